This design comes from an exercise in tuning for small area on the open sky130 flow, not from production work.
RTL that was checked went through simulation tests only; none was proved equivalent to the original.
Runs are listed by start time; runs that overlapped did not see each other's results, and the first one shown may already differ from the original design.
Some runs may be left out. An edit can pass the tests and still lose a function that they never use.
Function not checked in runs 4 to 9, 12, 21 and 26: the RTL went through the layout flow alone.

--- flow/run.sh ---
#!/bin/bash
# synth_recipe.tcl (not shown) runs the flow's synth.tcl, then flattens the netlist and writes it again
# the make line also repeats each setting of config.mk as NAME=value (left out here)
make -C /OpenROAD-flow-scripts/flow DESIGN_CONFIG=/design/flow/config.mk WORK_HOME=/design/flow/orfs CLKGATE_MAP_FILE= SYNTH_SCRIPT=/design/flow/synth_recipe.tcl finish
--- flow/config.mk ---
export PLATFORM = sky130hd
export DESIGN_NAME = neural_network
export DESIGN_NICKNAME = neural_network
export VERILOG_FILES = /design/flow/design.v
export SDC_FILE = /design/flow/constraint.sdc
export NUM_CORES = 4
export LEC_CHECK = 0
export CAP_MARGIN = 20
export CORE_MARGIN = 2
export CORE_UTILIZATION = 40
export CTS_BUF_LIST = sky130_fd_sc_hd__clkbuf_8
export CTS_CLUSTER_DIAMETER = 50
export CTS_CLUSTER_SIZE = 22
export SLEW_MARGIN = 20
export SYNTH_HIERARCHICAL = 1
--- flow/design.v ---
package nn_pkg;
    localparam int N_NEURONS = 4;
    localparam int N_INPUTS  = 4;
    localparam int DW        = 8;
    localparam int P_PER_NEURON = N_INPUTS + 2;
    localparam int P_BYTES      = N_NEURONS * P_PER_NEURON;
    typedef enum logic [1:0] {
        LOAD_X  = 2'd0,
        LOAD_P  = 2'd1,
        COMPUTE = 2'd2,
        DONE    = 2'd3
    } state_t;
endpackage
module nn_fa (
    input  logic a,
    input  logic b,
    input  logic c,
    output logic s,
    output logic co
);
    assign s  = a ^ b ^ c;
    assign co = (a & b) | (c & (a ^ b));
endmodule
module nn_ha (
    input  logic a,
    input  logic b,
    output logic s,
    output logic co
);
    assign s  = a ^ b;
    assign co = a & b;
endmodule
module nn_neuron (
    input  logic [31:0] xn_flat,
    input  logic [31:0] wn_flat,
    input  logic [7:0]  b,
    input  logic [7:0]  thn,
    output logic        fire
);
    logic [31:0] x_flat, w_flat;
    assign x_flat = ~xn_flat;
    assign w_flat = ~wn_flat;
    logic [3:0] hi;
    generate
        for (genvar gi = 0; gi < 4; gi++) begin : g_hi
            logic [7:1] wsuf;
            assign wsuf[7] = w_flat[gi*8+7];
            for (genvar k = 6; k >= 1; k--) begin : g_suf
                assign wsuf[k] = wsuf[k+1] | w_flat[gi*8+k];
            end
            assign hi[gi] = (x_flat[gi*8+1] & wsuf[7]) | (x_flat[gi*8+2] & wsuf[6])
                          | (x_flat[gi*8+3] & wsuf[5]) | (x_flat[gi*8+4] & wsuf[4])
                          | (x_flat[gi*8+5] & wsuf[3]) | (x_flat[gi*8+6] & wsuf[2])
                          | (x_flat[gi*8+7] & wsuf[1]);
        end
    endgenerate
    logic pp1, pp2, pp3, pp4, pp5, pp6, pp7, pp8, pp9, pp10, pp11, pp12;
    logic pp13, pp14, pp15, pp16, pp17, pp18, pp19, pp20, pp21, pp22, pp23, pp24;
    logic pp25, pp26, pp27, pp28, pp29, pp30, pp31, pp32, pp33, pp34, pp35, pp36;
    logic pp37, pp38, pp39, pp40, pp41, pp42, pp43, pp44, pp45, pp46, pp47, pp48;
    logic pp49, pp50, pp51, pp52, pp53, pp54, pp55, pp56, pp57, pp58, pp59, pp60;
    logic pp61, pp62, pp63, pp64, pp65, pp66, pp67, pp68, pp69, pp70, pp71, pp72;
    logic pp73, pp74, pp75, pp76, pp77, pp78, pp79, pp80, pp81, pp82, pp83, pp84;
    logic pp85, pp86, pp87, pp88, pp89, pp90, pp91, pp92, pp93, pp94, pp95, pp96;
    logic pp97, pp98, pp99, pp100, pp101, pp102, pp103, pp104, pp105, pp106, pp107, pp108;
    logic pp109, pp110, pp111, pp112, pp113, pp114, pp115, pp116, pp117, pp118, pp119, pp120;
    logic pp121, pp122, pp123, pp124, pp125, pp126, pp127, pp128, pp129, pp130, pp131, pp132;
    logic pp133, pp134, pp135, pp136, pp137, pp138, pp139, pp140, pp141, pp142, pp143, pp144;
    logic c146, s145, c148, s147, c150, c152, s151, c154, s153, c156, s155, c158;
    logic s157, c160, s159, c162, c164, s163, c166, s165, c168, s167, c170, s169;
    logic c172, s171, c174, s173, c176, s175, c178, s177, c180, s179, c182, c184;
    logic s183, c186, s185, c188, s187, c190, s189, c192, s191, c194, s193, c196;
    logic s195, c198, s197, c200, s199, c202, s201, c204, s203, c206, s205, c208;
    logic s207, c210, c212, s211, c214, s213, c216, s215, c218, s217, c220, s219;
    logic c222, s221, c224, s223, c226, s225, c228, s227, c230, s229, c232, s231;
    logic c234, s233, c236, s235, c238, s237, c240, s239, c242, s241, c244, s243;
    logic c246, c248, s247, c250, s249, c252, s251, c254, s253, c256, s255, c258;
    logic s257, c260, s259, c262, s261, c264, s263, c266, s265, c268, s267, c270;
    logic s269, c272, s271, c274, s273, c276, s275, c278, s277, c280, s279, c282;
    logic s281, c284, s283, c286, s285, c288, s287, c290, c292, s291, c294, s293;
    logic c296, s295, c298, s297, c300, s299, c302, s301, c304, s303, c306, s305;
    logic c308, s307, c310, s309, c312, s311, c314, s313, c316, s315, c318, s317;
    logic c320, s319, c322, s321, c324, s323, c326, s325, c328, s327, c330, s329;
    logic c332, s331, c334, s333, c336, s335, c338, s337, c340, s339, c342, c344;
    logic s343, c346, s345, c348, s347, c350, s349, c352, s351, c354, s353, c356;
    logic s355, c358, s357, c360, s359, c362, s361, c364, s363, c366, s365, c368;
    logic s367, c370, s369, c372, s371, c374, s373, c376, s375, c378, s377, c380;
    logic s379, c382, s381, c384, s383, c386, s385, c388, s387, c390, s389, c392;
    logic s391, c394, s393, c396, s395, c398, s397, c400, s399, c402;
    assign pp1 = ~(xn_flat[0] | wn_flat[0]);
    assign pp2 = ~(xn_flat[1] | wn_flat[0]);
    assign pp3 = ~(xn_flat[2] | wn_flat[0]);
    assign pp4 = ~(xn_flat[3] | wn_flat[0]);
    assign pp5 = ~(xn_flat[4] | wn_flat[0]);
    assign pp6 = ~(xn_flat[5] | wn_flat[0]);
    assign pp7 = ~(xn_flat[6] | wn_flat[0]);
    assign pp8 = ~(xn_flat[7] | wn_flat[0]);
    assign pp9 = ~(xn_flat[0] | wn_flat[1]);
    assign pp10 = ~(xn_flat[1] | wn_flat[1]);
    assign pp11 = ~(xn_flat[2] | wn_flat[1]);
    assign pp12 = ~(xn_flat[3] | wn_flat[1]);
    assign pp13 = ~(xn_flat[4] | wn_flat[1]);
    assign pp14 = ~(xn_flat[5] | wn_flat[1]);
    assign pp15 = ~(xn_flat[6] | wn_flat[1]);
    assign pp16 = ~(xn_flat[0] | wn_flat[2]);
    assign pp17 = ~(xn_flat[1] | wn_flat[2]);
    assign pp18 = ~(xn_flat[2] | wn_flat[2]);
    assign pp19 = ~(xn_flat[3] | wn_flat[2]);
    assign pp20 = ~(xn_flat[4] | wn_flat[2]);
    assign pp21 = ~(xn_flat[5] | wn_flat[2]);
    assign pp22 = ~(xn_flat[0] | wn_flat[3]);
    assign pp23 = ~(xn_flat[1] | wn_flat[3]);
    assign pp24 = ~(xn_flat[2] | wn_flat[3]);
    assign pp25 = ~(xn_flat[3] | wn_flat[3]);
    assign pp26 = ~(xn_flat[4] | wn_flat[3]);
    assign pp27 = ~(xn_flat[0] | wn_flat[4]);
    assign pp28 = ~(xn_flat[1] | wn_flat[4]);
    assign pp29 = ~(xn_flat[2] | wn_flat[4]);
    assign pp30 = ~(xn_flat[3] | wn_flat[4]);
    assign pp31 = ~(xn_flat[0] | wn_flat[5]);
    assign pp32 = ~(xn_flat[1] | wn_flat[5]);
    assign pp33 = ~(xn_flat[2] | wn_flat[5]);
    assign pp34 = ~(xn_flat[0] | wn_flat[6]);
    assign pp35 = ~(xn_flat[1] | wn_flat[6]);
    assign pp36 = ~(xn_flat[0] | wn_flat[7]);
    assign pp37 = ~(xn_flat[8] | wn_flat[8]);
    assign pp38 = ~(xn_flat[9] | wn_flat[8]);
    assign pp39 = ~(xn_flat[10] | wn_flat[8]);
    assign pp40 = ~(xn_flat[11] | wn_flat[8]);
    assign pp41 = ~(xn_flat[12] | wn_flat[8]);
    assign pp42 = ~(xn_flat[13] | wn_flat[8]);
    assign pp43 = ~(xn_flat[14] | wn_flat[8]);
    assign pp44 = ~(xn_flat[15] | wn_flat[8]);
    assign pp45 = ~(xn_flat[8] | wn_flat[9]);
    assign pp46 = ~(xn_flat[9] | wn_flat[9]);
    assign pp47 = ~(xn_flat[10] | wn_flat[9]);
    assign pp48 = ~(xn_flat[11] | wn_flat[9]);
    assign pp49 = ~(xn_flat[12] | wn_flat[9]);
    assign pp50 = ~(xn_flat[13] | wn_flat[9]);
    assign pp51 = ~(xn_flat[14] | wn_flat[9]);
    assign pp52 = ~(xn_flat[8] | wn_flat[10]);
    assign pp53 = ~(xn_flat[9] | wn_flat[10]);
    assign pp54 = ~(xn_flat[10] | wn_flat[10]);
    assign pp55 = ~(xn_flat[11] | wn_flat[10]);
    assign pp56 = ~(xn_flat[12] | wn_flat[10]);
    assign pp57 = ~(xn_flat[13] | wn_flat[10]);
    assign pp58 = ~(xn_flat[8] | wn_flat[11]);
    assign pp59 = ~(xn_flat[9] | wn_flat[11]);
    assign pp60 = ~(xn_flat[10] | wn_flat[11]);
    assign pp61 = ~(xn_flat[11] | wn_flat[11]);
    assign pp62 = ~(xn_flat[12] | wn_flat[11]);
    assign pp63 = ~(xn_flat[8] | wn_flat[12]);
    assign pp64 = ~(xn_flat[9] | wn_flat[12]);
    assign pp65 = ~(xn_flat[10] | wn_flat[12]);
    assign pp66 = ~(xn_flat[11] | wn_flat[12]);
    assign pp67 = ~(xn_flat[8] | wn_flat[13]);
    assign pp68 = ~(xn_flat[9] | wn_flat[13]);
    assign pp69 = ~(xn_flat[10] | wn_flat[13]);
    assign pp70 = ~(xn_flat[8] | wn_flat[14]);
    assign pp71 = ~(xn_flat[9] | wn_flat[14]);
    assign pp72 = ~(xn_flat[8] | wn_flat[15]);
    assign pp73 = ~(xn_flat[16] | wn_flat[16]);
    assign pp74 = ~(xn_flat[17] | wn_flat[16]);
    assign pp75 = ~(xn_flat[18] | wn_flat[16]);
    assign pp76 = ~(xn_flat[19] | wn_flat[16]);
    assign pp77 = ~(xn_flat[20] | wn_flat[16]);
    assign pp78 = ~(xn_flat[21] | wn_flat[16]);
    assign pp79 = ~(xn_flat[22] | wn_flat[16]);
    assign pp80 = ~(xn_flat[23] | wn_flat[16]);
    assign pp81 = ~(xn_flat[16] | wn_flat[17]);
    assign pp82 = ~(xn_flat[17] | wn_flat[17]);
    assign pp83 = ~(xn_flat[18] | wn_flat[17]);
    assign pp84 = ~(xn_flat[19] | wn_flat[17]);
    assign pp85 = ~(xn_flat[20] | wn_flat[17]);
    assign pp86 = ~(xn_flat[21] | wn_flat[17]);
    assign pp87 = ~(xn_flat[22] | wn_flat[17]);
    assign pp88 = ~(xn_flat[16] | wn_flat[18]);
    assign pp89 = ~(xn_flat[17] | wn_flat[18]);
    assign pp90 = ~(xn_flat[18] | wn_flat[18]);
    assign pp91 = ~(xn_flat[19] | wn_flat[18]);
    assign pp92 = ~(xn_flat[20] | wn_flat[18]);
    assign pp93 = ~(xn_flat[21] | wn_flat[18]);
    assign pp94 = ~(xn_flat[16] | wn_flat[19]);
    assign pp95 = ~(xn_flat[17] | wn_flat[19]);
    assign pp96 = ~(xn_flat[18] | wn_flat[19]);
    assign pp97 = ~(xn_flat[19] | wn_flat[19]);
    assign pp98 = ~(xn_flat[20] | wn_flat[19]);
    assign pp99 = ~(xn_flat[16] | wn_flat[20]);
    assign pp100 = ~(xn_flat[17] | wn_flat[20]);
    assign pp101 = ~(xn_flat[18] | wn_flat[20]);
    assign pp102 = ~(xn_flat[19] | wn_flat[20]);
    assign pp103 = ~(xn_flat[16] | wn_flat[21]);
    assign pp104 = ~(xn_flat[17] | wn_flat[21]);
    assign pp105 = ~(xn_flat[18] | wn_flat[21]);
    assign pp106 = ~(xn_flat[16] | wn_flat[22]);
    assign pp107 = ~(xn_flat[17] | wn_flat[22]);
    assign pp108 = ~(xn_flat[16] | wn_flat[23]);
    assign pp109 = ~(xn_flat[24] | wn_flat[24]);
    assign pp110 = ~(xn_flat[25] | wn_flat[24]);
    assign pp111 = ~(xn_flat[26] | wn_flat[24]);
    assign pp112 = ~(xn_flat[27] | wn_flat[24]);
    assign pp113 = ~(xn_flat[28] | wn_flat[24]);
    assign pp114 = ~(xn_flat[29] | wn_flat[24]);
    assign pp115 = ~(xn_flat[30] | wn_flat[24]);
    assign pp116 = ~(xn_flat[31] | wn_flat[24]);
    assign pp117 = ~(xn_flat[24] | wn_flat[25]);
    assign pp118 = ~(xn_flat[25] | wn_flat[25]);
    assign pp119 = ~(xn_flat[26] | wn_flat[25]);
    assign pp120 = ~(xn_flat[27] | wn_flat[25]);
    assign pp121 = ~(xn_flat[28] | wn_flat[25]);
    assign pp122 = ~(xn_flat[29] | wn_flat[25]);
    assign pp123 = ~(xn_flat[30] | wn_flat[25]);
    assign pp124 = ~(xn_flat[24] | wn_flat[26]);
    assign pp125 = ~(xn_flat[25] | wn_flat[26]);
    assign pp126 = ~(xn_flat[26] | wn_flat[26]);
    assign pp127 = ~(xn_flat[27] | wn_flat[26]);
    assign pp128 = ~(xn_flat[28] | wn_flat[26]);
    assign pp129 = ~(xn_flat[29] | wn_flat[26]);
    assign pp130 = ~(xn_flat[24] | wn_flat[27]);
    assign pp131 = ~(xn_flat[25] | wn_flat[27]);
    assign pp132 = ~(xn_flat[26] | wn_flat[27]);
    assign pp133 = ~(xn_flat[27] | wn_flat[27]);
    assign pp134 = ~(xn_flat[28] | wn_flat[27]);
    assign pp135 = ~(xn_flat[24] | wn_flat[28]);
    assign pp136 = ~(xn_flat[25] | wn_flat[28]);
    assign pp137 = ~(xn_flat[26] | wn_flat[28]);
    assign pp138 = ~(xn_flat[27] | wn_flat[28]);
    assign pp139 = ~(xn_flat[24] | wn_flat[29]);
    assign pp140 = ~(xn_flat[25] | wn_flat[29]);
    assign pp141 = ~(xn_flat[26] | wn_flat[29]);
    assign pp142 = ~(xn_flat[24] | wn_flat[30]);
    assign pp143 = ~(xn_flat[25] | wn_flat[30]);
    assign pp144 = ~(xn_flat[24] | wn_flat[31]);
    nn_fa u_s145 (.a(pp1), .b(pp37), .c(pp73), .s(s145), .co(c146));
    nn_fa u_s147 (.a(pp109), .b(b[0]), .c(thn[0]), .s(s147), .co(c148));
    assign c150 = s145 & s147;
    nn_fa u_s151 (.a(pp2), .b(pp9), .c(pp38), .s(s151), .co(c152));
    nn_fa u_s153 (.a(pp45), .b(pp74), .c(pp81), .s(s153), .co(c154));
    nn_fa u_s155 (.a(pp110), .b(pp117), .c(b[1]), .s(s155), .co(c156));
    nn_fa u_s157 (.a(thn[1]), .b(c146), .c(c148), .s(s157), .co(c158));
    nn_fa u_s159 (.a(s151), .b(s153), .c(s155), .s(s159), .co(c160));
    assign c162 = (c150 & s157) | (c150 & s159) | (s157 & s159);
    nn_fa u_s163 (.a(pp3), .b(pp10), .c(pp16), .s(s163), .co(c164));
    nn_fa u_s165 (.a(pp39), .b(pp46), .c(pp52), .s(s165), .co(c166));
    nn_fa u_s167 (.a(pp75), .b(pp82), .c(pp88), .s(s167), .co(c168));
    nn_fa u_s169 (.a(pp111), .b(pp118), .c(pp124), .s(s169), .co(c170));
    nn_fa u_s171 (.a(b[2]), .b(thn[2]), .c(c152), .s(s171), .co(c172));
    nn_fa u_s173 (.a(c154), .b(c156), .c(s163), .s(s173), .co(c174));
    nn_fa u_s175 (.a(s165), .b(s167), .c(s169), .s(s175), .co(c176));
    nn_fa u_s177 (.a(c158), .b(c160), .c(s171), .s(s177), .co(c178));
    nn_fa u_s179 (.a(s173), .b(s175), .c(c162), .s(s179), .co(c180));
    assign c182 = s177 & s179;
    nn_fa u_s183 (.a(pp4), .b(pp11), .c(pp17), .s(s183), .co(c184));
    nn_fa u_s185 (.a(pp22), .b(pp40), .c(pp47), .s(s185), .co(c186));
    nn_fa u_s187 (.a(pp53), .b(pp58), .c(pp76), .s(s187), .co(c188));
    nn_fa u_s189 (.a(pp83), .b(pp89), .c(pp94), .s(s189), .co(c190));
    nn_fa u_s191 (.a(pp112), .b(pp119), .c(pp125), .s(s191), .co(c192));
    nn_fa u_s193 (.a(pp130), .b(b[3]), .c(thn[3]), .s(s193), .co(c194));
    nn_fa u_s195 (.a(c164), .b(c166), .c(c168), .s(s195), .co(c196));
    nn_fa u_s197 (.a(c170), .b(s183), .c(s185), .s(s197), .co(c198));
    nn_fa u_s199 (.a(s187), .b(s189), .c(s191), .s(s199), .co(c200));
    nn_fa u_s201 (.a(s193), .b(c172), .c(c174), .s(s201), .co(c202));
    nn_fa u_s203 (.a(c176), .b(s195), .c(s197), .s(s203), .co(c204));
    nn_fa u_s205 (.a(s199), .b(c178), .c(s201), .s(s205), .co(c206));
    nn_fa u_s207 (.a(s203), .b(c180), .c(s205), .s(s207), .co(c208));
    assign c210 = c182 & s207;
    nn_fa u_s211 (.a(pp5), .b(pp12), .c(pp18), .s(s211), .co(c212));
    nn_fa u_s213 (.a(pp23), .b(pp27), .c(pp41), .s(s213), .co(c214));
    nn_fa u_s215 (.a(pp48), .b(pp54), .c(pp59), .s(s215), .co(c216));
    nn_fa u_s217 (.a(pp63), .b(pp77), .c(pp84), .s(s217), .co(c218));
    nn_fa u_s219 (.a(pp90), .b(pp95), .c(pp99), .s(s219), .co(c220));
    nn_fa u_s221 (.a(pp113), .b(pp120), .c(pp126), .s(s221), .co(c222));
    nn_fa u_s223 (.a(pp131), .b(pp135), .c(b[4]), .s(s223), .co(c224));
    nn_fa u_s225 (.a(thn[4]), .b(c184), .c(c186), .s(s225), .co(c226));
    nn_fa u_s227 (.a(c188), .b(c190), .c(c192), .s(s227), .co(c228));
    nn_fa u_s229 (.a(c194), .b(s211), .c(s213), .s(s229), .co(c230));
    nn_fa u_s231 (.a(s215), .b(s217), .c(s219), .s(s231), .co(c232));
    nn_fa u_s233 (.a(s221), .b(s223), .c(c196), .s(s233), .co(c234));
    nn_fa u_s235 (.a(c198), .b(c200), .c(s225), .s(s235), .co(c236));
    nn_fa u_s237 (.a(s227), .b(s229), .c(s231), .s(s237), .co(c238));
    nn_fa u_s239 (.a(c202), .b(c204), .c(s233), .s(s239), .co(c240));
    nn_fa u_s241 (.a(s235), .b(s237), .c(c206), .s(s241), .co(c242));
    nn_fa u_s243 (.a(s239), .b(c208), .c(s241), .s(s243), .co(c244));
    assign c246 = c210 & s243;
    nn_fa u_s247 (.a(pp6), .b(pp13), .c(pp19), .s(s247), .co(c248));
    nn_fa u_s249 (.a(pp24), .b(pp28), .c(pp31), .s(s249), .co(c250));
    nn_fa u_s251 (.a(pp42), .b(pp49), .c(pp55), .s(s251), .co(c252));
    nn_fa u_s253 (.a(pp60), .b(pp64), .c(pp67), .s(s253), .co(c254));
    nn_fa u_s255 (.a(pp78), .b(pp85), .c(pp91), .s(s255), .co(c256));
    nn_fa u_s257 (.a(pp96), .b(pp100), .c(pp103), .s(s257), .co(c258));
    nn_fa u_s259 (.a(pp114), .b(pp121), .c(pp127), .s(s259), .co(c260));
    nn_fa u_s261 (.a(pp132), .b(pp136), .c(pp139), .s(s261), .co(c262));
    nn_fa u_s263 (.a(b[5]), .b(thn[5]), .c(c212), .s(s263), .co(c264));
    nn_fa u_s265 (.a(c214), .b(c216), .c(c218), .s(s265), .co(c266));
    nn_fa u_s267 (.a(c220), .b(c222), .c(c224), .s(s267), .co(c268));
    nn_fa u_s269 (.a(s247), .b(s249), .c(s251), .s(s269), .co(c270));
    nn_fa u_s271 (.a(s253), .b(s255), .c(s257), .s(s271), .co(c272));
    nn_fa u_s273 (.a(s259), .b(s261), .c(c226), .s(s273), .co(c274));
    nn_fa u_s275 (.a(c228), .b(c230), .c(c232), .s(s275), .co(c276));
    nn_fa u_s277 (.a(s263), .b(s265), .c(s267), .s(s277), .co(c278));
    nn_fa u_s279 (.a(s269), .b(s271), .c(c234), .s(s279), .co(c280));
    nn_fa u_s281 (.a(c236), .b(c238), .c(s273), .s(s281), .co(c282));
    nn_fa u_s283 (.a(s275), .b(s277), .c(c240), .s(s283), .co(c284));
    nn_fa u_s285 (.a(s279), .b(s281), .c(c242), .s(s285), .co(c286));
    nn_fa u_s287 (.a(s283), .b(c244), .c(s285), .s(s287), .co(c288));
    assign c290 = c246 & s287;
    nn_fa u_s291 (.a(pp7), .b(pp14), .c(pp20), .s(s291), .co(c292));
    nn_fa u_s293 (.a(pp25), .b(pp29), .c(pp32), .s(s293), .co(c294));
    nn_fa u_s295 (.a(pp34), .b(pp43), .c(pp50), .s(s295), .co(c296));
    nn_fa u_s297 (.a(pp56), .b(pp61), .c(pp65), .s(s297), .co(c298));
    nn_fa u_s299 (.a(pp68), .b(pp70), .c(pp79), .s(s299), .co(c300));
    nn_fa u_s301 (.a(pp86), .b(pp92), .c(pp97), .s(s301), .co(c302));
    nn_fa u_s303 (.a(pp101), .b(pp104), .c(pp106), .s(s303), .co(c304));
    nn_fa u_s305 (.a(pp115), .b(pp122), .c(pp128), .s(s305), .co(c306));
    nn_fa u_s307 (.a(pp133), .b(pp137), .c(pp140), .s(s307), .co(c308));
    nn_fa u_s309 (.a(pp142), .b(b[6]), .c(thn[6]), .s(s309), .co(c310));
    nn_fa u_s311 (.a(c248), .b(c250), .c(c252), .s(s311), .co(c312));
    nn_fa u_s313 (.a(c254), .b(c256), .c(c258), .s(s313), .co(c314));
    nn_fa u_s315 (.a(c260), .b(c262), .c(s291), .s(s315), .co(c316));
    nn_fa u_s317 (.a(s293), .b(s295), .c(s297), .s(s317), .co(c318));
    nn_fa u_s319 (.a(s299), .b(s301), .c(s303), .s(s319), .co(c320));
    nn_fa u_s321 (.a(s305), .b(s307), .c(s309), .s(s321), .co(c322));
    nn_fa u_s323 (.a(c264), .b(c266), .c(c268), .s(s323), .co(c324));
    nn_fa u_s325 (.a(c270), .b(c272), .c(s311), .s(s325), .co(c326));
    nn_fa u_s327 (.a(s313), .b(s315), .c(s317), .s(s327), .co(c328));
    nn_fa u_s329 (.a(s319), .b(s321), .c(c274), .s(s329), .co(c330));
    nn_fa u_s331 (.a(c276), .b(c278), .c(s323), .s(s331), .co(c332));
    nn_fa u_s333 (.a(s325), .b(s327), .c(c280), .s(s333), .co(c334));
    nn_fa u_s335 (.a(c282), .b(s329), .c(s331), .s(s335), .co(c336));
    nn_fa u_s337 (.a(c284), .b(s333), .c(s335), .s(s337), .co(c338));
    nn_fa u_s339 (.a(c286), .b(s337), .c(c288), .s(s339), .co(c340));
    assign c342 = c290 & s339;
    nn_fa u_s343 (.a(pp8), .b(pp15), .c(pp21), .s(s343), .co(c344));
    nn_fa u_s345 (.a(pp26), .b(pp30), .c(pp33), .s(s345), .co(c346));
    nn_fa u_s347 (.a(pp35), .b(pp36), .c(pp44), .s(s347), .co(c348));
    nn_fa u_s349 (.a(pp51), .b(pp57), .c(pp62), .s(s349), .co(c350));
    nn_fa u_s351 (.a(pp66), .b(pp69), .c(pp71), .s(s351), .co(c352));
    nn_fa u_s353 (.a(pp72), .b(pp80), .c(pp87), .s(s353), .co(c354));
    nn_fa u_s355 (.a(pp93), .b(pp98), .c(pp102), .s(s355), .co(c356));
    nn_fa u_s357 (.a(pp105), .b(pp107), .c(pp108), .s(s357), .co(c358));
    nn_fa u_s359 (.a(pp116), .b(pp123), .c(pp129), .s(s359), .co(c360));
    nn_fa u_s361 (.a(pp134), .b(pp138), .c(pp141), .s(s361), .co(c362));
    nn_fa u_s363 (.a(pp143), .b(pp144), .c(b[7]), .s(s363), .co(c364));
    nn_fa u_s365 (.a(thn[7]), .b(c292), .c(c294), .s(s365), .co(c366));
    nn_fa u_s367 (.a(c296), .b(c298), .c(c300), .s(s367), .co(c368));
    nn_fa u_s369 (.a(c302), .b(c304), .c(c306), .s(s369), .co(c370));
    nn_fa u_s371 (.a(c308), .b(c310), .c(s343), .s(s371), .co(c372));
    nn_fa u_s373 (.a(s345), .b(s347), .c(s349), .s(s373), .co(c374));
    nn_fa u_s375 (.a(s351), .b(s353), .c(s355), .s(s375), .co(c376));
    nn_fa u_s377 (.a(s357), .b(s359), .c(s361), .s(s377), .co(c378));
    nn_fa u_s379 (.a(s363), .b(c312), .c(c314), .s(s379), .co(c380));
    nn_fa u_s381 (.a(c316), .b(c318), .c(c320), .s(s381), .co(c382));
    nn_fa u_s383 (.a(c322), .b(s365), .c(s367), .s(s383), .co(c384));
    nn_fa u_s385 (.a(s369), .b(s371), .c(s373), .s(s385), .co(c386));
    nn_fa u_s387 (.a(s375), .b(s377), .c(c324), .s(s387), .co(c388));
    nn_fa u_s389 (.a(c326), .b(c328), .c(s379), .s(s389), .co(c390));
    nn_fa u_s391 (.a(s381), .b(s383), .c(s385), .s(s391), .co(c392));
    nn_fa u_s393 (.a(c330), .b(c332), .c(s387), .s(s393), .co(c394));
    nn_fa u_s395 (.a(s389), .b(s391), .c(c334), .s(s395), .co(c396));
    nn_fa u_s397 (.a(c336), .b(s393), .c(c338), .s(s397), .co(c398));
    nn_fa u_s399 (.a(s395), .b(s397), .c(c340), .s(s399), .co(c400));
    assign c402 = c342 & s399;
    assign fire = (|hi) | c344 | c346 | c348 | c350 | c352 | c354 | c356 | c358 | c360 | c362 | c364 | c366 | c368 | c370 | c372 | c374 | c376 | c378 | c380 | c382 | c384 | c386 | c388 | c390 | c392 | c394 | c396 | c398 | c400 | c402;
endmodule
module nn_half (
    input  logic [15:0] xn_flat,
    input  logic [15:0] wn_flat,
    input  logic [7:0]  e1,
    input  logic [7:0]  e2,
    output logic [7:0]  s,
    output logic        ge
);
    logic [15:0] x_flat, w_flat;
    assign x_flat = ~xn_flat;
    assign w_flat = ~wn_flat;
    logic [1:0] hi;
    generate
        for (genvar gi = 0; gi < 2; gi++) begin : g_hi
            logic [7:1] wsuf;
            assign wsuf[7] = w_flat[gi*8+7];
            for (genvar k = 6; k >= 1; k--) begin : g_suf
                assign wsuf[k] = wsuf[k+1] | w_flat[gi*8+k];
            end
            assign hi[gi] = (x_flat[gi*8+1] & wsuf[7]) | (x_flat[gi*8+2] & wsuf[6])
                          | (x_flat[gi*8+3] & wsuf[5]) | (x_flat[gi*8+4] & wsuf[4])
                          | (x_flat[gi*8+5] & wsuf[3]) | (x_flat[gi*8+6] & wsuf[2])
                          | (x_flat[gi*8+7] & wsuf[1]);
        end
    endgenerate
    logic pp1, pp2, pp3, pp4, pp5, pp6, pp7, pp8, pp9, pp10, pp11, pp12;
    logic pp13, pp14, pp15, pp16, pp17, pp18, pp19, pp20, pp21, pp22, pp23, pp24;
    logic pp25, pp26, pp27, pp28, pp29, pp30, pp31, pp32, pp33, pp34, pp35, pp36;
    logic pp37, pp38, pp39, pp40, pp41, pp42, pp43, pp44, pp45, pp46, pp47, pp48;
    logic pp49, pp50, pp51, pp52, pp53, pp54, pp55, pp56, pp57, pp58, pp59, pp60;
    logic pp61, pp62, pp63, pp64, pp65, pp66, pp67, pp68, pp69, pp70, pp71, pp72;
    logic c74, s73, c76, s75, c78, s77, c80, s79, c82, s81, c84, s83;
    logic c86, s85, c88, s87, c90, s89, c92, s91, c94, s93, c96, s95;
    logic c98, s97, c100, s99, c102, s101, c104, s103, c106, s105, c108, s107;
    logic c110, s109, c112, s111, c114, s113, c116, s115, c118, s117, c120, s119;
    logic c122, s121, c124, s123, c126, s125, c128, s127, c130, s129, c132, s131;
    logic c134, s133, c136, s135, c138, s137, c140, s139, c142, s141, c144, s143;
    logic c146, s145, c148, s147, c150, s149, c152, s151, c154, s153, c156, s155;
    logic c158, s157, c160, s159, c162, s161, c164, s163, c166, s165, c168, s167;
    logic c170, s169, c172, s171, c174, s173, c176, s175, c178, s177, c180, s179;
    logic c182, s181, c184, s183, c186, s185, c188, s187, c190, s189, c192, s191;
    logic c194, s193, c196, s195, c198, s197, c200, s199, c202, s201, c204, s203;
    logic c206, s205, c208, s207, c210, s209, c212, s211, c214, s213, c216, s215;
    assign pp1 = ~(xn_flat[0] | wn_flat[0]);
    assign pp2 = ~(xn_flat[1] | wn_flat[0]);
    assign pp3 = ~(xn_flat[2] | wn_flat[0]);
    assign pp4 = ~(xn_flat[3] | wn_flat[0]);
    assign pp5 = ~(xn_flat[4] | wn_flat[0]);
    assign pp6 = ~(xn_flat[5] | wn_flat[0]);
    assign pp7 = ~(xn_flat[6] | wn_flat[0]);
    assign pp8 = ~(xn_flat[7] | wn_flat[0]);
    assign pp9 = ~(xn_flat[0] | wn_flat[1]);
    assign pp10 = ~(xn_flat[1] | wn_flat[1]);
    assign pp11 = ~(xn_flat[2] | wn_flat[1]);
    assign pp12 = ~(xn_flat[3] | wn_flat[1]);
    assign pp13 = ~(xn_flat[4] | wn_flat[1]);
    assign pp14 = ~(xn_flat[5] | wn_flat[1]);
    assign pp15 = ~(xn_flat[6] | wn_flat[1]);
    assign pp16 = ~(xn_flat[0] | wn_flat[2]);
    assign pp17 = ~(xn_flat[1] | wn_flat[2]);
    assign pp18 = ~(xn_flat[2] | wn_flat[2]);
    assign pp19 = ~(xn_flat[3] | wn_flat[2]);
    assign pp20 = ~(xn_flat[4] | wn_flat[2]);
    assign pp21 = ~(xn_flat[5] | wn_flat[2]);
    assign pp22 = ~(xn_flat[0] | wn_flat[3]);
    assign pp23 = ~(xn_flat[1] | wn_flat[3]);
    assign pp24 = ~(xn_flat[2] | wn_flat[3]);
    assign pp25 = ~(xn_flat[3] | wn_flat[3]);
    assign pp26 = ~(xn_flat[4] | wn_flat[3]);
    assign pp27 = ~(xn_flat[0] | wn_flat[4]);
    assign pp28 = ~(xn_flat[1] | wn_flat[4]);
    assign pp29 = ~(xn_flat[2] | wn_flat[4]);
    assign pp30 = ~(xn_flat[3] | wn_flat[4]);
    assign pp31 = ~(xn_flat[0] | wn_flat[5]);
    assign pp32 = ~(xn_flat[1] | wn_flat[5]);
    assign pp33 = ~(xn_flat[2] | wn_flat[5]);
    assign pp34 = ~(xn_flat[0] | wn_flat[6]);
    assign pp35 = ~(xn_flat[1] | wn_flat[6]);
    assign pp36 = ~(xn_flat[0] | wn_flat[7]);
    assign pp37 = ~(xn_flat[8] | wn_flat[8]);
    assign pp38 = ~(xn_flat[9] | wn_flat[8]);
    assign pp39 = ~(xn_flat[10] | wn_flat[8]);
    assign pp40 = ~(xn_flat[11] | wn_flat[8]);
    assign pp41 = ~(xn_flat[12] | wn_flat[8]);
    assign pp42 = ~(xn_flat[13] | wn_flat[8]);
    assign pp43 = ~(xn_flat[14] | wn_flat[8]);
    assign pp44 = ~(xn_flat[15] | wn_flat[8]);
    assign pp45 = ~(xn_flat[8] | wn_flat[9]);
    assign pp46 = ~(xn_flat[9] | wn_flat[9]);
    assign pp47 = ~(xn_flat[10] | wn_flat[9]);
    assign pp48 = ~(xn_flat[11] | wn_flat[9]);
    assign pp49 = ~(xn_flat[12] | wn_flat[9]);
    assign pp50 = ~(xn_flat[13] | wn_flat[9]);
    assign pp51 = ~(xn_flat[14] | wn_flat[9]);
    assign pp52 = ~(xn_flat[8] | wn_flat[10]);
    assign pp53 = ~(xn_flat[9] | wn_flat[10]);
    assign pp54 = ~(xn_flat[10] | wn_flat[10]);
    assign pp55 = ~(xn_flat[11] | wn_flat[10]);
    assign pp56 = ~(xn_flat[12] | wn_flat[10]);
    assign pp57 = ~(xn_flat[13] | wn_flat[10]);
    assign pp58 = ~(xn_flat[8] | wn_flat[11]);
    assign pp59 = ~(xn_flat[9] | wn_flat[11]);
    assign pp60 = ~(xn_flat[10] | wn_flat[11]);
    assign pp61 = ~(xn_flat[11] | wn_flat[11]);
    assign pp62 = ~(xn_flat[12] | wn_flat[11]);
    assign pp63 = ~(xn_flat[8] | wn_flat[12]);
    assign pp64 = ~(xn_flat[9] | wn_flat[12]);
    assign pp65 = ~(xn_flat[10] | wn_flat[12]);
    assign pp66 = ~(xn_flat[11] | wn_flat[12]);
    assign pp67 = ~(xn_flat[8] | wn_flat[13]);
    assign pp68 = ~(xn_flat[9] | wn_flat[13]);
    assign pp69 = ~(xn_flat[10] | wn_flat[13]);
    assign pp70 = ~(xn_flat[8] | wn_flat[14]);
    assign pp71 = ~(xn_flat[9] | wn_flat[14]);
    assign pp72 = ~(xn_flat[8] | wn_flat[15]);
    nn_fa u_s73 (.a(pp1), .b(pp37), .c(e1[0]), .s(s73), .co(c74));
    nn_ha u_s75 (.a(e2[0]), .b(s73), .s(s75), .co(c76));
    nn_fa u_s77 (.a(pp2), .b(pp9), .c(pp38), .s(s77), .co(c78));
    nn_fa u_s79 (.a(pp45), .b(e1[1]), .c(e2[1]), .s(s79), .co(c80));
    nn_fa u_s81 (.a(c74), .b(s77), .c(s79), .s(s81), .co(c82));
    nn_ha u_s83 (.a(c76), .b(s81), .s(s83), .co(c84));
    nn_fa u_s85 (.a(pp3), .b(pp10), .c(pp16), .s(s85), .co(c86));
    nn_fa u_s87 (.a(pp39), .b(pp46), .c(pp52), .s(s87), .co(c88));
    nn_fa u_s89 (.a(e1[2]), .b(e2[2]), .c(c78), .s(s89), .co(c90));
    nn_fa u_s91 (.a(c80), .b(s85), .c(s87), .s(s91), .co(c92));
    nn_fa u_s93 (.a(c82), .b(s89), .c(s91), .s(s93), .co(c94));
    nn_ha u_s95 (.a(c84), .b(s93), .s(s95), .co(c96));
    nn_fa u_s97 (.a(pp4), .b(pp11), .c(pp17), .s(s97), .co(c98));
    nn_fa u_s99 (.a(pp22), .b(pp40), .c(pp47), .s(s99), .co(c100));
    nn_fa u_s101 (.a(pp53), .b(pp58), .c(e1[3]), .s(s101), .co(c102));
    nn_fa u_s103 (.a(e2[3]), .b(c86), .c(c88), .s(s103), .co(c104));
    nn_fa u_s105 (.a(s97), .b(s99), .c(s101), .s(s105), .co(c106));
    nn_fa u_s107 (.a(c90), .b(c92), .c(s103), .s(s107), .co(c108));
    nn_fa u_s109 (.a(s105), .b(c94), .c(s107), .s(s109), .co(c110));
    nn_ha u_s111 (.a(c96), .b(s109), .s(s111), .co(c112));
    nn_fa u_s113 (.a(pp5), .b(pp12), .c(pp18), .s(s113), .co(c114));
    nn_fa u_s115 (.a(pp23), .b(pp27), .c(pp41), .s(s115), .co(c116));
    nn_fa u_s117 (.a(pp48), .b(pp54), .c(pp59), .s(s117), .co(c118));
    nn_fa u_s119 (.a(pp63), .b(e1[4]), .c(e2[4]), .s(s119), .co(c120));
    nn_fa u_s121 (.a(c98), .b(c100), .c(c102), .s(s121), .co(c122));
    nn_fa u_s123 (.a(s113), .b(s115), .c(s117), .s(s123), .co(c124));
    nn_fa u_s125 (.a(s119), .b(c104), .c(c106), .s(s125), .co(c126));
    nn_fa u_s127 (.a(s121), .b(s123), .c(c108), .s(s127), .co(c128));
    nn_fa u_s129 (.a(s125), .b(c110), .c(s127), .s(s129), .co(c130));
    nn_ha u_s131 (.a(c112), .b(s129), .s(s131), .co(c132));
    nn_fa u_s133 (.a(pp6), .b(pp13), .c(pp19), .s(s133), .co(c134));
    nn_fa u_s135 (.a(pp24), .b(pp28), .c(pp31), .s(s135), .co(c136));
    nn_fa u_s137 (.a(pp42), .b(pp49), .c(pp55), .s(s137), .co(c138));
    nn_fa u_s139 (.a(pp60), .b(pp64), .c(pp67), .s(s139), .co(c140));
    nn_fa u_s141 (.a(e1[5]), .b(e2[5]), .c(c114), .s(s141), .co(c142));
    nn_fa u_s143 (.a(c116), .b(c118), .c(c120), .s(s143), .co(c144));
    nn_fa u_s145 (.a(s133), .b(s135), .c(s137), .s(s145), .co(c146));
    nn_fa u_s147 (.a(s139), .b(c122), .c(c124), .s(s147), .co(c148));
    nn_fa u_s149 (.a(s141), .b(s143), .c(s145), .s(s149), .co(c150));
    nn_fa u_s151 (.a(c126), .b(s147), .c(s149), .s(s151), .co(c152));
    nn_fa u_s153 (.a(c128), .b(s151), .c(c130), .s(s153), .co(c154));
    nn_ha u_s155 (.a(c132), .b(s153), .s(s155), .co(c156));
    nn_fa u_s157 (.a(pp7), .b(pp14), .c(pp20), .s(s157), .co(c158));
    nn_fa u_s159 (.a(pp25), .b(pp29), .c(pp32), .s(s159), .co(c160));
    nn_fa u_s161 (.a(pp34), .b(pp43), .c(pp50), .s(s161), .co(c162));
    nn_fa u_s163 (.a(pp56), .b(pp61), .c(pp65), .s(s163), .co(c164));
    nn_fa u_s165 (.a(pp68), .b(pp70), .c(e1[6]), .s(s165), .co(c166));
    nn_fa u_s167 (.a(e2[6]), .b(c134), .c(c136), .s(s167), .co(c168));
    nn_fa u_s169 (.a(c138), .b(c140), .c(s157), .s(s169), .co(c170));
    nn_fa u_s171 (.a(s159), .b(s161), .c(s163), .s(s171), .co(c172));
    nn_fa u_s173 (.a(s165), .b(c142), .c(c144), .s(s173), .co(c174));
    nn_fa u_s175 (.a(c146), .b(s167), .c(s169), .s(s175), .co(c176));
    nn_fa u_s177 (.a(s171), .b(c148), .c(c150), .s(s177), .co(c178));
    nn_fa u_s179 (.a(s173), .b(s175), .c(c152), .s(s179), .co(c180));
    nn_fa u_s181 (.a(s177), .b(s179), .c(c154), .s(s181), .co(c182));
    nn_ha u_s183 (.a(c156), .b(s181), .s(s183), .co(c184));
    nn_fa u_s185 (.a(pp8), .b(pp15), .c(pp21), .s(s185), .co(c186));
    nn_fa u_s187 (.a(pp26), .b(pp30), .c(pp33), .s(s187), .co(c188));
    nn_fa u_s189 (.a(pp35), .b(pp36), .c(pp44), .s(s189), .co(c190));
    nn_fa u_s191 (.a(pp51), .b(pp57), .c(pp62), .s(s191), .co(c192));
    nn_fa u_s193 (.a(pp66), .b(pp69), .c(pp71), .s(s193), .co(c194));
    nn_fa u_s195 (.a(pp72), .b(e1[7]), .c(e2[7]), .s(s195), .co(c196));
    nn_fa u_s197 (.a(c158), .b(c160), .c(c162), .s(s197), .co(c198));
    nn_fa u_s199 (.a(c164), .b(c166), .c(s185), .s(s199), .co(c200));
    nn_fa u_s201 (.a(s187), .b(s189), .c(s191), .s(s201), .co(c202));
    nn_fa u_s203 (.a(s193), .b(s195), .c(c168), .s(s203), .co(c204));
    nn_fa u_s205 (.a(c170), .b(c172), .c(s197), .s(s205), .co(c206));
    nn_fa u_s207 (.a(s199), .b(s201), .c(c174), .s(s207), .co(c208));
    nn_fa u_s209 (.a(c176), .b(s203), .c(s205), .s(s209), .co(c210));
    nn_fa u_s211 (.a(c178), .b(s207), .c(s209), .s(s211), .co(c212));
    nn_fa u_s213 (.a(c180), .b(s211), .c(c182), .s(s213), .co(c214));
    nn_ha u_s215 (.a(c184), .b(s213), .s(s215), .co(c216));
    assign s  = {s215, s183, s155, s131, s111, s95, s83, s75};
    assign ge = (|hi) | c186 | c188 | c190 | c192 | c194 | c196 | c198 | c200 | c202 | c204 | c206 | c208 | c210 | c212 | c214 | c216;
endmodule
module neural_network (
    input  logic        clk,
    input  logic        reset,
    input  logic        changes,
    input  logic [7:0]  data_in,
    output logic [7:0]  network_outputs
);
    nn_pkg::state_t state_reg;
    logic           changes_q_reg;
    logic [31:0]    xn_sr_reg;      
    logic [191:0]   p_sr_reg;
    logic [2:0]     x_cnt_reg;
    logic [4:0]     p_cnt_reg;
    logic           f3_q_reg;
    logic           f1_q_reg;
    logic [8:0]     h_q_reg;
    logic [3:0]     out_reg;
    logic chg_rise, in_p, in_c, shift_x, shift_p;
    assign chg_rise = changes & ~changes_q_reg;
    assign in_p     = (state_reg == nn_pkg::LOAD_P);
    assign in_c     = (state_reg == nn_pkg::COMPUTE);
    assign shift_x  = (state_reg == nn_pkg::LOAD_X) & ~changes;
    assign shift_p  = in_p & ~changes;
    function automatic logic gt_const(input logic [4:0] c, input int k);
        gt_const = 1'b0;
        for (int b = 0; b < 5; b++)
            gt_const = ((k >> b) & 1) ? (c[b] & gt_const) : (c[b] | gt_const);
    endfunction
    logic [23:0] p_ok;
    logic [3:0]  x_ok;
    generate
        for (genvar k = 0; k < 24; k++) begin : g_pok
            assign p_ok[k] = gt_const(p_cnt_reg, k);
        end
        for (genvar k = 0; k < 4; k++) begin : g_xok
            assign x_ok[k] = gt_const({2'b00, x_cnt_reg}, k);
        end
    endgenerate
    function automatic logic [7:0] lane(input int k);
        lane = p_sr_reg[k*8 +: 8];
    endfunction
    logic sa, sb, sc;
    assign sa = in_p & ~changes;
    assign sb = in_p &  changes;
    assign sc = in_c;
    logic [31:0] f_wn;
    logic [7:0]  f_b, f_th;
    logic        f_fire;
    generate
        for (genvar i = 0; i < 4; i++) begin : g_fw
            logic ma, mb, mc;
            assign ma = sa & x_ok[i] & p_ok[17+i];
            assign mb = sb & x_ok[i] & p_ok[6+i];
            assign mc = sc & x_ok[i] & p_ok[12+i];
            assign f_wn[i*8 +: 8] = ~((lane(17+i) & {8{ma}}) | (lane(6+i) & {8{mb}})
                                    | (lane(12+i) & {8{mc}}));
        end
    endgenerate
    assign f_b  = (lane(21) & {8{sa & p_ok[21]}}) | (lane(10) & {8{sb & p_ok[10]}})
                | (lane(16) & {8{sc & p_ok[16]}});
    assign f_th = (lane(22) & {8{sa & p_ok[22]}}) | (lane(11) & {8{sb & p_ok[11]}})
                | (lane(17) & {8{sc & p_ok[17]}});
    nn_neuron u_f (
        .xn_flat (xn_sr_reg),
        .wn_flat (f_wn),
        .b       (f_b),
        .thn     (~f_th),
        .fire   (f_fire)
    );
    logic [15:0] h_xn, h_wn;
    logic [7:0]  h_e1, h_e2, h_s;
    logic        h_ge;
    generate
        for (genvar i = 0; i < 2; i++) begin : g_hw
            logic m0, m1;
            assign m0 = ~in_c & x_ok[i]   & p_ok[i];
            assign m1 =  in_c & x_ok[i+2] & p_ok[i+2];
            assign h_wn[i*8 +: 8] = ~((lane(i) & {8{m0}}) | (lane(i+2) & {8{m1}}));
            assign h_xn[i*8 +: 8] = in_c ? xn_sr_reg[(i+2)*8 +: 8] : xn_sr_reg[i*8 +: 8];
        end
    endgenerate
    assign h_e1 = in_c ? h_q_reg[7:0] : (lane(4) & {8{p_ok[4]}});
    assign h_e2 = in_c ? 8'h00 : ~(lane(5) & {8{p_ok[5]}});
    nn_half u_h (
        .xn_flat (h_xn),
        .wn_flat (h_wn),
        .e1     (h_e1),
        .e2     (h_e2),
        .s      (h_s),
        .ge     (h_ge)
    );
    assign network_outputs = {4'b0000, out_reg};
    always_ff @(posedge clk) begin
        if (shift_x)
            xn_sr_reg <= {xn_sr_reg[23:0], ~data_in};
        if (shift_p) begin
            p_sr_reg <= {p_sr_reg[183:0], data_in};
            f3_q_reg <= f_fire;
        end
        f1_q_reg <= f_fire;
        h_q_reg  <= {h_ge, h_s};
    end
    always_ff @(posedge clk or posedge reset) begin
        if (reset) begin
            state_reg     <= nn_pkg::LOAD_X;
            changes_q_reg <= 1'b0;
            x_cnt_reg     <= '0;
            p_cnt_reg     <= '0;
            out_reg       <= '0;
        end else begin
            changes_q_reg <= changes;
            if (shift_x && x_cnt_reg != 3'd4)
                x_cnt_reg <= x_cnt_reg + 3'd1;
            if (shift_p && p_cnt_reg != 5'd24)
                p_cnt_reg <= p_cnt_reg + 5'd1;
            case (state_reg)
                nn_pkg::LOAD_X:  if (chg_rise) state_reg <= nn_pkg::LOAD_P;
                nn_pkg::LOAD_P:  if (chg_rise) state_reg <= nn_pkg::COMPUTE;
                nn_pkg::COMPUTE: begin
                    out_reg   <= {f3_q_reg, f_fire, f1_q_reg, h_q_reg[8] | h_ge};
                    state_reg <= nn_pkg::DONE;
                end
                default:         if (chg_rise) state_reg <= nn_pkg::LOAD_X;
            endcase
        end
    end
endmodule
--- flow/constraint.sdc ---
create_clock -name core_clock -period 10.0 [get_ports {clk}]
set_input_delay 2.0000 -clock core_clock [delete_from_list [all_inputs] [get_ports {clk}]]
set_output_delay 2.0000 -clock core_clock [all_outputs]
set_load 0.01 [all_outputs]
==> impl_metrics.toml, run 1 <==
[sta]
finalMaxSlewViolations = 0
setup_violations = 0
fin_skew_ns = 0.04503
rsz0062_at_grt = "no"
tightestPinTransition_ns = 1.233
hold_viol = 0
fmax_mhz = 112.7
finalCriticalPeriod_ns = 8.874
tns_ns = 0
relSlewSlack_pct = 17.81
post-route-period-util_pct = 88.74

[worst_hold_path]
min_path_type = "reg -> reg"
holdCritStartpoint = "p_sr_reg[110]$_DFFE_PN_"
worstHoldEndpoint = "p_sr_reg[118]$_DFFE_PN_"
whs_path_depth = 0

[floorplanning]
die_w_um = 192.2
die_h_um = 192.2
core_area_sq_um = 34710
die_area_sq_um = 36930
rows = 68
io_pins = 19
initial_core_util_pct = 40.81

[drt]
routed_via_density = 5.810
ant_nets = 0
wl_per_cell_um = 25.63
remaining_drc_errors = 0
top_layer = "met4"
wl_met3_mm = 2.676
wl_mm = 38.75
wl_met1_mm = 15.57
dr_wl_met2_mm = 18.85
drtPass1Iterations = 8
vias = 8785
initialDrtViolationCount = 1051

[logic_synthesis]
synth_enable_flop_cells = 217
synth_area_per_cell_sq_um = 14.26
synth_ff_type = "edfxtp_1"
synth_cell_types = 56
syn_area_sq_um = 14160
synthCells = 993
synth_warnings = 7
async_flop_share_pct = 6.198
ys_seq_area_share_pct = 50.07
synth-seq-cells = 242

[clock_tree]
clkTransAtPathRegs_ns = 0.10
cts_sinks = 242
cts_setup_buffers = 0
cts_hold_buf = 0
cts_made_buffers = 26
cts_root_buf = "clkbuf_8"
worstSkewPairLatency_ns = 0.60
cts_max_level = 1
cts_tree = "done"
cts_buffer_depth = 3
cts_resized = 0

[setup_path]
reg2reg_slack_ns = 1.61
arrival_ns = 9.35
cp-start-kind = "input pin"
r2r-start = "p_cnt_reg[1]$_DFFE_PP0P_"
r2r_cells = 20
setup.worst_path.start = "changes"
path_max_fanout = 8
crit_type = "in -> reg"
end_kind = "register"
crit_required_ns = 10.47
r2r-end = "out_reg[0]$_DFFE_PP0P_"

[global_routing]
grt_pass1_wl_mm = 58.69
grt_usage_pct = 22.03
grt_antenna_before_repair = 0
grt_max_degree = 81
grt_pass1_vias = 9427
overflow = 0

[placed_design]
portBuffers = 14
post-dp-hpwl_mm = 29.42
finalWeightedCongestion = 1.036

[layout]
diodes = 0
final_nets = 1252
largest_register_ffs = 184
drive_gt1_share_pct = 12.77
layout_commonest_cell = "nor2_1"
syn2layout_area_growth_pct = 10.26
layout_common_cells = "nor2_1 (235), edfxtp_1 (217), fa_1 (185)"

[outcome]
status = "finished clean"

[run]
drv_cap = 0
cell usage after synthesis (3+ instances only):
cell type,count,area [sq um]
nand2_1,13,48.80
or4_1,5,37.54
nor2b_1,5,31.28
a22oi_1,17,127.6
inv_1,22,82.58
and3_1,4,25.02
buf_2,10,50.05
ha_1,19,237.7
xnor2_1,4,35.03
fa_1,185,3704
nor4_1,11,68.82
a221o_1,8,80.08
a31oi_1,9,56.30
nor3_1,3,15.01
edfxtp_1,217,6516
dfxtp_1,10,200.2
a21oi_1,27,135.1
nor2_1,235,882.1
and4_1,4,35.03
o221ai_1,3,26.28
dfrtp_1,15,375.4
a22o_1,8,70.07
buf_4,13,97.59
o21ai_0,6,30.03
nand4_1,8,50.05
a222oi_1,40,400.4
mux2_2,22,247.7
a211oi_2,5,62.56
nor3b_1,8,60.06
clkbuf_1,24,90.09
per-module statistics from Yosys, one instance, submodules excluded:
module | flops+latches | cells inside | area, sq um | times used
nn_ha | 0 | 1 | 12.51 | 8
nn_neuron | 0 | 221 | 960.9 | 1
neural_network | 242 | 465 | 8870 | 1
nn_half | 0 | 114 | 530.5 | 1
nn_fa | 0 | 1 | 20.02 | 185
through the flow:
step	utilization, %	cell area (sq um)	std cells	hold WS (ns)	setup WS, ns
5_1_grt	44.99	15620	1512	0.4570	0.8672
3_5_place_dp	43.25	15010	1464	0.4314	0.4943
4_1_cts	44.99	15620	1512	0.4363	1.144
2_1_floorplan	-	14180	996	0.4176	1.762
6_report	44.99	15620	1512	0.4488	1.126
3_3_place_gp	43.25	15010	1464	0.4219	0.5923
metal layers:
layer / track usage, % / vias to the layer above
met5: 0 / -
met4: 8.074 / 0
met3: 3.563 / 90
met2: 36.73 / 399
met1: 29.17 / 4594
li1: - / 3702
worst max-delay path by stage:
stage	to	slack (ns)	cells after the start
final	out_reg[2]$_DFFE_PP0P_	1.13	21
after global placement	out_reg[2]$_DFFE_PP0P_	0.59	21
after detailed placement	out_reg[2]$_DFFE_PP0P_	0.49	20
after floorplan	out_reg[2]$_DFFE_PP0P_	1.76	20
after global routing	out_reg[2]$_DFFE_PP0P_	0.87	20
after CTS	out_reg[2]$_DFFE_PP0P_	1.14	20
area by class of cell:
cell class              instances  area [sq um]
repair buffers                 61         493.0
well taps                     455         569.3
multi-input cells             684          6778
clock inverters                21         231.5
clock buffers                  27         371.6
fillers                      3122         19100
flip-flops and latches        242          7092
inverters                      22         82.58
critical path, stage by stage:
cell	delay (ns)
clkdlybuf4s50_1	0.55
o211ai_2	0.17
nor2_1	0.62
a222oi_1	0.19
buf_4	0.22
nor2_1	0.13
fa_1	0.48
fa_1	0.48
fa_1	0.43
fa_1	0.48
fa_1	0.40
fa_1	0.42
fa_1	0.41
fa_1	0.39
fa_1	0.44
nand4_1	0.14
o22ai_1	0.13
or4_1	0.48
nor4_1	0.20
nand4_1	0.25
mux2_2	0.33
cells by family after synthesis:
| logic type | after synthesis | synth area share (%) |
|---|---|---|
| XOR/XNOR | 4 | 0.2473 |
| multiplexers | 23 | 1.820 |
| AND/OR/NAND/NOR | 311 | 9.708 |
| flip-flops | 242 | 50.07 |
| other | 1 | 0.02647 |
| adder cells (fa/ha/maj) | 204 | 27.82 |
| AO/OA/AOI/OAI | 138 | 8.021 |
| buffers and inverters | 70 | 2.288 |
Power of run 1 is not shown: the default activity estimate is doubtful for this run.
==> run 2, diff against run 1 <==
--- a/flow/config.mk
+++ b/flow/config.mk
@@ -9,7 +9,7 @@
 export CORE_MARGIN = 2
 export CORE_UTILIZATION = 40
 export CTS_BUF_LIST = sky130_fd_sc_hd__clkbuf_8
-export CTS_CLUSTER_DIAMETER = 50
-export CTS_CLUSTER_SIZE = 22
+export CTS_CLUSTER_DIAMETER = 60
+export CTS_CLUSTER_SIZE = 16
 export SLEW_MARGIN = 20
 export SYNTH_HIERARCHICAL = 1
==> run 2 against run 1 <==
Non-clock buffer count unchanged. First-iteration DRC count decreased by 10%. Count of clock-buffer cells in the layout decreased by 2. Sequential cell count unchanged. Core utilization decreased by 0.14 points. Largest cell class unchanged. Highest routed layer unchanged.
==> impl_metrics.toml, run 2 <==
[outcome]
status = "finished clean"

[drt]
routed_via_density = 5.736
initialDrtViolationCount = 942
wl_mm = 38.57
remaining_drc_errors = 0
vias = 8662
wl_per_cell_um = 25.55
ant_nets = 0
drtPass1Iterations = 8

[sta]
holdWs_ns = 0.4487
relSlewSlack_pct = 21.12
finalCriticalPeriod_ns = 8.868
setup_violations = 0
rsz0062_at_grt = "no"
tns_ns = 0
post-route-period-util_pct = 88.68
tightestPinTransition_ns = 1.183
fmax_mhz = 112.8
hold_viol = 0
fin_skew_ns = 0.04058
finalMaxSlewViolations = 0

[logic_synthesis]
yosysMostFrequentCell = "nor2_1"
synthAdderAreaFrac_pct = 27.82
async_flop_share_pct = 6.198
synth_ff_type = "edfxtp_1"
synth_simple_gate_area_share_pct = 9.708
synthCells = 993
syn_area_sq_um = 14160
netlist_top_cells_area = "edfxtp_1 (46%), fa_1 (26%), nor2_1 (6.2%)"
synth_xor_xnor_area_share_pct = 0.2473
yosys.area.top_type_share_pct = 46.00
synth_warnings = 7
synth_commonest_cells = "nor2_1 (235), edfxtp_1 (217), fa_1 (185)"
synth_cell_types = 56
synth_enable_flop_cells = 217
synth-seq-cells = 242
synth_top_cell_by_area = "edfxtp_1"
ys_seq_area_share_pct = 50.07
synth_area_per_cell_sq_um = 14.26
synth_comb_area_leader = "adder cells"
synth.area.mux_share_pct = 1.820
synth_compound_area_share_pct = 8.020

[clock_tree]
cts_max_level = 1
cts_resized = 0
cts_sinks = 242
cts_root_buf = "clkbuf_8"
cts_buffer_depth = 3
clkTransAtPathRegs_ns = 0.11
cts_made_buffers = 25
cts_hold_buf = 0
cts_tree = "done"
worstSkewPairLatency_ns = 0.58
cts_setup_buffers = 0

[floorplanning]
rows = 68
die_area_sq_um = 36930
die_w_um = 192.2
die_h_um = 192.2
core_area_sq_um = 34710
initial_core_util_pct = 40.81
io_pins = 19

[setup_path]
cp-start-kind = "input pin"
critPathCapture = "out_reg[2]$_DFFE_PP0P_"
r2r-end = "out_reg[0]$_DFFE_PP0P_"
arrival_ns = 9.34
r2r_cells = 20
end_kind = "register"
crit_type = "in -> reg"
reg2reg_slack_ns = 1.64
r2r-start = "p_cnt_reg[1]$_DFFE_PP0P_"
path_max_fanout = 7
crit_required_ns = 10.47
setup.worst_path.start = "changes"

[layout]
seqCellArea_sq_um = 7092
multi_input_area_sq_um = 6778
design_area_sq_um = 15570
fill_cells = 3131
largest_register_ffs = 184
layout_common_cells = "nor2_1 (235), edfxtp_1 (217), fa_1 (185)"
diodes = 0
layout_commonest_cell = "nor2_1"
final_nets = 1251
drive_gt1_share_pct = 12.61
syn2layout_area_growth_pct = 9.911

[global_routing]
grt_max_degree = 81
grt_usage_pct = 22.00
grt_pass1_vias = 9432
grt_antenna_before_repair = 0
overflow = 0
grt_pass1_wl_mm = 58.75

[placed_design]
place_area_sq_um = 15010
portBuffers = 14
finalWeightedCongestion = 1.036
post-dp-hpwl_mm = 29.42

[run]
drv_cap = 0

[worst_hold_path]
min_path_type = "reg -> reg"
whs_path_depth = 0
-- run 2: changes by cell type in the layout (fill, tap and decap cells not counted), sizes merged --
cell      before  now
bufinv         1    2
clkbuf        27   25
clkinv        10    5
clkinvlp       2    3
inv           30   33
-- run 2: logic make-up (layout without fill, tap and decap cells) --
family | Yosys count | after routing
AOI/OAI and AO/OA | 138 | 138
xor gates and xnor gates | 4 | 4
adders and majority gates | 204 | 204
buffers and inverters | 70 | 129
DFF | 242 | 242
muxes | 23 | 23
other | 1 | 4
and+or+nand+nor | 311 | 311
-- run 2: worst min-delay path by stage --
| stage | startpoint | to | slack, ns |
|---|---|---|---|
| finish | p_sr_reg[145]$_DFFE_PN_ | p_sr_reg[153]$_DFFE_PN_ | 0.45 |
| floorplan | p_sr_reg[80]$_DFFE_PN_ | p_sr_reg[88]$_DFFE_PN_ | 0.42 |
| CTS | p_sr_reg[87]$_DFFE_PN_ | p_sr_reg[95]$_DFFE_PN_ | 0.45 |
| global route | p_sr_reg[145]$_DFFE_PN_ | p_sr_reg[153]$_DFFE_PN_ | 0.46 |
| detailed placement | p_sr_reg[87]$_DFFE_PN_ | p_sr_reg[95]$_DFFE_PN_ | 0.43 |
| global placement | p_sr_reg[87]$_DFFE_PN_ | p_sr_reg[95]$_DFFE_PN_ | 0.42 |
-- run 2: worst max-delay path, stage by stage --
cell and delay (ns):
clkdlybuf4s50_1 0.49, nand3b_2 0.35, a211oi_2 0.63, a222oi_1 0.25, nor2_1 0.24, fa_1 0.46, fa_1 0.43, fa_1 0.44
fa_1 0.48, fa_1 0.40, fa_1 0.42, fa_1 0.41, fa_1 0.39, fa_1 0.44, nand4_1 0.14, o22ai_1 0.12
or4_1 0.48, nor4_1 0.20, nand4_1 0.23, mux2_2 0.32
-- run 2: layout make-up --
class                      instances  area share [%]
clock inverter                    21           1.350
clock buffer                      25           2.210
multi-input combinational        684           43.53
timing repair buffer              61           3.166
tap                              455           3.657
inverter                          22          0.5304
sequential                       242           45.55
-- run 2: Yosys stat by module (local to each module, per instance) --
| module | cells | flops+latches | times used |
|---|---|---|---|
| neural_network | 465 | 242 | 1 |
| nn_fa | 1 | 0 | 185 |
| nn_ha | 1 | 0 | 8 |
| nn_half | 114 | 0 | 1 |
| nn_neuron | 221 | 0 | 1 |
-- run 2: per-layer routing --
layer	up-vias	wire length (um)	track usage (%)
met5	-	0	0
met4	0	1512	7.663
met3	83	2595	2.722
met2	375	18940	37.17
met1	4505	15520	29.40
li1	3699	-	-
-- run 2: stage by stage --
step,utilization [%],setup WS (ns),std cells
after floorplan,-,1.762,996
after global routing,44.85,0.8479,1510
after global placement,43.25,0.5923,1464
final,44.85,1.132,1510
after CTS,44.85,1.134,1510
after detailed placement,43.25,0.4943,1464
Power of run 2 is not shown: the default activity estimate is doubtful for this run.
==> run 3, diff against run 2 <==
--- a/flow/config.mk
+++ b/flow/config.mk
@@ -11,5 +11,6 @@
 export CTS_BUF_LIST = sky130_fd_sc_hd__clkbuf_8
 export CTS_CLUSTER_DIAMETER = 60
 export CTS_CLUSTER_SIZE = 16
+export GPL_TIMING_DRIVEN = 0
 export SLEW_MARGIN = 20
 export SYNTH_HIERARCHICAL = 1
==> run 3 against run 2 <==
Largest cell class unchanged. Count of clock-buffer cells in the layout is 1 lower. Still clean on timing, DRC and antenna. Synthesized area is the same. First-iteration DRC count up 11%. Clock skew down 0.016 ns. Sequential share of layout area decreased by 0.28 points. Hold slack worse by 0.0040 ns. Synthesized cell count stayed put.
==> impl_metrics.toml, run 3 <==
[layout]
design_area_sq_um = 15660
syn2layout_area_growth_pct = 10.58
layout_commonest_cell = "nor2_1"
diodes = 0
largest_register_ffs = 184
drive_gt1_share_pct = 11.66
final_nets = 1272
fin_cells = 1527
layout_common_cells = "nor2_1 (234), edfxtp_1 (217), fa_1 (185)"

[drt]
initialDrtViolationCount = 1042
remaining_drc_errors = 0
drtPass1Iterations = 5
wl_per_cell_um = 24.41
routed_via_density = 5.739
ant_nets = 0
wl_mm = 37.28
vias = 8764

[logic_synthesis]
synth_area_per_cell_sq_um = 14.26
yosysMostFrequentCell = "nor2_1"
async_flop_share_pct = 6.198
synth_ff_type = "edfxtp_1"
synth_commonest_cells = "nor2_1 (235), edfxtp_1 (217), fa_1 (185)"
synth-seq-cells = 242
synth_enable_flop_cells = 217
synth_top_cell_by_area = "edfxtp_1"
ys_seq_area_share_pct = 50.07
synth_cell_types = 56
syn_area_sq_um = 14160
netlist_top_cells_area = "edfxtp_1 (46%), fa_1 (26%), nor2_1 (6.2%)"
yosys.area.top_type_share_pct = 46.00
synth_warnings = 7
synthCells = 993

[setup_path]
reg2reg_slack_ns = 1.14
cp-start-kind = "input pin"
crit_type = "in -> reg"
arrival_ns = 10.18
r2r_cells = 23
r2r-start = "p_cnt_reg[2]$_DFFE_PP0P_"
path_max_fanout = 10
crit_required_ns = 10.44
r2r-end = "out_reg[0]$_DFFE_PP0P_"
setup.worst_path.start = "changes"
end_kind = "register"

[global_routing]
overflow = 0
grt_antenna_before_repair = 0
grt_usage_pct = 21.07
grt_pass1_vias = 9444
grt_pass1_wl_mm = 56.93
grt_max_degree = 30

[worst_hold_path]
whs_path_depth = 0
holdCritStartpoint = "p_sr_reg[10]$_DFFE_PN_"
worstHoldEndpoint = "p_sr_reg[18]$_DFFE_PN_"
min_path_type = "reg -> reg"

[sta]
hold_viol = 0
fmax_mhz = 102.7
relSlewSlack_pct = 15.38
tightestPinTransition_ns = 1.269
rsz0062_at_grt = "no"
post-route-period-util_pct = 97.40
fin_skew_ns = 0.02490
finalMaxSlewViolations = 0
fin_ws_ns = 0.2600
finalCriticalPeriod_ns = 9.740
setup_violations = 0
tns_ns = 0

[floorplanning]
initial_core_util_pct = 40.81
die_w_um = 192.2
core_area_sq_um = 34710
die_area_sq_um = 36930
rows = 68
io_pins = 19
die_h_um = 192.2

[placed_design]
post-dp-hpwl_mm = 28.12
dp.cells = 1483
place_ws_ns = -0.5191
finalWeightedCongestion = 0.9906
portBuffers = 14
place_area_sq_um = 15140

[clock_tree]
cts_root_buf = "clkbuf_8"
cts_buffer_depth = 3
cts_max_level = 1
cts_tree = "done"
worstSkewPairLatency_ns = 0.56
cts_sinks = 242
clkTransAtPathRegs_ns = 0.09
cts_made_buffers = 24

[outcome]
status = "finished clean"

[run]
drv_cap = 0
## run 3: through the flow
step                      util (%)  hold slack (ns)
final                        45.12           0.4446
after global routing         45.12           0.4460
after CTS                    44.98           0.4426
after detailed placement     43.62           0.4272
after global placement       42.89           0.4202
after floorplan                  -           0.4176
## run 3: kinds of logic (layout without fill, tap and decap cells)
group	after synthesis	in the layout	share of synthesized area, %
flip-flops	242	242	50.07
AO/OA/AOI/OAI	138	138	8.021
adder cells (fa/ha/maj)	204	204	27.82
XOR/XNOR	4	4	0.2473
buffers and inverters	70	146	2.288
AND/OR/NAND/NOR	311	311	9.708
other	1	4	0.02647
multiplexers	23	23	1.820
## run 3: per-module statistics from Yosys, one instance, submodules excluded
| module | times used | cells |
|---|---|---|
| nn_neuron | 1 | 221 |
| nn_half | 1 | 114 |
| neural_network | 1 | 465 |
| nn_ha | 8 | 1 |
| nn_fa | 185 | 1 |
## run 3: worst max-delay path by stage
stage,to,slack [ns],depth (start not counted)
global route,out_reg[2]$_DFFE_PP0P_,0.001,22
CTS,out_reg[2]$_DFFE_PP0P_,0.1,22
finish,out_reg[2]$_DFFE_PP0P_,0.26,22
floorplan,out_reg[2]$_DFFE_PP0P_,1.76,20
global placement,out_reg[2]$_DFFE_PP0P_,-0.61,20
detailed placement,out_reg[2]$_DFFE_PP0P_,-0.52,22
## run 3: area by class of cell
cell class	instances	area, sq um
clock buffer	24	330.3
multi-input combinational	684	6805
sequential	242	7092
buffer	48	242.7
clock inverter	17	141.4
timing repair buffer	35	400.4
inverter	22	82.58
tap	455	569.3
fill	3132	19050
## run 3: metal layers
layer  part of all wire (%)  wire length, um  track usage (%)
met5                      0                0                0
met4                    3.6             1356            7.428
met3                    7.8             2907            3.855
met2                     49            18340            35.64
met1                     39            14670            27.27
## run 3: timing repair
action | 4_1_cts | 5_1_grt
setup buffers | 0 | 2
setup endpoints to repair | 0 | 3
hold buffers | 0 | 0
gates resized for setup | 0 | 7
## run 3: critical path, cell delays in order
cell             delay (ns)
clkdlybuf4s50_1        0.60
o211ai_2               0.21
buf_2                  0.34
nor2_2                 0.19
a222oi_1               0.46
clkbuf_1               0.54
nor2_1                 0.15
fa_1                   0.50
fa_1                   0.45
fa_1                   0.52
fa_1                   0.43
fa_1                   0.41
fa_1                   0.42
fa_1                   0.42
fa_1                   0.38
fa_1                   0.44
nand4_1                0.21
o22ai_1                0.13
or4_1                  0.47
nor4_1                 0.23
nand4_1                0.32
mux2_2                 0.36
Power of run 3 is not shown: default switching activity piles up to over one toggle a cycle in this logic, so the estimate is an artifact.
==> run 4, diff against run 3 <==
--- a/flow/design.v
+++ b/flow/design.v
@@ -81,12 +81,12 @@
     logic c296, s295, c298, s297, c300, s299, c302, s301, c304, s303, c306, s305;
     logic c308, s307, c310, s309, c312, s311, c314, s313, c316, s315, c318, s317;
     logic c320, s319, c322, s321, c324, s323, c326, s325, c328, s327, c330, s329;
-    logic c332, s331, c334, s333, c336, s335, c338, s337, c340, s339, c342, c344;
-    logic s343, c346, s345, c348, s347, c350, s349, c352, s351, c354, s353, c356;
-    logic s355, c358, s357, c360, s359, c362, s361, c364, s363, c366, s365, c368;
-    logic s367, c370, s369, c372, s371, c374, s373, c376, s375, c378, s377, c380;
-    logic s379, c382, s381, c384, s383, c386, s385, c388, s387, c390, s389, c392;
-    logic s391, c394, s393, c396, s395, c398, s397, c400, s399, c402;
+    logic c332, s331, c334, s333, c336, s335, c338, s337, c340, s339, c342, o343;
+    logic m344, o345, m346, o347, m348, o349, m350, o351, m352, o353, m354, o355;
+    logic m356, o357, m358, o359, m360, o361, m362, o363, m364, o365, m366, o367;
+    logic m368, o369, m370, o371, m372, o373, m374, o375, m376, o377, m378, o379;
+    logic m380, o381, m382, o383, m384, o385, m386, o387, m388, o389, m390, o391;
+    logic m392, o393, m394, o395, m396, o397, m398, o399, m400, o401, m402;
     assign pp1 = ~(xn_flat[0] | wn_flat[0]);
     assign pp2 = ~(xn_flat[1] | wn_flat[0]);
     assign pp3 = ~(xn_flat[2] | wn_flat[0]);
@@ -330,37 +330,67 @@
     nn_fa u_s337 (.a(c284), .b(s333), .c(s335), .s(s337), .co(c338));
     nn_fa u_s339 (.a(c286), .b(s337), .c(c288), .s(s339), .co(c340));
     assign c342 = c290 & s339;
-    nn_fa u_s343 (.a(pp8), .b(pp15), .c(pp21), .s(s343), .co(c344));
-    nn_fa u_s345 (.a(pp26), .b(pp30), .c(pp33), .s(s345), .co(c346));
-    nn_fa u_s347 (.a(pp35), .b(pp36), .c(pp44), .s(s347), .co(c348));
-    nn_fa u_s349 (.a(pp51), .b(pp57), .c(pp62), .s(s349), .co(c350));
-    nn_fa u_s351 (.a(pp66), .b(pp69), .c(pp71), .s(s351), .co(c352));
-    nn_fa u_s353 (.a(pp72), .b(pp80), .c(pp87), .s(s353), .co(c354));
-    nn_fa u_s355 (.a(pp93), .b(pp98), .c(pp102), .s(s355), .co(c356));
-    nn_fa u_s357 (.a(pp105), .b(pp107), .c(pp108), .s(s357), .co(c358));
-    nn_fa u_s359 (.a(pp116), .b(pp123), .c(pp129), .s(s359), .co(c360));
-    nn_fa u_s361 (.a(pp134), .b(pp138), .c(pp141), .s(s361), .co(c362));
-    nn_fa u_s363 (.a(pp143), .b(pp144), .c(b[7]), .s(s363), .co(c364));
-    nn_fa u_s365 (.a(thn[7]), .b(c292), .c(c294), .s(s365), .co(c366));
-    nn_fa u_s367 (.a(c296), .b(c298), .c(c300), .s(s367), .co(c368));
-    nn_fa u_s369 (.a(c302), .b(c304), .c(c306), .s(s369), .co(c370));
-    nn_fa u_s371 (.a(c308), .b(c310), .c(s343), .s(s371), .co(c372));
-    nn_fa u_s373 (.a(s345), .b(s347), .c(s349), .s(s373), .co(c374));
-    nn_fa u_s375 (.a(s351), .b(s353), .c(s355), .s(s375), .co(c376));
-    nn_fa u_s377 (.a(s357), .b(s359), .c(s361), .s(s377), .co(c378));
-    nn_fa u_s379 (.a(s363), .b(c312), .c(c314), .s(s379), .co(c380));
-    nn_fa u_s381 (.a(c316), .b(c318), .c(c320), .s(s381), .co(c382));
-    nn_fa u_s383 (.a(c322), .b(s365), .c(s367), .s(s383), .co(c384));
-    nn_fa u_s385 (.a(s369), .b(s371), .c(s373), .s(s385), .co(c386));
-    nn_fa u_s387 (.a(s375), .b(s377), .c(c324), .s(s387), .co(c388));
-    nn_fa u_s389 (.a(c326), .b(c328), .c(s379), .s(s389), .co(c390));
-    nn_fa u_s391 (.a(s381), .b(s383), .c(s385), .s(s391), .co(c392));
-    nn_fa u_s393 (.a(c330), .b(c332), .c(s387), .s(s393), .co(c394));
-    nn_fa u_s395 (.a(s389), .b(s391), .c(c334), .s(s395), .co(c396));
-    nn_fa u_s397 (.a(c336), .b(s393), .c(c338), .s(s397), .co(c398));
-    nn_fa u_s399 (.a(s395), .b(s397), .c(c340), .s(s399), .co(c400));
-    assign c402 = c342 & s399;
-    assign fire = (|hi) | c344 | c346 | c348 | c350 | c352 | c354 | c356 | c358 | c360 | c362 | c364 | c366 | c368 | c370 | c372 | c374 | c376 | c378 | c380 | c382 | c384 | c386 | c388 | c390 | c392 | c394 | c396 | c398 | c400 | c402;
+    assign m344 = (pp8 & pp15) | (pp8 & pp21) | (pp15 & pp21);
+    assign o343 = pp8 | pp15 | pp21;
+    assign m346 = (pp26 & pp30) | (pp26 & pp33) | (pp30 & pp33);
+    assign o345 = pp26 | pp30 | pp33;
+    assign m348 = (pp35 & pp36) | (pp35 & pp44) | (pp36 & pp44);
+    assign o347 = pp35 | pp36 | pp44;
+    assign m350 = (pp51 & pp57) | (pp51 & pp62) | (pp57 & pp62);
+    assign o349 = pp51 | pp57 | pp62;
+    assign m352 = (pp66 & pp69) | (pp66 & pp71) | (pp69 & pp71);
+    assign o351 = pp66 | pp69 | pp71;
+    assign m354 = (pp72 & pp80) | (pp72 & pp87) | (pp80 & pp87);
+    assign o353 = pp72 | pp80 | pp87;
+    assign m356 = (pp93 & pp98) | (pp93 & pp102) | (pp98 & pp102);
+    assign o355 = pp93 | pp98 | pp102;
+    assign m358 = (pp105 & pp107) | (pp105 & pp108) | (pp107 & pp108);
+    assign o357 = pp105 | pp107 | pp108;
+    assign m360 = (pp116 & pp123) | (pp116 & pp129) | (pp123 & pp129);
+    assign o359 = pp116 | pp123 | pp129;
+    assign m362 = (pp134 & pp138) | (pp134 & pp141) | (pp138 & pp141);
+    assign o361 = pp134 | pp138 | pp141;
+    assign m364 = (pp143 & pp144) | (pp143 & b[7]) | (pp144 & b[7]);
+    assign o363 = pp143 | pp144 | b[7];
+    assign m366 = (thn[7] & c292) | (thn[7] & c294) | (c292 & c294);
+    assign o365 = thn[7] | c292 | c294;
+    assign m368 = (c296 & c298) | (c296 & c300) | (c298 & c300);
+    assign o367 = c296 | c298 | c300;
+    assign m370 = (c302 & c304) | (c302 & c306) | (c304 & c306);
+    assign o369 = c302 | c304 | c306;
+    assign m372 = (c308 & c310) | (c308 & o343) | (c310 & o343);
+    assign o371 = c308 | c310 | o343;
+    assign m374 = (o345 & o347) | (o345 & o349) | (o347 & o349);
+    assign o373 = o345 | o347 | o349;
+    assign m376 = (o351 & o353) | (o351 & o355) | (o353 & o355);
+    assign o375 = o351 | o353 | o355;
+    assign m378 = (o357 & o359) | (o357 & o361) | (o359 & o361);
+    assign o377 = o357 | o359 | o361;
+    assign m380 = (o363 & c312) | (o363 & c314) | (c312 & c314);
+    assign o379 = o363 | c312 | c314;
+    assign m382 = (c316 & c318) | (c316 & c320) | (c318 & c320);
+    assign o381 = c316 | c318 | c320;
+    assign m384 = (c322 & o365) | (c322 & o367) | (o365 & o367);
+    assign o383 = c322 | o365 | o367;
+    assign m386 = (o369 & o371) | (o369 & o373) | (o371 & o373);
+    assign o385 = o369 | o371 | o373;
+    assign m388 = (o375 & o377) | (o375 & c324) | (o377 & c324);
+    assign o387 = o375 | o377 | c324;
+    assign m390 = (c326 & c328) | (c326 & o379) | (c328 & o379);
+    assign o389 = c326 | c328 | o379;
+    assign m392 = (o381 & o383) | (o381 & o385) | (o383 & o385);
+    assign o391 = o381 | o383 | o385;
+    assign m394 = (c330 & c332) | (c330 & o387) | (c332 & o387);
+    assign o393 = c330 | c332 | o387;
+    assign m396 = (o389 & o391) | (o389 & c334) | (o391 & c334);
+    assign o395 = o389 | o391 | c334;
+    assign m398 = (c336 & o393) | (c336 & c338) | (o393 & c338);
+    assign o397 = c336 | o393 | c338;
+    assign m400 = (o395 & o397) | (o395 & c340) | (o397 & c340);
+    assign o399 = o395 | o397 | c340;
+    assign m402 = c342 & o399;
+    assign o401 = c342 | o399;
+    assign fire = (|hi) | m344 | m346 | m348 | m350 | m352 | m354 | m356 | m358 | m360 | m362 | m364 | m366 | m368 | m370 | m372 | m374 | m376 | m378 | m380 | m382 | m384 | m386 | m388 | m390 | m392 | m394 | m396 | m398 | m400 | m402;
 endmodule
 module nn_half (
     input  logic [15:0] xn_flat,
--- a/flow/config.mk
+++ b/flow/config.mk
@@ -11,6 +11,5 @@
 export CTS_BUF_LIST = sky130_fd_sc_hd__clkbuf_8
 export CTS_CLUSTER_DIAMETER = 60
 export CTS_CLUSTER_SIZE = 16
-export GPL_TIMING_DRIVEN = 0
 export SLEW_MARGIN = 20
 export SYNTH_HIERARCHICAL = 1
==> run 4 against run 3 <==
Setup slack better by 1.2 ns. Final area decreased by 1.7%. Count of clock-buffer cells in the layout did not move. Die area is 0.21% lower. First-iteration DRC count is 18% higher. Global-route usage is 2.0 points higher. Register-to-register slack gained 0.36 ns.
==> impl_metrics.toml, run 4 <==
[outcome]
status = "finished clean"

[sta]
tns_ns = 0
tightestPinTransition_ns = 1.182
hold_viol = 0
finalMaxSlewViolations = 0
finalCriticalPeriod_ns = 8.558
rsz0062_at_grt = "no"
fmax_mhz = 116.8
relSlewSlack_pct = 21.20
fin_skew_ns = 0.03709
setup_violations = 0
post-route-period-util_pct = 85.58

[layout]
syn2layout_area_growth_pct = 8.896
largest_register_ffs = 184
multi_input_area_sq_um = 6725
diodes = 0
drive_gt1_share_pct = 11.49
fill_cells = 3162
seqCellArea_sq_um = 7092
layout_common_cells = "nor2_1 (220), edfxtp_1 (217), fa_1 (156)"
final_nets = 1247
layout_commonest_cell = "nor2_1"

[floorplanning]
die_h_um = 192.0
die_w_um = 192.0
io_pins = 19
core_area_sq_um = 34710
initial_core_util_pct = 40.72
rows = 68
die_area_sq_um = 36860

[global_routing]
grt_antenna_before_repair = 0
grt_pass1_wl_mm = 61.87
grt_pass1_vias = 9681
overflow = 0
grt_usage_pct = 23.11
grt_max_degree = 76

[drt]
vias = 9235
initialDrtViolationCount = 1229
remaining_drc_errors = 0
routed_via_density = 6.020
wl_mm = 41.36
wl_per_cell_um = 26.96
drtPass1Iterations = 6
ant_nets = 0

[logic_synthesis]
async_flop_share_pct = 6.198
synth_commonest_cells = "nor2_1 (220), edfxtp_1 (217), fa_1 (156)"
yosysMostFrequentCell = "nor2_1"
yosys.area.top_type_share_pct = 46.10
synth_warnings = 7
synth_top_cell_by_area = "edfxtp_1"
synth_area_per_cell_sq_um = 13.70
synth_cell_types = 75
synth-seq-cells = 242
synth_ff_type = "edfxtp_1"
synthCells = 1032
synth_enable_flop_cells = 217
netlist_top_cells_area = "edfxtp_1 (46%), fa_1 (22%), nor2_1 (5.8%)"
ys_seq_area_share_pct = 50.17
syn_area_sq_um = 14130

[clock_tree]
cts_buffer_depth = 3
cts_resized = 0
cts_tree = "done"
clkTransAtPathRegs_ns = 0.10
cts_sinks = 242
cts_max_level = 1
cts_root_buf = "clkbuf_8"
worstSkewPairLatency_ns = 0.58
cts_made_buffers = 24
cts_setup_buffers = 0
cts_hold_buf = 0

[worst_hold_path]
min_path_type = "reg -> reg"

[placed_design]
finalWeightedCongestion = 0.9794
post-dp-hpwl_mm = 30.95
portBuffers = 14

[setup_path]
arrival_ns = 9.07
path_max_fanout = 12
end_kind = "register"
reg2reg_slack_ns = 1.50
crit_type = "in -> reg"
crit_required_ns = 10.51
cp-start-kind = "input pin"

[run]
drv_cap = 0
run 4: layout make-up:
cell class / count / share of cell area, %
clock buffer: 24 / 2.146
clock inverter: 20 / 1.008
inverter: 22 / 0.5365
multi-input combinational: 720 / 43.69
sequential: 242 / 46.07
tap: 455 / 3.699
timing repair buffer: 51 / 2.845
run 4: per-stage QoR:
step,setup WS [ns],cell area [sq um],instances,utilization (%),hold WS [ns]
floorplan,2.153,14150,1035,-,0.4176
global placement,0.9637,14880,1489,42.86,0.4299
detailed placement,0.8618,14880,1489,42.86,0.4341
CTS,1.481,15360,1533,44.26,0.4411
global route,1.200,15390,1534,44.34,0.4575
finish,1.442,15390,1534,44.34,0.4448
run 4: routing by layer:
metal / vias up / GRT usage [%] / part of all wire, %
met5: - / 0 / 0
li1: 3912 / - / -
met2: 454 / 37.88 / 48
met3: 74 / 3.545 / 7.4
met1: 4795 / 32.00 / 42
met4: 0 / 6.812 / 3.0
run 4: path summary, 6_finish.rpt:
kind	startpoint	to	cells past startpoint
min in group asynchronous	reset	p_cnt_reg[1]$_DFFE_PP0P_	2
setup / recovery	changes	out_reg[2]$_DFFE_PP0P_	19
hold reg to reg	p_sr_reg[66]$_DFFE_PN_	p_sr_reg[74]$_DFFE_PN_	0
max in group asynchronous	reset	p_cnt_reg[2]$_DFFE_PP0P_	2
hold / removal	p_sr_reg[66]$_DFFE_PN_	p_sr_reg[74]$_DFFE_PN_	0
setup reg to reg	state_reg[0]$_DFFE_PP0P_	out_reg[0]$_DFFE_PP0P_	21
run 4: worst max-delay path, stage by stage:
cell	delay, ns
clkdlybuf4s50_1	0.69
o211ai_2	0.41
a211oi_2	0.77
a222oi_1	0.20
buf_4	0.23
nor2_1	0.15
fa_1	0.46
fa_1	0.46
fa_1	0.45
fa_1	0.48
fa_1	0.40
fa_1	0.42
fa_1	0.41
fa_1	0.48
and4_1	0.19
nand3_1	0.10
maj3_1	0.35
o311ai_1	0.16
mux2_2	0.24
run 4: cells by family after synthesis:
kind of cell	count (synthesis)	share of synthesized area [%]
AOI/OAI and AO/OA	186	10.59
other	1	0.02653
DFF	242	50.17
xor gates and xnor gates	4	0.2478
muxes	23	1.824
adders and majority gates	176	23.85
and+or+nand+nor	327	10.84
buffers and inverters	73	2.452
run 4: modules after synthesis, one instance, submodules excluded:
| module | cells | flip-flops and latches | times used |
|---|---|---|---|
| nn_fa | 1 | 0 | 156 |
| nn_neuron | 289 | 0 | 1 |
| nn_ha | 1 | 0 | 8 |
| neural_network | 465 | 242 | 1 |
| nn_half | 114 | 0 | 1 |
Power of run 4 is not shown: the default activity estimate is doubtful for this run.
==> run 5, diff against run 4 <==
--- a/flow/design.v
+++ b/flow/design.v
@@ -21,6 +21,16 @@
     assign s  = a ^ b ^ c;
     assign co = (a & b) | (c & (a ^ b));
 endmodule
+module nn_mo3 (
+    input  logic a,
+    input  logic b,
+    input  logic c,
+    output logic m,
+    output logic o
+);
+    assign m = (a & b) | (a & c) | (b & c);
+    assign o = a | b | c;
+endmodule
 module nn_ha (
     input  logic a,
     input  logic b,
@@ -330,64 +340,35 @@
     nn_fa u_s337 (.a(c284), .b(s333), .c(s335), .s(s337), .co(c338));
     nn_fa u_s339 (.a(c286), .b(s337), .c(c288), .s(s339), .co(c340));
     assign c342 = c290 & s339;
-    assign m344 = (pp8 & pp15) | (pp8 & pp21) | (pp15 & pp21);
-    assign o343 = pp8 | pp15 | pp21;
-    assign m346 = (pp26 & pp30) | (pp26 & pp33) | (pp30 & pp33);
-    assign o345 = pp26 | pp30 | pp33;
-    assign m348 = (pp35 & pp36) | (pp35 & pp44) | (pp36 & pp44);
-    assign o347 = pp35 | pp36 | pp44;
-    assign m350 = (pp51 & pp57) | (pp51 & pp62) | (pp57 & pp62);
-    assign o349 = pp51 | pp57 | pp62;
-    assign m352 = (pp66 & pp69) | (pp66 & pp71) | (pp69 & pp71);
-    assign o351 = pp66 | pp69 | pp71;
-    assign m354 = (pp72 & pp80) | (pp72 & pp87) | (pp80 & pp87);
-    assign o353 = pp72 | pp80 | pp87;
-    assign m356 = (pp93 & pp98) | (pp93 & pp102) | (pp98 & pp102);
-    assign o355 = pp93 | pp98 | pp102;
-    assign m358 = (pp105 & pp107) | (pp105 & pp108) | (pp107 & pp108);
-    assign o357 = pp105 | pp107 | pp108;
-    assign m360 = (pp116 & pp123) | (pp116 & pp129) | (pp123 & pp129);
-    assign o359 = pp116 | pp123 | pp129;
-    assign m362 = (pp134 & pp138) | (pp134 & pp141) | (pp138 & pp141);
-    assign o361 = pp134 | pp138 | pp141;
-    assign m364 = (pp143 & pp144) | (pp143 & b[7]) | (pp144 & b[7]);
-    assign o363 = pp143 | pp144 | b[7];
-    assign m366 = (thn[7] & c292) | (thn[7] & c294) | (c292 & c294);
-    assign o365 = thn[7] | c292 | c294;
-    assign m368 = (c296 & c298) | (c296 & c300) | (c298 & c300);
-    assign o367 = c296 | c298 | c300;
-    assign m370 = (c302 & c304) | (c302 & c306) | (c304 & c306);
-    assign o369 = c302 | c304 | c306;
-    assign m372 = (c308 & c310) | (c308 & o343) | (c310 & o343);
-    assign o371 = c308 | c310 | o343;
-    assign m374 = (o345 & o347) | (o345 & o349) | (o347 & o349);
-    assign o373 = o345 | o347 | o349;
-    assign m376 = (o351 & o353) | (o351 & o355) | (o353 & o355);
-    assign o375 = o351 | o353 | o355;
-    assign m378 = (o357 & o359) | (o357 & o361) | (o359 & o361);
-    assign o377 = o357 | o359 | o361;
-    assign m380 = (o363 & c312) | (o363 & c314) | (c312 & c314);
-    assign o379 = o363 | c312 | c314;
-    assign m382 = (c316 & c318) | (c316 & c320) | (c318 & c320);
-    assign o381 = c316 | c318 | c320;
-    assign m384 = (c322 & o365) | (c322 & o367) | (o365 & o367);
-    assign o383 = c322 | o365 | o367;
-    assign m386 = (o369 & o371) | (o369 & o373) | (o371 & o373);
-    assign o385 = o369 | o371 | o373;
-    assign m388 = (o375 & o377) | (o375 & c324) | (o377 & c324);
-    assign o387 = o375 | o377 | c324;
-    assign m390 = (c326 & c328) | (c326 & o379) | (c328 & o379);
-    assign o389 = c326 | c328 | o379;
-    assign m392 = (o381 & o383) | (o381 & o385) | (o383 & o385);
-    assign o391 = o381 | o383 | o385;
-    assign m394 = (c330 & c332) | (c330 & o387) | (c332 & o387);
-    assign o393 = c330 | c332 | o387;
-    assign m396 = (o389 & o391) | (o389 & c334) | (o391 & c334);
-    assign o395 = o389 | o391 | c334;
-    assign m398 = (c336 & o393) | (c336 & c338) | (o393 & c338);
-    assign o397 = c336 | o393 | c338;
-    assign m400 = (o395 & o397) | (o395 & c340) | (o397 & c340);
-    assign o399 = o395 | o397 | c340;
+    nn_mo3 u_m344 (.a(pp8), .b(pp15), .c(pp21), .m(m344), .o(o343));
+    nn_mo3 u_m346 (.a(pp26), .b(pp30), .c(pp33), .m(m346), .o(o345));
+    nn_mo3 u_m348 (.a(pp35), .b(pp36), .c(pp44), .m(m348), .o(o347));
+    nn_mo3 u_m350 (.a(pp51), .b(pp57), .c(pp62), .m(m350), .o(o349));
+    nn_mo3 u_m352 (.a(pp66), .b(pp69), .c(pp71), .m(m352), .o(o351));
+    nn_mo3 u_m354 (.a(pp72), .b(pp80), .c(pp87), .m(m354), .o(o353));
+    nn_mo3 u_m356 (.a(pp93), .b(pp98), .c(pp102), .m(m356), .o(o355));
+    nn_mo3 u_m358 (.a(pp105), .b(pp107), .c(pp108), .m(m358), .o(o357));
+    nn_mo3 u_m360 (.a(pp116), .b(pp123), .c(pp129), .m(m360), .o(o359));
+    nn_mo3 u_m362 (.a(pp134), .b(pp138), .c(pp141), .m(m362), .o(o361));
+    nn_mo3 u_m364 (.a(pp143), .b(pp144), .c(b[7]), .m(m364), .o(o363));
+    nn_mo3 u_m366 (.a(thn[7]), .b(c292), .c(c294), .m(m366), .o(o365));
+    nn_mo3 u_m368 (.a(c296), .b(c298), .c(c300), .m(m368), .o(o367));
+    nn_mo3 u_m370 (.a(c302), .b(c304), .c(c306), .m(m370), .o(o369));
+    nn_mo3 u_m372 (.a(c308), .b(c310), .c(o343), .m(m372), .o(o371));
+    nn_mo3 u_m374 (.a(o345), .b(o347), .c(o349), .m(m374), .o(o373));
+    nn_mo3 u_m376 (.a(o351), .b(o353), .c(o355), .m(m376), .o(o375));
+    nn_mo3 u_m378 (.a(o357), .b(o359), .c(o361), .m(m378), .o(o377));
+    nn_mo3 u_m380 (.a(o363), .b(c312), .c(c314), .m(m380), .o(o379));
+    nn_mo3 u_m382 (.a(c316), .b(c318), .c(c320), .m(m382), .o(o381));
+    nn_mo3 u_m384 (.a(c322), .b(o365), .c(o367), .m(m384), .o(o383));
+    nn_mo3 u_m386 (.a(o369), .b(o371), .c(o373), .m(m386), .o(o385));
+    nn_mo3 u_m388 (.a(o375), .b(o377), .c(c324), .m(m388), .o(o387));
+    nn_mo3 u_m390 (.a(c326), .b(c328), .c(o379), .m(m390), .o(o389));
+    nn_mo3 u_m392 (.a(o381), .b(o383), .c(o385), .m(m392), .o(o391));
+    nn_mo3 u_m394 (.a(c330), .b(c332), .c(o387), .m(m394), .o(o393));
+    nn_mo3 u_m396 (.a(o389), .b(o391), .c(c334), .m(m396), .o(o395));
+    nn_mo3 u_m398 (.a(c336), .b(o393), .c(c338), .m(m398), .o(o397));
+    nn_mo3 u_m400 (.a(o395), .b(o397), .c(c340), .m(m400), .o(o399));
     assign m402 = c342 & o399;
     assign o401 = c342 | o399;
     assign fire = (|hi) | m344 | m346 | m348 | m350 | m352 | m354 | m356 | m358 | m360 | m362 | m364 | m366 | m368 | m370 | m372 | m374 | m376 | m378 | m380 | m382 | m384 | m386 | m388 | m390 | m392 | m394 | m396 | m398 | m400 | m402;
==> run 5 against run 4 <==
Still clean on timing, DRC and antenna. Non-clock buffer count grew 8. Count of clock-buffer cells in the layout fell by 1. Sequential share of layout area up 0.075 points. First-iteration DRC count shrank 9.5%. Cell count down 0.46%. Core utilization hardly changed. Critical endpoint unchanged. Highest routed layer unchanged.
==> impl_metrics.toml, run 5 <==
[outcome]
status = "finished clean"

[layout]
final_nets = 1245
drive_gt1_share_pct = 11.57
layout_common_cells = "nor2_1 (233), edfxtp_1 (217), fa_1 (156)"
syn2layout_area_growth_pct = 9.057
layout_commonest_cell = "nor2_1"
diodes = 0
design_area_sq_um = 15370
largest_register_ffs = 184

[logic_synthesis]
synth_simple_gate_area_share_pct = 11.09
async_flop_share_pct = 6.198
synth_cell_types = 63
synth_enable_flop_cells = 217
synth_compound_area_share_pct = 8.187
netlist_top_cells_area = "edfxtp_1 (46%), fa_1 (22%), nor2_1 (6.2%)"
synth-seq-cells = 242
syn_area_sq_um = 14090
synth_area_per_cell_sq_um = 13.81
yosys.area.top_type_share_pct = 46.24
synth_comb_area_leader = "adder cells"
synthCells = 1020
synth.area.mux_share_pct = 1.829
synth_ff_type = "edfxtp_1"
ys_seq_area_share_pct = 50.33
yosysMostFrequentCell = "nor2_1"
synth_xor_xnor_area_share_pct = 0.2486
synth_commonest_cells = "nor2_1 (233), edfxtp_1 (217), fa_1 (156)"
synth_warnings = 7
synth_top_cell_by_area = "edfxtp_1"
synthAdderAreaFrac_pct = 25.91

[worst_hold_path]
holdCritStartpoint = "p_sr_reg[159]$_DFFE_PN_"
min_path_type = "reg -> reg"

[clock_tree]
worstSkewPairLatency_ns = 0.56
cts_made_buffers = 23
cts_hold_buf = 0
clkTransAtPathRegs_ns = 0.10
cts_buffer_depth = 3
cts_root_buf = "clkbuf_8"
cts_max_level = 1
cts_resized = 0
cts_sinks = 242
cts_setup_buffers = 0
cts_tree = "done"

[setup_path]
cp-start-kind = "input pin"
arrival_ns = 9.29
end_kind = "register"
path_max_fanout = 8
r2r-start = "p_cnt_reg[1]$_DFFE_PP0P_"
crit_type = "in -> reg"
setup.worst_path.start = "changes"
crit_required_ns = 10.46

[sta]
tns_ns = 0
fin_ws_ns = 1.167
hold_viol = 0
fmax_mhz = 113.2
finalMaxSlewViolations = 0
setup_violations = 0
finalCriticalPeriod_ns = 8.833
fin_skew_ns = 0.02777
rsz0062_at_grt = "no"
relSlewSlack_pct = 33.62
post-route-period-util_pct = 88.33
tightestPinTransition_ns = 0.9936

[drt]
ant_nets = 0
initialDrtViolationCount = 1112
wl_per_cell_um = 25.77
remaining_drc_errors = 0
routed_via_density = 5.930
drtPass1Iterations = 8
vias = 9055
wl_mm = 39.35

[global_routing]
grt_usage_pct = 21.97
grt_max_degree = 90
grt_antenna_before_repair = 0
overflow = 0
grt_pass1_wl_mm = 59.24
grt_pass1_vias = 9383

[placed_design]
finalWeightedCongestion = 0.9733
place_ws_ns = 0.6403
place_area_sq_um = 14900
post-dp-hpwl_mm = 29.57
portBuffers = 14

[floorplanning]
initial_core_util_pct = 40.69
io_pins = 19
rows = 68
die_w_um = 191.7
core_area_sq_um = 34630
die_area_sq_um = 36750
die_h_um = 191.7

[run]
drv_cap = 0
## run 5: cell types whose count changed in the layout (fill, tap and decap cells not counted), sizes merged, moves of 4 or more
cell,change
buf,+8
clkinv,-4
inv,-4
maj3,+28
nand2,-9
nor2,+13
nor3,-5
o21ai,-7
o22ai,-15
or3,+26
or4,-4
## run 5: final timing paths
check | endpoint | slack (ns) | cells after the start
hold reg to reg | p_sr_reg[167]$_DFFE_PN_ | 0.45 | 0
min in group asynchronous | changes_q_reg$_DFF_PP0_ | 1.88 | 2
hold / removal | p_sr_reg[167]$_DFFE_PN_ | 0.45 | 0
setup reg to reg | out_reg[0]$_DFFE_PP0P_ | 1.70 | 20
max in group asynchronous | out_reg[0]$_DFFE_PP0P_ | 7.62 | 2
setup / recovery | out_reg[2]$_DFFE_PP0P_ | 1.17 | 19
## run 5: cell type report
type	count	area [sq um]
well taps	455	569.3
fillers	3121	19260
repair buffers	59	501.7
clock buffers	23	316.6
multi-input cells	712	6693
flip-flops and latches	242	7092
inverters	21	78.83
clock inverters	15	116.4
## run 5: cells by family after synthesis
logic type,after synthesis
adder cells (fa/ha/maj),204
multiplexers,23
buffers and inverters,69
AND/OR/NAND/NOR,339
XOR/XNOR,4
other,1
flip-flops,242
AO/OA/AOI/OAI,138
## run 5: Yosys stat by module, one instance, submodules excluded
module | flops+latches | copies in the design | cells inside
neural_network | 242 | 1 | 465
nn_neuron | 0 | 1 | 219
nn_half | 0 | 1 | 114
nn_fa | 0 | 156 | 1
nn_mo3 | 0 | 29 | 2
nn_ha | 0 | 8 | 1
## run 5: critical path, cell delays in order
cell	delay [ns]
clkdlybuf4s50_1	0.50
nand3b_2	0.35
a211oi_2	0.63
a222oi_1	0.28
nor2_1	0.17
fa_1	0.47
fa_1	0.49
fa_1	0.45
fa_1	0.48
fa_1	0.41
fa_1	0.43
fa_1	0.41
fa_1	0.39
maj3_1	0.37
nor4_1	0.35
nand4_1	0.22
a2111oi_2	0.36
nand4_1	0.21
mux2_2	0.30
## run 5: per-layer routing
metal	wire length [um]	GRT usage, %	part of all wire (%)
met1	16350	30.45	42
met2	18800	36.21	48
met3	2803	2.503	7.1
met4	1397	7.249	3.6
met5	0	0	0
## run 5: metrics by stage
stage,utilization (%),cells,hold WS [ns]
2_1_floorplan,-,1023,0.4176
4_1_cts,44.29,1526,0.4312
3_5_place_dp,43.04,1488,0.4320
3_3_place_gp,43.04,1488,0.4245
5_1_grt,44.38,1527,0.4589
6_report,44.38,1527,0.4537
Power of run 5 is not shown: the default activity estimate is doubtful for this run.
==> run 6, diff against run 5 <==
==> flow/flow/run.sh (new file) <==
#!/bin/bash
# Standard ORFS flow (standard.sh) with a few layout options:
#  - port buffers of the smallest buffer cell
#  - CTS without dummy loads
#  - power recovery (downsizing off the critical paths) after global route
set -euo pipefail
bash standard.sh \
  RECOVER_POWER=100 \
  "BUFFER_PORTS_ARGS=-buffer_cell sky130_fd_sc_hd__buf_1" \
  "CTS_ARGS=-sink_clustering_enable -repair_clock_nets -sink_clustering_size 16 -sink_clustering_max_diameter 60 -buf_list sky130_fd_sc_hd__clkbuf_8 -dont_use_dummy_load" \
  finish > standard.log 2>&1
==> flow/standard.sh (new file) <==
#!/bin/bash
# synth_recipe.tcl (not shown) runs the flow's synth.tcl, then flattens the netlist and writes it again
# the make line also repeats each setting of config.mk as NAME=value (left out here)
make -C /OpenROAD-flow-scripts/flow DESIGN_CONFIG=/design/flow/config.mk WORK_HOME=/design/flow/orfs CLKGATE_MAP_FILE= SYNTH_SCRIPT=/design/flow/synth_recipe.tcl "${@:-finish}"
removed: flow/run.sh
==> run 6 against run 5 <==
Now fails the layout checks on max-capacitance violations, max-slew violations. Critical endpoint unchanged. Fmax fell by 3.8%. Largest cell class unchanged. Count of clock-buffer cells in the layout down 1. Synthesized cell count stayed put. Clock skew rose by 0.034 ns.
==> impl_metrics.toml, run 6 <==
[outcome]
status = "failed layout checks"
violations = "max-capacitance violations, max-slew violations"

[worst_hold_path]
whs_path_depth = 0
worstHoldEndpoint = "p_sr_reg[159]$_DFFE_PN_"
min_path_type = "reg -> reg"
holdCritStartpoint = "p_sr_reg[151]$_DFFE_PN_"

[logic_synthesis]
synth_cell_types = 63
synth_area_per_cell_sq_um = 13.81
synth_compound_area_share_pct = 8.187
async_flop_share_pct = 6.198
synth_enable_flop_cells = 217
yosysMostFrequentCell = "nor2_1"
synth.area.mux_share_pct = 1.829
synth_simple_gate_area_share_pct = 11.09
synth_xor_xnor_area_share_pct = 0.2486
synth_commonest_cells = "nor2_1 (233), edfxtp_1 (217), fa_1 (156)"
synth_comb_area_leader = "adder cells"
synth_ff_type = "edfxtp_1"
synth_warnings = 7
yosys.area.top_type_share_pct = 46.24
ys_seq_area_share_pct = 50.33
synth_top_cell_by_area = "edfxtp_1"
netlist_top_cells_area = "edfxtp_1 (46%), fa_1 (22%), nor2_1 (6.2%)"
synthCells = 1020
syn_area_sq_um = 14090
synth-seq-cells = 242
synthAdderAreaFrac_pct = 25.91

[global_routing]
grt_antenna_before_repair = 0
grt_pass1_vias = 9404
grt_max_degree = 191
grt_pass1_wl_mm = 59.52
overflow = 0
grt_usage_pct = 22.38

[setup_path]
end_kind = "register"
crit_required_ns = 10.42
cpPeakStageDelay_ns = 1.01
crit_chain = "clkbuf_1 > nand3b_1 > nor3_1 > a222oi_1 > buf_4 > nor2_1 > fa_1 > fa_1 > fa_1 > fa_1 > fa_1 > fa_1 > fa_1 > fa_1 > maj3_1 > nor4_1 > nand4_1 > a2111oi_0 > nand4_1 > mux2_2"
crit_type = "in -> reg"
r2r_cells = 20
r2r-start = "p_cnt_reg[1]$_DFFE_PP0P_"
cpMostUsedCell = "fa_1"
reg2reg_slack_ns = 1.00
r2r-end = "out_reg[0]$_DFFE_PP0P_"
setup.worst_path.start = "changes"
arrival_ns = 9.61
path_max_fanout = 8
cp-start-kind = "input pin"
critPathSlowestCell = "nor3_1"

[clock_tree]
cts_hold_buf = 0
cts_buffer_depth = 3
cts_made_buffers = 22
cts_max_level = 1
clkTransAtPathRegs_ns = 0.10
cts_setup_buffers = 0
cts_sinks = 242
cts_tree = "done"
cts_resized = 0
cts_root_buf = "clkbuf_8"
worstSkewPairLatency_ns = 0.56

[layout]
drive_gt1_share_pct = 9.962
final_nets = 1242
largest_register_ffs = 184
layout_commonest_cell = "nor2_1"
layout_common_cells = "nor2_1 (233), edfxtp_1 (217), fa_1 (156)"
diodes = 0
syn2layout_area_growth_pct = 6.944

[floorplanning]
initial_core_util_pct = 40.69
die_w_um = 191.7
core_area_sq_um = 34630
die_area_sq_um = 36750
die_h_um = 191.7
io_pins = 19
rows = 68

[drt]
wl_per_cell_um = 26.40
wl_mm = 39.84
drtPass1Iterations = 8
wl_met3_mm = 3.336
top_layer = "met4"
vias = 9148
dr_wl_met2_mm = 18.62
remaining_drc_errors = 0
wl_met1_mm = 15.77
routed_via_density = 6.062
initialDrtViolationCount = 1307
ant_nets = 0

[sta]
finalCriticalPeriod_ns = 9.185
rsz0062_at_grt = "no"
hold_viol = 0
fin_skew_ns = 0.06207
tns_ns = 0
post-route-period-util_pct = 91.85
finalMaxSlewViolations = 236
relSlewSlack_pct = -207.2
holdWs_ns = 0.4376
fmax_mhz = 108.9
setup_violations = 0
tightestPinTransition_ns = 4.608

[placed_design]
post-dp-hpwl_mm = 29.52
finalWeightedCongestion = 0.9585
portBuffers = 14

[run]
drv_cap = 3
-- run 6: cell counts after synthesis --
No cell type changed its count.
-- run 6: layer usage --
metal  vias up  GRT usage, %
li1       3802             -
met1      4703         29.75
met2       518         35.95
met3       125         3.947
met4         0         10.24
met5         -             0
-- run 6: worst max-delay path by stage --
| stage | end | slack, ns | cells past startpoint |
|---|---|---|---|
| 2_1_floorplan | out_reg[2]$_DFFE_PP0P_ | 1.94 | 20 |
| 3_5_place_dp | out_reg[2]$_DFFE_PP0P_ | 0.56 | 20 |
| 5_1_grt | out_reg[0]$_DFFE_PP0P_ | 0.61 | 20 |
| 3_3_place_gp | out_reg[2]$_DFFE_PP0P_ | 0.78 | 19 |
| 4_1_cts | out_reg[2]$_DFFE_PP0P_ | 1.15 | 20 |
| 6_report | out_reg[2]$_DFFE_PP0P_ | 0.82 | 20 |
-- run 6: critical path, delay by kind of cell --
kind	cells	cell delay, ns
multiplexers	1	0.30
AO/OA/AOI/OAI	2	0.71
AND/OR/NAND/NOR	6	2.27
buffers and inverters	2	0.46
adder cells (fa/ha/maj)	9	3.87
-- run 6: per-module statistics from Yosys (local to each module, per instance) --
module          flops+latches  cells inside  copies in the design
nn_neuron                   0           219                     1
nn_ha                       0             1                     8
nn_half                     0           114                     1
nn_fa                       0             1                   156
neural_network            242           465                     1
nn_mo3                      0             2                    29
-- run 6: cell families (layout without fill, tap and decap cells) --
kind of cell | Yosys count | after routing
simple gates | 339 | 339
flops | 242 | 242
fa+ha+maj | 204 | 204
compound gates | 138 | 138
buf+inv | 69 | 100
mux | 23 | 23
xor+xnor | 4 | 4
other cells | 1 | 4
-- run 6: through the flow --
step	std cells	utilization (%)	setup WS, ns	cell area, sq um
2_1_floorplan	1023	-	1.940	14100
6_report	1509	43.52	0.8153	15070
5_1_grt	1509	43.52	0.6065	15070
4_1_cts	1506	43.61	1.148	15100
3_5_place_dp	1484	42.73	0.5641	14800
3_3_place_gp	1484	42.73	0.7799	14800
-- run 6: cell type report --
type | count | area [sq um]
Timing Repair Buffer | 57 | 365.4
Clock buffer | 22 | 302.8
Inverter | 21 | 78.83
Sequential cell | 242 | 7092
Tap cell | 455 | 569.3
Fill cell | 3121 | 19560
Multi-Input combinational cell | 712 | 6661
Power of run 6 is not shown: the default activity estimate is doubtful for this run.
==> run 7, diff against run 6 <==
==> flow/flow/run.sh (replaced) <==
#!/bin/bash
# Standard ORFS flow (standard.sh) with two layout options:
#  - port buffers of the smallest buffer cell
#  - CTS without dummy loads
set -euo pipefail
bash standard.sh \
  "BUFFER_PORTS_ARGS=-buffer_cell sky130_fd_sc_hd__buf_1" \
  "CTS_ARGS=-sink_clustering_enable -repair_clock_nets -sink_clustering_size 16 -sink_clustering_max_diameter 60 -buf_list sky130_fd_sc_hd__clkbuf_8 -dont_use_dummy_load" \
  finish > standard.log 2>&1
==> run 7 against run 6 <==
Now clean on timing, DRC and antenna. Sequential cell count unchanged. Highest routed layer unchanged. Cell count did not move. Sequential share of layout area is 0.14 points lower. Synthesized area did not move. Fmax increased by 6.9%. Setup slack improved by 0.59 ns. Critical path depth is the same. Non-clock buffer count unchanged. Critical path type unchanged. Count of clock-buffer cells in the layout is the same. Via count fell by 0.69%. Wire length down 0.18%.
==> impl_metrics.toml, run 7 <==
[logic_synthesis]
synth_top_cell_by_area = "edfxtp_1"
synth_enable_flop_cells = 217
syn_area_sq_um = 14090
synth_area_per_cell_sq_um = 13.81
yosysMostFrequentCell = "nor2_1"
synth_ff_type = "edfxtp_1"
synth-seq-cells = 242
async_flop_share_pct = 6.198
synth_commonest_cells = "nor2_1 (233), edfxtp_1 (217), fa_1 (156)"
yosys.area.top_type_share_pct = 46.24
netlist_top_cells_area = "edfxtp_1 (46%), fa_1 (22%), nor2_1 (6.2%)"
synth_warnings = 7
synth_cell_types = 63
ys_seq_area_share_pct = 50.33
synthCells = 1020

[drt]
routed_via_density = 6.021
wl_met1_mm = 15.79
top_layer = "met4"
ant_nets = 0
drtPass1Iterations = 7
initialDrtViolationCount = 1145
wl_met3_mm = 3.291
vias = 9085
remaining_drc_errors = 0
wl_mm = 39.77
dr_wl_met2_mm = 18.64
wl_per_cell_um = 26.36

[layout]
diodes = 0
fin_util_pct = 43.65
layout_common_cells = "nor2_1 (233), edfxtp_1 (217), fa_1 (156)"
fin_cells = 1509
design_area_sq_um = 15120
layout_commonest_cell = "nor2_1"
syn2layout_area_growth_pct = 7.272
final_nets = 1242
largest_register_ffs = 184
drive_gt1_share_pct = 10.53

[clock_tree]
cts_max_level = 1
cts_setup_buffers = 0
cts_root_buf = "clkbuf_8"
cts_made_buffers = 22
cts_tree = "done"
cts_hold_buf = 0
cts_sinks = 242
clkTransAtPathRegs_ns = 0.10
cts_buffer_depth = 3
cts_resized = 0
worstSkewPairLatency_ns = 0.55

[floorplanning]
initial_core_util_pct = 40.69
die_h_um = 191.7
rows = 68
die_w_um = 191.7
core_area_sq_um = 34630
io_pins = 19
die_area_sq_um = 36750

[setup_path]
cp-start-kind = "input pin"
r2r_cells = 20
crit_required_ns = 10.42
crit_type = "in -> reg"
end_kind = "register"
r2r-end = "out_reg[0]$_DFFE_PP0P_"
reg2reg_slack_ns = 1.75
path_max_fanout = 8
arrival_ns = 9.01
r2r-start = "p_cnt_reg[1]$_DFFE_PP0P_"

[global_routing]
overflow = 0
grt_max_degree = 191
grt_pass1_vias = 9404
grt_pass1_wl_mm = 59.52
grt_antenna_before_repair = 0
grt_usage_pct = 22.38

[sta]
hold_viol = 0
fin_skew_ns = 0.06299
fmax_mhz = 116.4
post-route-period-util_pct = 85.93
tns_ns = 0
relSlewSlack_pct = 31.05
finalCriticalPeriod_ns = 8.593
setup_violations = 0
finalMaxSlewViolations = 0
tightestPinTransition_ns = 1.034
rsz0062_at_grt = "no"

[placed_design]
portBuffers = 14
post-dp-hpwl_mm = 29.52
dp.cells = 1484
place_area_sq_um = 14800
finalWeightedCongestion = 0.9585

[worst_hold_path]
worstHoldEndpoint = "p_sr_reg[159]$_DFFE_PN_"
min_path_type = "reg -> reg"
holdCritStartpoint = "p_sr_reg[151]$_DFFE_PN_"
whs_path_depth = 0

[outcome]
status = "finished clean"

[run]
drv_cap = 0
[run 7: cell count changes in the layout (fill, tap and decap cells not counted), sizes merged]
cell | previous run | this run
clkbuf | 27 | 25
buf | 52 | 54
[run 7: routing by layer]
metal | vias up | global-route usage [%]
met5 | - | 0
met2 | 510 | 35.95
met3 | 116 | 3.947
li1 | 3800 | -
met1 | 4659 | 29.75
met4 | 0 | 10.24
[run 7: worst max path at each step]
stage	start	to	slack [ns]
after floorplan	changes	out_reg[2]$_DFFE_PP0P_	1.94
after global placement	changes	out_reg[2]$_DFFE_PP0P_	0.78
after detailed placement	changes	out_reg[2]$_DFFE_PP0P_	0.56
after CTS	changes	out_reg[2]$_DFFE_PP0P_	1.15
after global routing	changes	out_reg[2]$_DFFE_PP0P_	1.17
final	changes	out_reg[2]$_DFFE_PP0P_	1.41
[run 7: cell type report]
cell class / count / area [sq um]
flip-flops and latches: 242 / 7092
multi-input cells: 712 / 6693
inverters: 21 / 78.83
well taps: 455 / 569.3
clock buffers: 22 / 302.8
repair buffers: 57 / 380.4
fillers: 3111 / 19510
[run 7: Yosys stat by module (local to each module, per instance)]
module	flops+latches	cells inside	times used	cell area [sq um]
nn_half	0	114	1	530.5
nn_fa	0	1	156	20.02
neural_network	242	465	1	8870
nn_ha	0	1	8	12.51
nn_neuron	0	219	1	996.0
nn_mo3	0	2	29	16.27
[run 7: kinds of logic after synthesis]
family,count (synthesis),synth area share (%)
xor+xnor,4,0.2486
mux,23,1.829
fa+ha+maj,204,25.91
simple gates,339,11.09
buf+inv,69,2.380
other cells,1,0.02661
flops,242,50.33
compound gates,138,8.187
[run 7: critical path, stage by stage]
cell       delay, ns
buf_1           0.23
nand3b_2        0.40
nor3_2          0.60
a222oi_1        0.17
buf_4           0.22
nor2_1          0.16
fa_1            0.47
fa_1            0.47
fa_1            0.44
fa_1            0.48
fa_1            0.41
fa_1            0.43
fa_1            0.41
fa_1            0.39
maj3_1          0.37
nor4_1          0.33
nand4_1         0.20
a2111oi_2       0.35
nand4_1         0.19
mux2_2          0.29
[run 7: metrics by stage]
| step | hold WS, ns | setup WS [ns] |
|---|---|---|
| 2_1_floorplan | 0.4176 | 1.940 |
| 3_3_place_gp | 0.4220 | 0.7799 |
| 3_5_place_dp | 0.4277 | 0.5641 |
| 4_1_cts | 0.4419 | 1.148 |
| 5_1_grt | 0.4497 | 1.166 |
| 6_report | 0.4377 | 1.407 |
Power of run 7 is not shown: the default activity estimate is doubtful for this run.
==> run 8, diff against run 7 <==
--- a/flow/config.mk
+++ b/flow/config.mk
@@ -5,11 +5,11 @@
 export SDC_FILE = /design/flow/constraint.sdc
 export NUM_CORES = 4
 export LEC_CHECK = 0
-export CAP_MARGIN = 20
+export CAP_MARGIN = 10
 export CORE_MARGIN = 2
 export CORE_UTILIZATION = 40
 export CTS_BUF_LIST = sky130_fd_sc_hd__clkbuf_8
 export CTS_CLUSTER_DIAMETER = 60
 export CTS_CLUSTER_SIZE = 16
-export SLEW_MARGIN = 20
+export SLEW_MARGIN = 10
 export SYNTH_HIERARCHICAL = 1
==> run 8 against run 7 <==
Final area hardly changed. Via count is 0.39% lower. Sequential share of layout area hardly changed. Die area stayed put. Critical endpoint unchanged. Fmax is 1.4% lower. Synthesized cell count stayed put.
==> impl_metrics.toml, run 8 <==
[outcome]
status = "finished clean"

[setup_path]
r2r-start = "p_cnt_reg[1]$_DFFE_PP0P_"
path_max_fanout = 7
reg2reg_slack_ns = 1.75
r2r_cells = 20
crit_type = "in -> reg"
arrival_ns = 9.13
r2r-end = "out_reg[0]$_DFFE_PP0P_"
end_kind = "register"
crit_required_ns = 10.42
cp-start-kind = "input pin"

[logic_synthesis]
netlist_top_cells_area = "edfxtp_1 (46%), fa_1 (22%), nor2_1 (6.2%)"
synth_ff_type = "edfxtp_1"
async_flop_share_pct = 6.198
syn_area_sq_um = 14090
synth-seq-cells = 242
yosysMostFrequentCell = "nor2_1"
ys_seq_area_share_pct = 50.33
synth_cell_types = 63
yosys.area.top_type_share_pct = 46.24
synth_warnings = 7
synth_enable_flop_cells = 217
synth_commonest_cells = "nor2_1 (233), edfxtp_1 (217), fa_1 (156)"
synth_top_cell_by_area = "edfxtp_1"
synth_area_per_cell_sq_um = 13.81
synthCells = 1020

[layout]
layout_common_cells = "nor2_1 (233), edfxtp_1 (217), fa_1 (156)"
syn2layout_area_growth_pct = 7.236
fin_cells = 1508
design_area_sq_um = 15110
drive_gt1_share_pct = 10.45
layout_commonest_cell = "nor2_1"
largest_register_ffs = 184
diodes = 0
final_nets = 1241

[global_routing]
grt_antenna_before_repair = 0
overflow = 0
grt_max_degree = 191
grt_pass1_wl_mm = 59.52
grt_pass1_vias = 9404
grt_usage_pct = 22.38

[sta]
post-route-period-util_pct = 87.13
fmax_mhz = 114.8
rsz0062_at_grt = "no"
relSlewSlack_pct = 15.67
hold_viol = 0
tightestPinTransition_ns = 1.265
tns_ns = 0
finalCriticalPeriod_ns = 8.713
setup_violations = 0
finalMaxSlewViolations = 0
fin_skew_ns = 0.06210
fin_ws_ns = 1.287

[clock_tree]
cts_buffer_depth = 3
worstSkewPairLatency_ns = 0.55
cts_setup_buffers = 0
cts_tree = "done"
cts_max_level = 1
cts_root_buf = "clkbuf_8"
cts_sinks = 242
cts_made_buffers = 22
cts_hold_buf = 0
clkTransAtPathRegs_ns = 0.10
cts_resized = 0

[floorplanning]
die_h_um = 191.7
initial_core_util_pct = 40.69
rows = 68
core_area_sq_um = 34630
io_pins = 19
die_area_sq_um = 36750
die_w_um = 191.7

[placed_design]
portBuffers = 14
post-dp-hpwl_mm = 29.52
dp.cells = 1484
finalWeightedCongestion = 0.9585
place_area_sq_um = 14800
place_ws_ns = 0.5641

[drt]
routed_via_density = 6.001
wl_mm = 39.69
drtPass1Iterations = 6
wl_per_cell_um = 26.32
remaining_drc_errors = 0
ant_nets = 0
vias = 9050
initialDrtViolationCount = 1181

[worst_hold_path]
whs_path_depth = 0
worstHoldEndpoint = "p_sr_reg[159]$_DFFE_PN_"
min_path_type = "reg -> reg"
holdCritStartpoint = "p_sr_reg[151]$_DFFE_PN_"

[run]
drv_cap = 0
## run 8: cell counts after synthesis
No cell type changed its count.
## run 8: metrics by stage
| stage | util (%) | hold slack (ns) |
|---|---|---|
| 5_1_grt | 43.64 | 0.4497 |
| 4_1_cts | 43.61 | 0.4419 |
| 3_3_place_gp | 42.73 | 0.4220 |
| 3_5_place_dp | 42.73 | 0.4277 |
| 2_1_floorplan | - | 0.4176 |
| 6_report | 43.64 | 0.4396 |
## run 8: kinds of logic (layout without fill, tap and decap cells)
logic type / Yosys count / count (layout) / share of synthesized area, %
AOI/OAI and AO/OA: 138 / 138 / 8.187
xor gates and xnor gates: 4 / 4 / 0.2486
adders and majority gates: 204 / 204 / 25.91
buffers and inverters: 69 / 99 / 2.380
DFF: 242 / 242 / 50.33
muxes: 23 / 23 / 1.829
other: 1 / 4 / 0.02661
and+or+nand+nor: 339 / 339 / 11.09
## run 8: worst max-delay path by stage
stage                  from                     end  slack [ns]  depth (start not counted)
finish              changes  out_reg[2]$_DFFE_PP0P_        1.29                         19
global route        changes  out_reg[2]$_DFFE_PP0P_        1.00                         20
CTS                 changes  out_reg[2]$_DFFE_PP0P_        1.15                         20
detailed placement  changes  out_reg[2]$_DFFE_PP0P_        0.56                         20
global placement    changes  out_reg[2]$_DFFE_PP0P_        0.78                         19
floorplan           changes  out_reg[2]$_DFFE_PP0P_        1.94                         20
## run 8: layer usage
metal | share of wire (%) | GRT usage [%] | routed length [um]
met4 | 5.1 | 10.24 | 2025
met3 | 8.3 | 3.947 | 3304
met2 | 47 | 35.95 | 18580
met1 | 40 | 29.75 | 15790
met5 | 0 | 0 | 0
## run 8: critical path: stages
cell and delay, ns:
buf_1 0.38, nand3b_2 0.32, a211oi_2 0.12, buf_4 0.20, a222oi_1 0.99, nor2_1 0.13, fa_1 0.45, fa_1 0.46
fa_1 0.46, fa_1 0.48, fa_1 0.57, fa_1 0.43, fa_1 0.42, maj3_1 0.37, nor4_1 0.33, nand4_1 0.20
a2111oi_2 0.35, nand4_1 0.18, mux2_2 0.29
## run 8: area by class of cell
type	instances	area (sq um)
clock buffer	22	302.8
fill	3112	19520
inverter	21	78.83
multi-input combinational	712	6693
sequential	242	7092
tap	455	569.3
timing repair buffer	56	375.4
## run 8: Yosys stat by module, one instance, submodules excluded
| module | area, sq um | cells |
|---|---|---|
| neural_network | 8870 | 465 |
| nn_fa | 20.02 | 1 |
| nn_ha | 12.51 | 1 |
| nn_half | 530.5 | 114 |
| nn_mo3 | 16.27 | 2 |
| nn_neuron | 996.0 | 219 |
Power of run 8 is not shown: the default activity estimate is doubtful for this run.
==> run 9, diff against run 8 <==
--- a/flow/config.mk
+++ b/flow/config.mk
@@ -5,11 +5,11 @@
 export SDC_FILE = /design/flow/constraint.sdc
 export NUM_CORES = 4
 export LEC_CHECK = 0
-export CAP_MARGIN = 10
+export CAP_MARGIN = 0
 export CORE_MARGIN = 2
 export CORE_UTILIZATION = 40
 export CTS_BUF_LIST = sky130_fd_sc_hd__clkbuf_8
 export CTS_CLUSTER_DIAMETER = 60
 export CTS_CLUSTER_SIZE = 16
-export SLEW_MARGIN = 10
+export SLEW_MARGIN = 0
 export SYNTH_HIERARCHICAL = 1
==> run 9 against run 8 <==
Still clean. Register-to-register slack about the same. Wire length grew 0.25%. Synthesized cell count unchanged. Critical endpoint unchanged. Highest routed layer unchanged.
==> impl_metrics.toml, run 9 <==
[setup_path]
crit_required_ns = 10.42
cp-start-kind = "input pin"
cpPeakStageDelay_ns = 1.10
cpMostUsedCell = "fa_1"
r2r-end = "out_reg[0]$_DFFE_PP0P_"
critPathSlowestCell = "a222oi_1"
setup.worst_path.start = "changes"
crit_cells = 19
critPathCapture = "out_reg[2]$_DFFE_PP0P_"
crit_type = "in -> reg"
end_kind = "register"
arrival_ns = 9.39
crit_chain = "buf_1 > nand3b_2 > a211oi_2 > a222oi_1 > nor2_1 > fa_1 > fa_1 > fa_1 > fa_1 > fa_1 > fa_1 > fa_1 > fa_1 > maj3_1 > nor4_1 > nand4_1 > a2111oi_2 > nand4_1 > mux2_2"
reg2reg_slack_ns = 1.75
crit_family = "adder cells"
r2r_cells = 19
r2r-start = "p_cnt_reg[3]$_DFFE_PP0P_"
path_buf_inv = 1
path_max_fanout = 8

[global_routing]
grt_max_degree = 191
top_usage_layer = "met2"
overflow = 0
grt_pass1_vias = 9404
gr-usage-met2_pct = 35.95
met3_usage_pct = 3.947
use_met1_pct = 29.75
grt_usage_pct = 22.38
grt_antenna_before_repair = 0
grt_pass1_wl_mm = 59.52

[clock_tree]
cts_sinks = 242
clkTransAtPathRegs_ns = 0.10
cts_root_buf = "clkbuf_8"
cts_tree = "done"
cts_setup_buffers = 0
cts_hold_buf = 0
cts_made_buffers = 22
cts_resized = 0
cts_max_level = 1
worstSkewPairLatency_ns = 0.55
cts_buffer_depth = 3

[drt]
wl_per_cell_um = 26.42
remaining_drc_errors = 0
initialDrtViolationCount = 1227
ant_nets = 0
vias = 9055
wl_mm = 39.79
drtPass1Iterations = 6
routed_via_density = 6.013

[logic_synthesis]
ys_seq_area_share_pct = 50.33
synth_commonest_cells = "nor2_1 (233), edfxtp_1 (217), fa_1 (156)"
syn_area_sq_um = 14090
synth_top_cell_by_area = "edfxtp_1"
async_flop_share_pct = 6.198
synthCells = 1020
synth_warnings = 7
netlist_top_cells_area = "edfxtp_1 (46%), fa_1 (22%), nor2_1 (6.2%)"
yosysMostFrequentCell = "nor2_1"
synth_ff_type = "edfxtp_1"
synth_area_per_cell_sq_um = 13.81
synth_cell_types = 63
synth-seq-cells = 242
synth_enable_flop_cells = 217
yosys.area.top_type_share_pct = 46.24

[layout]
layout_common_cells = "nor2_1 (233), edfxtp_1 (217), fa_1 (156)"
multi_input_area_sq_um = 6693
final_nets = 1239
drive_gt1_share_pct = 10.28
fin_util_pct = 43.61
layout_commonest_cell = "nor2_1"
syn2layout_area_growth_pct = 7.165
largest_register_ffs = 184
fill_cells = 3113
seqCellArea_sq_um = 7092
diodes = 0

[sta]
relSlewSlack_pct = 8.753
setup_violations = 0
tns_ns = 0
finalMaxSlewViolations = 0
fmax_mhz = 111.5
fin_skew_ns = 0.06571
rsz0062_at_grt = "no"
finalCriticalPeriod_ns = 8.968
hold_viol = 0
post-route-period-util_pct = 89.68
tightestPinTransition_ns = 1.369

[placed_design]
portBuffers = 14
finalWeightedCongestion = 0.9585
post-dp-hpwl_mm = 29.52

[floorplanning]
initial_core_util_pct = 40.69
rows = 68
io_pins = 19
core_area_sq_um = 34630
die_w_um = 191.7
die_area_sq_um = 36750
die_h_um = 191.7

[worst_hold_path]
min_path_type = "reg -> reg"
whs_path_depth = 0

[outcome]
status = "finished clean"

[run]
drv_cap = 0
==> run 9: cell counts after synthesis <==
No cell type changed its count.
==> run 9: worst register-to-register path, cell delays in order (launching register included) <==
cell	delay [ns]
dfrtp_1	0.60
inv_1	0.27
a311oi_2	0.89
a22oi_1	0.56
nor2_1	0.27
fa_1	0.48
fa_1	0.44
fa_1	0.46
fa_1	0.44
fa_1	0.43
fa_1	0.40
fa_1	0.39
fa_1	0.46
ha_1	0.22
or4_1	0.40
or3_1	0.37
or4_1	0.40
a2111o_1	0.45
nor2_1	0.12
a21oi_1	0.07
==> run 9: modules after synthesis, one instance, submodules excluded <==
module,copies in the design,flops+latches,area [sq um],cells
nn_neuron,1,0,996.0,219
nn_fa,156,0,20.02,1
nn_ha,8,0,12.51,1
neural_network,1,242,8870,465
nn_half,1,0,530.5,114
nn_mo3,29,0,16.27,2
==> run 9: logic make-up (layout without fill, tap and decap cells) <==
kind of cell,after synthesis,in the layout,share of synthesized area (%)
fa+ha+maj,204,204,25.91
compound gates,138,138,8.187
flops,242,242,50.33
other cells,1,4,0.02661
buf+inv,69,97,2.380
xor+xnor,4,4,0.2486
mux,23,23,1.829
simple gates,339,339,11.09
==> run 9: per-layer routing <==
layer  share of wire (%)  routed length, um
met5                   0                  0
met4                 5.2               2066
met3                 7.9               3160
met2                  47              18610
met1                  40              15950
==> run 9: worst min-delay path by stage <==
stage,from,end
4_1_cts,p_sr_reg[55]$_DFFE_PN_,p_sr_reg[63]$_DFFE_PN_
6_report,p_sr_reg[151]$_DFFE_PN_,p_sr_reg[159]$_DFFE_PN_
5_1_grt,p_sr_reg[151]$_DFFE_PN_,p_sr_reg[159]$_DFFE_PN_
3_3_place_gp,p_sr_reg[85]$_DFFE_PN_,p_sr_reg[93]$_DFFE_PN_
3_5_place_dp,p_sr_reg[82]$_DFFE_PN_,p_sr_reg[90]$_DFFE_PN_
2_1_floorplan,p_sr_reg[80]$_DFFE_PN_,p_sr_reg[88]$_DFFE_PN_
==> run 9: area by class of cell <==
type	instances	share of cell area, %
sequential	242	46.96
clock buffer	22	2.005
tap	455	3.770
inverter	21	0.5220
timing repair buffer	54	2.419
multi-input combinational	712	44.32
==> run 9: through the flow <==
stage	area, sq um	hold slack (ns)	instances	worst slack [ns]
2_1_floorplan	14100	0.4176	1023	1.940
3_3_place_gp	14800	0.4220	1484	0.7799
3_5_place_dp	14800	0.4277	1484	0.5641
4_1_cts	15100	0.4419	1506	1.148
5_1_grt	15100	0.4497	1506	0.7700
6_report	15100	0.4372	1506	1.032
Power of run 9 is not shown: the default activity estimate is doubtful for this run.
==> run 10, diff against run 9 <==
==> flow/design.v (replaced) <==
package nn_pkg;
    localparam int N_NEURONS = 4;
    localparam int N_INPUTS  = 4;
    localparam int DW        = 8;
    localparam int P_PER_NEURON = N_INPUTS + 2;
    localparam int P_BYTES      = N_NEURONS * P_PER_NEURON;
    typedef enum logic [1:0] {
        LOAD_X  = 2'd0,
        LOAD_P  = 2'd1,
        COMPUTE = 2'd2,
        DONE    = 2'd3
    } state_t;
endpackage
module nn_fa (
    input  logic a,
    input  logic b,
    input  logic c,
    output logic s,
    output logic co
);
    assign s  = a ^ b ^ c;
    assign co = (a & b) | (c & (a ^ b));
endmodule
module nn_mo3 (
    input  logic a,
    input  logic b,
    input  logic c,
    output logic m,
    output logic o
);
    assign m = (a & b) | (a & c) | (b & c);
    assign o = a | b | c;
endmodule
module nn_ha (
    input  logic a,
    input  logic b,
    output logic s,
    output logic co
);
    assign s  = a ^ b;
    assign co = a & b;
endmodule
module nn_neuron (
    input  logic [31:0] xn_flat,
    input  logic [31:0] wn_flat,
    input  logic [7:0]  b,
    input  logic [7:0]  thn,
    output logic        fire
);
    logic [31:0] x_flat, w_flat;
    assign x_flat = ~xn_flat;
    assign w_flat = ~wn_flat;
    logic [3:0] hi;
    generate
        for (genvar gi = 0; gi < 4; gi++) begin : g_hi
            logic [7:1] wsuf;
            assign wsuf[7] = w_flat[gi*8+7];
            for (genvar k = 6; k >= 1; k--) begin : g_suf
                assign wsuf[k] = wsuf[k+1] | w_flat[gi*8+k];
            end
            assign hi[gi] = (x_flat[gi*8+1] & wsuf[7]) | (x_flat[gi*8+2] & wsuf[6])
                          | (x_flat[gi*8+3] & wsuf[5]) | (x_flat[gi*8+4] & wsuf[4])
                          | (x_flat[gi*8+5] & wsuf[3]) | (x_flat[gi*8+6] & wsuf[2])
                          | (x_flat[gi*8+7] & wsuf[1]);
        end
    endgenerate
    logic pp1, pp2, pp3, pp4, pp5, pp6, pp7, pp8, pp9, pp10, pp11, pp12;
    logic pp13, pp14, pp15, pp16, pp17, pp18, pp19, pp20, pp21, q22, adj23, q24;
    logic pp25, pp26, pp27, pp28, pp29, pp30, pp31, pp32, pp33, pp34, pp35, pp36;
    logic pp37, pp38, pp39, pp40, pp41, pp42, pp43, pp44, pp45, q46, adj47, q48;
    logic pp49, pp50, pp51, pp52, pp53, pp54, pp55, pp56, pp57, pp58, pp59, pp60;
    logic pp61, pp62, pp63, pp64, pp65, pp66, pp67, pp68, pp69, q70, adj71, q72;
    logic pp73, pp74, pp75, pp76, pp77, pp78, pp79, pp80, pp81, pp82, pp83, pp84;
    logic pp85, pp86, pp87, pp88, pp89, pp90, pp91, pp92, pp93, q94, adj95, q96;
    logic c98, s97, c100, s99, c102, c104, s103, c106, s105, c108, s107, c110;
    logic s109, c112, s111, c114, c116, s115, c118, s117, c120, s119, c122, s121;
    logic c124, s123, c126, s125, c128, s127, c130, s129, c132, s131, c134, c136;
    logic s135, c138, s137, c140, s139, c142, s141, c144, s143, c146, s145, c148;
    logic s147, c150, s149, c152, s151, c154, s153, c156, s155, c158, s157, c160;
    logic s159, c162, c164, s163, c166, s165, c168, s167, c170, s169, c172, s171;
    logic c174, s173, c176, s175, c178, s177, c180, s179, c182, s181, c184, s183;
    logic c186, s185, c188, s187, c190, s189, c192, s191, c194, s193, c196, s195;
    logic c198, c200, s199, c202, s201, c204, s203, c206, s205, c208, s207, c210;
    logic s209, c212, s211, c214, s213, c216, s215, c218, s217, c220, s219, c222;
    logic s221, c224, s223, c226, s225, c228, s227, c230, s229, c232, s231, c234;
    logic s233, c236, s235, c238, s237, c240, s239, c242, c244, s243, c246, s245;
    logic c248, s247, c250, s249, c252, s251, c254, s253, c256, s255, c258, s257;
    logic c260, s259, c262, s261, c264, s263, c266, s265, c268, s267, c270, o271;
    logic m272, o273, m274, o275, m276, o277, m278, o279, m280, o281, m282, o283;
    logic m284, o285, m286, o287, m288, o289, m290;
    assign pp1 = ~(xn_flat[0] | wn_flat[0]);
    assign pp2 = ~(xn_flat[1] | wn_flat[0]);
    assign pp3 = ~(xn_flat[2] | wn_flat[0]);
    assign pp4 = ~(xn_flat[3] | wn_flat[0]);
    assign pp5 = ~(xn_flat[4] | wn_flat[0]);
    assign pp6 = ~(xn_flat[5] | wn_flat[0]);
    assign pp7 = ~(xn_flat[0] | wn_flat[1]);
    assign pp8 = ~(xn_flat[1] | wn_flat[1]);
    assign pp9 = ~(xn_flat[2] | wn_flat[1]);
    assign pp10 = ~(xn_flat[3] | wn_flat[1]);
    assign pp11 = ~(xn_flat[4] | wn_flat[1]);
    assign pp12 = ~(xn_flat[0] | wn_flat[2]);
    assign pp13 = ~(xn_flat[1] | wn_flat[2]);
    assign pp14 = ~(xn_flat[2] | wn_flat[2]);
    assign pp15 = ~(xn_flat[3] | wn_flat[2]);
    assign pp16 = ~(xn_flat[0] | wn_flat[3]);
    assign pp17 = ~(xn_flat[1] | wn_flat[3]);
    assign pp18 = ~(xn_flat[2] | wn_flat[3]);
    assign pp19 = ~(xn_flat[0] | wn_flat[4]);
    assign pp20 = ~(xn_flat[1] | wn_flat[4]);
    assign pp21 = ~(xn_flat[0] | wn_flat[5]);
    assign q22 = ~(xn_flat[6] | wn_flat[0]) | ~(xn_flat[5] | wn_flat[1]) | ~(xn_flat[4] | wn_flat[2]) | ~(xn_flat[3] | wn_flat[3]) | ~(xn_flat[2] | wn_flat[4]) | ~(xn_flat[1] | wn_flat[5]) | ~(xn_flat[0] | wn_flat[6]);
    assign adj23 = ~(xn_flat[6] | wn_flat[0] | xn_flat[5] | wn_flat[1]) | ~(xn_flat[5] | wn_flat[1] | xn_flat[4] | wn_flat[2]) | ~(xn_flat[4] | wn_flat[2] | xn_flat[3] | wn_flat[3]) | ~(xn_flat[3] | wn_flat[3] | xn_flat[2] | wn_flat[4]) | ~(xn_flat[2] | wn_flat[4] | xn_flat[1] | wn_flat[5]) | ~(xn_flat[1] | wn_flat[5] | xn_flat[0] | wn_flat[6]);
    assign q24 = ~(xn_flat[7] | wn_flat[0]) | ~(xn_flat[6] | wn_flat[1]) | ~(xn_flat[5] | wn_flat[2]) | ~(xn_flat[4] | wn_flat[3]) | ~(xn_flat[3] | wn_flat[4]) | ~(xn_flat[2] | wn_flat[5]) | ~(xn_flat[1] | wn_flat[6]) | ~(xn_flat[0] | wn_flat[7]);
    assign pp25 = ~(xn_flat[8] | wn_flat[8]);
    assign pp26 = ~(xn_flat[9] | wn_flat[8]);
    assign pp27 = ~(xn_flat[10] | wn_flat[8]);
    assign pp28 = ~(xn_flat[11] | wn_flat[8]);
    assign pp29 = ~(xn_flat[12] | wn_flat[8]);
    assign pp30 = ~(xn_flat[13] | wn_flat[8]);
    assign pp31 = ~(xn_flat[8] | wn_flat[9]);
    assign pp32 = ~(xn_flat[9] | wn_flat[9]);
    assign pp33 = ~(xn_flat[10] | wn_flat[9]);
    assign pp34 = ~(xn_flat[11] | wn_flat[9]);
    assign pp35 = ~(xn_flat[12] | wn_flat[9]);
    assign pp36 = ~(xn_flat[8] | wn_flat[10]);
    assign pp37 = ~(xn_flat[9] | wn_flat[10]);
    assign pp38 = ~(xn_flat[10] | wn_flat[10]);
    assign pp39 = ~(xn_flat[11] | wn_flat[10]);
    assign pp40 = ~(xn_flat[8] | wn_flat[11]);
    assign pp41 = ~(xn_flat[9] | wn_flat[11]);
    assign pp42 = ~(xn_flat[10] | wn_flat[11]);
    assign pp43 = ~(xn_flat[8] | wn_flat[12]);
    assign pp44 = ~(xn_flat[9] | wn_flat[12]);
    assign pp45 = ~(xn_flat[8] | wn_flat[13]);
    assign q46 = ~(xn_flat[14] | wn_flat[8]) | ~(xn_flat[13] | wn_flat[9]) | ~(xn_flat[12] | wn_flat[10]) | ~(xn_flat[11] | wn_flat[11]) | ~(xn_flat[10] | wn_flat[12]) | ~(xn_flat[9] | wn_flat[13]) | ~(xn_flat[8] | wn_flat[14]);
    assign adj47 = ~(xn_flat[14] | wn_flat[8] | xn_flat[13] | wn_flat[9]) | ~(xn_flat[13] | wn_flat[9] | xn_flat[12] | wn_flat[10]) | ~(xn_flat[12] | wn_flat[10] | xn_flat[11] | wn_flat[11]) | ~(xn_flat[11] | wn_flat[11] | xn_flat[10] | wn_flat[12]) | ~(xn_flat[10] | wn_flat[12] | xn_flat[9] | wn_flat[13]) | ~(xn_flat[9] | wn_flat[13] | xn_flat[8] | wn_flat[14]);
    assign q48 = ~(xn_flat[15] | wn_flat[8]) | ~(xn_flat[14] | wn_flat[9]) | ~(xn_flat[13] | wn_flat[10]) | ~(xn_flat[12] | wn_flat[11]) | ~(xn_flat[11] | wn_flat[12]) | ~(xn_flat[10] | wn_flat[13]) | ~(xn_flat[9] | wn_flat[14]) | ~(xn_flat[8] | wn_flat[15]);
    assign pp49 = ~(xn_flat[16] | wn_flat[16]);
    assign pp50 = ~(xn_flat[17] | wn_flat[16]);
    assign pp51 = ~(xn_flat[18] | wn_flat[16]);
    assign pp52 = ~(xn_flat[19] | wn_flat[16]);
    assign pp53 = ~(xn_flat[20] | wn_flat[16]);
    assign pp54 = ~(xn_flat[21] | wn_flat[16]);
    assign pp55 = ~(xn_flat[16] | wn_flat[17]);
    assign pp56 = ~(xn_flat[17] | wn_flat[17]);
    assign pp57 = ~(xn_flat[18] | wn_flat[17]);
    assign pp58 = ~(xn_flat[19] | wn_flat[17]);
    assign pp59 = ~(xn_flat[20] | wn_flat[17]);
    assign pp60 = ~(xn_flat[16] | wn_flat[18]);
    assign pp61 = ~(xn_flat[17] | wn_flat[18]);
    assign pp62 = ~(xn_flat[18] | wn_flat[18]);
    assign pp63 = ~(xn_flat[19] | wn_flat[18]);
    assign pp64 = ~(xn_flat[16] | wn_flat[19]);
    assign pp65 = ~(xn_flat[17] | wn_flat[19]);
    assign pp66 = ~(xn_flat[18] | wn_flat[19]);
    assign pp67 = ~(xn_flat[16] | wn_flat[20]);
    assign pp68 = ~(xn_flat[17] | wn_flat[20]);
    assign pp69 = ~(xn_flat[16] | wn_flat[21]);
    assign q70 = ~(xn_flat[22] | wn_flat[16]) | ~(xn_flat[21] | wn_flat[17]) | ~(xn_flat[20] | wn_flat[18]) | ~(xn_flat[19] | wn_flat[19]) | ~(xn_flat[18] | wn_flat[20]) | ~(xn_flat[17] | wn_flat[21]) | ~(xn_flat[16] | wn_flat[22]);
    assign adj71 = ~(xn_flat[22] | wn_flat[16] | xn_flat[21] | wn_flat[17]) | ~(xn_flat[21] | wn_flat[17] | xn_flat[20] | wn_flat[18]) | ~(xn_flat[20] | wn_flat[18] | xn_flat[19] | wn_flat[19]) | ~(xn_flat[19] | wn_flat[19] | xn_flat[18] | wn_flat[20]) | ~(xn_flat[18] | wn_flat[20] | xn_flat[17] | wn_flat[21]) | ~(xn_flat[17] | wn_flat[21] | xn_flat[16] | wn_flat[22]);
    assign q72 = ~(xn_flat[23] | wn_flat[16]) | ~(xn_flat[22] | wn_flat[17]) | ~(xn_flat[21] | wn_flat[18]) | ~(xn_flat[20] | wn_flat[19]) | ~(xn_flat[19] | wn_flat[20]) | ~(xn_flat[18] | wn_flat[21]) | ~(xn_flat[17] | wn_flat[22]) | ~(xn_flat[16] | wn_flat[23]);
    assign pp73 = ~(xn_flat[24] | wn_flat[24]);
    assign pp74 = ~(xn_flat[25] | wn_flat[24]);
    assign pp75 = ~(xn_flat[26] | wn_flat[24]);
    assign pp76 = ~(xn_flat[27] | wn_flat[24]);
    assign pp77 = ~(xn_flat[28] | wn_flat[24]);
    assign pp78 = ~(xn_flat[29] | wn_flat[24]);
    assign pp79 = ~(xn_flat[24] | wn_flat[25]);
    assign pp80 = ~(xn_flat[25] | wn_flat[25]);
    assign pp81 = ~(xn_flat[26] | wn_flat[25]);
    assign pp82 = ~(xn_flat[27] | wn_flat[25]);
    assign pp83 = ~(xn_flat[28] | wn_flat[25]);
    assign pp84 = ~(xn_flat[24] | wn_flat[26]);
    assign pp85 = ~(xn_flat[25] | wn_flat[26]);
    assign pp86 = ~(xn_flat[26] | wn_flat[26]);
    assign pp87 = ~(xn_flat[27] | wn_flat[26]);
    assign pp88 = ~(xn_flat[24] | wn_flat[27]);
    assign pp89 = ~(xn_flat[25] | wn_flat[27]);
    assign pp90 = ~(xn_flat[26] | wn_flat[27]);
    assign pp91 = ~(xn_flat[24] | wn_flat[28]);
    assign pp92 = ~(xn_flat[25] | wn_flat[28]);
    assign pp93 = ~(xn_flat[24] | wn_flat[29]);
    assign q94 = ~(xn_flat[30] | wn_flat[24]) | ~(xn_flat[29] | wn_flat[25]) | ~(xn_flat[28] | wn_flat[26]) | ~(xn_flat[27] | wn_flat[27]) | ~(xn_flat[26] | wn_flat[28]) | ~(xn_flat[25] | wn_flat[29]) | ~(xn_flat[24] | wn_flat[30]);
    assign adj95 = ~(xn_flat[30] | wn_flat[24] | xn_flat[29] | wn_flat[25]) | ~(xn_flat[29] | wn_flat[25] | xn_flat[28] | wn_flat[26]) | ~(xn_flat[28] | wn_flat[26] | xn_flat[27] | wn_flat[27]) | ~(xn_flat[27] | wn_flat[27] | xn_flat[26] | wn_flat[28]) | ~(xn_flat[26] | wn_flat[28] | xn_flat[25] | wn_flat[29]) | ~(xn_flat[25] | wn_flat[29] | xn_flat[24] | wn_flat[30]);
    assign q96 = ~(xn_flat[31] | wn_flat[24]) | ~(xn_flat[30] | wn_flat[25]) | ~(xn_flat[29] | wn_flat[26]) | ~(xn_flat[28] | wn_flat[27]) | ~(xn_flat[27] | wn_flat[28]) | ~(xn_flat[26] | wn_flat[29]) | ~(xn_flat[25] | wn_flat[30]) | ~(xn_flat[24] | wn_flat[31]);
    nn_fa u_s97 (.a(pp1), .b(pp25), .c(pp49), .s(s97), .co(c98));
    nn_fa u_s99 (.a(pp73), .b(b[0]), .c(thn[0]), .s(s99), .co(c100));
    assign c102 = s97 & s99;
    nn_fa u_s103 (.a(pp2), .b(pp7), .c(pp26), .s(s103), .co(c104));
    nn_fa u_s105 (.a(pp31), .b(pp50), .c(pp55), .s(s105), .co(c106));
    nn_fa u_s107 (.a(pp74), .b(pp79), .c(b[1]), .s(s107), .co(c108));
    nn_fa u_s109 (.a(thn[1]), .b(c98), .c(c100), .s(s109), .co(c110));
    nn_fa u_s111 (.a(s103), .b(s105), .c(s107), .s(s111), .co(c112));
    assign c114 = (c102 & s109) | (c102 & s111) | (s109 & s111);
    nn_fa u_s115 (.a(pp3), .b(pp8), .c(pp12), .s(s115), .co(c116));
    nn_fa u_s117 (.a(pp27), .b(pp32), .c(pp36), .s(s117), .co(c118));
    nn_fa u_s119 (.a(pp51), .b(pp56), .c(pp60), .s(s119), .co(c120));
    nn_fa u_s121 (.a(pp75), .b(pp80), .c(pp84), .s(s121), .co(c122));
    nn_fa u_s123 (.a(b[2]), .b(thn[2]), .c(c104), .s(s123), .co(c124));
    nn_fa u_s125 (.a(c106), .b(c108), .c(s115), .s(s125), .co(c126));
    nn_fa u_s127 (.a(s117), .b(s119), .c(s121), .s(s127), .co(c128));
    nn_fa u_s129 (.a(c110), .b(c112), .c(s123), .s(s129), .co(c130));
    nn_fa u_s131 (.a(s125), .b(s127), .c(c114), .s(s131), .co(c132));
    assign c134 = s129 & s131;
    nn_fa u_s135 (.a(pp4), .b(pp9), .c(pp13), .s(s135), .co(c136));
    nn_fa u_s137 (.a(pp16), .b(pp28), .c(pp33), .s(s137), .co(c138));
    nn_fa u_s139 (.a(pp37), .b(pp40), .c(pp52), .s(s139), .co(c140));
    nn_fa u_s141 (.a(pp57), .b(pp61), .c(pp64), .s(s141), .co(c142));
    nn_fa u_s143 (.a(pp76), .b(pp81), .c(pp85), .s(s143), .co(c144));
    nn_fa u_s145 (.a(pp88), .b(b[3]), .c(thn[3]), .s(s145), .co(c146));
    nn_fa u_s147 (.a(c116), .b(c118), .c(c120), .s(s147), .co(c148));
    nn_fa u_s149 (.a(c122), .b(s135), .c(s137), .s(s149), .co(c150));
    nn_fa u_s151 (.a(s139), .b(s141), .c(s143), .s(s151), .co(c152));
    nn_fa u_s153 (.a(s145), .b(c124), .c(c126), .s(s153), .co(c154));
    nn_fa u_s155 (.a(c128), .b(s147), .c(s149), .s(s155), .co(c156));
    nn_fa u_s157 (.a(s151), .b(c130), .c(s153), .s(s157), .co(c158));
    nn_fa u_s159 (.a(s155), .b(c132), .c(s157), .s(s159), .co(c160));
    assign c162 = c134 & s159;
    nn_fa u_s163 (.a(pp5), .b(pp10), .c(pp14), .s(s163), .co(c164));
    nn_fa u_s165 (.a(pp17), .b(pp19), .c(pp29), .s(s165), .co(c166));
    nn_fa u_s167 (.a(pp34), .b(pp38), .c(pp41), .s(s167), .co(c168));
    nn_fa u_s169 (.a(pp43), .b(pp53), .c(pp58), .s(s169), .co(c170));
    nn_fa u_s171 (.a(pp62), .b(pp65), .c(pp67), .s(s171), .co(c172));
    nn_fa u_s173 (.a(pp77), .b(pp82), .c(pp86), .s(s173), .co(c174));
    nn_fa u_s175 (.a(pp89), .b(pp91), .c(b[4]), .s(s175), .co(c176));
    nn_fa u_s177 (.a(thn[4]), .b(c136), .c(c138), .s(s177), .co(c178));
    nn_fa u_s179 (.a(c140), .b(c142), .c(c144), .s(s179), .co(c180));
    nn_fa u_s181 (.a(c146), .b(s163), .c(s165), .s(s181), .co(c182));
    nn_fa u_s183 (.a(s167), .b(s169), .c(s171), .s(s183), .co(c184));
    nn_fa u_s185 (.a(s173), .b(s175), .c(c148), .s(s185), .co(c186));
    nn_fa u_s187 (.a(c150), .b(c152), .c(s177), .s(s187), .co(c188));
    nn_fa u_s189 (.a(s179), .b(s181), .c(s183), .s(s189), .co(c190));
    nn_fa u_s191 (.a(c154), .b(c156), .c(s185), .s(s191), .co(c192));
    nn_fa u_s193 (.a(s187), .b(s189), .c(c158), .s(s193), .co(c194));
    nn_fa u_s195 (.a(s191), .b(c160), .c(s193), .s(s195), .co(c196));
    assign c198 = c162 & s195;
    nn_fa u_s199 (.a(pp6), .b(pp11), .c(pp15), .s(s199), .co(c200));
    nn_fa u_s201 (.a(pp18), .b(pp20), .c(pp21), .s(s201), .co(c202));
    nn_fa u_s203 (.a(pp30), .b(pp35), .c(pp39), .s(s203), .co(c204));
    nn_fa u_s205 (.a(pp42), .b(pp44), .c(pp45), .s(s205), .co(c206));
    nn_fa u_s207 (.a(pp54), .b(pp59), .c(pp63), .s(s207), .co(c208));
    nn_fa u_s209 (.a(pp66), .b(pp68), .c(pp69), .s(s209), .co(c210));
    nn_fa u_s211 (.a(pp78), .b(pp83), .c(pp87), .s(s211), .co(c212));
    nn_fa u_s213 (.a(pp90), .b(pp92), .c(pp93), .s(s213), .co(c214));
    nn_fa u_s215 (.a(b[5]), .b(thn[5]), .c(c164), .s(s215), .co(c216));
    nn_fa u_s217 (.a(c166), .b(c168), .c(c170), .s(s217), .co(c218));
    nn_fa u_s219 (.a(c172), .b(c174), .c(c176), .s(s219), .co(c220));
    nn_fa u_s221 (.a(s199), .b(s201), .c(s203), .s(s221), .co(c222));
    nn_fa u_s223 (.a(s205), .b(s207), .c(s209), .s(s223), .co(c224));
    nn_fa u_s225 (.a(s211), .b(s213), .c(c178), .s(s225), .co(c226));
    nn_fa u_s227 (.a(c180), .b(c182), .c(c184), .s(s227), .co(c228));
    nn_fa u_s229 (.a(s215), .b(s217), .c(s219), .s(s229), .co(c230));
    nn_fa u_s231 (.a(s221), .b(s223), .c(c186), .s(s231), .co(c232));
    nn_fa u_s233 (.a(c188), .b(c190), .c(s225), .s(s233), .co(c234));
    nn_fa u_s235 (.a(s227), .b(s229), .c(c192), .s(s235), .co(c236));
    nn_fa u_s237 (.a(s231), .b(s233), .c(c194), .s(s237), .co(c238));
    nn_fa u_s239 (.a(s235), .b(c196), .c(s237), .s(s239), .co(c240));
    assign c242 = c198 & s239;
    nn_fa u_s243 (.a(q22), .b(q46), .c(q70), .s(s243), .co(c244));
    nn_fa u_s245 (.a(q94), .b(b[6]), .c(thn[6]), .s(s245), .co(c246));
    nn_fa u_s247 (.a(c200), .b(c202), .c(c204), .s(s247), .co(c248));
    nn_fa u_s249 (.a(c206), .b(c208), .c(c210), .s(s249), .co(c250));
    nn_fa u_s251 (.a(c212), .b(c214), .c(s243), .s(s251), .co(c252));
    nn_fa u_s253 (.a(s245), .b(c216), .c(c218), .s(s253), .co(c254));
    nn_fa u_s255 (.a(c220), .b(c222), .c(c224), .s(s255), .co(c256));
    nn_fa u_s257 (.a(s247), .b(s249), .c(s251), .s(s257), .co(c258));
    nn_fa u_s259 (.a(c226), .b(c228), .c(c230), .s(s259), .co(c260));
    nn_fa u_s261 (.a(s253), .b(s255), .c(s257), .s(s261), .co(c262));
    nn_fa u_s263 (.a(c232), .b(c234), .c(s259), .s(s263), .co(c264));
    nn_fa u_s265 (.a(s261), .b(c236), .c(s263), .s(s265), .co(c266));
    nn_fa u_s267 (.a(c238), .b(s265), .c(c240), .s(s267), .co(c268));
    assign c270 = c242 & s267;
    nn_mo3 u_m272 (.a(q24), .b(q48), .c(q72), .m(m272), .o(o271));
    nn_mo3 u_m274 (.a(q96), .b(b[7]), .c(thn[7]), .m(m274), .o(o273));
    nn_mo3 u_m276 (.a(c244), .b(c246), .c(o271), .m(m276), .o(o275));
    nn_mo3 u_m278 (.a(o273), .b(c248), .c(c250), .m(m278), .o(o277));
    nn_mo3 u_m280 (.a(c252), .b(o275), .c(c254), .m(m280), .o(o279));
    nn_mo3 u_m282 (.a(c256), .b(c258), .c(o277), .m(m282), .o(o281));
    nn_mo3 u_m284 (.a(c260), .b(c262), .c(o279), .m(m284), .o(o283));
    nn_mo3 u_m286 (.a(o281), .b(c264), .c(o283), .m(m286), .o(o285));
    nn_mo3 u_m288 (.a(c266), .b(o285), .c(c268), .m(m288), .o(o287));
    assign m290 = c270 & o287;
    assign o289 = c270 | o287;
    assign fire = (|hi) | m272 | m274 | m276 | m278 | m280 | m282 | m284 | m286 | m288 | m290 | adj23 | adj47 | adj71 | adj95;
endmodule
module nn_half (
    input  logic [15:0] xn_flat,
    input  logic [15:0] wn_flat,
    input  logic [7:0]  e1,
    input  logic [7:0]  e2,
    output logic [7:0]  s,
    output logic        ge
);
    logic [15:0] x_flat, w_flat;
    assign x_flat = ~xn_flat;
    assign w_flat = ~wn_flat;
    logic [1:0] hi;
    generate
        for (genvar gi = 0; gi < 2; gi++) begin : g_hi
            logic [7:1] wsuf;
            assign wsuf[7] = w_flat[gi*8+7];
            for (genvar k = 6; k >= 1; k--) begin : g_suf
                assign wsuf[k] = wsuf[k+1] | w_flat[gi*8+k];
            end
            assign hi[gi] = (x_flat[gi*8+1] & wsuf[7]) | (x_flat[gi*8+2] & wsuf[6])
                          | (x_flat[gi*8+3] & wsuf[5]) | (x_flat[gi*8+4] & wsuf[4])
                          | (x_flat[gi*8+5] & wsuf[3]) | (x_flat[gi*8+6] & wsuf[2])
                          | (x_flat[gi*8+7] & wsuf[1]);
        end
    endgenerate
    logic pp1, pp2, pp3, pp4, pp5, pp6, pp7, pp8, pp9, pp10, pp11, pp12;
    logic pp13, pp14, pp15, pp16, pp17, pp18, pp19, pp20, pp21, q22, adj23, q24;
    logic pp25, pp26, pp27, pp28, pp29, pp30, pp31, pp32, pp33, pp34, pp35, pp36;
    logic pp37, pp38, pp39, pp40, pp41, pp42, pp43, pp44, pp45, q46, adj47, q48;
    logic c50, s49, c52, s51, c54, s53, c56, s55, c58, s57, c60, s59;
    logic c62, s61, c64, s63, c66, s65, c68, s67, c70, s69, c72, s71;
    logic c74, s73, c76, s75, c78, s77, c80, s79, c82, s81, c84, s83;
    logic c86, s85, c88, s87, c90, s89, c92, s91, c94, s93, c96, s95;
    logic c98, s97, c100, s99, c102, s101, c104, s103, c106, s105, c108, s107;
    logic c110, s109, c112, s111, c114, s113, c116, s115, c118, s117, c120, s119;
    logic c122, s121, c124, s123, c126, s125, c128, s127, c130, s129, c132, s131;
    logic c134, s133, c136, s135, c138, s137, c140, s139, c142, s141, c144, s143;
    logic c146, s145, c148, s147, c150, s149, c152, s151, c154, s153, c156, s155;
    logic c158, s157, c160, s159;
    assign pp1 = ~(xn_flat[0] | wn_flat[0]);
    assign pp2 = ~(xn_flat[1] | wn_flat[0]);
    assign pp3 = ~(xn_flat[2] | wn_flat[0]);
    assign pp4 = ~(xn_flat[3] | wn_flat[0]);
    assign pp5 = ~(xn_flat[4] | wn_flat[0]);
    assign pp6 = ~(xn_flat[5] | wn_flat[0]);
    assign pp7 = ~(xn_flat[0] | wn_flat[1]);
    assign pp8 = ~(xn_flat[1] | wn_flat[1]);
    assign pp9 = ~(xn_flat[2] | wn_flat[1]);
    assign pp10 = ~(xn_flat[3] | wn_flat[1]);
    assign pp11 = ~(xn_flat[4] | wn_flat[1]);
    assign pp12 = ~(xn_flat[0] | wn_flat[2]);
    assign pp13 = ~(xn_flat[1] | wn_flat[2]);
    assign pp14 = ~(xn_flat[2] | wn_flat[2]);
    assign pp15 = ~(xn_flat[3] | wn_flat[2]);
    assign pp16 = ~(xn_flat[0] | wn_flat[3]);
    assign pp17 = ~(xn_flat[1] | wn_flat[3]);
    assign pp18 = ~(xn_flat[2] | wn_flat[3]);
    assign pp19 = ~(xn_flat[0] | wn_flat[4]);
    assign pp20 = ~(xn_flat[1] | wn_flat[4]);
    assign pp21 = ~(xn_flat[0] | wn_flat[5]);
    assign q22 = ~(xn_flat[6] | wn_flat[0]) | ~(xn_flat[5] | wn_flat[1]) | ~(xn_flat[4] | wn_flat[2]) | ~(xn_flat[3] | wn_flat[3]) | ~(xn_flat[2] | wn_flat[4]) | ~(xn_flat[1] | wn_flat[5]) | ~(xn_flat[0] | wn_flat[6]);
    assign adj23 = ~(xn_flat[6] | wn_flat[0] | xn_flat[5] | wn_flat[1]) | ~(xn_flat[5] | wn_flat[1] | xn_flat[4] | wn_flat[2]) | ~(xn_flat[4] | wn_flat[2] | xn_flat[3] | wn_flat[3]) | ~(xn_flat[3] | wn_flat[3] | xn_flat[2] | wn_flat[4]) | ~(xn_flat[2] | wn_flat[4] | xn_flat[1] | wn_flat[5]) | ~(xn_flat[1] | wn_flat[5] | xn_flat[0] | wn_flat[6]);
    assign q24 = ~(xn_flat[7] | wn_flat[0]) | ~(xn_flat[6] | wn_flat[1]) | ~(xn_flat[5] | wn_flat[2]) | ~(xn_flat[4] | wn_flat[3]) | ~(xn_flat[3] | wn_flat[4]) | ~(xn_flat[2] | wn_flat[5]) | ~(xn_flat[1] | wn_flat[6]) | ~(xn_flat[0] | wn_flat[7]);
    assign pp25 = ~(xn_flat[8] | wn_flat[8]);
    assign pp26 = ~(xn_flat[9] | wn_flat[8]);
    assign pp27 = ~(xn_flat[10] | wn_flat[8]);
    assign pp28 = ~(xn_flat[11] | wn_flat[8]);
    assign pp29 = ~(xn_flat[12] | wn_flat[8]);
    assign pp30 = ~(xn_flat[13] | wn_flat[8]);
    assign pp31 = ~(xn_flat[8] | wn_flat[9]);
    assign pp32 = ~(xn_flat[9] | wn_flat[9]);
    assign pp33 = ~(xn_flat[10] | wn_flat[9]);
    assign pp34 = ~(xn_flat[11] | wn_flat[9]);
    assign pp35 = ~(xn_flat[12] | wn_flat[9]);
    assign pp36 = ~(xn_flat[8] | wn_flat[10]);
    assign pp37 = ~(xn_flat[9] | wn_flat[10]);
    assign pp38 = ~(xn_flat[10] | wn_flat[10]);
    assign pp39 = ~(xn_flat[11] | wn_flat[10]);
    assign pp40 = ~(xn_flat[8] | wn_flat[11]);
    assign pp41 = ~(xn_flat[9] | wn_flat[11]);
    assign pp42 = ~(xn_flat[10] | wn_flat[11]);
    assign pp43 = ~(xn_flat[8] | wn_flat[12]);
    assign pp44 = ~(xn_flat[9] | wn_flat[12]);
    assign pp45 = ~(xn_flat[8] | wn_flat[13]);
    assign q46 = ~(xn_flat[14] | wn_flat[8]) | ~(xn_flat[13] | wn_flat[9]) | ~(xn_flat[12] | wn_flat[10]) | ~(xn_flat[11] | wn_flat[11]) | ~(xn_flat[10] | wn_flat[12]) | ~(xn_flat[9] | wn_flat[13]) | ~(xn_flat[8] | wn_flat[14]);
    assign adj47 = ~(xn_flat[14] | wn_flat[8] | xn_flat[13] | wn_flat[9]) | ~(xn_flat[13] | wn_flat[9] | xn_flat[12] | wn_flat[10]) | ~(xn_flat[12] | wn_flat[10] | xn_flat[11] | wn_flat[11]) | ~(xn_flat[11] | wn_flat[11] | xn_flat[10] | wn_flat[12]) | ~(xn_flat[10] | wn_flat[12] | xn_flat[9] | wn_flat[13]) | ~(xn_flat[9] | wn_flat[13] | xn_flat[8] | wn_flat[14]);
    assign q48 = ~(xn_flat[15] | wn_flat[8]) | ~(xn_flat[14] | wn_flat[9]) | ~(xn_flat[13] | wn_flat[10]) | ~(xn_flat[12] | wn_flat[11]) | ~(xn_flat[11] | wn_flat[12]) | ~(xn_flat[10] | wn_flat[13]) | ~(xn_flat[9] | wn_flat[14]) | ~(xn_flat[8] | wn_flat[15]);
    nn_fa u_s49 (.a(pp1), .b(pp25), .c(e1[0]), .s(s49), .co(c50));
    nn_ha u_s51 (.a(e2[0]), .b(s49), .s(s51), .co(c52));
    nn_fa u_s53 (.a(pp2), .b(pp7), .c(pp26), .s(s53), .co(c54));
    nn_fa u_s55 (.a(pp31), .b(e1[1]), .c(e2[1]), .s(s55), .co(c56));
    nn_fa u_s57 (.a(c50), .b(s53), .c(s55), .s(s57), .co(c58));
    nn_ha u_s59 (.a(c52), .b(s57), .s(s59), .co(c60));
    nn_fa u_s61 (.a(pp3), .b(pp8), .c(pp12), .s(s61), .co(c62));
    nn_fa u_s63 (.a(pp27), .b(pp32), .c(pp36), .s(s63), .co(c64));
    nn_fa u_s65 (.a(e1[2]), .b(e2[2]), .c(c54), .s(s65), .co(c66));
    nn_fa u_s67 (.a(c56), .b(s61), .c(s63), .s(s67), .co(c68));
    nn_fa u_s69 (.a(c58), .b(s65), .c(s67), .s(s69), .co(c70));
    nn_ha u_s71 (.a(c60), .b(s69), .s(s71), .co(c72));
    nn_fa u_s73 (.a(pp4), .b(pp9), .c(pp13), .s(s73), .co(c74));
    nn_fa u_s75 (.a(pp16), .b(pp28), .c(pp33), .s(s75), .co(c76));
    nn_fa u_s77 (.a(pp37), .b(pp40), .c(e1[3]), .s(s77), .co(c78));
    nn_fa u_s79 (.a(e2[3]), .b(c62), .c(c64), .s(s79), .co(c80));
    nn_fa u_s81 (.a(s73), .b(s75), .c(s77), .s(s81), .co(c82));
    nn_fa u_s83 (.a(c66), .b(c68), .c(s79), .s(s83), .co(c84));
    nn_fa u_s85 (.a(s81), .b(c70), .c(s83), .s(s85), .co(c86));
    nn_ha u_s87 (.a(c72), .b(s85), .s(s87), .co(c88));
    nn_fa u_s89 (.a(pp5), .b(pp10), .c(pp14), .s(s89), .co(c90));
    nn_fa u_s91 (.a(pp17), .b(pp19), .c(pp29), .s(s91), .co(c92));
    nn_fa u_s93 (.a(pp34), .b(pp38), .c(pp41), .s(s93), .co(c94));
    nn_fa u_s95 (.a(pp43), .b(e1[4]), .c(e2[4]), .s(s95), .co(c96));
    nn_fa u_s97 (.a(c74), .b(c76), .c(c78), .s(s97), .co(c98));
    nn_fa u_s99 (.a(s89), .b(s91), .c(s93), .s(s99), .co(c100));
    nn_fa u_s101 (.a(s95), .b(c80), .c(c82), .s(s101), .co(c102));
    nn_fa u_s103 (.a(s97), .b(s99), .c(c84), .s(s103), .co(c104));
    nn_fa u_s105 (.a(s101), .b(c86), .c(s103), .s(s105), .co(c106));
    nn_ha u_s107 (.a(c88), .b(s105), .s(s107), .co(c108));
    nn_fa u_s109 (.a(pp6), .b(pp11), .c(pp15), .s(s109), .co(c110));
    nn_fa u_s111 (.a(pp18), .b(pp20), .c(pp21), .s(s111), .co(c112));
    nn_fa u_s113 (.a(pp30), .b(pp35), .c(pp39), .s(s113), .co(c114));
    nn_fa u_s115 (.a(pp42), .b(pp44), .c(pp45), .s(s115), .co(c116));
    nn_fa u_s117 (.a(e1[5]), .b(e2[5]), .c(c90), .s(s117), .co(c118));
    nn_fa u_s119 (.a(c92), .b(c94), .c(c96), .s(s119), .co(c120));
    nn_fa u_s121 (.a(s109), .b(s111), .c(s113), .s(s121), .co(c122));
    nn_fa u_s123 (.a(s115), .b(c98), .c(c100), .s(s123), .co(c124));
    nn_fa u_s125 (.a(s117), .b(s119), .c(s121), .s(s125), .co(c126));
    nn_fa u_s127 (.a(c102), .b(s123), .c(s125), .s(s127), .co(c128));
    nn_fa u_s129 (.a(c104), .b(s127), .c(c106), .s(s129), .co(c130));
    nn_ha u_s131 (.a(c108), .b(s129), .s(s131), .co(c132));
    nn_fa u_s133 (.a(q22), .b(q46), .c(e1[6]), .s(s133), .co(c134));
    nn_fa u_s135 (.a(e2[6]), .b(c110), .c(c112), .s(s135), .co(c136));
    nn_fa u_s137 (.a(c114), .b(c116), .c(s133), .s(s137), .co(c138));
    nn_fa u_s139 (.a(c118), .b(c120), .c(c122), .s(s139), .co(c140));
    nn_fa u_s141 (.a(s135), .b(s137), .c(c124), .s(s141), .co(c142));
    nn_fa u_s143 (.a(c126), .b(s139), .c(c128), .s(s143), .co(c144));
    nn_fa u_s145 (.a(s141), .b(s143), .c(c130), .s(s145), .co(c146));
    nn_ha u_s147 (.a(c132), .b(s145), .s(s147), .co(c148));
    nn_fa u_s149 (.a(q24), .b(q48), .c(e1[7]), .s(s149), .co(c150));
    nn_fa u_s151 (.a(e2[7]), .b(c134), .c(s149), .s(s151), .co(c152));
    nn_fa u_s153 (.a(c136), .b(c138), .c(s151), .s(s153), .co(c154));
    nn_fa u_s155 (.a(c140), .b(s153), .c(c142), .s(s155), .co(c156));
    nn_fa u_s157 (.a(c144), .b(s155), .c(c146), .s(s157), .co(c158));
    nn_ha u_s159 (.a(c148), .b(s157), .s(s159), .co(c160));
    assign s  = {s159, s147, s131, s107, s87, s71, s59, s51};
    assign ge = (|hi) | c150 | c152 | c154 | c156 | c158 | c160 | adj23 | adj47;
endmodule
module neural_network (
    input  logic        clk,
    input  logic        reset,
    input  logic        changes,
    input  logic [7:0]  data_in,
    output logic [7:0]  network_outputs
);
    nn_pkg::state_t state_reg;
    logic           changes_q_reg;
    logic [31:0]    xn_sr_reg;      
    logic [191:0]   p_sr_reg;
    logic [2:0]     x_cnt_reg;
    logic [4:0]     p_cnt_reg;
    logic           f3_q_reg;
    logic           f1_q_reg;
    logic [8:0]     h_q_reg;
    logic [3:0]     out_reg;
    logic chg_rise, in_p, in_c, shift_x, shift_p;
    assign chg_rise = changes & ~changes_q_reg;
    assign in_p     = (state_reg == nn_pkg::LOAD_P);
    assign in_c     = (state_reg == nn_pkg::COMPUTE);
    assign shift_x  = (state_reg == nn_pkg::LOAD_X) & ~changes;
    assign shift_p  = in_p & ~changes;
    function automatic logic gt_const(input logic [4:0] c, input int k);
        gt_const = 1'b0;
        for (int b = 0; b < 5; b++)
            gt_const = ((k >> b) & 1) ? (c[b] & gt_const) : (c[b] | gt_const);
    endfunction
    logic [23:0] p_ok;
    logic [3:0]  x_ok;
    generate
        for (genvar k = 0; k < 24; k++) begin : g_pok
            assign p_ok[k] = gt_const(p_cnt_reg, k);
        end
        for (genvar k = 0; k < 4; k++) begin : g_xok
            assign x_ok[k] = gt_const({2'b00, x_cnt_reg}, k);
        end
    endgenerate
    function automatic logic [7:0] lane(input int k);
        lane = p_sr_reg[k*8 +: 8];
    endfunction
    logic sa, sb, sc;
    assign sa = in_p & ~changes;
    assign sb = in_p &  changes;
    assign sc = in_c;
    logic [31:0] f_wn;
    logic [7:0]  f_b, f_th;
    logic        f_fire;
    generate
        for (genvar i = 0; i < 4; i++) begin : g_fw
            logic ma, mb, mc;
            assign ma = sa & x_ok[i] & p_ok[17+i];
            assign mb = sb & x_ok[i] & p_ok[6+i];
            assign mc = sc & x_ok[i] & p_ok[12+i];
            assign f_wn[i*8 +: 8] = ~((lane(17+i) & {8{ma}}) | (lane(6+i) & {8{mb}})
                                    | (lane(12+i) & {8{mc}}));
        end
    endgenerate
    assign f_b  = (lane(21) & {8{sa & p_ok[21]}}) | (lane(10) & {8{sb & p_ok[10]}})
                | (lane(16) & {8{sc & p_ok[16]}});
    assign f_th = (lane(22) & {8{sa & p_ok[22]}}) | (lane(11) & {8{sb & p_ok[11]}})
                | (lane(17) & {8{sc & p_ok[17]}});
    nn_neuron u_f (
        .xn_flat (xn_sr_reg),
        .wn_flat (f_wn),
        .b       (f_b),
        .thn     (~f_th),
        .fire   (f_fire)
    );
    logic [15:0] h_xn, h_wn;
    logic [7:0]  h_e1, h_e2, h_s;
    logic        h_ge;
    generate
        for (genvar i = 0; i < 2; i++) begin : g_hw
            logic m0, m1;
            assign m0 = ~in_c & x_ok[i]   & p_ok[i];
            assign m1 =  in_c & x_ok[i+2] & p_ok[i+2];
            assign h_wn[i*8 +: 8] = ~((lane(i) & {8{m0}}) | (lane(i+2) & {8{m1}}));
            assign h_xn[i*8 +: 8] = in_c ? xn_sr_reg[(i+2)*8 +: 8] : xn_sr_reg[i*8 +: 8];
        end
    endgenerate
    assign h_e1 = in_c ? h_q_reg[7:0] : (lane(4) & {8{p_ok[4]}});
    assign h_e2 = in_c ? 8'h00 : ~(lane(5) & {8{p_ok[5]}});
    nn_half u_h (
        .xn_flat (h_xn),
        .wn_flat (h_wn),
        .e1     (h_e1),
        .e2     (h_e2),
        .s      (h_s),
        .ge     (h_ge)
    );
    assign network_outputs = {4'b0000, out_reg};
    always_ff @(posedge clk) begin
        if (shift_x)
            xn_sr_reg <= {xn_sr_reg[23:0], ~data_in};
        if (shift_p) begin
            p_sr_reg <= {p_sr_reg[183:0], data_in};
            f3_q_reg <= f_fire;
        end
        f1_q_reg <= f_fire;
        h_q_reg  <= {h_ge, h_s};
    end
    always_ff @(posedge clk or posedge reset) begin
        if (reset) begin
            state_reg     <= nn_pkg::LOAD_X;
            changes_q_reg <= 1'b0;
            x_cnt_reg     <= '0;
            p_cnt_reg     <= '0;
            out_reg       <= '0;
        end else begin
            changes_q_reg <= changes;
            if (shift_x && x_cnt_reg != 3'd4)
                x_cnt_reg <= x_cnt_reg + 3'd1;
            if (shift_p && p_cnt_reg != 5'd24)
                p_cnt_reg <= p_cnt_reg + 5'd1;
            case (state_reg)
                nn_pkg::LOAD_X:  if (chg_rise) state_reg <= nn_pkg::LOAD_P;
                nn_pkg::LOAD_P:  if (chg_rise) state_reg <= nn_pkg::COMPUTE;
                nn_pkg::COMPUTE: begin
                    out_reg   <= {f3_q_reg, f_fire, f1_q_reg, h_q_reg[8] | h_ge};
                    state_reg <= nn_pkg::DONE;
                end
                default:         if (chg_rise) state_reg <= nn_pkg::LOAD_X;
            endcase
        end
    end
endmodule
--- a/flow/config.mk
+++ b/flow/config.mk
@@ -5,11 +5,11 @@
 export SDC_FILE = /design/flow/constraint.sdc
 export NUM_CORES = 4
 export LEC_CHECK = 0
-export CAP_MARGIN = 0
+export CAP_MARGIN = 20
 export CORE_MARGIN = 2
 export CORE_UTILIZATION = 40
 export CTS_BUF_LIST = sky130_fd_sc_hd__clkbuf_8
 export CTS_CLUSTER_DIAMETER = 60
 export CTS_CLUSTER_SIZE = 16
-export SLEW_MARGIN = 0
+export SLEW_MARGIN = 20
 export SYNTH_HIERARCHICAL = 1
==> run 10 against run 9 <==
Still clean on timing, DRC and antenna. Core utilization is 0.098 points higher. Global-route usage decreased by 2.0 points. Non-clock buffer count shrank 3. Sequential cell count stayed put. Critical path depth grew 1. Synthesized cell count fell by 6.1%. Fmax fell by 0.12%. Register-to-register slack improved by 0.10 ns. Setup slack got worse by 0.010 ns. Clock skew rose by 0.023 ns. Largest cell class unchanged.
==> impl_metrics.toml, run 10 <==
[floorplanning]
die_h_um = 186.7
io_pins = 19
core_area_sq_um = 32700
die_area_sq_um = 34860
initial_core_util_pct = 40.84
rows = 66
die_w_um = 186.7

[layout]
diodes = 0
layout_commonest_cell = "edfxtp_1"
fin_util_pct = 43.71
final_nets = 1135
layout_common_cells = "edfxtp_1 (217), nor2_1 (164), fa_1 (128)"
multi_input_area_sq_um = 5907
fill_cells = 3025
largest_register_ffs = 184
seqCellArea_sq_um = 7092
syn2layout_area_growth_pct = 7.027
drive_gt1_share_pct = 11.08

[clock_tree]
cts_max_level = 1
cts_resized = 0
cts_setup_buffers = 0
cts_tree = "done"
cts_hold_buf = 0
worstSkewPairLatency_ns = 0.57
cts_made_buffers = 23
cts_buffer_depth = 3
clkTransAtPathRegs_ns = 0.09
cts_sinks = 242
cts_root_buf = "clkbuf_8"

[sta]
relSlewSlack_pct = 28.35
hold_viol = 0
finalMaxSlewViolations = 0
fmax_mhz = 111.4
finalCriticalPeriod_ns = 8.978
setup_violations = 0
rsz0062_at_grt = "no"
fin_skew_ns = 0.08864
post-route-period-util_pct = 89.78
tightestPinTransition_ns = 1.075
tns_ns = 0

[logic_synthesis]
synth_cell_types = 61
synth_top_cell_by_area = "edfxtp_1"
yosysMostFrequentCell = "edfxtp_1"
synth.area.mux_share_pct = 1.930
synth_compound_area_share_pct = 10.94
synthCells = 958
synth_simple_gate_area_share_pct = 9.182
synth_xor_xnor_area_share_pct = 0.2623
synth_commonest_cells = "edfxtp_1 (217), nor2_1 (164), fa_1 (128)"
yosys.area.top_type_share_pct = 48.80
netlist_top_cells_area = "edfxtp_1 (49%), fa_1 (19%), nor2_1 (4.6%)"
synth_warnings = 7
syn_area_sq_um = 13350
synth_comb_area_leader = "adder cells"
async_flop_share_pct = 6.198
ys_seq_area_share_pct = 53.11
synth-seq-cells = 242
synth_area_per_cell_sq_um = 13.94
synth_enable_flop_cells = 217
synthAdderAreaFrac_pct = 21.64
synth_ff_type = "edfxtp_1"

[setup_path]
cpMostUsedCell = "fa_1"
cpPeakStageDelay_ns = 0.69
crit_chain = "buf_1 > nand3b_2 > a211oi_2 > a222oi_1 > buf_4 > nor2_1 > or4b_2 > fa_1 > fa_1 > fa_1 > fa_1 > fa_1 > fa_1 > maj3_1 > or4_1 > nor4_1 > nand3_1 > nor3_1 > nand4_1 > mux2_2"
path_max_fanout = 8
cp-start-kind = "input pin"
crit_family = "adder cells"
arrival_ns = 9.37
crit_required_ns = 10.39
critPathSlowestCell = "or4b_2"
crit_type = "in -> reg"
end_kind = "register"
path_buf_inv = 2

[placed_design]
portBuffers = 14
finalWeightedCongestion = 0.9360
post-dp-hpwl_mm = 27.42

[drt]
routed_via_density = 5.980
initialDrtViolationCount = 1082
wl_mm = 35.57
remaining_drc_errors = 0
wl_per_cell_um = 25.10
drtPass1Iterations = 7
ant_nets = 0
vias = 8473

[global_routing]
grt_pass1_wl_mm = 53.80
grt_pass1_vias = 8580
grt_usage_pct = 20.43
overflow = 0
grt_max_degree = 80
grt_antenna_before_repair = 0

[run]
drv_cap = 0

[outcome]
status = "finished clean"

[worst_hold_path]
min_path_type = "reg -> reg"
-- run 10: final timing paths --
path / startpoint / endpoint / slack [ns] / depth (start not counted)
max: changes / out_reg[2]$_DFFE_PP0P_ / 1.02 / 20
min: p_sr_reg[22]$_DFFE_PN_ / p_sr_reg[30]$_DFFE_PN_ / 0.43 / 0
max reg2reg: p_cnt_reg[2]$_DFFE_PP0P_ / out_reg[0]$_DFFE_PP0P_ / 1.85 / 22
min reg2reg: p_sr_reg[22]$_DFFE_PN_ / p_sr_reg[30]$_DFFE_PN_ / 0.43 / 0
max in group asynchronous: reset / p_cnt_reg[0]$_DFFE_PP0P_ / 8.11 / 2
min in group asynchronous: reset / p_cnt_reg[2]$_DFFE_PP0P_ / 1.44 / 2
-- run 10: logic make-up (layout without fill, tap and decap cells) --
logic type      Yosys count  after routing
buf+inv                  85             99
flops                   242            242
fa+ha+maj               156            156
compound gates          190            190
mux                      23             23
other cells               1              4
simple gates            257            257
xor+xnor                  4              4
-- run 10: stage by stage --
| stage | instance area [sq um] | hold slack, ns | setup slack, ns | cells |
|---|---|---|---|---|
| finish | 14290 | 0.4345 | 1.022 | 1417 |
| global route | 14290 | 0.4505 | 0.6609 | 1417 |
| CTS | 14290 | 0.4357 | 1.083 | 1417 |
| detailed placement | 13970 | 0.4284 | 0.5572 | 1394 |
| global placement | 13970 | 0.4241 | 0.6388 | 1394 |
| floorplan | 13370 | 0.4176 | 1.690 | 961 |
-- run 10: routing by layer --
layer	wire length, um	global-route usage (%)	vias up
met4	1327	7.204	0
met1	15530	29.41	4300
met5	0	0	-
met3	2569	2.896	82
li1	-	-	3636
met2	16150	31.86	455
-- run 10: per-module statistics from Yosys, one instance, submodules excluded --
module	copies in the design	cell area [sq um]	cells inside
nn_half	1	599.3	119
nn_neuron	1	1076	220
nn_fa	128	20.02	1
nn_ha	8	12.51	1
neural_network	1	8870	465
nn_mo3	9	16.27	2
-- run 10: cell type report --
class	count	share of cell area, %
multi-input cells	634	41.33
flip-flops and latches	242	49.62
clock buffers	23	2.215
repair buffers	51	2.311
inverters	25	0.6566
well taps	442	3.869
Power of run 10 is not shown: the default activity estimate is doubtful for this run.
==> run 11, diff against run 10 <==
==> flow/flow/run.sh (replaced) <==
#!/bin/bash
# Standard ORFS flow (standard.sh) with two layout options:
#  - port buffers of the smallest buffer cell
#  - CTS without dummy loads
set -euo pipefail
bash standard.sh \
  "BUFFER_PORTS_ARGS=-buffer_cell sky130_fd_sc_hd__buf_1" \
  "CTS_ARGS=-sink_clustering_enable -repair_clock_nets -sink_clustering_size 16 -sink_clustering_max_diameter 60 -buf_list {sky130_fd_sc_hd__clkbuf_4 sky130_fd_sc_hd__clkbuf_8} -dont_use_dummy_load" \
  finish > standard.log 2>&1
==> run 11 against run 10 <==
Cell count unchanged. First-iteration DRC count unchanged. Count of clock-buffer cells in the layout is the same. Clock skew stayed put. Non-clock buffer count did not move. Setup slack unchanged. Wire length did not move. Critical path depth stayed put. Hold slack is the same. Fmax stayed put. Register-to-register slack about the same. Core utilization did not move. Critical endpoint unchanged.
==> impl_metrics.toml, run 11 <==
[logic_synthesis]
synth_enable_flop_cells = 217
synth_warnings = 7
synthCells = 958
async_flop_share_pct = 6.198
yosysMostFrequentCell = "edfxtp_1"
synth-seq-cells = 242
netlist_top_cells_area = "edfxtp_1 (49%), fa_1 (19%), nor2_1 (4.6%)"
synth_ff_type = "edfxtp_1"
ys_seq_area_share_pct = 53.11
yosys.area.top_type_share_pct = 48.80
syn_area_sq_um = 13350
synth_cell_types = 61
synth_area_per_cell_sq_um = 13.94
synth_top_cell_by_area = "edfxtp_1"
synth_commonest_cells = "edfxtp_1 (217), nor2_1 (164), fa_1 (128)"

[setup_path]
r2r-start = "p_cnt_reg[2]$_DFFE_PP0P_"
crit_type = "in -> reg"
path_buf_inv = 2
arrival_ns = 9.37
end_kind = "register"
setup.worst_path.start = "changes"
crit_family = "adder cells"
crit_cells = 20
cp-start-kind = "input pin"
r2r-end = "out_reg[0]$_DFFE_PP0P_"
critPathSlowestCell = "or4b_2"
reg2reg_slack_ns = 1.85
critPathCapture = "out_reg[2]$_DFFE_PP0P_"
cpPeakStageDelay_ns = 0.69
crit_required_ns = 10.39
crit_chain = "buf_1 > nand3b_2 > a211oi_2 > a222oi_1 > buf_4 > nor2_1 > or4b_2 > fa_1 > fa_1 > fa_1 > fa_1 > fa_1 > fa_1 > maj3_1 > or4_1 > nor4_1 > nand3_1 > nor3_1 > nand4_1 > mux2_2"
cpMostUsedCell = "fa_1"
r2r_cells = 22
path_max_fanout = 8

[clock_tree]
cts_root_buf = "clkbuf_8"
cts_buffer_depth = 3
cts_resized = 0
clkTransAtPathRegs_ns = 0.09
cts_tree = "done"
worstSkewPairLatency_ns = 0.57
cts_max_level = 1
cts_setup_buffers = 0
cts_sinks = 242
cts_hold_buf = 0
cts_made_buffers = 23

[global_routing]
grt_antenna_before_repair = 0
gr-usage-met2_pct = 31.86
met3_usage_pct = 2.896
top_usage_layer = "met2"
use_met1_pct = 29.41
grt_pass1_wl_mm = 53.80
overflow = 0
grt_usage_pct = 20.43
grt_max_degree = 80
grt_pass1_vias = 8580

[layout]
fin_cells = 1417
diodes = 0
layout_commonest_cell = "edfxtp_1"
layout_common_cells = "edfxtp_1 (217), nor2_1 (164), fa_1 (128)"
design_area_sq_um = 14290
final_nets = 1135
fin_util_pct = 43.71
largest_register_ffs = 184
syn2layout_area_growth_pct = 7.027
drive_gt1_share_pct = 11.08

[floorplanning]
die_h_um = 186.7
die_area_sq_um = 34860
rows = 66
core_area_sq_um = 32700
initial_core_util_pct = 40.84
io_pins = 19
die_w_um = 186.7

[outcome]
status = "finished clean"

[run]
drv_cap = 0

[sta]
fin_skew_ns = 0.08864
relSlewSlack_pct = 28.35
fmax_mhz = 111.4
tightestPinTransition_ns = 1.075
finalMaxSlewViolations = 0
setup_violations = 0
hold_viol = 0
tns_ns = 0
rsz0062_at_grt = "no"
finalCriticalPeriod_ns = 8.978
post-route-period-util_pct = 89.78

[drt]
remaining_drc_errors = 0
routed_via_density = 5.980
drtPass1Iterations = 7
vias = 8473
ant_nets = 0
wl_mm = 35.57
wl_per_cell_um = 25.10
initialDrtViolationCount = 1082

[placed_design]
finalWeightedCongestion = 0.9360
post-dp-hpwl_mm = 27.42
place_area_sq_um = 13970
portBuffers = 14
dp.cells = 1394

[worst_hold_path]
min_path_type = "reg -> reg"
-- run 11: cell families (layout without fill, tap and decap cells) --
kind of cell,count (synthesis),in the layout,synth area share [%]
buffers and inverters,85,99,2.905
adder cells (fa/ha/maj),156,156,21.64
other,1,4,0.02808
multiplexers,23,23,1.930
flip-flops,242,242,53.11
AND/OR/NAND/NOR,257,257,9.182
AO/OA/AOI/OAI,190,190,10.94
XOR/XNOR,4,4,0.2623
-- run 11: layer usage --
metal | vias up | wire, um | part of all wire (%)
li1 | 3636 | - | -
met4 | 0 | 1327 | 3.7
met5 | - | 0 | 0
met1 | 4300 | 15530 | 44
met3 | 82 | 2569 | 7.2
met2 | 455 | 16150 | 45
-- run 11: stage by stage --
stage | setup WS (ns) | hold slack [ns]
after floorplan | 1.690 | 0.4176
after global placement | 0.6388 | 0.4241
after detailed placement | 0.5572 | 0.4284
after CTS | 1.083 | 0.4357
after global routing | 0.6609 | 0.4505
final | 1.022 | 0.4345
-- run 11: how the worst min path moves through the flow --
stage                                 startpoint                     end  slack [ns]  cells after the start
after floorplan           p_sr_reg[80]$_DFFE_PN_  p_sr_reg[88]$_DFFE_PN_        0.42                      0
after CTS                 p_sr_reg[22]$_DFFE_PN_  p_sr_reg[30]$_DFFE_PN_        0.44                      0
after global routing      p_sr_reg[22]$_DFFE_PN_  p_sr_reg[30]$_DFFE_PN_        0.45                      0
after detailed placement  p_sr_reg[86]$_DFFE_PN_  p_sr_reg[94]$_DFFE_PN_        0.43                      0
final                     p_sr_reg[22]$_DFFE_PN_  p_sr_reg[30]$_DFFE_PN_        0.43                      0
after global placement    p_sr_reg[86]$_DFFE_PN_  p_sr_reg[94]$_DFFE_PN_        0.42                      0
-- run 11: final cells by class --
cell class / count / area (sq um)
Inverter: 25 / 93.84
Fill cell: 3025 / 18410
Sequential cell: 242 / 7092
Multi-Input combinational cell: 634 / 5907
Clock buffer: 23 / 316.6
Tap cell: 442 / 553.0
Timing Repair Buffer: 51 / 330.3
-- run 11: per-module statistics from Yosys, one instance, submodules excluded --
| module | cells | flip-flops and latches | cell area (sq um) | copies in the design |
|---|---|---|---|---|
| neural_network | 465 | 242 | 8870 | 1 |
| nn_neuron | 220 | 0 | 1076 | 1 |
| nn_half | 119 | 0 | 599.3 | 1 |
| nn_fa | 1 | 0 | 20.02 | 128 |
| nn_mo3 | 2 | 0 | 16.27 | 9 |
| nn_ha | 1 | 0 | 12.51 | 8 |
Power of run 11 is not shown: the default activity estimate is doubtful for this run.
==> run 12, diff against run 11 <==
--- a/flow/design.v
+++ b/flow/design.v
@@ -42,11 +42,25 @@
 endmodule
 module nn_neuron (
     input  logic [31:0] xn_flat,
-    input  logic [31:0] wn_flat,
-    input  logic [7:0]  b,
-    input  logic [7:0]  thn,
+    input  logic [31:0] w_a, w_b, w_c,
+    input  logic [3:0]  mw_a, mw_b, mw_c,
+    input  logic [7:0]  b_a, b_b, b_c,
+    input  logic        mb_a, mb_b, mb_c,
+    input  logic [7:0]  th_a, th_b, th_c,
+    input  logic        mt_a, mt_b, mt_c,
     output logic        fire
 );
+    logic [31:0] wn_flat;
+    logic [7:0]  b, thn;
+    generate
+        for (genvar i = 0; i < 4; i++) begin : g_w
+            assign wn_flat[i*8 +: 8] = ~((w_a[i*8 +: 8] & {8{mw_a[i]}})
+                                       | (w_b[i*8 +: 8] & {8{mw_b[i]}})
+                                       | (w_c[i*8 +: 8] & {8{mw_c[i]}}));
+        end
+    endgenerate
+    assign b   =  (b_a & {8{mb_a}}) | (b_b & {8{mb_b}}) | (b_c & {8{mb_c}});
+    assign thn = ~((th_a & {8{mt_a}}) | (th_b & {8{mt_b}}) | (th_c & {8{mt_c}}));
     logic [31:0] x_flat, w_flat;
     assign x_flat = ~xn_flat;
     assign w_flat = ~wn_flat;
@@ -285,13 +299,28 @@
     assign fire = (|hi) | m272 | m274 | m276 | m278 | m280 | m282 | m284 | m286 | m288 | m290 | adj23 | adj47 | adj71 | adj95;
 endmodule
 module nn_half (
-    input  logic [15:0] xn_flat,
-    input  logic [15:0] wn_flat,
-    input  logic [7:0]  e1,
-    input  logic [7:0]  e2,
+    input  logic        sel,
+    input  logic [15:0] xn0, xn1,
+    input  logic [15:0] w0, w1,
+    input  logic [1:0]  m0, m1,
+    input  logic [7:0]  b,
+    input  logic        mb,
+    input  logic [7:0]  th,
+    input  logic        mt,
+    input  logic [7:0]  hq,
     output logic [7:0]  s,
     output logic        ge
 );
+    logic [15:0] xn_flat, wn_flat;
+    logic [7:0]  e1, e2;
+    assign xn_flat = sel ? xn1 : xn0;
+    generate
+        for (genvar i = 0; i < 2; i++) begin : g_w
+            assign wn_flat[i*8 +: 8] = ~((w0[i*8 +: 8] & {8{m0[i]}}) | (w1[i*8 +: 8] & {8{m1[i]}}));
+        end
+    endgenerate
+    assign e1 = sel ? hq : (b & {8{mb}});
+    assign e2 = sel ? 8'h00 : ~(th & {8{mt}});
     logic [15:0] x_flat, w_flat;
     assign x_flat = ~xn_flat;
     assign w_flat = ~wn_flat;
@@ -475,51 +504,54 @@
     assign sa = in_p & ~changes;
     assign sb = in_p &  changes;
     assign sc = in_c;
-    logic [31:0] f_wn;
-    logic [7:0]  f_b, f_th;
-    logic        f_fire;
+    logic [3:0] mw_a, mw_b, mw_c;
     generate
-        for (genvar i = 0; i < 4; i++) begin : g_fw
-            logic ma, mb, mc;
-            assign ma = sa & x_ok[i] & p_ok[17+i];
-            assign mb = sb & x_ok[i] & p_ok[6+i];
-            assign mc = sc & x_ok[i] & p_ok[12+i];
-            assign f_wn[i*8 +: 8] = ~((lane(17+i) & {8{ma}}) | (lane(6+i) & {8{mb}})
-                                    | (lane(12+i) & {8{mc}}));
+        for (genvar i = 0; i < 4; i++) begin : g_fm
+            assign mw_a[i] = sa & x_ok[i] & p_ok[17+i];
+            assign mw_b[i] = sb & x_ok[i] & p_ok[6+i];
+            assign mw_c[i] = sc & x_ok[i] & p_ok[12+i];
         end
     endgenerate
-    assign f_b  = (lane(21) & {8{sa & p_ok[21]}}) | (lane(10) & {8{sb & p_ok[10]}})
-                | (lane(16) & {8{sc & p_ok[16]}});
-    assign f_th = (lane(22) & {8{sa & p_ok[22]}}) | (lane(11) & {8{sb & p_ok[11]}})
-                | (lane(17) & {8{sc & p_ok[17]}});
+    logic f_fire;
     nn_neuron u_f (
         .xn_flat (xn_sr_reg),
-        .wn_flat (f_wn),
-        .b       (f_b),
-        .thn     (~f_th),
-        .fire   (f_fire)
+        .w_a     (p_sr_reg[17*8 +: 32]),
+        .w_b     (p_sr_reg[6*8 +: 32]),
+        .w_c     (p_sr_reg[12*8 +: 32]),
+        .mw_a    (mw_a),
+        .mw_b    (mw_b),
+        .mw_c    (mw_c),
+        .b_a     (lane(21)),
+        .b_b     (lane(10)),
+        .b_c     (lane(16)),
+        .mb_a    (sa & p_ok[21]),
+        .mb_b    (sb & p_ok[10]),
+        .mb_c    (sc & p_ok[16]),
+        .th_a    (lane(22)),
+        .th_b    (lane(11)),
+        .th_c    (lane(17)),
+        .mt_a    (sa & p_ok[22]),
+        .mt_b    (sb & p_ok[11]),
+        .mt_c    (sc & p_ok[17]),
+        .fire    (f_fire)
     );
-    logic [15:0] h_xn, h_wn;
-    logic [7:0]  h_e1, h_e2, h_s;
-    logic        h_ge;
-    generate
-        for (genvar i = 0; i < 2; i++) begin : g_hw
-            logic m0, m1;
-            assign m0 = ~in_c & x_ok[i]   & p_ok[i];
-            assign m1 =  in_c & x_ok[i+2] & p_ok[i+2];
-            assign h_wn[i*8 +: 8] = ~((lane(i) & {8{m0}}) | (lane(i+2) & {8{m1}}));
-            assign h_xn[i*8 +: 8] = in_c ? xn_sr_reg[(i+2)*8 +: 8] : xn_sr_reg[i*8 +: 8];
-        end
-    endgenerate
-    assign h_e1 = in_c ? h_q_reg[7:0] : (lane(4) & {8{p_ok[4]}});
-    assign h_e2 = in_c ? 8'h00 : ~(lane(5) & {8{p_ok[5]}});
+    logic [7:0] h_s;
+    logic       h_ge;
     nn_half u_h (
-        .xn_flat (h_xn),
-        .wn_flat (h_wn),
-        .e1     (h_e1),
-        .e2     (h_e2),
-        .s      (h_s),
-        .ge     (h_ge)
+        .sel (in_c),
+        .xn0 (xn_sr_reg[15:0]),
+        .xn1 (xn_sr_reg[31:16]),
+        .w0  (p_sr_reg[15:0]),
+        .w1  (p_sr_reg[31:16]),
+        .m0  ({~in_c & x_ok[1] & p_ok[1], ~in_c & x_ok[0] & p_ok[0]}),
+        .m1  ({ in_c & x_ok[3] & p_ok[3],  in_c & x_ok[2] & p_ok[2]}),
+        .b   (lane(4)),
+        .mb  (p_ok[4]),
+        .th  (lane(5)),
+        .mt  (p_ok[5]),
+        .hq  (h_q_reg[7:0]),
+        .s   (h_s),
+        .ge  (h_ge)
     );
     assign network_outputs = {4'b0000, out_reg};
     always_ff @(posedge clk) begin
==> flow/flow/run.sh (replaced) <==
#!/bin/bash
# Standard ORFS flow (standard.sh) with two layout options:
#  - port buffers of the smallest buffer cell
#  - CTS without dummy loads
set -euo pipefail
bash standard.sh \
  "BUFFER_PORTS_ARGS=-buffer_cell sky130_fd_sc_hd__buf_1" \
  "CTS_ARGS=-sink_clustering_enable -repair_clock_nets -sink_clustering_size 16 -sink_clustering_max_diameter 60 -buf_list sky130_fd_sc_hd__clkbuf_8 -dont_use_dummy_load" \
  finish > standard.log 2>&1
==> run 12 against run 11 <==
First-iteration DRC count fell by 4.3%. Fmax grew 4.8%. Largest cell class unchanged. Sequential cell count unchanged. Non-clock buffer count increased by 5. Synthesized cell count up 3.2%. Cell count is 2.8% higher. Critical path depth rose by 3. Clock skew decreased by 0.034 ns. Setup slack gained 0.41 ns. Final area up 1.2%. Core utilization down 0.47 points. Sequential share of layout area shrank 0.58 points.
==> impl_metrics.toml, run 12 <==
[outcome]
status = "finished clean"

[placed_design]
place_ws_ns = 0.8720
finalWeightedCongestion = 0.9301
post-dp-hpwl_mm = 28.34
dp.cells = 1434
portBuffers = 14

[floorplanning]
core_area_sq_um = 33450
die_area_sq_um = 35400
die_w_um = 188.1
io_pins = 19
die_h_um = 188.1
rows = 67
initial_core_util_pct = 40.55

[global_routing]
use_met1_pct = 28.32
grt_usage_pct = 21.21
gr-usage-met2_pct = 34.20
grt_pass1_wl_mm = 55.57
met3_usage_pct = 3.537
overflow = 0
grt_max_degree = 189
grt_antenna_before_repair = 1
grt_pass1_vias = 8920
top_usage_layer = "met2"

[layout]
multi_input_area_sq_um = 5984
layout_common_cells = "edfxtp_1 (217), nor2_1 (165), fa_1 (128)"
fill_cells = 3051
layout_commonest_cell = "edfxtp_1"
drive_gt1_share_pct = 10.81
final_nets = 1167
largest_register_ffs = 184
syn2layout_area_growth_pct = 6.614
fin_cells = 1456
diodes = 0
seqCellArea_sq_um = 7092

[logic_synthesis]
synth-seq-cells = 242
netlist_top_cells_area = "edfxtp_1 (48%), fa_1 (19%), nor2_1 (4.6%)"
yosys.area.top_type_share_pct = 48.04
syn_area_sq_um = 13560
ys_seq_area_share_pct = 52.29
synthCells = 989
synth_commonest_cells = "edfxtp_1 (217), nor2_1 (165), fa_1 (128)"
synth_enable_flop_cells = 217
async_flop_share_pct = 6.198
synth_top_cell_by_area = "edfxtp_1"
synth_ff_type = "edfxtp_1"
yosysMostFrequentCell = "edfxtp_1"
synth_cell_types = 63
synth_area_per_cell_sq_um = 13.71
synth_warnings = 7

[run]
drv_cap = 0

[sta]
fmax_mhz = 116.8
tns_ns = 0
setup_violations = 0
finalMaxSlewViolations = 0
hold_viol = 0
fin_ws_ns = 1.436
holdWs_ns = 0.4244
tightestPinTransition_ns = 1.153
rsz0062_at_grt = "no"
fin_skew_ns = 0.05476
post-route-period-util_pct = 85.64
relSlewSlack_pct = 23.13
finalCriticalPeriod_ns = 8.564

[drt]
wl_per_cell_um = 25.46
remaining_drc_errors = 0
vias = 8655
wl_mm = 37.07
drtPass1Iterations = 8
routed_via_density = 5.944
ant_nets = 0
initialDrtViolationCount = 1035

[setup_path]
path_max_fanout = 8
crit_required_ns = 10.41
arrival_ns = 8.97
r2r-start = "x_cnt_reg[0]$_DFFE_PP0P_"
r2r_cells = 23
crit_type = "in -> reg"
r2r-end = "out_reg[2]$_DFFE_PP0N_"
reg2reg_slack_ns = 2.34
setup.worst_path.start = "changes"
end_kind = "register"
cp-start-kind = "input pin"

[clock_tree]
cts_hold_buf = 0
cts_sinks = 242
cts_setup_buffers = 0
cts_resized = 0
worstSkewPairLatency_ns = 0.54
clkTransAtPathRegs_ns = 0.10
cts_made_buffers = 22
cts_buffer_depth = 3
cts_max_level = 1
cts_root_buf = "clkbuf_8"
cts_tree = "done"

[worst_hold_path]
worstHoldEndpoint = "p_sr_reg[116]$_DFFE_PP_"
whs_path_depth = 0
holdCritStartpoint = "p_sr_reg[108]$_DFFE_PP_"
min_path_type = "reg -> reg"
## run 12: changes by cell type after synthesis, sizes merged, moves of 5 or more
cell,previous run,this run
o21ai,7,13
a31oi,7,2
a222oi,40,48
a221o,8,0
nand2,15,21
nor3b,9,1
nand3,3,12
buf,30,44
clkbuf,30,18
inv,25,38
## run 12: routing by layer
| metal | share of wire (%) | wire, um | up-vias |
|---|---|---|---|
| met5 | 0 | 0 | - |
| met4 | 5.0 | 1847 | 0 |
| met3 | 7.3 | 2690 | 91 |
| met2 | 47 | 17420 | 403 |
| met1 | 41 | 15110 | 4433 |
| li1 | - | - | 3728 |
## run 12: area by class of cell
class,count,share of cell area (%)
multi-input cells,650,41.39
inverters,38,0.9864
flip-flops and latches,242,49.04
repair buffers,56,2.613
clock buffers,22,2.094
well taps,448,3.876
## run 12: worst max path at each step
stage                                   to  cells past startpoint
floorplan           out_reg[2]$_DFFE_PP0N_                     23
global placement    out_reg[2]$_DFFE_PP0N_                     23
detailed placement  out_reg[2]$_DFFE_PP0N_                     23
CTS                 out_reg[2]$_DFFE_PP0N_                     23
global route        out_reg[2]$_DFFE_PP0N_                     22
finish              out_reg[2]$_DFFE_PP0N_                     23
## run 12: modules after synthesis, one instance, submodules excluded
module	copies in the design	area, sq um	cells inside
nn_half	1	1220	174
neural_network	1	7825	359
nn_ha	8	12.51	1
nn_neuron	1	1709	302
nn_fa	128	20.02	1
nn_mo3	9	16.27	2
## run 12: kinds of logic after synthesis
kind of cell,after synthesis,synth area share [%]
and+or+nand+nor,264,8.755
DFF,242,52.29
AOI/OAI and AO/OA,200,11.62
adders and majority gates,155,21.22
buffers and inverters,100,3.792
muxes,23,2.039
xor gates and xnor gates,4,0.2583
other,1,0.02765
## run 12: per-stage QoR
step           instance area [sq um]  util, %
5_1_grt                        14460    43.23
4_1_cts                        14460    43.23
2_1_floorplan                  13580        -
3_5_place_dp                   14160    42.33
6_report                       14460    43.23
3_3_place_gp                   14150    42.31
## run 12: critical path, stage by stage
cell and delay (ns):
buf_1 0.18, nand2_1 0.13, or2_4 0.29, a311oi_2 0.67, a222oi_1 0.20, buf_4 0.21
nor2_1 0.14, fa_1 0.46, fa_1 0.43, fa_1 0.43, fa_1 0.45, fa_1 0.48
fa_1 0.41, fa_1 0.43, fa_1 0.40, maj3_1 0.36, nor2_1 0.09, nand3_1 0.07
nor3_1 0.39, nand4_1 0.15, nor4_1 0.19, nand2_1 0.14, mux2_2 0.29
Power of run 12 is not shown: the default activity estimate is doubtful for this run.
==> run 13, diff against run 12 <==
==> flow/design.v: back to that of run 10 <==
==> flow/flow/run.sh (replaced) <==
#!/bin/bash
# Standard ORFS flow (standard.sh) with some layout options:
#  - port buffers of the smallest buffer cell
#  - CTS of clkbuf_4 without dummy loads
#  - no big buffers (buf_4 and up) for repair: the platform's don't-use list
#    plus those
set -euo pipefail
DU="sky130_fd_sc_hd__probe_p_8 sky130_fd_sc_hd__probec_p_8 sky130_fd_sc_hd__lpflow_bleeder_1 sky130_fd_sc_hd__lpflow_clkbufkapwr_1 sky130_fd_sc_hd__lpflow_clkbufkapwr_16 sky130_fd_sc_hd__lpflow_clkbufkapwr_2 sky130_fd_sc_hd__lpflow_clkbufkapwr_4 sky130_fd_sc_hd__lpflow_clkbufkapwr_8 sky130_fd_sc_hd__lpflow_clkinvkapwr_1 sky130_fd_sc_hd__lpflow_clkinvkapwr_16 sky130_fd_sc_hd__lpflow_clkinvkapwr_2 sky130_fd_sc_hd__lpflow_clkinvkapwr_4 sky130_fd_sc_hd__lpflow_clkinvkapwr_8 sky130_fd_sc_hd__lpflow_decapkapwr_12 sky130_fd_sc_hd__lpflow_decapkapwr_3 sky130_fd_sc_hd__lpflow_decapkapwr_4 sky130_fd_sc_hd__lpflow_decapkapwr_6 sky130_fd_sc_hd__lpflow_decapkapwr_8 sky130_fd_sc_hd__lpflow_inputiso0n_1 sky130_fd_sc_hd__lpflow_inputiso0p_1 sky130_fd_sc_hd__lpflow_inputiso1n_1 sky130_fd_sc_hd__lpflow_inputiso1p_1 sky130_fd_sc_hd__lpflow_inputisolatch_1 sky130_fd_sc_hd__lpflow_isobufsrc_1 sky130_fd_sc_hd__lpflow_isobufsrc_16 sky130_fd_sc_hd__lpflow_isobufsrc_2 sky130_fd_sc_hd__lpflow_isobufsrc_4 sky130_fd_sc_hd__lpflow_isobufsrc_8 sky130_fd_sc_hd__lpflow_isobufsrckapwr_16 sky130_fd_sc_hd__lpflow_lsbuf_lh_hl_isowell_tap_1 sky130_fd_sc_hd__lpflow_lsbuf_lh_hl_isowell_tap_2 sky130_fd_sc_hd__lpflow_lsbuf_lh_hl_isowell_tap_4 sky130_fd_sc_hd__lpflow_lsbuf_lh_isowell_4 sky130_fd_sc_hd__lpflow_lsbuf_lh_isowell_tap_1 sky130_fd_sc_hd__lpflow_lsbuf_lh_isowell_tap_2 sky130_fd_sc_hd__lpflow_lsbuf_lh_isowell_tap_4 sky130_fd_sc_hd__fill_1 sky130_fd_sc_hd__fill_2 sky130_fd_sc_hd__fill_4 sky130_fd_sc_hd__fill_8  sky130_fd_sc_hd__buf_4 sky130_fd_sc_hd__buf_6 sky130_fd_sc_hd__buf_8 sky130_fd_sc_hd__buf_12 sky130_fd_sc_hd__buf_16"
bash standard.sh \
  "DONT_USE_CELLS=$DU" \
  "BUFFER_PORTS_ARGS=-buffer_cell sky130_fd_sc_hd__buf_1" \
  "CTS_ARGS=-sink_clustering_enable -repair_clock_nets -sink_clustering_size 10 -sink_clustering_max_diameter 40 -buf_list sky130_fd_sc_hd__clkbuf_4 -dont_use_dummy_load" \
  finish > standard.log 2>&1
==> run 13 against run 12 <==
The flow now stops in synthesis (1_2_yosys).
==> impl_metrics.toml, run 13 <==
[logic_synthesis]
synth_warnings = 1

[outcome]
stop_error = "ERROR: TCL interpreter returned an error: The step that buffers pass-through wires placed cells that are on DONT_USE_CELLS: 12 sky130_fd_sc_hd__buf_4 (a module's cells..."
stop_stage = "synthesis (1_2_yosys)"
status = "did not finish"
==> run 14, diff against run 13 <==
==> flow/flow/run.sh (replaced) <==
#!/bin/bash
# Standard ORFS flow (standard.sh) with some layout options:
#  - standard synthesis first, then the layout with:
#  - port buffers of the smallest buffer cell
#  - CTS of clkbuf_4 without dummy loads
#  - no big buffers (buf_4 and up) for repair: the platform's don't-use list
#    plus those
set -euo pipefail
DU="sky130_fd_sc_hd__probe_p_8 sky130_fd_sc_hd__probec_p_8 sky130_fd_sc_hd__lpflow_bleeder_1 sky130_fd_sc_hd__lpflow_clkbufkapwr_1 sky130_fd_sc_hd__lpflow_clkbufkapwr_16 sky130_fd_sc_hd__lpflow_clkbufkapwr_2 sky130_fd_sc_hd__lpflow_clkbufkapwr_4 sky130_fd_sc_hd__lpflow_clkbufkapwr_8 sky130_fd_sc_hd__lpflow_clkinvkapwr_1 sky130_fd_sc_hd__lpflow_clkinvkapwr_16 sky130_fd_sc_hd__lpflow_clkinvkapwr_2 sky130_fd_sc_hd__lpflow_clkinvkapwr_4 sky130_fd_sc_hd__lpflow_clkinvkapwr_8 sky130_fd_sc_hd__lpflow_decapkapwr_12 sky130_fd_sc_hd__lpflow_decapkapwr_3 sky130_fd_sc_hd__lpflow_decapkapwr_4 sky130_fd_sc_hd__lpflow_decapkapwr_6 sky130_fd_sc_hd__lpflow_decapkapwr_8 sky130_fd_sc_hd__lpflow_inputiso0n_1 sky130_fd_sc_hd__lpflow_inputiso0p_1 sky130_fd_sc_hd__lpflow_inputiso1n_1 sky130_fd_sc_hd__lpflow_inputiso1p_1 sky130_fd_sc_hd__lpflow_inputisolatch_1 sky130_fd_sc_hd__lpflow_isobufsrc_1 sky130_fd_sc_hd__lpflow_isobufsrc_16 sky130_fd_sc_hd__lpflow_isobufsrc_2 sky130_fd_sc_hd__lpflow_isobufsrc_4 sky130_fd_sc_hd__lpflow_isobufsrc_8 sky130_fd_sc_hd__lpflow_isobufsrckapwr_16 sky130_fd_sc_hd__lpflow_lsbuf_lh_hl_isowell_tap_1 sky130_fd_sc_hd__lpflow_lsbuf_lh_hl_isowell_tap_2 sky130_fd_sc_hd__lpflow_lsbuf_lh_hl_isowell_tap_4 sky130_fd_sc_hd__lpflow_lsbuf_lh_isowell_4 sky130_fd_sc_hd__lpflow_lsbuf_lh_isowell_tap_1 sky130_fd_sc_hd__lpflow_lsbuf_lh_isowell_tap_2 sky130_fd_sc_hd__lpflow_lsbuf_lh_isowell_tap_4 sky130_fd_sc_hd__fill_1 sky130_fd_sc_hd__fill_2 sky130_fd_sc_hd__fill_4 sky130_fd_sc_hd__fill_8  sky130_fd_sc_hd__buf_4 sky130_fd_sc_hd__buf_6 sky130_fd_sc_hd__buf_8 sky130_fd_sc_hd__buf_12 sky130_fd_sc_hd__buf_16"
bash standard.sh synth > standard_synth.log 2>&1
bash standard.sh \
  "DONT_USE_CELLS=$DU" \
  "MIN_BUF_CELL_AND_PORTS=sky130_fd_sc_hd__buf_1 A X" \
  "BUFFER_PORTS_ARGS=-buffer_cell sky130_fd_sc_hd__buf_1" \
  "CTS_ARGS=-sink_clustering_enable -repair_clock_nets -sink_clustering_size 10 -sink_clustering_max_diameter 40 -buf_list sky130_fd_sc_hd__clkbuf_4 -dont_use_dummy_load" \
  finish > standard.log 2>&1
==> run 14 against run 13 <==
The run now finishes clean.
==> impl_metrics.toml, run 14 <==
[sta]
finalCriticalPeriod_ns = 8.940
tns_ns = 0
finalMaxSlewViolations = 0
fin_ws_ns = 1.060
relSlewSlack_pct = 21.81
hold_viol = 0
fin_skew_ns = 0.05478
rsz0062_at_grt = "no"
setup_violations = 0
holdWs_ns = 0.4145
post-route-period-util_pct = 89.40
tightestPinTransition_ns = 1.173
fmax_mhz = 111.9

[worst_hold_path]
min_path_type = "reg -> reg"
worstHoldEndpoint = "p_sr_reg[14]$_DFFE_PN_"
holdCritStartpoint = "p_sr_reg[6]$_DFFE_PN_"
whs_path_depth = 0

[setup_path]
r2r-end = "out_reg[0]$_DFFE_PP0P_"
arrival_ns = 9.45
crit_type = "in -> reg"
path_max_fanout = 8
end_kind = "register"
r2r_cells = 21
cp-start-kind = "input pin"
crit_required_ns = 10.51
r2r-start = "state_reg[0]$_DFFE_PP0P_"
reg2reg_slack_ns = 1.47

[logic_synthesis]
synth_ff_type = "edfxtp_1"
yosys.area.top_type_share_pct = 48.80
synth_cell_types = 61
netlist_top_cells_area = "edfxtp_1 (49%), fa_1 (19%), nor2_1 (4.6%)"
yosysMostFrequentCell = "edfxtp_1"
synth_enable_flop_cells = 217
synth_commonest_cells = "edfxtp_1 (217), nor2_1 (164), fa_1 (128)"
ys_seq_area_share_pct = 53.11
async_flop_share_pct = 6.198
synth_warnings = 7
synth_area_per_cell_sq_um = 13.94
synthCells = 958
synth-seq-cells = 242
syn_area_sq_um = 13350
synth_top_cell_by_area = "edfxtp_1"

[clock_tree]
cts_max_level = 2
cts_resized = 0
cts_setup_buffers = 0
cts_tree = "done"
cts_hold_buf = 0
clkTransAtPathRegs_ns = 0.10
cts_sinks = 242
cts_made_buffers = 37
cts_root_buf = "clkbuf_4"
cts_buffer_depth = 3
worstSkewPairLatency_ns = 0.66

[layout]
layout_commonest_cell = "edfxtp_1"
final_nets = 1150
drive_gt1_share_pct = 9.091
layout_common_cells = "edfxtp_1 (217), nor2_1 (164), fa_1 (128)"
largest_register_ffs = 184
syn2layout_area_growth_pct = 7.346

[drt]
drtPass1Iterations = 6
wl_mm = 37.77
initialDrtViolationCount = 997
routed_via_density = 6.022
ant_nets = 0
wl_per_cell_um = 26.28
remaining_drc_errors = 0
vias = 8654

[floorplanning]
io_pins = 19
die_area_sq_um = 34860
die_h_um = 186.7
die_w_um = 186.7
core_area_sq_um = 32700
initial_core_util_pct = 40.84
rows = 66

[global_routing]
overflow = 0
grt_antenna_before_repair = 1
grt_pass1_wl_mm = 56.58
grt_usage_pct = 21.86
grt_pass1_vias = 9017
grt_max_degree = 144

[placed_design]
portBuffers = 14
post-dp-hpwl_mm = 27.89
finalWeightedCongestion = 0.9585
place_ws_ns = 0.4312

[run]
drv_cap = 0

[outcome]
status = "finished clean"
[run 14: cells by family (layout without fill, tap and decap cells)]
| kind of cell | count (synthesis) | after routing | share of synthesized area (%) |
|---|---|---|---|
| AO/OA/AOI/OAI | 190 | 190 | 10.94 |
| XOR/XNOR | 4 | 4 | 0.2623 |
| adder cells (fa/ha/maj) | 156 | 156 | 21.64 |
| buffers and inverters | 85 | 114 | 2.905 |
| flip-flops | 242 | 242 | 53.11 |
| multiplexers | 23 | 23 | 1.930 |
| other | 1 | 9 | 0.02808 |
| AND/OR/NAND/NOR | 257 | 257 | 9.182 |
[run 14: area by class of cell]
class	count	area [sq um]
fillers	3073	18370
flip-flops and latches	242	7092
multi-input cells	634	5903
well taps	442	553.0
repair buffers	52	402.9
clock buffers	37	277.8
inverters	25	93.84
diodes	5	12.51
[run 14: worst max-delay path, stage by stage]
cell and delay (ns):
buf_1 0.21, nand3b_2 0.39, a211oi_2 0.70, a222oi_1 0.37, dlygate4sd1_1 0.45, nor2_1 0.18, fa_1 0.48, fa_1 0.46
fa_1 0.43, fa_1 0.45, fa_1 0.55, fa_1 0.44, fa_1 0.42, maj3_1 0.39, or4_1 0.44, nor4_1 0.23
nand3_1 0.13, nor3_1 0.20, nand4_1 0.20, mux2_2 0.32
[run 14: per-module statistics from Yosys, one instance, submodules excluded]
module          times used  cell area [sq um]  cells
nn_fa                  128              20.02      1
nn_ha                    8              12.51      1
nn_mo3                   9              16.27      2
neural_network           1               8870    465
nn_neuron                1               1076    220
nn_half                  1              599.3    119
[run 14: how the worst max path moves through the flow]
stage	startpoint	endpoint	slack, ns	cells past startpoint
finish	changes	out_reg[2]$_DFFE_PP0P_	1.06	20
global route	changes	out_reg[2]$_DFFE_PP0P_	0.81	21
CTS	changes	out_reg[2]$_DFFE_PP0P_	1.09	20
detailed placement	changes	out_reg[2]$_DFFE_PP0P_	0.43	20
global placement	changes	out_reg[2]$_DFFE_PP0P_	0.59	20
floorplan	changes	out_reg[2]$_DFFE_PP0P_	1.69	20
[run 14: stage by stage]
step / area, sq um / util [%] / cells
detailed placement: 14050 / 42.96 / 1395
global placement: 14050 / 42.96 / 1395
global route: 14340 / 43.84 / 1437
floorplan: 13370 / - / 961
CTS: 14330 / 43.81 / 1432
finish: 14340 / 43.84 / 1437
[run 14: routing by layer]
metal,vias to the layer above,global-route usage [%],part of all wire (%)
met5,-,0,0
met4,0,7.234,3.1
met3,82,3.724,8.6
met2,471,35.79,48
met1,4412,29.72,40
li1,3689,-,-
Power of run 14 is not shown: the default activity estimate is doubtful for this run.
==> run 15, diff against run 14 <==
==> flow/flow/run.sh (replaced) <==
#!/bin/bash
# Standard ORFS flow (standard.sh) with two layout options:
#  - port buffers of the smallest buffer cell
#  - CTS without dummy loads
set -euo pipefail
bash standard.sh \
  "BUFFER_PORTS_ARGS=-buffer_cell sky130_fd_sc_hd__buf_1" \
  "CTS_ARGS=-sink_clustering_enable -repair_clock_nets -sink_clustering_size 10 -sink_clustering_max_diameter 40 -buf_list sky130_fd_sc_hd__clkbuf_4 -dont_use_dummy_load" \
  finish > standard.log 2>&1
--- a/flow/config.mk
+++ b/flow/config.mk
@@ -7,7 +7,7 @@
 export LEC_CHECK = 0
 export CAP_MARGIN = 20
 export CORE_MARGIN = 2
-export CORE_UTILIZATION = 40
+export CORE_UTILIZATION = 60
 export CTS_BUF_LIST = sky130_fd_sc_hd__clkbuf_8
 export CTS_CLUSTER_DIAMETER = 60
 export CTS_CLUSTER_SIZE = 16
==> run 15 against run 14 <==
Cell count shrank 11%. Setup slack improved by 0.17 ns. Register-to-register slack improved by 0.32 ns. Sequential cell count is the same. Clock skew is 0.11 ns higher. Final area is 1.7% lower. Wire length shrank 3.1%. Critical path type unchanged. Critical endpoint unchanged. Highest routed layer unchanged.
==> impl_metrics.toml, run 15 <==
[global_routing]
grt_antenna_before_repair = 1
grt_pass1_vias = 9212
grt_usage_pct = 32.00
grt_pass1_wl_mm = 55.36
overflow = 0
grt_max_degree = 191

[layout]
fill_cells = 1617
layout_commonest_cell = "edfxtp_1"
syn2layout_area_growth_pct = 5.528
seqCellArea_sq_um = 7092
fin_cells = 1274
layout_common_cells = "edfxtp_1 (217), nor2_1 (164), fa_1 (128)"
largest_register_ffs = 184
fin_util_pct = 64.57
multi_input_area_sq_um = 5903
drive_gt1_share_pct = 12.59
final_nets = 1153

[drt]
vias = 8785
initialDrtViolationCount = 966
wl_per_cell_um = 28.74
routed_via_density = 6.896
ant_nets = 0
drtPass1Iterations = 8
wl_mm = 36.61
remaining_drc_errors = 0

[logic_synthesis]
synth_ff_type = "edfxtp_1"
async_flop_share_pct = 6.198
synthCells = 958
synth_enable_flop_cells = 217
synth_warnings = 7
syn_area_sq_um = 13350
ys_seq_area_share_pct = 53.11
synth_cell_types = 61
synth_area_per_cell_sq_um = 13.94
yosysMostFrequentCell = "edfxtp_1"
synth_commonest_cells = "edfxtp_1 (217), nor2_1 (164), fa_1 (128)"
synth_top_cell_by_area = "edfxtp_1"
yosys.area.top_type_share_pct = 48.80
synth-seq-cells = 242
netlist_top_cells_area = "edfxtp_1 (49%), fa_1 (19%), nor2_1 (4.6%)"

[sta]
tightestPinTransition_ns = 1.247
relSlewSlack_pct = 16.83
holdWs_ns = 0.2829
post-route-period-util_pct = 87.74
rsz0062_at_grt = "no"
fmax_mhz = 114.0
setup_violations = 0
hold_viol = 0
finalCriticalPeriod_ns = 8.774
tns_ns = 0
fin_skew_ns = 0.1638
finalMaxSlewViolations = 0

[placed_design]
post-dp-hpwl_mm = 27.52
portBuffers = 14
dp.cells = 1238
finalWeightedCongestion = 1.041

[clock_tree]
cts_buffer_depth = 3
cts_setup_buffers = 0
cts_tree = "done"
cts_root_buf = "clkbuf_4"
worstSkewPairLatency_ns = 0.66
cts_made_buffers = 35
cts_max_level = 2
cts_hold_buf = 0
cts_resized = 0
clkTransAtPathRegs_ns = 0.10
cts_sinks = 242

[worst_hold_path]
min_path_type = "reg -> reg"

[setup_path]
crit_required_ns = 10.42
crit_type = "in -> reg"
arrival_ns = 9.20
r2r_cells = 22
critPathCapture = "out_reg[2]$_DFFE_PP0P_"
path_max_fanout = 8
reg2reg_slack_ns = 1.79
r2r-start = "p_cnt_reg[2]$_DFFE_PP0P_"
r2r-end = "out_reg[0]$_DFFE_PP0P_"
end_kind = "register"
cp-start-kind = "input pin"
setup.worst_path.start = "changes"

[floorplanning]
die_area_sq_um = 23470
rows = 54
io_pins = 19
core_area_sq_um = 21820
die_h_um = 153.2
initial_core_util_pct = 61.19
die_w_um = 153.2

[outcome]
status = "finished clean"

[run]
drv_cap = 0
[run 15: cell counts after synthesis]
Identical to the previous run, type by type.
[run 15: logic make-up after synthesis]
family	count (synthesis)	synth area share [%]
AOI/OAI and AO/OA	190	10.94
adders and majority gates	156	21.64
and+or+nand+nor	257	9.182
buffers and inverters	85	2.905
muxes	23	1.930
DFF	242	53.11
other	1	0.02808
xor gates and xnor gates	4	0.2623
[run 15: stage by stage]
step                      cell area [sq um]  setup slack, ns
after global routing                  14090           0.9073
after floorplan                       13370            1.690
after detailed placement              13830           0.7257
final                                 14090            1.227
after global placement                13830           0.8565
after CTS                             14090            1.290
[run 15: per-layer routing]
metal	track usage (%)	up-vias	wire (um)
li1	-	3694	-
met1	42.29	4464	13760
met2	52.42	517	17860
met3	5.189	110	3037
met4	15.52	0	1952
met5	0	-	0
[run 15: modules after synthesis, one instance, submodules excluded]
module | flops+latches | cells inside
neural_network | 242 | 465
nn_neuron | 0 | 220
nn_half | 0 | 119
nn_fa | 0 | 1
nn_mo3 | 0 | 2
nn_ha | 0 | 1
[run 15: layout make-up]
type / count / area share, %
Antenna cell: 1 / 0.01776
Clock buffer: 35 / 1.865
Inverter: 25 / 0.6659
Multi-Input combinational cell: 634 / 41.89
Sequential cell: 242 / 50.32
Tap cell: 280 / 2.486
Timing Repair Buffer: 57 / 2.752
[run 15: how the worst min path moves through the flow]
stage	slack [ns]	cells past startpoint	endpoint	startpoint
after floorplan	0.42	0	p_sr_reg[88]$_DFFE_PN_	p_sr_reg[80]$_DFFE_PN_
after global placement	0.43	0	p_sr_reg[90]$_DFFE_PN_	p_sr_reg[82]$_DFFE_PN_
after detailed placement	0.43	0	p_sr_reg[123]$_DFFE_PN_	p_sr_reg[115]$_DFFE_PN_
after CTS	0.27	0	p_sr_reg[65]$_DFFE_PN_	p_sr_reg[57]$_DFFE_PN_
after global routing	0.28	0	p_sr_reg[65]$_DFFE_PN_	p_sr_reg[57]$_DFFE_PN_
final	0.28	0	p_sr_reg[65]$_DFFE_PN_	p_sr_reg[57]$_DFFE_PN_
[run 15: critical path, cell delays in order]
cell,delay [ns]
buf_1,0.22
nand3b_2,0.39
nor3_2,0.53
a222oi_1,0.25
buf_4,0.22
nor2_1,0.15
fa_1,0.48
fa_1,0.44
fa_1,0.46
fa_1,0.49
fa_1,0.40
fa_1,0.44
fa_1,0.43
fa_1,0.40
maj3_1,0.36
or4_1,0.45
nor4_1,0.20
nand3_1,0.14
nor3_1,0.22
nand4_1,0.21
mux2_2,0.32
Power of run 15 is not shown: the default activity estimate is doubtful for this run.
==> run 16, diff against run 15 <==
--- a/flow/config.mk
+++ b/flow/config.mk
@@ -7,7 +7,7 @@
 export LEC_CHECK = 0
 export CAP_MARGIN = 20
 export CORE_MARGIN = 2
-export CORE_UTILIZATION = 60
+export CORE_UTILIZATION = 40
 export CTS_BUF_LIST = sky130_fd_sc_hd__clkbuf_8
 export CTS_CLUSTER_DIAMETER = 60
 export CTS_CLUSTER_SIZE = 16
==> run 16 against run 15 <==
Sequential share of layout area fell by 0.59 points. Die area rose by 49%. Core utilization fell by 21 points. Global-route usage fell by 11 points. Critical path type unchanged. Critical endpoint unchanged.
==> impl_metrics.toml, run 16 <==
[outcome]
status = "finished clean"

[layout]
drive_gt1_share_pct = 12.34
fin_util_pct = 43.60
syn2layout_area_growth_pct = 6.774
layout_commonest_cell = "edfxtp_1"
largest_register_ffs = 184
fill_cells = 3036
layout_common_cells = "edfxtp_1 (217), nor2_1 (164), fa_1 (128)"
final_nets = 1149

[worst_hold_path]
min_path_type = "reg -> reg"

[logic_synthesis]
synth_warnings = 7
ys_seq_area_share_pct = 53.11
yosys.area.top_type_share_pct = 48.80
synth_cell_types = 61
synth_comb_area_leader = "adder cells"
synth_area_per_cell_sq_um = 13.94
synthCells = 958
netlist_top_cells_area = "edfxtp_1 (49%), fa_1 (19%), nor2_1 (4.6%)"
synth_xor_xnor_area_share_pct = 0.2623
synth_simple_gate_area_share_pct = 9.182
synth_enable_flop_cells = 217
synth_compound_area_share_pct = 10.94
synth-seq-cells = 242
synthAdderAreaFrac_pct = 21.64
synth_ff_type = "edfxtp_1"
yosysMostFrequentCell = "edfxtp_1"
synth.area.mux_share_pct = 1.930
synth_commonest_cells = "edfxtp_1 (217), nor2_1 (164), fa_1 (128)"
async_flop_share_pct = 6.198
syn_area_sq_um = 13350
synth_top_cell_by_area = "edfxtp_1"

[sta]
finalCriticalPeriod_ns = 8.888
hold_viol = 0
setup_violations = 0
relSlewSlack_pct = 28.55
post-route-period-util_pct = 88.88
fmax_mhz = 112.5
finalMaxSlewViolations = 0
rsz0062_at_grt = "no"
tns_ns = 0
fin_skew_ns = 0.09701
tightestPinTransition_ns = 1.072

[setup_path]
crit_required_ns = 10.48
cp-start-kind = "input pin"
r2r_cells = 22
r2r-end = "out_reg[2]$_DFFE_PP0P_"
arrival_ns = 9.37
cpPeakStageDelay_ns = 0.69
reg2reg_slack_ns = 1.91
cpMostUsedCell = "fa_1"
end_kind = "register"
crit_chain = "buf_1 > nand3b_2 > a211oi_2 > a222oi_1 > buf_4 > nor2_1 > or4b_2 > fa_1 > fa_1 > fa_1 > fa_1 > fa_1 > fa_1 > maj3_1 > or4_1 > nor4_1 > nand3_1 > nor3_1 > nand4_1 > mux2_2"
r2r-start = "p_cnt_reg[1]$_DFFE_PP0P_"
setup.worst_path.start = "changes"
path_max_fanout = 8
crit_type = "in -> reg"
critPathCapture = "out_reg[2]$_DFFE_PP0P_"
critPathSlowestCell = "or4b_2"

[clock_tree]
cts_made_buffers = 37
cts_resized = 0
cts_sinks = 242
cts_tree = "done"
cts_root_buf = "clkbuf_4"
worstSkewPairLatency_ns = 0.66
cts_hold_buf = 0
clkTransAtPathRegs_ns = 0.11
cts_buffer_depth = 3
cts_max_level = 2
cts_setup_buffers = 0

[drt]
wl_mm = 35.70
initialDrtViolationCount = 991
ant_nets = 0
remaining_drc_errors = 0
vias = 8551
wl_per_cell_um = 24.91
routed_via_density = 5.967
drtPass1Iterations = 9

[global_routing]
grt_pass1_vias = 8753
overflow = 0
grt_max_degree = 80
grt_pass1_wl_mm = 54.13
grt_antenna_before_repair = 1
grt_usage_pct = 20.65

[floorplanning]
die_h_um = 186.7
rows = 66
io_pins = 19
die_area_sq_um = 34860
die_w_um = 186.7
initial_core_util_pct = 40.84
core_area_sq_um = 32700

[run]
drv_cap = 0

[placed_design]
portBuffers = 14
post-dp-hpwl_mm = 27.42
finalWeightedCongestion = 0.9360
run 16: cell type report:
class,count,area (sq um),share of cell area [%]
Antenna cell,2,5.005,0.03510
Clock buffer,37,277.8,1.948
Inverter,25,93.84,0.6581
Multi-Input combinational cell,634,5907,41.43
Sequential cell,242,7092,49.74
Tap cell,442,553.0,3.879
Timing Repair Buffer,51,330.3,2.317
run 16: modules after synthesis, one instance, submodules excluded:
module	copies in the design	cells
neural_network	1	465
nn_fa	128	1
nn_ha	8	1
nn_half	1	119
nn_mo3	9	2
nn_neuron	1	220
run 16: logic make-up after synthesis:
group | count (synthesis)
AO/OA/AOI/OAI | 190
flip-flops | 242
buffers and inverters | 85
other | 1
multiplexers | 23
adder cells (fa/ha/maj) | 156
AND/OR/NAND/NOR | 257
XOR/XNOR | 4
run 16: worst min path at each step:
stage	from	end	slack, ns	cells past startpoint
floorplan	p_sr_reg[80]$_DFFE_PN_	p_sr_reg[88]$_DFFE_PN_	0.42	0
global placement	p_sr_reg[86]$_DFFE_PN_	p_sr_reg[94]$_DFFE_PN_	0.42	0
detailed placement	p_sr_reg[86]$_DFFE_PN_	p_sr_reg[94]$_DFFE_PN_	0.43	0
CTS	p_sr_reg[156]$_DFFE_PN_	p_sr_reg[164]$_DFFE_PN_	0.41	0
global route	p_sr_reg[156]$_DFFE_PN_	p_sr_reg[164]$_DFFE_PN_	0.43	0
finish	p_sr_reg[163]$_DFFE_PN_	p_sr_reg[171]$_DFFE_PN_	0.42	0
run 16: worst max-delay path: cells and delay by family:
family / cells / cell delay, ns
and+or+nand+nor: 8 / 2.43
muxes: 1 / 0.38
buffers and inverters: 2 / 0.59
AOI/OAI and AO/OA: 2 / 0.68
adders and majority gates: 7 / 3.27
run 16: metal layers:
metal	GRT usage, %	routed length (um)
met5	0	0
met4	8.028	1407
met3	3.649	2641
met2	31.77	16220
met1	29.31	15440
run 16: metrics by stage:
stage	hold WS, ns	area [sq um]	instances	worst slack [ns]
finish	0.4194	14260	1433	1.112
global route	0.4263	14260	1433	0.7733
CTS	0.4110	14250	1431	1.207
detailed placement	0.4284	13970	1394	0.5572
floorplan	0.4176	13370	961	1.690
global placement	0.4241	13970	1394	0.6388
Power of run 16 is not shown: the default activity estimate is doubtful for this run.
==> run 17, diff against run 16 <==
--- a/flow/config.mk
+++ b/flow/config.mk
@@ -8,8 +8,6 @@
 export CAP_MARGIN = 20
 export CORE_MARGIN = 2
 export CORE_UTILIZATION = 40
-export CTS_BUF_LIST = sky130_fd_sc_hd__clkbuf_8
-export CTS_CLUSTER_DIAMETER = 60
-export CTS_CLUSTER_SIZE = 16
+export GPL_ROUTABILITY_DRIVEN = 0
 export SLEW_MARGIN = 20
 export SYNTH_HIERARCHICAL = 1
==> run 17 against run 16 <==
Final area up 0.21%. Via count about the same. Core utilization up 0.092 points. Sequential cell count unchanged. Synthesized area unchanged. First-iteration DRC count up 30%. Count of clock-buffer cells in the layout down 1. Die area unchanged. Critical path depth up 2. Setup slack better by 0.29 ns. Critical path type unchanged.
==> impl_metrics.toml, run 17 <==
[setup_path]
crit_type = "in -> reg"
end_kind = "register"
cp-start-kind = "input pin"
r2r-end = "out_reg[0]$_DFFE_PP0P_"
crit_required_ns = 10.49
arrival_ns = 9.08
path_max_fanout = 8
reg2reg_slack_ns = 1.85
r2r-start = "p_cnt_reg[2]$_DFFE_PP0P_"
r2r_cells = 22

[worst_hold_path]
min_path_type = "reg -> reg"
holdCritStartpoint = "p_sr_reg[24]$_DFFE_PN_"
worstHoldEndpoint = "p_sr_reg[32]$_DFFE_PN_"
whs_path_depth = 0

[sta]
fmax_mhz = 116.3
tightestPinTransition_ns = 1.050
tns_ns = 0
hold_viol = 0
finalMaxSlewViolations = 0
setup_violations = 0
finalCriticalPeriod_ns = 8.596
relSlewSlack_pct = 29.99
post-route-period-util_pct = 85.96
fin_skew_ns = 0.08716
rsz0062_at_grt = "no"

[clock_tree]
cts_max_level = 2
worstSkewPairLatency_ns = 0.64
clkTransAtPathRegs_ns = 0.10
cts_resized = 0
cts_setup_buffers = 0
cts_hold_buf = 0
cts_made_buffers = 36
cts_root_buf = "clkbuf_4"
cts_sinks = 242
cts_buffer_depth = 3
cts_tree = "done"

[drt]
wl_mm = 35.27
remaining_drc_errors = 0
ant_nets = 0
routed_via_density = 5.977
wl_per_cell_um = 24.63
initialDrtViolationCount = 1288
drtPass1Iterations = 6
vias = 8559

[layout]
layout_common_cells = "edfxtp_1 (217), nor2_1 (164), fa_1 (128)"
syn2layout_area_growth_pct = 6.999
drive_gt1_share_pct = 12.34
largest_register_ffs = 184
fin_cells = 1432
fill_cells = 3045
layout_commonest_cell = "edfxtp_1"
final_nets = 1149

[global_routing]
grt_usage_pct = 20.35
grt_antenna_before_repair = 3
gr-usage-met2_pct = 31.78
use_met1_pct = 26.99
grt_max_degree = 154
grt_pass1_wl_mm = 53.34
grt_pass1_vias = 8978
met3_usage_pct = 5.040
overflow = 0
top_usage_layer = "met2"

[logic_synthesis]
syn_area_sq_um = 13350
synth_warnings = 7
yosys.area.top_type_share_pct = 48.80
netlist_top_cells_area = "edfxtp_1 (49%), fa_1 (19%), nor2_1 (4.6%)"
synth_top_cell_by_area = "edfxtp_1"
synth_ff_type = "edfxtp_1"
async_flop_share_pct = 6.198
synth_area_per_cell_sq_um = 13.94
yosysMostFrequentCell = "edfxtp_1"
synth-seq-cells = 242
synthCells = 958
synth_cell_types = 61
ys_seq_area_share_pct = 53.11
synth_enable_flop_cells = 217
synth_commonest_cells = "edfxtp_1 (217), nor2_1 (164), fa_1 (128)"

[placed_design]
post-dp-hpwl_mm = 26.15
dp.cells = 1394
portBuffers = 14

[floorplanning]
initial_core_util_pct = 40.84
core_area_sq_um = 32700
io_pins = 19
die_w_um = 186.7
die_area_sq_um = 34860
die_h_um = 186.7
rows = 66

[run]
drv_cap = 0

[outcome]
status = "finished clean"
[run 17: worst max-delay path by stage]
stage                                        start                      to  slack [ns]  depth (start not counted)
final                                      changes  out_reg[2]$_DFFE_PP0P_        1.40                         22
after global routing                       changes  out_reg[2]$_DFFE_PP0P_        1.08                         22
after CTS                 p_cnt_reg[2]$_DFFE_PP0P_  out_reg[0]$_DFFE_PP0P_        1.40                         22
after detailed placement                   changes  out_reg[2]$_DFFE_PP0P_        0.77                         21
after global placement                     changes  out_reg[2]$_DFFE_PP0P_        0.91                         21
after floorplan                            changes  out_reg[2]$_DFFE_PP0P_        1.69                         20
[run 17: Yosys stat by module (local to each module, per instance)]
module          area (sq um)  cells  flops+latches
neural_network          8870    465            242
nn_fa                  20.02      1              0
nn_ha                  12.51      1              0
nn_half                599.3    119              0
nn_mo3                 16.27      2              0
nn_neuron               1076    220              0
[run 17: through the flow]
stage	utilization [%]	cell area, sq um	setup slack [ns]	hold WS [ns]
2_1_floorplan	-	13370	1.690	0.4176
3_3_place_gp	42.76	13980	0.9097	0.4195
3_5_place_dp	42.76	13980	0.7747	0.4277
4_1_cts	43.59	14250	1.397	0.4072
5_1_grt	43.69	14290	1.084	0.4174
6_report	43.69	14290	1.404	0.4078
[run 17: routing by layer]
| layer | up-vias | routed length (um) |
|---|---|---|
| met3 | 98 | 3260 |
| met1 | 4279 | 14430 |
| li1 | 3690 | - |
| met2 | 492 | 16040 |
| met4 | 0 | 1549 |
| met5 | - | 0 |
[run 17: worst max-delay path, cell delays in order]
cell,delay (ns)
buf_1,0.09
buf_4,0.17
o211ai_2,0.14
nor2_1,0.22
a222oi_1,0.58
buf_4,0.26
nor2_1,0.07
fa_1,0.46
fa_1,0.43
fa_1,0.47
fa_1,0.48
fa_1,0.40
fa_1,0.44
fa_1,0.43
fa_1,0.41
maj3_1,0.35
or4_1,0.45
nor4_1,0.22
nand3_1,0.13
nor3_1,0.21
nand4_1,0.29
mux2_2,0.36
[run 17: final cells by class]
cell class,count,area [sq um],area share (%)
sequential,242,7092,49.63
timing repair buffer,52,370.4,2.592
antenna,1,2.502,0.01751
inverter,25,93.84,0.6567
multi-input combinational,634,5907,41.34
clock buffer,36,270.3,1.891
tap,442,553.0,3.870
[run 17: kinds of logic after synthesis]
kind of cell,synth area share (%)
AO/OA/AOI/OAI,10.94
XOR/XNOR,0.2623
adder cells (fa/ha/maj),21.64
buffers and inverters,2.905
flip-flops,53.11
multiplexers,1.930
other,0.02808
AND/OR/NAND/NOR,9.182
Power of run 17 is not shown: the default activity estimate is doubtful for this run.
==> run 18, diff against run 17 <==
==> flow/run.sh (new file) <==
#!/bin/bash
# synth_recipe.tcl (not shown) runs the flow's synth.tcl, then flattens the netlist and writes it again
# the make line also repeats each setting of config.mk as NAME=value (left out here)
make -C /OpenROAD-flow-scripts/flow DESIGN_CONFIG=/design/flow/config.mk WORK_HOME=/design/flow/orfs CLKGATE_MAP_FILE= SYNTH_SCRIPT=/design/flow/synth_recipe.tcl finish
--- a/flow/config.mk
+++ b/flow/config.mk
@@ -8,6 +8,8 @@
 export CAP_MARGIN = 20
 export CORE_MARGIN = 2
 export CORE_UTILIZATION = 40
-export GPL_ROUTABILITY_DRIVEN = 0
+export CTS_BUF_LIST = sky130_fd_sc_hd__clkbuf_8
+export CTS_CLUSTER_DIAMETER = 60
+export CTS_CLUSTER_SIZE = 16
 export SLEW_MARGIN = 20
 export SYNTH_HIERARCHICAL = 1
removed: flow/flow/run.sh
removed: flow/standard.sh
==> run 18 against run 17 <==
Count of clock-buffer cells in the layout fell by 13. Cell count rose by 0.56%. Synthesized cell count did not move. Hold slack better by 0.037 ns. Sequential share of layout area decreased by 1.2 points. Fmax decreased by 3.5%. Non-clock buffer count grew 9. Critical path type unchanged. Highest routed layer unchanged.
==> impl_metrics.toml, run 18 <==
[floorplanning]
die_w_um = 186.7
initial_core_util_pct = 40.84
io_pins = 19
core_area_sq_um = 32700
die_area_sq_um = 34860
rows = 66
die_h_um = 186.7

[setup_path]
end_kind = "register"
cpPeakStageDelay_ns = 0.55
crit_chain = "clkdlybuf4s50_1 > nand3b_2 > a211oi_2 > a222oi_1 > nor2_1 > fa_1 > fa_1 > fa_1 > fa_1 > fa_1 > fa_1 > fa_1 > fa_1 > maj3_1 > or4_1 > nor4_1 > nand3_1 > nor3_1 > nand4_1 > buf_4 > mux2_2"
critPathCapture = "out_reg[2]$_DFFE_PP0P_"
crit_required_ns = 10.47
setup.worst_path.start = "changes"
r2r-end = "out_reg[0]$_DFFE_PP0P_"
r2r-start = "p_cnt_reg[1]$_DFFE_PP0P_"
cp-start-kind = "input pin"
crit_type = "in -> reg"
critPathSlowestCell = "a211oi_2"
arrival_ns = 9.37
r2r_cells = 20
path_max_fanout = 8
reg2reg_slack_ns = 1.97
cpMostUsedCell = "fa_1"

[logic_synthesis]
yosysMostFrequentCell = "edfxtp_1"
synth-seq-cells = 242
synth_cell_types = 61
netlist_top_cells_area = "edfxtp_1 (49%), fa_1 (19%), nor2_1 (4.6%)"
synth_warnings = 7
synth_top_cell_by_area = "edfxtp_1"
syn_area_sq_um = 13350
synth_enable_flop_cells = 217
yosys.area.top_type_share_pct = 48.80
ys_seq_area_share_pct = 53.11
async_flop_share_pct = 6.198
synthCells = 958
synth_ff_type = "edfxtp_1"
synth_area_per_cell_sq_um = 13.94
synth_commonest_cells = "edfxtp_1 (217), nor2_1 (164), fa_1 (128)"

[drt]
wl_mm = 36.96
drtPass1Iterations = 7
remaining_drc_errors = 0
wl_per_cell_um = 25.67
routed_via_density = 5.890
vias = 8481
ant_nets = 0
initialDrtViolationCount = 1048

[clock_tree]
worstSkewPairLatency_ns = 0.57
cts_resized = 0
cts_max_level = 1
cts_made_buffers = 23
cts_setup_buffers = 0
clkTransAtPathRegs_ns = 0.09
cts_hold_buf = 0
cts_tree = "done"
cts_sinks = 242
cts_root_buf = "clkbuf_8"
cts_buffer_depth = 3

[sta]
finalCriticalPeriod_ns = 8.903
fin_skew_ns = 0.03977
tns_ns = 0
tightestPinTransition_ns = 1.009
relSlewSlack_pct = 32.71
hold_viol = 0
post-route-period-util_pct = 89.03
fmax_mhz = 112.3
rsz0062_at_grt = "no"
setup_violations = 0
finalMaxSlewViolations = 0

[global_routing]
grt_pass1_vias = 8791
grt_usage_pct = 21.50
grt_pass1_wl_mm = 56.16
grt_max_degree = 161
overflow = 0
grt_antenna_before_repair = 0

[placed_design]
portBuffers = 14
post-dp-hpwl_mm = 27.69
finalWeightedCongestion = 0.9566

[layout]
seqCellArea_sq_um = 7092
layout_commonest_cell = "edfxtp_1"
fill_cells = 3004
drive_gt1_share_pct = 12.93
diodes = 0
layout_common_cells = "edfxtp_1 (217), nor2_1 (164), fa_1 (128)"
multi_input_area_sq_um = 5903
largest_register_ffs = 184
syn2layout_area_growth_pct = 9.725
final_nets = 1145

[outcome]
status = "finished clean"

[run]
drv_cap = 0

[worst_hold_path]
min_path_type = "reg -> reg"
## run 18: cell counts after synthesis
Identical to the previous run, type by type.
## run 18: logic make-up (layout without fill, tap and decap cells)
| family | after synthesis | in the layout | synth area share (%) |
|---|---|---|---|
| buffers and inverters | 85 | 122 | 2.905 |
| DFF | 242 | 242 | 53.11 |
| other | 1 | 4 | 0.02808 |
| adders and majority gates | 156 | 156 | 21.64 |
| xor gates and xnor gates | 4 | 4 | 0.2623 |
| muxes | 23 | 23 | 1.930 |
| and+or+nand+nor | 257 | 257 | 9.182 |
| AOI/OAI and AO/OA | 190 | 190 | 10.94 |
## run 18: per-layer routing
metal	GRT usage (%)	wire [um]	vias to the layer above
li1	-	-	3675
met1	30.43	16100	4387
met2	34.07	17310	352
met3	3.216	2335	67
met4	7.387	1220	0
met5	0	0	-
## run 18: critical path: cells and delay by family
family | cells | cell delay [ns]
compound gates | 2 | 0.84
fa+ha+maj | 9 | 3.88
buf+inv | 2 | 0.66
mux | 1 | 0.26
simple gates | 7 | 1.70
## run 18: worst min-delay path by stage
stage | from | to | slack, ns | depth (start not counted)
CTS | p_sr_reg[34]$_DFFE_PN_ | p_sr_reg[42]$_DFFE_PN_ | 0.45 | 0
detailed placement | p_sr_reg[80]$_DFFE_PN_ | p_sr_reg[88]$_DFFE_PN_ | 0.43 | 0
global route | p_sr_reg[34]$_DFFE_PN_ | p_sr_reg[42]$_DFFE_PN_ | 0.46 | 0
floorplan | p_sr_reg[80]$_DFFE_PN_ | p_sr_reg[88]$_DFFE_PN_ | 0.42 | 0
finish | p_sr_reg[34]$_DFFE_PN_ | p_sr_reg[42]$_DFFE_PN_ | 0.44 | 0
global placement | p_sr_reg[82]$_DFFE_PN_ | p_sr_reg[90]$_DFFE_PN_ | 0.42 | 0
## run 18: cell type report
class	instances	share of cell area [%]
clock buffer	23	2.160
timing repair buffer	61	3.450
multi-input combinational	634	40.29
tap	442	3.774
inverter	25	0.6404
clock inverter	13	1.289
sequential	242	48.40
## run 18: per-module statistics from Yosys (local to each module, per instance)
module | times used | cells | cell area [sq um] | flops+latches
neural_network | 1 | 465 | 8870 | 242
nn_fa | 128 | 1 | 20.02 | 0
nn_ha | 8 | 1 | 12.51 | 0
nn_neuron | 1 | 220 | 1076 | 0
nn_mo3 | 9 | 2 | 16.27 | 0
nn_half | 1 | 119 | 599.3 | 0
## run 18: through the flow
stage	cell area, sq um	setup slack (ns)	util [%]	hold slack, ns	cells
after floorplan	13370	1.690	-	0.4176	961
after global routing	14650	0.8127	44.81	0.4576	1440
after global placement	14140	0.5876	43.24	0.4210	1403
final	14650	1.097	44.81	0.4444	1440
after CTS	14650	1.154	44.79	0.4458	1439
after detailed placement	14140	0.5499	43.24	0.4260	1403
Power of run 18 is not shown: the default activity estimate is doubtful for this run.
==> run 19, diff against run 18 <==
==> flow/flow/run.sh (new file) <==
#!/bin/bash
# Standard ORFS flow (standard.sh) with two layout options:
#  - port buffers of the smallest buffer cell
#  - CTS without dummy loads
set -euo pipefail
bash standard.sh \
  "BUFFER_PORTS_ARGS=-buffer_cell sky130_fd_sc_hd__buf_1" \
  "CTS_ARGS=-sink_clustering_enable -repair_clock_nets -sink_clustering_size 10 -sink_clustering_max_diameter 40 -buf_list sky130_fd_sc_hd__clkbuf_4 -dont_use_dummy_load" \
  finish > standard.log 2>&1
==> flow/standard.sh (new file) <==
#!/bin/bash
# synth_recipe.tcl (not shown) runs the flow's synth.tcl, then flattens the netlist and writes it again
# the make line also repeats each setting of config.mk as NAME=value (left out here)
make -C /OpenROAD-flow-scripts/flow DESIGN_CONFIG=/design/flow/config.mk WORK_HOME=/design/flow/orfs CLKGATE_MAP_FILE= SYNTH_SCRIPT=/design/flow/synth_recipe.tcl "${@:-finish}"
--- a/flow/config.mk
+++ b/flow/config.mk
@@ -7,9 +7,7 @@
 export LEC_CHECK = 0
 export CAP_MARGIN = 20
 export CORE_MARGIN = 2
-export CORE_UTILIZATION = 40
-export CTS_BUF_LIST = sky130_fd_sc_hd__clkbuf_8
-export CTS_CLUSTER_DIAMETER = 60
-export CTS_CLUSTER_SIZE = 16
+export CORE_UTILIZATION = 50
+export PLACE_DENSITY = 0.7
 export SLEW_MARGIN = 20
 export SYNTH_HIERARCHICAL = 1
removed: flow/run.sh
==> run 19 against run 18 <==
Hold slack worse by 0.054 ns. First-iteration DRC count is 12% higher. Die area is 20% lower. Wire length is 5.1% lower. Sequential share of layout area is 1.6 points higher. Via count is 1.7% higher. Setup slack better by 0.13 ns.
==> impl_metrics.toml, run 19 <==
[logic_synthesis]
synth_commonest_cells = "edfxtp_1 (217), nor2_1 (164), fa_1 (128)"
synthCells = 958
yosys.area.top_type_share_pct = 48.80
synth_simple_gate_area_share_pct = 9.182
synth_warnings = 7
synth_enable_flop_cells = 217
synth.area.mux_share_pct = 1.930
synth_compound_area_share_pct = 10.94
async_flop_share_pct = 6.198
synth_ff_type = "edfxtp_1"
syn_area_sq_um = 13350
yosysMostFrequentCell = "edfxtp_1"
netlist_top_cells_area = "edfxtp_1 (49%), fa_1 (19%), nor2_1 (4.6%)"
ys_seq_area_share_pct = 53.11
synthAdderAreaFrac_pct = 21.64
synth-seq-cells = 242
synth_top_cell_by_area = "edfxtp_1"
synth_area_per_cell_sq_um = 13.94
synth_cell_types = 61
synth_comb_area_leader = "adder cells"
synth_xor_xnor_area_share_pct = 0.2623

[placed_design]
finalWeightedCongestion = 1.002
post-dp-hpwl_mm = 26.39
portBuffers = 14
place_area_sq_um = 13890

[setup_path]
end_kind = "register"
cpMostUsedCell = "fa_1"
cp-start-kind = "input pin"
setup.worst_path.start = "changes"
critPathSlowestCell = "a211oi_2"
crit_required_ns = 10.51
crit_chain = "buf_1 > nand3b_2 > a211oi_2 > a222oi_1 > buf_4 > nor2_1 > fa_1 > fa_1 > fa_1 > fa_1 > fa_1 > fa_1 > fa_1 > fa_1 > maj3_1 > or4_1 > nor4_1 > nand3_1 > nor3_1 > nand4_1 > mux2_2"
cpPeakStageDelay_ns = 0.53
crit_type = "in -> reg"
arrival_ns = 9.29
path_max_fanout = 8
r2r-start = "p_cnt_reg[2]$_DFFE_PP0P_"

[clock_tree]
cts_setup_buffers = 0
cts_sinks = 242
cts_tree = "done"
cts_buffer_depth = 3
cts_resized = 0
cts_made_buffers = 35
clkTransAtPathRegs_ns = 0.10
cts_hold_buf = 0
worstSkewPairLatency_ns = 0.63
cts_max_level = 2
cts_root_buf = "clkbuf_4"

[drt]
routed_via_density = 6.493
vias = 8629
drtPass1Iterations = 6
initialDrtViolationCount = 1175
remaining_drc_errors = 0
wl_mm = 35.09
wl_per_cell_um = 26.40
ant_nets = 0

[sta]
rsz0062_at_grt = "no"
relSlewSlack_pct = 19.13
fmax_mhz = 114.0
finalCriticalPeriod_ns = 8.775
post-route-period-util_pct = 87.75
fin_skew_ns = 0.1004
holdWs_ns = 0.3907
finalMaxSlewViolations = 0
tns_ns = 0
tightestPinTransition_ns = 1.213
hold_viol = 0
setup_violations = 0

[worst_hold_path]
min_path_type = "reg -> reg"
holdCritStartpoint = "p_sr_reg[153]$_DFFE_PN_"

[layout]
fill_cells = 2200
drive_gt1_share_pct = 12.59
layout_common_cells = "edfxtp_1 (217), nor2_1 (164), fa_1 (128)"
multi_input_area_sq_um = 5903
layout_commonest_cell = "edfxtp_1"
syn2layout_area_growth_pct = 6.137
largest_register_ffs = 184
final_nets = 1153
fin_util_pct = 54.24
seqCellArea_sq_um = 7092
design_area_sq_um = 14170

[global_routing]
grt_usage_pct = 25.98
overflow = 0
grt_max_degree = 150
grt_antenna_before_repair = 1
grt_pass1_wl_mm = 53.92
grt_pass1_vias = 8952

[floorplanning]
initial_core_util_pct = 51.10
core_area_sq_um = 26130
io_pins = 19
die_w_um = 167.4
die_h_um = 167.4
rows = 59
die_area_sq_um = 28030

[run]
drv_cap = 0

[outcome]
status = "finished clean"
[run 19: cell count changes in the layout (fill, tap and decap cells not counted), moves of 2 or more]
| cell | before | now |
|---|---|---|
| clkinv_8 | 2 | 0 |
| buf_4 | 45 | 41 |
| clkdlybuf4s50_1 | 14 | 0 |
| clkbuf_4 | 1 | 35 |
| inv_6 | 3 | 0 |
| bufinv_16 | 3 | 0 |
| clkbuf_8 | 23 | 0 |
| inv_8 | 2 | 0 |
| buf_1 | 0 | 14 |
[run 19: through the flow]
step                      worst slack [ns]  std cells
after floorplan                      1.690        961
after global placement              0.6709       1292
after detailed placement            0.5328       1292
after CTS                            1.223       1327
after global routing                0.8580       1329
final                                1.225       1329
[run 19: path summary, 6_finish.rpt]
kind	end	slack, ns	depth (start not counted)
setup reg to reg	out_reg[0]$_DFFE_PP0P_	1.41	22
max in group asynchronous	out_reg[0]$_DFFE_PP0P_	8.18	2
min in group asynchronous	p_cnt_reg[0]$_DFFE_PP0P_	1.39	2
hold reg to reg	p_sr_reg[161]$_DFFE_PN_	0.39	0
hold / removal	p_sr_reg[161]$_DFFE_PN_	0.39	0
setup / recovery	out_reg[2]$_DFFE_PP0P_	1.22	21
[run 19: cell families after synthesis]
family                     after synthesis
DFF                                    242
other                                    1
adders and majority gates              156
and+or+nand+nor                        257
muxes                                   23
xor gates and xnor gates                 4
buffers and inverters                   85
AOI/OAI and AO/OA                      190
[run 19: modules after synthesis, one instance, submodules excluded]
module          cells  flops+latches
nn_ha               1              0
nn_fa               1              0
nn_mo3              2              0
nn_half           119              0
nn_neuron         220              0
neural_network    465            242
[run 19: critical path, delay by kind of cell]
kind                       cells  cell delay (ns)
adders and majority gates      9             3.91
and+or+nand+nor                7             1.85
AOI/OAI and AO/OA              2             0.77
buffers and inverters          2             0.42
muxes                          1             0.35
[run 19: layer usage]
layer / GRT usage [%] / part of all wire (%)
met2: 40.00 / 46
met3: 5.814 / 9.3
met5: 0 / 0
met1: 35.94 / 41
met4: 11.34 / 4.2
[run 19: cell type report]
| cell class | instances | share of cell area, % |
|---|---|---|
| tap | 335 | 2.957 |
| inverter | 25 | 0.6621 |
| timing repair buffer | 57 | 2.825 |
| sequential | 242 | 50.04 |
| clock buffer | 35 | 1.854 |
| antenna | 1 | 0.01766 |
| multi-input combinational | 634 | 41.65 |
Power of run 19 is not shown: the default activity estimate is doubtful for this run.
==> run 20, diff against run 19 <==
--- a/flow/config.mk
+++ b/flow/config.mk
@@ -7,7 +7,7 @@
 export LEC_CHECK = 0
 export CAP_MARGIN = 20
 export CORE_MARGIN = 2
-export CORE_UTILIZATION = 50
+export CORE_UTILIZATION = 40
 export PLACE_DENSITY = 0.7
 export SLEW_MARGIN = 20
 export SYNTH_HIERARCHICAL = 1
==> run 20 against run 19 <==
Cell count grew 7.5%. Core utilization shrank 11 points. Clock skew shrank 0.036 ns. Final area grew 0.42%. Hold slack gained 0.048 ns. Register-to-register slack is essentially flat. Critical path type unchanged. Largest cell class unchanged.
==> impl_metrics.toml, run 20 <==
[setup_path]
r2r_cells = 22
cpMostUsedCell = "fa_1"
path_max_fanout = 8
r2r-end = "out_reg[0]$_DFFE_PP0P_"
r2r-start = "p_cnt_reg[2]$_DFFE_PP0P_"
reg2reg_slack_ns = 1.42
crit_chain = "buf_1 > nand3b_2 > a211oi_2 > a222oi_1 > buf_4 > nor2_1 > fa_1 > fa_1 > fa_1 > fa_1 > fa_1 > fa_1 > fa_1 > fa_1 > maj3_1 > or4_1 > nor4_1 > nand3_1 > nor3_1 > nand4_1 > mux2_2"
cp-start-kind = "input pin"
cpPeakStageDelay_ns = 0.51
crit_required_ns = 10.60
critPathSlowestCell = "a211oi_2"
end_kind = "register"
crit_type = "in -> reg"
arrival_ns = 9.25

[sta]
tns_ns = 0
setup_violations = 0
fin_ws_ns = 1.352
post-route-period-util_pct = 86.48
fmax_mhz = 115.6
tightestPinTransition_ns = 1.217
fin_skew_ns = 0.06409
finalCriticalPeriod_ns = 8.648
finalMaxSlewViolations = 0
rsz0062_at_grt = "no"
relSlewSlack_pct = 18.86
hold_viol = 0

[placed_design]
finalWeightedCongestion = 0.9405
portBuffers = 14
post-dp-hpwl_mm = 27.36
place_area_sq_um = 13990
place_ws_ns = 0.5803

[layout]
largest_register_ffs = 184
fill_cells = 2998
drive_gt1_share_pct = 11.97
layout_commonest_cell = "edfxtp_1"
syn2layout_area_growth_pct = 6.587
seqCellArea_sq_um = 7092
design_area_sq_um = 14230
layout_common_cells = "edfxtp_1 (217), nor2_1 (164), fa_1 (128)"
multi_input_area_sq_um = 5903
final_nets = 1146

[drt]
remaining_drc_errors = 0
initialDrtViolationCount = 1220
wl_per_cell_um = 25.12
routed_via_density = 6.013
drtPass1Iterations = 6
vias = 8592
ant_nets = 0
wl_mm = 35.89

[logic_synthesis]
ys_seq_area_share_pct = 53.11
yosysMostFrequentCell = "edfxtp_1"
synthCells = 958
async_flop_share_pct = 6.198
synth_area_per_cell_sq_um = 13.94
synth_ff_type = "edfxtp_1"
syn_area_sq_um = 13350
synth_top_cell_by_area = "edfxtp_1"
synth-seq-cells = 242
synth_commonest_cells = "edfxtp_1 (217), nor2_1 (164), fa_1 (128)"
netlist_top_cells_area = "edfxtp_1 (49%), fa_1 (19%), nor2_1 (4.6%)"
synth_cell_types = 61
yosys.area.top_type_share_pct = 48.80
synth_warnings = 7
synth_enable_flop_cells = 217

[floorplanning]
die_h_um = 186.7
die_area_sq_um = 34860
core_area_sq_um = 32700
rows = 66
initial_core_util_pct = 40.84
io_pins = 19
die_w_um = 186.7

[global_routing]
overflow = 0
grt_max_degree = 92
grt_pass1_vias = 8959
grt_pass1_wl_mm = 54.94
grt_antenna_before_repair = 1
grt_usage_pct = 20.76

[outcome]
status = "finished clean"

[clock_tree]
cts_tree = "done"
worstSkewPairLatency_ns = 0.70
cts_resized = 0
cts_root_buf = "clkbuf_4"
clkTransAtPathRegs_ns = 0.11
cts_setup_buffers = 0
cts_hold_buf = 0
cts_max_level = 1
cts_buffer_depth = 3
cts_sinks = 242
cts_made_buffers = 31

[worst_hold_path]
holdCritStartpoint = "p_sr_reg[84]$_DFFE_PN_"
worstHoldEndpoint = "p_sr_reg[92]$_DFFE_PN_"
min_path_type = "reg -> reg"
whs_path_depth = 0

[run]
drv_cap = 0
[run 20: metal layers]
layer  routed length [um]  up-vias  global-route usage [%]
li1                     -     3676                       -
met2                16730      468                   33.20
met1                14860     4382                   29.00
met4                 1043        0                   5.952
met5                    0        -                       0
met3                 3256       66                   4.006
[run 20: how the worst max path moves through the flow]
stage                     cells past startpoint                      to    start  slack, ns
after global routing                         21  out_reg[2]$_DFFE_PP0P_  changes       0.96
after floorplan                              20  out_reg[2]$_DFFE_PP0P_  changes       1.69
after global placement                       21  out_reg[2]$_DFFE_PP0P_  changes       0.69
after detailed placement                     21  out_reg[2]$_DFFE_PP0P_  changes       0.58
final                                        21  out_reg[2]$_DFFE_PP0P_  changes       1.35
after CTS                                    21  out_reg[2]$_DFFE_PP0P_  changes       1.34
[run 20: logic make-up after synthesis]
kind of cell             share of synthesized area, %
AO/OA/AOI/OAI                                   10.94
XOR/XNOR                                       0.2623
adder cells (fa/ha/maj)                         21.64
buffers and inverters                           2.905
flip-flops                                      53.11
multiplexers                                    1.930
other                                         0.02808
AND/OR/NAND/NOR                                 9.182
[run 20: critical path: cells and delay by family]
kind	cells	cell delay [ns]
AO/OA/AOI/OAI	2	0.72
adder cells (fa/ha/maj)	9	3.89
buffers and inverters	2	0.43
multiplexers	1	0.30
AND/OR/NAND/NOR	7	1.89
[run 20: Yosys stat by module, one instance, submodules excluded]
module          times used  cell area [sq um]  flip-flops and latches  cells inside
nn_half                  1              599.3                       0           119
nn_ha                    8              12.51                       0             1
neural_network           1               8870                     242           465
nn_mo3                   9              16.27                       0             2
nn_neuron                1               1076                       0           220
nn_fa                  128              20.02                       0             1
[run 20: layout make-up]
| cell class | instances | share of cell area [%] |
|---|---|---|
| Antenna cell | 1 | 0.01758 |
| Clock buffer | 31 | 1.635 |
| Inverter | 25 | 0.6593 |
| Multi-Input combinational cell | 634 | 41.47 |
| Sequential cell | 242 | 49.82 |
| Tap cell | 442 | 3.885 |
| Timing Repair Buffer | 54 | 2.505 |
[run 20: metrics by stage]
stage	utilization [%]	instances	hold slack (ns)
global placement	42.80	1397	0.4207
finish	43.53	1429	0.4384
floorplan	-	961	0.4176
detailed placement	42.80	1397	0.4254
CTS	43.51	1428	0.4377
global route	43.53	1429	0.4517
Power of run 20 is not shown: the default activity estimate is doubtful for this run.
==> run 21, diff against run 20 <==
--- a/flow/design.v
+++ b/flow/design.v
@@ -21,6 +21,12 @@
     assign s  = a ^ b ^ c;
     assign co = (a & b) | (c & (a ^ b));
 endmodule
+module nn_ao22 (
+    input  logic a1, a2, b1, b2,
+    output logic y
+);
+    assign y = (a1 & a2) | (b1 & b2);
+endmodule
 module nn_mo3 (
     input  logic a,
     input  logic b,
@@ -484,8 +490,15 @@
             assign ma = sa & x_ok[i] & p_ok[17+i];
             assign mb = sb & x_ok[i] & p_ok[6+i];
             assign mc = sc & x_ok[i] & p_ok[12+i];
-            assign f_wn[i*8 +: 8] = ~((lane(17+i) & {8{ma}}) | (lane(6+i) & {8{mb}})
-                                    | (lane(12+i) & {8{mc}}));
+            for (genvar k = 0; k < 8; k++) begin : g_bit
+                logic u;
+                nn_ao22 u_ab (
+                    .a1 (p_sr_reg[(17+i)*8+k]), .a2 (ma),
+                    .b1 (p_sr_reg[(6+i)*8+k]),  .b2 (mb),
+                    .y  (u)
+                );
+                assign f_wn[i*8+k] = ~(u | (p_sr_reg[(12+i)*8+k] & mc));
+            end
         end
     endgenerate
     assign f_b  = (lane(21) & {8{sa & p_ok[21]}}) | (lane(10) & {8{sb & p_ok[10]}})
==> run 21 against run 20 <==
Still clean on timing, DRC and antenna. Wire length shrank 0.45%. Hold slack got worse by 0.029 ns. Synthesized cell count increased by 2.9%. Via count grew 3.3%. Fmax increased by 0.47%. Non-clock buffer count down 4. Setup slack improved by 0.040 ns. Highest routed layer unchanged.
==> impl_metrics.toml, run 21 <==
[outcome]
status = "finished clean"

[logic_synthesis]
synthAdderAreaFrac_pct = 21.46
synth_xor_xnor_area_share_pct = 0.2601
netlist_top_cells_area = "edfxtp_1 (48%), fa_1 (19%), nor2_1 (4.4%)"
synth_ff_type = "edfxtp_1"
async_flop_share_pct = 6.198
synth_simple_gate_area_share_pct = 8.787
synth_area_per_cell_sq_um = 13.66
synth_top_cell_by_area = "edfxtp_1"
ys_seq_area_share_pct = 52.65
synthCells = 986
synth-seq-cells = 242
synth.area.mux_share_pct = 1.997
yosysMostFrequentCell = "edfxtp_1"
synth_commonest_cells = "edfxtp_1 (217), nor2_1 (159), fa_1 (128)"
yosys.area.top_type_share_pct = 48.37
synth_comb_area_leader = "adder cells"
synth_compound_area_share_pct = 11.98
synth_warnings = 7
syn_area_sq_um = 13470
synth_cell_types = 57
synth_enable_flop_cells = 217

[layout]
layout_commonest_cell = "edfxtp_1"
final_nets = 1176
layout_common_cells = "edfxtp_1 (217), nor2_1 (159), fa_1 (128)"
fill_cells = 3103
syn2layout_area_growth_pct = 6.651
drive_gt1_share_pct = 10.83
largest_register_ffs = 184

[floorplanning]
rows = 67
die_area_sq_um = 35160
die_w_um = 187.5
io_pins = 19
initial_core_util_pct = 40.37
core_area_sq_um = 33360
die_h_um = 187.5

[clock_tree]
cts_resized = 0
clkTransAtPathRegs_ns = 0.11
cts_hold_buf = 0
cts_setup_buffers = 0
cts_root_buf = "clkbuf_4"
cts_max_level = 2
worstSkewPairLatency_ns = 0.63
cts_sinks = 242
cts_buffer_depth = 3
cts_tree = "done"
cts_made_buffers = 35

[setup_path]
reg2reg_slack_ns = 2.08
path_buf_inv = 1
crit_chain = "buf_1 > nand3b_1 > nor3_1 > a22o_1 > a21oi_1 > o22ai_1 > or4_1 > fa_1 > fa_1 > fa_1 > fa_1 > fa_1 > fa_1 > maj3_1 > or4_1 > nor4_1 > nand3_1 > nor3_1 > nand4_1 > mux2_2"
critPathSlowestCell = "or4_1"
arrival_ns = 9.13
cp-start-kind = "input pin"
path_max_fanout = 8
end_kind = "register"
crit_required_ns = 10.53
crit_family = "adder cells"
cpPeakStageDelay_ns = 0.61
crit_type = "in -> reg"
cpMostUsedCell = "fa_1"

[sta]
finalMaxSlewViolations = 0
tightestPinTransition_ns = 1.053
tns_ns = 0
hold_viol = 0
finalCriticalPeriod_ns = 8.607
post-route-period-util_pct = 86.07
setup_violations = 0
relSlewSlack_pct = 29.78
fmax_mhz = 116.2
fin_skew_ns = 0.06782
rsz0062_at_grt = "no"

[drt]
drtPass1Iterations = 6
ant_nets = 0
wl_mm = 35.73
wl_per_cell_um = 24.39
vias = 8876
initialDrtViolationCount = 1321
remaining_drc_errors = 0
routed_via_density = 6.059

[placed_design]
post-dp-hpwl_mm = 26.57
portBuffers = 14
finalWeightedCongestion = 0.9624

[global_routing]
grt_antenna_before_repair = 1
overflow = 0
grt_usage_pct = 20.48
grt_pass1_vias = 9216
grt_pass1_wl_mm = 54.74
grt_max_degree = 77

[run]
drv_cap = 0

[worst_hold_path]
min_path_type = "reg -> reg"
## run 21: changes by cell type after synthesis, moves of 3 or more
cell	previous run	this run
buf_2	16	3
clkbuf_1	30	40
o21ai_0	7	4
a222oi_1	40	8
nor2_1	164	159
nor3b_1	8	0
and3_1	1	9
a22o_1	8	40
nor3_1	5	8
a21oi_1	28	60
nand2_1	15	12
a211oi_1	2	7
## run 21: per-module statistics from Yosys (local to each module, per instance)
module | cells | times used | cell area [sq um]
neural_network | 463 | 1 | 8710
nn_mo3 | 2 | 9 | 16.27
nn_neuron | 218 | 1 | 1072
nn_half | 119 | 1 | 599.3
nn_fa | 1 | 128 | 20.02
nn_ha | 1 | 8 | 12.51
nn_ao22 | 1 | 32 | 8.758
## run 21: routing by layer
| layer | track usage, % | vias to the layer above | wire (um) |
|---|---|---|---|
| met1 | 28.02 | 4512 | 14820 |
| met3 | 3.949 | 107 | 2955 |
| li1 | - | 3748 | - |
| met5 | 0 | - | 0 |
| met2 | 33.13 | 509 | 16820 |
| met4 | 6.632 | 0 | 1132 |
## run 21: worst register-to-register path, delay by kind of cell (launching register included)
family | cells | cell delay (ns)
multiplexers | 1 | 0.30
AND/OR/NAND/NOR | 8 | 2.15
AO/OA/AOI/OAI | 1 | 0.18
buffers and inverters | 3 | 0.76
flip-flops | 1 | 0.41
adder cells (fa/ha/maj) | 10 | 4.03
## run 21: area by class of cell
class	instances	area (sq um)	share of cell area (%)
Clock buffer	35	262.8	1.829
Antenna cell	1	2.502	0.01742
Multi-Input combinational cell	662	6025	41.94
Timing Repair Buffer	50	322.8	2.247
Sequential cell	242	7092	49.36
Tap cell	448	560.5	3.902
Inverter	27	101.3	0.7054
## run 21: path summary, 6_finish.rpt
check,start,endpoint,cells past startpoint
max,changes,out_reg[2]$_DFFE_PP0P_,20
min,p_sr_reg[41]$_DFFE_PN_,p_sr_reg[49]$_DFFE_PN_,0
max reg2reg,state_reg[0]$_DFFE_PP0P_,out_reg[2]$_DFFE_PP0P_,23
min reg2reg,p_sr_reg[41]$_DFFE_PN_,p_sr_reg[49]$_DFFE_PN_,0
max in group asynchronous,reset,x_cnt_reg[1]$_DFFE_PP0P_,2
min in group asynchronous,reset,p_cnt_reg[3]$_DFFE_PP0P_,2
## run 21: cell families (layout without fill, tap and decap cells)
group	Yosys count	after routing
muxes	24	24
AOI/OAI and AO/OA	222	222
other	1	5
xor gates and xnor gates	4	4
buffers and inverters	85	112
and+or+nand+nor	252	252
DFF	242	242
adders and majority gates	156	156
## run 21: metrics by stage
| step | area [sq um] | hold slack [ns] | std cells | util (%) | setup slack [ns] |
|---|---|---|---|---|---|
| floorplan | 13480 | 0.4174 | 989 | - | 1.544 |
| global placement | 14100 | 0.4207 | 1429 | 42.26 | 0.8345 |
| detailed placement | 14100 | 0.4275 | 1429 | 42.26 | 0.7542 |
| CTS | 14360 | 0.3940 | 1464 | 43.05 | 1.459 |
| global route | 14370 | 0.4005 | 1465 | 43.06 | 1.133 |
| finish | 14370 | 0.4097 | 1465 | 43.06 | 1.393 |
Power of run 21 is not shown: the default activity estimate is doubtful for this run.
==> run 22, diff against run 21 <==
--- a/flow/design.v
+++ b/flow/design.v
@@ -21,12 +21,6 @@
     assign s  = a ^ b ^ c;
     assign co = (a & b) | (c & (a ^ b));
 endmodule
-module nn_ao22 (
-    input  logic a1, a2, b1, b2,
-    output logic y
-);
-    assign y = (a1 & a2) | (b1 & b2);
-endmodule
 module nn_mo3 (
     input  logic a,
     input  logic b,
@@ -490,15 +484,8 @@
             assign ma = sa & x_ok[i] & p_ok[17+i];
             assign mb = sb & x_ok[i] & p_ok[6+i];
             assign mc = sc & x_ok[i] & p_ok[12+i];
-            for (genvar k = 0; k < 8; k++) begin : g_bit
-                logic u;
-                nn_ao22 u_ab (
-                    .a1 (p_sr_reg[(17+i)*8+k]), .a2 (ma),
-                    .b1 (p_sr_reg[(6+i)*8+k]),  .b2 (mb),
-                    .y  (u)
-                );
-                assign f_wn[i*8+k] = ~(u | (p_sr_reg[(12+i)*8+k] & mc));
-            end
+            assign f_wn[i*8 +: 8] = ~((lane(17+i) & {8{ma}}) | (lane(6+i) & {8{mb}})
+                                    | (lane(12+i) & {8{mc}}));
         end
     endgenerate
     assign f_b  = (lane(21) & {8{sa & p_ok[21]}}) | (lane(10) & {8{sb & p_ok[10]}})
==> flow/flow/run.sh (replaced) <==
#!/bin/bash
# Standard ORFS flow (standard.sh) with some layout options:
#  - timing-driven global placement keeps none of its resizer changes
#  - port buffers of the smallest buffer cell
#  - CTS without dummy loads
set -euo pipefail
bash standard.sh \
  GPL_KEEP_OVERFLOW=0 \
  "BUFFER_PORTS_ARGS=-buffer_cell sky130_fd_sc_hd__buf_1" \
  "CTS_ARGS=-sink_clustering_enable -repair_clock_nets -sink_clustering_size 10 -sink_clustering_max_diameter 40 -buf_list sky130_fd_sc_hd__clkbuf_4 -dont_use_dummy_load" \
  finish > standard.log 2>&1
==> run 22 against run 21 <==
Critical path type unchanged. Still clean on timing, DRC and antenna. First-iteration DRC count down 11%. Hold slack gained 0.0051 ns. Global-route usage shrank 0.095 points. Setup slack got worse by 0.47 ns. Synthesized area down 0.86%.
==> impl_metrics.toml, run 22 <==
[clock_tree]
worstSkewPairLatency_ns = 0.73
cts_root_buf = "clkbuf_4"
clkTransAtPathRegs_ns = 0.10
cts_sinks = 242
cts_buffer_depth = 3
cts_setup_buffers = 0
cts_max_level = 1
cts_resized = 0
cts_hold_buf = 0
cts_tree = "done"
cts_made_buffers = 31

[outcome]
status = "finished clean"

[sta]
holdWs_ns = 0.4148
tightestPinTransition_ns = 1.154
hold_viol = 0
finalMaxSlewViolations = 0
relSlewSlack_pct = 23.06
fmax_mhz = 110.1
setup_violations = 0
fin_skew_ns = 0.1019
finalCriticalPeriod_ns = 9.081
rsz0062_at_grt = "no"
post-route-period-util_pct = 90.81
fin_ws_ns = 0.9194

[placed_design]
portBuffers = 14
post-dp-hpwl_mm = 27.15
finalWeightedCongestion = 0.8962
place_ws_ns = 0.2848

[layout]
syn2layout_area_growth_pct = 6.746
largest_register_ffs = 184
final_nets = 1136
layout_commonest_cell = "edfxtp_1"
drive_gt1_share_pct = 11.07
layout_common_cells = "edfxtp_1 (217), nor2_1 (164), fa_1 (128)"
fin_util_pct = 43.59

[worst_hold_path]
min_path_type = "reg -> reg"
whs_path_depth = 0
holdCritStartpoint = "p_sr_reg[61]$_DFFE_PN_"
worstHoldEndpoint = "p_sr_reg[69]$_DFFE_PN_"

[drt]
routed_via_density = 6.109
wl_met3_mm = 3.608
initialDrtViolationCount = 1173
wl_mm = 35.33
wl_met1_mm = 14.12
wl_per_cell_um = 24.90
remaining_drc_errors = 0
drtPass1Iterations = 6
vias = 8669
ant_nets = 0
top_layer = "met4"
dr_wl_met2_mm = 16.16

[global_routing]
grt_usage_pct = 20.38
grt_pass1_wl_mm = 54.08
overflow = 0
grt_antenna_before_repair = 1
grt_pass1_vias = 9024
grt_max_degree = 36

[floorplanning]
die_area_sq_um = 34860
rows = 66
io_pins = 19
die_w_um = 186.7
core_area_sq_um = 32700
initial_core_util_pct = 40.84
die_h_um = 186.7

[setup_path]
end_kind = "register"
setup.worst_path.start = "changes"
path_max_fanout = 12
reg2reg_slack_ns = 1.32
crit_required_ns = 10.62
cp-start-kind = "input pin"
crit_type = "in -> reg"
r2r-start = "p_cnt_reg[2]$_DFFE_PP0P_"
r2r-end = "out_reg[0]$_DFFE_PP0P_"
arrival_ns = 9.70
r2r_cells = 21

[logic_synthesis]
synth_cell_types = 61
synth_area_per_cell_sq_um = 13.94
synth-seq-cells = 242
async_flop_share_pct = 6.198
netlist_top_cells_area = "edfxtp_1 (49%), fa_1 (19%), nor2_1 (4.6%)"
synth_warnings = 7
synth_ff_type = "edfxtp_1"
yosys.area.top_type_share_pct = 48.80
yosysMostFrequentCell = "edfxtp_1"
synth_top_cell_by_area = "edfxtp_1"
synth_commonest_cells = "edfxtp_1 (217), nor2_1 (164), fa_1 (128)"
ys_seq_area_share_pct = 53.11
syn_area_sq_um = 13350
synth_enable_flop_cells = 217
synthCells = 958

[run]
drv_cap = 0
## run 22: cell count changes after synthesis, sizes merged, moves of 3 or more
| cell | before | now |
|---|---|---|
| and3 | 9 | 1 |
| nor3b | 0 | 9 |
| nor2 | 160 | 166 |
| clkbuf | 40 | 30 |
| a22o | 40 | 8 |
| a222oi | 8 | 40 |
| a211oi | 10 | 7 |
| o21ai | 4 | 7 |
| a21oi | 63 | 30 |
| buf | 18 | 30 |
| nand2 | 12 | 15 |
## run 22: cell type report
class	instances	area [sq um]
antenna	1	2.502
timing repair buffer	44	377.9
tap	442	553.0
inverter	25	93.84
clock buffer	31	232.7
multi-input combinational	634	5903
sequential	242	7092
fill	2973	18450
## run 22: per-layer routing
layer / vias to the layer above / global-route usage, %
met2: 521 / 32.16
met4: 0 / 8.150
met3: 102 / 4.025
met1: 4383 / 27.85
met5: - / 0
li1: 3663 / -
## run 22: logic make-up (layout without fill, tap and decap cells)
| family | count (synthesis) | after routing | share of synthesized area [%] |
|---|---|---|---|
| simple gates | 257 | 257 | 9.182 |
| buf+inv | 85 | 100 | 2.905 |
| mux | 23 | 23 | 1.930 |
| flops | 242 | 242 | 53.11 |
| xor+xnor | 4 | 4 | 0.2623 |
| fa+ha+maj | 156 | 156 | 21.64 |
| compound gates | 190 | 190 | 10.94 |
| other cells | 1 | 5 | 0.02808 |
## run 22: per-stage QoR
stage                     instances  setup TNS [ns]  area [sq um]
after global routing           1419               0         14250
final                          1419               0         14250
after CTS                      1413               0         14230
after detailed placement       1382               0         13990
after floorplan                 961               0         13370
after global placement         1357        -0.01085         13680
## run 22: worst max path at each step
stage | end | cells past startpoint | slack, ns
final | out_reg[2]$_DFFE_PP0P_ | 20 | 0.92
after global routing | out_reg[2]$_DFFE_PP0P_ | 20 | 0.66
after CTS | out_reg[2]$_DFFE_PP0P_ | 20 | 1.05
after detailed placement | out_reg[2]$_DFFE_PP0P_ | 20 | 0.28
after global placement | p_cnt_reg[1]$_DFFE_PP0P_ | 4 | -0.01
after floorplan | out_reg[2]$_DFFE_PP0P_ | 20 | 1.69
## run 22: per-module statistics from Yosys, one instance, submodules excluded
module,cells,copies in the design
nn_mo3,2,9
nn_ha,1,8
nn_fa,1,128
nn_neuron,220,1
neural_network,465,1
nn_half,119,1
## run 22: critical path: stages
cell and delay, ns:
buf_1 0.21, o211ai_2 0.36, nor2_1 0.30, a222oi_1 1.01, o22ai_1 0.25, nor2_1 0.13
or4b_2 0.63, fa_1 0.55, fa_1 0.44, fa_1 0.52, fa_1 0.44, fa_1 0.53
fa_1 0.43, maj3_1 0.37, or4_1 0.45, nor4_1 0.21, nand3_1 0.12, nor3_1 0.24
nand4_1 0.18, mux2_2 0.31
Power of run 22 is not shown: the default activity estimate is doubtful for this run.
==> run 23, diff against run 22 <==
--- a/flow/config.mk
+++ b/flow/config.mk
@@ -5,9 +5,9 @@
 export SDC_FILE = /design/flow/constraint.sdc
 export NUM_CORES = 4
 export LEC_CHECK = 0
-export CAP_MARGIN = 20
+export CAP_MARGIN = 0
 export CORE_MARGIN = 2
 export CORE_UTILIZATION = 40
 export PLACE_DENSITY = 0.7
-export SLEW_MARGIN = 20
+export SLEW_MARGIN = 0
 export SYNTH_HIERARCHICAL = 1
==> run 23 against run 22 <==
The layout now fails its checks (max-slew violations). Final area fell by 1.3%. Register-to-register slack barely moved. Non-clock buffer count fell by 19. Global-route usage fell by 0.053 points. Hold slack improved by 0.012 ns. Sequential cell count did not move. Fmax fell by 2.5%. Setup slack got worse by 0.24 ns. Critical path depth fell by 1. Synthesized area did not move. Wire length fell by 0.49%. Largest cell class unchanged.
==> impl_metrics.toml, run 23 <==
[outcome]
status = "failed layout checks"
violations = "max-slew violations"

[logic_synthesis]
yosys.area.top_type_share_pct = 48.80
synth_enable_flop_cells = 217
synth_ff_type = "edfxtp_1"
synth_top_cell_by_area = "edfxtp_1"
synth_area_per_cell_sq_um = 13.94
ys_seq_area_share_pct = 53.11
yosysMostFrequentCell = "edfxtp_1"
synth_commonest_cells = "edfxtp_1 (217), nor2_1 (164), fa_1 (128)"
synth_cell_types = 61
synthCells = 958
syn_area_sq_um = 13350
netlist_top_cells_area = "edfxtp_1 (49%), fa_1 (19%), nor2_1 (4.6%)"
async_flop_share_pct = 6.198
synth_warnings = 7
synth-seq-cells = 242

[drt]
wl_mm = 35.16
initialDrtViolationCount = 1240
drtPass1Iterations = 7
ant_nets = 0
routed_via_density = 6.086
remaining_drc_errors = 0
wl_per_cell_um = 25.13
vias = 8514

[setup_path]
r2r_cells = 18
crit_family = "adder cells"
crit_required_ns = 10.61
crit_chain = "buf_1 > o211ai_2 > nor2_1 > a222oi_1 > nor2_1 > or4b_2 > fa_1 > fa_1 > fa_1 > fa_1 > fa_1 > fa_1 > maj3_1 > or4_1 > nor4_1 > nand3_1 > nor3_1 > nand4_1 > mux2_2"
path_buf_inv = 1
crit_type = "in -> reg"
crit_cells = 19
cp-start-kind = "input pin"
path_max_fanout = 12
critPathSlowestCell = "a222oi_1"
cpPeakStageDelay_ns = 1.29
cpMostUsedCell = "fa_1"
end_kind = "register"
arrival_ns = 9.93

[floorplanning]
die_h_um = 186.7
io_pins = 19
rows = 66
die_w_um = 186.7
core_area_sq_um = 32700
initial_core_util_pct = 40.84
die_area_sq_um = 34860

[global_routing]
overflow = 0
grt_max_degree = 39
grt_pass1_wl_mm = 54.10
grt_usage_pct = 20.33
grt_antenna_before_repair = 1
grt_pass1_vias = 8877

[clock_tree]
cts_made_buffers = 30
cts_max_level = 1
cts_buffer_depth = 3
clkTransAtPathRegs_ns = 0.10
cts_resized = 0
cts_hold_buf = 0
worstSkewPairLatency_ns = 0.72
cts_tree = "done"
cts_root_buf = "clkbuf_4"
cts_setup_buffers = 0
cts_sinks = 242

[layout]
design_area_sq_um = 14070
largest_register_ffs = 184
syn2layout_area_growth_pct = 5.359
layout_commonest_cell = "edfxtp_1"
drive_gt1_share_pct = 9.205
final_nets = 1116
fin_cells = 1399
layout_common_cells = "edfxtp_1 (217), nor2_1 (164), fa_1 (128)"

[sta]
setup_violations = 0
rsz0062_at_grt = "no"
hold_viol = 0
post-route-period-util_pct = 93.17
finalCriticalPeriod_ns = 9.317
tightestPinTransition_ns = 1.541
finalMaxSlewViolations = 7
fmax_mhz = 107.3
relSlewSlack_pct = -2.746
fin_skew_ns = 0.1318
fin_ws_ns = 0.6829

[placed_design]
dp.cells = 1368
place_ws_ns = 0.06204
finalWeightedCongestion = 0.8962
portBuffers = 14
place_area_sq_um = 13840
post-dp-hpwl_mm = 26.90

[run]
drv_cap = 0

[worst_hold_path]
min_path_type = "reg -> reg"
whs_path_depth = 0
run 23: cell counts after synthesis:
Identical to the previous run, type by type.
run 23: path summary, 6_finish.rpt:
check / startpoint / to / slack [ns]
min in group asynchronous: reset / out_reg[2]$_DFFE_PP0P_ / 1.32
worst max-delay path: changes / out_reg[2]$_DFFE_PP0P_ / 0.68
worst min-delay path: p_sr_reg[53]$_DFFE_PN_ / p_sr_reg[61]$_DFFE_PN_ / 0.43
max in group asynchronous: reset / p_cnt_reg[4]$_DFFE_PP0P_ / 8.16
worst max register to register: p_cnt_reg[3]$_DFFE_PP0P_ / out_reg[2]$_DFFE_PP0P_ / 1.32
worst min register to register: p_sr_reg[53]$_DFFE_PN_ / p_sr_reg[61]$_DFFE_PN_ / 0.43
run 23: per-layer routing:
layer	global-route usage (%)	part of all wire, %	wire, um	up-vias
met5	0	0	0	-
met4	5.433	2.6	905	0
met3	3.592	9.2	3238	59
met2	33.17	47	16650	491
met1	28.20	41	14360	4343
li1	-	-	-	3621
run 23: cells by family (layout without fill, tap and decap cells):
| logic type | Yosys count | count (layout) | share of synthesized area (%) |
|---|---|---|---|
| other | 1 | 5 | 0.02808 |
| DFF | 242 | 242 | 53.11 |
| muxes | 23 | 23 | 1.930 |
| buffers and inverters | 85 | 80 | 2.905 |
| xor gates and xnor gates | 4 | 4 | 0.2623 |
| AOI/OAI and AO/OA | 190 | 190 | 10.94 |
| and+or+nand+nor | 257 | 257 | 9.182 |
| adders and majority gates | 156 | 156 | 21.64 |
run 23: per-stage QoR:
step,setup TNS (ns),hold WS [ns],util (%)
2_1_floorplan,0,0.4176,-
3_3_place_gp,-0.01085,0.4212,41.83
3_5_place_dp,0,0.4265,42.33
4_1_cts,0,0.4317,43.02
5_1_grt,0,0.4395,43.02
6_report,0,0.4272,43.02
run 23: layout make-up:
type,instances,area [sq um]
Antenna cell,1,2.502
Clock buffer,30,225.2
Fill cell,2960,18630
Inverter,25,93.84
Multi-Input combinational cell,634,5903
Sequential cell,242,7092
Tap cell,442,553.0
Timing Repair Buffer,25,200.2
run 23: Yosys stat by module, one instance, submodules excluded:
module	flops+latches	cells inside
nn_half	0	119
nn_ha	0	1
nn_mo3	0	2
nn_fa	0	1
nn_neuron	0	220
neural_network	242	465
Power of run 23 is not shown: the default activity estimate is doubtful for this run.
==> run 24, diff against run 23 <==
--- a/flow/config.mk
+++ b/flow/config.mk
@@ -5,9 +5,9 @@
 export SDC_FILE = /design/flow/constraint.sdc
 export NUM_CORES = 4
 export LEC_CHECK = 0
-export CAP_MARGIN = 0
+export CAP_MARGIN = 5
 export CORE_MARGIN = 2
 export CORE_UTILIZATION = 40
 export PLACE_DENSITY = 0.7
-export SLEW_MARGIN = 0
+export SLEW_MARGIN = 15
 export SYNTH_HIERARCHICAL = 1
==> run 24 against run 23 <==
Now clean on timing, DRC and antenna. Via count rose by 1.0%. Synthesized area did not move. Final area rose by 0.71%. Critical endpoint unchanged. Sequential cell count did not move. Critical path type unchanged. Highest routed layer unchanged. Global-route usage fell by 0.20 points. Wire length rose by 0.42%. Critical path depth rose by 2. Cell count rose by 0.79%. Sequential share of layout area fell by 0.36 points.
==> impl_metrics.toml, run 24 <==
[drt]
wl_mm = 35.31
initialDrtViolationCount = 1259
ant_nets = 0
vias = 8600
wl_per_cell_um = 25.04
routed_via_density = 6.099
remaining_drc_errors = 0
drtPass1Iterations = 9

[clock_tree]
cts_hold_buf = 0
cts_made_buffers = 31
cts_root_buf = "clkbuf_4"
clkTransAtPathRegs_ns = 0.11
cts_buffer_depth = 3
cts_tree = "done"
cts_sinks = 242
cts_setup_buffers = 0
cts_max_level = 1
worstSkewPairLatency_ns = 0.69
cts_resized = 0

[global_routing]
overflow = 0
grt_max_degree = 36
grt_pass1_wl_mm = 53.70
grt_antenna_before_repair = 1
grt_usage_pct = 20.13
grt_pass1_vias = 8806

[logic_synthesis]
synth_top_cell_by_area = "edfxtp_1"
synthCells = 958
synth_enable_flop_cells = 217
synth_cell_types = 61
async_flop_share_pct = 6.198
syn_area_sq_um = 13350
synth_commonest_cells = "edfxtp_1 (217), nor2_1 (164), fa_1 (128)"
synth_warnings = 7
ys_seq_area_share_pct = 53.11
netlist_top_cells_area = "edfxtp_1 (49%), fa_1 (19%), nor2_1 (4.6%)"
synth_ff_type = "edfxtp_1"
yosysMostFrequentCell = "edfxtp_1"
synth-seq-cells = 242
yosys.area.top_type_share_pct = 48.80
synth_area_per_cell_sq_um = 13.94

[setup_path]
crit_type = "in -> reg"
crit_required_ns = 10.58
cpMostUsedCell = "fa_1"
cpPeakStageDelay_ns = 0.88
cp-start-kind = "input pin"
crit_chain = "buf_1 > o211ai_2 > nor2_1 > a222oi_1 > buf_2 > o22ai_1 > nor2_1 > or4b_2 > fa_1 > fa_1 > fa_1 > fa_1 > fa_1 > fa_1 > maj3_1 > or4_1 > nor4_1 > nand3_1 > nor3_1 > nand4_1 > mux2_2"
path_buf_inv = 2
path_max_fanout = 12
arrival_ns = 9.80
crit_family = "adder cells"
critPathSlowestCell = "a222oi_1"
end_kind = "register"

[layout]
syn2layout_area_growth_pct = 6.109
seqCellArea_sq_um = 7092
final_nets = 1127
fin_util_pct = 43.33
multi_input_area_sq_um = 5903
layout_common_cells = "edfxtp_1 (217), nor2_1 (164), fa_1 (128)"
fill_cells = 2967
largest_register_ffs = 184
fin_cells = 1410
layout_commonest_cell = "edfxtp_1"
drive_gt1_share_pct = 10.24

[floorplanning]
rows = 66
io_pins = 19
die_w_um = 186.7
die_h_um = 186.7
initial_core_util_pct = 40.84
core_area_sq_um = 32700
die_area_sq_um = 34860

[sta]
post-route-period-util_pct = 92.18
fin_skew_ns = 0.06284
rsz0062_at_grt = "no"
relSlewSlack_pct = 13.95
setup_violations = 0
holdWs_ns = 0.4181
tns_ns = 0
tightestPinTransition_ns = 1.291
finalMaxSlewViolations = 0
fmax_mhz = 108.5
finalCriticalPeriod_ns = 9.218
hold_viol = 0

[worst_hold_path]
min_path_type = "reg -> reg"

[run]
drv_cap = 0

[placed_design]
post-dp-hpwl_mm = 26.92
portBuffers = 14
finalWeightedCongestion = 0.8962
dp.cells = 1375

[outcome]
status = "finished clean"
==> run 24: cell counts after synthesis <==
No cell type changed its count.
==> run 24: final cells by class <==
type	instances	share of cell area, %
diodes	1	0.01766
flip-flops and latches	242	50.05
repair buffers	35	2.066
inverters	25	0.6623
well taps	442	3.903
multi-input cells	634	41.66
clock buffers	31	1.642
==> run 24: path summary, 6_finish.rpt <==
| check | from | endpoint | slack [ns] | cells past startpoint |
|---|---|---|---|---|
| setup / recovery | changes | out_reg[2]$_DFFE_PP0P_ | 0.78 | 21 |
| hold / removal | p_sr_reg[0]$_DFFE_PN_ | p_sr_reg[8]$_DFFE_PN_ | 0.42 | 0 |
| setup reg to reg | p_cnt_reg[2]$_DFFE_PP0P_ | out_reg[0]$_DFFE_PP0P_ | 1.13 | 21 |
| hold reg to reg | p_sr_reg[0]$_DFFE_PN_ | p_sr_reg[8]$_DFFE_PN_ | 0.42 | 0 |
| max in group asynchronous | reset | out_reg[0]$_DFFE_PP0P_ | 8.19 | 2 |
| min in group asynchronous | reset | out_reg[1]$_DFFE_PP0P_ | 1.34 | 2 |
==> run 24: per-stage QoR <==
step / area, sq um / setup slack, ns
2_1_floorplan: 13370 / 1.690
3_3_place_gp: 13680 / -0.01085
3_5_place_dp: 13920 / 0.08508
4_1_cts: 14150 / 0.8432
5_1_grt: 14170 / 0.5119
6_report: 14170 / 0.7815
==> run 24: per-module statistics from Yosys, one instance, submodules excluded <==
| module | flops+latches | cells inside | cell area (sq um) | copies in the design |
|---|---|---|---|---|
| neural_network | 242 | 465 | 8870 | 1 |
| nn_neuron | 0 | 220 | 1076 | 1 |
| nn_half | 0 | 119 | 599.3 | 1 |
| nn_fa | 0 | 1 | 20.02 | 128 |
| nn_mo3 | 0 | 2 | 16.27 | 9 |
| nn_ha | 0 | 1 | 12.51 | 8 |
==> run 24: cell families (layout without fill, tap and decap cells) <==
kind of cell | Yosys count | after routing | share of synthesized area, %
multiplexers | 23 | 23 | 1.930
AO/OA/AOI/OAI | 190 | 190 | 10.94
AND/OR/NAND/NOR | 257 | 257 | 9.182
adder cells (fa/ha/maj) | 156 | 156 | 21.64
flip-flops | 242 | 242 | 53.11
buffers and inverters | 85 | 91 | 2.905
XOR/XNOR | 4 | 4 | 0.2623
other | 1 | 5 | 0.02808
==> run 24: layer usage <==
layer,up-vias,part of all wire (%),track usage [%],wire length [um]
met5,-,0,0,0
met4,0,2.4,5.128,847
met3,77,9.7,3.573,3427
met2,506,47,32.83,16590
met1,4381,41,28.04,14450
li1,3636,-,-,-
==> run 24: worst register-to-register path: stages, from the launching register on <==
cell and delay [ns]:
dfrtp_1 0.53, inv_1 0.21, ha_1 0.24, nor2b_1 0.71
a21oi_1 0.57, a22oi_1 0.88, nor2_1 0.17, fa_1 0.61
fa_1 0.45, fa_1 0.42, fa_1 0.44, fa_1 0.43
fa_1 0.40, fa_1 0.40, fa_1 0.45, ha_1 0.20
or4_4 0.42, nor4_2 0.22, nand4_1 0.11, or4_1 0.58
nor2_1 0.15, a21oi_1 0.08
Power of run 24 is not shown: the default activity estimate is doubtful for this run.
==> run 25, diff against run 24 <==
--- a/flow/config.mk
+++ b/flow/config.mk
@@ -5,9 +5,9 @@
 export SDC_FILE = /design/flow/constraint.sdc
 export NUM_CORES = 4
 export LEC_CHECK = 0
-export CAP_MARGIN = 5
+export CAP_MARGIN = 10
 export CORE_MARGIN = 2
 export CORE_UTILIZATION = 40
 export PLACE_DENSITY = 0.7
-export SLEW_MARGIN = 15
+export SLEW_MARGIN = 10
 export SYNTH_HIERARCHICAL = 1
==> run 25 against run 24 <==
Die area did not move. Global-route usage up 0.23 points. First-iteration DRC count is 5.1% higher. Still clean. Critical path depth fell by 1. Sequential cell count unchanged. Clock skew up 0.018 ns. Sequential share of layout area about the same. Synthesized area did not move. Largest cell class unchanged. Via count shrank 0.17%. Count of clock-buffer cells in the layout is the same. Fmax rose by 1.4%.
==> impl_metrics.toml, run 25 <==
[outcome]
status = "finished clean"

[global_routing]
overflow = 0
grt_pass1_vias = 8834
grt_antenna_before_repair = 1
grt_usage_pct = 20.36
grt_pass1_wl_mm = 54.08
grt_max_degree = 36

[placed_design]
dp.cells = 1373
portBuffers = 14
post-dp-hpwl_mm = 26.97
place_area_sq_um = 13910
finalWeightedCongestion = 0.8962

[logic_synthesis]
syn_area_sq_um = 13350
synth_commonest_cells = "edfxtp_1 (217), nor2_1 (164), fa_1 (128)"
async_flop_share_pct = 6.198
synth_top_cell_by_area = "edfxtp_1"
synth_area_per_cell_sq_um = 13.94
synth_enable_flop_cells = 217
synth-seq-cells = 242
yosys.area.top_type_share_pct = 48.80
synth_cell_types = 61
ys_seq_area_share_pct = 53.11
synthCells = 958
synth_warnings = 7
yosysMostFrequentCell = "edfxtp_1"
synth_ff_type = "edfxtp_1"
netlist_top_cells_area = "edfxtp_1 (49%), fa_1 (19%), nor2_1 (4.6%)"

[drt]
wl_per_cell_um = 25.11
remaining_drc_errors = 0
vias = 8585
routed_via_density = 6.102
drtPass1Iterations = 9
initialDrtViolationCount = 1323
wl_mm = 35.33
ant_nets = 0

[setup_path]
cpPeakStageDelay_ns = 0.99
cp-start-kind = "input pin"
crit_type = "in -> reg"
path_buf_inv = 1
end_kind = "register"
path_max_fanout = 12
cpMostUsedCell = "fa_1"
crit_family = "adder cells"
arrival_ns = 9.68
crit_required_ns = 10.59
crit_chain = "buf_1 > o211ai_2 > nor2_1 > a222oi_1 > o22ai_1 > nor2_1 > or4b_2 > fa_1 > fa_1 > fa_1 > fa_1 > fa_1 > fa_1 > maj3_1 > or4_1 > nor4_1 > nand3_1 > nor3_1 > nand4_1 > mux2_2"
critPathSlowestCell = "a222oi_1"

[clock_tree]
worstSkewPairLatency_ns = 0.70
cts_resized = 0
clkTransAtPathRegs_ns = 0.10
cts_sinks = 242
cts_max_level = 1
cts_root_buf = "clkbuf_4"
cts_hold_buf = 0
cts_made_buffers = 31
cts_setup_buffers = 0
cts_tree = "done"
cts_buffer_depth = 3

[sta]
setup_violations = 0
post-route-period-util_pct = 90.90
relSlewSlack_pct = 7.780
rsz0062_at_grt = "no"
fmax_mhz = 110.0
hold_viol = 0
finalCriticalPeriod_ns = 9.090
holdWs_ns = 0.4055
finalMaxSlewViolations = 0
tightestPinTransition_ns = 1.383
fin_skew_ns = 0.08071

[layout]
fin_util_pct = 43.29
design_area_sq_um = 14160
fin_cells = 1407
largest_register_ffs = 184
drive_gt1_share_pct = 9.959
syn2layout_area_growth_pct = 6.015
final_nets = 1124
layout_commonest_cell = "edfxtp_1"
layout_common_cells = "edfxtp_1 (217), nor2_1 (164), fa_1 (128)"

[floorplanning]
initial_core_util_pct = 40.84
rows = 66
die_area_sq_um = 34860
die_w_um = 186.7
io_pins = 19
die_h_um = 186.7
core_area_sq_um = 32700

[run]
drv_cap = 0

[worst_hold_path]
min_path_type = "reg -> reg"
[run 25: cell counts after synthesis]
No cell type changed its count.
[run 25: worst paths after layout]
| kind | cells after the start | from | slack [ns] | end |
|---|---|---|---|---|
| worst max-delay path | 20 | changes | 0.91 | out_reg[2]$_DFFE_PP0P_ |
| worst min-delay path | 0 | p_sr_reg[37]$_DFFE_PN_ | 0.41 | p_sr_reg[45]$_DFFE_PN_ |
| worst max register to register | 21 | p_cnt_reg[2]$_DFFE_PP0P_ | 1.27 | out_reg[0]$_DFFE_PP0P_ |
| worst min register to register | 0 | p_sr_reg[37]$_DFFE_PN_ | 0.41 | p_sr_reg[45]$_DFFE_PN_ |
| max in group asynchronous | 2 | reset | 8.19 | p_cnt_reg[4]$_DFFE_PP0P_ |
| min in group asynchronous | 2 | reset | 1.35 | x_cnt_reg[2]$_DFFE_PP0P_ |
[run 25: logic make-up after synthesis]
logic type                 share of synthesized area [%]
and+or+nand+nor                                    9.182
DFF                                                53.11
AOI/OAI and AO/OA                                  10.94
adders and majority gates                          21.64
buffers and inverters                              2.905
muxes                                              1.930
xor gates and xnor gates                          0.2623
other                                            0.02808
[run 25: area by class of cell]
type	instances	area (sq um)
repair buffers	32	280.3
flip-flops and latches	242	7092
clock buffers	31	232.7
inverters	25	93.84
fillers	2951	18540
well taps	442	553.0
multi-input cells	634	5903
diodes	1	2.502
[run 25: per-module statistics from Yosys, one instance, submodules excluded]
module	flops+latches	copies in the design	cells
nn_ha	0	8	1
nn_neuron	0	1	220
nn_mo3	0	9	2
nn_half	0	1	119
nn_fa	0	128	1
neural_network	242	1	465
[run 25: routing by layer]
layer	up-vias	wire length, um	track usage (%)
li1	3643	-	-
met1	4386	14630	28.87
met2	490	16730	32.94
met3	66	2988	2.633
met4	0	977	6.105
met5	-	0	0
[run 25: per-stage QoR]
stage	TNS [ns]	setup WS, ns
3_3_place_gp	-0.01085	-0.01085
2_1_floorplan	0	1.690
5_1_grt	0	0.6160
4_1_cts	0	0.8022
6_report	0	0.9099
3_5_place_dp	0	0.07180
[run 25: worst reg2reg max path, stage by stage, from the launching register on]
cell	delay, ns
dfrtp_1	0.53
inv_1	0.20
ha_1	0.23
nor2b_1	0.68
a21oi_1	0.56
a22oi_1	0.92
nor2_1	0.19
fa_1	0.55
fa_1	0.44
fa_1	0.50
fa_1	0.40
fa_1	0.42
fa_1	0.40
fa_1	0.39
fa_1	0.45
ha_1	0.20
or4_4	0.42
nor4_2	0.24
nand4_1	0.11
or4_1	0.59
nor2_1	0.14
a21oi_1	0.07
Power of run 25 is not shown: the default activity estimate is doubtful for this run.
==> run 26, diff against run 25 <==
--- a/flow/design.v
+++ b/flow/design.v
@@ -21,6 +21,12 @@
     assign s  = a ^ b ^ c;
     assign co = (a & b) | (c & (a ^ b));
 endmodule
+module nn_ao22 (
+    input  logic a1, a2, b1, b2,
+    output logic y
+);
+    assign y = (a1 & a2) | (b1 & b2);
+endmodule
 module nn_mo3 (
     input  logic a,
     input  logic b,
@@ -484,8 +490,15 @@
             assign ma = sa & x_ok[i] & p_ok[17+i];
             assign mb = sb & x_ok[i] & p_ok[6+i];
             assign mc = sc & x_ok[i] & p_ok[12+i];
-            assign f_wn[i*8 +: 8] = ~((lane(17+i) & {8{ma}}) | (lane(6+i) & {8{mb}})
-                                    | (lane(12+i) & {8{mc}}));
+            for (genvar k = 0; k < 8; k++) begin : g_bit
+                logic u;
+                nn_ao22 u_ab (
+                    .a1 (p_sr_reg[(17+i)*8+k]), .a2 (ma),
+                    .b1 (p_sr_reg[(6+i)*8+k]),  .b2 (mb),
+                    .y  (u)
+                );
+                assign f_wn[i*8+k] = ~(u | (p_sr_reg[(12+i)*8+k] & mc));
+            end
         end
     endgenerate
     assign f_b  = (lane(21) & {8{sa & p_ok[21]}}) | (lane(10) & {8{sb & p_ok[10]}})
==> run 26 against run 25 <==
Hold slack better by 0.0099 ns. Fmax down 2.2%. Largest cell class unchanged. Critical path depth increased by 1. Via count increased by 0.17%. Still clean. Sequential share of layout area is 0.57 points lower. Count of clock-buffer cells in the layout up 3. Final area increased by 1.2%. Synthesized cell count is 2.9% higher. Critical endpoint unchanged. Wire length increased by 0.99%.
==> impl_metrics.toml, run 26 <==
[floorplanning]
initial_core_util_pct = 40.37
die_w_um = 187.5
die_area_sq_um = 35160
core_area_sq_um = 33360
die_h_um = 187.5
rows = 67
io_pins = 19

[setup_path]
path_buf_inv = 1
path_max_fanout = 8
crit_family = "adder cells"
crit_chain = "buf_1 > nand2_1 > nor3_1 > a22o_1 > a21oi_1 > nor2_1 > fa_1 > fa_1 > fa_1 > fa_1 > fa_1 > fa_1 > fa_1 > fa_1 > maj3_1 > or4_1 > nor4_1 > nand3_1 > nor3_1 > nand4_1 > mux2_2"
end_kind = "register"
critPathSlowestCell = "nor3_1"
arrival_ns = 9.78
setup.worst_path.start = "changes"
crit_required_ns = 10.49
crit_type = "in -> reg"
cpMostUsedCell = "fa_1"
cp-start-kind = "input pin"
cpPeakStageDelay_ns = 1.10
r2r-start = "p_cnt_reg[1]$_DFFE_PP0P_"

[outcome]
status = "finished clean"

[drt]
drtPass1Iterations = 7
ant_nets = 0
wl_per_cell_um = 24.83
vias = 8600
initialDrtViolationCount = 1041
wl_mm = 35.68
remaining_drc_errors = 0
routed_via_density = 5.985

[layout]
drive_gt1_share_pct = 8.907
layout_common_cells = "edfxtp_1 (217), nor2_1 (159), fa_1 (128)"
syn2layout_area_growth_pct = 6.316
largest_register_ffs = 184
layout_commonest_cell = "edfxtp_1"
final_nets = 1148

[logic_synthesis]
ys_seq_area_share_pct = 52.65
synth-seq-cells = 242
yosysMostFrequentCell = "edfxtp_1"
yosys.area.top_type_share_pct = 48.37
synth_commonest_cells = "edfxtp_1 (217), nor2_1 (159), fa_1 (128)"
synth_ff_type = "edfxtp_1"
netlist_top_cells_area = "edfxtp_1 (48%), fa_1 (19%), nor2_1 (4.4%)"
synth_cell_types = 57
synth_top_cell_by_area = "edfxtp_1"
synth_warnings = 7
syn_area_sq_um = 13470
async_flop_share_pct = 6.198
synthCells = 986
synth_area_per_cell_sq_um = 13.66
synth_enable_flop_cells = 217

[global_routing]
overflow = 0
grt_usage_pct = 20.44
grt_pass1_vias = 8949
grt_max_degree = 40
grt_antenna_before_repair = 1
grt_pass1_wl_mm = 54.02

[sta]
post-route-period-util_pct = 92.91
finalMaxSlewViolations = 0
relSlewSlack_pct = 7.106
finalCriticalPeriod_ns = 9.291
fin_skew_ns = 0.06579
tightestPinTransition_ns = 1.383
rsz0062_at_grt = "no"
fmax_mhz = 107.6
tns_ns = 0
setup_violations = 0
hold_viol = 0

[clock_tree]
cts_hold_buf = 0
cts_setup_buffers = 0
clkTransAtPathRegs_ns = 0.10
cts_sinks = 242
worstSkewPairLatency_ns = 0.63
cts_root_buf = "clkbuf_4"
cts_resized = 0
cts_made_buffers = 34
cts_max_level = 2
cts_tree = "done"
cts_buffer_depth = 3

[worst_hold_path]
min_path_type = "reg -> reg"
holdCritStartpoint = "p_sr_reg[44]$_DFFE_PN_"

[run]
drv_cap = 0

[placed_design]
finalWeightedCongestion = 0.9453
post-dp-hpwl_mm = 26.42
portBuffers = 14
[run 26: cell type report]
cell class	instances	area [sq um]
antenna	1	2.502
multi-input combinational	662	6055
fill	3079	19040
inverter	27	101.3
tap	448	560.5
clock buffer	34	255.2
timing repair buffer	23	255.2
sequential	242	7092
[run 26: metal layers]
metal	part of all wire (%)	GRT usage (%)	vias to the layer above
met2	48	33.71	438
li1	-	-	3688
met1	40	27.15	4379
met3	7.9	3.781	95
met5	0	0	-
met4	3.6	7.511	0
[run 26: through the flow]
stage | util [%] | instances | area, sq um | worst slack (ns) | hold slack [ns]
finish | 42.92 | 1437 | 14320 | 0.7085 | 0.4154
detailed placement | 42.12 | 1402 | 14050 | 0.07493 | 0.4305
floorplan | - | 989 | 13480 | 1.544 | 0.4174
CTS | 42.89 | 1436 | 14310 | 0.7319 | 0.4123
global placement | 41.41 | 1393 | 13820 | 0.1153 | 0.4224
global route | 42.92 | 1437 | 14320 | 0.4575 | 0.4339
[run 26: cell families after synthesis]
family | synth area share [%]
AND/OR/NAND/NOR | 8.787
flip-flops | 52.65
AO/OA/AOI/OAI | 11.98
adder cells (fa/ha/maj) | 21.46
buffers and inverters | 2.842
multiplexers | 1.997
XOR/XNOR | 0.2601
other | 0.02784
[run 26: worst paths after layout]
path | slack, ns | endpoint | depth (start not counted)
max in group asynchronous | 8.08 | out_reg[2]$_DFFE_PP0P_ | 2
min | 0.42 | p_sr_reg[52]$_DFFE_PN_ | 0
min reg2reg | 0.42 | p_sr_reg[52]$_DFFE_PN_ | 0
max reg2reg | 1.66 | out_reg[2]$_DFFE_PP0P_ | 22
max | 0.71 | out_reg[2]$_DFFE_PP0P_ | 21
min in group asynchronous | 1.44 | state_reg[0]$_DFFE_PP0P_ | 2
[run 26: per-module statistics from Yosys (local to each module, per instance)]
module | times used | cells
nn_mo3 | 9 | 2
nn_neuron | 1 | 218
nn_fa | 128 | 1
nn_half | 1 | 119
nn_ha | 8 | 1
neural_network | 1 | 463
nn_ao22 | 32 | 1
Power of run 26 is not shown: the default activity estimate is doubtful for this run.
==> run 27, diff against run 26 <==
--- a/flow/design.v
+++ b/flow/design.v
@@ -21,12 +21,6 @@
     assign s  = a ^ b ^ c;
     assign co = (a & b) | (c & (a ^ b));
 endmodule
-module nn_ao22 (
-    input  logic a1, a2, b1, b2,
-    output logic y
-);
-    assign y = (a1 & a2) | (b1 & b2);
-endmodule
 module nn_mo3 (
     input  logic a,
     input  logic b,
@@ -490,15 +484,8 @@
             assign ma = sa & x_ok[i] & p_ok[17+i];
             assign mb = sb & x_ok[i] & p_ok[6+i];
             assign mc = sc & x_ok[i] & p_ok[12+i];
-            for (genvar k = 0; k < 8; k++) begin : g_bit
-                logic u;
-                nn_ao22 u_ab (
-                    .a1 (p_sr_reg[(17+i)*8+k]), .a2 (ma),
-                    .b1 (p_sr_reg[(6+i)*8+k]),  .b2 (mb),
-                    .y  (u)
-                );
-                assign f_wn[i*8+k] = ~(u | (p_sr_reg[(12+i)*8+k] & mc));
-            end
+            assign f_wn[i*8 +: 8] = ~((lane(17+i) & {8{ma}}) | (lane(6+i) & {8{mb}})
+                                    | (lane(12+i) & {8{mc}}));
         end
     endgenerate
     assign f_b  = (lane(21) & {8{sa & p_ok[21]}}) | (lane(10) & {8{sb & p_ok[10]}})
--- a/flow/config.mk
+++ b/flow/config.mk
@@ -8,6 +8,6 @@
 export CAP_MARGIN = 10
 export CORE_MARGIN = 2
 export CORE_UTILIZATION = 40
-export PLACE_DENSITY = 0.7
+export PLACE_DENSITY = 0.55
 export SLEW_MARGIN = 10
 export SYNTH_HIERARCHICAL = 1
==> run 27 against run 26 <==
Still clean on timing, DRC and antenna. Hold slack lost 0.035 ns. Via count is 2.2% lower. Die area shrank 0.85%. Count of clock-buffer cells in the layout up 3. Cell count decreased by 1.7%. Synthesized cell count fell by 2.8%. Clock skew is 0.033 ns higher. Critical endpoint unchanged.
==> impl_metrics.toml, run 27 <==
[outcome]
status = "finished clean"

[sta]
rsz0062_at_grt = "no"
tightestPinTransition_ns = 1.369
hold_viol = 0
relSlewSlack_pct = 8.746
fin_ws_ns = 0.4736
finalMaxSlewViolations = 0
setup_violations = 0
fin_skew_ns = 0.09851
finalCriticalPeriod_ns = 9.526
fmax_mhz = 105.0
post-route-period-util_pct = 95.26

[logic_synthesis]
async_flop_share_pct = 6.198
synth_enable_flop_cells = 217
synthCells = 958
yosysMostFrequentCell = "edfxtp_1"
synth_comb_area_leader = "adder cells"
netlist_top_cells_area = "edfxtp_1 (49%), fa_1 (19%), nor2_1 (4.6%)"
synthAdderAreaFrac_pct = 21.64
synth.area.mux_share_pct = 1.930
synth_area_per_cell_sq_um = 13.94
synth_top_cell_by_area = "edfxtp_1"
synth_compound_area_share_pct = 10.94
synth_warnings = 7
synth_xor_xnor_area_share_pct = 0.2623
syn_area_sq_um = 13350
synth-seq-cells = 242
synth_ff_type = "edfxtp_1"
yosys.area.top_type_share_pct = 48.80
ys_seq_area_share_pct = 53.11
synth_commonest_cells = "edfxtp_1 (217), nor2_1 (164), fa_1 (128)"
synth_cell_types = 61
synth_simple_gate_area_share_pct = 9.182

[floorplanning]
core_area_sq_um = 32700
initial_core_util_pct = 40.84
io_pins = 19
die_h_um = 186.7
die_area_sq_um = 34860
rows = 66
die_w_um = 186.7

[setup_path]
arrival_ns = 9.98
end_kind = "register"
critPathCapture = "out_reg[2]$_DFFE_PP0P_"
r2r_cells = 19
crit_required_ns = 10.45
r2r-start = "p_cnt_reg[4]$_DFFE_PP0P_"
reg2reg_slack_ns = 1.17
path_max_fanout = 12
setup.worst_path.start = "changes"
crit_type = "in -> reg"
cp-start-kind = "input pin"
r2r-end = "out_reg[2]$_DFFE_PP0P_"

[global_routing]
grt_max_degree = 36
grt_antenna_before_repair = 1
grt_pass1_wl_mm = 55.03
grt_usage_pct = 21.21
overflow = 0
grt_pass1_vias = 8812

[layout]
largest_register_ffs = 184
fin_cells = 1413
layout_commonest_cell = "edfxtp_1"
syn2layout_area_growth_pct = 6.353
drive_gt1_share_pct = 10.42
fill_cells = 3057
final_nets = 1129
layout_common_cells = "edfxtp_1 (217), nor2_1 (164), fa_1 (128)"

[placed_design]
portBuffers = 14
post-dp-hpwl_mm = 28.25
finalWeightedCongestion = 1.003
place_ws_ns = -0.01045
dp.cells = 1370

[clock_tree]
cts_made_buffers = 37
cts_buffer_depth = 3
cts_setup_buffers = 0
worstSkewPairLatency_ns = 0.63
cts_max_level = 2
cts_sinks = 242
cts_hold_buf = 0
cts_resized = 0
clkTransAtPathRegs_ns = 0.10
cts_tree = "done"
cts_root_buf = "clkbuf_4"

[worst_hold_path]
min_path_type = "reg -> reg"
whs_path_depth = 0
holdCritStartpoint = "p_sr_reg[84]$_DFFE_PN_"

[drt]
wl_mm = 36.45
remaining_drc_errors = 0
initialDrtViolationCount = 1164
ant_nets = 0
routed_via_density = 5.954
vias = 8413
drtPass1Iterations = 7
wl_per_cell_um = 25.80

[run]
drv_cap = 0
==> run 27: cell types whose count changed after synthesis, moves of 3 or more <==
cell	change
a211oi_1	-5
o21ai_0	+3
clkbuf_1	-10
a222oi_1	+32
nand2_1	+3
and3_1	-8
nor3_1	-3
a22o_1	-32
nor2_1	+5
nor3b_1	+8
buf_2	+13
a21oi_1	-32
==> run 27: stage by stage <==
step	TNS (ns)	area, sq um	hold slack (ns)	utilization, %
finish	0	14200	0.3809	43.43
floorplan	0	13370	0.4176	-
global placement	-0.1664	13680	0.4284	41.83
CTS	0	14170	0.3828	43.34
global route	0	14200	0.3713	43.42
detailed placement	-0.01045	13890	0.4254	42.49
==> run 27: layout make-up <==
class                           count  area (sq um)  share of cell area, %
Antenna cell                        2         5.005                0.03524
Multi-Input combinational cell    634          5903                  41.56
Inverter                           25         93.84                 0.6607
Timing Repair Buffer               31         277.8                  1.956
Clock buffer                       37         277.8                  1.956
Sequential cell                   242          7092                  49.93
Tap cell                          442         553.0                  3.894
==> run 27: worst max-delay path, stage by stage <==
cell,delay [ns]
buf_1,0.22
o211ai_2,0.35
nor2_1,0.33
a222oi_1,1.13
o22ai_1,0.22
nor2_1,0.13
or4b_2,0.63
fa_1,0.56
fa_1,0.46
fa_1,0.52
fa_1,0.45
fa_1,0.51
fa_1,0.42
maj3_1,0.36
or4_1,0.45
nor4_1,0.33
nand3_1,0.14
nor3_1,0.22
nand4_1,0.21
mux2_2,0.33
==> run 27: kinds of logic after synthesis <==
logic type | after synthesis
AOI/OAI and AO/OA | 190
xor gates and xnor gates | 4
adders and majority gates | 156
buffers and inverters | 85
DFF | 242
muxes | 23
other | 1
and+or+nand+nor | 257
==> run 27: metal layers <==
layer | global-route usage [%] | vias to the layer above | wire length, um
met5 | 0 | - | 0
met4 | 9.737 | 0 | 1841
met3 | 3.743 | 103 | 2531
met2 | 33.23 | 376 | 16610
met1 | 28.94 | 4287 | 15460
li1 | - | 3647 | -
==> run 27: how the worst min path moves through the flow <==
stage,to,slack (ns)
after CTS,p_sr_reg[92]$_DFFE_PN_,0.38
after detailed placement,p_sr_reg[91]$_DFFE_PN_,0.43
after global placement,p_sr_reg[95]$_DFFE_PN_,0.43
after floorplan,p_sr_reg[88]$_DFFE_PN_,0.42
after global routing,p_sr_reg[172]$_DFFE_PN_,0.37
final,p_sr_reg[92]$_DFFE_PN_,0.38
==> run 27: modules after synthesis (local to each module, per instance) <==
module,flops+latches,cells
nn_mo3,0,2
nn_fa,0,1
nn_half,0,119
nn_ha,0,1
neural_network,242,465
nn_neuron,0,220
Power of run 27 is not shown: the default activity estimate is doubtful for this run.
==> run 28, diff against run 27 <==
--- a/flow/config.mk
+++ b/flow/config.mk
@@ -8,6 +8,6 @@
 export CAP_MARGIN = 10
 export CORE_MARGIN = 2
 export CORE_UTILIZATION = 40
-export PLACE_DENSITY = 0.55
+export PLACE_DENSITY = 0.85
 export SLEW_MARGIN = 10
 export SYNTH_HIERARCHICAL = 1
==> run 28 against run 27 <==
Clock skew is 0.039 ns lower. Largest cell class unchanged. Hold slack better by 0.050 ns. Sequential cell count stayed put. Fmax is 3.5% higher. Register-to-register slack better by 0.10 ns. Cell count is 0.28% lower.
==> impl_metrics.toml, run 28 <==
[clock_tree]
cts_max_level = 1
cts_made_buffers = 31
cts_setup_buffers = 0
clkTransAtPathRegs_ns = 0.10
cts_buffer_depth = 3
cts_resized = 0
cts_sinks = 242
cts_tree = "done"
cts_hold_buf = 0
cts_root_buf = "clkbuf_4"
worstSkewPairLatency_ns = 0.67

[logic_synthesis]
synth-seq-cells = 242
synthCells = 958
synth_enable_flop_cells = 217
ys_seq_area_share_pct = 53.11
synth_ff_type = "edfxtp_1"
yosysMostFrequentCell = "edfxtp_1"
async_flop_share_pct = 6.198
netlist_top_cells_area = "edfxtp_1 (49%), fa_1 (19%), nor2_1 (4.6%)"
synth_warnings = 7
synth_commonest_cells = "edfxtp_1 (217), nor2_1 (164), fa_1 (128)"
synth_area_per_cell_sq_um = 13.94
synth_cell_types = 61
syn_area_sq_um = 13350
yosys.area.top_type_share_pct = 48.80
synth_top_cell_by_area = "edfxtp_1"

[layout]
final_nets = 1126
multi_input_area_sq_um = 5903
drive_gt1_share_pct = 10.14
layout_commonest_cell = "edfxtp_1"
syn2layout_area_growth_pct = 6.071
seqCellArea_sq_um = 7092
largest_register_ffs = 184
layout_common_cells = "edfxtp_1 (217), nor2_1 (164), fa_1 (128)"
fill_cells = 2964
fin_util_pct = 43.32

[setup_path]
crit_family = "adder cells"
reg2reg_slack_ns = 1.27
path_max_fanout = 12
crit_type = "in -> reg"
r2r-end = "out_reg[0]$_DFFE_PP0P_"
crit_chain = "buf_1 > o211ai_2 > nor2_1 > a222oi_1 > o22ai_1 > nor2_1 > or4b_2 > fa_1 > fa_1 > fa_1 > fa_1 > fa_1 > fa_1 > maj3_1 > or4_1 > nor4_1 > nand3_1 > nor3_1 > nand4_1 > mux2_2"
r2r-start = "p_cnt_reg[2]$_DFFE_PP0P_"
critPathSlowestCell = "a222oi_1"
cp-start-kind = "input pin"
end_kind = "register"
crit_required_ns = 10.51
r2r_cells = 21
arrival_ns = 9.71
cpPeakStageDelay_ns = 1.05
cpMostUsedCell = "fa_1"
path_buf_inv = 1

[global_routing]
top_usage_layer = "met2"
grt_antenna_before_repair = 1
grt_usage_pct = 19.87
grt_pass1_wl_mm = 52.92
met3_usage_pct = 4.495
use_met1_pct = 27.18
grt_pass1_vias = 8836
overflow = 0
grt_max_degree = 39
gr-usage-met2_pct = 31.27

[worst_hold_path]
worstHoldEndpoint = "p_sr_reg[65]$_DFFE_PN_"
holdCritStartpoint = "p_sr_reg[57]$_DFFE_PN_"
whs_path_depth = 0
min_path_type = "reg -> reg"

[sta]
fin_skew_ns = 0.05951
rsz0062_at_grt = "no"
hold_viol = 0
post-route-period-util_pct = 92.01
tns_ns = 0
finalMaxSlewViolations = 0
tightestPinTransition_ns = 1.331
relSlewSlack_pct = 11.25
setup_violations = 0
fmax_mhz = 108.7
finalCriticalPeriod_ns = 9.201

[floorplanning]
rows = 66
core_area_sq_um = 32700
io_pins = 19
die_h_um = 186.7
die_w_um = 186.7
die_area_sq_um = 34860
initial_core_util_pct = 40.84

[drt]
drtPass1Iterations = 7
ant_nets = 0
wl_per_cell_um = 24.70
vias = 8663
initialDrtViolationCount = 1522
routed_via_density = 6.148
remaining_drc_errors = 0
wl_mm = 34.81

[placed_design]
finalWeightedCongestion = 0.9883
portBuffers = 14
post-dp-hpwl_mm = 26.99

[run]
drv_cap = 0

[outcome]
status = "finished clean"
-- run 28: cell counts after synthesis --
Identical to the previous run, type by type.
-- run 28: worst reg2reg max path, stage by stage, from the launching register on --
cell     delay (ns)
dfrtp_1        0.55
inv_1          0.21
ha_1           0.21
nor2b_1        0.69
a21oi_1        0.51
a22oi_1        0.81
nor2_1         0.20
fa_1           0.62
fa_1           0.46
fa_1           0.43
fa_1           0.44
fa_1           0.43
fa_1           0.42
fa_1           0.40
fa_1           0.46
ha_1           0.19
or4_4          0.41
nor4_2         0.22
nand4_1        0.13
or4_1          0.60
nor2_1         0.15
a21oi_1        0.07
-- run 28: worst max-delay path by stage --
stage / from / to / depth (start not counted)
finish: changes / out_reg[2]$_DFFE_PP0P_ / 20
global route: changes / out_reg[2]$_DFFE_PP0P_ / 20
CTS: changes / out_reg[2]$_DFFE_PP0P_ / 20
detailed placement: changes / out_reg[2]$_DFFE_PP0P_ / 20
global placement: changes / out_reg[2]$_DFFE_PP0P_ / 20
floorplan: changes / out_reg[2]$_DFFE_PP0P_ / 20
-- run 28: through the flow --
| stage | cell area [sq um] | cells | hold WS, ns | worst slack [ns] |
|---|---|---|---|---|
| finish | 14160 | 1409 | 0.4313 | 0.7993 |
| global route | 14160 | 1409 | 0.4436 | 0.4992 |
| CTS | 14160 | 1407 | 0.4368 | 0.9450 |
| detailed placement | 13920 | 1376 | 0.4305 | 0.2455 |
| global placement | 13680 | 1357 | 0.4214 | 0.1558 |
| floorplan | 13370 | 961 | 0.4176 | 1.690 |
-- run 28: final cells by class --
class                      instances  area share [%]
timing repair buffer              34           2.032
sequential                       242           50.07
antenna                            1         0.01767
tap                              442           3.904
inverter                          25          0.6625
multi-input combinational        634           41.67
clock buffer                      31           1.643
-- run 28: logic make-up (layout without fill, tap and decap cells) --
logic type	after synthesis	in the layout	share of synthesized area [%]
adder cells (fa/ha/maj)	156	156	21.64
other	1	5	0.02808
AND/OR/NAND/NOR	257	257	9.182
flip-flops	242	242	53.11
buffers and inverters	85	90	2.905
AO/OA/AOI/OAI	190	190	10.94
XOR/XNOR	4	4	0.2623
multiplexers	23	23	1.930
-- run 28: routing by layer --
layer | wire length (um) | vias up
met2 | 16030 | 601
li1 | - | 3635
met3 | 3799 | 97
met4 | 1389 | 0
met5 | 0 | -
met1 | 13590 | 4330
-- run 28: modules after synthesis, one instance, submodules excluded --
| module | flops+latches | area, sq um | times used | cells |
|---|---|---|---|---|
| nn_mo3 | 0 | 16.27 | 9 | 2 |
| nn_fa | 0 | 20.02 | 128 | 1 |
| nn_neuron | 0 | 1076 | 1 | 220 |
| nn_half | 0 | 599.3 | 1 | 119 |
| nn_ha | 0 | 12.51 | 8 | 1 |
| neural_network | 242 | 8870 | 1 | 465 |
Power of run 28 is not shown: the default activity estimate is doubtful for this run.
==> run 29, diff against run 28 <==
--- a/flow/design.v
+++ b/flow/design.v
@@ -525,11 +525,10 @@
     always_ff @(posedge clk) begin
         if (shift_x)
             xn_sr_reg <= {xn_sr_reg[23:0], ~data_in};
-        if (shift_p) begin
+        if (shift_p)
             p_sr_reg <= {p_sr_reg[183:0], data_in};
-            f3_q_reg <= f_fire;
-        end
         f1_q_reg <= f_fire;
+        f3_q_reg <= f1_q_reg;
         h_q_reg  <= {h_ge, h_s};
     end
     always_ff @(posedge clk or posedge reset) begin
--- a/flow/config.mk
+++ b/flow/config.mk
@@ -8,6 +8,6 @@
 export CAP_MARGIN = 10
 export CORE_MARGIN = 2
 export CORE_UTILIZATION = 40
-export PLACE_DENSITY = 0.85
+export PLACE_DENSITY = 0.7
 export SLEW_MARGIN = 10
 export SYNTH_HIERARCHICAL = 1
==> run 29 against run 28 <==
Still clean. Synthesized area barely moved. Clock skew rose by 0.074 ns. Register-to-register slack worse by 0.02 ns. Synthesized cell count did not move. Wire length rose by 0.49%. Cell count hardly changed. Sequential share of layout area barely moved. Critical path type unchanged. Highest routed layer unchanged.
==> impl_metrics.toml, run 29 <==
[outcome]
status = "finished clean"

[floorplanning]
core_area_sq_um = 32700
io_pins = 19
die_w_um = 186.6
die_h_um = 186.6
rows = 66
initial_core_util_pct = 40.81
die_area_sq_um = 34840

[setup_path]
path_max_fanout = 12
cp-start-kind = "input pin"
cpPeakStageDelay_ns = 1.08
crit_chain = "buf_1 > o211ai_2 > nor2_1 > a222oi_1 > o22ai_1 > nor2_1 > or4b_2 > fa_1 > fa_1 > fa_1 > fa_1 > fa_1 > fa_1 > maj3_1 > or4_1 > nor4_1 > nand3_1 > nor3_1 > nand4_1 > mux2_2"
critPathSlowestCell = "a222oi_1"
arrival_ns = 9.78
crit_type = "in -> reg"
cpMostUsedCell = "fa_1"
crit_required_ns = 10.57
end_kind = "register"

[placed_design]
finalWeightedCongestion = 0.9970
post-dp-hpwl_mm = 26.66
place_area_sq_um = 13900
portBuffers = 14

[layout]
drive_gt1_share_pct = 10.05
design_area_sq_um = 14150
largest_register_ffs = 184
layout_common_cells = "edfxtp_1 (216), nor2_1 (164), fa_1 (128)"
seqCellArea_sq_um = 7082
fill_cells = 2996
layout_commonest_cell = "edfxtp_1"
final_nets = 1125
multi_input_area_sq_um = 5903
syn2layout_area_growth_pct = 6.020

[global_routing]
overflow = 0
grt_max_degree = 34
grt_pass1_wl_mm = 53.37
grt_antenna_before_repair = 1
grt_pass1_vias = 8871
grt_usage_pct = 20.02

[logic_synthesis]
synth_cell_types = 61
yosysMostFrequentCell = "edfxtp_1"
synth-seq-cells = 242
yosys.area.top_type_share_pct = 48.61
ys_seq_area_share_pct = 53.07
synth_enable_flop_cells = 216
async_flop_share_pct = 6.198
synth_area_per_cell_sq_um = 13.93
netlist_top_cells_area = "edfxtp_1 (49%), fa_1 (19%), nor2_1 (4.6%)"
syn_area_sq_um = 13340
synth_commonest_cells = "edfxtp_1 (216), nor2_1 (164), fa_1 (128)"
synthCells = 958
synth_top_cell_by_area = "edfxtp_1"
synth_ff_type = "edfxtp_1"
synth_warnings = 7

[worst_hold_path]
min_path_type = "reg -> reg"

[clock_tree]
cts_root_buf = "clkbuf_4"
cts_sinks = 242
cts_hold_buf = 0
cts_max_level = 1
cts_setup_buffers = 0
cts_resized = 0
cts_tree = "done"
cts_buffer_depth = 3
worstSkewPairLatency_ns = 0.71
clkTransAtPathRegs_ns = 0.11
cts_made_buffers = 31

[sta]
rsz0062_at_grt = "no"
finalMaxSlewViolations = 0
fin_skew_ns = 0.1339
finalCriticalPeriod_ns = 9.208
setup_violations = 0
tns_ns = 0
hold_viol = 0
relSlewSlack_pct = 10.14
tightestPinTransition_ns = 1.348
post-route-period-util_pct = 92.08
fmax_mhz = 108.6

[drt]
ant_nets = 0
remaining_drc_errors = 0
wl_per_cell_um = 24.84
drtPass1Iterations = 7
vias = 8661
wl_mm = 34.98
initialDrtViolationCount = 1175
routed_via_density = 6.151

[run]
drv_cap = 0
[run 29: cell count changes in the layout (fill, tap and decap cells not counted), sizes merged]
| cell | previous run | this run |
|---|---|---|
| buf | 34 | 31 |
| clkbuf | 31 | 33 |
| dfxtp | 10 | 11 |
| edfxtp | 217 | 216 |
[run 29: final timing paths]
check                      slack [ns]  cells past startpoint                  endpoint                     start
max                              0.79                     20    out_reg[2]$_DFFE_PP0P_                   changes
min                              0.39                      0   p_sr_reg[159]$_DFFE_PN_   p_sr_reg[151]$_DFFE_PN_
max reg2reg                      1.25                     21    out_reg[0]$_DFFE_PP0P_  p_cnt_reg[2]$_DFFE_PP0P_
min reg2reg                      0.39                      0   p_sr_reg[159]$_DFFE_PN_   p_sr_reg[151]$_DFFE_PN_
max in group asynchronous        8.08                      2  p_cnt_reg[3]$_DFFE_PP0P_                     reset
min in group asynchronous        1.38                      2    out_reg[1]$_DFFE_PP0P_                     reset
[run 29: kinds of logic after synthesis]
logic type                 share of synthesized area [%]
other                                            0.02810
xor gates and xnor gates                          0.2625
and+or+nand+nor                                    9.189
buffers and inverters                              2.907
AOI/OAI and AO/OA                                  10.95
muxes                                              1.932
adders and majority gates                          21.66
DFF                                                53.07
[run 29: per-module statistics from Yosys, one instance, submodules excluded]
module / cells inside / copies in the design
neural_network: 465 / 1
nn_fa: 1 / 128
nn_ha: 1 / 8
nn_half: 119 / 1
nn_mo3: 2 / 9
nn_neuron: 220 / 1
[run 29: layer usage]
layer / up-vias / GRT usage [%] / routed length [um]
met3: 87 / 4.363 / 3726
met1: 4343 / 27.29 / 13770
met5: - / 0 / 0
met2: 594 / 32.13 / 16290
li1: 3637 / - / -
met4: 0 / 6.380 / 1199
[run 29: metrics by stage]
| stage | worst slack, ns | hold slack (ns) | std cells | util [%] |
|---|---|---|---|---|
| after floorplan | 1.712 | 0.3257 | 961 | - |
| after global placement | 0.1483 | 0.4274 | 1357 | 41.80 |
| after detailed placement | 0.2226 | 0.4143 | 1373 | 42.50 |
| after CTS | 0.9614 | 0.3628 | 1404 | 43.21 |
| after global routing | 0.4713 | 0.3953 | 1408 | 43.26 |
| final | 0.7923 | 0.3938 | 1408 | 43.26 |
[run 29: area by class of cell]
| type | count | share of cell area (%) |
|---|---|---|
| well taps | 442 | 3.909 |
| diodes | 1 | 0.01769 |
| clock buffers | 31 | 1.645 |
| multi-input cells | 634 | 41.73 |
| inverters | 25 | 0.6633 |
| flip-flops and latches | 242 | 50.06 |
| repair buffers | 33 | 1.981 |
[run 29: worst max-delay path, delay by kind of cell]
| kind | cells | cell delay, ns |
|---|---|---|
| AND/OR/NAND/NOR | 8 | 2.40 |
| buffers and inverters | 1 | 0.22 |
| AO/OA/AOI/OAI | 3 | 1.64 |
| adder cells (fa/ha/maj) | 7 | 3.22 |
| multiplexers | 1 | 0.30 |
Power of run 29 is not shown: the default activity estimate is doubtful for this run.

afterwards: timing with drivers on the ports:
The flow's constraints put no driver on any port. The routed layouts listed below were extracted and timed again, unchanged, in two steps.
Step 1 assumes that a clkbuf_16 drives the clock port and a buf_2 every other input.
Step 2 adds t to the input delays and takes it off the output delays; t is the mean of the earliest and latest rising clock arrival at the registers after step 1. Input paths then give back, and output paths get back, about the clock's delay inside the block.
Three values: ideal ports, drivers, drivers and shift; two values: the first two.
run | t, ns | setup slack, ns | worst setup path at the end | worst slew at a driven data input, ns
run 1 | 0.629 | 1.126 / 1.150 / 0.521 | input to register | 0.05
run 2 | 0.603 | 1.132 / 1.155 / 0.553 | input to register | 0.05
run 3 | 0.591 | 0.260 / 0.282 / -0.309 | input to register | 0.05
run 4 | 0.607 | 1.442 / 1.461 / 0.855 | input to register | 0.03
run 5 | 0.591 | 1.167 / 1.193 / 0.601 | input to register | 0.05
run 6 | 0.578 | 0.815 / 0.841 / 0.263 | input to register | 0.05
run 7 | 0.577 | 1.407 / 1.433 / 0.856 | input to register | 0.05
run 8 | 0.579 | 1.287 / 1.311 / 0.733 | input to register | 0.05
run 9 | 0.575 | 1.032 / 1.055 / 0.480 | input to register | 0.05
run 10 | 0.573 | 1.022 / 1.041 / 0.469 | input to register | 0.04
run 11 | 0.573 | 1.022 / 1.041 / 0.469 | input to register | 0.04
run 12 | 0.559 | 1.436 / 1.458 / 0.899 | input to register | 0.03
run 14 | 0.688 | 1.060 / 1.088 / 0.400 | input to register | 0.04
run 15 | 0.627 | 1.227 / 1.248 / 0.621 | input to register | 0.03
run 16 | 0.655 | 1.112 / 1.133 / 0.477 | input to register | 0.04
run 17 | 0.645 | 1.404 / 1.426 / 0.781 | input to register | 0.04
run 18 | 0.597 | 1.097 / 1.116 / 0.519 | input to register | 0.03
run 19 | 0.631 | 1.225 / 1.247 / 0.616 | input to register | 0.03
run 20 | 0.711 | 1.352 / 1.374 / 0.663 | input to register | 0.05
run 21 | 0.637 | 1.393 / 1.411 / 0.774 | input to register | 0.03
run 22 | 0.722 | 0.919 / 0.944 / 0.222 | input to register | 0.05
run 23 | 0.700 | 0.683 / 0.710 / 0.010 | input to register | 0.05
run 24 | 0.703 | 0.782 / 0.807 / 0.105 | input to register | 0.05
run 25 | 0.700 | 0.910 / 0.935 / 0.236 | input to register | 0.05
run 26 | 0.643 | 0.709 / 0.730 / 0.087 | input to register | 0.03
run 27 | 0.631 | 0.474 / 0.489 / -0.142 | input to register | 0.04
run 28 | 0.680 | 0.799 / 0.813 / 0.133 | input to register | 0.04
run 29 | 0.689 | 0.792 / 0.811 / 0.122 | input to register | 0.04
Met with ideal ports but missed after step 2: setup timing in run 3 and run 27. The setup slack of run 22, which loses most, moves by +0.025 ns with the drivers and by -0.697 ns with both steps.
